This design comes from an exercise in tuning for small area, a short achievable clock period and few clock cycles on the open sky130 flow, not from production work.
At most, simulation tests tie the RTL to the original design; equivalence was not proved.
The runs stand in the order in which they began. Some may have run side by side, so a run need not build on the results above it, and the first need not be the original design.
Some runs may be left out. An edit can pass the tests and still lose a function that they never use.
The RTL of runs 5 to 10, 13, 14, 16 to 18, 22, 25 to 31, 42 and 43 was laid out without a check of its function.
Power is estimated from default activity; no workload was simulated.

--- flow/config.mk ---
export PLATFORM = sky130hd
export DESIGN_NAME = dark_pixel_centroid
export DESIGN_NICKNAME = dark_pixel_centroid
export VERILOG_FILES = /design/flow/design.v
export SDC_FILE = /design/flow/constraint.sdc
export NUM_CORES = 4
export LEC_CHECK = 0
export CAP_MARGIN = 20
export CORE_MARGIN = 2
export CORE_UTILIZATION = 40
export SLEW_MARGIN = 20
--- flow/run.sh ---
#!/bin/bash
# synth_recipe.tcl (not shown) runs the flow's synth.tcl, then flattens the netlist and writes it again
# the make line also repeats each setting of config.mk as NAME=value (left out here)
make -C /OpenROAD-flow-scripts/flow DESIGN_CONFIG=/design/flow/config.mk WORK_HOME=/design/flow/orfs CLKGATE_MAP_FILE= SYNTH_SCRIPT=/design/flow/synth_recipe.tcl finish
--- flow/design.v ---
package dpc_pkg;
	localparam int MAX_DIM   = 256;
	localparam int COORD_W   = $clog2(MAX_DIM);
	localparam int COORD_MAX = MAX_DIM - 1;
	localparam int STEP_W    = $clog2(COORD_W + 1);
	localparam int PIX_W  = 8;
	localparam int DIM_W  = 9;
	localparam int CNT_W  = 17;
	localparam int SUM_W  = 24;
	localparam int OUT_W  = 9;
	localparam int CFG_IW = 3;
	localparam int CFG_DW = 17;
	localparam int QDEPTH = 2;
	typedef enum logic [CFG_IW-1:0] {
		REG_IMAGE_WIDTH    = 3'd0,
		REG_DARK_THRESHOLD = 3'd1,
		REG_WIN_X_START    = 3'd2,
		REG_WIN_X_END      = 3'd3,
		REG_WIN_Y_START    = 3'd4,
		REG_WIN_Y_END      = 3'd5,
		REG_MIN_COUNT      = 3'd6,
		REG_MAX_COUNT      = 3'd7
	} cfg_idx_t;
	typedef struct packed {
		logic [DIM_W-1:0] image_width;
		logic [PIX_W-1:0] dark_threshold;
		logic [DIM_W-1:0] win_x_start;
		logic [DIM_W-1:0] win_x_end;
		logic [DIM_W-1:0] win_y_start;
		logic [DIM_W-1:0] win_y_end;
		logic [CNT_W-1:0] min_count;
		logic [CNT_W-1:0] max_count;
	} cfg_t;
	typedef struct packed {
		logic [CNT_W-1:0] count;
		logic [SUM_W-1:0] sum_x;
		logic [SUM_W-1:0] sum_y;
	} frame_acc_t;
	typedef struct packed {
		logic full;
		logic empty;
	} q_status_t;
	typedef struct packed {
		logic               busy;
		logic [COORD_W-1:0] quotient;
	} div_status_t;
	typedef enum logic [1:0] {
		B_IDLE,
		B_RUN,
		B_DONE
	} back_state_t;
endpackage
import dpc_pkg::*;
module dpc_queue (
	input  logic       clk,
	input  logic       arst_n,
	input  logic       push,
	input  dpc_pkg::frame_acc_t push_data,
	input  logic       pop,
	output dpc_pkg::frame_acc_t pop_data,
	output dpc_pkg::q_status_t  qstat
);
	localparam int PTR_W = $clog2(QDEPTH);
	logic [CNT_W+2*SUM_W-1:0] mem_q [QDEPTH];
	logic [PTR_W-1:0]   wr_q, rd_q;
	logic [PTR_W:0]     fill_q;
	assign qstat.full  = fill_q == (PTR_W+1)'(QDEPTH);
	assign qstat.empty = fill_q == '0;
	assign pop_data    = mem_q[rd_q];
	always_ff @(posedge clk) begin
		if (push) mem_q[wr_q] <= push_data;
	end
	always_ff @(posedge clk or negedge arst_n) begin
		if (!arst_n) begin
			wr_q   <= '0;
			rd_q   <= '0;
			fill_q <= '0;
		end else begin
			if (push) wr_q <= wr_q + PTR_W'(1);
			if (pop)  rd_q <= rd_q + PTR_W'(1);
			if (push && !pop)      fill_q <= fill_q + (PTR_W+1)'(1);
			else if (pop && !push) fill_q <= fill_q - (PTR_W+1)'(1);
		end
	end
endmodule
import dpc_pkg::*;
module dpc_div (
	input  logic             clk,
	input  logic             arst_n,
	input  logic             start,
	input  logic [SUM_W-1:0] dividend,
	input  logic [CNT_W-1:0] divisor,
	output dpc_pkg::div_status_t      status
);
	logic [CNT_W-1:0]   rem_q, div_q;
	logic [COORD_W-1:0] bits_q, quo_q;
	logic [STEP_W-1:0]  steps_q;
	logic               sat_q;
	logic [CNT_W:0]     trial;
	logic               fits;
	assign trial = {rem_q, bits_q[COORD_W-1]};
	assign fits  = trial >= {1'b0, div_q};
	assign status.busy     = steps_q != '0;
	assign status.quotient = sat_q ? '1 : quo_q;
	always_ff @(posedge clk or negedge arst_n) begin
		if (!arst_n) begin
			steps_q <= '0;
		end else if (start) begin
			steps_q <= STEP_W'(COORD_W);
		end else if (steps_q != '0) begin
			steps_q <= steps_q - STEP_W'(1);
		end
	end
	always_ff @(posedge clk) begin
		if (start) begin
			sat_q  <= (SUM_W+1)'(dividend) >= {divisor, {COORD_W{1'b0}}};
			rem_q  <= CNT_W'(dividend[SUM_W-1:COORD_W]);
			bits_q <= dividend[COORD_W-1:0];
			div_q  <= divisor;
			quo_q  <= '0;
		end else if (steps_q != '0) begin
			bits_q <= {bits_q[COORD_W-2:0], 1'b0};
			if (fits) begin
				rem_q <= CNT_W'(trial - {1'b0, div_q});
				quo_q <= {quo_q[COORD_W-2:0], 1'b1};
			end else begin
				rem_q <= trial[CNT_W-1:0];
				quo_q <= {quo_q[COORD_W-2:0], 1'b0};
			end
		end
	end
endmodule
import dpc_pkg::*;
module dpc_front (
	input  logic             clk,
	input  logic             arst_n,
	input  dpc_pkg::cfg_t             cfg,
	input  logic             s_tvalid,
	output logic             s_tready,
	input  logic [PIX_W-1:0] s_tdata,    
	input  logic             s_tlast,    
	input  dpc_pkg::q_status_t        qstat,
	output logic             push,
	output dpc_pkg::frame_acc_t       push_data
);
	logic [COORD_W-1:0] col_q, row_q;
	logic [CNT_W-1:0]   cnt_q, cnt_nx;
	logic [SUM_W-1:0]   sx_q, sy_q, sx_nx, sy_nx;
	logic [DIM_W-1:0]   w_eff, col_inc;
	logic [SUM_W:0]     sx_add, sy_add;
	logic               in_win, accept, row_end;
	assign s_tready = !qstat.full;
	assign accept   = s_tvalid && s_tready;
	always_comb begin
		if (cfg.image_width == '0) begin
			w_eff = DIM_W'(1);
		end else if (cfg.image_width > DIM_W'(MAX_DIM)) begin
			w_eff = DIM_W'(MAX_DIM);
		end else begin
			w_eff = cfg.image_width;
		end
	end
	assign col_inc = DIM_W'(col_q) + DIM_W'(1);
	assign row_end = col_inc >= w_eff;
	assign in_win = (DIM_W'(col_q) >= cfg.win_x_start) && (DIM_W'(col_q) < cfg.win_x_end) &&
		(DIM_W'(row_q) >= cfg.win_y_start) && (DIM_W'(row_q) < cfg.win_y_end) &&
		(s_tdata < cfg.dark_threshold);
	assign sx_add = {1'b0, sx_q} + (SUM_W+1)'(col_q);
	assign sy_add = {1'b0, sy_q} + (SUM_W+1)'(row_q);
	always_comb begin
		cnt_nx = cnt_q;
		sx_nx  = sx_q;
		sy_nx  = sy_q;
		if (in_win) begin
			if (cnt_q != '1) cnt_nx = cnt_q + CNT_W'(1);
			sx_nx = sx_add[SUM_W] ? '1 : sx_add[SUM_W-1:0];
			sy_nx = sy_add[SUM_W] ? '1 : sy_add[SUM_W-1:0];
		end
	end
	assign push            = accept && s_tlast;
	assign push_data.count = cnt_nx;
	assign push_data.sum_x = sx_nx;
	assign push_data.sum_y = sy_nx;
	always_ff @(posedge clk or negedge arst_n) begin
		if (!arst_n) begin
			col_q <= '0;
			row_q <= '0;
			cnt_q <= '0;
			sx_q  <= '0;
			sy_q  <= '0;
		end else if (accept) begin
			if (s_tlast) begin
				col_q <= '0;
				row_q <= '0;
				cnt_q <= '0;
				sx_q  <= '0;
				sy_q  <= '0;
			end else begin
				cnt_q <= cnt_nx;
				sx_q  <= sx_nx;
				sy_q  <= sy_nx;
				if (row_end) begin
					col_q <= '0;
					if (row_q != COORD_W'(COORD_MAX)) row_q <= row_q + COORD_W'(1);
				end else begin
					col_q <= col_inc[COORD_W-1:0];
				end
			end
		end
	end
endmodule
import dpc_pkg::*;
module dpc_back (
	input  logic                       clk,
	input  logic                       arst_n,
	input  dpc_pkg::cfg_t                       cfg,
	input  dpc_pkg::q_status_t                  qstat,
	input  dpc_pkg::frame_acc_t                 pop_data,
	output logic                       pop,
	output logic                       m_tvalid,
	input  logic                       m_tready,
	output logic [2*OUT_W+CNT_W+4:0]   m_tdata,    
	output logic                       m_tuser     
);
	dpc_pkg::back_state_t      state_q, state_nx;
	dpc_pkg::div_status_t      dx, dy;
	logic [CNT_W-1:0] cnt_q;
	logic             found_q, found_nx, out_free, load;
	logic             m_tvalid_q;
	logic [2*OUT_W+CNT_W+4:0] tdata_q;
	logic             tuser_q;
	assign found_nx = (pop_data.count != '0) && (pop_data.count >= cfg.min_count) &&
		(pop_data.count <= cfg.max_count);
	assign out_free = !m_tvalid_q || m_tready;
	dpc_div u_div_x (
		.clk      (clk),
		.arst_n   (arst_n),
		.start    (pop && found_nx),
		.dividend (pop_data.sum_x),
		.divisor  (pop_data.count),
		.status   (dx)
	);
	dpc_div u_div_y (
		.clk      (clk),
		.arst_n   (arst_n),
		.start    (pop && found_nx),
		.dividend (pop_data.sum_y),
		.divisor  (pop_data.count),
		.status   (dy)
	);
	always_comb begin
		state_nx = state_q;
		case (state_q)
			B_IDLE: begin
				if (!qstat.empty) state_nx = found_nx ? B_RUN : B_DONE;
			end
			B_RUN: begin
				if (!dx.busy && !dy.busy) state_nx = B_DONE;
			end
			B_DONE: begin
				if (out_free) state_nx = B_IDLE;
			end
			default: state_nx = B_IDLE;
		endcase
	end
	always_comb begin
		pop  = 1'b0;
		load = 1'b0;
		case (state_q)
			B_IDLE:  pop  = !qstat.empty;
			B_DONE:  load = out_free;
			default: ;
		endcase
	end
	always_ff @(posedge clk or negedge arst_n) begin
		if (!arst_n) begin
			state_q    <= B_IDLE;
			m_tvalid_q <= 1'b0;
		end else begin
			state_q <= state_nx;
			if (load)          m_tvalid_q <= 1'b1;
			else if (m_tready) m_tvalid_q <= 1'b0;
		end
	end
	always_ff @(posedge clk) begin
		if (pop) begin
			cnt_q   <= pop_data.count;
			found_q <= found_nx;
		end
		if (load) begin
			tuser_q <= found_q;
			if (found_q) begin
				tdata_q <= {5'b0, cnt_q, (OUT_W)'(dy.quotient), (OUT_W)'(dx.quotient)};
			end else begin
				tdata_q <= {5'b0, {CNT_W{1'b0}}, {OUT_W{1'b1}}, {OUT_W{1'b1}}};
			end
		end
	end
	assign m_tvalid = m_tvalid_q;
	assign m_tdata  = tdata_q;
	assign m_tuser  = tuser_q;
endmodule
import dpc_pkg::*;
module dark_pixel_centroid (
	input  logic                      clk,
	input  logic                      arst_n,
	input  logic                      cfg_valid,
	output logic                      cfg_ready,
	input  logic [CFG_IW-1:0]         cfg_index,
	input  logic [CFG_DW-1:0]         cfg_data,
	input  logic                      s_tvalid,
	output logic                      s_tready,
	input  logic [PIX_W-1:0]          s_tdata,    
	input  logic                      s_tlast,    
	output logic                      m_tvalid,
	input  logic                      m_tready,
	output logic [2*OUT_W+CNT_W+4:0]  m_tdata,    
	output logic                      m_tuser     
);
	dpc_pkg::cfg_t       cfg_q;
	dpc_pkg::q_status_t  qstat;
	dpc_pkg::frame_acc_t push_data, pop_data;
	logic       push, pop;
	assign cfg_ready = 1'b1;
	always_ff @(posedge clk or negedge arst_n) begin
		if (!arst_n) begin
			cfg_q.image_width    <= DIM_W'(96);
			cfg_q.dark_threshold <= PIX_W'(85);
			cfg_q.win_x_start    <= DIM_W'(10);
			cfg_q.win_x_end      <= DIM_W'(86);
			cfg_q.win_y_start    <= DIM_W'(10);
			cfg_q.win_y_end      <= DIM_W'(86);
			cfg_q.min_count      <= CNT_W'(180);
			cfg_q.max_count      <= CNT_W'(3176);
		end else if (cfg_valid && cfg_ready) begin
			case (cfg_index)
				REG_IMAGE_WIDTH:    cfg_q.image_width    <= cfg_data[DIM_W-1:0];
				REG_DARK_THRESHOLD: cfg_q.dark_threshold <= cfg_data[PIX_W-1:0];
				REG_WIN_X_START:    cfg_q.win_x_start    <= cfg_data[DIM_W-1:0];
				REG_WIN_X_END:      cfg_q.win_x_end      <= cfg_data[DIM_W-1:0];
				REG_WIN_Y_START:    cfg_q.win_y_start    <= cfg_data[DIM_W-1:0];
				REG_WIN_Y_END:      cfg_q.win_y_end      <= cfg_data[DIM_W-1:0];
				REG_MIN_COUNT:      cfg_q.min_count      <= cfg_data[CNT_W-1:0];
				REG_MAX_COUNT:      cfg_q.max_count      <= cfg_data[CNT_W-1:0];
				default: ;
			endcase
		end
	end
	dpc_front u_front (
		.clk       (clk),
		.arst_n    (arst_n),
		.cfg       (cfg_q),
		.s_tvalid  (s_tvalid),
		.s_tready  (s_tready),
		.s_tdata   (s_tdata),
		.s_tlast   (s_tlast),
		.qstat     (qstat),
		.push      (push),
		.push_data (push_data)
	);
	dpc_queue u_queue (
		.clk       (clk),
		.arst_n    (arst_n),
		.push      (push),
		.push_data (push_data),
		.pop       (pop),
		.pop_data  (pop_data),
		.qstat     (qstat)
	);
	dpc_back u_back (
		.clk      (clk),
		.arst_n   (arst_n),
		.cfg      (cfg_q),
		.qstat    (qstat),
		.pop_data (pop_data),
		.pop      (pop),
		.m_tvalid (m_tvalid),
		.m_tready (m_tready),
		.m_tdata  (m_tdata),
		.m_tuser  (m_tuser)
	);
endmodule
--- flow/constraint.sdc ---
create_clock -name core_clock -period 5.0 [get_ports {clk}]
set_input_delay 1.0000 -clock core_clock [delete_from_list [all_inputs] [get_ports {clk}]]
set_output_delay 1.0000 -clock core_clock [all_outputs]
set_load 0.01 [all_outputs]
==> results of run 1 <==
==> Yosys cell counts, types with 26 or more instances <==
cell      count
mux2_2      127
dfrtp_1     156
edfxtp_1    250
clkbuf_1     69
ha_1        168
o21a_1       28
nand3_1      49
mux2i_1      47
nand2_1     221
a31oi_1      46
xnor2_1      37
nor3_1       43
nor2_1      105
or3_1        27
a211oi_1     28
a21oi_1     130
xor2_1       26
a21o_1       39
inv_1       152
nand2b_1     27
and3_1       28
o21ai_0     115
and2_1       35
dfstp_2      27
==> state kept, by name (all words and copies together), names as in the netlist, 2 cells and up <==
signal / cells
u_back.u_div_x.div_q: 17
u_back.cnt_q: 17
u_front.cnt_q: 17
cfg_q: 87
u_back.tdata_q: 34
u_front.row_q: 8
u_queue.mem_q: 130
u_queue.fill_q: 2
u_front.sy_q: 24
u_back.u_div_x.quo_q: 8
u_back.state_q: 2
u_back.u_div_x.bits_q: 8
u_back.u_div_y.bits_q: 8
u_front.sx_q: 24
u_front.col_q: 8
u_back.u_div_x.steps_q: 4
u_back.u_div_y.rem_q: 17
u_back.u_div_y.steps_q: 4
u_back.u_div_y.quo_q: 8
u_back.u_div_x.rem_q: 17
==> area by class of cell <==
cell class | instances | area [µm²] | share of cell area [%]
sequential | 451 | 12500 | 44.3
multi-input combinational | 1584 | 11300 | 40.0
clock buffer | 62 | 1300 | 4.63
timing repair buffer | 129 | 1240 | 4.42
tap | 790 | 988 | 3.51
inverter | 154 | 578 | 2.05
clock inverter | 28 | 299 | 1.06
==> worst min path at each step <==
stage	start	endpoint	depth (start not counted)
CTS	arst_n	u_back.u_div_y.steps_q[3]	1
detailed placement	u_back.u_div_x.quo_q[7]	u_back.u_div_x.quo_q[7]	2
global placement	u_back.u_div_y.quo_q[7]	u_back.u_div_y.quo_q[7]	2
finish	arst_n	u_back.u_div_y.steps_q[1]	1
floorplan	u_back.u_div_x.quo_q[7]	u_back.u_div_x.quo_q[7]	2
global route	u_back.u_div_x.quo_q[7]	u_back.u_div_x.quo_q[7]	2
==> layer usage <==
metal  wire (µm)  vias up  track usage, %
met3        2440      117            2.27
li1            -     8560               -
met2       29700      407            32.9
met1       29200     8749            27.4
met4        2100        0            7.71
met5           0        -               0
==> critical path, delay by kind of cell (launching register included) <==
| family | cells | cell delay (ns) |
|---|---|---|
| AOI/OAI and AO/OA | 5 | 1.01 |
| adders and majority gates | 1 | 0.32 |
| buffers and inverters | 5 | 0.84 |
| DFF | 1 | 0.66 |
| muxes | 2 | 0.60 |
| and+or+nand+nor | 2 | 0.46 |
==> metrics by stage <==
stage	hold WS, ns	cell area (µm²)	setup slack, ns	power (mW)	cells
5_1_grt	0.469	28200	0.451	16.9	3198
3_5_place_dp	0.443	26600	0.512	12.3	3107
6_report	0.430	28200	0.808	15.9	3198
2_1_floorplan	0.427	24800	0.00840	10.3	2296
4_1_cts	0.447	28200	0.836	16.0	3197
3_3_place_gp	0.436	26600	0.465	12.1	3106
==> logic make-up after synthesis <==
family | after synthesis
AO/OA/AOI/OAI | 526
XOR/XNOR | 63
adder cells (fa/ha/maj) | 172
buffers and inverters | 261
flip-flops | 451
multiplexers | 175
other | 2
AND/OR/NAND/NOR | 642
==> where the power goes <==
group	switching (mW)	total, mW	internal [mW]
Clock	1.52	3.64	2.11
Combinational	3.66	6.49	2.83
Sequential	0.515	5.75	5.23
==> flow_summary.ini, run 1 <==
[final_layout]
layout_common_cells = edfxtp_1 (250), nand2_1 (220), ha_1 (168), dfrtp_1 (155), inv_1 (151)
drive_gt1_share_pct = 13.2
antenna_cells = 0
n_fill_cell = 5628
fin_util_pct = 45.8
layout-area-overhead-vs-synth_pct = 13.9
layout_commonest_cell = edfxtp_1
nets = 2574

[timing]
slew_headroom_pct = 27.7
finalClockSkew_ns = 0.0206
rsz0062_at_grt = no
finalSetupTns_ns = 0
period_share_pct = 83.8
setup_violations = 0
clock.fmax_mhz = 239
worstMarginPinSlew_ns = 1.08
hold_viol = 0
slew_viol_final = 0
min_period_ns = 4.19

[grt]
antenna_found_initial = 0
overflow = 0
track_usage_pct = 20.1
grt_max_degree = 105
grt_pass1_vias = 18072
grt_pass1_wl_mm = 100

[critical_path]
crit_end = u_back.u_div_x.bits_q[4]
startpoint = u_queue.rd_q
path_class = flop to flop
reg2reg_depth = 15
crit_required_ns = 5.33
arrival_ns = 4.53
regToRegEndpoint = u_back.u_div_x.bits_q[4]
critical_path.max_fanout = 50
cpMaxStageDelayCell = dfrtp_4
crit_path_end_kind = flop
worstPathCellList = mux2i_1 > buf_4 > inv_1 > ha_1 > o21ai_0 > o21ai_0 > o2111ai_1 > a221oi_1 > o31ai_1 > or3_1 > inv_1 > nand2_1 > inv_2 > buf_12 > mux2_2
r2r-start = u_queue.rd_q
cp-start-kind = flop
slowest_delay_ns = 0.66
r2r_setup_slack_ns = 0.81

[placement]
place.gp.congestion = 0.893
io_buffers = 71
post-dp-hpwl_mm = 45.5

[yosys]
synth_top_area_share_pct = 30.3
async_flop_share_pct = 40.6
ys_types = 85
synthAdderAreaFrac_pct = 8.82
synthCells = 2292
synth_mux_area_share_pct = 7.73
synthSimpleGateAreaFrac_pct = 12.8
avgSynthCellArea_um2 = 10.8
ys_seq_area_share_pct = 50.4
synth_edf_count = 250
synth_area_um2 = 24700
synth_compound_area_share_pct = 13.8
ys_ff_latch = 451
ys_warn_count = 5
ys.flop_type = edfxtp_1
synth_top_area_cell = edfxtp_1
synth_comb_area_leader = compound AO/OA/AOI/OAI gates
synth_xor_area_share_pct = 2.23
synthTopCellsByArea = edfxtp_1 (30%), dfrtp_1 (16%), ha_1 (8.5%), mux2_2 (5.8%), nand2_1 (3.4%)

[clock_tree]
h-tree-depth = 2
cts_root_buf = clkbuf_16
cts_buffer_depth = 3
cts_sinks = 451
cts_setup_buffers = 0
cts_buffers = 48
post_cts_resize_count = 0
cts_tree = done
cts_hold_buf = 0
clk_latency_ns = 0.60
cts.clk_slew.worst_paths_ns = 0.06

[routing]
routed_via_density = 5.58
wire_per_inst_um = 19.8
dr.pass1.iters = 5
drtIter0Drc = 1243
drt-total-wl_mm = 63.4
via_count = 17833
ant_nets = 0
drc_errors = 0

[floorplanning]
core_area_um2 = 61500
initial_core_util_pct = 40.2
fp.dieArea_um2 = 63900
die_y_um = 253
rows = 91
dieWidth_um = 253
boundaryPins = 78

[power]
ir_drop_mv = 0.298
p_per_area_nw_per_um2 = 563
p_leak_nw = 11.7

[run]
cap_violations = 0

[min_path]
worstHoldPathType = primary input to async pin

[outcome]
status = complete, no violations
Testbench counts, summed over its fixed seeds: cycles 109,820.
==> inputs of run 2 (changes only) <==
==> flow/design.v (replaced) <==
package dpc_pkg;
	localparam int PIX_W  = 8;
	localparam int DIM_W  = 9;
	localparam int CNT_W  = 17;
	localparam int SUM_W  = 24;
	localparam int CFG_IW = 3;
	localparam int CFG_DW = 17;
endpackage
module dark_pixel_centroid (
	input  logic        clk,
	input  logic        arst_n,
	input  logic        cfg_valid,
	output logic        cfg_ready,
	input  logic [2:0]  cfg_index,
	input  logic [16:0] cfg_data,
	input  logic        s_tvalid,
	output logic        s_tready,
	input  logic [7:0]  s_tdata,
	input  logic        s_tlast,
	output logic        m_tvalid,
	input  logic        m_tready,
	output logic [39:0] m_tdata,
	output logic        m_tuser
);
	logic [8:0]  cfg_w, cfg_xs, cfg_xe, cfg_ys, cfg_ye;
	logic [7:0]  cfg_thr;
	logic [16:0] cfg_min, cfg_max;
	logic rdy_q, div_q, vld_q, found_q;
	logic [7:0]  col_q, row_q;    
	logic [16:0] cnt_q;           
	logic [25:0] x_q;             
	logic [23:0] y_q;             
	assign cfg_ready = 1'b1;
	always_ff @(posedge clk or negedge arst_n) begin
		if (!arst_n) begin
			cfg_w   <= 9'd96;
			cfg_thr <= 8'd85;
			cfg_xs  <= 9'd10;
			cfg_xe  <= 9'd86;
			cfg_ys  <= 9'd10;
			cfg_ye  <= 9'd86;
			cfg_min <= 17'd180;
			cfg_max <= 17'd3176;
		end else if (cfg_valid) begin
			case (cfg_index)
				3'd0: cfg_w   <= cfg_data[8:0];
				3'd1: cfg_thr <= cfg_data[7:0];
				3'd2: cfg_xs  <= cfg_data[8:0];
				3'd3: cfg_xe  <= cfg_data[8:0];
				3'd4: cfg_ys  <= cfg_data[8:0];
				3'd5: cfg_ye  <= cfg_data[8:0];
				3'd6: cfg_min <= cfg_data;
				3'd7: cfg_max <= cfg_data;
				default: ;
			endcase
		end
	end
	logic       accept, last, in_win, wrap;
	logic [8:0] col_inc;
	logic [24:0] sx_add, sy_add;
	assign accept  = s_tvalid && rdy_q;
	assign last    = accept && s_tlast;
	assign col_inc = {1'b0, col_q} + 9'd1;
	assign wrap    = (col_inc == cfg_w) || (cfg_w == 9'd0) || (cfg_w[8] && col_inc[8]);
	assign in_win  = accept && (s_tdata < cfg_thr) &&
		({1'b0, col_q} >= cfg_xs) && ({1'b0, col_q} < cfg_xe) &&
		({1'b0, row_q} >= cfg_ys) && ({1'b0, row_q} < cfg_ye);
	assign sx_add = {1'b0, x_q[23:0]} + {17'd0, col_q};
	assign sy_add = {1'b0, y_q} + {17'd0, row_q};
	logic [17:0] trial;
	logic [18:0] diff;
	logic        fits, swap, div_end;
	assign trial   = x_q[25:8];
	assign diff    = {1'b0, trial} - {2'b0, cnt_q};
	assign fits    = !diff[18];
	assign swap    = div_q && (col_q == 8'd9);
	assign div_end = div_q && (col_q == 8'd18);
	always_ff @(posedge clk or negedge arst_n) begin
		if (!arst_n) begin
			rdy_q <= 1'b0;
			div_q <= 1'b0;
			vld_q <= 1'b0;
		end else begin
			if (!rdy_q && !div_q && !vld_q) rdy_q <= 1'b1;
			else if (last)                   rdy_q <= 1'b0;
			if (last)          div_q <= 1'b1;
			else if (div_end)  div_q <= 1'b0;
			if (div_end)       vld_q <= 1'b1;
			else if (m_tready) vld_q <= 1'b0;
		end
	end
	always_ff @(posedge clk) begin
		found_q <= (cnt_q != 17'd0) && (cnt_q >= cfg_min) && (cnt_q <= cfg_max);
		if (!rdy_q && !div_q && !vld_q) begin
			col_q <= '0;
			row_q <= '0;
			cnt_q <= '0;
			x_q   <= '0;
			y_q   <= '0;
		end else if (div_q) begin
			col_q <= col_q + 8'd1;
			if (swap) begin
				x_q      <= {2'b0, y_q};
				y_q[8:0] <= x_q[8:0];
			end else begin
				x_q <= {fits ? diff[16:0] : trial[16:0], x_q[7:0], fits};
			end
		end else if (accept) begin
			if (in_win) begin
				if (cnt_q != 17'h1ffff) cnt_q <= cnt_q + 17'd1;
				x_q[23:0] <= sx_add[24] ? 24'hffffff : sx_add[23:0];
				y_q       <= sy_add[24] ? 24'hffffff : sy_add[23:0];
			end
			if (s_tlast) begin
				col_q <= '0;
				row_q <= '0;
			end else if (wrap) begin
				col_q <= '0;
				if (row_q != 8'hff) row_q <= row_q + 8'd1;
			end else begin
				col_q <= col_inc[7:0];
			end
		end
	end
	assign s_tready = rdy_q;
	assign m_tvalid = vld_q;
	assign m_tuser  = found_q;
	assign m_tdata  = {5'b0, cnt_q & {17{found_q}},
		!found_q, x_q[7:0] | {8{x_q[8] || !found_q}},
		!found_q, y_q[7:0] | {8{y_q[8] || !found_q}}};
endmodule
==> run 2 against run 1 <==
  * Routed wire length down 50%
  * Synthesized area down 53%
  * Hold slack better by 0.076 ns
  * Global-route usage up 1.1 points
  * First-iteration DRC count down 43%
  * Clock skew down 0.0076 ns
  * Fmax up 14%
  * Count of clock-buffer cells in the layout down 42
  * Cell count down 44%
  * Synthesized cell count down 41%
  * Combinational power down 59%
==> flow_summary.ini, run 2 <==
[timing]
slew_viol_final = 0
holdWs_ns = 0.506
clock.fmax_mhz = 271
rsz0062_at_grt = no
setup_violations = 0
min_period_ns = 3.69
finalSetupTns_ns = 0
hold_viol = 0
finalClockSkew_ns = 0.0129
worstMarginPinSlew_ns = 0.981
period_share_pct = 73.7
slew_headroom_pct = 34.5

[final_layout]
layout-area-overhead-vs-synth_pct = 14.6
layout_commonest_cell = nand2_1
reg_top3 = x_q (26), y_q (24)
drive_gt1_share_pct = 11.1
antenna_cells = 0
largest_reg_flops = 26
n_fill_cell = 2804
top_register = x_q
layout_common_cells = nand2_1 (128), ha_1 (112), inv_1 (107), nor2_1 (103), o21ai_0 (90)
nets = 1550

[grt]
grt_max_degree = 59
grt_pass1_vias = 9760
overflow = 0
antenna_found_initial = 0
track_usage_pct = 21.2
grt_use_met2_pct = 35.9
grtUsageMet1_pct = 28.3
grt_busiest_layer = met2
grt_use_met3_pct = 3.28
grt_pass1_wl_mm = 51.8

[clock_tree]
cts_setup_buffers = 0
cts.clk_slew.worst_paths_ns = 0.07
cts_sinks = 174
cts_buffers = 17
h-tree-depth = 4
clk_latency_ns = 0.45
cts_tree = done
cts_root_buf = clkbuf_16
post_cts_resize_count = 0
cts_hold_buf = 0
cts_buffer_depth = 2

[placement]
post-dp-hpwl_mm = 23.4
place.gp.congestion = 0.856
io_buffers = 71

[floorplanning]
boundaryPins = 78
dieWidth_um = 175
die_y_um = 175
core_area_um2 = 28700
rows = 62
fp.dieArea_um2 = 30500
initial_core_util_pct = 40.5

[yosys]
synth_top_area_cell = dfxtp_1
ys_seq_area_share_pct = 34.1
synth.most_common_cell = nand2_1
synthTopCellsByArea = dfxtp_1 (14%), dfrtp_1 (14%), ha_1 (12%), mux2_2 (6.6%), dfstp_2 (6.1%)
ys.flop_type = dfxtp_1
synth_area_um2 = 11600
synth_edf_count = 0
synthCells = 1348
ys_warn_count = 1
avgSynthCellArea_um2 = 8.63
ys_ff_latch = 174
ys_types = 77
synth_top_area_share_pct = 14.5
async_flop_share_pct = 51.7
synth_commonest_cells = nand2_1 (128), ha_1 (112), inv_1 (107)

[critical_path]
cp-start-kind = flop
arrival_ns = 4.00
path_class = flop to flop
critical_path.max_fanout = 18
crit_required_ns = 5.31
crit_path_end_kind = flop

[routing]
wire_per_inst_um = 17.6
drc_errors = 0
ant_nets = 0
dr.pass1.iters = 5
drtIter0Drc = 706
routed_via_density = 5.60
via_count = 10063
drt-total-wl_mm = 31.7

[run]
cap_violations = 0

[min_path]
worstHoldPathType = flop to flop

[outcome]
status = complete, no violations

[power]
ir_drop_mv = 0.310
p_leak_nw = 5.53
fin_total_pwr_mw = 6.28
p_per_area_nw_per_um2 = 471
## run 2: kinds of logic (layout without fill, tap and decap cells)
kind of cell             Yosys count  count (layout)  synth area share (%)
AO/OA/AOI/OAI                    314             314                  17.2
XOR/XNOR                          60              60                  4.52
adder cells (fa/ha/maj)          115             115                  12.6
buffers and inverters            164             226                  5.56
flip-flops                       174             174                  34.1
multiplexers                      74              74                  7.10
other                              2               6                0.0646
AND/OR/NAND/NOR                  445             445                  18.9
## run 2: worst max-delay path, cell delays in order, from the launching register on
cell and delay, ns:
dfxtp_1 0.67, inv_1 0.20, ha_1 0.25, fa_1 0.41
nor2b_1 0.18, o31a_1 0.25, o2111ai_1 0.15, a21oi_1 0.23
or3_1 0.41, mux2_2 0.41, a221oi_1 0.28, a21oi_1 0.10
## run 2: worst paths after layout
kind | from | to | slack (ns) | cells after the start
max | x_q[8] | x_q[12] | 1.31 | 11
min | cfg_xs[1] | cfg_xs[1] | 0.51 | 2
max reg2reg | x_q[8] | x_q[12] | 1.31 | 11
min reg2reg | cfg_xs[1] | cfg_xs[1] | 0.51 | 2
max in group asynchronous | arst_n | cfg_xe[6] | 3.45 | 2
min in group asynchronous | arst_n | cfg_ye[0] | 0.61 | 1
## run 2: area by class of cell
class                      instances  area (µm²)  share of cell area (%)
clock buffer                      20         447                    3.35
clock inverter                    12         158                    1.18
inverter                         107         402                    3.01
multi-input combinational       1014        7040                    52.8
sequential                       174        3970                    29.8
tap                              384         480                    3.60
timing repair buffer              87         840                    6.30
## run 2: per-stage QoR
stage                     cell area, µm²  util (%)  worst slack [ns]  std cells
after floorplan                    11600         -              1.92       1352
after global placement             12700      44.3             0.924       1764
after detailed placement           12700      44.3             0.913       1765
after CTS                          13300      46.4              1.31       1797
after global routing               13300      46.4              1.00       1798
final                              13300      46.4              1.31       1798
## run 2: metal layers
layer	up-vias	share of wire (%)
li1	4950	-
met1	4843	47
met2	232	47
met3	38	3.9
met4	0	1.6
met5	-	0
## run 2: power breakdown
part | internal (mW) | switching, mW | total [mW]
logic | 1.18 | 1.46 | 2.65
registers | 1.78 | 0.441 | 2.22
clock network | 0.805 | 0.607 | 1.41
total | 3.76 | 2.51 | 6.28
Testbench counts for the RTL of run 2, summed over its fixed seeds: cycles 110,388.
==> inputs of run 3 (changes only) <==
--- a/flow/config.mk
+++ b/flow/config.mk
@@ -6,6 +6,8 @@
 export NUM_CORES = 4
 export LEC_CHECK = 0
+export ABC_CLOCK_PERIOD_IN_PS = 2000
 export CAP_MARGIN = 20
 export CORE_MARGIN = 2
 export CORE_UTILIZATION = 40
+export SETUP_SLACK_MARGIN = 3.0
 export SLEW_MARGIN = 20
==> run 3 against run 2 <==
  * Synthesized area stayed put
  * Global-route usage is 1.9 points higher
  * Combinational power is 39% higher
  * Hold slack worse by 0.013 ns
  * Routed wire length is 14% higher
  * Cell count is 6.5% higher
  * Clock power is 3% lower
  * Largest cell class unchanged
  * Largest power group unchanged
  * Highest routed layer unchanged
==> flow_summary.ini, run 3 <==
[power]
power_frac_clock_pct = 18.7
p_sw_mw = 3.11
p_per_area_nw_per_um2 = 456
power.share.sequential_pct = 31.0
switching_share_pct = 42.5
ir_drop_mv = 0.331
p_int_mw = 4.20
p_leak_nw = 6.60
pwr-share-comb_pct = 50.3

[routing]
ant_nets = 0
drc_errors = 0
drtIter0Drc = 744
routed_via_density = 5.70
via_count = 10915
wire_per_inst_um = 18.9
drt-total-wl_mm = 36.1
dr.pass1.iters = 5

[clock_tree]
cts.clk_slew.worst_paths_ns = 0.08
h-tree-depth = 4
cts_root_buf = clkbuf_16
clk_latency_ns = 0.45
cts_sinks = 174
cts_tree = done
cts_buffer_depth = 2
cts_buffers = 17

[placement]
io_buffers = 71
place.gp.congestion = 0.839
dpl-instance-area_um2 = 13000
dp.cells = 1760
pre_cts_ws_ns = 1.12
post-dp-hpwl_mm = 23.4

[final_layout]
reg_top3 = x_q (26), y_q (24)
top_register = x_q
fin_area_um2 = 16000
nets = 1666
layout_common_cells = nand2_1 (120), inv_1 (91), ha_1 (87), nor2_1 (78), buf_4 (71)
layout_commonest_cell = nand2_1
antenna_cells = 0
largest_reg_flops = 26
layout-area-overhead-vs-synth_pct = 37.7
instances_no_fill = 1914
drive_gt1_share_pct = 37.0

[grt]
grt_pass1_wl_mm = 56.4
track_usage_pct = 23.2
antenna_found_initial = 0
overflow = 0
grt_pass1_vias = 10552
grt_max_degree = 65

[timing]
rsz0062_at_grt = yes
worstMarginPinSlew_ns = 1.06
finalClockSkew_ns = 0.0181
min_period_ns = 2.84
period_share_pct = 56.7
setup_violations = 0
clock.fmax_mhz = 352
layout_setup_ws_ns = 2.16
hold_viol = 0
finalSetupTns_ns = 0
slew_viol_final = 0
holdWs_ns = 0.493
slew_headroom_pct = 29.4

[min_path]
worstHoldPathType = flop to flop
hold_depth = 2
min_to = cfg_ys[1]
min-delay-start = cfg_ys[1]

[yosys]
synthTopCellsByArea = dfxtp_1 (14%), dfrtp_1 (14%), ha_1 (12%), mux2_2 (6.6%), dfstp_2 (6.1%)
ys_seq_area_share_pct = 34.1
synthCells = 1348
async_flop_share_pct = 51.7
avgSynthCellArea_um2 = 8.63
synth_top_area_cell = dfxtp_1
ys_ff_latch = 174
synth_commonest_cells = nand2_1 (128), ha_1 (112), inv_1 (107)
synth_edf_count = 0
ys.flop_type = dfxtp_1
ys_warn_count = 1
synth_top_area_share_pct = 14.5
synth.most_common_cell = nand2_1
ys_types = 77
synth_area_um2 = 11600

[critical_path]
slowest_delay_ns = 0.47
path_class = primary input to flop
regToRegEndpoint = cnt_q[13]
arrival_ns = 3.19
r2r_setup_slack_ns = 2.20
cp_num_buf_inv = 2
crit_path_end_kind = flop
critical_path.top_delay_family = simple AND/OR/NAND/NOR gates
r2r-start = cfg_ye[2]
cp-start-kind = primary input
cpMaxStageDelayCell = or4_4
reg2reg_depth = 11
crit_required_ns = 5.36
worstPathCellList = clkdlybuf4s15_1 > ha_4 > o21ai_2 > nor2_1 > o21ai_1 > a211o_1 > nand4_4 > or4_4 > buf_6 > nor3_4 > mux2i_1
critical_path.max_fanout = 3

[outcome]
status = complete, no violations

[floorplanning]
core_area_um2 = 28700
fp.dieArea_um2 = 30500
die_y_um = 175
rows = 62
initial_core_util_pct = 40.5
dieWidth_um = 175
boundaryPins = 78

[run]
cap_violations = 0
## run 3: cell counts after synthesis
No cell type changed its count.
## run 3: repair_timing
item / 4_1_cts / 5_1_grt
setup buffers: 73 / 39
hold buffers: 0 / 0
pin swaps: 80 / 65
gates resized for setup: 378 / 172
setup endpoints to repair: 210 / 132
gates cloned: 7 / 3
## run 3: how the worst max path moves through the flow
stage          startpoint        end  slack, ns  cells after the start
6_report       s_tdata[1]  cnt_q[13]       2.16                     11
5_1_grt         cfg_ye[2]  cnt_q[13]       2.09                     11
4_1_cts         cfg_ye[2]  cnt_q[15]       2.15                     10
3_5_place_dp   s_tdata[5]  cnt_q[15]       1.12                     10
3_3_place_gp   s_tdata[1]  cnt_q[15]       1.10                     10
2_1_floorplan  s_tdata[5]  cnt_q[15]       2.07                      9
## run 3: layout make-up
cell class                 instances  area, µm²
multi-input combinational       1018       8520
fill                            2525      12700
sequential                       174       4080
inverter                         107        422
tap                              384        480
clock buffer                      17        425
timing repair inverter             2       12.5
clock inverter                    15        170
timing repair buffer             197       1920
## run 3: worst register-to-register path, cell delays in order (launching register included)
cell     delay [ns]
dfstp_2        0.54
inv_2          0.04
ha_4           0.20
a211o_1        0.26
a31oi_2        0.18
or4_4          0.16
and4_4         0.23
nand4_4        0.15
or4_4          0.47
buf_6          0.15
nor3_4         0.11
mux2i_1        0.23
## run 3: per-stage QoR
stage | util, % | total power, mW
4_1_cts | 52.0 | 6.76
5_1_grt | 55.8 | 7.79
3_3_place_gp | 45.4 | 4.93
2_1_floorplan | - | 4.34
3_5_place_dp | 45.4 | 5.00
6_report | 55.8 | 7.31
## run 3: kinds of logic (layout without fill, tap and decap cells)
group / Yosys count / after routing / synth area share, %
other: 2 / 6 / 0.0646
DFF: 174 / 174 / 34.1
muxes: 74 / 74 / 7.10
AOI/OAI and AO/OA: 314 / 314 / 17.2
xor gates and xnor gates: 60 / 60 / 4.52
and+or+nand+nor: 445 / 449 / 18.9
adders and majority gates: 115 / 115 / 12.6
buffers and inverters: 164 / 338 / 5.56
## run 3: layer usage
layer / part of all wire [%] / wire, µm / track usage, % / vias up
met1: 44 / 16000 / 30.5 / 5347
met3: 5.4 / 1950 / 4.05 / 55
li1: - / - / - / 5197
met2: 48 / 17400 / 38.8 / 316
met5: 0 / 0 / 0 / -
met4: 2.2 / 789 / 6.98 / 0
## run 3: power by group through the flow
stage               combinational [mW]  clock, mW  sequential, mW
floorplan                         2.31          0            2.03
global placement                  2.69          0            2.24
detailed placement                2.75          0            2.25
CTS                               3.14       1.39            2.23
global route                      4.03       1.45            2.31
finish                            3.68       1.37            2.27
==> inputs of run 4 (changes only) <==
--- a/flow/config.mk
+++ b/flow/config.mk
@@ -6,8 +6,8 @@
 export NUM_CORES = 4
 export LEC_CHECK = 0
-export ABC_CLOCK_PERIOD_IN_PS = 2000
+export ABC_CLOCK_PERIOD_IN_PS = 2500
 export CAP_MARGIN = 20
 export CORE_MARGIN = 2
 export CORE_UTILIZATION = 40
-export SETUP_SLACK_MARGIN = 3.0
+export SETUP_SLACK_MARGIN = 2.5
 export SLEW_MARGIN = 20
==> run 4 against run 3 <==
  * First-iteration DRC count down 8.7%
  * Die area unchanged
  * Power down 2.3%
  * Fmax up 2.1%
  * Utilization down 1.3 points
  * Largest power group unchanged
==> flow_summary.ini, run 4 <==
[routing]
ant_nets = 0
routed_via_density = 5.70
drt-total-wl_mm = 35.5
drtIter0Drc = 679
dr.pass1.iters = 6
wire_per_inst_um = 18.7
via_count = 10832
drc_errors = 0

[final_layout]
layout-area-overhead-vs-synth_pct = 34.5
antenna_cells = 0
top_register = x_q
drive_gt1_share_pct = 35.4
layout_common_cells = nand2_1 (115), inv_1 (91), nor2_1 (87), ha_1 (84), buf_4 (84)
reg_top3 = x_q (26), y_q (24)
nets = 1651
largest_reg_flops = 26
instances_no_fill = 1899
layout_commonest_cell = nand2_1

[run]
cap_violations = 0

[clock_tree]
clk_latency_ns = 0.44
cts.clk_slew.worst_paths_ns = 0.08
cts_buffers = 17
h-tree-depth = 4
cts_hold_buf = 0
cts_buffer_depth = 2
cts_root_buf = clkbuf_16
cts_tree = done
cts_sinks = 174

[yosys]
ys_ff_latch = 174
synthSimpleGateAreaFrac_pct = 18.9
async_flop_share_pct = 51.7
synth_area_um2 = 11600
synth_comb_area_leader = simple AND/OR/NAND/NOR gates
synthCells = 1348
synth_top_area_cell = dfxtp_1
synth_edf_count = 0
ys_warn_count = 1
synthTopCellsByArea = dfxtp_1 (14%), dfrtp_1 (14%), ha_1 (12%), mux2_2 (6.6%), dfstp_2 (6.1%)
synth_commonest_cells = nand2_1 (128), ha_1 (112), inv_1 (107)
synth.most_common_cell = nand2_1
synth_mux_area_share_pct = 7.10
synth_compound_area_share_pct = 17.2
ys_seq_area_share_pct = 34.1
ys.flop_type = dfxtp_1
ys_types = 77
synth_top_area_share_pct = 14.5
avgSynthCellArea_um2 = 8.63
synth_xor_area_share_pct = 4.52
synthAdderAreaFrac_pct = 12.6

[power]
p_per_area_nw_per_um2 = 457
fin_total_pwr_mw = 7.14
ir_drop_mv = 0.303
p_leak_nw = 6.52

[outcome]
status = complete, no violations

[timing]
slew_viol_final = 0
clock.fmax_mhz = 360
worstMarginPinSlew_ns = 0.940
finalClockSkew_ns = 0.0208
rsz0062_at_grt = yes
finalSetupTns_ns = 0
period_share_pct = 55.6
setup_violations = 0
hold_viol = 0
min_period_ns = 2.78
slew_headroom_pct = 37.1

[grt]
grt_pass1_wl_mm = 54.0
grt_use_met2_pct = 37.4
grt_busiest_layer = met2
antenna_found_initial = 0
grt_max_degree = 61
track_usage_pct = 22.2
grt_pass1_vias = 10164
grt_use_met3_pct = 4.02
overflow = 0
grtUsageMet1_pct = 29.4

[floorplanning]
fp.dieArea_um2 = 30500
core_area_um2 = 28700
initial_core_util_pct = 40.5
die_y_um = 175
dieWidth_um = 175
boundaryPins = 78
rows = 62

[critical_path]
path_class = flop to flop
arrival_ns = 3.10
cp-start-kind = flop
crit_path_end_kind = flop
critical_path.max_fanout = 6
crit_required_ns = 5.33

[placement]
post-dp-hpwl_mm = 23.3
io_buffers = 71
dp.cells = 1763
place.gp.congestion = 0.841

[min_path]
worstHoldPathType = flop to flop
run 4: cell count changes in the layout (fill, tap and decap cells not counted), sizes merged, moves of 2 or more:
cell / delta
clkinvlp: -3
dlygate4sd2: -8
dlymetal6s2s: +3
clkdlybuf4s50: +7
buf: -19
clkbuf: +5
clkdlybuf4s15: -2
clkinv: +2
run 4: final timing paths:
check                           from     endpoint  slack (ns)  cells past startpoint
setup / recovery           cfg_ye[2]      x_q[14]        2.22                     11
hold / removal                y_q[5]       y_q[5]        0.50                      2
setup reg to reg           cfg_ye[2]      x_q[14]        2.22                     11
hold reg to reg               y_q[5]       y_q[5]        0.50                      2
max in group asynchronous     arst_n     cfg_w[6]        3.40                      2
min in group asynchronous     arst_n  cfg_min[14]        0.63                      1
run 4: power breakdown:
| part | switching, mW | total [mW] | internal (mW) |
|---|---|---|---|
| Combinational | 1.85 | 3.53 | 1.68 |
| Sequential | 0.444 | 2.24 | 1.80 |
| Clock | 0.693 | 1.37 | 0.674 |
| Total | 2.99 | 7.14 | 4.15 |
run 4: layout make-up:
cell class,instances,area (µm²)
clock buffers,17,425
clock inverters,15,173
fillers,2593,13100
inverters,107,420
multi-input cells,1019,8450
flip-flops and latches,174,4080
well taps,384,480
repair buffers,182,1600
repair inverters,1,7.51
run 4: what timing repair did:
| item | CTS | global route |
|---|---|---|
| cloned | 3 | 6 |
| setup endpoints to repair | 133 | 109 |
| setup buffers | 43 | 52 |
| gates resized for setup | 275 | 236 |
| pin swaps | 38 | 98 |
run 4: stage by stage:
stage,setup WS (ns),utilization [%],hold slack (ns),area (µm²)
floorplan,2.07,-,0.455,11900
global placement,1.27,44.8,0.487,12900
detailed placement,1.22,44.9,0.489,12900
CTS,2.20,49.6,0.497,14200
global route,2.14,54.5,0.513,15600
finish,2.22,54.5,0.501,15600
run 4: cells by family (layout without fill, tap and decap cells):
group,count (synthesis),in the layout
simple gates,445,450
compound gates,314,314
flops,174,174
buf+inv,164,322
fa+ha+maj,115,115
mux,74,74
xor+xnor,60,60
other cells,2,6
run 4: worst max-delay path, cell delays in order (launching register included):
cell     delay, ns
dfstp_2       0.54
inv_2         0.04
ha_4          0.21
a211o_1       0.26
a31oi_2       0.18
or4_1         0.13
and4_4        0.23
buf_6         0.10
nand3_4       0.17
nor3_4        0.19
mux2_4        0.32
a221o_1       0.28
run 4: per-layer routing:
metal,part of all wire [%],routed length [µm]
met1,45,16000
met2,48,17100
met3,4.6,1640
met4,2.2,767
met5,0,0
==> inputs of run 5 (changes only) <==
==> flow/design.v (replaced) <==
package dpc_pkg;
	localparam int PIX_W  = 8;
	localparam int DIM_W  = 9;
	localparam int CNT_W  = 17;
	localparam int SUM_W  = 24;
	localparam int CFG_IW = 3;
	localparam int CFG_DW = 17;
endpackage
module dark_pixel_centroid (
	input  logic        clk,
	input  logic        arst_n,
	input  logic        cfg_valid,
	output logic        cfg_ready,
	input  logic [2:0]  cfg_index,
	input  logic [16:0] cfg_data,
	input  logic        s_tvalid,
	output logic        s_tready,
	input  logic [7:0]  s_tdata,
	input  logic        s_tlast,
	output logic        m_tvalid,
	input  logic        m_tready,
	output logic [39:0] m_tdata,
	output logic        m_tuser
);
	logic [8:0]  cfg_w, cfg_xs, cfg_xe, cfg_ys, cfg_ye;
	logic [7:0]  cfg_thr;
	logic [16:0] cfg_min, cfg_max;
	assign cfg_ready = 1'b1;
	always_ff @(posedge clk or negedge arst_n) begin
		if (!arst_n) begin
			cfg_w   <= 9'd96;
			cfg_thr <= 8'd85;
			cfg_xs  <= 9'd10;
			cfg_xe  <= 9'd86;
			cfg_ys  <= 9'd10;
			cfg_ye  <= 9'd86;
			cfg_min <= 17'd180;
			cfg_max <= 17'd3176;
		end else if (cfg_valid) begin
			case (cfg_index)
				3'd0: cfg_w   <= cfg_data[8:0];
				3'd1: cfg_thr <= cfg_data[7:0];
				3'd2: cfg_xs  <= cfg_data[8:0];
				3'd3: cfg_xe  <= cfg_data[8:0];
				3'd4: cfg_ys  <= cfg_data[8:0];
				3'd5: cfg_ye  <= cfg_data[8:0];
				3'd6: cfg_min <= cfg_data;
				3'd7: cfg_max <= cfg_data;
				default: ;
			endcase
		end
	end
	logic rdy_q, v0_q, div_q, vld_q;
	logic l0_q, d0_q;
	logic clr;
	logic [7:0]  col_q, row_q;    
	logic        xs_q, xe_q;      
	logic        ys_q, ye_q;      
	logic [16:0] cnt_q;           
	logic        nz_q, min_q, max_q;   
	logic [25:0] x_q;             
	logic [23:0] y_q;             
	logic        found_q, nf_q;
	assign clr = !rdy_q && !v0_q && !div_q && !vld_q;
	logic       in_win, wrap, inc;
	logic [8:0] col_inc, row_inc;
	logic [16:0] cnt_inc;
	logic [24:0] sx_add, sy_add;
	assign col_inc = {1'b0, col_q} + 9'd1;
	assign row_inc = {1'b0, row_q} + 9'd1;
	assign wrap    = (col_inc == cfg_w) || (cfg_w == 9'd0) || (cfg_w[8] && col_inc[8]);
	assign in_win  = v0_q && d0_q &&
		(xs_q || cfg_xs == 9'd0) && !(xe_q || cfg_xe == 9'd0) &&
		(ys_q || cfg_ys == 9'd0) && !(ye_q || cfg_ye == 9'd0);
	assign inc     = in_win && (cnt_q != 17'h1ffff);
	assign cnt_inc = cnt_q + 17'd1;
	assign sx_add = {1'b0, x_q[23:0]} + {17'd0, col_q & {8{in_win}}};
	assign sy_add = {1'b0, y_q} + {17'd0, row_q & {8{in_win}}};
	logic [17:0] trial;
	logic [18:0] diff;
	logic        fits, swap, fin, found;
	assign trial = x_q[25:8];
	assign diff  = {1'b0, trial} - {2'b0, cnt_q};
	assign fits  = !diff[18];
	assign swap  = div_q && (col_q == 8'd9);
	assign fin   = div_q && (col_q == 8'd19);
	assign found = (min_q || (nz_q && cfg_min == 17'd0)) && !max_q;
	always_ff @(posedge clk or negedge arst_n) begin
		if (!arst_n) begin
			rdy_q <= 1'b0;
			v0_q  <= 1'b0;
			div_q <= 1'b0;
			vld_q <= 1'b0;
		end else begin
			v0_q <= s_tvalid && rdy_q;
			if (clr)                       rdy_q <= 1'b1;
			else if (s_tvalid && s_tlast)  rdy_q <= 1'b0;
			if (v0_q && l0_q)  div_q <= 1'b1;
			else if (fin)      div_q <= 1'b0;
			if (fin)           vld_q <= 1'b1;
			else if (m_tready) vld_q <= 1'b0;
		end
	end
	always_ff @(posedge clk) begin
		l0_q    <= s_tlast;
		d0_q    <= s_tdata < cfg_thr;
		found_q <= found;
		nf_q    <= !found;
		if (clr || (v0_q && l0_q)) begin
			col_q <= '0;
			row_q <= '0;
			xs_q  <= 1'b0;
			xe_q  <= 1'b0;
			ys_q  <= 1'b0;
			ye_q  <= 1'b0;
		end else if (div_q) begin
			col_q <= col_q + 8'd1;
		end else if (v0_q) begin
			if (wrap) begin
				col_q <= '0;
				xs_q  <= 1'b0;
				xe_q  <= 1'b0;
				if (row_q != 8'hff) begin
					row_q <= row_inc[7:0];
					if (row_inc == cfg_ys) ys_q <= 1'b1;
					if (row_inc == cfg_ye) ye_q <= 1'b1;
				end
			end else begin
				col_q <= col_inc[7:0];
				if (col_inc == cfg_xs) xs_q <= 1'b1;
				if (col_inc == cfg_xe) xe_q <= 1'b1;
			end
		end
		if (clr) begin
			cnt_q <= '0;
			nz_q  <= 1'b0;
			min_q <= 1'b0;
			max_q <= 1'b0;
		end else if (fin) begin
			if (!found_q) cnt_q <= '0;
		end else if (inc) begin
			cnt_q <= cnt_inc;
			nz_q  <= 1'b1;
			if (cnt_inc == cfg_min) min_q <= 1'b1;
			if (cnt_q == cfg_max)   max_q <= 1'b1;
		end
		if (clr) begin
			x_q <= '0;
			y_q <= '0;
		end else if (swap) begin
			x_q <= {2'b0, y_q};
			y_q <= {y_q[23:9], x_q[8:0]};
		end else if (fin) begin
			x_q[7:0] <= x_q[7:0] | {8{x_q[8] || !found_q}};
			y_q[7:0] <= y_q[7:0] | {8{y_q[8] || !found_q}};
		end else begin
			y_q <= sy_add[24] ? 24'hffffff : sy_add[23:0];
			if (div_q) x_q <= {fits ? diff[16:0] : trial[16:0], x_q[7:0], fits};
			else       x_q <= {2'b0, sx_add[24] ? 24'hffffff : sx_add[23:0]};
		end
	end
	assign s_tready = rdy_q;
	assign m_tvalid = vld_q;
	assign m_tuser  = found_q;
	assign m_tdata  = {5'b0, cnt_q, nf_q, x_q[7:0], nf_q, y_q[7:0]};
endmodule
--- a/flow/config.mk
+++ b/flow/config.mk
@@ -6,8 +6,7 @@
 export NUM_CORES = 4
 export LEC_CHECK = 0
-export ABC_CLOCK_PERIOD_IN_PS = 2500
 export CAP_MARGIN = 20
 export CORE_MARGIN = 2
 export CORE_UTILIZATION = 40
-export SETUP_SLACK_MARGIN = 2.5
+export SETUP_SLACK_MARGIN = 3.0
 export SLEW_MARGIN = 20
==> run 5 against run 4 <==
  * Cell count is 4.1% lower
  * Register-to-register slack worse by 0.86 ns
  * Combinational power is 2% higher
  * Global-route usage is 0.19 points lower
  * Fmax is 24% lower
  * Clock skew is 0.0089 ns lower
  * Worst setup slack worse by 0.86 ns
  * Utilization is 1.3 points higher
  * Count of clock-buffer cells in the layout is 1 higher
  * Sequential share of layout area is 1.2 points higher
  * Routed wire length is 3.9% lower
  * Critical path depth is 4 higher
  * Largest cell class unchanged
==> flow_summary.ini, run 5 <==
[timing]
finalClockSkew_ns = 0.0119
slew_viol_final = 0
clock.fmax_mhz = 275
finalSetupTns_ns = 0
worstMarginPinSlew_ns = 0.908
rsz0062_at_grt = yes
period_share_pct = 72.8
setup_violations = 0
slew_headroom_pct = 39.5
holdWs_ns = 0.469
min_period_ns = 3.64
hold_viol = 0

[grt]
grt_pass1_wl_mm = 52.5
antenna_found_initial = 0
overflow = 0
grt_max_degree = 70
grt_pass1_vias = 9517
track_usage_pct = 22.0

[clock_tree]
cts.clk_slew.worst_paths_ns = 0.08
h-tree-depth = 4
cts_sinks = 185
cts_tree = done
cts_root_buf = clkbuf_16
cts_buffer_depth = 2
clk_latency_ns = 0.45
cts_buffers = 17

[yosys]
synth.most_common_cell = dfxtp_1
ys_warn_count = 1
synth_commonest_cells = dfxtp_1 (94), nand2_1 (93), nor2_1 (89)
ys_ff_latch = 185
ys_seq_area_share_pct = 36.5
async_flop_share_pct = 49.2
synth_area_um2 = 11500
ys.flop_type = dfxtp_1
synth_edf_count = 0
synth_top_area_share_pct = 16.4
ys_types = 79
synthCells = 1244
avgSynthCellArea_um2 = 9.24
synth_top_area_cell = dfxtp_1
synthTopCellsByArea = dfxtp_1 (16%), dfrtp_1 (14%), mux2_2 (7.9%), dfstp_2 (6.2%), xnor2_1 (6.2%)

[final_layout]
reg_top3 = x_q (26), y_q (24)
largest_reg_flops = 26
fin_util_pct = 55.8
layout-area-overhead-vs-synth_pct = 38.2
drive_gt1_share_pct = 39.8
nets = 1508
top_register = x_q
fin_area_um2 = 15900
antenna_cells = 0
layout_common_cells = buf_4 (98), nand2_1 (82), xnor2_1 (78), nor2_1 (73), buf_6 (70)
n_fill_cell = 2454
layout_commonest_cell = buf_4
multi_input_area_um2 = 8210
instances_no_fill = 1822
register_area_um2 = 4340

[run]
cap_violations = 0

[critical_path]
path_class = flop to flop
worstPathCellList = or4_4 > nor4_4 > nor4b_2 > buf_4 > buf_6 > and2_4 > ha_4 > o21a_1 > o2111ai_2 > or4b_4 > nor2b_4 > buf_12 > buf_8 > a221oi_4 > a221o_1
crit_path_end_kind = flop
reg2reg_depth = 15
arrival_ns = 4.03
cp-start-kind = flop
r2r-start = cfg_xe[4]
crit_required_ns = 5.39
cpMaxStageDelayCell = or4b_4
critical_path.max_fanout = 7
slowest_delay_ns = 0.55
regToRegEndpoint = x_q[14]
r2r_setup_slack_ns = 1.36

[floorplanning]
dieWidth_um = 174
die_y_um = 174
initial_core_util_pct = 40.4
fp.dieArea_um2 = 30100
rows = 62
boundaryPins = 78
core_area_um2 = 28500

[min_path]
hold_depth = 2
worstHoldPathType = flop to flop
min-delay-start = min_q
min_to = min_q

[power]
p_per_area_nw_per_um2 = 464
p_leak_nw = 6.37
ir_drop_mv = 0.226

[placement]
place.gp.congestion = 0.874
post-dp-hpwl_mm = 22.2
dpl-instance-area_um2 = 12900
io_buffers = 71
dp.cells = 1640

[routing]
via_count = 10122
drtIter0Drc = 675
dr.pass1.iters = 5
wire_per_inst_um = 18.7
drt-total-wl_mm = 34.1
ant_nets = 0
routed_via_density = 5.56
drc_errors = 0

[outcome]
status = complete, no violations
==> run 5: cell families (layout without fill, tap and decap cells) <==
| logic type | after synthesis | in the layout | synth area share, % |
|---|---|---|---|
| compound gates | 274 | 274 | 15.7 |
| xor+xnor | 141 | 141 | 11.4 |
| fa+ha+maj | 49 | 49 | 5.53 |
| buf+inv | 109 | 294 | 4.23 |
| flops | 185 | 185 | 36.5 |
| mux | 102 | 102 | 9.79 |
| other cells | 2 | 6 | 0.0653 |
| simple gates | 382 | 387 | 16.8 |
==> run 5: worst max path at each step <==
stage,cells after the start,to,slack [ns],start
final,15,x_q[14],1.36,cfg_xe[4]
after global routing,16,x_q[20],1.22,cfg_ys[8]
after CTS,15,x_q[14],1.33,cfg_xe[4]
after detailed placement,15,x_q[9],0.91,cfg_xe[6]
after global placement,15,x_q[9],0.94,cfg_xe[6]
after floorplan,14,x_q[8],1.74,cfg_ys[6]
==> run 5: routing by layer <==
| layer | vias to the layer above | global-route usage, % | share of wire, % |
|---|---|---|---|
| met5 | - | 0 | 0 |
| met1 | 4965 | 30.8 | 46 |
| met4 | 0 | 5.47 | 1.6 |
| met2 | 264 | 35.6 | 48 |
| met3 | 41 | 3.36 | 4.2 |
| li1 | 4852 | - | - |
==> run 5: metrics by stage <==
step / total power, mW / setup slack (ns)
final: 7.38 / 1.36
after global placement: 5.15 / 0.938
after CTS: 7.01 / 1.33
after floorplan: 4.52 / 1.74
after detailed placement: 5.21 / 0.912
after global routing: 7.83 / 1.22
==> run 5: layout make-up <==
type / instances / share of cell area (%)
Multi-Input combinational cell: 959 / 51.7
Sequential cell: 185 / 27.3
Timing Repair Buffer: 223 / 13.2
Tap cell: 384 / 3.02
Clock buffer: 18 / 2.76
Clock inverter: 14 / 1.10
Inverter: 39 / 0.937
==> run 5: worst max-delay path, delay by kind of cell (launching register included) <==
family,cells,cell delay (ns)
AOI/OAI and AO/OA,4,0.73
adders and majority gates,1,0.26
buffers and inverters,4,0.56
DFF,1,0.38
and+or+nand+nor,6,1.66
==> run 5: where the power goes <==
group          total, mW  switching [mW]  internal [mW]
Sequential          2.38           0.461           1.92
Clock               1.41           0.714          0.693
Combinational       3.59            1.77           1.82
Total               7.38            2.94           4.43
==> run 5: what timing repair did <==
action / 4_1_cts / 5_1_grt
resized for setup: 382 / 110
pin swaps: 72 / 86
hold buffers: 0 / 0
setup endpoints to repair: 216 / 121
setup buffers: 107 / 37
gates cloned: 5 / 1
==> inputs of run 6 (changes only) <==
--- a/flow/config.mk
+++ b/flow/config.mk
@@ -9,4 +9,4 @@
 export CORE_MARGIN = 2
 export CORE_UTILIZATION = 40
-export SETUP_SLACK_MARGIN = 3.0
+export SETUP_SLACK_MARGIN = 2.6
 export SLEW_MARGIN = 20
==> run 6 against run 5 <==
  * Sequential share of layout area rose by 0.49 points
  * Hold slack worse by 0.0055 ns
  * Non-clock buffer count fell by 29
  * Cell count down 1.6%
  * Design area fell by 2.7%
  * Global-route usage fell by 0.32 points
  * Synthesized area stayed put
  * Clock power up 3%
  * Utilization down 1.5 points
  * Combinational power fell by 5%
  * Highest routed layer unchanged
  * Fmax fell by 7.3%
  * Still clean
  * Register-to-register slack got worse by 0.29 ns
  * Largest power group unchanged
==> flow_summary.ini, run 6 <==
[routing]
drc_errors = 0
via_count = 10047
dr.pass1.iters = 5
wl_met2_mm = 16.3
drtIter0Drc = 573
met1_length_mm = 15.5
wire_per_inst_um = 18.8
routed-wl-met3_mm = 1.36
routed_via_density = 5.61
top_layer = met4
ant_nets = 0
drt-total-wl_mm = 33.8

[clock_tree]
cts_buffers = 17
cts_hold_buf = 0
cts_sinks = 185
cts.clk_slew.worst_paths_ns = 0.08
cts_buffer_depth = 2
h-tree-depth = 4
clk_latency_ns = 0.45
cts_root_buf = clkbuf_16
cts_tree = done

[final_layout]
layout_common_cells = buf_4 (93), nand2_1 (83), mux2_2 (81), xnor2_1 (79), nor2_1 (76)
layout-area-overhead-vs-synth_pct = 34.5
top_register = x_q
reg_top3 = x_q (26), y_q (24)
drive_gt1_share_pct = 35.2
layout_commonest_cell = buf_4
nets = 1478
largest_reg_flops = 26
antenna_cells = 0
n_fill_cell = 2508

[critical_path]
arrival_ns = 4.32
r2r_setup_slack_ns = 1.07
crit_required_ns = 5.39
path_class = flop to flop
regToRegEndpoint = x_q[19]
worstPathCellList = nor4_2 > a31oi_1 > nor4b_2 > buf_4 > and2_4 > ha_4 > fa_2 > a211oi_4 > o211ai_1 > or4b_4 > nor2b_4 > buf_12 > buf_4 > a221oi_2 > a221o_1
critical_path.max_fanout = 8
critical_path.top_delay_family = simple AND/OR/NAND/NOR gates
cp_common_cell = buf_4
crit_path_end_kind = flop
cp_num_buf_inv = 3
cpMaxStageDelayCell = or4b_4
reg2reg_depth = 15
slowest_delay_ns = 0.54
r2r-start = cfg_xs[5]
cp-start-kind = flop

[timing]
setup_violations = 0
slew_viol_final = 0
period_share_pct = 78.5
rsz0062_at_grt = yes
worstMarginPinSlew_ns = 0.976
clock.fmax_mhz = 255
finalClockSkew_ns = 0.0170
min_period_ns = 3.93
finalSetupTns_ns = 0
hold_viol = 0
slew_headroom_pct = 34.9

[yosys]
synth_top_area_share_pct = 16.4
synth.most_common_cell = dfxtp_1
synth_compound_area_share_pct = 15.7
synth_comb_area_leader = simple AND/OR/NAND/NOR gates
synth_mux_area_share_pct = 9.79
synthSimpleGateAreaFrac_pct = 16.8
ys_warn_count = 1
synth_xor_area_share_pct = 11.4
synth_top_area_cell = dfxtp_1
synth_commonest_cells = dfxtp_1 (94), nand2_1 (93), nor2_1 (89)
ys_ff_latch = 185
synth_area_um2 = 11500
async_flop_share_pct = 49.2
synthCells = 1244
ys_seq_area_share_pct = 36.5
ys.flop_type = dfxtp_1
synthAdderAreaFrac_pct = 5.53
synth_edf_count = 0
avgSynthCellArea_um2 = 9.24
ys_types = 79
synthTopCellsByArea = dfxtp_1 (16%), dfrtp_1 (14%), mux2_2 (7.9%), dfstp_2 (6.2%), xnor2_1 (6.2%)

[floorplanning]
initial_core_util_pct = 40.4
core_area_um2 = 28500
die_y_um = 174
fp.dieArea_um2 = 30100
boundaryPins = 78
rows = 62
dieWidth_um = 174

[min_path]
min_to = min_q
min-delay-start = min_q
worstHoldPathType = flop to flop
hold_depth = 2

[grt]
overflow = 0
track_usage_pct = 21.7
grt_max_degree = 74
grt_pass1_vias = 9566
grt_pass1_wl_mm = 52.0
antenna_found_initial = 0

[power]
ir_drop_mv = 0.241
p_leak_nw = 6.15
power_frac_clock_pct = 19.9
pwr-share-comb_pct = 47.1
fin_total_pwr_mw = 7.27
p_int_mw = 4.33
switching_share_pct = 40.4
power.share.sequential_pct = 33.0
p_per_area_nw_per_um2 = 470
p_sw_mw = 2.94

[placement]
io_buffers = 71
post-dp-hpwl_mm = 22.1
place.gp.congestion = 0.880

[outcome]
status = complete, no violations

[run]
cap_violations = 0
==> run 6: cell families after synthesis <==
kind of cell,count (synthesis)
xor+xnor,141
flops,185
mux,102
other cells,2
simple gates,382
buf+inv,109
compound gates,274
fa+ha+maj,49
==> run 6: timing repair <==
item,4_1_cts,5_1_grt
pin swaps,34,67
gates resized for setup,172,123
setup endpoints to repair,169,111
setup buffers,75,36
cloned,4,2
==> run 6: power by group through the flow <==
stage / clock network [mW] / logic [mW] / registers (mW)
after floorplan: 0 / 2.27 / 2.20
after global placement: 0 / 2.73 / 2.38
after detailed placement: 0 / 2.78 / 2.38
after CTS: 1.47 / 3.08 / 2.36
after global routing: 1.54 / 3.72 / 2.46
final: 1.45 / 3.42 / 2.40
==> run 6: per-layer routing <==
metal  vias to the layer above  global-route usage [%]
li1                       4809                       -
met5                         -                       0
met3                        50                    3.11
met2                       266                    35.3
met4                         0                    7.10
met1                      4922                    29.6
==> run 6: worst max-delay path by stage <==
stage	from	endpoint	slack (ns)	depth (start not counted)
after floorplan	cfg_ys[6]	x_q[8]	1.74	14
after global placement	cfg_xe[6]	x_q[9]	0.96	15
after detailed placement	cfg_xe[6]	x_q[9]	0.89	15
after CTS	cfg_xe[6]	x_q[22]	1.39	16
after global routing	cfg_xs[5]	x_q[22]	0.99	16
final	cfg_xs[5]	x_q[19]	1.07	15
==> run 6: area by class of cell <==
type	count	area (µm²)	share of cell area (%)
repair buffers	194	1810	11.7
flip-flops and latches	185	4300	27.8
clock inverters	15	200	1.29
multi-input cells	958	8090	52.3
inverters	39	163	1.05
clock buffers	17	425	2.75
well taps	384	480	3.11
==> run 6: through the flow <==
step | instance area [µm²] | instances | hold WS, ns | worst slack (ns) | utilization, %
finish | 15500 | 1792 | 0.463 | 1.07 | 54.3
global route | 15500 | 1792 | 0.482 | 0.993 | 54.3
CTS | 14500 | 1754 | 0.463 | 1.39 | 51.0
detailed placement | 12800 | 1643 | 0.451 | 0.885 | 45.0
global placement | 12800 | 1643 | 0.446 | 0.963 | 45.0
floorplan | 11900 | 1248 | 0.426 | 1.74 | -
==> run 6: tightest hold or removal path: cells and delay by family (launching register included) <==
kind / cells / cell delay, ns
compound gates: 1 / 0.05
simple gates: 1 / 0.05
flops: 1 / 0.32
==> inputs of run 7 (changes only) <==
--- a/flow/design.v
+++ b/flow/design.v
@@ -55,4 +55,5 @@
 	logic clr;
 	logic [7:0]  col_q, row_q;    
+	logic        fs_q;            
 	logic        xs_q, xe_q;      
 	logic        ys_q, ye_q;      
@@ -63,16 +64,14 @@
 	logic        found_q, nf_q;
 	assign clr = !rdy_q && !v0_q && !div_q && !vld_q;
-	logic       in_win, wrap, inc;
+	logic       in_win, wrap, inc, eq_min, eq_max;
 	logic [8:0] col_inc, row_inc;
-	logic [16:0] cnt_inc;
 	logic [24:0] sx_add, sy_add;
 	assign col_inc = {1'b0, col_q} + 9'd1;
 	assign row_inc = {1'b0, row_q} + 9'd1;
 	assign wrap    = (col_inc == cfg_w) || (cfg_w == 9'd0) || (cfg_w[8] && col_inc[8]);
-	assign in_win  = v0_q && d0_q &&
-		(xs_q || cfg_xs == 9'd0) && !(xe_q || cfg_xe == 9'd0) &&
-		(ys_q || cfg_ys == 9'd0) && !(ye_q || cfg_ye == 9'd0);
+	assign in_win  = v0_q && d0_q && xs_q && !xe_q && ys_q && !ye_q;
 	assign inc     = in_win && (cnt_q != 17'h1ffff);
-	assign cnt_inc = cnt_q + 17'd1;
+	assign eq_min  = cnt_q == cfg_min;
+	assign eq_max  = cnt_q == cfg_max;
 	assign sx_add = {1'b0, x_q[23:0]} + {17'd0, col_q & {8{in_win}}};
 	assign sy_add = {1'b0, y_q} + {17'd0, row_q & {8{in_win}}};
@@ -85,5 +84,5 @@
 	assign swap  = div_q && (col_q == 8'd9);
 	assign fin   = div_q && (col_q == 8'd19);
-	assign found = (min_q || (nz_q && cfg_min == 17'd0)) && !max_q;
+	assign found = nz_q && (min_q || eq_min) && !max_q;
 	always_ff @(posedge clk or negedge arst_n) begin
 		if (!arst_n) begin
@@ -107,18 +106,22 @@
 		found_q <= found;
 		nf_q    <= !found;
+		if (clr || (v0_q && l0_q) || (fs_q && !v0_q)) begin
+			fs_q <= 1'b1;
+			xs_q <= cfg_xs == 9'd0;
+			xe_q <= cfg_xe == 9'd0;
+			ys_q <= cfg_ys == 9'd0;
+			ye_q <= cfg_ye == 9'd0;
+		end
 		if (clr || (v0_q && l0_q)) begin
 			col_q <= '0;
 			row_q <= '0;
-			xs_q  <= 1'b0;
-			xe_q  <= 1'b0;
-			ys_q  <= 1'b0;
-			ye_q  <= 1'b0;
 		end else if (div_q) begin
 			col_q <= col_q + 8'd1;
 		end else if (v0_q) begin
+			fs_q <= 1'b0;
 			if (wrap) begin
 				col_q <= '0;
-				xs_q  <= 1'b0;
-				xe_q  <= 1'b0;
+				xs_q  <= cfg_xs == 9'd0;
+				xe_q  <= cfg_xe == 9'd0;
 				if (row_q != 8'hff) begin
 					row_q <= row_inc[7:0];
@@ -140,8 +143,8 @@
 			if (!found_q) cnt_q <= '0;
 		end else if (inc) begin
-			cnt_q <= cnt_inc;
+			cnt_q <= cnt_q + 17'd1;
 			nz_q  <= 1'b1;
-			if (cnt_inc == cfg_min) min_q <= 1'b1;
-			if (cnt_q == cfg_max)   max_q <= 1'b1;
+			if (eq_min) min_q <= 1'b1;
+			if (eq_max) max_q <= 1'b1;
 		end
 		if (clr) begin
==> run 7 against run 6 <==
  * Die area decreased by 1.1%
  * Cell count is 2.8% lower
  * Clock power down 5%
  * Critical path depth shrank 2
  * Power up 1.0%
  * Design area down 2.4%
  * First-iteration DRC count down 5.6%
  * Utilization is 0.14 points lower
  * Register-to-register slack gained 0.97 ns
  * Worst setup slack better by 0.97 ns
  * Count of clock-buffer cells in the layout increased by 1
  * Largest power group unchanged
==> flow_summary.ini, run 7 <==
[yosys]
synth_mux_area_share_pct = 9.33
ys_ff_latch = 186
synthSimpleGateAreaFrac_pct = 17.3
ys_warn_count = 1
synthTopCellsByArea = dfxtp_1 (17%), dfrtp_1 (14%), mux2_2 (7.9%), xnor2_1 (7.0%), dfstp_2 (6.2%)
synth.most_common_cell = nand2_1
synthCells = 1216
avgSynthCellArea_um2 = 9.35
synth_area_um2 = 11400
synth_compound_area_share_pct = 14.7
synth_top_area_share_pct = 16.7
ys_types = 84
synth_top_area_cell = dfxtp_1
synth_xor_area_share_pct = 11.3
synth_commonest_cells = nand2_1 (96), dfxtp_1 (95), xnor2_1 (91)
synth_comb_area_leader = simple AND/OR/NAND/NOR gates
synth_edf_count = 0
ys.flop_type = dfxtp_1
ys_seq_area_share_pct = 37.1
synthAdderAreaFrac_pct = 5.59
async_flop_share_pct = 48.9

[timing]
min_period_ns = 2.95
worstMarginPinSlew_ns = 1.12
finalSetupTns_ns = 0
setup_violations = 0
rsz0062_at_grt = yes
clock.fmax_mhz = 338
period_share_pct = 59.1
holdWs_ns = 0.459
hold_viol = 0
finalClockSkew_ns = 0.0150
slew_viol_final = 0
slew_headroom_pct = 24.7

[min_path]
worstHoldPathType = flop to flop
min-delay-start = fs_q

[placement]
dp.cells = 1605
io_buffers = 71
post-dp-hpwl_mm = 21.9
place.gp.congestion = 0.808

[grt]
track_usage_pct = 21.3
overflow = 0
grt_pass1_wl_mm = 51.1
grt_pass1_vias = 9325
grt_max_degree = 58
grtUsageMet1_pct = 27.9
grt_use_met3_pct = 3.10
antenna_found_initial = 0
grt_busiest_layer = met2
grt_use_met2_pct = 37.1

[power]
ir_drop_mv = 0.208
p_leak_nw = 6.11
p_per_area_nw_per_um2 = 486

[critical_path]
path_class = flop to flop
regToRegEndpoint = x_q[14]
crit_required_ns = 5.33
critical_path.max_fanout = 7
cp_num_buf_inv = 2
cpMaxStageDelayCell = dfxtp_2
critical_path.top_delay_family = simple AND/OR/NAND/NOR gates
crit_path_end_kind = flop
worstPathCellList = nor4bb_4 > buf_4 > buf_4 > and3_4 > and2_4 > ha_4 > o21a_1 > o21a_1 > o22a_4 > nand4_1 > and2_4 > a221oi_2 > a221o_1
reg2reg_depth = 13
crit_cells = 13
r2r_setup_slack_ns = 2.05
startpoint = ye_q
slowest_delay_ns = 0.34
r2r-start = ye_q
arrival_ns = 3.28
cp-start-kind = flop
crit_end = x_q[14]

[clock_tree]
h-tree-depth = 4
cts_sinks = 186
clk_latency_ns = 0.45
cts_tree = done
cts_buffer_depth = 2
cts_hold_buf = 0
cts_buffers = 17
cts_root_buf = clkbuf_16
cts.clk_slew.worst_paths_ns = 0.08

[final_layout]
antenna_cells = 0
reg_top3 = x_q (26), y_q (24)
layout-area-overhead-vs-synth_pct = 32.8
n_fill_cell = 2462
layout_commonest_cell = nand2_1
drive_gt1_share_pct = 35.7
largest_reg_flops = 26
instances_no_fill = 1741
layout_common_cells = nand2_1 (92), xnor2_1 (87), buf_4 (83), mux2_2 (80), nor2_1 (72)
top_register = x_q
nets = 1433

[floorplanning]
fp.dieArea_um2 = 29800
boundaryPins = 78
core_area_um2 = 27900
rows = 61
die_y_um = 173
dieWidth_um = 173
initial_core_util_pct = 40.8

[routing]
routed_via_density = 5.52
drc_errors = 0
drtIter0Drc = 541
drt-total-wl_mm = 32.5
wire_per_inst_um = 18.7
dr.pass1.iters = 5
ant_nets = 0
via_count = 9615

[outcome]
status = complete, no violations

[run]
cap_violations = 0
==> run 7: changes by cell type in the layout (fill, tap and decap cells not counted), moves of 9 or more <==
cell,delta
a21oi_1,-14
nand4_1,+11
buf_4,-10
dfxtp_1,-10
nand2_1,+9
==> run 7: worst min-delay path by stage <==
stage           end  slack (ns)  cells after the start
4_1_cts        fs_q        0.46                      2
6_report       fs_q        0.46                      2
5_1_grt        fs_q        0.48                      2
3_5_place_dp   fs_q        0.44                      2
3_3_place_gp   fs_q        0.44                      2
2_1_floorplan  fs_q        0.43                      2
==> run 7: repair_timing <==
action | CTS | global route
pin swaps | 58 | 57
endpoints found under the setup margin | 153 | 101
resized for setup | 184 | 91
cloned | 7 | 1
setup buffers | 58 | 38
==> run 7: final cells by class <==
cell class	count	area, µm²	share of cell area (%)
sequential	186	4350	28.8
clock buffer	18	429	2.84
clock inverter	14	178	1.18
timing repair buffer	178	1640	10.9
tap	378	473	3.13
inverter	43	168	1.11
multi-input combinational	924	7860	52.1
==> run 7: worst register-to-register path, delay by kind of cell, from the launching register on <==
kind | cells | cell delay (ns)
AOI/OAI and AO/OA | 5 | 0.91
adders and majority gates | 1 | 0.20
buffers and inverters | 2 | 0.26
DFF | 1 | 0.34
and+or+nand+nor | 5 | 1.12
==> run 7: logic make-up after synthesis <==
| kind of cell | after synthesis |
|---|---|
| compound gates | 242 |
| xor+xnor | 145 |
| fa+ha+maj | 49 |
| buf+inv | 117 |
| flops | 186 |
| mux | 96 |
| other cells | 2 |
| simple gates | 379 |
==> run 7: where the power goes <==
group | total, mW | internal [mW] | leakage [nW] | switching [mW]
logic | 3.53 | 1.78 | 3.96 | 1.75
clock network | 1.38 | 0.680 | 0.292 | 0.701
registers | 2.43 | 1.92 | 1.85 | 0.505
==> run 7: stage by stage <==
step | power (mW) | util, % | worst slack, ns | area (µm²)
after global routing | 7.81 | 54.2 | 1.95 | 15100
after detailed placement | 5.29 | 45.4 | 1.37 | 12700
after floorplan | 4.59 | - | 1.94 | 11900
after CTS | 7.17 | 51.6 | 2.11 | 14400
after global placement | 5.22 | 45.4 | 1.44 | 12700
final | 7.34 | 54.2 | 2.05 | 15100
==> run 7: per-layer routing <==
layer	vias up	routed length, µm
met5	-	0
met4	0	503
met3	41	1220
met2	191	16100
met1	4751	14700
li1	4632	-
==> inputs of run 8 (changes only) <==
--- a/flow/config.mk
+++ b/flow/config.mk
@@ -9,4 +9,4 @@
 export CORE_MARGIN = 2
 export CORE_UTILIZATION = 40
-export SETUP_SLACK_MARGIN = 2.6
+export SETUP_SLACK_MARGIN = 3.0
 export SLEW_MARGIN = 20
==> run 8 against run 7 <==
  * Hold slack lost 0.0074 ns
  * Die area is the same
  * Clock skew grew 0.0034 ns
  * Largest power group unchanged
==> flow_summary.ini, run 8 <==
[clock_tree]
clk_latency_ns = 0.45
cts_tree = done
cts_buffers = 17
cts_hold_buf = 0
cts.clk_slew.worst_paths_ns = 0.08
h-tree-depth = 4
cts_sinks = 186
cts_buffer_depth = 2
cts_root_buf = clkbuf_16

[floorplanning]
boundaryPins = 78
core_area_um2 = 27900
initial_core_util_pct = 40.8
fp.dieArea_um2 = 29800
rows = 61
die_y_um = 173
dieWidth_um = 173

[power]
p_leak_nw = 6.21
ir_drop_mv = 0.218
p_per_area_nw_per_um2 = 484

[critical_path]
r2r_setup_slack_ns = 1.98
critical_path.top_delay_family = simple AND/OR/NAND/NOR gates
crit_required_ns = 5.33
reg2reg_depth = 14
cpMaxStageDelayCell = dfxtp_2
cp_num_buf_inv = 3
startpoint = xe_q
worstPathCellList = nor4bb_4 > buf_4 > and3_4 > and2_4 > ha_4 > buf_6 > a21oi_2 > o211ai_1 > o22a_2 > nand4_1 > and2_4 > buf_4 > a221oi_2 > a221o_1
r2r-start = xe_q
path_class = flop to flop
slowest_delay_ns = 0.34
critical_path.max_fanout = 7
crit_end = x_q[11]
crit_path_end_kind = flop
regToRegEndpoint = x_q[11]
cp-start-kind = flop
crit_cells = 14
arrival_ns = 3.36

[timing]
clock.fmax_mhz = 331
finalClockSkew_ns = 0.0184
setup_violations = 0
min_period_ns = 3.02
finalSetupTns_ns = 0
slew_viol_final = 0
period_share_pct = 60.5
slew_headroom_pct = 29.1
rsz0062_at_grt = yes
worstMarginPinSlew_ns = 1.06
hold_viol = 0

[placement]
post-dp-hpwl_mm = 22.1
dpl-instance-area_um2 = 12800
io_buffers = 71
place.gp.congestion = 0.835
dp.cells = 1604

[final_layout]
top_register = x_q
register_area_um2 = 4380
nets = 1453
drive_gt1_share_pct = 39.4
reg_top3 = x_q (26), y_q (24)
layout_commonest_cell = buf_4
layout_common_cells = buf_4 (94), nand2_1 (92), xnor2_1 (86), nor2_1 (71), dfrtp_1 (60)
n_fill_cell = 2430
largest_reg_flops = 26
instances_no_fill = 1761
multi_input_area_um2 = 7870
fin_area_um2 = 15300
layout-area-overhead-vs-synth_pct = 34.5
fin_util_pct = 54.9
antenna_cells = 0

[routing]
dr.pass1.iters = 5
ant_nets = 0
drc_errors = 0
via_count = 9707
wire_per_inst_um = 19.0
routed_via_density = 5.51
drtIter0Drc = 640
drt-total-wl_mm = 33.4

[outcome]
status = complete, no violations

[yosys]
synthTopCellsByArea = dfxtp_1 (17%), dfrtp_1 (14%), mux2_2 (7.9%), xnor2_1 (7.0%), dfstp_2 (6.2%)
synth_edf_count = 0
ys_types = 84
synth.most_common_cell = nand2_1
avgSynthCellArea_um2 = 9.35
synth_top_area_cell = dfxtp_1
synth_commonest_cells = nand2_1 (96), dfxtp_1 (95), xnor2_1 (91)
synth_top_area_share_pct = 16.7
ys_seq_area_share_pct = 37.1
synth_area_um2 = 11400
ys_warn_count = 1
async_flop_share_pct = 48.9
ys.flop_type = dfxtp_1
synthCells = 1216
ys_ff_latch = 186

[min_path]
worstHoldPathType = flop to flop
hold_depth = 2

[grt]
overflow = 0
grt_max_degree = 57
grt_pass1_wl_mm = 53.0
grt_pass1_vias = 9495
antenna_found_initial = 0
track_usage_pct = 22.2

[run]
cap_violations = 0
-- run 8: worst min path at each step --
stage          start  endpoint
3_3_place_gp    fs_q      fs_q
5_1_grt         fs_q      fs_q
2_1_floorplan   fs_q      fs_q
6_report        fs_q      fs_q
3_5_place_dp    fs_q      fs_q
4_1_cts         fs_q      fs_q
-- run 8: layout make-up --
class / count / area share [%]
tap: 378 / 3.09
inverter: 43 / 1.09
sequential: 186 / 28.6
timing repair buffer: 200 / 11.7
clock inverter: 15 / 1.22
multi-input combinational: 922 / 51.4
clock buffer: 17 / 2.78
-- run 8: worst register-to-register path, stage by stage (launching register included) --
cell	delay, ns
dfxtp_2	0.34
nor4bb_4	0.29
buf_4	0.17
and3_4	0.21
and2_4	0.16
ha_4	0.21
buf_6	0.12
a21oi_2	0.16
o211ai_1	0.13
o22a_2	0.27
nand4_1	0.19
and2_4	0.24
buf_4	0.13
a221oi_2	0.05
a221o_1	0.27
-- run 8: cells by family after synthesis --
logic type	synth area share (%)
mux	9.33
flops	37.1
simple gates	17.3
fa+ha+maj	5.59
xor+xnor	11.3
other cells	0.0661
buf+inv	4.65
compound gates	14.7
-- run 8: what timing repair did --
item	4_1_cts	5_1_grt
setup buffers	104	15
resized for setup	386	44
pin swaps	68	55
gates cloned	6	0
setup endpoints to repair	217	119
-- run 8: metrics by stage --
stage	setup slack (ns)	power (mW)	hold slack, ns
after CTS	2.09	7.27	0.454
after detailed placement	1.35	5.33	0.443
final	1.98	7.40	0.452
after global placement	1.42	5.28	0.446
after floorplan	1.94	4.65	0.426
after global routing	1.83	7.85	0.478
-- run 8: where the power goes --
group	leakage [nW]	internal, mW	switching [mW]	total, mW
registers	1.86	1.93	0.488	2.42
logic	4.06	1.82	1.75	3.57
clock network	0.294	0.686	0.734	1.42
-- run 8: layer usage --
layer / share of wire [%] / GRT usage (%) / wire (µm)
met1: 46 / 30.2 / 15400
met2: 48 / 36.9 / 16100
met3: 3.8 / 3.23 / 1250
met4: 2.1 / 6.34 / 689
met5: 0 / 0 / 0
==> inputs of run 9 (changes only) <==
--- a/flow/design.v
+++ b/flow/design.v
@@ -52,5 +52,5 @@
 	end
 	logic rdy_q, v0_q, div_q, vld_q;
-	logic l0_q, d0_q;
+	logic l0_q, w0_q;
 	logic clr;
 	logic [7:0]  col_q, row_q;    
@@ -62,18 +62,23 @@
 	logic [25:0] x_q;             
 	logic [23:0] y_q;             
+	logic        cx_q, cy_q;      
 	logic        found_q, nf_q;
 	assign clr = !rdy_q && !v0_q && !div_q && !vld_q;
 	logic       in_win, wrap, inc, eq_min, eq_max;
+	logic       xs_d, xe_d, ys_d, ye_d;
 	logic [8:0] col_inc, row_inc;
-	logic [24:0] sx_add, sy_add;
+	logic [8:0] sx_lo, sy_lo;
+	logic [16:0] sx_hi, sy_hi;
 	assign col_inc = {1'b0, col_q} + 9'd1;
 	assign row_inc = {1'b0, row_q} + 9'd1;
 	assign wrap    = (col_inc == cfg_w) || (cfg_w == 9'd0) || (cfg_w[8] && col_inc[8]);
-	assign in_win  = v0_q && d0_q && xs_q && !xe_q && ys_q && !ye_q;
+	assign in_win  = w0_q;
 	assign inc     = in_win && (cnt_q != 17'h1ffff);
 	assign eq_min  = cnt_q == cfg_min;
 	assign eq_max  = cnt_q == cfg_max;
-	assign sx_add = {1'b0, x_q[23:0]} + {17'd0, col_q & {8{in_win}}};
-	assign sy_add = {1'b0, y_q} + {17'd0, row_q & {8{in_win}}};
+	assign sx_lo = {1'b0, x_q[7:0]} + {1'b0, col_q & {8{in_win}}};
+	assign sy_lo = {1'b0, y_q[7:0]} + {1'b0, row_q & {8{in_win}}};
+	assign sx_hi = {1'b0, x_q[23:8]} + {16'd0, cx_q};
+	assign sy_hi = {1'b0, y_q[23:8]} + {16'd0, cy_q};
 	logic [17:0] trial;
 	logic [18:0] diff;
@@ -82,7 +87,31 @@
 	assign diff  = {1'b0, trial} - {2'b0, cnt_q};
 	assign fits  = !diff[18];
-	assign swap  = div_q && (col_q == 8'd9);
-	assign fin   = div_q && (col_q == 8'd19);
+	assign swap  = div_q && (col_q == 8'd10);
+	assign fin   = div_q && (col_q == 8'd20);
 	assign found = nz_q && (min_q || eq_min) && !max_q;
+	always_comb begin
+		xs_d = xs_q;
+		xe_d = xe_q;
+		ys_d = ys_q;
+		ye_d = ye_q;
+		if (clr || (v0_q && l0_q) || (fs_q && !v0_q)) begin
+			xs_d = cfg_xs == 9'd0;
+			xe_d = cfg_xe == 9'd0;
+			ys_d = cfg_ys == 9'd0;
+			ye_d = cfg_ye == 9'd0;
+		end else if (v0_q) begin
+			if (wrap) begin
+				xs_d = cfg_xs == 9'd0;
+				xe_d = cfg_xe == 9'd0;
+				if (row_q != 8'hff) begin
+					if (row_inc == cfg_ys) ys_d = 1'b1;
+					if (row_inc == cfg_ye) ye_d = 1'b1;
+				end
+			end else begin
+				if (col_inc == cfg_xs) xs_d = 1'b1;
+				if (col_inc == cfg_xe) xe_d = 1'b1;
+			end
+		end
+	end
 	always_ff @(posedge clk or negedge arst_n) begin
 		if (!arst_n) begin
@@ -103,14 +132,13 @@
 	always_ff @(posedge clk) begin
 		l0_q    <= s_tlast;
-		d0_q    <= s_tdata < cfg_thr;
+		w0_q    <= s_tvalid && rdy_q && (s_tdata < cfg_thr) && xs_d && !xe_d && ys_d && !ye_d;
 		found_q <= found;
 		nf_q    <= !found;
-		if (clr || (v0_q && l0_q) || (fs_q && !v0_q)) begin
-			fs_q <= 1'b1;
-			xs_q <= cfg_xs == 9'd0;
-			xe_q <= cfg_xe == 9'd0;
-			ys_q <= cfg_ys == 9'd0;
-			ye_q <= cfg_ye == 9'd0;
-		end
+		xs_q <= xs_d;
+		xe_q <= xe_d;
+		ys_q <= ys_d;
+		ye_q <= ye_d;
+		if (clr || (v0_q && l0_q)) fs_q <= 1'b1;
+		else if (v0_q)             fs_q <= 1'b0;
 		if (clr || (v0_q && l0_q)) begin
 			col_q <= '0;
@@ -119,18 +147,9 @@
 			col_q <= col_q + 8'd1;
 		end else if (v0_q) begin
-			fs_q <= 1'b0;
 			if (wrap) begin
 				col_q <= '0;
-				xs_q  <= cfg_xs == 9'd0;
-				xe_q  <= cfg_xe == 9'd0;
-				if (row_q != 8'hff) begin
-					row_q <= row_inc[7:0];
-					if (row_inc == cfg_ys) ys_q <= 1'b1;
-					if (row_inc == cfg_ye) ye_q <= 1'b1;
-				end
+				if (row_q != 8'hff) row_q <= row_inc[7:0];
 			end else begin
 				col_q <= col_inc[7:0];
-				if (col_inc == cfg_xs) xs_q <= 1'b1;
-				if (col_inc == cfg_xe) xe_q <= 1'b1;
 			end
 		end
@@ -148,7 +167,11 @@
 			if (eq_max) max_q <= 1'b1;
 		end
+		cx_q <= sx_lo[8];
+		cy_q <= sy_lo[8];
 		if (clr) begin
-			x_q <= '0;
-			y_q <= '0;
+			x_q  <= '0;
+			y_q  <= '0;
+			cx_q <= 1'b0;
+			cy_q <= 1'b0;
 		end else if (swap) begin
 			x_q <= {2'b0, y_q};
@@ -158,7 +181,7 @@
 			y_q[7:0] <= y_q[7:0] | {8{y_q[8] || !found_q}};
 		end else begin
-			y_q <= sy_add[24] ? 24'hffffff : sy_add[23:0];
-			if (div_q) x_q <= {fits ? diff[16:0] : trial[16:0], x_q[7:0], fits};
-			else       x_q <= {2'b0, sx_add[24] ? 24'hffffff : sx_add[23:0]};
+			y_q <= sy_hi[16] ? 24'hffffff : {sy_hi[15:0], sy_lo[7:0]};
+			if (div_q && col_q != 8'd0) x_q <= {fits ? diff[16:0] : trial[16:0], x_q[7:0], fits};
+			else x_q <= {2'b0, sx_hi[16] ? 24'hffffff : {sx_hi[15:0], sx_lo[7:0]}};
 		end
 	end
==> run 9 against run 8 <==
  * Clock skew hardly changed
  * Utilization up 2.8 points
  * Sequential cell count is 2 higher
  * Critical path depth did not move
  * Combinational power up 29%
  * Synthesized cell count grew 3.9%
  * Design area rose by 7.4%
  * Sequential power is essentially flat
  * Synthesized area rose by 1.2%
  * Die area up 1.1%
  * Fmax rose by 7.9%
  * Critical path type unchanged
  * Highest routed layer unchanged
==> flow_summary.ini, run 9 <==
[outcome]
status = complete, no violations

[min_path]
min_to = col_q[4]
hold_depth = 1
worstHoldPathType = flop to flop
min-delay-start = col_q[4]

[timing]
slew_headroom_pct = 27.8
slew_viol_final = 0
clock.fmax_mhz = 357
layout_setup_ws_ns = 2.20
rsz0062_at_grt = yes
worstMarginPinSlew_ns = 1.08
setup_violations = 0
min_period_ns = 2.80
hold_viol = 0
period_share_pct = 56.0
finalSetupTns_ns = 0
finalClockSkew_ns = 0.0185

[final_layout]
n_fill_cell = 2418
top_register = x_q
fin_util_pct = 57.7
antenna_cells = 0
largest_reg_flops = 26
layout_commonest_cell = buf_4
drive_gt1_share_pct = 43.8
reg_top3 = x_q (26), y_q (24)
layout_common_cells = buf_4 (144), nor2_1 (74), xnor2_1 (74), nand2_1 (74), buf_6 (70)
layout-area-overhead-vs-synth_pct = 42.8
nets = 1587

[floorplanning]
core_area_um2 = 28500
boundaryPins = 78
fp.dieArea_um2 = 30100
dieWidth_um = 174
rows = 62
initial_core_util_pct = 40.4
die_y_um = 174

[critical_path]
arrival_ns = 3.13
critical_path.top_delay_family = compound AO/OA/AOI/OAI gates
worstPathCellList = inv_2 > ha_4 > fa_2 > nor2b_4 > o31a_1 > o31a_1 > buf_4 > a31o_4 > a21oi_4 > buf_4 > buf_6 > nand2_4 > a311oi_2 > o21ai_1
regToRegEndpoint = x_q[16]
crit_required_ns = 5.33
slowest_delay_ns = 0.33
cp-start-kind = flop
r2r-start = x_q[8]
reg2reg_depth = 14
cpMaxStageDelayCell = dfxtp_2
cp_num_buf_inv = 4
r2r_setup_slack_ns = 2.20
path_class = flop to flop
crit_path_end_kind = flop
critical_path.max_fanout = 6

[yosys]
synth_area_um2 = 11500
synthCells = 1263
synth_top_area_share_pct = 16.9
avgSynthCellArea_um2 = 9.10
synth_commonest_cells = dfxtp_1 (97), o21ai_0 (89), nor2_1 (87)
synth_top_area_cell = dfxtp_1
synth.most_common_cell = dfxtp_1
async_flop_share_pct = 48.4
ys_types = 76
synthTopCellsByArea = dfxtp_1 (17%), dfrtp_1 (14%), mux2_2 (8.0%), dfstp_2 (6.2%), xnor2_1 (6.2%)
ys_seq_area_share_pct = 37.0
ys.flop_type = dfxtp_1
ys_warn_count = 1
synth_edf_count = 0
ys_ff_latch = 188

[run]
cap_violations = 0

[routing]
drc_errors = 0
drtIter0Drc = 743
ant_nets = 0
via_count = 10461
drt-total-wl_mm = 35.9
wire_per_inst_um = 18.9
dr.pass1.iters = 5
routed_via_density = 5.52

[placement]
place.gp.congestion = 0.899
pre_cts_ws_ns = 1.61
post-dp-hpwl_mm = 22.5
io_buffers = 71

[grt]
track_usage_pct = 22.8
grt_pass1_wl_mm = 54.9
antenna_found_initial = 0
grt_pass1_vias = 10079
overflow = 0
grt_max_degree = 67

[clock_tree]
cts_buffer_depth = 2
cts_root_buf = clkbuf_16
cts_tree = done
cts_sinks = 188
clk_latency_ns = 0.44
cts_hold_buf = 0
cts_buffers = 17
h-tree-depth = 4
cts.clk_slew.worst_paths_ns = 0.08

[power]
p_leak_nw = 6.70
p_per_area_nw_per_um2 = 515
ir_drop_mv = 0.320
## run 9: cell families after synthesis
| kind of cell | share of synthesized area [%] |
|---|---|
| AOI/OAI and AO/OA | 16.1 |
| xor gates and xnor gates | 10.4 |
| adders and majority gates | 6.07 |
| buffers and inverters | 4.62 |
| DFF | 37.0 |
| muxes | 9.26 |
| other | 0.0653 |
| and+or+nand+nor | 16.4 |
## run 9: how the worst max path moves through the flow
stage                      start          to  cells past startpoint
floorplan               cnt_q[2]     x_q[25]                     11
global placement    cfg_index[1]  cfg_max[9]                      3
detailed placement  cfg_index[1]  cfg_max[8]                      3
CTS                      x_q[10]     x_q[25]                      9
global route              x_q[8]     x_q[16]                     14
finish                    x_q[8]     x_q[16]                     14
## run 9: where the power goes
group	switching, mW	internal [mW]	total (mW)
clock	0.723	0.693	1.42
sequential	0.465	1.97	2.44
combinational	2.29	2.32	4.61
total	3.48	4.99	8.46
## run 9: per-stage QoR
stage	hold slack [ns]	instance area (µm²)	std cells	total power, mW
2_1_floorplan	0.429	12200	1267	4.77
3_3_place_gp	0.448	12900	1662	5.50
3_5_place_dp	0.462	12900	1662	5.56
4_1_cts	0.478	15500	1851	7.84
5_1_grt	0.521	16400	1896	8.96
6_report	0.503	16400	1896	8.46
## run 9: final cells by class
class | instances | area (µm²) | area share [%]
Inverter | 53 | 218 | 1.33
Sequential cell | 188 | 4430 | 27.0
Multi-Input combinational cell | 958 | 8150 | 49.6
Clock buffer | 18 | 439 | 2.67
Timing Repair Buffer | 281 | 2530 | 15.4
Tap cell | 384 | 480 | 2.93
Clock inverter | 14 | 173 | 1.05
## run 9: per-layer routing
metal	up-vias	global-route usage (%)	wire (µm)
met3	57	3.11	1340
met2	253	37.9	17700
li1	5004	-	-
met5	-	0	0
met4	0	6.67	690
met1	5147	31.0	16200
## run 9: worst register-to-register path, delay by kind of cell (launching register included)
kind	cells	cell delay, ns
AO/OA/AOI/OAI	6	1.37
adder cells (fa/ha/maj)	2	0.37
buffers and inverters	4	0.47
flip-flops	1	0.33
AND/OR/NAND/NOR	2	0.15
## run 9: timing repair
item / in CTS / in global routing
resized for setup: 383 / 142
setup buffers: 154 / 45
pin swaps: 73 / 92
setup endpoints to repair: 217 / 129
endpoints found under the hold margin: 0 / 0
cloned: 3 / 0
==> inputs of run 10 (changes only) <==
--- a/flow/config.mk
+++ b/flow/config.mk
@@ -9,4 +9,4 @@
 export CORE_MARGIN = 2
 export CORE_UTILIZATION = 40
-export SETUP_SLACK_MARGIN = 3.0
+export SETUP_SLACK_MARGIN = 3.3
 export SLEW_MARGIN = 20
==> run 10 against run 9 <==
  * Critical path depth down 3
  * Synthesized cell count unchanged
  * Fmax up 2.1%
  * Combinational power up 4%
  * First-iteration DRC count rose by 6.7%
  * Power is 2.5% higher
  * Sequential share of layout area shrank 0.48 points
  * Non-clock buffer count is 3 lower
  * Die area did not move
  * Clock skew is essentially flat
  * Clock power hardly changed
  * Cell count unchanged
  * Critical path type unchanged
  * Critical endpoint is now x_q[25]
  * Largest power group unchanged
==> flow_summary.ini, run 10 <==
[floorplanning]
fp.dieArea_um2 = 30100
boundaryPins = 78
dieWidth_um = 174
rows = 62
core_area_um2 = 28500
initial_core_util_pct = 40.4
die_y_um = 174

[timing]
slew_headroom_pct = 45.2
finalClockSkew_ns = 0.0184
setup_violations = 0
holdWs_ns = 0.494
period_share_pct = 54.9
slew_viol_final = 0
hold_viol = 0
rsz0062_at_grt = yes
finalSetupTns_ns = 0
clock.fmax_mhz = 364
min_period_ns = 2.75
worstMarginPinSlew_ns = 0.821

[yosys]
synth_mux_area_share_pct = 9.26
synthTopCellsByArea = dfxtp_1 (17%), dfrtp_1 (14%), mux2_2 (8.0%), dfstp_2 (6.2%), xnor2_1 (6.2%)
synth_compound_area_share_pct = 16.1
synth_comb_area_leader = simple AND/OR/NAND/NOR gates
ys.flop_type = dfxtp_1
synth.most_common_cell = dfxtp_1
ys_seq_area_share_pct = 37.0
synth_top_area_cell = dfxtp_1
ys_types = 76
synth_commonest_cells = dfxtp_1 (97), o21ai_0 (89), nor2_1 (87)
synth_top_area_share_pct = 16.9
synthAdderAreaFrac_pct = 6.07
synth_area_um2 = 11500
synth_edf_count = 0
ys_ff_latch = 188
synthSimpleGateAreaFrac_pct = 16.4
synth_xor_area_share_pct = 10.4
avgSynthCellArea_um2 = 9.10
synthCells = 1263
ys_warn_count = 1
async_flop_share_pct = 48.4

[min_path]
min-delay-start = nz_q
worstHoldPathType = flop to flop
min_to = nz_q
hold_depth = 2

[critical_path]
path_class = flop to flop
crit_required_ns = 5.34
regToRegEndpoint = x_q[25]
crit_path_end_kind = flop
r2r_setup_slack_ns = 2.25
critical_path.max_fanout = 4
r2r-start = x_q[8]
cp-start-kind = flop
reg2reg_depth = 11
arrival_ns = 3.09

[power]
power_frac_clock_pct = 16.1
p_int_mw = 5.10
p_leak_nw = 6.79
p_sw_mw = 3.57
pwr-share-comb_pct = 55.4
switching_share_pct = 41.2
p_per_area_nw_per_um2 = 518
ir_drop_mv = 0.279
fin_total_pwr_mw = 8.67
power.share.sequential_pct = 28.5

[clock_tree]
h-tree-depth = 4
cts_root_buf = clkbuf_16
cts.clk_slew.worst_paths_ns = 0.08
cts_buffer_depth = 2
cts_sinks = 188
cts_buffers = 17
cts_tree = done
clk_latency_ns = 0.44

[placement]
dp.cells = 1660
io_buffers = 71
post-dp-hpwl_mm = 22.4
place.gp.congestion = 0.869

[final_layout]
n_fill_cell = 2336
antenna_cells = 0
largest_reg_flops = 26
nets = 1587
layout_common_cells = buf_4 (152), buf_6 (77), nand2_1 (75), nor2_1 (70), xnor2_1 (68)
layout-area-overhead-vs-synth_pct = 45.5
drive_gt1_share_pct = 45.0
reg_top3 = x_q (26), y_q (24)
instances_no_fill = 1896
layout_commonest_cell = buf_4
top_register = x_q

[run]
cap_violations = 0

[routing]
drtIter0Drc = 793
wire_per_inst_um = 19.4
dr.pass1.iters = 5
drt-total-wl_mm = 36.7
drc_errors = 0
routed_via_density = 5.64
ant_nets = 0
via_count = 10685

[grt]
antenna_found_initial = 0
track_usage_pct = 23.5
grt_max_degree = 59
grt_pass1_vias = 10398
grt_pass1_wl_mm = 56.5
overflow = 0

[outcome]
status = complete, no violations
[run 10: cell counts after synthesis]
Identical to the previous run, type by type.
[run 10: worst max-delay path by stage]
stage          cells past startpoint  slack (ns)          from           to
4_1_cts                            9        2.26       x_q[17]      x_q[25]
6_report                          11        2.25        x_q[8]      x_q[25]
5_1_grt                           11        2.15        x_q[8]      x_q[25]
2_1_floorplan                     11        2.20      cnt_q[2]      x_q[25]
3_5_place_dp                       3        1.61  cfg_index[1]  cfg_min[11]
3_3_place_gp                       3        1.66  cfg_index[1]  cfg_min[13]
[run 10: timing repair]
item	CTS	global route
gates cloned	9	0
pin swaps	101	89
gates resized for setup	431	138
endpoints found under the setup margin	221	178
setup buffers	150	45
hold buffers	0	0
[run 10: critical path, cell delays in order (launching register included)]
cell and delay, ns:
dfxtp_4 0.37, inv_4 0.08, ha_4 0.13, fa_2 0.22, nor2b_4 0.05, o31a_1 0.26
o31a_1 0.28, a311o_1 0.36, a211oi_2 0.20, o21bai_1 0.11, mux2_4 0.32, a2111oi_4 0.27
[run 10: cells by family after synthesis]
group | Yosys count
XOR/XNOR | 132
AO/OA/AOI/OAI | 290
multiplexers | 96
flip-flops | 188
adder cells (fa/ha/maj) | 54
buffers and inverters | 123
other | 2
AND/OR/NAND/NOR | 378
[run 10: per-layer routing]
metal | vias to the layer above | global-route usage (%) | wire (µm)
met2 | 337 | 38.7 | 17900
met1 | 5237 | 31.2 | 15900
li1 | 5025 | - | -
met3 | 86 | 4.12 | 1790
met4 | 0 | 8.55 | 1120
met5 | - | 0 | 0
[run 10: power by group through the flow]
| stage | clock network, mW | registers (mW) | logic [mW] |
|---|---|---|---|
| after global placement | 0 | 2.50 | 3.04 |
| after CTS | 1.42 | 2.44 | 4.26 |
| after floorplan | 0 | 2.27 | 2.53 |
| after global routing | 1.49 | 2.52 | 5.16 |
| final | 1.40 | 2.47 | 4.80 |
| after detailed placement | 0 | 2.51 | 3.09 |
[run 10: through the flow]
stage	instance area [µm²]	worst slack, ns	utilization (%)
floorplan	12400	2.20	-
CTS	15800	2.26	55.3
global route	16700	2.15	58.8
detailed placement	13000	1.61	45.8
finish	16700	2.25	58.8
global placement	13000	1.66	45.8
[run 10: layout make-up]
class                      instances  area, µm²  share of cell area [%]
multi-input combinational        961       8380                    50.1
clock inverter                    14        173                    1.03
sequential                       188       4430                    26.5
inverter                          53        213                    1.27
tap                              384        480                    2.87
clock buffer                      18        439                    2.63
timing repair buffer             278       2610                    15.6
==> inputs of run 11 (changes only) <==
==> flow/design.v (replaced) <==
package dpc_pkg;
	localparam int PIX_W  = 8;
	localparam int DIM_W  = 9;
	localparam int CNT_W  = 17;
	localparam int SUM_W  = 24;
	localparam int CFG_IW = 3;
	localparam int CFG_DW = 17;
endpackage
module dark_pixel_centroid (
	input  logic        clk,
	input  logic        arst_n,
	input  logic        cfg_valid,
	output logic        cfg_ready,
	input  logic [2:0]  cfg_index,
	input  logic [16:0] cfg_data,
	input  logic        s_tvalid,
	output logic        s_tready,
	input  logic [7:0]  s_tdata,
	input  logic        s_tlast,
	output logic        m_tvalid,
	input  logic        m_tready,
	output logic [39:0] m_tdata,
	output logic        m_tuser
);
	logic [7:0]  cfg_wm1;                         
	logic [8:0]  cfg_xs1, cfg_xe1, cfg_ys1, cfg_ye1;   
	logic [7:0]  cfg_thr;
	logic [16:0] cfg_min, cfg_max;
	logic [8:0]  cfg_dec;
	assign cfg_ready = 1'b1;
	assign cfg_dec   = cfg_data[8:0] - 9'd1;
	always_ff @(posedge clk or negedge arst_n) begin
		if (!arst_n) begin
			cfg_wm1 <= 8'd95;
			cfg_thr <= 8'd85;
			cfg_xs1 <= 9'd9;
			cfg_xe1 <= 9'd85;
			cfg_ys1 <= 9'd9;
			cfg_ye1 <= 9'd85;
			cfg_min <= 17'd180;
			cfg_max <= 17'd3176;
		end else if (cfg_valid) begin
			case (cfg_index)
				3'd0: cfg_wm1 <= cfg_dec[8] ? {8{cfg_data[8]}} : cfg_dec[7:0];
				3'd1: cfg_thr <= cfg_data[7:0];
				3'd2: cfg_xs1 <= cfg_dec;
				3'd3: cfg_xe1 <= cfg_dec;
				3'd4: cfg_ys1 <= cfg_dec;
				3'd5: cfg_ye1 <= cfg_dec;
				3'd6: cfg_min <= cfg_data;
				3'd7: cfg_max <= cfg_data;
				default: ;
			endcase
		end
	end
	logic rdy_q, v0_q, div_q, vld_q;
	logic l0_q, w0_q;
	logic clr, last;
	logic [7:0]  col_q, row_q;    
	logic        fs_q;            
	logic        xs_q, xe_q;      
	logic        ys_q, ye_q;      
	logic [16:0] cnt_q;           
	logic        full_q;          
	logic        nz_q, min_q, max_q;   
	logic [26:0] x_q;             
	logic [23:0] y_q;             
	logic        cx_q, cy_q;      
	logic        found_q, nf_q;
	assign clr  = !rdy_q && !v0_q && !div_q && !vld_q;
	assign last = v0_q && l0_q;
	logic       wrap, inc, eq_min, eq_max;
	logic       xs_d, xe_d, ys_d, ye_d;
	logic       xs_z, xe_z, ys_z, ye_z;
	logic [8:0] sx_lo, sy_lo;
	logic [16:0] sx_hi, sy_hi;
	assign wrap = col_q == cfg_wm1;
	assign xs_z = &cfg_xs1;
	assign xe_z = &cfg_xe1;
	assign ys_z = &cfg_ys1;
	assign ye_z = &cfg_ye1;
	always_comb begin
		xs_d = xs_q;
		xe_d = xe_q;
		ys_d = ys_q;
		ye_d = ye_q;
		if (clr || last || (fs_q && !v0_q)) begin
			xs_d = xs_z;
			xe_d = xe_z;
			ys_d = ys_z;
			ye_d = ye_z;
		end else if (v0_q) begin
			if (wrap) begin
				xs_d = xs_z;
				xe_d = xe_z;
				if (row_q != 8'hff) begin
					if ({1'b0, row_q} == cfg_ys1) ys_d = 1'b1;
					if ({1'b0, row_q} == cfg_ye1) ye_d = 1'b1;
				end
			end else begin
				if ({1'b0, col_q} == cfg_xs1) xs_d = 1'b1;
				if ({1'b0, col_q} == cfg_xe1) xe_d = 1'b1;
			end
		end
	end
	assign inc    = w0_q && !full_q;
	assign eq_min = cnt_q == cfg_min;
	assign eq_max = cnt_q == cfg_max;
	assign sx_lo = {1'b0, x_q[7:0]} + {1'b0, col_q & {8{w0_q}}};
	assign sy_lo = {1'b0, y_q[7:0]} + {1'b0, row_q & {8{w0_q}}};
	assign sx_hi = {1'b0, x_q[23:8]} + {16'd0, cx_q};
	assign sy_hi = {1'b0, y_q[23:8]} + {16'd0, cy_q};
	logic [18:0] trial, nxt;
	logic [19:0] sum;
	logic        neg, step, swap, fin, found;
	assign trial = x_q[26:8];
	assign neg   = x_q[26];
	assign sum   = {trial, 1'b1} + {{2'b0, cnt_q} ^ {19{!neg}}, !neg};
	assign nxt   = sum[19:1];
	assign step  = div_q && (col_q != 8'd0) && (col_q != 8'd10);
	assign swap  = div_q && (col_q == 8'd10);
	assign fin   = div_q && (col_q == 8'd20);
	assign found = nz_q && (min_q || eq_min) && !max_q;
	always_ff @(posedge clk or negedge arst_n) begin
		if (!arst_n) begin
			rdy_q <= 1'b0;
			v0_q  <= 1'b0;
			div_q <= 1'b0;
			vld_q <= 1'b0;
		end else begin
			v0_q <= s_tvalid && rdy_q;
			if (clr)                       rdy_q <= 1'b1;
			else if (s_tvalid && s_tlast)  rdy_q <= 1'b0;
			if (last)          div_q <= 1'b1;
			else if (fin)      div_q <= 1'b0;
			if (fin)           vld_q <= 1'b1;
			else if (m_tready) vld_q <= 1'b0;
		end
	end
	always_ff @(posedge clk) begin
		l0_q    <= s_tlast;
		w0_q    <= s_tvalid && rdy_q && (s_tdata < cfg_thr) && xs_d && !xe_d && ys_d && !ye_d;
		found_q <= found;
		nf_q    <= !found;
		xs_q <= xs_d;
		xe_q <= xe_d;
		ys_q <= ys_d;
		ye_q <= ye_d;
		if (clr || last) fs_q <= 1'b1;
		else if (v0_q)   fs_q <= 1'b0;
		if (clr || last) begin
			col_q <= '0;
			row_q <= '0;
		end else if (div_q) begin
			col_q <= col_q + 8'd1;
		end else if (v0_q) begin
			if (wrap) begin
				col_q <= '0;
				if (row_q != 8'hff) row_q <= row_q + 8'd1;
			end else begin
				col_q <= col_q + 8'd1;
			end
		end
		if (clr) begin
			cnt_q  <= '0;
			full_q <= 1'b0;
			nz_q   <= 1'b0;
			min_q  <= 1'b0;
			max_q  <= 1'b0;
		end else if (fin) begin
			if (!found_q) cnt_q <= '0;
		end else if (inc) begin
			cnt_q <= cnt_q + 17'd1;
			nz_q  <= 1'b1;
			if (cnt_q == 17'h1fffe) full_q <= 1'b1;
			if (eq_min) min_q <= 1'b1;
			if (eq_max) max_q <= 1'b1;
		end
		cx_q <= sx_lo[8];
		cy_q <= sy_lo[8];
		if (clr) begin
			x_q  <= '0;
			y_q  <= '0;
			cx_q <= 1'b0;
			cy_q <= 1'b0;
		end else if (swap) begin
			x_q <= {3'b0, y_q};
			y_q <= {y_q[23:9], x_q[8:0]};
		end else if (fin) begin
			x_q[7:0] <= x_q[7:0] | {8{x_q[8] || !found_q}};
			y_q[7:0] <= y_q[7:0] | {8{y_q[8] || !found_q}};
		end else begin
			y_q <= sy_hi[16] ? 24'hffffff : {sy_hi[15:0], sy_lo[7:0]};
			if (step) x_q <= {nxt[17:0], x_q[7:0], !nxt[18]};
			else      x_q <= {3'b0, sx_hi[16] ? 24'hffffff : {sx_hi[15:0], sx_lo[7:0]}};
		end
	end
	assign s_tready = rdy_q;
	assign m_tvalid = vld_q;
	assign m_tuser  = found_q;
	assign m_tdata  = {5'b0, cnt_q, nf_q, x_q[7:0], nf_q, y_q[7:0]};
endmodule
--- a/flow/config.mk
+++ b/flow/config.mk
@@ -9,4 +9,4 @@
 export CORE_MARGIN = 2
 export CORE_UTILIZATION = 40
-export SETUP_SLACK_MARGIN = 3.3
+export SETUP_SLACK_MARGIN = 3.0
 export SLEW_MARGIN = 20
==> run 11 against run 10 <==
  * Utilization down 3.7 points
  * Non-clock buffer count down 40
  * Sequential share of layout area up 1.7 points
  * Sequential cell count up 1
  * Synthesized area up 1.3%
  * First-iteration DRC count up 6.9%
  * Routed wire length down 3.8%
  * Critical path depth down 2
  * Via count down 1.3%
==> flow_summary.ini, run 11 <==
[outcome]
status = complete, no violations

[yosys]
synth_top_area_share_pct = 17.0
ys_seq_area_share_pct = 36.7
ys_types = 98
async_flop_share_pct = 47.6
synth_top_area_cell = dfxtp_1
synth_area_um2 = 11600
synth.most_common_cell = nand2_1
avgSynthCellArea_um2 = 8.79
ys_ff_latch = 189
synthTopCellsByArea = dfxtp_1 (17%), dfrtp_1 (13%), dfstp_2 (7.0%), xnor2_1 (5.8%), ha_1 (5.6%)
synth_edf_count = 0
synth_commonest_cells = nand2_1 (139), o21ai_0 (100), dfxtp_1 (99)
ys.flop_type = dfxtp_1
ys_warn_count = 1
synthCells = 1324

[timing]
finalClockSkew_ns = 0.0148
period_share_pct = 45.6
setup_violations = 0
worstMarginPinSlew_ns = 0.789
finalSetupTns_ns = 0
slew_headroom_pct = 47.4
hold_viol = 0
min_period_ns = 2.28
clock.fmax_mhz = 438
rsz0062_at_grt = yes
slew_viol_final = 0
holdWs_ns = 0.484

[final_layout]
drive_gt1_share_pct = 38.9
largest_reg_flops = 27
top_register = x_q
register_area_um2 = 4460
nets = 1585
n_fill_cell = 2577
layout-area-overhead-vs-synth_pct = 35.8
reg_top3 = x_q (27), y_q (24)
layout_common_cells = buf_4 (135), nand2_1 (126), nor2_1 (79), o21ai_0 (76)
fin_util_pct = 55.1
multi_input_area_um2 = 8080
antenna_cells = 0
layout_commonest_cell = buf_4
instances_no_fill = 1894

[clock_tree]
h-tree-depth = 4
cts_buffers = 17
cts.clk_slew.worst_paths_ns = 0.07
cts_sinks = 189
cts_tree = done
cts_hold_buf = 0
cts_root_buf = clkbuf_16
cts_buffer_depth = 2
clk_latency_ns = 0.44

[grt]
grt_max_degree = 61
overflow = 0
antenna_found_initial = 0
track_usage_pct = 22.6
grt_pass1_wl_mm = 55.0
grt_pass1_vias = 9987

[floorplanning]
die_y_um = 175
boundaryPins = 78
core_area_um2 = 28700
fp.dieArea_um2 = 30500
initial_core_util_pct = 40.6
rows = 62
dieWidth_um = 175

[placement]
dp.cells = 1700
place.gp.congestion = 0.865
post-dp-hpwl_mm = 22.6
io_buffers = 71

[routing]
via_count = 10544
wire_per_inst_um = 18.6
ant_nets = 0
drc_errors = 0
drtIter0Drc = 848
dr.pass1.iters = 5
drt-total-wl_mm = 35.3
routed_via_density = 5.57

[run]
cap_violations = 0

[critical_path]
r2r-start = x_q[26]
arrival_ns = 2.60
worstPathCellList = buf_12 > xnor2_1 > ha_2 > nand3_1 > nor3_1 > a31oi_2 > a21oi_1 > or3_1 > a32o_1
startpoint = x_q[26]
cp-start-kind = flop
critical_path.max_fanout = 9
critical_path.top_delay_family = simple AND/OR/NAND/NOR gates
crit_path_end_kind = flop
cpMaxStageDelayCell = dfxtp_4
slowest_delay_ns = 0.40
cp_num_buf_inv = 1
path_class = flop to flop
crit_required_ns = 5.32

[min_path]
min-delay-start = cfg_wm1[4]
worstHoldPathType = flop to flop

[power]
fin_total_pwr_mw = 8.59
p_leak_nw = 6.55
ir_drop_mv = 0.267
p_per_area_nw_per_um2 = 543
run 11: cell count changes after synthesis, sizes merged, moves of 16 or more:
cell   change
xor2      +25
nand3     -19
nand2     +53
buf       +16
o21ai     +18
mux2      -46
run 11: metal layers:
| layer | global-route usage, % | part of all wire (%) |
|---|---|---|
| met2 | 37.4 | 48 |
| met5 | 0 | 0 |
| met4 | 6.18 | 2.0 |
| met1 | 31.4 | 45 |
| met3 | 2.48 | 4.6 |
run 11: logic make-up (layout without fill, tap and decap cells):
family / count (synthesis) / in the layout / synth area share, %
and+or+nand+nor: 433 / 434 / 18.8
AOI/OAI and AO/OA: 318 / 319 / 17.5
DFF: 189 / 189 / 36.7
xor gates and xnor gates: 150 / 150 / 11.3
buffers and inverters: 132 / 312 / 5.28
adders and majority gates: 54 / 54 / 5.93
muxes: 46 / 46 / 4.38
other: 2 / 6 / 0.0645
run 11: path summary, 6_finish.rpt:
kind | end | slack, ns | depth (start not counted)
worst min-delay path | cfg_wm1[4] | 0.48 | 2
worst min register to register | cfg_wm1[4] | 0.48 | 2
worst max register to register | x_q[25] | 2.72 | 9
min in group asynchronous | cfg_ys1[1] | 0.62 | 1
max in group asynchronous | cfg_wm1[3] | 3.43 | 2
worst max-delay path | x_q[25] | 2.72 | 9
run 11: worst min-delay path: cells and delay by family, from the launching register on:
family | cells | cell delay (ns)
DFF | 1 | 0.38
and+or+nand+nor | 1 | 0.05
AOI/OAI and AO/OA | 1 | 0.05
run 11: timing repair:
action | in CTS | in global routing
setup buffers | 116 | 43
setup endpoints to repair | 207 | 87
gates resized for setup | 427 | 144
pin swaps | 84 | 94
cloned | 3 | 0
run 11: power by group:
part / internal, mW / switching (mW)
registers: 1.96 / 0.440
clock network: 0.670 / 0.686
logic: 2.36 / 2.47
total: 5.00 / 3.60
run 11: through the flow:
step | instance area, µm² | worst slack [ns]
6_report | 15800 | 2.72
5_1_grt | 15800 | 2.60
4_1_cts | 14800 | 2.73
3_5_place_dp | 12700 | 1.54
3_3_place_gp | 12700 | 1.56
2_1_floorplan | 12000 | 2.50
run 11: cell type report:
| class | instances | share of cell area, % |
|---|---|---|
| repair buffers | 238 | 12.8 |
| clock buffers | 18 | 2.71 |
| clock inverters | 14 | 0.926 |
| inverters | 42 | 1.28 |
| flip-flops and latches | 189 | 28.2 |
| multi-input cells | 1009 | 51.1 |
| well taps | 384 | 3.04 |
Testbench counts for the RTL of run 11, summed over its fixed seeds: cycles 110,484.
==> inputs of run 12 (changes only) <==
--- a/flow/config.mk
+++ b/flow/config.mk
@@ -9,4 +9,4 @@
 export CORE_MARGIN = 2
 export CORE_UTILIZATION = 40
-export SETUP_SLACK_MARGIN = 3.0
+export SETUP_SLACK_MARGIN = 2.7
 export SLEW_MARGIN = 20
==> run 12 against run 11 <==
  * Clock power grew 3%
  * Still clean on timing, DRC and antenna
  * Combinational power shrank 17%
  * Routed wire length shrank 8.2%
  * Non-clock buffer count shrank 101
  * Register-to-register slack lost 0.07 ns
  * Synthesized area is the same
  * Die area is the same
  * Utilization shrank 5.9 points
  * Via count shrank 6.0%
==> flow_summary.ini, run 12 <==
[outcome]
status = complete, no violations

[min_path]
worstHoldPathType = flop to flop
hold_depth = 2
min-delay-start = cfg_wm1[2]
min_to = cfg_wm1[2]

[floorplanning]
rows = 62
core_area_um2 = 28700
fp.dieArea_um2 = 30500
dieWidth_um = 175
boundaryPins = 78
initial_core_util_pct = 40.6
die_y_um = 175

[timing]
worstMarginPinSlew_ns = 0.694
setup_violations = 0
clock.fmax_mhz = 425
rsz0062_at_grt = yes
finalSetupTns_ns = 0
slew_headroom_pct = 53.6
period_share_pct = 47.1
slew_viol_final = 0
finalClockSkew_ns = 0.0152
min_period_ns = 2.35
hold_viol = 0

[yosys]
synth_commonest_cells = nand2_1 (139), o21ai_0 (100), dfxtp_1 (99)
synth_comb_area_leader = simple AND/OR/NAND/NOR gates
synth_top_area_cell = dfxtp_1
synthCells = 1324
synth.most_common_cell = nand2_1
ys_ff_latch = 189
ys_warn_count = 1
ys.flop_type = dfxtp_1
synth_area_um2 = 11600
synth_xor_area_share_pct = 11.3
synth_top_area_share_pct = 17.0
synthSimpleGateAreaFrac_pct = 18.8
ys_seq_area_share_pct = 36.7
avgSynthCellArea_um2 = 8.79
ys_types = 98
synth_edf_count = 0
async_flop_share_pct = 47.6
synthTopCellsByArea = dfxtp_1 (17%), dfrtp_1 (13%), dfstp_2 (7.0%), xnor2_1 (5.8%), ha_1 (5.6%)
synth_mux_area_share_pct = 4.38
synthAdderAreaFrac_pct = 5.93
synth_compound_area_share_pct = 17.5

[clock_tree]
h-tree-depth = 4
cts_hold_buf = 0
clk_latency_ns = 0.45
cts_root_buf = clkbuf_16
cts_sinks = 189
cts_tree = done
cts_buffers = 17
cts.clk_slew.worst_paths_ns = 0.08
cts_buffer_depth = 2

[grt]
grt_pass1_wl_mm = 51.6
antenna_found_initial = 0
overflow = 0
track_usage_pct = 21.3
grt_max_degree = 55
grt_pass1_vias = 9541

[placement]
dpl-instance-area_um2 = 12500
post-dp-hpwl_mm = 22.5
place.gp.congestion = 0.840
io_buffers = 71

[power]
ir_drop_mv = 0.278
p_leak_nw = 5.89
p_per_area_nw_per_um2 = 551

[final_layout]
fin_util_pct = 49.2
layout_commonest_cell = nand2_1
drive_gt1_share_pct = 23.1
largest_reg_flops = 27
top_register = x_q
register_area_um2 = 4390
layout-area-overhead-vs-synth_pct = 21.2
multi_input_area_um2 = 7250
reg_top3 = x_q (27), y_q (24)
antenna_cells = 0
nets = 1484
layout_common_cells = nand2_1 (131), o21ai_0 (92), nor2_1 (88), xnor2_1 (70), xor2_1 (69)
fin_area_um2 = 14100
n_fill_cell = 2741

[run]
cap_violations = 0

[routing]
drt-total-wl_mm = 32.4
ant_nets = 0
dr.pass1.iters = 5
via_count = 9909
routed_via_density = 5.53
wire_per_inst_um = 18.1
drc_errors = 0
drtIter0Drc = 852

[critical_path]
cp-start-kind = flop
r2r_setup_slack_ns = 2.65
path_class = flop to flop
r2r-start = x_q[26]
crit_required_ns = 5.33
arrival_ns = 2.68
reg2reg_depth = 9
regToRegEndpoint = x_q[26]
crit_path_end_kind = flop
critical_path.max_fanout = 6
==> run 12: cell counts after synthesis <==
No cell type changed its count.
==> run 12: final cells by class <==
class	count	share of cell area, %
Clock buffer	18	3.04
Clock inverter	14	1.22
Inverter	42	1.29
Multi-Input combinational cell	1009	51.4
Sequential cell	189	31.1
Tap cell	384	3.40
Timing Repair Buffer	137	8.54
==> run 12: how the worst max path moves through the flow <==
stage / start / end / slack [ns] / depth (start not counted)
after floorplan: cfg_data[1] / cfg_ys1[8] / 2.50 / 8
after detailed placement: cfg_data[0] / cfg_wm1[6] / 1.55 / 8
final: x_q[26] / x_q[26] / 2.65 / 9
after global placement: cfg_data[0] / cfg_wm1[6] / 1.55 / 8
after CTS: cnt_q[3] / x_q[25] / 2.66 / 9
after global routing: x_q[26] / x_q[26] / 2.53 / 9
==> run 12: what timing repair did <==
item | 4_1_cts | 5_1_grt
hold endpoints to repair | 0 | 0
endpoints found under the setup margin | 194 | 88
setup buffers | 40 | 20
gates resized for setup | 165 | 80
cloned | 2 | 0
pin swaps | 23 | 32
==> run 12: per-layer routing <==
| metal | global-route usage [%] | wire, µm |
|---|---|---|
| met5 | 0 | 0 |
| met4 | 7.74 | 785 |
| met3 | 2.83 | 1120 |
| met2 | 34.3 | 15100 |
| met1 | 29.4 | 15400 |
==> run 12: kinds of logic after synthesis <==
logic type,Yosys count
adders and majority gates,54
xor gates and xnor gates,150
other,2
buffers and inverters,132
muxes,46
and+or+nand+nor,433
DFF,189
AOI/OAI and AO/OA,318
==> run 12: stage by stage <==
| stage | setup slack [ns] | instances | power (mW) | hold WS [ns] |
|---|---|---|---|---|
| 2_1_floorplan | 2.50 | 1328 | 4.90 | 0.429 |
| 5_1_grt | 2.53 | 1793 | 8.30 | 0.500 |
| 3_5_place_dp | 1.55 | 1699 | 5.75 | 0.454 |
| 3_3_place_gp | 1.55 | 1699 | 5.69 | 0.454 |
| 4_1_cts | 2.66 | 1773 | 7.39 | 0.472 |
| 6_report | 2.65 | 1793 | 7.77 | 0.477 |
==> run 12: critical path: stages (launching register included) <==
cell and delay, ns:
dfxtp_4 0.39, buf_8 0.16, xnor2_2 0.13, ha_1 0.36
nand2_2 0.10, o311ai_4 0.36, nand2_2 0.21, o211ai_1 0.25
mux2i_1 0.22, nand2_1 0.06
==> run 12: report_power, final <==
| group | internal, mW | leakage (nW) | switching, mW |
|---|---|---|---|
| registers | 1.93 | 1.88 | 0.455 |
| clock network | 0.679 | 0.290 | 0.720 |
| logic | 1.85 | 3.71 | 2.14 |
==> inputs of run 13 (changes only) <==
--- a/flow/design.v
+++ b/flow/design.v
@@ -54,6 +54,7 @@
 		end
 	end
-	logic rdy_q, v0_q, div_q, vld_q;
-	logic l0_q, w0_q;
+	logic rdy_q, v0_q, div_q, vld_q, clr_q;
+	logic last_q, w0_q;           
+	logic lo_q, hi_q, swap_q, fin_q;
 	logic clr, last;
 	logic [7:0]  col_q, row_q;    
@@ -67,7 +68,8 @@
 	logic [23:0] y_q;             
 	logic        cx_q, cy_q;      
+	logic        cd_q;            
 	logic        found_q, nf_q;
-	assign clr  = !rdy_q && !v0_q && !div_q && !vld_q;
-	assign last = v0_q && l0_q;
+	assign clr  = clr_q;
+	assign last = last_q;
 	logic       wrap, inc, eq_min, eq_max;
 	logic       xs_d, xe_d, ys_d, ye_d;
@@ -111,33 +113,40 @@
 	assign sx_hi = {1'b0, x_q[23:8]} + {16'd0, cx_q};
 	assign sy_hi = {1'b0, y_q[23:8]} + {16'd0, cy_q};
-	logic [18:0] trial, nxt;
-	logic [19:0] sum;
-	logic        neg, step, swap, fin, found;
-	assign trial = x_q[26:8];
-	assign neg   = x_q[26];
-	assign sum   = {trial, 1'b1} + {{2'b0, cnt_q} ^ {19{!neg}}, !neg};
-	assign nxt   = sum[19:1];
-	assign step  = div_q && (col_q != 8'd0) && (col_q != 8'd10);
-	assign swap  = div_q && (col_q == 8'd10);
-	assign fin   = div_q && (col_q == 8'd20);
+	logic [11:0] lo;
+	logic [9:0]  hi;
+	logic        neg, found;
+	assign neg     = x_q[26];
+	assign lo      = {1'b0, x_q[17:8], 1'b1} + {1'b0, cnt_q[9:0] ^ {10{!neg}}, !neg};
+	assign hi      = {x_q[26:18], 1'b1} + {{2'b0, cnt_q[16:10]} ^ {9{!neg}}, cd_q};
 	assign found = nz_q && (min_q || eq_min) && !max_q;
 	always_ff @(posedge clk or negedge arst_n) begin
 		if (!arst_n) begin
-			rdy_q <= 1'b0;
-			v0_q  <= 1'b0;
-			div_q <= 1'b0;
-			vld_q <= 1'b0;
+			rdy_q  <= 1'b0;
+			v0_q   <= 1'b0;
+			last_q <= 1'b0;
+			div_q  <= 1'b0;
+			vld_q  <= 1'b0;
+			clr_q  <= 1'b1;
+			lo_q   <= 1'b0;
+			hi_q   <= 1'b0;
+			swap_q <= 1'b0;
+			fin_q  <= 1'b0;
 		end else begin
-			v0_q <= s_tvalid && rdy_q;
-			if (clr)                       rdy_q <= 1'b1;
+			v0_q   <= s_tvalid && rdy_q;
+			last_q <= s_tvalid && rdy_q && s_tlast;
+			clr_q  <= vld_q && m_tready;
+			if (clr_q)                     rdy_q <= 1'b1;
 			else if (s_tvalid && s_tlast)  rdy_q <= 1'b0;
-			if (last)          div_q <= 1'b1;
-			else if (fin)      div_q <= 1'b0;
-			if (fin)           vld_q <= 1'b1;
+			if (last_q)        div_q <= 1'b1;
+			else if (fin_q)    div_q <= 1'b0;
+			if (fin_q)         vld_q <= 1'b1;
 			else if (m_tready) vld_q <= 1'b0;
+			lo_q   <= div_q && !col_q[0] && (col_q <= 8'd16 || (col_q >= 8'd20 && col_q <= 8'd36));
+			hi_q   <= div_q &&  col_q[0] && (col_q <= 8'd17 || (col_q >= 8'd21 && col_q <= 8'd37));
+			swap_q <= div_q && col_q == 8'd18;
+			fin_q  <= div_q && col_q == 8'd38;
 		end
 	end
 	always_ff @(posedge clk) begin
-		l0_q    <= s_tlast;
 		w0_q    <= s_tvalid && rdy_q && (s_tdata < cfg_thr) && xs_d && !xe_d && ys_d && !ye_d;
 		found_q <= found;
@@ -168,5 +177,5 @@
 			min_q  <= 1'b0;
 			max_q  <= 1'b0;
-		end else if (fin) begin
+		end else if (fin_q) begin
 			if (!found_q) cnt_q <= '0;
 		end else if (inc) begin
@@ -184,14 +193,20 @@
 			cx_q <= 1'b0;
 			cy_q <= 1'b0;
-		end else if (swap) begin
+		end else if (swap_q) begin
 			x_q <= {3'b0, y_q};
 			y_q <= {y_q[23:9], x_q[8:0]};
-		end else if (fin) begin
+		end else if (fin_q) begin
 			x_q[7:0] <= x_q[7:0] | {8{x_q[8] || !found_q}};
 			y_q[7:0] <= y_q[7:0] | {8{y_q[8] || !found_q}};
 		end else begin
 			y_q <= sy_hi[16] ? 24'hffffff : {sy_hi[15:0], sy_lo[7:0]};
-			if (step) x_q <= {nxt[17:0], x_q[7:0], !nxt[18]};
-			else      x_q <= {3'b0, sx_hi[16] ? 24'hffffff : {sx_hi[15:0], sx_lo[7:0]}};
+			if (lo_q) begin
+				x_q[17:8] <= lo[10:1];
+				cd_q      <= lo[11];
+			end else if (hi_q) begin
+				x_q <= {hi[8:1], x_q[17:0], !hi[9]};
+			end else begin
+				x_q <= {3'b0, sx_hi[16] ? 24'hffffff : {sx_hi[15:0], sx_lo[7:0]}};
+			end
 		end
 	end
--- a/flow/config.mk
+++ b/flow/config.mk
@@ -9,4 +9,4 @@
 export CORE_MARGIN = 2
 export CORE_UTILIZATION = 40
-export SETUP_SLACK_MARGIN = 2.7
+export SETUP_SLACK_MARGIN = 2.9
 export SLEW_MARGIN = 20
==> run 13 against run 12 <==
  * Largest cell class unchanged
  * Design area up 4.1%
  * Routed wire length decreased by 1.1%
  * Utilization increased by 2.0 points
  * Still clean
  * Global-route usage down 0.52 points
  * Power shrank 11%
  * Synthesized area is 0.39% higher
  * First-iteration DRC count shrank 36%
  * Via count shrank 0.45%
==> flow_summary.ini, run 13 <==
[clock_tree]
cts_buffer_depth = 2
cts_buffers = 17
h-tree-depth = 4
clk_latency_ns = 0.44
cts_hold_buf = 0
cts_sinks = 195
cts_root_buf = clkbuf_16
cts.clk_slew.worst_paths_ns = 0.08
cts_tree = done

[run]
cap_violations = 0

[placement]
pre_cts_ws_ns = 1.79
dp.cells = 1701
io_buffers = 71
dpl-instance-area_um2 = 12600
post-dp-hpwl_mm = 21.7
place.gp.congestion = 0.837

[min_path]
worstHoldPathType = flop to flop
min-delay-start = col_q[0]

[routing]
drc_errors = 0
via_count = 9864
ant_nets = 0
routed_via_density = 5.43
drt-total-wl_mm = 32.1
wire_per_inst_um = 17.6
dr.pass1.iters = 7
drtIter0Drc = 545

[final_layout]
layout-area-overhead-vs-synth_pct = 25.7
largest_reg_flops = 27
top_register = x_q
fin_util_pct = 51.2
instances_no_fill = 1817
reg_top3 = x_q (27), y_q (24)
drive_gt1_share_pct = 28.2
fin_area_um2 = 14700
layout_common_cells = nand2_1 (121), nor2_1 (116), xnor2_1 (83), o21ai_0 (79), a21oi_1 (69)
nets = 1510
layout_commonest_cell = nand2_1

[critical_path]
critical_path.max_fanout = 4
startpoint = w0_q
arrival_ns = 2.67
worstPathCellList = and2_4 > ha_4 > fa_2 > a21o_1 > a21oi_2 > nor2b_2 > or4_1 > o211a_1 > o221ai_2 > a211oi_2
crit_required_ns = 5.29
cpMaxStageDelayCell = or4_1
crit_path_end_kind = flop
r2r_setup_slack_ns = 2.62
cp-start-kind = flop
r2r-start = w0_q
path_class = flop to flop
slowest_delay_ns = 0.40

[timing]
hold_viol = 0
slew_headroom_pct = 46.8
finalSetupTns_ns = 0
clock.fmax_mhz = 420
period_share_pct = 47.6
layout_setup_ws_ns = 2.62
worstMarginPinSlew_ns = 0.799
setup_violations = 0
min_period_ns = 2.38
rsz0062_at_grt = yes
finalClockSkew_ns = 0.0148
holdWs_ns = 0.467
slew_viol_final = 0

[power]
p_leak_nw = 5.95
p_int_mw = 4.20
pwr-share-comb_pct = 42.4
p_sw_mw = 2.72
fin_total_pwr_mw = 6.92
ir_drop_mv = 0.222
power_frac_clock_pct = 20.6
switching_share_pct = 39.3
p_per_area_nw_per_um2 = 471
power.share.sequential_pct = 37.1

[yosys]
async_flop_share_pct = 49.2
synthTopCellsByArea = dfxtp_1 (17%), dfrtp_1 (14%), dfstp_2 (7.2%), xnor2_1 (7.1%), ha_1 (5.8%)
ys_ff_latch = 195
synth.most_common_cell = nand2_1
synth_area_um2 = 11700
ys_warn_count = 1
avgSynthCellArea_um2 = 8.77
ys_types = 74
ys_seq_area_share_pct = 37.9
synth_commonest_cells = nand2_1 (129), nor2_1 (123), dfxtp_1 (98)
ys.flop_type = dfxtp_1
synthCells = 1333
synth_top_area_share_pct = 16.8
synth_top_area_cell = dfxtp_1
synth_edf_count = 1

[floorplanning]
initial_core_util_pct = 40.7
rows = 62
fp.dieArea_um2 = 30600
die_y_um = 175
dieWidth_um = 175
core_area_um2 = 28700
boundaryPins = 78

[outcome]
status = complete, no violations

[grt]
antenna_found_initial = 1
track_usage_pct = 20.8
grt_max_degree = 67
grtUsageMet1_pct = 28.2
grt_busiest_layer = met2
overflow = 0
grt_pass1_vias = 9476
grt_use_met3_pct = 3.11
grt_use_met2_pct = 33.9
grt_pass1_wl_mm = 50.9
==> run 13: repair_timing <==
action                                  in CTS  in global routing
pin swaps                                   57                 59
resized for setup                          265                118
endpoints found under the setup margin     198                135
setup buffers                               52                 31
==> run 13: power by group through the flow <==
stage               sequential, mW  combinational (mW)  clock, mW
finish                        2.57                2.93       1.42
CTS                           2.54                2.60       1.45
global route                  2.63                3.25       1.51
detailed placement            2.56                2.39          0
global placement              2.56                2.35          0
floorplan                     2.27                2.09          0
==> run 13: logic make-up (layout without fill, tap and decap cells) <==
| kind of cell | count (synthesis) | in the layout | synth area share (%) |
|---|---|---|---|
| xor+xnor | 154 | 154 | 11.6 |
| fa+ha+maj | 57 | 57 | 6.29 |
| flops | 195 | 195 | 37.9 |
| buf+inv | 128 | 223 | 5.28 |
| simple gates | 458 | 458 | 19.0 |
| compound gates | 296 | 296 | 15.7 |
| mux | 43 | 43 | 4.06 |
| other cells | 2 | 7 | 0.0643 |
==> run 13: cell type report <==
type                            count  area [µm²]
Fill cell                        2677       14000
Multi-Input combinational cell   1014        7480
Sequential cell                   195        4590
Timing Repair Buffer              158        1410
Tap cell                          384         480
Clock buffer                       18         429
Clock inverter                     14         179
Inverter                           33         136
Antenna cell                        1        2.50
==> run 13: final timing paths <==
path / to / depth (start not counted)
hold / removal: lo_q / 1
setup / recovery: x_q[6] / 10
hold reg to reg: lo_q / 1
max in group asynchronous: swap_q / 2
min in group asynchronous: cfg_ys1[6] / 1
setup reg to reg: x_q[6] / 10
==> run 13: critical path: cells and delay by family (launching register included) <==
kind                       cells  cell delay (ns)
AOI/OAI and AO/OA              5             0.70
and+or+nand+nor                3             0.65
adders and majority gates      2             0.50
DFF                            1             0.39
==> run 13: metal layers <==
layer  wire length [µm]  up-vias
met4                768        0
met1              14800     4761
li1                   -     4832
met2              15100      225
met3               1470       46
met5                  0        -
==> inputs of run 14 (changes only) <==
--- a/flow/config.mk
+++ b/flow/config.mk
@@ -9,4 +9,4 @@
 export CORE_MARGIN = 2
 export CORE_UTILIZATION = 40
-export SETUP_SLACK_MARGIN = 2.9
+export SETUP_SLACK_MARGIN = 2.7
 export SLEW_MARGIN = 20
==> run 14 against run 13 <==
  * Global-route usage down 0.37 points
  * First-iteration DRC count up 9.5%
  * Cell count down 1.2%
  * Via count down 1.4%
  * Sequential power down 2%
  * Routed wire length down 3.0%
  * Fmax down 4.4%
  * Hold slack better by 0.014 ns
  * Power down 2.6%
  * Register-to-register slack worse by 0.11 ns
  * Largest cell class unchanged
  * Highest routed layer unchanged
==> flow_summary.ini, run 14 <==
[yosys]
synthCells = 1333
synth_top_area_share_pct = 16.8
synth_area_um2 = 11700
ys_warn_count = 1
ys_seq_area_share_pct = 37.9
ys_types = 74
synthTopCellsByArea = dfxtp_1 (17%), dfrtp_1 (14%), dfstp_2 (7.2%), xnor2_1 (7.1%), ha_1 (5.8%)
synth.most_common_cell = nand2_1
synth_top_area_cell = dfxtp_1
avgSynthCellArea_um2 = 8.77
async_flop_share_pct = 49.2
ys_ff_latch = 195
synth_edf_count = 1
ys.flop_type = dfxtp_1
synth_commonest_cells = nand2_1 (129), nor2_1 (123), dfxtp_1 (98)

[timing]
clock.fmax_mhz = 401
finalSetupTns_ns = 0
layout_setup_ws_ns = 2.51
holdWs_ns = 0.481
worstMarginPinSlew_ns = 0.828
setup_violations = 0
slew_viol_final = 0
min_period_ns = 2.49
rsz0062_at_grt = yes
finalClockSkew_ns = 0.0136
slew_headroom_pct = 44.8
period_share_pct = 49.8
hold_viol = 0

[routing]
via_count = 9725
drtIter0Drc = 597
drc_errors = 0
ant_nets = 0
wire_per_inst_um = 17.3
drt-total-wl_mm = 31.1
routed_via_density = 5.41
dr.pass1.iters = 5

[placement]
place.gp.congestion = 0.811
post-dp-hpwl_mm = 21.8
pre_cts_ws_ns = 1.77
io_buffers = 71
dpl-instance-area_um2 = 12500

[critical_path]
arrival_ns = 2.77
critical_path.max_fanout = 7
crit_path_end_kind = flop
crit_required_ns = 5.28
cpMaxStageDelayCell = o41ai_4
cp_num_buf_inv = 1
critical_path.top_delay_family = compound AO/OA/AOI/OAI gates
path_class = flop to flop
slowest_delay_ns = 0.42
worstPathCellList = buf_12 > xnor2_4 > ha_1 > a21o_1 > o21ba_4 > o21a_4 > o41ai_4 > o21ai_2 > o211ai_1 > a211oi_1
cp-start-kind = flop

[grt]
grt_pass1_vias = 9283
grt_pass1_wl_mm = 50.1
grt_max_degree = 67
track_usage_pct = 20.4
antenna_found_initial = 1
overflow = 0

[power]
p_leak_nw = 5.80
p_per_area_nw_per_um2 = 478
ir_drop_mv = 0.216

[clock_tree]
cts_tree = done
cts_hold_buf = 0
cts_buffers = 17
cts_buffer_depth = 2
cts_sinks = 195
cts_root_buf = clkbuf_16
clk_latency_ns = 0.44
cts.clk_slew.worst_paths_ns = 0.07
h-tree-depth = 4

[final_layout]
fin_area_um2 = 14100
fin_util_pct = 49.2
n_fill_cell = 2754
reg_top3 = x_q (27), y_q (24)
multi_input_area_um2 = 7160
largest_reg_flops = 27
nets = 1488
layout_common_cells = nand2_1 (121), nor2_1 (118), xnor2_1 (86), o21ai_0 (80), a21oi_1 (70)
drive_gt1_share_pct = 22.6
layout_commonest_cell = nand2_1
register_area_um2 = 4550
top_register = x_q
layout-area-overhead-vs-synth_pct = 20.8

[floorplanning]
fp.dieArea_um2 = 30600
dieWidth_um = 175
initial_core_util_pct = 40.7
die_y_um = 175
rows = 62
boundaryPins = 78
core_area_um2 = 28700

[outcome]
status = complete, no violations

[run]
cap_violations = 0

[min_path]
worstHoldPathType = flop to flop
## run 14: per-stage QoR
step | cells | power, mW
final | 1796 | 6.75
after global routing | 1794 | 7.20
after CTS | 1758 | 6.46
after detailed placement | 1704 | 4.95
after global placement | 1704 | 4.89
after floorplan | 1337 | 4.33
## run 14: cell families after synthesis
kind of cell,count (synthesis),share of synthesized area [%]
AOI/OAI and AO/OA,296,15.7
xor gates and xnor gates,154,11.6
adders and majority gates,57,6.29
buffers and inverters,128,5.28
DFF,195,37.9
muxes,43,4.06
other,2,0.0643
and+or+nand+nor,458,19.0
## run 14: final cells by class
type                    instances  share of cell area, %
multi-input cells            1014                   50.7
diodes                          2                 0.0354
well taps                     384                   3.40
repair buffers                136                   8.52
clock buffers                  18                   3.04
clock inverters                14                   1.16
inverters                      33                  0.921
flip-flops and latches        195                   32.2
## run 14: final timing paths
check | cells after the start | from | slack, ns | to
setup reg to reg | 10 | x_q[26] | 2.51 | x_q[0]
max in group asynchronous | 2 | arst_n | 3.36 | cfg_min[7]
setup / recovery | 10 | x_q[26] | 2.51 | x_q[0]
hold reg to reg | 1 | x_q[24] | 0.48 | x_q[24]
min in group asynchronous | 1 | arst_n | 0.64 | cfg_ye1[5]
hold / removal | 1 | x_q[24] | 0.48 | x_q[24]
## run 14: routing by layer
| layer | share of wire (%) | vias to the layer above | routed length (µm) | global-route usage [%] |
|---|---|---|---|---|
| met1 | 48 | 4686 | 14800 | 28.3 |
| met5 | 0 | - | 0 | 0 |
| met2 | 47 | 205 | 14600 | 33.3 |
| li1 | - | 4804 | - | - |
| met3 | 3.8 | 30 | 1170 | 2.98 |
| met4 | 1.5 | 0 | 468 | 5.63 |
## run 14: what timing repair did
| action | in CTS | in global routing |
|---|---|---|
| resized for setup | 158 | 81 |
| endpoints found under the setup margin | 163 | 87 |
| pin swaps | 34 | 57 |
| setup buffers | 22 | 36 |
## run 14: power by group
part	internal, mW	total, mW	switching, mW	leakage (nW)
Clock	0.715	1.40	0.684	0.288
Sequential	1.98	2.52	0.536	1.96
Combinational	1.41	2.83	1.42	3.55
Total	4.11	6.75	2.64	5.80
==> inputs of run 15 (changes only) <==
==> flow/design.v: back to that of run 11 <==
--- a/flow/config.mk
+++ b/flow/config.mk
@@ -8,5 +8,6 @@
 export CAP_MARGIN = 20
 export CORE_MARGIN = 2
-export CORE_UTILIZATION = 40
+export CORE_UTILIZATION = 60
+export CTS_BUF_LIST = sky130_fd_sc_hd__clkbuf_8
 export SETUP_SLACK_MARGIN = 2.7
 export SLEW_MARGIN = 20
==> run 15 against run 14 <==
  * Critical path type unchanged
  * Critical path depth unchanged
  * Sequential share of layout area decreased by 0.55 points
  * Design area fell by 1.4%
  * Highest routed layer unchanged
  * Sequential cell count down 6
  * Worst setup slack better by 0.15 ns
==> flow_summary.ini, run 15 <==
[yosys]
async_flop_share_pct = 47.6
synth_area_um2 = 11600
synth_top_area_cell = dfxtp_1
synth_comb_area_leader = simple AND/OR/NAND/NOR gates
ys_types = 98
ys_seq_area_share_pct = 36.7
ys.flop_type = dfxtp_1
synthSimpleGateAreaFrac_pct = 18.8
synthTopCellsByArea = dfxtp_1 (17%), dfrtp_1 (13%), dfstp_2 (7.0%), xnor2_1 (5.8%), ha_1 (5.6%)
synth_mux_area_share_pct = 4.38
synth_compound_area_share_pct = 17.5
synth_edf_count = 0
ys_ff_latch = 189
synth_commonest_cells = nand2_1 (139), o21ai_0 (100), dfxtp_1 (99)
synthCells = 1324
synth.most_common_cell = nand2_1
synthAdderAreaFrac_pct = 5.93
avgSynthCellArea_um2 = 8.79
synth_top_area_share_pct = 17.0
ys_warn_count = 1
synth_xor_area_share_pct = 11.3

[final_layout]
reg_top3 = x_q (27), y_q (24)
fin_area_um2 = 13900
antenna_cells = 0
largest_reg_flops = 27
layout_commonest_cell = nand2_1
instances_no_fill = 1674
drive_gt1_share_pct = 24.3
top_register = x_q
layout-area-overhead-vs-synth_pct = 19.6
nets = 1489
layout_common_cells = nand2_1 (131), o21ai_0 (91), nor2_1 (89), xor2_1 (71), xnor2_1 (67)

[power]
fin_total_pwr_mw = 7.70
p_leak_nw = 5.81
p_per_area_nw_per_um2 = 553
ir_drop_mv = 0.273

[critical_path]
worstPathCellList = buf_12 > xnor2_1 > ha_1 > o21ai_2 > a21oi_2 > o211ai_1 > buf_4 > a21oi_4 > or3_1 > a32o_1
slowest_delay_ns = 0.39
critical_path.top_delay_family = compound AO/OA/AOI/OAI gates
crit_path_end_kind = flop
path_class = flop to flop
cp-start-kind = flop
critical_path.max_fanout = 7
cpMaxStageDelayCell = dfxtp_4
crit_required_ns = 5.38
cp_num_buf_inv = 2
arrival_ns = 2.73

[outcome]
status = complete, no violations

[placement]
post-dp-hpwl_mm = 21.4
io_buffers = 71
dpl-instance-area_um2 = 12300
dp.cells = 1575
place.gp.congestion = 0.937

[floorplanning]
core_area_um2 = 18900
boundaryPins = 78
rows = 50
dieWidth_um = 143
die_y_um = 143
initial_core_util_pct = 61.6
fp.dieArea_um2 = 20500

[timing]
clock.fmax_mhz = 426
slew_headroom_pct = 51.0
finalSetupTns_ns = 0
period_share_pct = 46.9
worstMarginPinSlew_ns = 0.729
finalClockSkew_ns = 0.0178
min_period_ns = 2.35
slew_viol_final = 0
hold_viol = 0
setup_violations = 0
rsz0062_at_grt = yes

[grt]
overflow = 0
grt_max_degree = 55
track_usage_pct = 30.4
antenna_found_initial = 0
grt_pass1_wl_mm = 48.8
grt_pass1_vias = 9233

[clock_tree]
cts_tree = done
cts_hold_buf = 0
cts.clk_slew.worst_paths_ns = 0.10
cts_root_buf = clkbuf_8
clk_latency_ns = 0.49
cts_buffer_depth = 2
cts_buffers = 17
h-tree-depth = 4
cts_sinks = 189

[routing]
wire_per_inst_um = 18.6
drtIter0Drc = 636
dr.pass1.iters = 5
drc_errors = 0
drt-total-wl_mm = 31.2
ant_nets = 0
routed_via_density = 6.03
via_count = 10095

[run]
cap_violations = 0

[min_path]
worstHoldPathType = flop to flop
-- run 15: changes by cell type after synthesis, moves of 12 or more --
cell | before | now
a31oi_1 | 7 | 19
xnor2_1 | 95 | 77
buf_2 | 4 | 17
xor2_1 | 58 | 72
nor2_1 | 123 | 93
a22oi_1 | 3 | 15
a21o_1 | 25 | 11
a211oi_1 | 24 | 2
-- run 15: logic make-up (layout without fill, tap and decap cells) --
group / count (synthesis) / count (layout)
other: 2 / 6
adder cells (fa/ha/maj): 54 / 54
AND/OR/NAND/NOR: 433 / 433
multiplexers: 46 / 46
AO/OA/AOI/OAI: 318 / 318
flip-flops: 189 / 189
XOR/XNOR: 150 / 150
buffers and inverters: 132 / 218
-- run 15: worst reg2reg max path, cell delays in order (launching register included) --
cell      delay (ns)
dfxtp_4         0.39
buf_12          0.16
xnor2_1         0.20
ha_1            0.32
o21ai_2         0.21
a21oi_2         0.10
o211ai_1        0.09
buf_4           0.16
a21oi_4         0.05
or3_1           0.34
a32o_1          0.24
-- run 15: worst paths after layout --
kind / start / end / slack, ns / cells after the start
max: x_q[26] / x_q[25] / 2.65 / 10
min: x_q[25] / x_q[25] / 0.48 / 1
max reg2reg: x_q[26] / x_q[25] / 2.65 / 10
min reg2reg: x_q[25] / x_q[25] / 0.48 / 1
max in group asynchronous: arst_n / cfg_wm1[6] / 3.50 / 2
min in group asynchronous: arst_n / cfg_min[10] / 0.52 / 1
-- run 15: layout make-up --
class	instances	area [µm²]
multi-input cells	1007	7330
clock buffers	18	248
inverters	42	181
well taps	260	325
flip-flops and latches	189	4410
fillers	1437	4970
repair buffers	144	1250
clock inverters	14	185
-- run 15: metal layers --
layer | global-route usage (%) | share of wire (%) | vias up
met5 | 0 | 0 | -
met4 | 9.08 | 2.2 | 0
met3 | 4.63 | 5.6 | 52
met2 | 49.9 | 48 | 352
met1 | 41.7 | 45 | 4858
li1 | - | - | 4833
-- run 15: where the power goes --
group | switching, mW | internal, mW | leakage, nW
Sequential | 0.475 | 1.94 | 1.89
Combinational | 2.23 | 1.98 | 3.71
Clock | 0.665 | 0.402 | 0.213
-- run 15: per-stage QoR --
step | utilization [%] | worst slack (ns) | hold WS (ns)
final | 73.7 | 2.65 | 0.485
after global routing | 73.7 | 2.56 | 0.510
after CTS | 70.5 | 2.61 | 0.489
after detailed placement | 65.3 | 1.58 | 0.460
after global placement | 65.3 | 1.62 | 0.447
after floorplan | - | 2.50 | 0.429
-- run 15: what timing repair did --
item                                    in CTS  in global routing
gates resized for setup                    162                105
endpoints found under the setup margin     184                 82
setup buffers                               47                 20
pin swaps                                   23                 36
Testbench counts for the RTL of run 15, summed over its fixed seeds: cycles 110,484.
==> inputs of run 16 (changes only) <==
--- a/flow/design.v
+++ b/flow/design.v
@@ -54,6 +54,7 @@
 		end
 	end
-	logic rdy_q, v0_q, div_q, vld_q;
-	logic l0_q, w0_q;
+	logic rdy_q, v0_q, div_q, vld_q, clr_q;
+	logic last_q, w0_q;           
+	logic lo_q, hi_q, swap_q, fin_q;
 	logic clr, last;
 	logic [7:0]  col_q, row_q;    
@@ -67,12 +68,15 @@
 	logic [23:0] y_q;             
 	logic        cx_q, cy_q;      
+	logic        cd_q;            
 	logic        found_q, nf_q;
-	assign clr  = !rdy_q && !v0_q && !div_q && !vld_q;
-	assign last = v0_q && l0_q;
+	assign clr  = clr_q;
+	assign last = last_q;
 	logic       wrap, inc, eq_min, eq_max;
 	logic       xs_d, xe_d, ys_d, ye_d;
 	logic       xs_z, xe_z, ys_z, ye_z;
+	logic [23:0] xa, ya;
 	logic [8:0] sx_lo, sy_lo;
 	logic [16:0] sx_hi, sy_hi;
+	logic       force_x, force_y;
 	assign wrap = col_q == cfg_wm1;
 	assign xs_z = &cfg_xs1;
@@ -107,37 +111,48 @@
 	assign eq_min = cnt_q == cfg_min;
 	assign eq_max = cnt_q == cfg_max;
-	assign sx_lo = {1'b0, x_q[7:0]} + {1'b0, col_q & {8{w0_q}}};
-	assign sy_lo = {1'b0, y_q[7:0]} + {1'b0, row_q & {8{w0_q}}};
-	assign sx_hi = {1'b0, x_q[23:8]} + {16'd0, cx_q};
-	assign sy_hi = {1'b0, y_q[23:8]} + {16'd0, cy_q};
-	logic [18:0] trial, nxt;
-	logic [19:0] sum;
-	logic        neg, step, swap, fin, found;
-	assign trial = x_q[26:8];
-	assign neg   = x_q[26];
-	assign sum   = {trial, 1'b1} + {{2'b0, cnt_q} ^ {19{!neg}}, !neg};
-	assign nxt   = sum[19:1];
-	assign step  = div_q && (col_q != 8'd0) && (col_q != 8'd10);
-	assign swap  = div_q && (col_q == 8'd10);
-	assign fin   = div_q && (col_q == 8'd20);
+	assign xa      = x_q[23:0] & {24{!clr}};
+	assign ya      = y_q & {24{!clr}};
+	assign sx_lo   = {1'b0, xa[7:0]} + {1'b0, col_q & {8{w0_q}}};
+	assign sy_lo   = {1'b0, ya[7:0]} + {1'b0, row_q & {8{w0_q}}};
+	assign sx_hi   = {1'b0, xa[23:8]} + {16'd0, cx_q && !clr};
+	assign sy_hi   = {1'b0, ya[23:8]} + {16'd0, cy_q && !clr};
+	assign force_x = sx_hi[16] || (fin_q && (x_q[8] || !found_q));
+	assign force_y = sy_hi[16] || (fin_q && (y_q[8] || !found_q));
+	logic [11:0] lo;
+	logic [9:0]  hi;
+	logic        neg, found;
+	assign neg     = x_q[26];
+	assign lo      = {1'b0, x_q[17:8], 1'b1} + {1'b0, cnt_q[9:0] ^ {10{!neg}}, !neg};
+	assign hi      = {x_q[26:18], 1'b1} + {{2'b0, cnt_q[16:10]} ^ {9{!neg}}, cd_q};
 	assign found = nz_q && (min_q || eq_min) && !max_q;
 	always_ff @(posedge clk or negedge arst_n) begin
 		if (!arst_n) begin
-			rdy_q <= 1'b0;
-			v0_q  <= 1'b0;
-			div_q <= 1'b0;
-			vld_q <= 1'b0;
+			rdy_q  <= 1'b0;
+			v0_q   <= 1'b0;
+			last_q <= 1'b0;
+			div_q  <= 1'b0;
+			vld_q  <= 1'b0;
+			clr_q  <= 1'b1;
+			lo_q   <= 1'b0;
+			hi_q   <= 1'b0;
+			swap_q <= 1'b0;
+			fin_q  <= 1'b0;
 		end else begin
-			v0_q <= s_tvalid && rdy_q;
-			if (clr)                       rdy_q <= 1'b1;
+			v0_q   <= s_tvalid && rdy_q;
+			last_q <= s_tvalid && rdy_q && s_tlast;
+			clr_q  <= vld_q && m_tready;
+			if (clr_q)                     rdy_q <= 1'b1;
 			else if (s_tvalid && s_tlast)  rdy_q <= 1'b0;
-			if (last)          div_q <= 1'b1;
-			else if (fin)      div_q <= 1'b0;
-			if (fin)           vld_q <= 1'b1;
+			if (last_q)        div_q <= 1'b1;
+			else if (fin_q)    div_q <= 1'b0;
+			if (fin_q)         vld_q <= 1'b1;
 			else if (m_tready) vld_q <= 1'b0;
+			lo_q   <= div_q && !col_q[0] && (col_q <= 8'd16 || (col_q >= 8'd20 && col_q <= 8'd36));
+			hi_q   <= div_q &&  col_q[0] && (col_q <= 8'd17 || (col_q >= 8'd21 && col_q <= 8'd37));
+			swap_q <= div_q && col_q == 8'd18;
+			fin_q  <= div_q && col_q == 8'd38;
 		end
 	end
 	always_ff @(posedge clk) begin
-		l0_q    <= s_tlast;
 		w0_q    <= s_tvalid && rdy_q && (s_tdata < cfg_thr) && xs_d && !xe_d && ys_d && !ye_d;
 		found_q <= found;
@@ -162,14 +177,11 @@
 			end
 		end
+		cnt_q <= (cnt_q & {17{!(clr || (fin_q && !found_q))}}) + {16'd0, inc};
 		if (clr) begin
-			cnt_q  <= '0;
 			full_q <= 1'b0;
 			nz_q   <= 1'b0;
 			min_q  <= 1'b0;
 			max_q  <= 1'b0;
-		end else if (fin) begin
-			if (!found_q) cnt_q <= '0;
 		end else if (inc) begin
-			cnt_q <= cnt_q + 17'd1;
 			nz_q  <= 1'b1;
 			if (cnt_q == 17'h1fffe) full_q <= 1'b1;
@@ -179,19 +191,15 @@
 		cx_q <= sx_lo[8];
 		cy_q <= sy_lo[8];
-		if (clr) begin
-			x_q  <= '0;
-			y_q  <= '0;
-			cx_q <= 1'b0;
-			cy_q <= 1'b0;
-		end else if (swap) begin
-			x_q <= {3'b0, y_q};
-			y_q <= {y_q[23:9], x_q[8:0]};
-		end else if (fin) begin
-			x_q[7:0] <= x_q[7:0] | {8{x_q[8] || !found_q}};
-			y_q[7:0] <= y_q[7:0] | {8{y_q[8] || !found_q}};
+		y_q  <= force_y ? 24'hffffff : {sy_hi[15:0], sy_lo[7:0]};
+		if (swap_q) begin
+			x_q      <= {3'b0, y_q};
+			y_q[8:0] <= x_q[8:0];
+		end else if (lo_q) begin
+			x_q[17:8] <= lo[10:1];
+			cd_q      <= lo[11];
+		end else if (hi_q) begin
+			x_q <= {hi[8:1], x_q[17:0], !hi[9]};
 		end else begin
-			y_q <= sy_hi[16] ? 24'hffffff : {sy_hi[15:0], sy_lo[7:0]};
-			if (step) x_q <= {nxt[17:0], x_q[7:0], !nxt[18]};
-			else      x_q <= {3'b0, sx_hi[16] ? 24'hffffff : {sx_hi[15:0], sx_lo[7:0]}};
+			x_q <= {3'b0, force_x ? 24'hffffff : {sx_hi[15:0], sx_lo[7:0]}};
 		end
 	end
--- a/flow/config.mk
+++ b/flow/config.mk
@@ -8,6 +8,5 @@
 export CAP_MARGIN = 20
 export CORE_MARGIN = 2
-export CORE_UTILIZATION = 60
-export CTS_BUF_LIST = sky130_fd_sc_hd__clkbuf_8
+export CORE_UTILIZATION = 40
 export SETUP_SLACK_MARGIN = 2.7
 export SLEW_MARGIN = 20
==> run 16 against run 15 <==
  * Combinational power down 38%
  * Global-route usage down 9.7 points
  * Non-clock buffer count up 17
  * Synthesized cell count down 5.4%
  * Routed wire length up 0.69%
  * Die area up 48%
  * Synthesized area down 0.42%
  * Hold slack worse by 0.011 ns
  * Sequential cell count up 6
  * Count of clock-buffer cells in the layout unchanged
  * Utilization down 23 points
  * Largest power group unchanged
==> flow_summary.ini, run 16 <==
[grt]
grt_pass1_vias = 9097
track_usage_pct = 20.6
overflow = 0
antenna_found_initial = 0
grt_max_degree = 67
grt_pass1_wl_mm = 49.8

[floorplanning]
die_y_um = 174
initial_core_util_pct = 40.5
dieWidth_um = 174
fp.dieArea_um2 = 30400
boundaryPins = 78
core_area_um2 = 28600
rows = 62

[routing]
drtIter0Drc = 574
via_count = 9328
ant_nets = 0
drt-total-wl_mm = 31.4
wire_per_inst_um = 18.1
drc_errors = 0
dr.pass1.iters = 7
routed_via_density = 5.37

[power]
p_leak_nw = 5.91
ir_drop_mv = 0.282
p_per_area_nw_per_um2 = 456

[timing]
finalClockSkew_ns = 0.0160
slew_viol_final = 0
setup_violations = 0
hold_viol = 0
finalSetupTns_ns = 0
worstMarginPinSlew_ns = 0.852
clock.fmax_mhz = 401
rsz0062_at_grt = yes
period_share_pct = 49.9
slew_headroom_pct = 43.2
min_period_ns = 2.49

[yosys]
synth_commonest_cells = xnor2_1 (104), nand2_1 (100), dfxtp_1 (84), o21ai_0 (84), nor2_1 (83)
synthSimpleGateAreaFrac_pct = 19.1
synthTopCellsByArea = dfxtp_1 (15%), dfrtp_1 (14%), xnor2_1 (7.9%), dfstp_2 (7.3%), ha_1 (5.8%)
synth_top_area_share_pct = 14.5
ys_seq_area_share_pct = 39.5
synth_compound_area_share_pct = 13.2
synth_mux_area_share_pct = 3.66
synth_xor_area_share_pct = 12.2
synthCells = 1253
synth_area_um2 = 11600
synth_comb_area_leader = simple AND/OR/NAND/NOR gates
synth_edf_count = 15
ys_types = 82
async_flop_share_pct = 49.2
synth.most_common_cell = xnor2_1
avgSynthCellArea_um2 = 9.25
ys.flop_type = dfxtp_1
synthAdderAreaFrac_pct = 6.44
synth_top_area_cell = dfxtp_1
ys_warn_count = 1
ys_ff_latch = 195

[final_layout]
top_register = x_q
drive_gt1_share_pct = 27.0
nets = 1430
multi_input_area_um2 = 7080
antenna_cells = 0
layout-area-overhead-vs-synth_pct = 24.9
register_area_um2 = 4660
reg_top3 = x_q (27), y_q (24)
layout_commonest_cell = xnor2_1
layout_common_cells = xnor2_1 (97), nand2_1 (93), nor2_1 (76), dfrtp_1 (64), buf_4 (64)
n_fill_cell = 2569
instances_no_fill = 1736
largest_reg_flops = 27

[clock_tree]
clk_latency_ns = 0.46
cts_buffers = 17
cts.clk_slew.worst_paths_ns = 0.07
h-tree-depth = 4
cts_root_buf = clkbuf_16
cts_tree = done
cts_buffer_depth = 2
cts_hold_buf = 0
cts_sinks = 195

[min_path]
worstHoldPathType = flop to flop

[outcome]
status = complete, no violations

[placement]
post-dp-hpwl_mm = 21.2
io_buffers = 71
place.gp.congestion = 0.836
dp.cells = 1624

[critical_path]
crit_path_end_kind = flop
arrival_ns = 2.69
critical_path.max_fanout = 3
crit_required_ns = 5.19
cp-start-kind = flop
path_class = flop to flop

[run]
cap_violations = 0
==> run 16: worst max-delay path, cell delays in order (launching register included) <==
cell and delay [ns]:
dfstp_4 0.64, buf_6 0.13, nor2b_4 0.05, ha_4 0.15, fa_2 0.35, a21o_1 0.19
a21oi_2 0.15, o21ai_1 0.09, a211oi_1 0.28, o21ai_1 0.11, o311a_1 0.11
==> run 16: worst paths after layout <==
path | startpoint | endpoint | slack [ns] | depth (start not counted)
min in group asynchronous | arst_n | cfg_ye1[3] | 0.65 | 1
max in group asynchronous | arst_n | cfg_max[5] | 3.36 | 2
worst min-delay path | max_q | max_q | 0.47 | 2
worst min register to register | max_q | max_q | 0.47 | 2
worst max register to register | clr_q | x_q[6] | 2.51 | 10
worst max-delay path | clr_q | x_q[6] | 2.51 | 10
==> run 16: area by class of cell <==
type / count / area share [%]
clock buffers: 18 / 2.96
clock inverters: 14 / 1.26
inverters: 37 / 0.959
multi-input cells: 927 / 48.9
flip-flops and latches: 195 / 32.2
well taps: 384 / 3.32
repair buffers: 161 / 10.5
==> run 16: power by group <==
part,total (mW),switching (mW),internal [mW]
combinational,2.62,1.32,1.30
sequential,2.57,0.522,2.04
clock,1.42,0.735,0.685
total,6.61,2.58,4.03
==> run 16: kinds of logic (layout without fill, tap and decap cells) <==
kind of cell,count (synthesis),in the layout
AND/OR/NAND/NOR,419,419
flip-flops,195,195
buffers and inverters,135,230
other,2,6
AO/OA/AOI/OAI,244,244
adder cells (fa/ha/maj),58,58
XOR/XNOR,162,162
multiplexers,38,38
==> run 16: metal layers <==
layer  vias to the layer above  track usage (%)  share of wire [%]
li1                       4526                -                  -
met1                      4548             28.0                 47
met2                       222             33.6                 47
met5                         -                0                  0
met4                         0             6.72                1.7
met3                        32             3.30                4.2
==> run 16: timing repair <==
action / CTS / global route
endpoints found under the setup margin: 173 / 92
cloned: 1 / 0
setup buffers: 55 / 24
pin swaps: 35 / 51
hold endpoints to repair: 0 / 0
gates resized for setup: 179 / 122
==> run 16: metrics by stage <==
stage	area [µm²]	hold slack, ns	setup slack (ns)	utilization (%)	total power, mW
6_report	14500	0.474	2.51	50.6	6.61
5_1_grt	14500	0.488	2.41	50.6	7.05
4_1_cts	13900	0.477	2.51	48.5	6.45
3_5_place_dp	12500	0.455	1.71	43.5	4.86
3_3_place_gp	12400	0.450	1.71	43.5	4.82
2_1_floorplan	11800	0.432	2.32	-	4.26
==> inputs of run 17 (changes only) <==
--- a/flow/config.mk
+++ b/flow/config.mk
@@ -9,4 +9,4 @@
 export CORE_MARGIN = 2
 export CORE_UTILIZATION = 40
-export SETUP_SLACK_MARGIN = 2.7
+export SETUP_SLACK_MARGIN = 2.9
 export SLEW_MARGIN = 20
==> run 17 against run 16 <==
  * Global-route usage up 0.20 points
  * Highest routed layer is now met5
  * Sequential share of layout area down 1.2 points
  * Count of clock-buffer cells in the layout up 1
==> flow_summary.ini, run 17 <==
[yosys]
synthTopCellsByArea = dfxtp_1 (15%), dfrtp_1 (14%), xnor2_1 (7.9%), dfstp_2 (7.3%), ha_1 (5.8%)
ys_ff_latch = 195
synth.most_common_cell = xnor2_1
synth_area_um2 = 11600
synth_top_area_share_pct = 14.5
synth_top_area_cell = dfxtp_1
ys_types = 82
ys.flop_type = dfxtp_1
ys_seq_area_share_pct = 39.5
synth_comb_area_leader = simple AND/OR/NAND/NOR gates
synth_edf_count = 15
synth_compound_area_share_pct = 13.2
synth_commonest_cells = xnor2_1 (104), nand2_1 (100), dfxtp_1 (84), o21ai_0 (84), nor2_1 (83)
ys_warn_count = 1
synth_xor_area_share_pct = 12.2
synthAdderAreaFrac_pct = 6.44
synth_mux_area_share_pct = 3.66
synthCells = 1253
async_flop_share_pct = 49.2
synthSimpleGateAreaFrac_pct = 19.1
avgSynthCellArea_um2 = 9.25

[routing]
routed_via_density = 5.28
drtIter0Drc = 518
dr.pass1.iters = 5
drc_errors = 0
drt-total-wl_mm = 32.1
via_count = 9358
wire_per_inst_um = 18.1
ant_nets = 0

[min_path]
worstHoldPathType = flop to flop
hold_depth = 2

[grt]
antenna_found_initial = 1
grt_pass1_wl_mm = 49.9
track_usage_pct = 20.8
overflow = 0
grt_max_degree = 64
grt_pass1_vias = 9146

[critical_path]
crit_required_ns = 5.34
arrival_ns = 2.83
cp-start-kind = flop
crit_path_end_kind = flop
critical_path.max_fanout = 7
slowest_delay_ns = 0.71
path_class = flop to flop
cpMaxStageDelayCell = dfstp_4
cp_common_cell = buf_6
reg2reg_depth = 13
worstPathCellList = buf_12 > buf_6 > buf_6 > nor2b_1 > ha_2 > ha_4 > inv_2 > nor2_4 > and4_4 > a31oi_4 > buf_8 > and2_4 > a2bb2oi_1

[timing]
setup_violations = 0
finalClockSkew_ns = 0.0170
finalSetupTns_ns = 0
clock.fmax_mhz = 401
rsz0062_at_grt = yes
holdWs_ns = 0.476
period_share_pct = 49.8
layout_setup_ws_ns = 2.51
min_period_ns = 2.49
slew_viol_final = 0
worstMarginPinSlew_ns = 0.897
hold_viol = 0
slew_headroom_pct = 40.0

[floorplanning]
fp.dieArea_um2 = 30400
initial_core_util_pct = 40.5
die_y_um = 174
core_area_um2 = 28600
dieWidth_um = 174
rows = 62
boundaryPins = 78

[final_layout]
top_register = x_q
instances_no_fill = 1773
largest_reg_flops = 27
drive_gt1_share_pct = 32.8
layout-area-overhead-vs-synth_pct = 30.1
antenna_cells = 0
nets = 1467
reg_top3 = x_q (27), y_q (24)
layout_commonest_cell = xnor2_1
layout_common_cells = xnor2_1 (97), nand2_1 (94), buf_4 (87), nor2_1 (74), dfrtp_1 (64)
fin_util_pct = 52.7

[power]
ir_drop_mv = 0.256
p_leak_nw = 6.12
p_per_area_nw_per_um2 = 444

[placement]
pre_cts_ws_ns = 1.73
dp.cells = 1623
post-dp-hpwl_mm = 21.3
io_buffers = 71
place.gp.congestion = 0.831

[clock_tree]
cts_buffer_depth = 2
cts_root_buf = clkbuf_16
cts.clk_slew.worst_paths_ns = 0.07
cts_sinks = 195
h-tree-depth = 4
clk_latency_ns = 0.46
cts_hold_buf = 0
cts_buffers = 17
cts_tree = done

[outcome]
status = complete, no violations

[run]
cap_violations = 0
==> run 17: worst paths after layout <==
path / to / from / slack (ns)
worst max-delay path: y_q[7] / clr_q / 2.51
worst min-delay path: nz_q / nz_q / 0.48
worst max register to register: y_q[7] / clr_q / 2.51
worst min register to register: nz_q / nz_q / 0.48
max in group asynchronous: cfg_max[5] / arst_n / 3.42
min in group asynchronous: cfg_ye1[7] / arst_n / 0.62
==> run 17: metal layers <==
layer	vias up	GRT usage [%]	part of all wire (%)	routed length (µm)
li1	4590	-	-	-
met3	40	3.06	3.7	1180
met5	-	0	0.037	12
met4	2	5.74	1.7	543
met1	4536	28.5	47	15000
met2	190	34.4	48	15400
==> run 17: timing repair <==
action / 4_1_cts / 5_1_grt
setup buffers: 84 / 31
gates cloned: 3 / 0
gates resized for setup: 310 / 107
endpoints found under the setup margin: 212 / 112
pin swaps: 62 / 41
==> run 17: final cells by class <==
class	count	area [µm²]
Inverter	37	141
Sequential cell	195	4670
Clock buffer	19	443
Timing Repair Buffer	197	1900
Fill cell	2536	13500
Multi-Input combinational cell	928	7310
Tap cell	384	480
Clock inverter	13	140
==> run 17: worst max-delay path, delay by kind of cell, from the launching register on <==
kind,cells,cell delay (ns)
fa+ha+maj,2,0.35
simple gates,4,0.44
buf+inv,5,0.56
compound gates,2,0.28
flops,1,0.71
==> run 17: where the power goes <==
| group | internal (mW) | switching (mW) |
|---|---|---|
| clock network | 0.682 | 0.693 |
| logic | 1.38 | 1.38 |
| registers | 2.05 | 0.521 |
==> run 17: kinds of logic after synthesis <==
logic type / count (synthesis)
and+or+nand+nor: 419
AOI/OAI and AO/OA: 244
buffers and inverters: 135
adders and majority gates: 58
DFF: 195
other: 2
muxes: 38
xor gates and xnor gates: 162
==> run 17: metrics by stage <==
stage	cell area, µm²	total power, mW
after global routing	15100	7.14
final	15100	6.70
after floorplan	11900	4.30
after CTS	14400	6.53
after detailed placement	12500	4.89
after global placement	12500	4.83
==> inputs of run 18 (changes only) <==
==> flow/flow/run.sh (new file) <==
#!/bin/bash
# The standard layout (standard.sh: the standard flow's synthesis and ORFS flow, unchanged), with the
# ports buffered by the smallest buffer instead of the resizer's default pick; the resizer
# still upsizes or adds buffers where a port's load or timing needs it.
set -euo pipefail
bash standard.sh finish \
	'BUFFER_PORTS_ARGS=-buffer_cell sky130_fd_sc_hd__buf_1' \
	> make_finish.log 2>&1
==> flow/standard.sh (new file) <==
#!/bin/bash
# synth_recipe.tcl (not shown) runs the flow's synth.tcl, then flattens the netlist and writes it again
# the make line also repeats each setting of config.mk as NAME=value (left out here)
make -C /OpenROAD-flow-scripts/flow DESIGN_CONFIG=/design/flow/config.mk WORK_HOME=/design/flow/orfs CLKGATE_MAP_FILE= SYNTH_SCRIPT=/design/flow/synth_recipe.tcl "${@:-finish}"
--- a/flow/config.mk
+++ b/flow/config.mk
@@ -9,4 +9,4 @@
 export CORE_MARGIN = 2
 export CORE_UTILIZATION = 40
-export SETUP_SLACK_MARGIN = 2.9
+export SETUP_SLACK_MARGIN = 2.7
 export SLEW_MARGIN = 20
removed: flow/run.sh
==> run 18 against run 17 <==
  * Cell count is 4.5% lower
  * Critical endpoint is now x_q[6]
  * Still clean
  * Sequential power increased by 2%
  * Sequential share of layout area grew 3.5 points
==> flow_summary.ini, run 18 <==
[final_layout]
fin_util_pct = 46.7
layout_commonest_cell = xnor2_1
layout-area-overhead-vs-synth_pct = 15.3
nets = 1387
fin_area_um2 = 13400
n_fill_cell = 2722
drive_gt1_share_pct = 19.5
layout_common_cells = xnor2_1 (101), nand2_1 (98), nor2_1 (81), o21ai_0 (67), buf_1 (66)
instances_no_fill = 1693
reg_top3 = x_q (27), y_q (24)
top_register = x_q
antenna_cells = 0
largest_reg_flops = 27

[floorplanning]
core_area_um2 = 28600
die_y_um = 174
fp.dieArea_um2 = 30400
boundaryPins = 78
initial_core_util_pct = 40.5
dieWidth_um = 174
rows = 62

[timing]
period_share_pct = 48.6
finalClockSkew_ns = 0.0134
rsz0062_at_grt = yes
layout_setup_ws_ns = 2.57
clock.fmax_mhz = 411
setup_violations = 0
holdWs_ns = 0.492
finalSetupTns_ns = 0
min_period_ns = 2.43
worstMarginPinSlew_ns = 0.855
hold_viol = 0
slew_viol_final = 0
slew_headroom_pct = 43.0

[yosys]
synthTopCellsByArea = dfxtp_1 (15%), dfrtp_1 (14%), xnor2_1 (7.9%), dfstp_2 (7.3%), ha_1 (5.8%)
synth_area_um2 = 11600
synth_top_area_cell = dfxtp_1
synthCells = 1253
async_flop_share_pct = 49.2
synth_commonest_cells = xnor2_1 (104), nand2_1 (100), dfxtp_1 (84), o21ai_0 (84), nor2_1 (83)
avgSynthCellArea_um2 = 9.25
ys_ff_latch = 195
ys_types = 82
ys_seq_area_share_pct = 39.5
synth.most_common_cell = xnor2_1
synth_edf_count = 15
ys_warn_count = 1
ys.flop_type = dfxtp_1
synth_top_area_share_pct = 14.5

[critical_path]
crit_path_end_kind = flop
reg2reg_depth = 9
arrival_ns = 2.64
path_class = flop to flop
startpoint = clr_q
slowest_delay_ns = 0.72
cpMaxStageDelayCell = dfstp_4
critical_path.max_fanout = 7
worstPathCellList = buf_8 > nor2b_1 > ha_1 > a21o_1 > a21oi_2 > o21ai_1 > a211oi_1 > o21ai_1 > o311a_1
cp_num_buf_inv = 1
r2r_setup_slack_ns = 2.57
crit_required_ns = 5.21
cp_common_cell = o21ai_1
r2r-start = clr_q
cp-start-kind = flop
critical_path.top_delay_family = compound AO/OA/AOI/OAI gates
regToRegEndpoint = x_q[6]

[power]
fin_total_pwr_mw = 6.41
p_leak_nw = 5.29
p_per_area_nw_per_um2 = 479
ir_drop_mv = 0.260

[placement]
io_buffers = 71
post-dp-hpwl_mm = 21.1
dp.cells = 1619
dpl-instance-area_um2 = 12000
pre_cts_ws_ns = 1.70
place.gp.congestion = 0.856

[clock_tree]
clk_latency_ns = 0.46
cts_buffers = 17
cts_sinks = 195
cts.clk_slew.worst_paths_ns = 0.08
cts_tree = done
cts_hold_buf = 0
h-tree-depth = 4
cts_root_buf = clkbuf_16
cts_buffer_depth = 2

[routing]
drt-total-wl_mm = 30.6
routed_via_density = 5.36
wire_per_inst_um = 18.1
drc_errors = 0
dr.pass1.iters = 5
ant_nets = 0
via_count = 9072
drtIter0Drc = 690

[grt]
grt_pass1_wl_mm = 49.2
track_usage_pct = 20.4
grt_max_degree = 61
overflow = 0
antenna_found_initial = 0
grt_pass1_vias = 8936

[min_path]
min_to = nz_q
min-delay-start = nz_q
hold_depth = 2
worstHoldPathType = flop to flop

[outcome]
status = complete, no violations

[run]
cap_violations = 0
==> run 18: cell type report <==
type | instances | area (µm²) | area share (%)
clock buffers | 17 | 425 | 3.18
repair buffers | 117 | 758 | 5.67
multi-input cells | 928 | 6770 | 50.7
flip-flops and latches | 195 | 4610 | 34.5
well taps | 384 | 480 | 3.59
inverters | 37 | 141 | 1.06
clock inverters | 15 | 185 | 1.38
==> run 18: how the worst max path moves through the flow <==
stage	slack, ns	endpoint	cells after the start
2_1_floorplan	2.32	x_q[21]	12
3_3_place_gp	1.74	y_q[6]	9
3_5_place_dp	1.70	y_q[7]	9
4_1_cts	2.55	x_q[16]	10
5_1_grt	2.47	x_q[6]	9
6_report	2.57	x_q[6]	9
==> run 18: kinds of logic (layout without fill, tap and decap cells) <==
logic type      after synthesis  after routing  synth area share (%)
buf+inv                     135            186                  5.78
flops                       195            195                  39.5
fa+ha+maj                    58             58                  6.44
mux                          38             38                  3.66
other cells                   2              6                0.0648
xor+xnor                    162            162                  12.2
compound gates              244            245                  13.2
simple gates                419            419                  19.1
==> run 18: what timing repair did <==
action,4_1_cts,5_1_grt
cloned,1,0
pin swaps,9,30
resized for setup,36,79
endpoints found under the setup margin,120,90
setup buffers,21,20
==> run 18: metal layers <==
metal	vias up	wire [µm]	GRT usage, %
li1	4434	-	-
met1	4384	14900	29.0
met2	221	13800	31.6
met3	33	1380	3.57
met4	0	532	6.37
met5	-	0	0
==> run 18: worst reg2reg max path: stages, from the launching register on <==
cell	delay, ns
dfstp_4	0.72
buf_8	0.16
nor2b_1	0.06
ha_1	0.36
a21o_1	0.21
a21oi_2	0.18
o21ai_1	0.09
a211oi_1	0.23
o21ai_1	0.09
o311a_1	0.11
==> run 18: power by group <==
group | switching, mW | leakage [nW] | internal, mW
clock | 0.734 | 0.296 | 0.685
sequential | 0.580 | 1.96 | 2.05
combinational | 1.22 | 3.03 | 1.14
total | 2.53 | 5.29 | 3.88
==> inputs of run 19 (changes only) <==
--- a/flow/design.v
+++ b/flow/design.v
@@ -75,5 +75,4 @@
 	logic       xs_d, xe_d, ys_d, ye_d;
 	logic       xs_z, xe_z, ys_z, ye_z;
-	logic [23:0] xa, ya;
 	logic [8:0] sx_lo, sy_lo;
 	logic [16:0] sx_hi, sy_hi;
@@ -111,12 +110,10 @@
 	assign eq_min = cnt_q == cfg_min;
 	assign eq_max = cnt_q == cfg_max;
-	assign xa      = x_q[23:0] & {24{!clr}};
-	assign ya      = y_q & {24{!clr}};
-	assign sx_lo   = {1'b0, xa[7:0]} + {1'b0, col_q & {8{w0_q}}};
-	assign sy_lo   = {1'b0, ya[7:0]} + {1'b0, row_q & {8{w0_q}}};
-	assign sx_hi   = {1'b0, xa[23:8]} + {16'd0, cx_q && !clr};
-	assign sy_hi   = {1'b0, ya[23:8]} + {16'd0, cy_q && !clr};
-	assign force_x = sx_hi[16] || (fin_q && (x_q[8] || !found_q));
-	assign force_y = sy_hi[16] || (fin_q && (y_q[8] || !found_q));
+	assign sx_lo   = {1'b0, x_q[7:0]} + {1'b0, col_q & {8{w0_q}}};
+	assign sy_lo   = {1'b0, y_q[7:0]} + {1'b0, row_q & {8{w0_q}}};
+	assign sx_hi   = {1'b0, x_q[23:8]} + {16'd0, cx_q};
+	assign sy_hi   = {1'b0, y_q[23:8]} + {16'd0, cy_q};
+	assign force_x = (cx_q && x_q[23:8] == 16'hffff) || (fin_q && (x_q[8] || !found_q));
+	assign force_y = (cy_q && y_q[23:8] == 16'hffff) || (fin_q && (y_q[8] || !found_q));
 	logic [11:0] lo;
 	logic [9:0]  hi;
@@ -177,5 +174,5 @@
 			end
 		end
-		cnt_q <= (cnt_q & {17{!(clr || (fin_q && !found_q))}}) + {16'd0, inc};
+		cnt_q <= (clr || (fin_q && !found_q)) ? 17'd0 : cnt_q + {16'd0, inc};
 		if (clr) begin
 			full_q <= 1'b0;
@@ -189,8 +186,10 @@
 			if (eq_max) max_q <= 1'b1;
 		end
-		cx_q <= sx_lo[8];
-		cy_q <= sy_lo[8];
-		y_q  <= force_y ? 24'hffffff : {sy_hi[15:0], sy_lo[7:0]};
-		if (swap_q) begin
+		cx_q <= sx_lo[8] && !clr;
+		cy_q <= sy_lo[8] && !clr;
+		y_q  <= clr ? 24'd0 : force_y ? 24'hffffff : {sy_hi[15:0], sy_lo[7:0]};
+		if (clr) begin
+			x_q <= '0;
+		end else if (swap_q) begin
 			x_q      <= {3'b0, y_q};
 			y_q[8:0] <= x_q[8:0];
==> flow/run.sh (new file) <==
#!/bin/bash
# synth_recipe.tcl (not shown) runs the flow's synth.tcl, then flattens the netlist and writes it again
# the make line also repeats each setting of config.mk as NAME=value (left out here)
make -C /OpenROAD-flow-scripts/flow DESIGN_CONFIG=/design/flow/config.mk WORK_HOME=/design/flow/orfs CLKGATE_MAP_FILE= SYNTH_SCRIPT=/design/flow/synth_recipe.tcl finish
removed: flow/flow/run.sh
removed: flow/standard.sh
==> run 19 against run 18 <==
  * Clock skew grew 0.0024 ns
  * Sequential share of layout area shrank 1.2 points
  * Die area shrank 1.1%
  * Critical path type is now primary input to flop
  * Still clean
  * Power grew 1.8%
==> flow_summary.ini, run 19 <==
[outcome]
status = complete, no violations

[final_layout]
layout_common_cells = nand2_1 (111), xnor2_1 (97), nor2_1 (82), a21oi_1 (70), o21ai_0 (65)
layout-area-overhead-vs-synth_pct = 19.1
layout_commonest_cell = nand2_1
fin_util_pct = 48.7
drive_gt1_share_pct = 19.4
top_register = x_q
antenna_cells = 0
largest_reg_flops = 27
reg_top3 = x_q (27), y_q (24)
nets = 1413
n_fill_cell = 2662

[yosys]
async_flop_share_pct = 49.2
synth_edf_count = 1
synth_commonest_cells = nand2_1 (114), xnor2_1 (103), dfxtp_1 (98)
ys_types = 73
synth.most_common_cell = nand2_1
ys.flop_type = dfxtp_1
synthTopCellsByArea = dfxtp_1 (17%), dfrtp_1 (14%), xnor2_1 (7.9%), dfstp_2 (7.3%), ha_1 (5.9%)
ys_ff_latch = 195
avgSynthCellArea_um2 = 8.93
synth_top_area_share_pct = 17.1
ys_seq_area_share_pct = 38.7
synthCells = 1283
synth_top_area_cell = dfxtp_1
ys_warn_count = 1
synth_area_um2 = 11500

[critical_path]
path_class = primary input to flop
regToRegEndpoint = cd_q
r2r-start = cnt_q[2]
crit_path_end_kind = flop
r2r_setup_slack_ns = 2.70
startpoint = cfg_valid
arrival_ns = 2.75
cpMaxStageDelayCell = clkdlybuf4s50_1
reg2reg_depth = 9
cp-start-kind = primary input
crit_required_ns = 5.39
crit_end = cfg_thr[0]
worstPathCellList = clkdlybuf4s50_1 > nor2b_1 > and3b_2 > mux2_2
slowest_delay_ns = 0.59
critical_path.max_fanout = 15

[placement]
place.gp.congestion = 0.858
io_buffers = 71
post-dp-hpwl_mm = 21.2

[grt]
track_usage_pct = 19.9
grt_pass1_vias = 8866
grt_pass1_wl_mm = 48.3
antenna_found_initial = 0
overflow = 0
grt_max_degree = 79

[floorplanning]
initial_core_util_pct = 40.9
rows = 61
boundaryPins = 78
core_area_um2 = 28000
dieWidth_um = 173
die_y_um = 173
fp.dieArea_um2 = 30000

[timing]
clock.fmax_mhz = 424
hold_viol = 0
finalClockSkew_ns = 0.0158
min_period_ns = 2.36
worstMarginPinSlew_ns = 0.963
rsz0062_at_grt = yes
slew_viol_final = 0
finalSetupTns_ns = 0
period_share_pct = 47.2
slew_headroom_pct = 35.5
setup_violations = 0

[routing]
routed_via_density = 5.40
wire_per_inst_um = 17.5
dr.pass1.iters = 4
ant_nets = 0
drc_errors = 0
drt-total-wl_mm = 30.0
via_count = 9248
drtIter0Drc = 522

[power]
p_leak_nw = 5.64
p_per_area_nw_per_um2 = 478
ir_drop_mv = 0.245

[clock_tree]
clk_latency_ns = 0.46
cts_sinks = 195
cts.clk_slew.worst_paths_ns = 0.09
h-tree-depth = 4
cts_buffer_depth = 2
cts_hold_buf = 0
cts_root_buf = clkbuf_16
cts_tree = done
cts_buffers = 17

[run]
cap_violations = 0

[min_path]
hold_depth = 2
worstHoldPathType = flop to flop
run 19: cell types whose count changed in the layout (fill, tap and decap cells not counted), sizes merged, moves of 8 or more:
| cell | previous run | this run |
|---|---|---|
| a21oi | 51 | 74 |
| a2bb2oi | 11 | 2 |
| and2 | 24 | 16 |
| buf | 116 | 46 |
| clkdlybuf4s50 | 0 | 25 |
| dfxtp | 84 | 98 |
| dlygate4sd2 | 0 | 39 |
| edfxtp | 15 | 1 |
| inv | 44 | 63 |
| nand2 | 100 | 115 |
| nor2b | 36 | 10 |
| o21ai | 87 | 78 |
| o221ai | 5 | 13 |
run 19: final cells by class:
cell class	instances	area [µm²]	area share, %
tap	378	473	3.47
clock inverter	15	234	1.71
multi-input combinational	943	6740	49.4
inverter	53	199	1.46
sequential	195	4540	33.3
clock buffer	17	425	3.12
timing repair buffer	112	1040	7.59
run 19: power breakdown:
| group | switching (mW) | total [mW] | internal (mW) |
|---|---|---|---|
| logic | 1.27 | 2.52 | 1.26 |
| registers | 0.511 | 2.48 | 1.97 |
| clock network | 0.768 | 1.52 | 0.755 |
| total | 2.54 | 6.53 | 3.98 |
run 19: cell families after synthesis:
family	after synthesis	synth area share, %
buf+inv	150	5.87
other cells	2	0.0655
xor+xnor	161	12.3
simple gates	406	17.8
compound gates	273	15.0
fa+ha+maj	57	6.42
flops	195	38.7
mux	39	3.77
run 19: worst min-delay path by stage:
stage / from / endpoint / slack [ns]
2_1_floorplan: x_q[24] / x_q[24] / 0.43
3_3_place_gp: nz_q / nz_q / 0.45
3_5_place_dp: x_q[24] / x_q[24] / 0.46
4_1_cts: x_q[24] / x_q[24] / 0.47
5_1_grt: x_q[24] / x_q[24] / 0.49
6_report: x_q[24] / x_q[24] / 0.47
run 19: worst max-delay path, delay by kind of cell:
family / cells / cell delay (ns)
buffers and inverters: 1 / 0.59
muxes: 1 / 0.36
and+or+nand+nor: 2 / 0.79
run 19: metrics by stage:
step | cell area (µm²) | hold WS (ns) | worst slack, ns | power, mW | std cells
5_1_grt | 13600 | 0.494 | 2.58 | 6.97 | 1713
3_5_place_dp | 12200 | 0.455 | 1.52 | 4.77 | 1643
6_report | 13600 | 0.468 | 2.64 | 6.53 | 1713
2_1_floorplan | 11500 | 0.432 | 2.37 | 4.18 | 1287
4_1_cts | 13300 | 0.474 | 2.60 | 6.37 | 1700
3_3_place_gp | 12200 | 0.448 | 1.57 | 4.72 | 1643
run 19: repair_timing:
| item | in CTS | in global routing |
|---|---|---|
| pin swaps | 18 | 36 |
| resized for setup | 158 | 52 |
| cloned | 0 | 1 |
| setup buffers | 25 | 12 |
| setup endpoints to repair | 144 | 64 |
run 19: per-layer routing:
layer	vias up	wire length, µm	global-route usage [%]	share of wire (%)
li1	4546	-	-	-
met1	4449	14400	27.6	48
met2	209	13800	32.3	46
met3	44	1280	3.36	4.3
met4	0	558	5.12	1.9
met5	-	0	0	0
Testbench counts for the RTL of run 19, summed over its fixed seeds: cycles 111,092.
==> inputs of run 20 (changes only) <==
--- a/flow/config.mk
+++ b/flow/config.mk
@@ -9,4 +9,5 @@
 export CORE_MARGIN = 2
 export CORE_UTILIZATION = 40
-export SETUP_SLACK_MARGIN = 2.7
+export SETUP_SLACK_MARGIN = 3.0
 export SLEW_MARGIN = 20
+export TNS_END_PERCENT = 5
==> run 20 against run 19 <==
  * Hold slack better by 0.015 ns
  * Via count down 0.61%
  * Sequential power about the same
  * Clock skew up 0.00087 ns
  * Largest power group is now sequential cells
==> flow_summary.ini, run 20 <==
[timing]
setup_violations = 0
hold_viol = 0
holdWs_ns = 0.483
period_share_pct = 48.2
slew_headroom_pct = 33.3
finalSetupTns_ns = 0
worstMarginPinSlew_ns = 0.997
finalClockSkew_ns = 0.0167
rsz0062_at_grt = yes
slew_viol_final = 0
layout_setup_ws_ns = 2.59
clock.fmax_mhz = 415
min_period_ns = 2.41

[power]
p_per_area_nw_per_um2 = 467
fin_total_pwr_mw = 6.33
ir_drop_mv = 0.237
p_leak_nw = 5.61

[floorplanning]
initial_core_util_pct = 40.9
dieWidth_um = 173
rows = 61
die_y_um = 173
fp.dieArea_um2 = 30000
boundaryPins = 78
core_area_um2 = 28000

[critical_path]
cpMaxStageDelayCell = clkdlybuf4s50_1
cp-start-kind = flop
cp_num_buf_inv = 1
path_class = flop to primary output
critical_path.max_fanout = 6
critical_path.top_delay_family = buffers and inverters
worstPathCellList = clkdlybuf4s50_1
slowest_delay_ns = 0.55
crit_required_ns = 4.00
crit_path_end_kind = primary output
arrival_ns = 1.41

[grt]
overflow = 0
grt_pass1_vias = 8643
antenna_found_initial = 0
grt_pass1_wl_mm = 47.6
grt_max_degree = 59
track_usage_pct = 19.7

[placement]
place.gp.congestion = 0.867
io_buffers = 71
dp.cells = 1643
dpl-instance-area_um2 = 12300
pre_cts_ws_ns = 1.48
post-dp-hpwl_mm = 21.1

[yosys]
synth.most_common_cell = nand2_1
synth_commonest_cells = nand2_1 (114), xnor2_1 (103), dfxtp_1 (98)
async_flop_share_pct = 49.2
avgSynthCellArea_um2 = 8.93
ys_ff_latch = 195
ys.flop_type = dfxtp_1
ys_seq_area_share_pct = 38.7
synth_top_area_share_pct = 17.1
synth_area_um2 = 11500
synth_edf_count = 1
ys_warn_count = 1
ys_types = 73
synthTopCellsByArea = dfxtp_1 (17%), dfrtp_1 (14%), xnor2_1 (7.9%), dfstp_2 (7.3%), ha_1 (5.9%)
synthCells = 1283
synth_top_area_cell = dfxtp_1

[final_layout]
layout-area-overhead-vs-synth_pct = 18.2
n_fill_cell = 2670
antenna_cells = 0
layout_commonest_cell = nand2_1
top_register = x_q
fin_area_um2 = 13600
layout_common_cells = nand2_1 (113), xnor2_1 (97), nor2_1 (83), o21ai_0 (72), a21oi_1 (71)
largest_reg_flops = 27
nets = 1413
instances_no_fill = 1713
drive_gt1_share_pct = 18.2
reg_top3 = x_q (27), y_q (24)
fin_util_pct = 48.4

[clock_tree]
cts_hold_buf = 0
cts_root_buf = clkbuf_16
h-tree-depth = 4
cts_tree = done
cts_sinks = 195
cts_buffers = 17
cts.clk_slew.worst_paths_ns = 0.09
clk_latency_ns = 0.45
cts_buffer_depth = 2

[routing]
via_count = 9192
ant_nets = 0
drt-total-wl_mm = 29.8
wire_per_inst_um = 17.4
routed_via_density = 5.37
drc_errors = 0
dr.pass1.iters = 6
drtIter0Drc = 504

[run]
cap_violations = 0

[min_path]
worstHoldPathType = flop to flop

[outcome]
status = complete, no violations
==> run 20: cell counts after synthesis <==
Identical to the previous run, type by type.
==> run 20: repair_timing <==
| item | CTS | global route |
|---|---|---|
| resized for setup | 58 | 84 |
| pin swaps | 9 | 7 |
| cloned | 1 | 1 |
| endpoints found under the setup margin | 191 | 177 |
| setup buffers | 8 | 28 |
==> run 20: logic make-up after synthesis <==
logic type | after synthesis | synth area share (%)
and+or+nand+nor | 406 | 17.8
DFF | 195 | 38.7
muxes | 39 | 3.77
other | 2 | 0.0655
xor gates and xnor gates | 161 | 12.3
buffers and inverters | 150 | 5.87
adders and majority gates | 57 | 6.42
AOI/OAI and AO/OA | 273 | 15.0
==> run 20: metal layers <==
layer	up-vias	routed length (µm)	track usage, %
met1	4425	14100	27.7
met4	0	386	4.77
li1	4553	-	-
met2	188	13900	31.3
met3	26	1300	3.62
met5	-	0	0
==> run 20: tightest hold or removal path: stages, from the launching register on <==
cell,delay [ns]
dfxtp_1,0.34
a21oi_1,0.06
nand2_1,0.06
==> run 20: report_power, final <==
part	switching [mW]	internal [mW]
Clock	0.741	0.689
Combinational	1.22	1.23
Sequential	0.495	1.97
==> run 20: cell type report <==
class	instances	area [µm²]	share of cell area (%)
inverters	53	199	1.47
multi-input cells	944	6650	49.1
clock inverters	15	190	1.40
well taps	378	473	3.49
flip-flops and latches	195	4530	33.4
repair buffers	111	1080	7.99
clock buffers	17	425	3.14
==> run 20: worst paths after layout <==
path                                 from     endpoint  slack, ns  cells after the start
worst max register to register    x_q[26]         cd_q       2.66                      9
worst max-delay path            cnt_q[15]  m_tdata[33]       2.59                      1
worst min-delay path              x_q[25]      x_q[25]       0.48                      2
worst min register to register    x_q[25]      x_q[25]       0.48                      2
min in group asynchronous          arst_n   cfg_ye1[1]       0.55                      1
max in group asynchronous          arst_n         lo_q       3.37                      2
==> inputs of run 21 (changes only) <==
==> flow/flow/run.sh (new file) <==
#!/bin/bash
# The standard layout (standard.sh: the standard flow's synthesis and ORFS flow, unchanged), with the
# ports buffered by the smallest buffer instead of the resizer's default pick; the resizer
# still upsizes or adds buffers where a port's load or timing needs it.
set -euo pipefail
bash standard.sh finish \
	'BUFFER_PORTS_ARGS=-buffer_cell sky130_fd_sc_hd__buf_1' \
	> make_finish.log 2>&1
==> flow/standard.sh (new file) <==
#!/bin/bash
# synth_recipe.tcl (not shown) runs the flow's synth.tcl, then flattens the netlist and writes it again
# the make line also repeats each setting of config.mk as NAME=value (left out here)
make -C /OpenROAD-flow-scripts/flow DESIGN_CONFIG=/design/flow/config.mk WORK_HOME=/design/flow/orfs CLKGATE_MAP_FILE= SYNTH_SCRIPT=/design/flow/synth_recipe.tcl "${@:-finish}"
--- a/flow/config.mk
+++ b/flow/config.mk
@@ -9,5 +9,4 @@
 export CORE_MARGIN = 2
 export CORE_UTILIZATION = 40
-export SETUP_SLACK_MARGIN = 3.0
+export SETUP_SLACK_MARGIN = 2.7
 export SLEW_MARGIN = 20
-export TNS_END_PERCENT = 5
removed: flow/run.sh
==> run 21 against run 20 <==
  * Still clean on timing, DRC and antenna
  * Non-clock buffer count shrank 17
  * Sequential share of layout area grew 1.5 points
  * Synthesized cell count is the same
  * Combinational power shrank 7%
  * Clock skew shrank 0.0028 ns
  * Highest routed layer unchanged
==> flow_summary.ini, run 21 <==
[outcome]
status = complete, no violations

[floorplanning]
dieWidth_um = 173
boundaryPins = 78
rows = 61
fp.dieArea_um2 = 30000
initial_core_util_pct = 40.9
core_area_um2 = 28000
die_y_um = 173

[final_layout]
layout-area-overhead-vs-synth_pct = 12.0
layout_common_cells = nand2_1 (113), xnor2_1 (101), nor2_1 (83), dfxtp_1 (76)
n_fill_cell = 2757
reg_top3 = x_q (27), y_q (24)
largest_reg_flops = 27
fin_area_um2 = 12800
drive_gt1_share_pct = 15.6
nets = 1395
top_register = x_q
antenna_cells = 0
layout_commonest_cell = nand2_1
instances_no_fill = 1695
fin_util_pct = 45.8

[critical_path]
r2r_setup_slack_ns = 2.72
crit_path_end_kind = flop
cp-start-kind = primary input
regToRegEndpoint = cd_q
startpoint = cfg_data[4]
arrival_ns = 2.68
reg2reg_depth = 8
r2r-start = x_q[26]
crit_required_ns = 5.30
path_class = primary input to flop
critical_path.max_fanout = 7

[yosys]
async_flop_share_pct = 49.2
ys_warn_count = 1
synth_top_area_cell = dfxtp_1
synth_commonest_cells = nand2_1 (114), xnor2_1 (103), dfxtp_1 (98)
synthCells = 1283
synthTopCellsByArea = dfxtp_1 (17%), dfrtp_1 (14%), xnor2_1 (7.9%), dfstp_2 (7.3%), ha_1 (5.9%)
ys_types = 73
avgSynthCellArea_um2 = 8.93
synth.most_common_cell = nand2_1
ys_seq_area_share_pct = 38.7
ys_ff_latch = 195
ys.flop_type = dfxtp_1
synth_top_area_share_pct = 17.1
synth_edf_count = 1
synth_area_um2 = 11500

[timing]
finalSetupTns_ns = 0
setup_violations = 0
rsz0062_at_grt = yes
holdWs_ns = 0.471
layout_setup_ws_ns = 2.62
period_share_pct = 47.6
clock.fmax_mhz = 420
min_period_ns = 2.38
slew_headroom_pct = 34.3
hold_viol = 0
finalClockSkew_ns = 0.0139
worstMarginPinSlew_ns = 0.982
slew_viol_final = 0

[power]
p_leak_nw = 5.14
ir_drop_mv = 0.191
p_per_area_nw_per_um2 = 476
fin_total_pwr_mw = 6.10

[routing]
drc_errors = 0
drt-total-wl_mm = 29.2
drtIter0Drc = 678
ant_nets = 0
routed_via_density = 5.36
dr.pass1.iters = 6
wire_per_inst_um = 17.2
via_count = 9092

[clock_tree]
cts_buffers = 17
clk_latency_ns = 0.44
h-tree-depth = 4
cts.clk_slew.worst_paths_ns = 0.07
cts_sinks = 195
cts_root_buf = clkbuf_16
cts_tree = done
cts_hold_buf = 0
cts_buffer_depth = 2

[placement]
place.gp.congestion = 0.841
dpl-instance-area_um2 = 11800
dp.cells = 1644
post-dp-hpwl_mm = 21.2
io_buffers = 71
pre_cts_ws_ns = 1.91

[min_path]
min-delay-start = x_q[24]
hold_depth = 2
min_to = x_q[24]
worstHoldPathType = flop to flop

[grt]
antenna_found_initial = 0
track_usage_pct = 19.5
overflow = 0
grt_max_degree = 73
grt_pass1_vias = 8725
grt_pass1_wl_mm = 47.5

[run]
cap_violations = 0
## run 21: cell types whose count changed in the layout (fill, tap and decap cells not counted), moves of 4 or more
cell | previous run | this run
buf_1 | 0 | 64
clkdlybuf4s50_1 | 54 | 0
buf_4 | 36 | 18
dfxtp_1 | 61 | 76
dfxtp_4 | 20 | 7
dlymetal6s2s_1 | 9 | 0
o21ai_0 | 72 | 67
a21oi_1 | 71 | 67
a21oi_2 | 3 | 7
o21ai_1 | 6 | 10
xnor2_1 | 97 | 101
xnor2_2 | 6 | 2
## run 21: what timing repair did
| item | CTS | global route |
|---|---|---|
| setup endpoints to repair | 66 | 44 |
| gates resized for setup | 43 | 53 |
| gates cloned | 0 | 2 |
| setup buffers | 7 | 10 |
| pin swaps | 5 | 20 |
## run 21: layout make-up
class / count / area, µm² / area share (%)
clock buffer: 19 / 443 / 3.45
timing repair buffer: 94 / 504 / 3.93
clock inverter: 13 / 140 / 1.09
inverter: 53 / 199 / 1.55
multi-input combinational: 943 / 6600 / 51.4
sequential: 195 / 4480 / 34.9
tap: 378 / 473 / 3.68
## run 21: cells by family (layout without fill, tap and decap cells)
group / Yosys count / after routing / share of synthesized area, %
AND/OR/NAND/NOR: 406 / 406 / 17.8
AO/OA/AOI/OAI: 273 / 274 / 15.0
adder cells (fa/ha/maj): 57 / 57 / 6.42
flip-flops: 195 / 195 / 38.7
multiplexers: 39 / 39 / 3.77
other: 2 / 6 / 0.0655
buffers and inverters: 150 / 179 / 5.87
XOR/XNOR: 161 / 161 / 12.3
## run 21: worst max path at each step
stage | endpoint | slack, ns | cells past startpoint
finish | cfg_ye1[8] | 2.62 | 7
CTS | cfg_xs1[8] | 2.60 | 7
floorplan | cfg_ys1[8] | 2.37 | 7
global route | cfg_ye1[8] | 2.57 | 7
global placement | cfg_ys1[8] | 1.95 | 7
detailed placement | cfg_ys1[8] | 1.91 | 7
## run 21: worst max-delay path, cell delays in order
cell,delay [ns]
buf_8,0.11
or3_4,0.37
or3b_4,0.39
or3_4,0.44
nand2_4,0.10
nor2b_4,0.19
o21ai_1,0.08
## run 21: power by group
part | switching (mW) | total, mW | internal (mW) | leakage [nW]
registers | 0.510 | 2.48 | 1.97 | 1.96
clock network | 0.676 | 1.36 | 0.681 | 0.283
logic | 1.18 | 2.27 | 1.09 | 2.90
## run 21: per-layer routing
layer  share of wire (%)  vias to the layer above  GRT usage [%]
met3                 3.2                       35           2.81
met1                  49                     4349           27.9
met5                   0                        -              0
li1                    -                     4507              -
met4                 2.2                        0           6.21
met2                  45                      201           30.3
==> inputs of run 22 (changes only) <==
--- a/flow/design.v
+++ b/flow/design.v
@@ -29,5 +29,7 @@
 	logic [8:0]  cfg_dec;
 	assign cfg_ready = 1'b1;
-	assign cfg_dec   = cfg_data[8:0] - 9'd1;
+	always_comb begin
+		for (int i = 0; i < 9; i++) cfg_dec[i] = cfg_data[i] ^ ~|(cfg_data[8:0] & ((9'd1 << i) - 9'd1));
+	end
 	always_ff @(posedge clk or negedge arst_n) begin
 		if (!arst_n) begin
@@ -69,4 +71,5 @@
 	logic        cx_q, cy_q;      
 	logic        cd_q;            
+	logic        qp_q;            
 	logic        found_q, nf_q;
 	assign clr  = clr_q;
@@ -115,4 +118,6 @@
 	assign sy_hi   = {1'b0, y_q[23:8]} + {16'd0, cy_q};
 	assign force_x = (cx_q && x_q[23:8] == 16'hffff) || (fin_q && (x_q[8] || !found_q));
+	logic  qbit;
+	assign qbit = !x_q[26];
 	assign force_y = (cy_q && y_q[23:8] == 16'hffff) || (fin_q && (y_q[8] || !found_q));
 	logic [11:0] lo;
@@ -189,16 +194,18 @@
 		cy_q <= sy_lo[8] && !clr;
 		y_q  <= clr ? 24'd0 : force_y ? 24'hffffff : {sy_hi[15:0], sy_lo[7:0]};
+		qp_q <= hi_q;
 		if (clr) begin
 			x_q <= '0;
 		end else if (swap_q) begin
 			x_q      <= {3'b0, y_q};
-			y_q[8:0] <= x_q[8:0];
+			y_q[8:0] <= {x_q[8:1], qbit};
 		end else if (lo_q) begin
 			x_q[17:8] <= lo[10:1];
 			cd_q      <= lo[11];
+			if (qp_q) x_q[0] <= qbit;
 		end else if (hi_q) begin
-			x_q <= {hi[8:1], x_q[17:0], !hi[9]};
+			x_q <= {hi[8:1], x_q[17:0], 1'b0};
 		end else begin
-			x_q <= {3'b0, force_x ? 24'hffffff : {sx_hi[15:0], sx_lo[7:0]}};
+			x_q <= {3'b0, force_x ? 24'hffffff : {sx_hi[15:0], sx_lo[7:1], fin_q ? qbit : sx_lo[0]}};
 		end
 	end
==> run 22 against run 21 <==
  * Still clean on timing, DRC and antenna
  * Non-clock buffer count is 3 higher
  * Count of clock-buffer cells in the layout down 1
  * Worst setup slack improved by 0.0019 ns
  * Fmax about the same
  * Clock power up 4%
  * Critical endpoint is now x_q[26]
==> flow_summary.ini, run 22 <==
[outcome]
status = complete, no violations

[yosys]
ys.flop_type = dfxtp_1
ys_warn_count = 1
synth_top_area_share_pct = 17.2
synth_area_um2 = 11500
synth_commonest_cells = nand2_1 (109), nor2_1 (103), dfxtp_1 (99)
avgSynthCellArea_um2 = 8.94
synth_edf_count = 1
ys_ff_latch = 196
synthCells = 1288
async_flop_share_pct = 49.0
ys_types = 79
ys_seq_area_share_pct = 38.7
synthTopCellsByArea = dfxtp_1 (17%), dfrtp_1 (14%), dfstp_2 (7.3%), xnor2_1 (6.8%), ha_1 (6.0%)
synth_top_area_cell = dfxtp_1
synth.most_common_cell = nand2_1

[timing]
setup_violations = 0
min_period_ns = 2.38
slew_viol_final = 0
worstMarginPinSlew_ns = 0.919
period_share_pct = 47.6
layout_setup_ws_ns = 2.62
rsz0062_at_grt = yes
clock.fmax_mhz = 420
finalClockSkew_ns = 0.0184
hold_viol = 0
finalSetupTns_ns = 0
holdWs_ns = 0.478
slew_headroom_pct = 38.5

[floorplanning]
fp.dieArea_um2 = 30200
core_area_um2 = 28500
initial_core_util_pct = 40.4
rows = 62
dieWidth_um = 174
die_y_um = 174
boundaryPins = 78

[grt]
grt_pass1_vias = 9025
antenna_found_initial = 0
overflow = 0
grt_max_degree = 60
grt_pass1_wl_mm = 48.7
track_usage_pct = 20.0

[clock_tree]
h-tree-depth = 4
cts_root_buf = clkbuf_16
cts_tree = done
cts_buffer_depth = 2
cts_sinks = 196
cts_buffers = 17
clk_latency_ns = 0.45
cts.clk_slew.worst_paths_ns = 0.09

[final_layout]
layout_commonest_cell = nand2_1
layout_common_cells = nand2_1 (107), nor2_1 (102), o21ai_0 (87), xnor2_1 (83), dfxtp_1 (75)
drive_gt1_share_pct = 15.7
n_fill_cell = 2834
register_area_um2 = 4500
multi_input_area_um2 = 6710
nets = 1401
reg_top3 = x_q (27), y_q (24)
antenna_cells = 0
instances_no_fill = 1706
layout-area-overhead-vs-synth_pct = 12.9
top_register = x_q
largest_reg_flops = 27

[critical_path]
crit_path_end_kind = flop
cpMaxStageDelayCell = dfxtp_4
slowest_delay_ns = 0.41
worstPathCellList = xnor2_4 > fa_2 > a21o_1 > a211o_1 > a2111oi_4 > o31ai_2 > a21o_1 > a311oi_1
path_class = flop to flop
arrival_ns = 2.72
critical_path.max_fanout = 7
crit_required_ns = 5.35
cp_common_cell = a21o_1
r2r_setup_slack_ns = 2.62
cp-start-kind = flop

[placement]
pre_cts_ws_ns = 2.04
post-dp-hpwl_mm = 21.6
io_buffers = 71
dp.cells = 1655
place.gp.congestion = 0.878

[power]
ir_drop_mv = 0.210
p_leak_nw = 5.19
p_per_area_nw_per_um2 = 492

[routing]
ant_nets = 0
drtIter0Drc = 559
drt-total-wl_mm = 30.0
wire_per_inst_um = 17.6
via_count = 9210
drc_errors = 0
routed_via_density = 5.40
dr.pass1.iters = 5

[min_path]
worstHoldPathType = flop to flop

[run]
cap_violations = 0
-- run 22: cell types whose count changed after synthesis, moves of 9 or more --
| cell | change |
|---|---|
| o21ai_0 | +20 |
| nor2_1 | +19 |
| a211oi_1 | +9 |
| xnor2_1 | -13 |
| a21oi_1 | -9 |
-- run 22: worst paths after layout --
| check | startpoint | to | depth (start not counted) |
|---|---|---|---|
| max | x_q[26] | x_q[26] | 8 |
| min reg2reg | ye_q | ye_q | 2 |
| max reg2reg | x_q[26] | x_q[26] | 8 |
| min | ye_q | ye_q | 2 |
| min in group asynchronous | arst_n | cfg_ys1[2] | 1 |
| max in group asynchronous | arst_n | cfg_wm1[4] | 2 |
-- run 22: stage by stage --
stage	util [%]	total power, mW	instance area, µm²
4_1_cts	44.8	6.28	12800
3_5_place_dp	42.0	4.72	12000
5_1_grt	45.6	6.84	13000
3_3_place_gp	42.0	4.67	12000
2_1_floorplan	-	4.22	11700
6_report	45.6	6.41	13000
-- run 22: worst max-delay path, delay by kind of cell (launching register included) --
| kind | cells | cell delay (ns) |
|---|---|---|
| compound gates | 6 | 1.36 |
| xor+xnor | 1 | 0.15 |
| fa+ha+maj | 1 | 0.37 |
| flops | 1 | 0.41 |
-- run 22: power breakdown --
group / leakage [nW] / switching, mW / internal (mW)
sequential: 1.97 / 0.487 / 1.98
combinational: 2.92 / 1.31 / 1.21
clock: 0.294 / 0.729 / 0.696
total: 5.19 / 2.52 / 3.88
-- run 22: kinds of logic after synthesis --
group | share of synthesized area [%]
adder cells (fa/ha/maj) | 6.58
XOR/XNOR | 11.9
multiplexers | 2.98
other | 0.0652
flip-flops | 38.7
AND/OR/NAND/NOR | 17.8
AO/OA/AOI/OAI | 16.1
buffers and inverters | 5.90
-- run 22: per-layer routing --
| metal | vias to the layer above | track usage [%] | part of all wire, % |
|---|---|---|---|
| met2 | 203 | 33.2 | 47 |
| met3 | 39 | 2.81 | 3.5 |
| met4 | 0 | 4.83 | 1.7 |
| met5 | - | 0 | 0 |
| met1 | 4441 | 27.7 | 48 |
| li1 | 4527 | - | - |
-- run 22: final cells by class --
type / instances / share of cell area [%]
Inverter: 51 / 1.65
Clock buffer: 18 / 3.37
Clock inverter: 14 / 1.36
Multi-Input combinational cell: 946 / 51.6
Sequential cell: 196 / 34.6
Timing Repair Buffer: 97 / 3.75
Tap cell: 384 / 3.69
-- run 22: what timing repair did --
item                       4_1_cts  5_1_grt
setup buffers                   11        8
setup endpoints to repair       49       34
hold buffers                     0        0
cloned                           0        0
pin swaps                        9       16
gates resized for setup         39       36
==> inputs of run 23 (changes only) <==
--- a/flow/design.v
+++ b/flow/design.v
@@ -29,7 +29,5 @@
 	logic [8:0]  cfg_dec;
 	assign cfg_ready = 1'b1;
-	always_comb begin
-		for (int i = 0; i < 9; i++) cfg_dec[i] = cfg_data[i] ^ ~|(cfg_data[8:0] & ((9'd1 << i) - 9'd1));
-	end
+	assign cfg_dec   = cfg_data[8:0] - 9'd1;
 	always_ff @(posedge clk or negedge arst_n) begin
 		if (!arst_n) begin
@@ -71,5 +69,4 @@
 	logic        cx_q, cy_q;      
 	logic        cd_q;            
-	logic        qp_q;            
 	logic        found_q, nf_q;
 	assign clr  = clr_q;
@@ -118,6 +115,4 @@
 	assign sy_hi   = {1'b0, y_q[23:8]} + {16'd0, cy_q};
 	assign force_x = (cx_q && x_q[23:8] == 16'hffff) || (fin_q && (x_q[8] || !found_q));
-	logic  qbit;
-	assign qbit = !x_q[26];
 	assign force_y = (cy_q && y_q[23:8] == 16'hffff) || (fin_q && (y_q[8] || !found_q));
 	logic [11:0] lo;
@@ -194,18 +189,16 @@
 		cy_q <= sy_lo[8] && !clr;
 		y_q  <= clr ? 24'd0 : force_y ? 24'hffffff : {sy_hi[15:0], sy_lo[7:0]};
-		qp_q <= hi_q;
 		if (clr) begin
 			x_q <= '0;
 		end else if (swap_q) begin
 			x_q      <= {3'b0, y_q};
-			y_q[8:0] <= {x_q[8:1], qbit};
+			y_q[8:0] <= x_q[8:0];
 		end else if (lo_q) begin
 			x_q[17:8] <= lo[10:1];
 			cd_q      <= lo[11];
-			if (qp_q) x_q[0] <= qbit;
 		end else if (hi_q) begin
-			x_q <= {hi[8:1], x_q[17:0], 1'b0};
+			x_q <= {hi[8:1], x_q[17:0], !hi[9]};
 		end else begin
-			x_q <= {3'b0, force_x ? 24'hffffff : {sx_hi[15:0], sx_lo[7:1], fin_q ? qbit : sx_lo[0]}};
+			x_q <= {3'b0, force_x ? 24'hffffff : {sx_hi[15:0], sx_lo[7:0]}};
 		end
 	end
--- a/flow/config.mk
+++ b/flow/config.mk
@@ -9,4 +9,4 @@
 export CORE_MARGIN = 2
 export CORE_UTILIZATION = 40
-export SETUP_SLACK_MARGIN = 2.7
+export SETUP_SLACK_MARGIN = 2.85
 export SLEW_MARGIN = 20
==> run 23 against run 22 <==
  * Utilization increased by 2.3 points
  * Count of clock-buffer cells in the layout increased by 1
  * Still clean
  * Combinational power increased by 8%
  * Critical path depth decreased by 1
  * Critical endpoint is now cfg_wm1[5]
  * Hold slack got worse by 0.0055 ns
  * First-iteration DRC count increased by 22%
  * Cell count increased by 0.47%
==> flow_summary.ini, run 23 <==
[final_layout]
antenna_cells = 0
layout_common_cells = nand2_1 (112), xnor2_1 (94), nor2_1 (82), dfxtp_1 (66), buf_1 (66)
fin_util_pct = 47.9
reg_top3 = x_q (27), y_q (24)
drive_gt1_share_pct = 20.7
largest_reg_flops = 27
fin_area_um2 = 13400
top_register = x_q
layout-area-overhead-vs-synth_pct = 17.0
layout_commonest_cell = nand2_1
nets = 1414

[placement]
place.gp.congestion = 0.863
post-dp-hpwl_mm = 21.0
pre_cts_ws_ns = 1.91
dpl-instance-area_um2 = 11800
io_buffers = 71

[power]
p_leak_nw = 5.31
ir_drop_mv = 0.192
p_per_area_nw_per_um2 = 491
fin_total_pwr_mw = 6.59

[yosys]
synthCells = 1283
synth_commonest_cells = nand2_1 (114), xnor2_1 (103), dfxtp_1 (98)
synth_top_area_cell = dfxtp_1
ys_seq_area_share_pct = 38.7
synthTopCellsByArea = dfxtp_1 (17%), dfrtp_1 (14%), xnor2_1 (7.9%), dfstp_2 (7.3%), ha_1 (5.9%)
synthSimpleGateAreaFrac_pct = 17.8
synth_top_area_share_pct = 17.1
async_flop_share_pct = 49.2
synth_edf_count = 1
synth_area_um2 = 11500
synth_compound_area_share_pct = 15.0
synth.most_common_cell = nand2_1
avgSynthCellArea_um2 = 8.93
synth_mux_area_share_pct = 3.77
ys_warn_count = 1
ys.flop_type = dfxtp_1
synth_xor_area_share_pct = 12.3
synthAdderAreaFrac_pct = 6.42
ys_types = 73
ys_ff_latch = 195
synth_comb_area_leader = simple AND/OR/NAND/NOR gates

[clock_tree]
cts_buffer_depth = 2
h-tree-depth = 4
cts_root_buf = clkbuf_16
cts_tree = done
cts_buffers = 17
cts_sinks = 195
clk_latency_ns = 0.45
cts_hold_buf = 0
cts.clk_slew.worst_paths_ns = 0.08

[grt]
grt_max_degree = 67
antenna_found_initial = 0
overflow = 0
track_usage_pct = 19.8
grt_pass1_vias = 8703
grt_pass1_wl_mm = 47.9

[timing]
worstMarginPinSlew_ns = 1.03
finalClockSkew_ns = 0.0149
hold_viol = 0
rsz0062_at_grt = yes
slew_viol_final = 0
period_share_pct = 47.4
setup_violations = 0
clock.fmax_mhz = 422
slew_headroom_pct = 31.2
layout_setup_ws_ns = 2.63
min_period_ns = 2.37
finalSetupTns_ns = 0

[routing]
drtIter0Drc = 683
ant_nets = 0
via_count = 9332
dr.pass1.iters = 5
routed_via_density = 5.44
drc_errors = 0
drt-total-wl_mm = 30.8
wire_per_inst_um = 18.0

[critical_path]
cp-start-kind = primary input
path_class = primary input to flop
crit_required_ns = 5.30
critical_path.max_fanout = 4
arrival_ns = 2.67
r2r_setup_slack_ns = 2.66
crit_path_end_kind = flop

[floorplanning]
initial_core_util_pct = 40.9
boundaryPins = 78
core_area_um2 = 28000
dieWidth_um = 173
rows = 61
die_y_um = 173
fp.dieArea_um2 = 30000

[run]
cap_violations = 0

[outcome]
status = complete, no violations

[min_path]
worstHoldPathType = flop to flop
## run 23: changes by cell type after synthesis, sizes merged, moves of 7 or more
cell,previous run,this run
xnor2,90,103
a211oi,15,6
o21ai,96,78
nor2,103,85
a21oi,66,74
xor2,66,58
or3,6,14
mux2,26,33
## run 23: metal layers
| layer | routed length, µm | vias up | GRT usage (%) |
|---|---|---|---|
| met4 | 447 | 0 | 5.47 |
| met1 | 14900 | 4539 | 28.3 |
| met2 | 14400 | 206 | 31.4 |
| met5 | 0 | - | 0 |
| met3 | 1010 | 32 | 2.72 |
| li1 | - | 4555 | - |
## run 23: area by class of cell
class,instances,area (µm²)
Clock buffer,19,433
Clock inverter,13,156
Fill cell,2675,14600
Inverter,53,203
Multi-Input combinational cell,943,6960
Sequential cell,195,4510
Tap cell,378,473
Timing Repair Buffer,112,668
Timing Repair inverter,1,5.00
## run 23: logic make-up (layout without fill, tap and decap cells)
family                     after synthesis  count (layout)
other                                    2               6
AOI/OAI and AO/OA                      273             274
buffers and inverters                  150             198
and+or+nand+nor                        406             406
xor gates and xnor gates               161             161
DFF                                    195             195
muxes                                   39              39
adders and majority gates               57              57
## run 23: path summary, 6_finish.rpt
check | start | endpoint | cells past startpoint
max | cfg_data[4] | cfg_wm1[5] | 7
min | x_q[24] | x_q[24] | 2
max reg2reg | x_q[26] | cd_q | 8
min reg2reg | x_q[24] | x_q[24] | 2
max in group asynchronous | arst_n | cfg_wm1[3] | 2
min in group asynchronous | arst_n | cfg_ye1[3] | 1
## run 23: report_power, final
part           leakage, nW  switching, mW  internal [mW]
Clock                0.286          0.713          0.677
Combinational         3.06           1.35           1.36
Sequential            1.97          0.515           1.97
Total                 5.31           2.58           4.01
## run 23: stage by stage
stage	cells	hold WS, ns
after floorplan	1287	0.432
after global placement	1642	0.448
after detailed placement	1643	0.461
after CTS	1691	0.480
after global routing	1714	0.493
final	1714	0.472
## run 23: worst max-delay path, cell delays in order
cell	delay (ns)
buf_8	0.10
or3_4	0.39
or3b_4	0.39
or3_4	0.41
buf_12	0.17
nor2_4	0.14
o31ai_2	0.08
## run 23: repair_timing
action | CTS | global route
gates resized for setup | 91 | 81
endpoints found under the setup margin | 83 | 59
setup buffers | 15 | 22
gates cloned | 1 | 1
pin swaps | 24 | 55
Testbench counts for the RTL of run 23, summed over its fixed seeds: cycles 111,092.
==> inputs of run 24 (changes only) <==
--- a/flow/config.mk
+++ b/flow/config.mk
@@ -9,4 +9,5 @@
 export CORE_MARGIN = 2
 export CORE_UTILIZATION = 40
-export SETUP_SLACK_MARGIN = 2.85
+export CTS_BUF_LIST = sky130_fd_sc_hd__clkbuf_8
+export SETUP_SLACK_MARGIN = 2.7
 export SLEW_MARGIN = 20
==> run 24 against run 23 <==
  * Non-clock buffer count shrank 21
  * First-iteration DRC count shrank 2.0%
  * Fmax grew 2.2%
  * Clock power shrank 27%
  * Count of clock-buffer cells in the layout shrank 1
  * Global-route usage shrank 0.48 points
  * Sequential power is essentially flat
  * Critical path depth is the same
  * Sequential cell count is the same
  * Die area is the same
  * Hold slack gained 0.0085 ns
  * Largest cell class unchanged
==> flow_summary.ini, run 24 <==
[critical_path]
crit_path_end_kind = flop
regToRegEndpoint = cd_q
path_class = primary input to flop
arrival_ns = 2.66
slowest_delay_ns = 0.43
crit_required_ns = 5.34
reg2reg_depth = 8
r2r-start = x_q[26]
worstPathCellList = buf_8 > or3_4 > or3b_4 > or3_4 > nand2_4 > nor2b_4 > o21ai_1
cp-start-kind = primary input
cpMaxStageDelayCell = or3_4
critical_path.max_fanout = 8
r2r_setup_slack_ns = 2.72
cp_common_cell = or3_4

[grt]
grt_pass1_vias = 8712
antenna_found_initial = 0
grt_max_degree = 73
overflow = 0
grt_pass1_wl_mm = 47.2
track_usage_pct = 19.4

[timing]
slew_headroom_pct = 34.0
setup_violations = 0
period_share_pct = 46.4
finalClockSkew_ns = 0.0182
holdWs_ns = 0.481
clock.fmax_mhz = 431
finalSetupTns_ns = 0
layout_setup_ws_ns = 2.68
min_period_ns = 2.32
hold_viol = 0
rsz0062_at_grt = yes
slew_viol_final = 0
worstMarginPinSlew_ns = 0.986

[clock_tree]
clk_latency_ns = 0.47
cts_root_buf = clkbuf_8
cts_buffers = 17
cts_sinks = 195
h-tree-depth = 4
cts_tree = done
cts_buffer_depth = 2
cts_hold_buf = 0
cts.clk_slew.worst_paths_ns = 0.11

[floorplanning]
initial_core_util_pct = 40.9
core_area_um2 = 28000
fp.dieArea_um2 = 30000
boundaryPins = 78
die_y_um = 173
dieWidth_um = 173
rows = 61

[power]
ir_drop_mv = 0.191
p_per_area_nw_per_um2 = 458
pwr-share-comb_pct = 39.5
switching_share_pct = 40.3
power_frac_clock_pct = 17.6
p_int_mw = 3.44
p_leak_nw = 5.03
power.share.sequential_pct = 42.8
p_sw_mw = 2.33
fin_total_pwr_mw = 5.77

[placement]
post-dp-hpwl_mm = 21.2
io_buffers = 71
place.gp.congestion = 0.841
pre_cts_ws_ns = 1.91
dp.cells = 1644

[final_layout]
layout_common_cells = nand2_1 (114), xnor2_1 (101), nor2_1 (82), dfxtp_1 (74), a21oi_1 (68)
antenna_cells = 0
layout_commonest_cell = nand2_1
top_register = x_q
nets = 1392
reg_top3 = x_q (27), y_q (24)
largest_reg_flops = 27
layout-area-overhead-vs-synth_pct = 9.86
drive_gt1_share_pct = 15.2
instances_no_fill = 1692

[min_path]
min-delay-start = nz_q
worstHoldPathType = flop to flop
hold_depth = 2
min_to = nz_q

[yosys]
ys_seq_area_share_pct = 38.7
synth_top_area_cell = dfxtp_1
ys_types = 73
async_flop_share_pct = 49.2
synthCells = 1283
synth_commonest_cells = nand2_1 (114), xnor2_1 (103), dfxtp_1 (98)
avgSynthCellArea_um2 = 8.93
ys_warn_count = 1
synth_area_um2 = 11500
synth.most_common_cell = nand2_1
synth_top_area_share_pct = 17.1
synthTopCellsByArea = dfxtp_1 (17%), dfrtp_1 (14%), xnor2_1 (7.9%), dfstp_2 (7.3%), ha_1 (5.9%)
synth_edf_count = 1
ys_ff_latch = 195
ys.flop_type = dfxtp_1

[routing]
wire_per_inst_um = 17.1
drtIter0Drc = 669
drc_errors = 0
routed_via_density = 5.35
drt-total-wl_mm = 28.9
via_count = 9059
ant_nets = 0
dr.pass1.iters = 6

[run]
cap_violations = 0

[outcome]
status = complete, no violations
[run 24: cell counts after synthesis]
Identical to the previous run, type by type.
[run 24: logic make-up (layout without fill, tap and decap cells)]
group | after synthesis | count (layout) | synth area share, %
xor+xnor | 161 | 161 | 12.3
flops | 195 | 195 | 38.7
other cells | 2 | 6 | 0.0655
fa+ha+maj | 57 | 57 | 6.42
mux | 39 | 39 | 3.77
compound gates | 273 | 274 | 15.0
simple gates | 406 | 406 | 17.8
buf+inv | 150 | 176 | 5.87
[run 24: what timing repair did]
item,CTS,global route
pin swaps,6,11
setup endpoints to repair,63,63
setup buffers,6,8
resized for setup,48,43
cloned,0,2
[run 24: through the flow]
step,utilization [%],instance area [µm²]
finish,44.9,12600
global placement,42.1,11800
detailed placement,42.1,11800
global route,44.9,12600
floorplan,-,11500
CTS,44.1,12400
[run 24: worst max-delay path: cells and delay by family]
| family | cells | cell delay (ns) |
|---|---|---|
| AOI/OAI and AO/OA | 1 | 0.07 |
| and+or+nand+nor | 5 | 1.49 |
| buffers and inverters | 1 | 0.11 |
[run 24: worst max path at each step]
stage	start	cells past startpoint	slack (ns)	to
global placement	cfg_data[4]	7	1.95	cfg_ys1[8]
finish	cfg_data[4]	7	2.68	cfg_ye1[8]
CTS	cfg_data[2]	7	2.66	cfg_ye1[8]
global route	w0_q	10	2.61	x_q[7]
detailed placement	cfg_data[4]	7	1.91	cfg_ys1[8]
floorplan	cfg_data[4]	7	2.37	cfg_ys1[8]
[run 24: routing by layer]
layer / vias to the layer above / global-route usage (%) / part of all wire [%]
li1: 4494 / - / -
met1: 4312 / 27.7 / 49
met2: 215 / 30.1 / 45
met3: 38 / 3.25 / 3.6
met4: 0 / 5.47 / 2.2
met5: - / 0 / 0
[run 24: final cells by class]
type                            count  area (µm²)
Fill cell                        2776       15400
Multi-Input combinational cell    943        6560
Sequential cell                   195        4480
Timing Repair Buffer               91         488
Tap cell                          378         473
Clock buffer                       18         248
Inverter                           53         199
Clock inverter                     14         144
[run 24: power groups by stage]
stage          Clock, mW  Combinational, mW  Sequential [mW]
2_1_floorplan          0               1.94             2.23
3_3_place_gp           0               2.12             2.49
3_5_place_dp           0               2.17             2.50
4_1_cts             1.05               2.22             2.46
5_1_grt             1.11               2.57             2.53
6_report            1.02               2.28             2.47
==> inputs of run 25 (changes only) <==
--- a/flow/design.v
+++ b/flow/design.v
@@ -63,5 +63,4 @@
 	logic        ys_q, ye_q;      
 	logic [16:0] cnt_q;           
-	logic        full_q;          
 	logic        nz_q, min_q, max_q;   
 	logic [26:0] x_q;             
@@ -69,5 +68,5 @@
 	logic        cx_q, cy_q;      
 	logic        cd_q;            
-	logic        found_q, nf_q;
+	logic        found_q;
 	assign clr  = clr_q;
 	assign last = last_q;
@@ -107,5 +106,5 @@
 		end
 	end
-	assign inc    = w0_q && !full_q;
+	assign inc    = w0_q && !(&cnt_q);
 	assign eq_min = cnt_q == cfg_min;
 	assign eq_max = cnt_q == cfg_max;
@@ -154,5 +153,4 @@
 		w0_q    <= s_tvalid && rdy_q && (s_tdata < cfg_thr) && xs_d && !xe_d && ys_d && !ye_d;
 		found_q <= found;
-		nf_q    <= !found;
 		xs_q <= xs_d;
 		xe_q <= xe_d;
@@ -176,5 +174,4 @@
 		cnt_q <= (clr || (fin_q && !found_q)) ? 17'd0 : cnt_q + {16'd0, inc};
 		if (clr) begin
-			full_q <= 1'b0;
 			nz_q   <= 1'b0;
 			min_q  <= 1'b0;
@@ -182,8 +179,8 @@
 		end else if (inc) begin
 			nz_q  <= 1'b1;
-			if (cnt_q == 17'h1fffe) full_q <= 1'b1;
 			if (eq_min) min_q <= 1'b1;
 			if (eq_max) max_q <= 1'b1;
 		end
+		cd_q <= lo[11];
 		cx_q <= sx_lo[8] && !clr;
 		cy_q <= sy_lo[8] && !clr;
@@ -196,5 +193,4 @@
 		end else if (lo_q) begin
 			x_q[17:8] <= lo[10:1];
-			cd_q      <= lo[11];
 		end else if (hi_q) begin
 			x_q <= {hi[8:1], x_q[17:0], !hi[9]};
@@ -206,4 +202,4 @@
 	assign m_tvalid = vld_q;
 	assign m_tuser  = found_q;
-	assign m_tdata  = {5'b0, cnt_q, nf_q, x_q[7:0], nf_q, y_q[7:0]};
+	assign m_tdata  = {5'b0, cnt_q, !found_q, x_q[7:0], !found_q, y_q[7:0]};
 endmodule
--- a/flow/config.mk
+++ b/flow/config.mk
@@ -10,4 +10,5 @@
 export CORE_UTILIZATION = 40
 export CTS_BUF_LIST = sky130_fd_sc_hd__clkbuf_8
+export CTS_CLUSTER_SIZE = 10
 export SETUP_SLACK_MARGIN = 2.7
 export SLEW_MARGIN = 20
==> run 25 against run 24 <==
  * Still clean
  * Critical path depth increased by 3
  * Non-clock buffer count increased by 20
  * Sequential cell count down 2
  * Worst setup slack improved by 0.024 ns
  * Clock power increased by 6%
  * Cell count down 0.77%
  * Synthesized cell count decreased by 2.8%
  * Sequential share of layout area is 0.57 points lower
  * First-iteration DRC count shrank 25%
  * Clock skew is 0.0033 ns higher
  * Design area is 0.73% higher
  * Die area fell by 2.4%
  * Highest routed layer unchanged
==> flow_summary.ini, run 25 <==
[outcome]
status = complete, no violations

[grt]
grt_max_degree = 74
antenna_found_initial = 0
grt_pass1_wl_mm = 45.2
track_usage_pct = 19.6
grt_pass1_vias = 8503
overflow = 0

[timing]
period_share_pct = 45.9
slew_viol_final = 0
setup_violations = 0
slew_headroom_pct = 37.9
finalClockSkew_ns = 0.0215
finalSetupTns_ns = 0
rsz0062_at_grt = yes
clock.fmax_mhz = 436
min_period_ns = 2.30
hold_viol = 0
worstMarginPinSlew_ns = 0.932

[critical_path]
path_class = flop to flop
slowest_delay_ns = 0.40
cp-start-kind = flop
crit_path_end_kind = flop
arrival_ns = 2.66
worstPathCellList = buf_6 > and2_1 > ha_1 > nor2b_1 > o21ai_1 > a21oi_2 > o21a_1 > or3_1 > a21oi_1 > o31ai_1
cpMaxStageDelayCell = dfxtp_4
crit_required_ns = 5.37
critical_path.max_fanout = 6

[clock_tree]
cts_tree = done
cts_buffer_depth = 2
h-tree-depth = 4
clk_latency_ns = 0.50
cts_hold_buf = 0
cts_sinks = 193
cts.clk_slew.worst_paths_ns = 0.12
cts_root_buf = clkbuf_8
cts_buffers = 17

[placement]
place.gp.congestion = 0.868
io_buffers = 71
post-dp-hpwl_mm = 20.2

[yosys]
synth_commonest_cells = nand2_1 (107), xnor2_1 (107), dfxtp_1 (97)
synthTopCellsByArea = dfxtp_1 (17%), dfrtp_1 (14%), xnor2_1 (8.4%), dfstp_2 (7.5%), ha_1 (6.0%)
synthCells = 1247
synth_top_area_cell = dfxtp_1
ys_types = 69
synth_compound_area_share_pct = 14.0
ys.flop_type = dfxtp_1
avgSynthCellArea_um2 = 8.96
ys_warn_count = 1
synth_area_um2 = 11200
synthAdderAreaFrac_pct = 6.58
synth_xor_area_share_pct = 13.7
async_flop_share_pct = 49.7
synth_top_area_share_pct = 17.4
synth_edf_count = 0
synth_mux_area_share_pct = 3.58
ys_ff_latch = 193
synth_comb_area_leader = simple AND/OR/NAND/NOR gates
ys_seq_area_share_pct = 39.2
synthSimpleGateAreaFrac_pct = 16.9

[routing]
drc_errors = 0
dr.pass1.iters = 5
drtIter0Drc = 505
routed_via_density = 5.28
drt-total-wl_mm = 28.3
wire_per_inst_um = 16.9
via_count = 8867
ant_nets = 0

[final_layout]
antenna_cells = 0
top_register = x_q
layout_common_cells = xnor2_1 (105), nand2_1 (103), nor2_1 (87), a21oi_1 (76), dfxtp_1 (70)
reg_top3 = x_q (27), y_q (24)
layout-area-overhead-vs-synth_pct = 13.5
largest_reg_flops = 27
drive_gt1_share_pct = 19.2
nets = 1379
layout_commonest_cell = xnor2_1

[power]
p_leak_nw = 5.13
p_per_area_nw_per_um2 = 481
ir_drop_mv = 0.220
fin_total_pwr_mw = 6.10

[min_path]
worstHoldPathType = flop to flop

[floorplanning]
rows = 61
fp.dieArea_um2 = 29300
boundaryPins = 78
initial_core_util_pct = 40.4
dieWidth_um = 171
die_y_um = 171
core_area_um2 = 27600

[run]
cap_violations = 0
==> run 25: cell count changes after synthesis, sizes merged, moves of 5 or more <==
cell / previous run / this run
a21o: 14 / 20
a21oi: 74 / 86
nor2: 85 / 91
xor2: 58 / 68
o31a: 7 / 1
clkbuf: 60 / 55
and3: 13 / 22
o21a: 15 / 2
nand2: 115 / 108
nand3: 34 / 27
a311oi: 7 / 1
or3: 14 / 8
==> run 25: metal layers <==
metal	share of wire, %	wire length (µm)	vias up	track usage, %
li1	-	-	4364	-
met1	47	13300	4311	26.2
met2	49	13800	162	33.0
met3	3.1	880	30	3.08
met4	1.3	374	0	5.05
met5	0	0	-	0
==> run 25: cell families after synthesis <==
| group | count (synthesis) |
|---|---|
| compound gates | 256 |
| xor+xnor | 175 |
| fa+ha+maj | 57 |
| buf+inv | 148 |
| flops | 193 |
| mux | 36 |
| other cells | 2 |
| simple gates | 380 |
==> run 25: worst max-delay path, delay by kind of cell (launching register included) <==
kind	cells	cell delay [ns]
adders and majority gates	1	0.32
DFF	1	0.40
AOI/OAI and AO/OA	5	0.71
buffers and inverters	1	0.13
and+or+nand+nor	3	0.60
==> run 25: layout make-up <==
cell class              count  area (µm²)
clock inverters            15         191
well taps                 378         473
clock buffers              17         234
inverters                  55         214
flip-flops and latches    193        4440
multi-input cells         910        6510
repair buffers            111         612
fillers                  2697       14900
==> run 25: stage by stage <==
step | worst slack, ns | area [µm²] | hold WS (ns) | util [%] | cells
2_1_floorplan | 2.38 | 11300 | 0.398 | - | 1251
3_3_place_gp | 2.01 | 11600 | 0.420 | 41.9 | 1611
3_5_place_dp | 1.97 | 11600 | 0.420 | 41.9 | 1612
4_1_cts | 2.70 | 12300 | 0.451 | 44.4 | 1659
5_1_grt | 2.56 | 12700 | 0.477 | 45.9 | 1679
6_report | 2.70 | 12700 | 0.445 | 45.9 | 1679
==> run 25: final timing paths <==
check	cells past startpoint	end	slack, ns	from
worst max-delay path	10	x_q[6]	2.70	w0_q
worst min register to register	1	found_q	0.45	max_q
worst max register to register	10	x_q[6]	2.70	w0_q
worst min-delay path	1	found_q	0.45	max_q
min in group asynchronous	1	cfg_ys1[2]	0.60	arst_n
max in group asynchronous	2	clr_q	3.46	arst_n
==> run 25: report_power, final <==
| group | switching [mW] | internal (mW) | total [mW] |
|---|---|---|---|
| clock | 0.690 | 0.387 | 1.08 |
| combinational | 1.29 | 1.18 | 2.47 |
| sequential | 0.542 | 2.01 | 2.55 |
==> run 25: timing repair <==
| action | CTS | global route |
|---|---|---|
| gates resized for setup | 52 | 66 |
| setup endpoints to repair | 76 | 72 |
| endpoints found under the hold margin | 0 | 0 |
| pin swaps | 10 | 25 |
| setup buffers | 15 | 20 |
==> inputs of run 26 (changes only) <==
--- a/flow/design.v
+++ b/flow/design.v
@@ -56,5 +56,5 @@
 	logic rdy_q, v0_q, div_q, vld_q, clr_q;
 	logic last_q, w0_q;           
-	logic lo_q, hi_q, swap_q, fin_q;
+	logic st_q, swap_q, fin_q;
 	logic clr, last;
 	logic [7:0]  col_q, row_q;    
@@ -67,5 +67,4 @@
 	logic [23:0] y_q;             
 	logic        cx_q, cy_q;      
-	logic        cd_q;            
 	logic        found_q;
 	assign clr  = clr_q;
@@ -115,10 +114,8 @@
 	assign force_x = (cx_q && x_q[23:8] == 16'hffff) || (fin_q && (x_q[8] || !found_q));
 	assign force_y = (cy_q && y_q[23:8] == 16'hffff) || (fin_q && (y_q[8] || !found_q));
-	logic [11:0] lo;
-	logic [9:0]  hi;
+	logic [19:0] sum;
 	logic        neg, found;
 	assign neg     = x_q[26];
-	assign lo      = {1'b0, x_q[17:8], 1'b1} + {1'b0, cnt_q[9:0] ^ {10{!neg}}, !neg};
-	assign hi      = {x_q[26:18], 1'b1} + {{2'b0, cnt_q[16:10]} ^ {9{!neg}}, cd_q};
+	assign sum     = {x_q[26:8], 1'b1} + {{2'b0, cnt_q} ^ {19{!neg}}, !neg};
 	assign found = nz_q && (min_q || eq_min) && !max_q;
 	always_ff @(posedge clk or negedge arst_n) begin
@@ -130,6 +127,5 @@
 			vld_q  <= 1'b0;
 			clr_q  <= 1'b1;
-			lo_q   <= 1'b0;
-			hi_q   <= 1'b0;
+			st_q   <= 1'b0;
 			swap_q <= 1'b0;
 			fin_q  <= 1'b0;
@@ -144,8 +140,7 @@
 			if (fin_q)         vld_q <= 1'b1;
 			else if (m_tready) vld_q <= 1'b0;
-			lo_q   <= div_q && !col_q[0] && (col_q <= 8'd16 || (col_q >= 8'd20 && col_q <= 8'd36));
-			hi_q   <= div_q &&  col_q[0] && (col_q <= 8'd17 || (col_q >= 8'd21 && col_q <= 8'd37));
-			swap_q <= div_q && col_q == 8'd18;
-			fin_q  <= div_q && col_q == 8'd38;
+			st_q   <= div_q && (col_q <= 8'd8 || (col_q >= 8'd10 && col_q <= 8'd18));
+			swap_q <= div_q && col_q == 8'd9;
+			fin_q  <= div_q && col_q == 8'd19;
 		end
 	end
@@ -182,5 +177,4 @@
 			if (eq_max) max_q <= 1'b1;
 		end
-		cd_q <= lo[11];
 		cx_q <= sx_lo[8] && !clr;
 		cy_q <= sy_lo[8] && !clr;
@@ -191,8 +185,6 @@
 			x_q      <= {3'b0, y_q};
 			y_q[8:0] <= x_q[8:0];
-		end else if (lo_q) begin
-			x_q[17:8] <= lo[10:1];
-		end else if (hi_q) begin
-			x_q <= {hi[8:1], x_q[17:0], !hi[9]};
+		end else if (st_q) begin
+			x_q <= {sum[18:1], x_q[7:0], !sum[19]};
 		end else begin
 			x_q <= {3'b0, force_x ? 24'hffffff : {sx_hi[15:0], sx_lo[7:0]}};
==> flow/flow/run.sh (replaced) <==
#!/bin/bash
# The standard layout (standard.sh: the standard flow's synthesis and ORFS flow, unchanged), with
# - the ports buffered by the smallest buffer instead of the resizer's default pick; the
#   resizer still upsizes or adds buffers where a port's load or timing needs it;
# - the clock tree built from clkbuf_8 cells under a clkbuf_16 root.
set -euo pipefail
bash standard.sh finish \
	'BUFFER_PORTS_ARGS=-buffer_cell sky130_fd_sc_hd__buf_1' \
	'CTS_ARGS=-sink_clustering_enable -repair_clock_nets -root_buf sky130_fd_sc_hd__clkbuf_16 -buf_list sky130_fd_sc_hd__clkbuf_8' \
	> make_finish.log 2>&1
--- a/flow/config.mk
+++ b/flow/config.mk
@@ -9,6 +9,4 @@
 export CORE_MARGIN = 2
 export CORE_UTILIZATION = 40
-export CTS_BUF_LIST = sky130_fd_sc_hd__clkbuf_8
-export CTS_CLUSTER_SIZE = 10
 export SETUP_SLACK_MARGIN = 2.7
 export SLEW_MARGIN = 20
==> run 26 against run 25 <==
  * Synthesized area down 1.4%
  * Clock skew down 0.0026 ns
  * Clock power about the same
  * Utilization up 0.14 points
  * Critical path type is now primary input to flop
  * Highest routed layer unchanged
==> flow_summary.ini, run 26 <==
[clock_tree]
cts_buffers = 17
cts.clk_slew.worst_paths_ns = 0.11
h-tree-depth = 4
cts_sinks = 191
cts_root_buf = clkbuf_16
cts_tree = done
cts_buffer_depth = 2
clk_latency_ns = 0.41

[floorplanning]
fp.dieArea_um2 = 28900
boundaryPins = 78
dieWidth_um = 170
core_area_um2 = 27000
die_y_um = 170
rows = 60
initial_core_util_pct = 40.8

[timing]
hold_viol = 0
clock.fmax_mhz = 406
worstMarginPinSlew_ns = 0.840
slew_viol_final = 0
layout_setup_ws_ns = 2.54
setup_violations = 0
finalSetupTns_ns = 0
min_period_ns = 2.46
finalClockSkew_ns = 0.0189
period_share_pct = 49.2
slew_headroom_pct = 43.7
rsz0062_at_grt = yes

[routing]
routed_via_density = 5.44
drt-total-wl_mm = 27.9
via_count = 8689
ant_nets = 0
dr.pass1.iters = 5
wire_per_inst_um = 17.5
drtIter0Drc = 447
drc_errors = 0

[min_path]
worstHoldPathType = flop to flop
min-delay-start = y_q[7]
hold_depth = 2
min_to = x_q[7]

[yosys]
synth_top_area_share_pct = 17.4
synth_top_area_cell = dfxtp_1
synthSimpleGateAreaFrac_pct = 17.7
synth.most_common_cell = nor2_1
synthTopCellsByArea = dfxtp_1 (17%), dfrtp_1 (14%), xnor2_1 (7.9%), dfstp_2 (7.6%), ha_1 (6.0%)
synthAdderAreaFrac_pct = 6.48
ys_warn_count = 1
avgSynthCellArea_um2 = 9.03
ys_ff_latch = 191
synth_comb_area_leader = simple AND/OR/NAND/NOR gates
synth_mux_area_share_pct = 4.25
ys_seq_area_share_pct = 39.4
ys.flop_type = dfxtp_1
synth_compound_area_share_pct = 13.1
synth_xor_area_share_pct = 13.7
synthCells = 1220
synth_edf_count = 0
async_flop_share_pct = 49.7
ys_types = 75
synth_area_um2 = 11000
synth_commonest_cells = nor2_1 (108), nand2_1 (101), xnor2_1 (99)

[final_layout]
largest_reg_flops = 27
instances_no_fill = 1598
drive_gt1_share_pct = 19.2
antenna_cells = 0
layout-area-overhead-vs-synth_pct = 12.9
layout_commonest_cell = nor2_1
reg_top3 = x_q (27), y_q (24)
layout_common_cells = nor2_1 (106), nand2_1 (98), xnor2_1 (94), xor2_1 (74), dfxtp_1 (70)
top_register = x_q
nets = 1333

[critical_path]
cp_num_buf_inv = 1
slowest_delay_ns = 0.47
worstPathCellList = buf_8 > or3_4 > or2_4 > or4_4 > nor2_4 > a21oi_2 > mux2_4
cp-start-kind = primary input
crit_path_end_kind = flop
r2r_setup_slack_ns = 2.58
reg2reg_depth = 10
crit_required_ns = 5.30
arrival_ns = 2.76
critical_path.top_delay_family = simple AND/OR/NAND/NOR gates
crit_cells = 7
regToRegEndpoint = x_q[23]
path_class = primary input to flop
cpMaxStageDelayCell = or4_4
critical_path.max_fanout = 7
r2r-start = x_q[26]

[grt]
grt_pass1_vias = 8308
grt_use_met3_pct = 3.33
grt_use_met2_pct = 32.0
grt_busiest_layer = met2
grt_max_degree = 61
antenna_found_initial = 0
track_usage_pct = 19.5
grt_pass1_wl_mm = 44.3
overflow = 0
grtUsageMet1_pct = 26.5

[power]
p_leak_nw = 4.94
p_sw_mw = 2.81
ir_drop_mv = 0.224
power_frac_clock_pct = 16.2
pwr-share-comb_pct = 44.9
power.share.sequential_pct = 38.9
p_int_mw = 3.87
p_per_area_nw_per_um2 = 537
switching_share_pct = 42.0
fin_total_pwr_mw = 6.68

[placement]
place.gp.congestion = 0.861
io_buffers = 71
dp.cells = 1550
post-dp-hpwl_mm = 20.1
pre_cts_ws_ns = 1.87

[run]
cap_violations = 0

[outcome]
status = complete, no violations
==> run 26: changes by cell type in the layout (fill, tap and decap cells not counted), moves of 7 or more <==
cell      delta
dfxtp_2     -11
xnor2_1     -11
o221ai_1    -12
nor2_1      +19
nand3_1     +17
dfxtp_4     +10
a21oi_1     -20
o21ai_0      -8
and3_1       -7
inv_1        -8
xor2_1       +8
buf_4       -20
==> run 26: logic make-up (layout without fill, tap and decap cells) <==
kind of cell,Yosys count,count (layout)
simple gates,394,394
compound gates,230,230
flops,191,191
xor+xnor,173,173
buf+inv,132,165
fa+ha+maj,56,56
mux,42,42
other cells,2,6
==> run 26: per-stage QoR <==
| stage | hold WS, ns | util (%) | cell area [µm²] |
|---|---|---|---|
| after floorplan | 0.398 | - | 11100 |
| after global placement | 0.426 | 42.2 | 11400 |
| after detailed placement | 0.422 | 42.2 | 11400 |
| after CTS | 0.446 | 45.0 | 12200 |
| after global routing | 0.473 | 46.0 | 12400 |
| final | 0.448 | 46.0 | 12400 |
==> run 26: worst max-delay path by stage <==
stage                      startpoint          to  slack [ns]
after global routing      cfg_data[2]  cfg_wm1[7]        2.51
after global placement        x_q[26]     x_q[18]        2.00
after CTS                 cfg_data[4]  cfg_wm1[5]        2.53
final                     cfg_data[4]  cfg_wm1[7]        2.54
after detailed placement      x_q[26]     x_q[23]        1.87
after floorplan           cfg_data[4]  cfg_wm1[5]        2.28
==> run 26: what timing repair did <==
item                                    CTS  global route
endpoints found under the setup margin   45            62
cloned                                    0             0
hold buffers                              0             0
gates resized for setup                  80            61
pin swaps                                13            13
setup buffers                            10             6
==> run 26: cell type report <==
type,instances,area [µm²]
Tap cell,341,427
Clock inverter,14,151
Multi-Input combinational cell,901,6540
Fill cell,2598,14600
Timing Repair Buffer,93,494
Inverter,40,150
Sequential cell,191,4420
Clock buffer,18,259
==> run 26: worst min-delay path: stages (launching register included) <==
cell	delay (ns)
dfxtp_1	0.33
nand2_1	0.06
nand2_1	0.04
==> run 26: per-layer routing <==
layer | part of all wire (%) | wire length (µm)
met2 | 47 | 13100
met4 | 1.3 | 369
met3 | 3.9 | 1100
met5 | 0 | 0
met1 | 48 | 13400
==> run 26: power by group through the flow <==
stage / registers (mW) / clock network [mW] / logic [mW]
3_5_place_dp: 2.63 / 0 / 2.61
2_1_floorplan: 2.32 / 0 / 2.32
3_3_place_gp: 2.63 / 0 / 2.56
6_report: 2.60 / 1.08 / 3.00
4_1_cts: 2.59 / 1.10 / 2.84
5_1_grt: 2.66 / 1.17 / 3.32
==> inputs of run 27 (changes only) <==
==> flow/flow/run.sh (replaced) <==
#!/bin/bash
# The standard layout (standard.sh: the standard flow's synthesis and ORFS flow, unchanged), with the
# ports buffered by the smallest buffer instead of the resizer's default pick; the resizer
# still upsizes or adds buffers where a port's load or timing needs it.
set -euo pipefail
bash standard.sh finish \
	'BUFFER_PORTS_ARGS=-buffer_cell sky130_fd_sc_hd__buf_1' \
	> make_finish.log 2>&1
--- a/flow/config.mk
+++ b/flow/config.mk
@@ -9,4 +9,6 @@
 export CORE_MARGIN = 2
 export CORE_UTILIZATION = 40
+export CTS_BUF_LIST = sky130_fd_sc_hd__clkbuf_8
+export CTS_CLUSTER_SIZE = 10
 export SETUP_SLACK_MARGIN = 2.7
 export SLEW_MARGIN = 20
==> run 27 against run 26 <==
  * Still clean
  * Power decreased by 0.41%
  * Global-route usage hardly changed
  * Die area unchanged
  * Utilization increased by 0.065 points
  * Non-clock buffer count grew 5
  * Hold slack lost 0.0023 ns
  * Combinational power hardly changed
  * First-iteration DRC count rose by 9.4%
  * Critical path type unchanged
  * Critical endpoint unchanged
==> flow_summary.ini, run 27 <==
[yosys]
synth_top_area_share_pct = 17.4
synth_top_area_cell = dfxtp_1
synth_area_um2 = 11000
synthTopCellsByArea = dfxtp_1 (17%), dfrtp_1 (14%), xnor2_1 (7.9%), dfstp_2 (7.6%), ha_1 (6.0%)
synth.most_common_cell = nor2_1
ys_warn_count = 1
synth_commonest_cells = nor2_1 (108), nand2_1 (101), xnor2_1 (99)
synthCells = 1220
avgSynthCellArea_um2 = 9.03
ys_types = 75
synth_edf_count = 0
ys_ff_latch = 191
async_flop_share_pct = 49.7
ys_seq_area_share_pct = 39.4
ys.flop_type = dfxtp_1

[final_layout]
largest_reg_flops = 27
layout_commonest_cell = nor2_1
antenna_cells = 0
nets = 1338
drive_gt1_share_pct = 19.7
layout-area-overhead-vs-synth_pct = 13.1
top_register = x_q
reg_top3 = x_q (27), y_q (24)
layout_common_cells = nor2_1 (105), nand2_1 (98), xnor2_1 (95), xor2_1 (74), dfxtp_1 (69)

[clock_tree]
clk_latency_ns = 0.48
cts_root_buf = clkbuf_8
cts_sinks = 191
cts_buffer_depth = 2
cts_tree = done
h-tree-depth = 4
cts_hold_buf = 0
cts.clk_slew.worst_paths_ns = 0.11
cts_buffers = 17

[placement]
post-dp-hpwl_mm = 20.1
io_buffers = 71
place.gp.congestion = 0.861

[floorplanning]
die_y_um = 170
core_area_um2 = 27000
rows = 60
dieWidth_um = 170
initial_core_util_pct = 40.8
boundaryPins = 78
fp.dieArea_um2 = 28900

[routing]
routed_via_density = 5.41
ant_nets = 0
drt-total-wl_mm = 27.9
drc_errors = 0
wire_per_inst_um = 17.4
drtIter0Drc = 489
via_count = 8673
dr.pass1.iters = 7

[timing]
hold_viol = 0
min_period_ns = 2.42
slew_viol_final = 0
slew_headroom_pct = 44.8
setup_violations = 0
finalClockSkew_ns = 0.0190
finalSetupTns_ns = 0
rsz0062_at_grt = yes
period_share_pct = 48.5
clock.fmax_mhz = 413
worstMarginPinSlew_ns = 0.823

[power]
fin_total_pwr_mw = 6.65
ir_drop_mv = 0.184
p_per_area_nw_per_um2 = 534
p_leak_nw = 4.94

[outcome]
status = complete, no violations

[min_path]
worstHoldPathType = flop to flop

[critical_path]
path_class = primary input to flop
crit_path_end_kind = flop
r2r_setup_slack_ns = 2.61
crit_required_ns = 5.37
arrival_ns = 2.80
critical_path.max_fanout = 7
cp-start-kind = primary input

[grt]
track_usage_pct = 19.5
overflow = 0
grt_max_degree = 61
grt_pass1_wl_mm = 44.2
antenna_found_initial = 0
grt_pass1_vias = 8264

[run]
cap_violations = 0
==> run 27: cell counts after synthesis <==
No cell type changed its count.
==> run 27: worst max-delay path, stage by stage <==
cell,delay (ns)
buf_8,0.10
or3_4,0.38
or2_4,0.24
or4_4,0.47
nor2_4,0.29
a21oi_2,0.05
mux2_4,0.26
==> run 27: cell type report <==
type                            instances  area, µm²
Clock buffer                           18        248
Clock inverter                         14        151
Fill cell                            2599      14600
Inverter                               40        150
Multi-Input combinational cell        901       6530
Sequential cell                       191       4420
Tap cell                              341        427
Timing Repair Buffer                   98        536
==> run 27: kinds of logic after synthesis <==
| kind of cell | share of synthesized area [%] |
|---|---|
| XOR/XNOR | 13.7 |
| adder cells (fa/ha/maj) | 6.48 |
| other | 0.0681 |
| buffers and inverters | 5.37 |
| flip-flops | 39.4 |
| multiplexers | 4.25 |
| AO/OA/AOI/OAI | 13.1 |
| AND/OR/NAND/NOR | 17.7 |
==> run 27: final timing paths <==
check                                  from    endpoint  cells past startpoint
worst max-delay path            cfg_data[4]  cfg_wm1[7]                      7
worst max register to register      x_q[26]     x_q[23]                     10
min in group asynchronous            arst_n  cfg_thr[1]                      1
worst min register to register       y_q[7]      x_q[7]                      2
max in group asynchronous            arst_n  cfg_min[2]                      2
worst min-delay path                 y_q[7]      x_q[7]                      2
==> run 27: repair_timing <==
| action | in CTS | in global routing |
|---|---|---|
| endpoints found under the hold margin | 0 | 0 |
| pin swaps | 10 | 22 |
| cloned | 0 | 0 |
| setup buffers | 10 | 11 |
| gates resized for setup | 67 | 74 |
| setup endpoints to repair | 50 | 55 |
==> run 27: routing by layer <==
metal / wire length [µm] / global-route usage, % / vias to the layer above
met5: 0 / 0 / -
met4: 335 / 5.09 / 0
met3: 1180 / 3.30 / 22
met2: 13200 / 32.2 / 189
met1: 13200 / 26.5 / 4183
li1: - / - / 4279
==> run 27: report_power, final <==
part           internal (mW)  switching [mW]  total, mW
Sequential              2.01           0.587       2.60
Combinational           1.43            1.58       3.01
Clock                  0.427           0.625       1.05
==> run 27: per-stage QoR <==
step / util, % / instance area (µm²) / setup WS [ns] / instances / hold slack [ns]
4_1_cts: 44.7 / 12100 / 2.60 / 1592 / 0.446
5_1_grt: 46.1 / 12500 / 2.54 / 1603 / 0.473
6_report: 46.1 / 12500 / 2.58 / 1603 / 0.446
2_1_floorplan: - / 11100 / 2.28 / 1224 / 0.398
3_3_place_gp: 42.2 / 11400 / 2.00 / 1550 / 0.426
3_5_place_dp: 42.2 / 11400 / 1.87 / 1550 / 0.422
==> inputs of run 28 (changes only) <==
--- a/flow/design.v
+++ b/flow/design.v
@@ -23,29 +23,26 @@
 	output logic        m_tuser
 );
-	logic [7:0]  cfg_wm1;                         
-	logic [8:0]  cfg_xs1, cfg_xe1, cfg_ys1, cfg_ye1;   
+	logic [8:0]  cfg_w, cfg_xs, cfg_xe, cfg_ys, cfg_ye;
 	logic [7:0]  cfg_thr;
 	logic [16:0] cfg_min, cfg_max;
-	logic [8:0]  cfg_dec;
 	assign cfg_ready = 1'b1;
-	assign cfg_dec   = cfg_data[8:0] - 9'd1;
 	always_ff @(posedge clk or negedge arst_n) begin
 		if (!arst_n) begin
-			cfg_wm1 <= 8'd95;
+			cfg_w   <= 9'd96;
 			cfg_thr <= 8'd85;
-			cfg_xs1 <= 9'd9;
-			cfg_xe1 <= 9'd85;
-			cfg_ys1 <= 9'd9;
-			cfg_ye1 <= 9'd85;
+			cfg_xs  <= 9'd10;
+			cfg_xe  <= 9'd86;
+			cfg_ys  <= 9'd10;
+			cfg_ye  <= 9'd86;
 			cfg_min <= 17'd180;
 			cfg_max <= 17'd3176;
 		end else if (cfg_valid) begin
 			case (cfg_index)
-				3'd0: cfg_wm1 <= cfg_dec[8] ? {8{cfg_data[8]}} : cfg_dec[7:0];
+				3'd0: cfg_w   <= cfg_data[8:0];
 				3'd1: cfg_thr <= cfg_data[7:0];
-				3'd2: cfg_xs1 <= cfg_dec;
-				3'd3: cfg_xe1 <= cfg_dec;
-				3'd4: cfg_ys1 <= cfg_dec;
-				3'd5: cfg_ye1 <= cfg_dec;
+				3'd2: cfg_xs  <= cfg_data[8:0];
+				3'd3: cfg_xe  <= cfg_data[8:0];
+				3'd4: cfg_ys  <= cfg_data[8:0];
+				3'd5: cfg_ye  <= cfg_data[8:0];
 				3'd6: cfg_min <= cfg_data;
 				3'd7: cfg_max <= cfg_data;
@@ -56,8 +53,9 @@
 	logic rdy_q, v0_q, div_q, vld_q, clr_q;
 	logic last_q, w0_q;           
-	logic st_q, swap_q, fin_q;
+	logic lo_q, hi_q, swap_q, fin_q;
 	logic clr, last;
 	logic [7:0]  col_q, row_q;    
 	logic        fs_q;            
+	logic        wrap_q;          
 	logic        xs_q, xe_q;      
 	logic        ys_q, ye_q;      
@@ -67,18 +65,24 @@
 	logic [23:0] y_q;             
 	logic        cx_q, cy_q;      
+	logic        cd_q;            
 	logic        found_q;
 	assign clr  = clr_q;
 	assign last = last_q;
 	logic       wrap, inc, eq_min, eq_max;
-	logic       xs_d, xe_d, ys_d, ye_d;
-	logic       xs_z, xe_z, ys_z, ye_z;
+	logic       xs_d, xe_d, ys_d, ye_d, wrap_d;
+	logic       xs_z, xe_z, ys_z, ye_z, w1;
+	logic [8:0] col_inc, row_inc, col_inc2;
 	logic [8:0] sx_lo, sy_lo;
 	logic [16:0] sx_hi, sy_hi;
 	logic       force_x, force_y;
-	assign wrap = col_q == cfg_wm1;
-	assign xs_z = &cfg_xs1;
-	assign xe_z = &cfg_xe1;
-	assign ys_z = &cfg_ys1;
-	assign ye_z = &cfg_ye1;
+	assign wrap     = wrap_q;
+	assign col_inc  = {1'b0, col_q} + 9'd1;
+	assign row_inc  = {1'b0, row_q} + 9'd1;
+	assign col_inc2 = {{1'b0, col_q[7:1]} + 8'd1, col_q[0]};
+	assign xs_z     = cfg_xs == 9'd0;
+	assign xe_z     = cfg_xe == 9'd0;
+	assign ys_z     = cfg_ys == 9'd0;
+	assign ye_z     = cfg_ye == 9'd0;
+	assign w1       = cfg_w[8:1] == 8'd0;
 	always_comb begin
 		xs_d = xs_q;
@@ -86,20 +90,24 @@
 		ys_d = ys_q;
 		ye_d = ye_q;
+		wrap_d = wrap_q;
 		if (clr || last || (fs_q && !v0_q)) begin
-			xs_d = xs_z;
-			xe_d = xe_z;
-			ys_d = ys_z;
-			ye_d = ye_z;
+			xs_d   = xs_z;
+			xe_d   = xe_z;
+			ys_d   = ys_z;
+			ye_d   = ye_z;
+			wrap_d = w1;
 		end else if (v0_q) begin
 			if (wrap) begin
-				xs_d = xs_z;
-				xe_d = xe_z;
+				xs_d   = xs_z;
+				xe_d   = xe_z;
+				wrap_d = w1;
 				if (row_q != 8'hff) begin
-					if ({1'b0, row_q} == cfg_ys1) ys_d = 1'b1;
-					if ({1'b0, row_q} == cfg_ye1) ye_d = 1'b1;
+					if (row_inc == cfg_ys) ys_d = 1'b1;
+					if (row_inc == cfg_ye) ye_d = 1'b1;
 				end
 			end else begin
-				if ({1'b0, col_q} == cfg_xs1) xs_d = 1'b1;
-				if ({1'b0, col_q} == cfg_xe1) xe_d = 1'b1;
+				if (col_inc == cfg_xs) xs_d = 1'b1;
+				if (col_inc == cfg_xe) xe_d = 1'b1;
+				wrap_d = (col_inc2 == cfg_w) || (cfg_w[8] && col_inc2[8]);
 			end
 		end
@@ -114,8 +122,10 @@
 	assign force_x = (cx_q && x_q[23:8] == 16'hffff) || (fin_q && (x_q[8] || !found_q));
 	assign force_y = (cy_q && y_q[23:8] == 16'hffff) || (fin_q && (y_q[8] || !found_q));
-	logic [19:0] sum;
+	logic [11:0] lo;
+	logic [9:0]  hi;
 	logic        neg, found;
 	assign neg     = x_q[26];
-	assign sum     = {x_q[26:8], 1'b1} + {{2'b0, cnt_q} ^ {19{!neg}}, !neg};
+	assign lo      = {1'b0, x_q[17:8], 1'b1} + {1'b0, cnt_q[9:0] ^ {10{!neg}}, !neg};
+	assign hi      = {x_q[26:18], 1'b1} + {{2'b0, cnt_q[16:10]} ^ {9{!neg}}, cd_q};
 	assign found = nz_q && (min_q || eq_min) && !max_q;
 	always_ff @(posedge clk or negedge arst_n) begin
@@ -127,5 +137,6 @@
 			vld_q  <= 1'b0;
 			clr_q  <= 1'b1;
-			st_q   <= 1'b0;
+			lo_q   <= 1'b0;
+			hi_q   <= 1'b0;
 			swap_q <= 1'b0;
 			fin_q  <= 1'b0;
@@ -140,7 +151,8 @@
 			if (fin_q)         vld_q <= 1'b1;
 			else if (m_tready) vld_q <= 1'b0;
-			st_q   <= div_q && (col_q <= 8'd8 || (col_q >= 8'd10 && col_q <= 8'd18));
-			swap_q <= div_q && col_q == 8'd9;
-			fin_q  <= div_q && col_q == 8'd19;
+			lo_q   <= div_q && !col_q[0] && (col_q <= 8'd16 || (col_q >= 8'd20 && col_q <= 8'd36));
+			hi_q   <= div_q &&  col_q[0] && (col_q <= 8'd17 || (col_q >= 8'd21 && col_q <= 8'd37));
+			swap_q <= div_q && col_q == 8'd18;
+			fin_q  <= div_q && col_q == 8'd38;
 		end
 	end
@@ -148,4 +160,5 @@
 		w0_q    <= s_tvalid && rdy_q && (s_tdata < cfg_thr) && xs_d && !xe_d && ys_d && !ye_d;
 		found_q <= found;
+		wrap_q <= wrap_d;
 		xs_q <= xs_d;
 		xe_q <= xe_d;
@@ -162,7 +175,7 @@
 			if (wrap) begin
 				col_q <= '0;
-				if (row_q != 8'hff) row_q <= row_q + 8'd1;
+				if (row_q != 8'hff) row_q <= row_inc[7:0];
 			end else begin
-				col_q <= col_q + 8'd1;
+				col_q <= col_inc[7:0];
 			end
 		end
@@ -177,4 +190,5 @@
 			if (eq_max) max_q <= 1'b1;
 		end
+		cd_q <= lo[11];
 		cx_q <= sx_lo[8] && !clr;
 		cy_q <= sy_lo[8] && !clr;
@@ -185,6 +199,8 @@
 			x_q      <= {3'b0, y_q};
 			y_q[8:0] <= x_q[8:0];
-		end else if (st_q) begin
-			x_q <= {sum[18:1], x_q[7:0], !sum[19]};
+		end else if (lo_q) begin
+			x_q[17:8] <= lo[10:1];
+		end else if (hi_q) begin
+			x_q <= {hi[8:1], x_q[17:0], !hi[9]};
 		end else begin
 			x_q <= {3'b0, force_x ? 24'hffffff : {sx_hi[15:0], sx_lo[7:0]}};
--- a/flow/config.mk
+++ b/flow/config.mk
@@ -10,5 +10,4 @@
 export CORE_UTILIZATION = 40
 export CTS_BUF_LIST = sky130_fd_sc_hd__clkbuf_8
-export CTS_CLUSTER_SIZE = 10
 export SETUP_SLACK_MARGIN = 2.7
 export SLEW_MARGIN = 20
==> run 28 against run 27 <==
  * First-iteration DRC count is 73% higher
  * Register-to-register slack improved by 0.14 ns
  * Via count up 7.2%
  * Worst setup slack better by 0.18 ns
  * Sequential power about the same
  * Critical path depth rose by 2
  * Combinational power down 8.3%
  * Fmax increased by 7.8%
==> flow_summary.ini, run 28 <==
[final_layout]
antenna_cells = 0
fin_util_pct = 45.8
largest_reg_flops = 27
layout-area-overhead-vs-synth_pct = 12.5
n_fill_cell = 2799
layout_commonest_cell = xnor2_1
reg_top3 = x_q (27), y_q (24)
drive_gt1_share_pct = 21.0
nets = 1410
top_register = x_q
fin_area_um2 = 13200
layout_common_cells = xnor2_1 (107), nor2_1 (81), mux2_2 (80), a21oi_1 (78), buf_1 (70)

[timing]
clock.fmax_mhz = 445
slew_headroom_pct = 43.2
period_share_pct = 45.0
rsz0062_at_grt = yes
min_period_ns = 2.25
setup_violations = 0
finalClockSkew_ns = 0.0212
layout_setup_ws_ns = 2.75
worstMarginPinSlew_ns = 0.847
hold_viol = 0
slew_viol_final = 0
finalSetupTns_ns = 0

[power]
p_leak_nw = 5.11
ir_drop_mv = 0.165
fin_total_pwr_mw = 6.47
p_per_area_nw_per_um2 = 490

[critical_path]
r2r-start = col_q[1]
slowest_delay_ns = 0.43
r2r_setup_slack_ns = 2.75
crit_path_end_kind = flop
cpMaxStageDelayCell = dfxtp_4
path_class = flop to flop
cp_num_buf_inv = 1
crit_required_ns = 5.39
startpoint = col_q[1]
critical_path.max_fanout = 8
critical_path.top_delay_family = simple AND/OR/NAND/NOR gates
worstPathCellList = inv_1 > ha_4 > xor2_1 > or4_1 > nor4_2 > nand3_1 > o31ai_2 > nor4_1 > o2111a_1
cp-start-kind = flop
arrival_ns = 2.64

[grt]
grt_use_met2_pct = 31.8
grtUsageMet1_pct = 28.3
overflow = 0
grt_max_degree = 63
track_usage_pct = 20.1
antenna_found_initial = 0
grt_use_met3_pct = 2.98
grt_pass1_vias = 8798
grt_pass1_wl_mm = 48.9
grt_busiest_layer = met2

[routing]
ant_nets = 0
routed_via_density = 5.42
drtIter0Drc = 846
dr.pass1.iters = 5
drt-total-wl_mm = 30.6
wire_per_inst_um = 17.8
drc_errors = 0
via_count = 9296

[yosys]
synth_top_area_cell = dfxtp_1
ys_ff_latch = 195
async_flop_share_pct = 49.7
synth_edf_count = 1
ys.flop_type = dfxtp_1
synthTopCellsByArea = dfxtp_1 (17%), dfrtp_1 (15%), xnor2_1 (8.3%), mux2_2 (7.7%), dfstp_2 (6.3%)
ys_warn_count = 1
synth_commonest_cells = xnor2_1 (111), dfxtp_1 (97), a21oi_1 (86)
synth_top_area_share_pct = 16.6
synth_area_um2 = 11700
synthCells = 1275
ys_seq_area_share_pct = 37.8
avgSynthCellArea_um2 = 9.20
synth.most_common_cell = xnor2_1
ys_types = 70

[floorplanning]
core_area_um2 = 28800
rows = 62
die_y_um = 175
fp.dieArea_um2 = 30700
dieWidth_um = 175
boundaryPins = 78
initial_core_util_pct = 40.8

[clock_tree]
cts_root_buf = clkbuf_8
cts_sinks = 195
cts.clk_slew.worst_paths_ns = 0.11
h-tree-depth = 4
cts_buffers = 17
clk_latency_ns = 0.50
cts_buffer_depth = 2
cts_tree = done
cts_hold_buf = 0

[run]
cap_violations = 0

[outcome]
status = complete, no violations

[placement]
io_buffers = 71
post-dp-hpwl_mm = 21.6
place.gp.congestion = 0.856
pre_cts_ws_ns = 2.07
dpl-instance-area_um2 = 12100

[min_path]
min-delay-start = max_q
worstHoldPathType = flop to flop
run 28: cell type report:
| class | count | area, µm² | share of cell area (%) |
|---|---|---|---|
| Clock inverter | 14 | 166 | 1.26 |
| Sequential cell | 195 | 4520 | 34.3 |
| Timing Repair Buffer | 116 | 619 | 4.69 |
| Timing Repair inverter | 2 | 10.0 | 0.0759 |
| Multi-Input combinational cell | 924 | 6900 | 52.3 |
| Tap cell | 384 | 480 | 3.64 |
| Clock buffer | 18 | 248 | 1.88 |
| Inverter | 62 | 244 | 1.85 |
run 28: layer usage:
layer	vias to the layer above	routed length, µm
met5	-	0
met4	0	503
met3	33	1220
met2	227	14300
met1	4498	14500
li1	4538	-
run 28: metrics by stage:
stage / instances / hold WS [ns]
after floorplan: 1279 / 0.398
after global placement: 1642 / 0.422
after detailed placement: 1643 / 0.414
after CTS: 1690 / 0.433
after global routing: 1715 / 0.456
final: 1715 / 0.434
run 28: where the power goes:
part | internal (mW) | switching (mW) | leakage [nW]
sequential | 2.05 | 0.584 | 1.96
combinational | 1.35 | 1.41 | 2.95
clock | 0.432 | 0.647 | 0.195
total | 3.83 | 2.64 | 5.11
run 28: cells by family after synthesis:
kind of cell    Yosys count  share of synthesized area [%]
buf+inv                 160                           5.94
simple gates            346                           14.8
compound gates          263                           14.5
fa+ha+maj                58                           6.38
flops                   195                           37.8
xor+xnor                166                           12.4
other cells               2                         0.0640
mux                      85                           8.11
run 28: final timing paths:
kind                                  end  depth (start not counted)
worst min-delay path              found_q                          1
worst max-delay path                 w0_q                          9
max in group asynchronous       cfg_xe[2]                          2
worst max register to register       w0_q                          9
worst min register to register    found_q                          1
min in group asynchronous       cfg_ye[0]                          1
run 28: what timing repair did:
item / CTS / global route
setup buffers: 14 / 24
gates cloned: 1 / 1
gates resized for setup: 53 / 58
setup endpoints to repair: 72 / 35
pin swaps: 4 / 17
run 28: worst register-to-register path: stages (launching register included):
cell and delay [ns]:
dfxtp_4 0.43, inv_1 0.12, ha_4 0.27, xor2_1 0.15
or4_1 0.42, nor4_2 0.22, nand3_1 0.12, o31ai_2 0.22
nor4_1 0.08, o2111a_1 0.13
==> inputs of run 29 (changes only) <==
==> flow/design.v: back to that of run 25 <==
==> run 29 against run 28 <==
  * Still clean
  * Utilization barely moved
  * Synthesized area is 4.7% lower
  * Die area fell by 4.6%
  * Synthesized cell count is 2.2% lower
  * Non-clock buffer count is 5 lower
  * Sequential power decreased by 3%
==> flow_summary.ini, run 29 <==
[critical_path]
path_class = flop to flop
critical_path.top_delay_family = compound AO/OA/AOI/OAI gates
arrival_ns = 2.66
crit_path_end_kind = flop
crit_required_ns = 5.37
worstPathCellList = buf_6 > and2_1 > ha_1 > nor2b_1 > o21ai_1 > a21oi_2 > o21a_1 > or3_1 > a21oi_1 > o31ai_1
regToRegEndpoint = x_q[6]
r2r_setup_slack_ns = 2.70
reg2reg_depth = 10
cp_num_buf_inv = 1
cp-start-kind = flop
slowest_delay_ns = 0.40
critical_path.max_fanout = 6
r2r-start = w0_q
cpMaxStageDelayCell = dfxtp_4

[clock_tree]
cts_tree = done
cts_hold_buf = 0
h-tree-depth = 4
cts_buffers = 17
cts_buffer_depth = 2
cts.clk_slew.worst_paths_ns = 0.12
cts_root_buf = clkbuf_8
cts_sinks = 193
clk_latency_ns = 0.50

[routing]
ant_nets = 0
drt-total-wl_mm = 28.3
drc_errors = 0
dr.pass1.iters = 5
routed_via_density = 5.28
drtIter0Drc = 505
wire_per_inst_um = 16.9
via_count = 8867

[yosys]
synth_edf_count = 0
ys_types = 69
synthTopCellsByArea = dfxtp_1 (17%), dfrtp_1 (14%), xnor2_1 (8.4%), dfstp_2 (7.5%), ha_1 (6.0%)
async_flop_share_pct = 49.7
synth_commonest_cells = nand2_1 (107), xnor2_1 (107), dfxtp_1 (97)
synth_top_area_share_pct = 17.4
synthCells = 1247
synth_area_um2 = 11200
ys.flop_type = dfxtp_1
ys_ff_latch = 193
ys_warn_count = 1
avgSynthCellArea_um2 = 8.96
synth_top_area_cell = dfxtp_1
ys_seq_area_share_pct = 39.2

[floorplanning]
dieWidth_um = 171
die_y_um = 171
core_area_um2 = 27600
initial_core_util_pct = 40.4
fp.dieArea_um2 = 29300
boundaryPins = 78
rows = 61

[power]
p_leak_nw = 5.13
fin_total_pwr_mw = 6.10
ir_drop_mv = 0.220
p_per_area_nw_per_um2 = 481

[final_layout]
top_register = x_q
nets = 1379
antenna_cells = 0
reg_top3 = x_q (27), y_q (24)
layout-area-overhead-vs-synth_pct = 13.5
layout_common_cells = xnor2_1 (105), nand2_1 (103), nor2_1 (87), a21oi_1 (76), dfxtp_1 (70)
largest_reg_flops = 27
layout_commonest_cell = xnor2_1
drive_gt1_share_pct = 19.2

[outcome]
status = complete, no violations

[grt]
track_usage_pct = 19.6
grt_pass1_vias = 8503
antenna_found_initial = 0
grt_max_degree = 74
overflow = 0
grt_pass1_wl_mm = 45.2

[timing]
slew_headroom_pct = 37.9
min_period_ns = 2.30
finalClockSkew_ns = 0.0215
finalSetupTns_ns = 0
period_share_pct = 45.9
clock.fmax_mhz = 436
rsz0062_at_grt = yes
worstMarginPinSlew_ns = 0.932
hold_viol = 0
slew_viol_final = 0
setup_violations = 0

[min_path]
hold_depth = 1
min_to = found_q
min-delay-start = max_q
worstHoldPathType = flop to flop

[placement]
post-dp-hpwl_mm = 20.2
io_buffers = 71
place.gp.congestion = 0.868

[run]
cap_violations = 0
==> run 29: worst max-delay path by stage <==
stage,slack [ns],start,end,cells after the start
final,2.70,w0_q,x_q[6],10
after global routing,2.56,x_q[26],x_q[14],10
after CTS,2.70,w0_q,x_q[6],10
after detailed placement,1.97,cfg_data[0],cfg_xe1[8],8
after global placement,2.01,cfg_data[0],cfg_xe1[8],8
after floorplan,2.38,cfg_data[4],cfg_xs1[8],7
==> run 29: per-stage QoR <==
| stage | setup slack (ns) | instance area [µm²] | utilization [%] | hold slack [ns] | std cells |
|---|---|---|---|---|---|
| final | 2.70 | 12700 | 45.9 | 0.445 | 1679 |
| after global routing | 2.56 | 12700 | 45.9 | 0.477 | 1679 |
| after detailed placement | 1.97 | 11600 | 41.9 | 0.420 | 1612 |
| after global placement | 2.01 | 11600 | 41.9 | 0.420 | 1611 |
| after CTS | 2.70 | 12300 | 44.4 | 0.451 | 1659 |
| after floorplan | 2.38 | 11300 | - | 0.398 | 1251 |
==> run 29: cell type report <==
type,count,area [µm²]
sequential,193,4440
fill,2697,14900
clock inverter,15,191
inverter,55,214
tap,378,473
clock buffer,17,234
multi-input combinational,910,6510
timing repair buffer,111,612
==> run 29: repair_timing <==
| action | 4_1_cts | 5_1_grt |
|---|---|---|
| setup endpoints to repair | 76 | 72 |
| pin swaps | 10 | 25 |
| setup buffers | 15 | 20 |
| gates resized for setup | 52 | 66 |
==> run 29: cell families (layout without fill, tap and decap cells) <==
group                    Yosys count  after routing  share of synthesized area [%]
AND/OR/NAND/NOR                  380            380                           16.9
other                              2              6                         0.0672
multiplexers                      36             36                           3.58
flip-flops                       193            193                           39.2
adder cells (fa/ha/maj)           57             57                           6.58
XOR/XNOR                         175            175                           13.7
AO/OA/AOI/OAI                    256            256                           14.0
buffers and inverters            148            198                           6.00
==> run 29: report_power, final <==
part | total (mW) | leakage (nW) | internal, mW | switching, mW
registers | 2.55 | 1.95 | 2.01 | 0.542
clock network | 1.08 | 0.207 | 0.387 | 0.690
logic | 2.47 | 2.97 | 1.18 | 1.29
total | 6.10 | 5.13 | 3.58 | 2.53
==> run 29: per-layer routing <==
metal / global-route usage [%] / wire (µm) / vias up
li1: - / - / 4364
met3: 3.08 / 880 / 30
met2: 33.0 / 13800 / 162
met1: 26.2 / 13300 / 4311
met5: 0 / 0 / -
met4: 5.05 / 374 / 0
==> inputs of run 30 (changes only) <==
==> flow/flow/run.sh (replaced) <==
#!/bin/bash
# The standard layout (standard.sh: the standard flow's synthesis and ORFS flow, unchanged), with the
# ports buffered by the smallest buffer instead of the resizer's default pick, and ORFS's
# power recovery after global routing (downsizing gates off the critical paths).
set -euo pipefail
bash standard.sh finish \
	'BUFFER_PORTS_ARGS=-buffer_cell sky130_fd_sc_hd__buf_1' \
	'RECOVER_POWER=100' \
	> make_finish.log 2>&1
==> run 30 against run 29 <==
  * Now fails the layout checks on max-capacitance violations, max-slew violations
  * Register-to-register slack got worse by 0.67 ns
  * Critical path depth rose by 1
  * Die area did not move
  * Synthesized cell count did not move
  * Sequential power barely moved
  * Sequential share of layout area rose by 0.53 points
  * Design area fell by 2.4%
  * Clock skew barely moved
  * Fmax fell by 23%
  * Via count fell by 0.70%
==> flow_summary.ini, run 30 <==
[outcome]
status = finished with violations
so_faults = max-capacitance violations, max-slew violations

[critical_path]
cp-start-kind = flop
crit_required_ns = 5.39
arrival_ns = 3.36
r2r-start = cnt_q[10]
crit_path_end_kind = flop
cp_common_cell = and3_1
cpMaxStageDelayCell = nor2_1
critical_path.max_fanout = 6
cp_num_buf_inv = 0
worstPathCellList = and3_1 > and3_1 > and3_1 > a31oi_1 > ha_4 > ha_1 > nand3_1 > nor2_1 > nand3_1 > xor2_1 > nor2_1
slowest_delay_ns = 0.50
regToRegEndpoint = cnt_q[10]
reg2reg_depth = 11
r2r_setup_slack_ns = 2.03
critical_path.top_delay_family = simple AND/OR/NAND/NOR gates
path_class = flop to flop

[clock_tree]
cts_sinks = 193
cts_tree = done
cts_root_buf = clkbuf_8
cts.clk_slew.worst_paths_ns = 0.12
cts_buffers = 17
h-tree-depth = 4
clk_latency_ns = 0.49
cts_buffer_depth = 2
cts_hold_buf = 0

[yosys]
synth_top_area_share_pct = 17.4
ys_ff_latch = 193
avgSynthCellArea_um2 = 8.96
ys_seq_area_share_pct = 39.2
synth_top_area_cell = dfxtp_1
synth_area_um2 = 11200
synth_commonest_cells = nand2_1 (107), xnor2_1 (107), dfxtp_1 (97)
ys_warn_count = 1
ys_types = 69
async_flop_share_pct = 49.7
ys.flop_type = dfxtp_1
synthTopCellsByArea = dfxtp_1 (17%), dfrtp_1 (14%), xnor2_1 (8.4%), dfstp_2 (7.5%), ha_1 (6.0%)
synthCells = 1247
synth_edf_count = 0

[final_layout]
layout_commonest_cell = xnor2_1
multi_input_area_um2 = 6290
drive_gt1_share_pct = 15.1
fin_util_pct = 44.8
fin_area_um2 = 12400
layout-area-overhead-vs-synth_pct = 10.8
largest_reg_flops = 27
nets = 1379
register_area_um2 = 4400
instances_no_fill = 1679
reg_top3 = x_q (27), y_q (24)
top_register = x_q
antenna_cells = 0
n_fill_cell = 2747
layout_common_cells = xnor2_1 (105), nand2_1 (104), nor2_1 (91), dfxtp_1 (88), a21oi_1 (79)

[power]
ir_drop_mv = 0.220
p_leak_nw = 5.05
fin_total_pwr_mw = 6.04
p_per_area_nw_per_um2 = 488

[timing]
finalClockSkew_ns = 0.0220
worstMarginPinSlew_ns = 1.97
rsz0062_at_grt = yes
layout_setup_ws_ns = 2.03
hold_viol = 0
slew_headroom_pct = -31.3
finalSetupTns_ns = 0
slew_viol_final = 25
min_period_ns = 2.97
clock.fmax_mhz = 337
holdWs_ns = 0.452
setup_violations = 0
period_share_pct = 59.3

[floorplanning]
boundaryPins = 78
core_area_um2 = 27600
dieWidth_um = 171
die_y_um = 171
initial_core_util_pct = 40.4
fp.dieArea_um2 = 29300
rows = 61

[run]
cap_violations = 1

[placement]
dp.cells = 1612
pre_cts_ws_ns = 1.97
place.gp.congestion = 0.868
io_buffers = 71
dpl-instance-area_um2 = 11600
post-dp-hpwl_mm = 20.2

[grt]
grt_max_degree = 74
grt_pass1_vias = 8503
antenna_found_initial = 0
overflow = 0
track_usage_pct = 19.6
grt_pass1_wl_mm = 45.2

[min_path]
worstHoldPathType = flop to flop
min-delay-start = max_q
hold_depth = 1
min_to = found_q

[routing]
drtIter0Drc = 571
wire_per_inst_um = 16.9
ant_nets = 0
drt-total-wl_mm = 28.4
drc_errors = 0
dr.pass1.iters = 5
via_count = 8805
routed_via_density = 5.24
==> run 30: changes by cell type in the layout (fill, tap and decap cells not counted), moves of 4 or more <==
cell / before / now
nor2_1: 87 / 91
clkbuf_1: 0 / 7
o21ai_1: 12 / 5
o21ai_0: 64 / 71
dfxtp_4: 10 / 3
buf_4: 38 / 33
dfxtp_1: 70 / 88
dfxtp_2: 17 / 6
==> run 30: per-layer routing <==
layer | global-route usage (%) | part of all wire (%) | vias up
met2 | 33.0 | 48 | 150
met4 | 5.05 | 1.3 | 0
met1 | 26.2 | 47 | 4274
met3 | 3.08 | 3.4 | 27
li1 | - | - | 4354
met5 | 0 | 0 | -
==> run 30: kinds of logic (layout without fill, tap and decap cells) <==
logic type                 Yosys count  after routing  share of synthesized area [%]
and+or+nand+nor                    380            380                           16.9
adders and majority gates           57             57                           6.58
muxes                               36             36                           3.58
AOI/OAI and AO/OA                  256            256                           14.0
xor gates and xnor gates           175            175                           13.7
other                                2              6                         0.0672
buffers and inverters              148            198                           6.00
DFF                                193            193                           39.2
==> run 30: area by class of cell <==
type                    instances  share of cell area [%]
multi-input cells             910                    50.8
inverters                      55                    1.71
flip-flops and latches        193                    35.6
clock buffers                  17                    1.89
clock inverters                15                    1.55
repair buffers                111                    4.64
well taps                     378                    3.82
==> run 30: worst max-delay path by stage <==
stage	startpoint	to	slack [ns]	depth (start not counted)
finish	cnt_q[10]	cnt_q[10]	2.03	11
global route	cnt_q[10]	cnt_q[10]	1.86	11
CTS	w0_q	x_q[6]	2.70	10
detailed placement	cfg_data[0]	cfg_xe1[8]	1.97	8
global placement	cfg_data[0]	cfg_xe1[8]	2.01	8
floorplan	cfg_data[4]	cfg_xs1[8]	2.38	7
==> run 30: report_power, final <==
group	leakage (nW)	internal [mW]	switching, mW
Combinational	2.91	1.15	1.27
Sequential	1.94	2.01	0.533
Clock	0.207	0.387	0.689
Total	5.05	3.55	2.49
==> run 30: repair_timing <==
item | CTS | global route
setup buffers | 15 | 20
gates resized for setup | 52 | 66
pin swaps | 10 | 25
endpoints found under the setup margin | 76 | 72
==> inputs of run 31 (changes only) <==
==> flow/design.v: back to that of run 28 <==
==> flow/flow/run.sh (replaced) <==
#!/bin/bash
# The standard layout (standard.sh: the standard flow's synthesis and ORFS flow, unchanged), with the
# ports buffered by the smallest buffer instead of the resizer's default pick; the resizer
# still upsizes or adds buffers where a port's load or timing needs it.
set -euo pipefail
bash standard.sh finish \
	'BUFFER_PORTS_ARGS=-buffer_cell sky130_fd_sc_hd__buf_1' \
	> make_finish.log 2>&1
--- a/flow/config.mk
+++ b/flow/config.mk
@@ -10,4 +10,4 @@
 export CORE_UTILIZATION = 40
 export CTS_BUF_LIST = sky130_fd_sc_hd__clkbuf_8
-export SETUP_SLACK_MARGIN = 2.7
+export SETUP_SLACK_MARGIN = 2.6
 export SLEW_MARGIN = 20
==> run 31 against run 30 <==
  * Now clean on timing, DRC and antenna
  * Sequential share of layout area fell by 0.74 points
  * Die area rose by 4.8%
  * Synthesized area rose by 5.0%
  * Clock power fell by 6%
  * Global-route usage rose by 0.23 points
  * Via count rose by 5.1%
  * Register-to-register slack improved by 0.58 ns
  * First-iteration DRC count rose by 21%
  * Combinational power rose by 9.5%
  * Cell count rose by 1.5%
  * Power rose by 4.9%
  * Critical path type unchanged
  * Highest routed layer unchanged
==> flow_summary.ini, run 31 <==
[clock_tree]
cts_root_buf = clkbuf_8
cts_sinks = 195
cts_buffers = 17
cts_hold_buf = 0
h-tree-depth = 4
cts_buffer_depth = 2
cts.clk_slew.worst_paths_ns = 0.11
cts_tree = done
clk_latency_ns = 0.48

[yosys]
ys_ff_latch = 195
ys_warn_count = 1
synth_edf_count = 1
synth_commonest_cells = xnor2_1 (111), dfxtp_1 (97), a21oi_1 (86)
synthCells = 1275
ys_seq_area_share_pct = 37.8
synthTopCellsByArea = dfxtp_1 (17%), dfrtp_1 (15%), xnor2_1 (8.3%), mux2_2 (7.7%), dfstp_2 (6.3%)
synth_top_area_cell = dfxtp_1
async_flop_share_pct = 49.7
synth_area_um2 = 11700
synth_top_area_share_pct = 16.6
avgSynthCellArea_um2 = 9.20
ys.flop_type = dfxtp_1
synth.most_common_cell = xnor2_1
ys_types = 70

[critical_path]
worstPathCellList = xnor2_1 > ha_1 > a21oi_1 > o211ai_1 > a31oi_1 > xnor2_1 > a21oi_1 > a221oi_1
critical_path.top_delay_family = compound AO/OA/AOI/OAI gates
crit_required_ns = 5.38
cp-start-kind = flop
r2r_setup_slack_ns = 2.62
cpMaxStageDelayCell = dfxtp_2
reg2reg_depth = 8
path_class = flop to flop
slowest_delay_ns = 0.52
critical_path.max_fanout = 9
crit_path_end_kind = flop
cp_num_buf_inv = 0
crit_cells = 8
arrival_ns = 2.77

[grt]
overflow = 0
grt_pass1_wl_mm = 48.4
grt_pass1_vias = 8764
antenna_found_initial = 0
track_usage_pct = 19.8
grt_max_degree = 63

[timing]
period_share_pct = 47.7
slew_viol_final = 0
slew_headroom_pct = 40.9
setup_violations = 0
finalClockSkew_ns = 0.0224
hold_viol = 0
finalSetupTns_ns = 0
rsz0062_at_grt = yes
min_period_ns = 2.38
clock.fmax_mhz = 419
worstMarginPinSlew_ns = 0.881

[final_layout]
layout_common_cells = xnor2_1 (109), a21oi_1 (81), nor2_1 (81), mux2_2 (80), dfxtp_1 (72)
drive_gt1_share_pct = 18.4
layout-area-overhead-vs-synth_pct = 10.4
fin_util_pct = 45.0
nets = 1399
top_register = x_q
antenna_cells = 0
largest_reg_flops = 27
reg_top3 = x_q (27), y_q (24)
layout_commonest_cell = xnor2_1

[floorplanning]
rows = 62
initial_core_util_pct = 40.8
die_y_um = 175
boundaryPins = 78
dieWidth_um = 175
core_area_um2 = 28800
fp.dieArea_um2 = 30700

[placement]
place.gp.congestion = 0.860
io_buffers = 71
post-dp-hpwl_mm = 21.7

[routing]
via_count = 9251
met1_length_mm = 14.5
wire_per_inst_um = 17.8
drc_errors = 0
drtIter0Drc = 693
wl_met2_mm = 14.1
routed-wl-met3_mm = 1.19
routed_via_density = 5.43
dr.pass1.iters = 5
drt-total-wl_mm = 30.4
top_layer = met4
ant_nets = 0

[min_path]
worstHoldPathType = flop to flop
hold_depth = 1

[power]
ir_drop_mv = 0.198
p_leak_nw = 5.04
p_per_area_nw_per_um2 = 489

[outcome]
status = complete, no violations

[run]
cap_violations = 0
-- run 31: power by group --
part	internal (mW)	switching [mW]
Combinational	1.29	1.36
Sequential	2.05	0.608
Clock	0.389	0.633
Total	3.73	2.60
-- run 31: worst paths after layout --
| check | from | endpoint |
|---|---|---|
| max | cnt_q[0] | x_q[16] |
| min | last_q | div_q |
| max reg2reg | cnt_q[0] | x_q[16] |
| min reg2reg | last_q | div_q |
| max in group asynchronous | arst_n | cfg_xs[3] |
| min in group asynchronous | arst_n | rdy_q |
-- run 31: kinds of logic (layout without fill, tap and decap cells) --
logic type	Yosys count	count (layout)	share of synthesized area [%]
AO/OA/AOI/OAI	263	263	14.5
XOR/XNOR	166	166	12.4
adder cells (fa/ha/maj)	58	58	6.38
buffers and inverters	160	201	5.94
flip-flops	195	195	37.8
multiplexers	85	85	8.11
other	2	6	0.0640
AND/OR/NAND/NOR	346	346	14.8
-- run 31: through the flow --
stage                     power [mW]  hold slack [ns]  worst slack, ns  instance area (µm²)  std cells
after global placement          5.11            0.426             2.12                12100       1643
after CTS                       6.24            0.467             2.53                12600       1685
final                           6.33            0.467             2.62                12900       1704
after detailed placement        5.17            0.436             2.05                12100       1643
after global routing            6.81            0.496             2.43                12900       1704
after floorplan                 4.59            0.398             2.60                11800       1279
-- run 31: area by class of cell --
type | count | area (µm²)
clock inverters | 13 | 110
inverters | 62 | 240
well taps | 384 | 480
fillers | 2786 | 15800
repair inverters | 1 | 5.00
multi-input cells | 924 | 6800
clock buffers | 19 | 262
flip-flops and latches | 195 | 4510
repair buffers | 106 | 539
-- run 31: worst register-to-register path: cells and delay by family (launching register included) --
family,cells,cell delay (ns)
xor+xnor,2,0.31
fa+ha+maj,1,0.25
flops,1,0.52
compound gates,5,1.21
-- run 31: routing by layer --
layer  vias up  global-route usage, %
li1       4542                      -
met1      4463                   27.7
met2       204                   31.9
met3        42                   3.13
met4         0                   5.10
met5         -                      0
-- run 31: repair_timing --
| action | CTS | global route |
|---|---|---|
| setup buffers | 9 | 19 |
| endpoints found under the hold margin | 0 | 0 |
| setup endpoints to repair | 55 | 34 |
| gates resized for setup | 44 | 37 |
| cloned | 1 | 0 |
| pin swaps | 3 | 8 |
==> inputs of run 32 (changes only) <==
==> flow/design.v: back to that of run 19 <==
--- a/flow/config.mk
+++ b/flow/config.mk
@@ -9,5 +9,5 @@
 export CORE_MARGIN = 2
 export CORE_UTILIZATION = 40
-export CTS_BUF_LIST = sky130_fd_sc_hd__clkbuf_8
-export SETUP_SLACK_MARGIN = 2.6
+export CTS_BUF_LIST = sky130_fd_sc_hd__clkbuf_8 sky130_fd_sc_hd__clkbuf_16
+export SETUP_SLACK_MARGIN = 2.7
 export SLEW_MARGIN = 20
==> run 32 against run 31 <==
  * Critical path type is now primary input to flop
  * Count of clock-buffer cells in the layout fell by 1
  * Combinational power fell by 14%
  * Utilization rose by 0.85 points
  * Synthesized area fell by 2.3%
  * First-iteration DRC count fell by 2.6%
  * Clock power rose by 33%
  * Largest cell class unchanged
==> flow_summary.ini, run 32 <==
[outcome]
status = complete, no violations

[final_layout]
layout-area-overhead-vs-synth_pct = 12.0
multi_input_area_um2 = 6600
antenna_cells = 0
layout_common_cells = nand2_1 (113), xnor2_1 (101), nor2_1 (83), dfxtp_1 (76)
drive_gt1_share_pct = 15.6
layout_commonest_cell = nand2_1
top_register = x_q
register_area_um2 = 4480
nets = 1395
instances_no_fill = 1695
largest_reg_flops = 27
n_fill_cell = 2757
reg_top3 = x_q (27), y_q (24)

[clock_tree]
cts_buffers = 17
cts_buffer_depth = 2
cts_root_buf = clkbuf_16
cts_tree = done
h-tree-depth = 4
cts_sinks = 195
clk_latency_ns = 0.44
cts.clk_slew.worst_paths_ns = 0.07

[critical_path]
cp_common_cell = or3_4
cp_num_buf_inv = 1
critical_path.max_fanout = 7
worstPathCellList = buf_8 > or3_4 > or3b_4 > or3_4 > nand2_4 > nor2b_4 > o21ai_1
path_class = primary input to flop
slowest_delay_ns = 0.44
cpMaxStageDelayCell = or3_4
crit_required_ns = 5.30
critical_path.top_delay_family = simple AND/OR/NAND/NOR gates
crit_path_end_kind = flop
cp-start-kind = primary input
arrival_ns = 2.68

[placement]
io_buffers = 71
place.gp.congestion = 0.841
post-dp-hpwl_mm = 21.2
dp.cells = 1644

[yosys]
synth.most_common_cell = nand2_1
synthTopCellsByArea = dfxtp_1 (17%), dfrtp_1 (14%), xnor2_1 (7.9%), dfstp_2 (7.3%), ha_1 (5.9%)
synth_commonest_cells = nand2_1 (114), xnor2_1 (103), dfxtp_1 (98)
synthCells = 1283
avgSynthCellArea_um2 = 8.93
ys_ff_latch = 195
ys_warn_count = 1
synth_top_area_share_pct = 17.1
ys.flop_type = dfxtp_1
async_flop_share_pct = 49.2
synth_area_um2 = 11500
ys_types = 73
ys_seq_area_share_pct = 38.7
synth_edf_count = 1
synth_top_area_cell = dfxtp_1

[power]
p_int_mw = 3.73
power.share.sequential_pct = 40.6
p_leak_nw = 5.15
pwr-share-comb_pct = 37.2
fin_total_pwr_mw = 6.10
p_sw_mw = 2.37
switching_share_pct = 38.8
p_per_area_nw_per_um2 = 475
ir_drop_mv = 0.191
power_frac_clock_pct = 22.2

[timing]
period_share_pct = 47.7
worstMarginPinSlew_ns = 0.979
clock.fmax_mhz = 420
slew_headroom_pct = 34.5
setup_violations = 0
rsz0062_at_grt = yes
slew_viol_final = 0
hold_viol = 0
finalSetupTns_ns = 0
finalClockSkew_ns = 0.0135
min_period_ns = 2.38

[routing]
drc_errors = 0
via_count = 9098
dr.pass1.iters = 5
routed_via_density = 5.37
drtIter0Drc = 675
wire_per_inst_um = 17.2
ant_nets = 0
drt-total-wl_mm = 29.2

[grt]
grt_pass1_wl_mm = 47.5
track_usage_pct = 19.5
grt_max_degree = 73
overflow = 0
antenna_found_initial = 0
grt_pass1_vias = 8725

[floorplanning]
rows = 61
die_y_um = 173
dieWidth_um = 173
boundaryPins = 78
initial_core_util_pct = 40.9
fp.dieArea_um2 = 30000
core_area_um2 = 28000

[min_path]
worstHoldPathType = flop to flop

[run]
cap_violations = 0
-- run 32: changes by cell type in the layout (fill, tap and decap cells not counted), sizes merged, moves of 12 or more --
cell / before / now
a221oi: 20 / 6
nand2: 68 / 115
mux2: 80 / 33
buf: 103 / 91
a21oi: 86 / 74
nand4: 18 / 33
o21ai: 59 / 78
-- run 32: worst paths after layout --
kind	startpoint	endpoint	slack (ns)	depth (start not counted)
worst max-delay path	cfg_data[4]	cfg_ye1[8]	2.62	7
worst min-delay path	max_q	max_q	0.47	2
worst max register to register	x_q[26]	cd_q	2.72	8
worst min register to register	max_q	max_q	0.47	2
max in group asynchronous	arst_n	cfg_wm1[1]	3.38	2
min in group asynchronous	arst_n	cfg_ye1[3]	0.68	1
-- run 32: through the flow --
stage                     hold WS, ns  worst slack, ns  utilization (%)  cell area [µm²]
after floorplan                 0.432             2.37                -            11500
after global placement          0.454             1.95             42.1            11800
after detailed placement        0.458             1.91             42.1            11800
after CTS                       0.476             2.60             44.8            12500
after global routing            0.488             2.57             45.8            12800
final                           0.474             2.62             45.8            12800
-- run 32: power by group through the flow --
| stage | combinational [mW] | clock [mW] | sequential [mW] |
|---|---|---|---|
| 4_1_cts | 2.22 | 1.38 | 2.47 |
| 2_1_floorplan | 1.94 | 0 | 2.23 |
| 3_5_place_dp | 2.17 | 0 | 2.50 |
| 3_3_place_gp | 2.12 | 0 | 2.49 |
| 5_1_grt | 2.56 | 1.44 | 2.54 |
| 6_report | 2.27 | 1.36 | 2.48 |
-- run 32: layout make-up --
type	count	area share (%)
clock buffers	18	3.42
well taps	378	3.68
multi-input cells	943	51.4
inverters	53	1.55
clock inverters	14	1.12
repair buffers	94	3.93
flip-flops and latches	195	34.9
-- run 32: timing repair --
action,CTS,global route
resized for setup,43,53
endpoints found under the setup margin,66,44
hold buffers,0,0
gates cloned,0,2
setup buffers,7,10
pin swaps,5,20
-- run 32: kinds of logic after synthesis --
group / Yosys count / share of synthesized area, %
flops: 195 / 38.7
simple gates: 406 / 17.8
fa+ha+maj: 57 / 6.42
other cells: 2 / 0.0655
mux: 39 / 3.77
buf+inv: 150 / 5.87
compound gates: 273 / 15.0
xor+xnor: 161 / 12.3
-- run 32: worst min-delay path, cell delays in order, from the launching register on --
cell and delay [ns]:
dfxtp_1 0.33, a41oi_1 0.04, nor2_1 0.07
-- run 32: per-layer routing --
metal	track usage, %	vias to the layer above	share of wire [%]
li1	-	4507	-
met1	27.9	4348	49
met2	30.3	206	45
met3	2.81	37	3.4
met4	6.21	0	2.1
met5	0	-	0
Testbench counts for the RTL of run 32, summed over its fixed seeds: cycles 111,092.
==> inputs of run 33 (changes only) <==
--- a/flow/config.mk
+++ b/flow/config.mk
@@ -9,5 +9,6 @@
 export CORE_MARGIN = 2
 export CORE_UTILIZATION = 40
-export CTS_BUF_LIST = sky130_fd_sc_hd__clkbuf_8 sky130_fd_sc_hd__clkbuf_16
+export CTS_BUF_LIST = sky130_fd_sc_hd__clkbuf_8
+export CTS_CLUSTER_DIAMETER = 30
 export SETUP_SLACK_MARGIN = 2.7
 export SLEW_MARGIN = 20
==> run 33 against run 32 <==
  * Synthesized area unchanged
  * Sequential power barely moved
  * Cell count shrank 0.18%
  * Still clean
  * Critical endpoint unchanged
  * Largest cell class unchanged
  * Power down 5.5%
  * Clock skew grew 0.0048 ns
  * Fmax rose by 2.8%
  * Die area did not move
  * Clock power shrank 25%
  * Non-clock buffer count decreased by 3
==> flow_summary.ini, run 33 <==
[outcome]
status = complete, no violations

[final_layout]
layout_common_cells = nand2_1 (114), xnor2_1 (101), nor2_1 (82), dfxtp_1 (74), a21oi_1 (68)
layout-area-overhead-vs-synth_pct = 9.86
largest_reg_flops = 27
reg_top3 = x_q (27), y_q (24)
fin_util_pct = 44.9
drive_gt1_share_pct = 15.2
antenna_cells = 0
fin_area_um2 = 12600
top_register = x_q
nets = 1392
layout_commonest_cell = nand2_1
instances_no_fill = 1692

[power]
p_per_area_nw_per_um2 = 458
p_leak_nw = 5.03
power.share.sequential_pct = 42.8
pwr-share-comb_pct = 39.5
p_int_mw = 3.44
p_sw_mw = 2.33
switching_share_pct = 40.3
ir_drop_mv = 0.191
power_frac_clock_pct = 17.6

[clock_tree]
cts_root_buf = clkbuf_8
clk_latency_ns = 0.47
cts.clk_slew.worst_paths_ns = 0.11
h-tree-depth = 4
cts_buffers = 17
cts_buffer_depth = 2
cts_sinks = 195
cts_hold_buf = 0
cts_tree = done

[yosys]
synth.most_common_cell = nand2_1
synth_area_um2 = 11500
synthTopCellsByArea = dfxtp_1 (17%), dfrtp_1 (14%), xnor2_1 (7.9%), dfstp_2 (7.3%), ha_1 (5.9%)
async_flop_share_pct = 49.2
ys_types = 73
synthCells = 1283
ys_warn_count = 1
synth_top_area_cell = dfxtp_1
synth_edf_count = 1
synth_top_area_share_pct = 17.1
synth_commonest_cells = nand2_1 (114), xnor2_1 (103), dfxtp_1 (98)
ys.flop_type = dfxtp_1
avgSynthCellArea_um2 = 8.93
ys_ff_latch = 195
ys_seq_area_share_pct = 38.7

[timing]
clock.fmax_mhz = 431
hold_viol = 0
holdWs_ns = 0.481
setup_violations = 0
slew_headroom_pct = 34.0
min_period_ns = 2.32
period_share_pct = 46.4
worstMarginPinSlew_ns = 0.986
slew_viol_final = 0
finalSetupTns_ns = 0
rsz0062_at_grt = yes
finalClockSkew_ns = 0.0182

[critical_path]
cp-start-kind = primary input
crit_required_ns = 5.34
path_class = primary input to flop
critical_path.max_fanout = 8
critical_path.top_delay_family = simple AND/OR/NAND/NOR gates
cp_common_cell = or3_4
worstPathCellList = buf_8 > or3_4 > or3b_4 > or3_4 > nand2_4 > nor2b_4 > o21ai_1
cp_num_buf_inv = 1
crit_path_end_kind = flop
slowest_delay_ns = 0.43
r2r_setup_slack_ns = 2.72
r2r-start = x_q[26]
reg2reg_depth = 8
arrival_ns = 2.66
regToRegEndpoint = cd_q
cpMaxStageDelayCell = or3_4

[min_path]
min-delay-start = nz_q
hold_depth = 2
worstHoldPathType = flop to flop
min_to = nz_q

[routing]
ant_nets = 0
drt-total-wl_mm = 28.9
routed_via_density = 5.35
wire_per_inst_um = 17.1
drtIter0Drc = 669
drc_errors = 0
via_count = 9059
dr.pass1.iters = 6

[floorplanning]
dieWidth_um = 173
boundaryPins = 78
core_area_um2 = 28000
rows = 61
die_y_um = 173
initial_core_util_pct = 40.9
fp.dieArea_um2 = 30000

[placement]
io_buffers = 71
place.gp.congestion = 0.841
dp.cells = 1644
dpl-instance-area_um2 = 11800
post-dp-hpwl_mm = 21.2

[grt]
grt_max_degree = 73
grt_pass1_vias = 8712
track_usage_pct = 19.4
overflow = 0
grt_pass1_wl_mm = 47.2
antenna_found_initial = 0

[run]
cap_violations = 0
run 33: cell types whose count changed in the layout (fill, tap and decap cells not counted), moves of 2 or more:
cell,change
ha_1,+2
ha_4,-3
buf_6,-2
dfxtp_1,-2
clkbuf_16,-16
dfxtp_2,+2
clkbuf_8,+17
nor2_2,+2
run 33: worst max path at each step:
stage | start | end | slack (ns) | depth (start not counted)
4_1_cts | cfg_data[2] | cfg_ye1[8] | 2.66 | 7
6_report | cfg_data[4] | cfg_ye1[8] | 2.68 | 7
3_5_place_dp | cfg_data[4] | cfg_ys1[8] | 1.91 | 7
2_1_floorplan | cfg_data[4] | cfg_ys1[8] | 2.37 | 7
5_1_grt | w0_q | x_q[7] | 2.61 | 10
3_3_place_gp | cfg_data[4] | cfg_ys1[8] | 1.95 | 7
run 33: layout make-up:
type / count / area [µm²]
multi-input combinational: 943 / 6560
inverter: 53 / 199
clock inverter: 14 / 144
tap: 378 / 473
fill: 2776 / 15400
sequential: 195 / 4480
timing repair buffer: 91 / 488
clock buffer: 18 / 248
run 33: logic make-up (layout without fill, tap and decap cells):
family                   Yosys count  count (layout)  share of synthesized area (%)
AO/OA/AOI/OAI                    273             274                           15.0
XOR/XNOR                         161             161                           12.3
flip-flops                       195             195                           38.7
adder cells (fa/ha/maj)           57              57                           6.42
multiplexers                      39              39                           3.77
buffers and inverters            150             176                           5.87
AND/OR/NAND/NOR                  406             406                           17.8
other                              2               6                         0.0655
run 33: metrics by stage:
stage	power, mW	setup WS (ns)
after global placement	4.62	1.95
after detailed placement	4.67	1.91
after CTS	5.73	2.66
after floorplan	4.18	2.37
after global routing	6.21	2.61
final	5.77	2.68
run 33: worst register-to-register path, cell delays in order, from the launching register on:
cell	delay [ns]
dfxtp_4	0.42
xnor2_1	0.15
ha_1	0.36
a21oi_1	0.17
nand2_1	0.07
a221o_1	0.35
a21o_1	0.19
a21o_1	0.18
a21o_1	0.16
run 33: repair_timing:
item / 4_1_cts / 5_1_grt
setup buffers: 6 / 8
endpoints found under the setup margin: 63 / 63
cloned: 0 / 2
pin swaps: 6 / 11
gates resized for setup: 48 / 43
run 33: routing by layer:
layer | routed length [µm] | vias to the layer above | global-route usage, %
li1 | - | 4494 | -
met1 | 14300 | 4312 | 27.7
met2 | 13000 | 215 | 30.1
met3 | 1060 | 38 | 3.25
met4 | 628 | 0 | 5.47
met5 | 0 | - | 0
run 33: power by group through the flow:
stage                     sequential (mW)  clock, mW  combinational (mW)
after floorplan                      2.23          0                1.94
after global placement               2.49          0                2.12
after detailed placement             2.50          0                2.17
after CTS                            2.46       1.05                2.22
after global routing                 2.53       1.11                2.57
final                                2.47       1.02                2.28
==> inputs of run 34 (changes only) <==
--- a/flow/design.v
+++ b/flow/design.v
@@ -29,5 +29,7 @@
 	logic [8:0]  cfg_dec;
 	assign cfg_ready = 1'b1;
-	assign cfg_dec   = cfg_data[8:0] - 9'd1;
+	always_comb begin
+		for (int i = 0; i < 9; i++) cfg_dec[i] = cfg_data[i] ^ ~|(cfg_data[8:0] & ((9'd1 << i) - 9'd1));
+	end
 	always_ff @(posedge clk or negedge arst_n) begin
 		if (!arst_n) begin
--- a/flow/config.mk
+++ b/flow/config.mk
@@ -10,5 +10,4 @@
 export CORE_UTILIZATION = 40
 export CTS_BUF_LIST = sky130_fd_sc_hd__clkbuf_8
-export CTS_CLUSTER_DIAMETER = 30
 export SETUP_SLACK_MARGIN = 2.7
 export SLEW_MARGIN = 20
==> run 34 against run 33 <==
  * Clock power barely moved
  * Via count is 1.6% lower
  * Global-route usage rose by 0.41 points
  * Register-to-register slack worse by 0.02 ns
  * Worst setup slack improved by 0.015 ns
  * Largest cell class unchanged
  * Non-clock buffer count is 9 higher
  * Clock skew up 0.00064 ns
  * Design area is 0.20% lower
  * Combinational power rose by 14%
==> flow_summary.ini, run 34 <==
[outcome]
status = complete, no violations

[clock_tree]
cts_hold_buf = 0
cts_tree = done
h-tree-depth = 4
cts_buffer_depth = 2
cts_buffers = 17
cts_sinks = 195
cts.clk_slew.worst_paths_ns = 0.11
cts_root_buf = clkbuf_8
clk_latency_ns = 0.49

[grt]
overflow = 0
track_usage_pct = 19.8
grt_max_degree = 60
grt_pass1_wl_mm = 45.2
antenna_found_initial = 0
grt_pass1_vias = 8336

[critical_path]
arrival_ns = 2.69
crit_required_ns = 5.38
path_class = flop to flop
critical_path.max_fanout = 7
reg2reg_depth = 9
r2r_setup_slack_ns = 2.70
cp-start-kind = flop
crit_path_end_kind = flop

[min_path]
hold_depth = 2
worstHoldPathType = flop to flop

[yosys]
ys.flop_type = dfxtp_1
synth_top_area_share_pct = 17.5
synth_top_area_cell = dfxtp_1
synth_area_um2 = 11200
synth_commonest_cells = nand2_1 (107), xnor2_1 (107), dfxtp_1 (98)
ys_types = 73
synth_edf_count = 1
async_flop_share_pct = 49.2
ys_ff_latch = 195
synthCells = 1247
avgSynthCellArea_um2 = 8.99
ys_warn_count = 1
synthTopCellsByArea = dfxtp_1 (18%), dfrtp_1 (14%), xnor2_1 (8.4%), dfstp_2 (7.5%), ha_1 (6.3%)
ys_seq_area_share_pct = 39.6

[routing]
dr.pass1.iters = 5
via_count = 8917
drt-total-wl_mm = 28.8
routed_via_density = 5.35
ant_nets = 0
wire_per_inst_um = 17.3
drc_errors = 0
drtIter0Drc = 478

[floorplanning]
core_area_um2 = 27700
boundaryPins = 78
initial_core_util_pct = 40.5
fp.dieArea_um2 = 29400
dieWidth_um = 171
rows = 61
die_y_um = 171

[timing]
clock.fmax_mhz = 434
slew_headroom_pct = 46.9
finalClockSkew_ns = 0.0189
slew_viol_final = 0
hold_viol = 0
worstMarginPinSlew_ns = 0.797
setup_violations = 0
holdWs_ns = 0.478
finalSetupTns_ns = 0
period_share_pct = 46.1
min_period_ns = 2.30
rsz0062_at_grt = yes

[placement]
post-dp-hpwl_mm = 21.1
dp.cells = 1613
io_buffers = 71
place.gp.congestion = 0.877
dpl-instance-area_um2 = 11700

[power]
p_per_area_nw_per_um2 = 498
p_leak_nw = 4.99
ir_drop_mv = 0.194

[final_layout]
reg_top3 = x_q (27), y_q (24)
drive_gt1_share_pct = 17.8
largest_reg_flops = 27
antenna_cells = 0
layout_common_cells = xnor2_1 (103), nand2_1 (103), nor2_1 (81), a21oi_1 (78), o21ai_0 (78)
top_register = x_q
n_fill_cell = 2704
layout-area-overhead-vs-synth_pct = 12.1
nets = 1369
instances_no_fill = 1667
fin_area_um2 = 12600

[run]
cap_violations = 0
-- run 34: path summary, 6_finish.rpt --
kind,from,to
max,x_q[26],x_q[15]
min,nz_q,nz_q
max in group asynchronous,arst_n,cfg_max[3]
max reg2reg,x_q[26],x_q[15]
min in group asynchronous,arst_n,cfg_thr[1]
min reg2reg,nz_q,nz_q
-- run 34: logic make-up after synthesis --
family                   share of synthesized area, %
AO/OA/AOI/OAI                                    15.4
XOR/XNOR                                         13.0
adder cells (fa/ha/maj)                          6.79
buffers and inverters                            5.64
flip-flops                                       39.6
multiplexers                                     3.36
other                                          0.0670
AND/OR/NAND/NOR                                  16.2
-- run 34: cell type report --
type | count | area [µm²] | area share (%)
multi-input cells | 917 | 6520 | 51.9
flip-flops and latches | 195 | 4500 | 35.8
repair buffers | 100 | 522 | 4.15
well taps | 378 | 473 | 3.76
clock buffers | 17 | 234 | 1.86
inverters | 45 | 176 | 1.40
clock inverters | 15 | 145 | 1.16
-- run 34: where the power goes --
part / leakage [nW] / switching, mW / internal, mW
logic: 2.83 / 1.33 / 1.26
clock network: 0.196 / 0.627 / 0.410
registers: 1.96 / 0.581 / 2.04
-- run 34: layer usage --
metal / up-vias / GRT usage (%) / routed length, µm
met3: 30 / 3.01 / 1110
met2: 168 / 33.5 / 14100
met1: 4349 / 26.3 / 13200
met4: 0 / 5.38 / 416
li1: 4370 / - / -
met5: - / 0 / 0
-- run 34: worst max-delay path: stages (launching register included) --
cell     delay (ns)
dfxtp_4        0.47
xnor2_1        0.13
ha_2           0.22
a21o_1         0.18
a21o_1         0.15
a41o_1         0.24
o31a_1         0.26
o21a_1         0.18
o21a_1         0.17
o41ai_2        0.18
-- run 34: through the flow --
stage               utilization (%)  power (mW)  setup WS (ns)
global placement               42.1        4.97           2.15
finish                         45.4        6.25           2.70
CTS                            44.4        6.18           2.63
detailed placement             42.1        5.03           2.10
global route                   45.4        6.69           2.59
floorplan                         -        4.45           2.55
-- run 34: what timing repair did --
action / in CTS / in global routing
resized for setup: 43 / 52
endpoints found under the setup margin: 55 / 68
setup buffers: 13 / 9
pin swaps: 7 / 21
Testbench counts for the RTL of run 34, summed over its fixed seeds: cycles 111,092.
==> inputs of run 35 (changes only) <==
--- a/flow/config.mk
+++ b/flow/config.mk
@@ -10,4 +10,4 @@
 export CORE_UTILIZATION = 40
 export CTS_BUF_LIST = sky130_fd_sc_hd__clkbuf_8
-export SETUP_SLACK_MARGIN = 2.7
+export SETUP_SLACK_MARGIN = 2.78
 export SLEW_MARGIN = 20
==> run 35 against run 34 <==
  * Combinational power grew 6%
  * Die area unchanged
  * Worst setup slack improved by 0.021 ns
  * Clock skew fell by 0.0011 ns
  * Global-route usage up 0.50 points
  * Sequential share of layout area fell by 0.71 points
  * Critical path type unchanged
  * Synthesized area is the same
  * Critical endpoint unchanged
  * Clock power grew 5%
  * Cell count up 1.1%
  * Critical path depth is 1 higher
  * Sequential power barely moved
==> flow_summary.ini, run 35 <==
[placement]
pre_cts_ws_ns = 2.07
place.gp.congestion = 0.861
dpl-instance-area_um2 = 11700
io_buffers = 71
post-dp-hpwl_mm = 20.7

[grt]
grt_max_degree = 66
grt_pass1_vias = 8574
overflow = 0
grt_pass1_wl_mm = 46.4
antenna_found_initial = 0
track_usage_pct = 20.3

[yosys]
avgSynthCellArea_um2 = 8.99
synth_top_area_share_pct = 17.5
synthCells = 1247
ys_types = 73
synth_edf_count = 1
ys_warn_count = 1
synthTopCellsByArea = dfxtp_1 (18%), dfrtp_1 (14%), xnor2_1 (8.4%), dfstp_2 (7.5%), ha_1 (6.3%)
ys.flop_type = dfxtp_1
async_flop_share_pct = 49.2
ys_seq_area_share_pct = 39.6
synth_area_um2 = 11200
synth_top_area_cell = dfxtp_1
ys_ff_latch = 195
synth_commonest_cells = nand2_1 (107), xnor2_1 (107), dfxtp_1 (98)

[critical_path]
cp_common_cell = o21a_1
r2r-start = x_q[26]
critical_path.max_fanout = 6
startpoint = x_q[26]
arrival_ns = 2.69
regToRegEndpoint = x_q[15]
crit_path_end_kind = flop
reg2reg_depth = 10
r2r_setup_slack_ns = 2.72
slowest_delay_ns = 0.40
worstPathCellList = buf_6 > buf_4 > xnor2_2 > ha_1 > o21a_1 > o21a_1 > o31a_1 > o21a_1 > o21a_1 > o41ai_2
crit_end = x_q[15]
cp-start-kind = flop
path_class = flop to flop
crit_required_ns = 5.40
cpMaxStageDelayCell = dfxtp_4

[final_layout]
fin_area_um2 = 12900
layout_common_cells = nand2_1 (102), xnor2_1 (100), nor2_1 (79), a21oi_1 (74), o21ai_0 (70)
drive_gt1_share_pct = 20.8
reg_top3 = x_q (27), y_q (24)
largest_reg_flops = 27
layout_commonest_cell = nand2_1
layout-area-overhead-vs-synth_pct = 14.7
antenna_cells = 0
top_register = x_q
nets = 1388

[power]
fin_total_pwr_mw = 6.43
p_per_area_nw_per_um2 = 500
ir_drop_mv = 0.178
p_leak_nw = 5.13

[timing]
clock.fmax_mhz = 438
hold_viol = 0
period_share_pct = 45.7
slew_headroom_pct = 41.4
worstMarginPinSlew_ns = 0.880
finalSetupTns_ns = 0
rsz0062_at_grt = yes
setup_violations = 0
min_period_ns = 2.28
slew_viol_final = 0
finalClockSkew_ns = 0.0178
layout_setup_ws_ns = 2.72

[floorplanning]
die_y_um = 171
core_area_um2 = 27700
dieWidth_um = 171
fp.dieArea_um2 = 29400
rows = 61
initial_core_util_pct = 40.5
boundaryPins = 78

[clock_tree]
cts_root_buf = clkbuf_8
cts_sinks = 195
h-tree-depth = 4
cts_buffers = 17
cts_buffer_depth = 2
cts_tree = done
clk_latency_ns = 0.49
cts.clk_slew.worst_paths_ns = 0.11

[routing]
drtIter0Drc = 533
drt-total-wl_mm = 29.1
routed_via_density = 5.31
drc_errors = 0
via_count = 8951
wire_per_inst_um = 17.3
dr.pass1.iters = 5
ant_nets = 0

[outcome]
status = complete, no violations

[min_path]
worstHoldPathType = flop to flop

[run]
cap_violations = 0
[run 35: cell count changes in the layout (fill, tap and decap cells not counted), sizes merged]
cell and delta:
buf +18, inv -6, clkinvlp +4, bufinv +2, clkbuf +1
[run 35: worst min path at each step]
stage / startpoint / endpoint / slack, ns / cells past startpoint
floorplan: nz_q / nz_q / 0.43 / 2
global placement: x_q[25] / x_q[25] / 0.45 / 2
detailed placement: x_q[25] / x_q[25] / 0.46 / 2
CTS: x_q[25] / x_q[25] / 0.48 / 2
global route: x_q[24] / x_q[24] / 0.50 / 2
finish: x_q[25] / x_q[25] / 0.46 / 2
[run 35: power breakdown]
part	internal, mW	total, mW	leakage, nW	switching [mW]
logic	1.34	2.74	2.95	1.39
clock network	0.507	1.09	0.214	0.580
registers	2.05	2.61	1.97	0.558
total	3.90	6.43	5.13	2.53
[run 35: logic make-up (layout without fill, tap and decap cells)]
group | count (synthesis) | in the layout | share of synthesized area (%)
AND/OR/NAND/NOR | 374 | 374 | 16.2
AO/OA/AOI/OAI | 278 | 278 | 15.4
flip-flops | 195 | 195 | 39.6
XOR/XNOR | 166 | 166 | 13.0
buffers and inverters | 139 | 196 | 5.64
adder cells (fa/ha/maj) | 59 | 59 | 6.79
multiplexers | 34 | 34 | 3.36
other | 2 | 6 | 0.0670
[run 35: worst max-delay path: cells and delay by family, from the launching register on]
kind / cells / cell delay, ns
adder cells (fa/ha/maj): 1 / 0.31
AO/OA/AOI/OAI: 6 / 1.04
flip-flops: 1 / 0.40
buffers and inverters: 2 / 0.32
XOR/XNOR: 1 / 0.13
[run 35: area by class of cell]
type,instances,area (µm²)
fillers,2640,14800
flip-flops and latches,195,4510
clock inverters,14,161
clock buffers,18,248
multi-input cells,917,6590
inverters,45,195
repair buffers,118,681
repair inverters,1,5.00
well taps,378,473
[run 35: stage by stage]
stage	std cells	utilization [%]	hold WS, ns
floorplan	1251	-	0.431
global placement	1612	42.1	0.449
detailed placement	1612	42.1	0.455
CTS	1668	45.0	0.477
global route	1686	46.4	0.505
finish	1686	46.4	0.465
[run 35: per-layer routing]
metal / track usage [%] / up-vias / wire length, µm
li1: - / 4408 / -
met1: 27.6 / 4324 / 13600
met2: 33.2 / 188 / 13800
met3: 2.92 / 31 / 1100
met4: 6.52 / 0 / 504
met5: 0 / - / 0
[run 35: what timing repair did]
| action | in CTS | in global routing |
|---|---|---|
| setup buffers | 23 | 18 |
| setup endpoints to repair | 95 | 65 |
| pin swaps | 13 | 39 |
| resized for setup | 74 | 65 |
| gates cloned | 1 | 0 |
| hold buffers | 0 | 0 |
==> inputs of run 36 (changes only) <==
--- a/flow/config.mk
+++ b/flow/config.mk
@@ -10,4 +10,5 @@
 export CORE_UTILIZATION = 40
 export CTS_BUF_LIST = sky130_fd_sc_hd__clkbuf_8
-export SETUP_SLACK_MARGIN = 2.78
+export PLACE_DENSITY = 0.7
+export SETUP_SLACK_MARGIN = 2.7
 export SLEW_MARGIN = 20
==> run 36 against run 35 <==
  * Cell count shrank 1.2%
  * First-iteration DRC count grew 17%
  * Clock power shrank about 10%
  * Critical path type unchanged
  * Largest cell class unchanged
==> flow_summary.ini, run 36 <==
[outcome]
status = complete, no violations

[routing]
drt-total-wl_mm = 29.0
wire_per_inst_um = 17.4
routed_via_density = 5.41
drtIter0Drc = 625
drc_errors = 0
dr.pass1.iters = 5
via_count = 9004
ant_nets = 0

[critical_path]
critical_path.max_fanout = 4
arrival_ns = 2.70
crit_required_ns = 5.37
cp-start-kind = flop
path_class = flop to flop
crit_path_end_kind = flop

[yosys]
synth_comb_area_leader = simple AND/OR/NAND/NOR gates
ys_seq_area_share_pct = 39.6
ys.flop_type = dfxtp_1
avgSynthCellArea_um2 = 8.99
synth_commonest_cells = nand2_1 (107), xnor2_1 (107), dfxtp_1 (98)
synth_top_area_share_pct = 17.5
synthTopCellsByArea = dfxtp_1 (18%), dfrtp_1 (14%), xnor2_1 (8.4%), dfstp_2 (7.5%), ha_1 (6.3%)
synthCells = 1247
synth_mux_area_share_pct = 3.36
synthSimpleGateAreaFrac_pct = 16.2
synth_top_area_cell = dfxtp_1
synthAdderAreaFrac_pct = 6.79
async_flop_share_pct = 49.2
ys_types = 73
ys_warn_count = 1
ys_ff_latch = 195
synth_xor_area_share_pct = 13.0
synth_compound_area_share_pct = 15.4
synth_area_um2 = 11200
synth_edf_count = 1

[final_layout]
nets = 1367
instances_no_fill = 1665
fin_area_um2 = 12500
layout-area-overhead-vs-synth_pct = 11.9
layout_common_cells = xnor2_1 (103), nand2_1 (103), nor2_1 (81), a21oi_1 (80), o21ai_0 (75)
top_register = x_q
fin_util_pct = 45.3
antenna_cells = 0
reg_top3 = x_q (27), y_q (24)
largest_reg_flops = 27
drive_gt1_share_pct = 17.6

[clock_tree]
cts_buffer_depth = 2
cts_sinks = 195
cts_hold_buf = 0
cts_root_buf = clkbuf_8
clk_latency_ns = 0.49
cts_tree = done
cts.clk_slew.worst_paths_ns = 0.10
h-tree-depth = 4
cts_buffers = 17

[placement]
dp.cells = 1611
pre_cts_ws_ns = 2.13
dpl-instance-area_um2 = 11600
io_buffers = 71
place.gp.congestion = 0.864
post-dp-hpwl_mm = 20.9

[min_path]
worstHoldPathType = flop to flop

[timing]
holdWs_ns = 0.480
finalSetupTns_ns = 0
hold_viol = 0
slew_headroom_pct = 43.4
finalClockSkew_ns = 0.0127
clock.fmax_mhz = 428
setup_violations = 0
layout_setup_ws_ns = 2.67
min_period_ns = 2.33
period_share_pct = 46.7
slew_viol_final = 0
worstMarginPinSlew_ns = 0.848
rsz0062_at_grt = yes

[floorplanning]
initial_core_util_pct = 40.5
fp.dieArea_um2 = 29400
rows = 61
die_y_um = 171
dieWidth_um = 171
core_area_um2 = 27700
boundaryPins = 78

[grt]
track_usage_pct = 20.1
grt_pass1_wl_mm = 46.4
overflow = 0
grt_max_degree = 58
grt_pass1_vias = 8639
antenna_found_initial = 1

[power]
fin_total_pwr_mw = 6.22
p_leak_nw = 4.97
p_per_area_nw_per_um2 = 496
ir_drop_mv = 0.218

[run]
cap_violations = 0
[run 36: changes by cell type in the layout (fill, tap and decap cells not counted), moves of 4 or more]
cell | before | now
clkinv_2 | 5 | 1
dfxtp_2 | 27 | 23
o21ai_1 | 21 | 15
a21oi_2 | 9 | 4
xnor2_2 | 5 | 1
buf_4 | 36 | 19
dfxtp_1 | 60 | 65
a21oi_1 | 74 | 80
o21ai_0 | 70 | 75
[run 36: worst max-delay path, stage by stage, from the launching register on]
cell	delay [ns]
dfxtp_4	0.41
and2_1	0.14
ha_1	0.16
inv_1	0.06
fa_2	0.35
nor2b_1	0.12
o21ai_1	0.11
a21boi_2	0.24
o31ai_4	0.11
xnor2_1	0.13
o311ai_1	0.29
o21ai_1	0.10
[run 36: final timing paths]
kind,from,to,slack [ns],cells past startpoint
max,w0_q,x_q[6],2.67,11
min in group asynchronous,arst_n,cfg_thr[1],0.59,1
max in group asynchronous,arst_n,cfg_xe1[6],3.41,2
max reg2reg,w0_q,x_q[6],2.67,11
min reg2reg,x_q[24],x_q[24],0.48,2
min,x_q[24],x_q[24],0.48,2
[run 36: power by group]
group | leakage (nW) | total (mW) | switching (mW) | internal [mW]
combinational | 2.83 | 2.63 | 1.37 | 1.27
sequential | 1.97 | 2.61 | 0.567 | 2.04
clock | 0.182 | 0.981 | 0.624 | 0.358
[run 36: cell type report]
cell class	instances	area (µm²)
clock buffer	17	234
clock inverter	15	123
fill	2656	15200
inverter	45	180
multi-input combinational	917	6510
sequential	195	4500
tap	378	473
timing repair buffer	98	531
[run 36: timing repair]
item                       CTS  global route
setup buffers               11            10
resized for setup           42            68
pin swaps                    5            17
setup endpoints to repair   49            72
[run 36: per-layer routing]
| metal | GRT usage [%] | share of wire, % | up-vias |
|---|---|---|---|
| li1 | - | - | 4361 |
| met1 | 26.8 | 44 | 4351 |
| met2 | 33.4 | 50 | 244 |
| met3 | 3.82 | 4.9 | 46 |
| met4 | 5.56 | 1.5 | 2 |
| met5 | 0 | 0.038 | - |
[run 36: cell families after synthesis]
| family | count (synthesis) |
|---|---|
| xor+xnor | 166 |
| other cells | 2 |
| fa+ha+maj | 59 |
| mux | 34 |
| simple gates | 374 |
| flops | 195 |
| compound gates | 278 |
| buf+inv | 139 |
==> inputs of run 37 (changes only) <==
--- a/flow/config.mk
+++ b/flow/config.mk
@@ -10,5 +10,5 @@
 export CORE_UTILIZATION = 40
 export CTS_BUF_LIST = sky130_fd_sc_hd__clkbuf_8
-export PLACE_DENSITY = 0.7
+export PLACE_DENSITY = 0.5
 export SETUP_SLACK_MARGIN = 2.7
 export SLEW_MARGIN = 20
==> run 37 against run 36 <==
  * Power rose by 1.1%
  * Cell count up 0.54%
  * Clock power is essentially flat
  * Synthesized cell count stayed put
  * Fmax up 0.22%
  * Routed wire length increased by 8.4%
  * First-iteration DRC count shrank 30%
  * Critical endpoint is now y_q[6]
  * Largest power group is now sequential cells
==> flow_summary.ini, run 37 <==
[outcome]
status = complete, no violations

[yosys]
avgSynthCellArea_um2 = 8.99
ys_types = 73
synthCells = 1247
synth_top_area_share_pct = 17.5
ys_ff_latch = 195
synth_area_um2 = 11200
synth_commonest_cells = nand2_1 (107), xnor2_1 (107), dfxtp_1 (98)
ys_seq_area_share_pct = 39.6
async_flop_share_pct = 49.2
synth_edf_count = 1
synthTopCellsByArea = dfxtp_1 (18%), dfrtp_1 (14%), xnor2_1 (8.4%), dfstp_2 (7.5%), ha_1 (6.3%)
ys.flop_type = dfxtp_1
synth_top_area_cell = dfxtp_1
ys_warn_count = 1

[clock_tree]
h-tree-depth = 4
cts_tree = done
cts_sinks = 195
cts_root_buf = clkbuf_8
cts_buffers = 17
cts.clk_slew.worst_paths_ns = 0.12
cts_buffer_depth = 2
clk_latency_ns = 0.49

[grt]
grt_max_degree = 63
grt_pass1_wl_mm = 48.5
grt_pass1_vias = 8383
overflow = 0
antenna_found_initial = 0
track_usage_pct = 21.7

[placement]
place.gp.congestion = 0.813
io_buffers = 71
dp.cells = 1613
post-dp-hpwl_mm = 22.2

[critical_path]
critical_path.max_fanout = 7
path_class = flop to flop
regToRegEndpoint = y_q[6]
r2r_setup_slack_ns = 2.67
arrival_ns = 2.71
r2r-start = w0_q
reg2reg_depth = 13
cp-start-kind = flop
crit_required_ns = 5.38
crit_path_end_kind = flop

[final_layout]
antenna_cells = 0
reg_top3 = x_q (27), y_q (24)
top_register = x_q
fin_util_pct = 45.5
layout-area-overhead-vs-synth_pct = 12.4
instances_no_fill = 1674
drive_gt1_share_pct = 18.7
largest_reg_flops = 27
nets = 1376
layout_common_cells = xnor2_1 (103), nand2_1 (103), nor2_1 (81), a21oi_1 (76), o21ai_0 (73)

[routing]
wire_per_inst_um = 18.8
drt-total-wl_mm = 31.4
drtIter0Drc = 437
ant_nets = 0
routed_via_density = 5.26
drc_errors = 0
dr.pass1.iters = 5
via_count = 8802

[timing]
finalSetupTns_ns = 0
worstMarginPinSlew_ns = 0.905
slew_headroom_pct = 39.6
finalClockSkew_ns = 0.0269
period_share_pct = 46.6
min_period_ns = 2.33
setup_violations = 0
clock.fmax_mhz = 429
slew_viol_final = 0
hold_viol = 0
rsz0062_at_grt = yes

[min_path]
min_to = nz_q
min-delay-start = nz_q
worstHoldPathType = flop to flop
hold_depth = 2

[floorplanning]
fp.dieArea_um2 = 29400
boundaryPins = 78
initial_core_util_pct = 40.5
core_area_um2 = 27700
die_y_um = 171
rows = 61
dieWidth_um = 171

[run]
cap_violations = 0

[power]
ir_drop_mv = 0.207
p_leak_nw = 5.01
p_per_area_nw_per_um2 = 499
## run 37: changes by cell type in the layout (fill, tap and decap cells not counted), sizes merged
cell,delta
clkinvlp,+3
clkbuf,+1
buf,+8
inv,-1
clkinv,-2
## run 37: repair_timing
item / CTS / global route
endpoints found under the setup margin: 79 / 56
gates cloned: 0 / 1
setup buffers: 17 / 11
hold buffers: 0 / 0
resized for setup: 48 / 64
pin swaps: 4 / 36
## run 37: power by group
part | total (mW) | leakage [nW] | switching (mW) | internal (mW)
clock network | 1.01 | 0.183 | 0.641 | 0.374
logic | 2.62 | 2.87 | 1.35 | 1.28
registers | 2.66 | 1.96 | 0.620 | 2.04
## run 37: worst max-delay path by stage
stage	to	slack (ns)	cells past startpoint	start
2_1_floorplan	x_q[15]	2.55	11	x_q[26]
5_1_grt	y_q[7]	2.52	12	w0_q
3_3_place_gp	cfg_wm1[5]	2.15	9	cfg_data[0]
4_1_cts	x_q[6]	2.61	11	w0_q
6_report	y_q[6]	2.67	13	w0_q
3_5_place_dp	cfg_wm1[5]	2.14	9	cfg_data[0]
## run 37: routing by layer
metal | global-route usage [%] | vias to the layer above | share of wire [%]
li1 | - | 4394 | -
met1 | 29.3 | 4258 | 47
met2 | 36.6 | 127 | 49
met3 | 3.15 | 23 | 2.8
met4 | 5.05 | 0 | 1.4
met5 | 0 | - | 0
## run 37: critical path, stage by stage, from the launching register on
cell and delay (ns):
dfxtp_4 0.41, buf_6 0.10, buf_6 0.11, and2_4 0.16, ha_4 0.13, inv_2 0.04
fa_2 0.39, nor2b_2 0.12, o21ai_1 0.07, nand2b_1 0.12, a31oi_2 0.12, xor2_1 0.17
nand3_1 0.09, o211a_1 0.16
## run 37: kinds of logic after synthesis
| kind of cell | synth area share [%] |
|---|---|
| and+or+nand+nor | 16.2 |
| AOI/OAI and AO/OA | 15.4 |
| DFF | 39.6 |
| xor gates and xnor gates | 13.0 |
| buffers and inverters | 5.64 |
| adders and majority gates | 6.79 |
| muxes | 3.36 |
| other | 0.0670 |
## run 37: area by class of cell
cell class                      instances  area (µm²)
Inverter                               45         185
Tap cell                              378         473
Timing Repair Buffer                  106         566
Sequential cell                       195        4500
Timing Repair inverter                  1        5.00
Fill cell                            2754       15100
Multi-Input combinational cell        917        6510
Clock buffer                           18         248
Clock inverter                         14         119
## run 37: through the flow
step | cell area [µm²] | setup slack, ns | power (mW) | hold WS (ns)
floorplan | 11300 | 2.55 | 4.45 | 0.431
global placement | 11700 | 2.15 | 5.03 | 0.445
detailed placement | 11700 | 2.14 | 5.06 | 0.460
CTS | 12300 | 2.61 | 6.17 | 0.484
global route | 12600 | 2.52 | 6.77 | 0.518
finish | 12600 | 2.67 | 6.29 | 0.491
==> inputs of run 38 (changes only) <==
--- a/flow/config.mk
+++ b/flow/config.mk
@@ -10,5 +10,5 @@
 export CORE_UTILIZATION = 40
 export CTS_BUF_LIST = sky130_fd_sc_hd__clkbuf_8
-export PLACE_DENSITY = 0.5
 export SETUP_SLACK_MARGIN = 2.7
 export SLEW_MARGIN = 20
+export TNS_END_PERCENT = 30
==> run 38 against run 37 <==
  * Sequential share of layout area rose by 0.93 points
  * Hold slack got worse by 0.0026 ns
  * Sequential power fell by 2%
  * Non-clock buffer count fell by 18
  * Routed wire length fell by 9.5%
  * Register-to-register slack barely moved
  * Count of clock-buffer cells in the layout fell by 1
  * Fmax fell by 0.24%
  * Sequential cell count did not move
  * Critical path type unchanged
  * Largest cell class unchanged
==> flow_summary.ini, run 38 <==
[outcome]
status = complete, no violations

[placement]
place.gp.congestion = 0.822
dp.cells = 1612
io_buffers = 71
post-dp-hpwl_mm = 20.7
pre_cts_ws_ns = 2.08

[yosys]
synth_compound_area_share_pct = 15.4
synthCells = 1247
synthSimpleGateAreaFrac_pct = 16.2
avgSynthCellArea_um2 = 8.99
synthAdderAreaFrac_pct = 6.79
ys_types = 73
synth_area_um2 = 11200
synth_xor_area_share_pct = 13.0
synth_edf_count = 1
ys_ff_latch = 195
synth_mux_area_share_pct = 3.36
synthTopCellsByArea = dfxtp_1 (18%), dfrtp_1 (14%), xnor2_1 (8.4%), dfstp_2 (7.5%), ha_1 (6.3%)
synth_top_area_cell = dfxtp_1
ys_seq_area_share_pct = 39.6
async_flop_share_pct = 49.2
synth_top_area_share_pct = 17.5
ys.flop_type = dfxtp_1
ys_warn_count = 1
synth_comb_area_leader = simple AND/OR/NAND/NOR gates
synth_commonest_cells = nand2_1 (107), xnor2_1 (107), dfxtp_1 (98)

[clock_tree]
cts_buffer_depth = 2
cts_hold_buf = 0
cts_root_buf = clkbuf_8
cts_buffers = 17
cts_sinks = 195
clk_latency_ns = 0.48
h-tree-depth = 4
cts.clk_slew.worst_paths_ns = 0.11
cts_tree = done

[floorplanning]
boundaryPins = 78
fp.dieArea_um2 = 29400
core_area_um2 = 27700
rows = 61
dieWidth_um = 171
initial_core_util_pct = 40.5
die_y_um = 171

[timing]
period_share_pct = 46.7
slew_headroom_pct = 42.4
finalSetupTns_ns = 0
layout_setup_ws_ns = 2.67
finalClockSkew_ns = 0.0291
hold_viol = 0
worstMarginPinSlew_ns = 0.865
clock.fmax_mhz = 428
min_period_ns = 2.33
rsz0062_at_grt = yes
holdWs_ns = 0.488
setup_violations = 0
slew_viol_final = 0

[final_layout]
nets = 1358
reg_top3 = x_q (27), y_q (24)
instances_no_fill = 1656
layout_common_cells = xnor2_1 (105), nand2_1 (104), nor2_1 (82), a21oi_1 (82), o21ai_0 (80)
drive_gt1_share_pct = 14.1
top_register = x_q
layout-area-overhead-vs-synth_pct = 9.23
layout_commonest_cell = xnor2_1
largest_reg_flops = 27
fin_util_pct = 44.2
antenna_cells = 0

[grt]
grt_pass1_wl_mm = 46.1
antenna_found_initial = 0
grt_pass1_vias = 8466
track_usage_pct = 20.0
overflow = 0
grt_max_degree = 59

[power]
p_leak_nw = 4.90
ir_drop_mv = 0.187
p_per_area_nw_per_um2 = 501

[routing]
ant_nets = 0
drc_errors = 0
routed_via_density = 5.29
drtIter0Drc = 618
wire_per_inst_um = 17.2
via_count = 8767
dr.pass1.iters = 5
drt-total-wl_mm = 28.4

[run]
cap_violations = 0

[critical_path]
reg2reg_depth = 7
arrival_ns = 2.74
critical_path.max_fanout = 7
r2r_setup_slack_ns = 2.67
cp-start-kind = flop
crit_required_ns = 5.40
crit_path_end_kind = flop
path_class = flop to flop

[min_path]
worstHoldPathType = flop to flop
hold_depth = 2
run 38: routing by layer:
metal / up-vias / global-route usage, % / routed length (µm)
li1: 4353 / - / -
met1: 4228 / 29.0 / 14100
met2: 161 / 31.2 / 12800
met3: 25 / 2.92 / 1120
met4: 0 / 4.90 / 374
met5: - / 0 / 0
run 38: final cells by class:
cell class	count	area (µm²)
fillers	2756	15500
multi-input cells	917	6300
flip-flops and latches	195	4480
well taps	378	473
repair buffers	88	403
clock buffers	17	234
inverters	45	173
clock inverters	15	170
repair inverters	1	7.51
run 38: final timing paths:
path                          endpoint    start
hold reg to reg                   nz_q     nz_q
hold / removal                    nz_q     nz_q
setup / recovery               x_q[12]  x_q[12]
setup reg to reg               x_q[12]  x_q[12]
max in group asynchronous   cfg_xe1[6]   arst_n
min in group asynchronous  cfg_max[16]   arst_n
run 38: critical path, stage by stage, from the launching register on:
cell	delay, ns
dfxtp_1	0.48
nand4_1	0.22
or4_4	0.51
o31ai_4	0.33
nor2_2	0.15
a221oi_2	0.30
a211oi_2	0.08
a211oi_2	0.19
run 38: what timing repair did:
item | 4_1_cts | 5_1_grt
cloned | 1 | 0
resized for setup | 46 | 25
pin swaps | 4 | 4
setup endpoints to repair | 57 | 77
setup buffers | 11 | 0
run 38: report_power, final:
part           total [mW]  internal (mW)  switching, mW  leakage (nW)
Combinational        2.47           1.18           1.29          2.74
Clock                1.06          0.418          0.637         0.200
Sequential           2.61           2.04          0.575          1.96
run 38: cell families (layout without fill, tap and decap cells):
group	Yosys count	after routing
buffers and inverters	139	166
xor gates and xnor gates	166	166
adders and majority gates	59	59
AOI/OAI and AO/OA	278	278
other	2	6
muxes	34	34
and+or+nand+nor	374	374
DFF	195	195
run 38: through the flow:
step,instance area (µm²),total power [mW]
2_1_floorplan,11300,4.45
4_1_cts,12200,6.13
3_3_place_gp,11600,4.93
3_5_place_dp,11600,4.99
5_1_grt,12200,6.60
6_report,12200,6.13
==> inputs of run 39 (changes only) <==
--- a/flow/config.mk
+++ b/flow/config.mk
@@ -10,5 +10,4 @@
 export CORE_UTILIZATION = 40
 export CTS_BUF_LIST = sky130_fd_sc_hd__clkbuf_8
-export SETUP_SLACK_MARGIN = 2.7
+export SETUP_SLACK_MARGIN = 2.65
 export SLEW_MARGIN = 20
-export TNS_END_PERCENT = 30
==> run 39 against run 38 <==
  * Still clean
  * Clock power hardly changed
  * Die area stayed put
  * Critical path depth is 3 higher
  * Synthesized cell count stayed put
  * Sequential power is 2% higher
  * First-iteration DRC count is 26% lower
  * Via count is 1.2% higher
  * Routed wire length is 0.63% higher
  * Register-to-register slack hardly changed
  * Critical path type unchanged
  * Largest power group unchanged
==> flow_summary.ini, run 39 <==
[yosys]
synth_commonest_cells = nand2_1 (107), xnor2_1 (107), dfxtp_1 (98)
synthCells = 1247
ys.flop_type = dfxtp_1
synthTopCellsByArea = dfxtp_1 (18%), dfrtp_1 (14%), xnor2_1 (8.4%), dfstp_2 (7.5%), ha_1 (6.3%)
synth_edf_count = 1
synth_top_area_share_pct = 17.5
avgSynthCellArea_um2 = 8.99
ys_ff_latch = 195
async_flop_share_pct = 49.2
ys_types = 73
synth_area_um2 = 11200
ys_warn_count = 1
synth_top_area_cell = dfxtp_1
ys_seq_area_share_pct = 39.6

[timing]
setup_violations = 0
finalSetupTns_ns = 0
finalClockSkew_ns = 0.0214
rsz0062_at_grt = yes
min_period_ns = 2.33
layout_setup_ws_ns = 2.67
clock.fmax_mhz = 429
period_share_pct = 46.7
hold_viol = 0
slew_headroom_pct = 42.4
slew_viol_final = 0
worstMarginPinSlew_ns = 0.864

[critical_path]
crit_path_end_kind = flop
critical_path.max_fanout = 6
cp-start-kind = flop
r2r-start = x_q[26]
crit_required_ns = 5.38
reg2reg_depth = 10
arrival_ns = 2.71
path_class = flop to flop
regToRegEndpoint = x_q[16]
r2r_setup_slack_ns = 2.67

[grt]
antenna_found_initial = 0
track_usage_pct = 20.1
grt_max_degree = 63
grt_pass1_vias = 8563
grt_pass1_wl_mm = 46.3
overflow = 0

[final_layout]
fin_util_pct = 44.8
drive_gt1_share_pct = 15.6
antenna_cells = 0
reg_top3 = x_q (27), y_q (24)
layout_commonest_cell = nand2_1
layout-area-overhead-vs-synth_pct = 10.8
nets = 1361
top_register = x_q
largest_reg_flops = 27
layout_common_cells = nand2_1 (104), xnor2_1 (103), nor2_1 (82), o21ai_0 (80), a21oi_1 (78)

[run]
cap_violations = 0

[placement]
post-dp-hpwl_mm = 20.8
io_buffers = 71
pre_cts_ws_ns = 2.13
place.gp.congestion = 0.838

[floorplanning]
rows = 61
initial_core_util_pct = 40.5
boundaryPins = 78
die_y_um = 171
fp.dieArea_um2 = 29400
core_area_um2 = 27700
dieWidth_um = 171

[routing]
drc_errors = 0
drtIter0Drc = 459
ant_nets = 0
via_count = 8873
drt-total-wl_mm = 28.6
wire_per_inst_um = 17.2
dr.pass1.iters = 6
routed_via_density = 5.35

[clock_tree]
cts_buffers = 17
cts_root_buf = clkbuf_8
cts_buffer_depth = 2
h-tree-depth = 4
clk_latency_ns = 0.49
cts.clk_slew.worst_paths_ns = 0.11
cts_sinks = 195
cts_tree = done
cts_hold_buf = 0

[power]
p_per_area_nw_per_um2 = 504
ir_drop_mv = 0.201
fin_total_pwr_mw = 6.26
p_leak_nw = 4.95

[min_path]
hold_depth = 2
worstHoldPathType = flop to flop
min-delay-start = x_q[25]
min_to = x_q[25]

[outcome]
status = complete, no violations
==> run 39: cell counts after synthesis <==
Identical to the previous run, type by type.
==> run 39: repair_timing <==
| action | 4_1_cts | 5_1_grt |
|---|---|---|
| setup buffers | 5 | 12 |
| endpoints found under the setup margin | 41 | 49 |
| resized for setup | 28 | 49 |
| pin swaps | 4 | 11 |
==> run 39: worst max-delay path, stage by stage, from the launching register on <==
cell      delay, ns
dfxtp_4        0.41
buf_6          0.14
xnor2_1        0.15
ha_1           0.24
nor2b_2        0.16
nor3_2         0.15
o21bai_1       0.15
a21o_1         0.24
a21oi_2        0.19
xnor2_1        0.09
a221o_1        0.30
==> run 39: cell type report <==
cell class	instances	area, µm²
Fill cell	2700	15300
Multi-Input combinational cell	917	6400
Sequential cell	195	4490
Tap cell	378	473
Timing Repair Buffer	92	447
Clock buffer	17	234
Inverter	45	190
Clock inverter	15	183
==> run 39: power by group <==
group	internal (mW)	switching, mW	leakage [nW]	total [mW]
logic	1.24	1.29	2.78	2.53
clock network	0.429	0.656	0.215	1.08
registers	2.04	0.607	1.96	2.65
==> run 39: logic make-up (layout without fill, tap and decap cells) <==
family	Yosys count	count (layout)	synth area share [%]
compound gates	278	278	15.4
xor+xnor	166	166	13.0
fa+ha+maj	59	59	6.79
buf+inv	139	169	5.64
flops	195	195	39.6
mux	34	34	3.36
other cells	2	6	0.0670
simple gates	374	374	16.2
==> run 39: worst max-delay path by stage <==
stage	start	to	slack (ns)	depth (start not counted)
after global placement	cfg_data[0]	cfg_wm1[5]	2.14	9
after floorplan	x_q[26]	x_q[15]	2.55	11
final	x_q[26]	x_q[16]	2.67	10
after detailed placement	cfg_data[0]	cfg_wm1[5]	2.13	9
after CTS	col_q[0]	x_q[6]	2.42	11
after global routing	col_q[0]	x_q[6]	2.52	11
==> run 39: per-stage QoR <==
stage / hold slack, ns / instance area, µm² / instances
2_1_floorplan: 0.431 / 11300 / 1251
3_3_place_gp: 0.447 / 11600 / 1610
3_5_place_dp: 0.467 / 11600 / 1610
4_1_cts: 0.493 / 12100 / 1647
5_1_grt: 0.534 / 12400 / 1659
6_report: 0.490 / 12400 / 1659
==> run 39: routing by layer <==
layer	up-vias	GRT usage (%)	routed length, µm
li1	4346	-	-
met1	4284	27.9	13600
met2	209	32.6	13300
met3	34	3.22	1260
met4	0	5.60	461
met5	-	0	0
==> inputs of run 40 (changes only) <==
--- a/flow/config.mk
+++ b/flow/config.mk
@@ -10,4 +10,5 @@
 export CORE_UTILIZATION = 40
 export CTS_BUF_LIST = sky130_fd_sc_hd__clkbuf_8
-export SETUP_SLACK_MARGIN = 2.65
+export SETUP_SLACK_MARGIN = 2.7
 export SLEW_MARGIN = 20
+export TNS_END_PERCENT = 0
==> run 40 against run 39 <==
  * Sequential power decreased by 2%
  * First-iteration DRC count increased by 27%
  * Cell count decreased by 0.18%
  * Global-route usage decreased by 0.19 points
  * Critical path type unchanged
  * Via count decreased by 1.0%
  * Sequential cell count unchanged
  * Critical path depth decreased by 3
  * Non-clock buffer count decreased by 4
  * Clock power about the same
  * Sequential share of layout area increased by 0.50 points
  * Routed wire length decreased by 0.60%
==> flow_summary.ini, run 40 <==
[outcome]
status = complete, no violations

[min_path]
min_to = nz_q
min-delay-start = nz_q
worstHoldPathType = flop to flop
hold_depth = 2

[final_layout]
multi_input_area_um2 = 6290
antenna_cells = 0
nets = 1358
top_register = x_q
drive_gt1_share_pct = 13.5
register_area_um2 = 4480
instances_no_fill = 1656
fin_util_pct = 44.1
layout-area-overhead-vs-synth_pct = 9.10
layout_common_cells = nand2_1 (105), xnor2_1 (104), o21ai_0 (83), nor2_1 (82), a21oi_1 (82)
n_fill_cell = 2762
reg_top3 = x_q (27), y_q (24)
largest_reg_flops = 27
layout_commonest_cell = nand2_1
fin_area_um2 = 12200

[grt]
overflow = 0
grt_max_degree = 59
grt_pass1_vias = 8458
grt_use_met2_pct = 31.2
track_usage_pct = 20.0
antenna_found_initial = 0
grtUsageMet1_pct = 29.0
grt_pass1_wl_mm = 46.1
grt_use_met3_pct = 2.92
grt_busiest_layer = met2

[yosys]
ys_seq_area_share_pct = 39.6
synth_edf_count = 1
avgSynthCellArea_um2 = 8.99
synthTopCellsByArea = dfxtp_1 (18%), dfrtp_1 (14%), xnor2_1 (8.4%), dfstp_2 (7.5%), ha_1 (6.3%)
synth_area_um2 = 11200
ys_warn_count = 1
synth_top_area_cell = dfxtp_1
synth_top_area_share_pct = 17.5
synth_commonest_cells = nand2_1 (107), xnor2_1 (107), dfxtp_1 (98)
synthCells = 1247
ys_ff_latch = 195
async_flop_share_pct = 49.2
ys_types = 73
ys.flop_type = dfxtp_1

[critical_path]
critical_path.top_delay_family = compound AO/OA/AOI/OAI gates
reg2reg_depth = 7
r2r_setup_slack_ns = 2.68
slowest_delay_ns = 0.50
cpMaxStageDelayCell = or4_4
arrival_ns = 2.72
critical_path.max_fanout = 7
cp_num_buf_inv = 0
cp_common_cell = a211oi_2
crit_cells = 7
crit_path_end_kind = flop
crit_required_ns = 5.40
cp-start-kind = flop
regToRegEndpoint = x_q[12]
path_class = flop to flop
worstPathCellList = nand4_1 > or4_4 > o31ai_4 > nor2_2 > a221oi_2 > a211oi_2 > a211oi_2
r2r-start = x_q[12]

[timing]
finalClockSkew_ns = 0.0304
setup_violations = 0
slew_viol_final = 0
min_period_ns = 2.32
rsz0062_at_grt = yes
worstMarginPinSlew_ns = 0.877
clock.fmax_mhz = 431
hold_viol = 0
finalSetupTns_ns = 0
slew_headroom_pct = 41.6
period_share_pct = 46.4

[clock_tree]
cts_tree = done
cts_root_buf = clkbuf_8
cts_sinks = 195
cts_hold_buf = 0
h-tree-depth = 4
clk_latency_ns = 0.49
cts_buffers = 17
cts_buffer_depth = 2
cts.clk_slew.worst_paths_ns = 0.11

[routing]
ant_nets = 0
drt-total-wl_mm = 28.4
via_count = 8783
drtIter0Drc = 582
routed_via_density = 5.30
wire_per_inst_um = 17.2
drc_errors = 0
dr.pass1.iters = 5

[power]
ir_drop_mv = 0.188
fin_total_pwr_mw = 6.13
p_leak_nw = 4.90
p_per_area_nw_per_um2 = 501

[floorplanning]
die_y_um = 171
boundaryPins = 78
dieWidth_um = 171
rows = 61
initial_core_util_pct = 40.5
fp.dieArea_um2 = 29400
core_area_um2 = 27700

[placement]
io_buffers = 71
post-dp-hpwl_mm = 20.7
place.gp.congestion = 0.822
dp.cells = 1612
dpl-instance-area_um2 = 11600

[run]
cap_violations = 0
[run 40: cell count changes in the layout (fill, tap and decap cells not counted), sizes merged]
cell,delta
clkinv,+1
clkinvlp,+3
buf,-4
inv,-3
[run 40: final cells by class]
| cell class | count | share of cell area [%] |
|---|---|---|
| Tap cell | 378 | 3.87 |
| Timing Repair inverter | 1 | 0.0614 |
| Timing Repair Buffer | 88 | 3.29 |
| Sequential cell | 195 | 36.6 |
| Clock buffer | 17 | 1.91 |
| Clock inverter | 15 | 1.39 |
| Multi-Input combinational cell | 917 | 51.4 |
| Inverter | 45 | 1.41 |
[run 40: worst max path at each step]
| stage | start | to |
|---|---|---|
| after floorplan | x_q[26] | x_q[15] |
| after global placement | cfg_data[0] | cfg_ys1[8] |
| after detailed placement | cfg_data[0] | cfg_ys1[8] |
| after CTS | cnt_q[10] | x_q[26] |
| after global routing | w0_q | y_q[6] |
| final | x_q[12] | x_q[12] |
[run 40: where the power goes]
part | switching, mW | internal (mW)
Clock | 0.636 | 0.418
Sequential | 0.576 | 2.04
Combinational | 1.28 | 1.18
[run 40: tightest hold or removal path, delay by kind of cell (launching register included)]
family / cells / cell delay, ns
flops: 1 / 0.34
simple gates: 2 / 0.12
[run 40: cell families (layout without fill, tap and decap cells)]
kind of cell               Yosys count  count (layout)  synth area share, %
AOI/OAI and AO/OA                  278             278                 15.4
xor gates and xnor gates           166             166                 13.0
adders and majority gates           59              59                 6.79
buffers and inverters              139             166                 5.64
DFF                                195             195                 39.6
muxes                               34              34                 3.36
other                                2               6               0.0670
and+or+nand+nor                    374             374                 16.2
[run 40: stage by stage]
stage,setup WS (ns),hold slack (ns)
floorplan,2.55,0.431
global placement,2.17,0.449
detailed placement,2.08,0.461
CTS,2.67,0.487
global route,2.53,0.517
finish,2.68,0.488
[run 40: routing by layer]
metal | vias to the layer above | wire (µm)
met1 | 4230 | 14000
met5 | - | 0
li1 | 4348 | -
met3 | 26 | 1130
met4 | 0 | 348
met2 | 179 | 12900
[run 40: what timing repair did]
| item | in CTS | in global routing |
|---|---|---|
| resized for setup | 35 | 24 |
| endpoints found under the setup margin | 57 | 78 |
| setup buffers | 10 | 1 |
| pin swaps | 3 | 2 |
| cloned | 1 | 0 |
==> inputs of run 41 (changes only) <==
--- a/flow/config.mk
+++ b/flow/config.mk
@@ -10,5 +10,5 @@
 export CORE_UTILIZATION = 40
 export CTS_BUF_LIST = sky130_fd_sc_hd__clkbuf_8
-export SETUP_SLACK_MARGIN = 2.7
+export SETUP_SLACK_MARGIN = 2.8
 export SLEW_MARGIN = 20
 export TNS_END_PERCENT = 0
==> run 41 against run 40 <==
  * Still clean on timing, DRC and antenna
  * Register-to-register slack is essentially flat
  * Combinational power about the same
  * Worst setup slack did not move
  * Clock power about the same
  * Synthesized area stayed put
  * Design area stayed put
  * Global-route usage stayed put
  * Non-clock buffer count did not move
  * Sequential share of layout area did not move
  * Largest cell class unchanged
==> flow_summary.ini, run 41 <==
[placement]
post-dp-hpwl_mm = 20.7
io_buffers = 71
place.gp.congestion = 0.822
pre_cts_ws_ns = 2.08

[power]
p_leak_nw = 4.90
ir_drop_mv = 0.188
p_per_area_nw_per_um2 = 501

[routing]
drc_errors = 0
dr.pass1.iters = 5
routed_via_density = 5.30
via_count = 8783
drtIter0Drc = 582
ant_nets = 0
wire_per_inst_um = 17.2
drt-total-wl_mm = 28.4

[timing]
slew_viol_final = 0
clock.fmax_mhz = 431
rsz0062_at_grt = yes
period_share_pct = 46.4
setup_violations = 0
worstMarginPinSlew_ns = 0.877
hold_viol = 0
finalClockSkew_ns = 0.0304
layout_setup_ws_ns = 2.68
min_period_ns = 2.32
finalSetupTns_ns = 0
slew_headroom_pct = 41.6

[grt]
grt_max_degree = 59
track_usage_pct = 20.0
grt_pass1_vias = 8458
grt_pass1_wl_mm = 46.1
antenna_found_initial = 0
overflow = 0

[yosys]
synth_commonest_cells = nand2_1 (107), xnor2_1 (107), dfxtp_1 (98)
ys_warn_count = 1
ys_ff_latch = 195
synth_area_um2 = 11200
synth_top_area_share_pct = 17.5
ys_types = 73
ys_seq_area_share_pct = 39.6
synth_top_area_cell = dfxtp_1
async_flop_share_pct = 49.2
synth_edf_count = 1
synthCells = 1247
ys.flop_type = dfxtp_1
synthTopCellsByArea = dfxtp_1 (18%), dfrtp_1 (14%), xnor2_1 (8.4%), dfstp_2 (7.5%), ha_1 (6.3%)
avgSynthCellArea_um2 = 8.99

[critical_path]
cp-start-kind = flop
crit_path_end_kind = flop
critical_path.max_fanout = 7
crit_required_ns = 5.40
arrival_ns = 2.72
path_class = flop to flop

[clock_tree]
cts_buffers = 17
cts.clk_slew.worst_paths_ns = 0.11
cts_sinks = 195
cts_hold_buf = 0
h-tree-depth = 4
cts_tree = done
clk_latency_ns = 0.49
cts_root_buf = clkbuf_8
cts_buffer_depth = 2

[final_layout]
drive_gt1_share_pct = 13.5
layout-area-overhead-vs-synth_pct = 9.10
largest_reg_flops = 27
antenna_cells = 0
layout_commonest_cell = nand2_1
reg_top3 = x_q (27), y_q (24)
top_register = x_q
nets = 1358
layout_common_cells = nand2_1 (105), xnor2_1 (104), o21ai_0 (83), nor2_1 (82), a21oi_1 (82)

[floorplanning]
initial_core_util_pct = 40.5
fp.dieArea_um2 = 29400
dieWidth_um = 171
die_y_um = 171
rows = 61
boundaryPins = 78
core_area_um2 = 27700

[run]
cap_violations = 0

[min_path]
worstHoldPathType = flop to flop

[outcome]
status = complete, no violations
-- run 41: path summary, 6_finish.rpt --
| kind | startpoint | to | cells past startpoint | slack (ns) |
|---|---|---|---|---|
| max reg2reg | x_q[12] | x_q[12] | 7 | 2.68 |
| min in group asynchronous | arst_n | cfg_max[8] | 1 | 0.61 |
| max | x_q[12] | x_q[12] | 7 | 2.68 |
| min | nz_q | nz_q | 2 | 0.49 |
| max in group asynchronous | arst_n | cfg_wm1[6] | 2 | 3.36 |
| min reg2reg | nz_q | nz_q | 2 | 0.49 |
-- run 41: timing repair --
| item | in CTS | in global routing |
|---|---|---|
| resized for setup | 35 | 24 |
| setup buffers | 10 | 1 |
| pin swaps | 3 | 2 |
| gates cloned | 1 | 0 |
| setup endpoints to repair | 91 | 101 |
-- run 41: layout make-up --
| type | count | area, µm² |
|---|---|---|
| multi-input cells | 917 | 6290 |
| clock buffers | 17 | 234 |
| repair buffers | 88 | 403 |
| repair inverters | 1 | 7.51 |
| fillers | 2762 | 15500 |
| clock inverters | 15 | 170 |
| well taps | 378 | 473 |
| flip-flops and latches | 195 | 4480 |
| inverters | 45 | 173 |
-- run 41: worst max-delay path: stages (launching register included) --
cell	delay (ns)
dfxtp_1	0.47
nand4_1	0.21
or4_4	0.50
o31ai_4	0.33
nor2_2	0.15
a221oi_2	0.30
a211oi_2	0.08
a211oi_2	0.19
-- run 41: power breakdown --
group	total [mW]	switching, mW	internal, mW
Clock	1.05	0.636	0.418
Combinational	2.46	1.28	1.18
Sequential	2.61	0.576	2.04
Total	6.13	2.49	3.63
-- run 41: logic make-up (layout without fill, tap and decap cells) --
logic type	after synthesis	count (layout)	synth area share, %
other cells	2	6	0.0670
buf+inv	139	166	5.64
fa+ha+maj	59	59	6.79
compound gates	278	278	15.4
xor+xnor	166	166	13.0
mux	34	34	3.36
flops	195	195	39.6
simple gates	374	374	16.2
-- run 41: metrics by stage --
stage	instance area, µm²	util, %	total power [mW]	std cells	hold WS, ns
global route	12200	44.1	6.59	1656	0.517
CTS	12100	43.8	6.11	1655	0.487
global placement	11600	41.7	4.93	1611	0.449
floorplan	11300	-	4.45	1251	0.431
detailed placement	11600	41.8	4.99	1612	0.461
finish	12200	44.1	6.13	1656	0.488
-- run 41: per-layer routing --
layer	up-vias	wire (µm)	global-route usage [%]
li1	4348	-	-
met1	4230	14000	29.0
met2	179	12900	31.2
met3	26	1130	2.92
met4	0	348	4.90
met5	-	0	0
==> inputs of run 42 (changes only) <==
==> flow/design.v: back to that of run 28 <==
--- a/flow/config.mk
+++ b/flow/config.mk
@@ -10,5 +10,5 @@
 export CORE_UTILIZATION = 40
 export CTS_BUF_LIST = sky130_fd_sc_hd__clkbuf_8
-export SETUP_SLACK_MARGIN = 2.8
+export SETUP_SLACK_MARGIN = 2.7
 export SLEW_MARGIN = 20
 export TNS_END_PERCENT = 0
==> run 42 against run 41 <==
  * Routed wire length grew 5.1%
  * Synthesized area grew 4.6%
  * Sequential power grew 2%
  * Clock power is essentially flat
  * Via count grew 4.6%
  * Combinational power grew 6%
  * Non-clock buffer count grew 9
  * Sequential cell count is the same
  * Synthesized cell count grew 2.2%
  * Largest cell class unchanged
==> flow_summary.ini, run 42 <==
[critical_path]
r2r-start = row_q[0]
crit_path_end_kind = flop
arrival_ns = 2.81
r2r_setup_slack_ns = 2.62
regToRegEndpoint = w0_q
cp-start-kind = flop
path_class = flop to flop
critical_path.max_fanout = 9
crit_required_ns = 5.43
reg2reg_depth = 7

[routing]
routed-wl-met3_mm = 1.07
drc_errors = 0
wl_met2_mm = 13.8
routed_via_density = 5.42
top_layer = met4
drtIter0Drc = 628
met1_length_mm = 14.5
ant_nets = 0
dr.pass1.iters = 4
drt-total-wl_mm = 29.9
via_count = 9183
wire_per_inst_um = 17.6

[min_path]
min_to = found_q
hold_depth = 1
min-delay-start = max_q
worstHoldPathType = flop to flop

[timing]
setup_violations = 0
min_period_ns = 2.38
clock.fmax_mhz = 419
finalSetupTns_ns = 0
slew_headroom_pct = 48.2
hold_viol = 0
holdWs_ns = 0.449
finalClockSkew_ns = 0.0238
period_share_pct = 47.7
slew_viol_final = 0
rsz0062_at_grt = yes
worstMarginPinSlew_ns = 0.774

[floorplanning]
boundaryPins = 78
core_area_um2 = 28800
die_y_um = 175
initial_core_util_pct = 40.8
rows = 62
dieWidth_um = 175
fp.dieArea_um2 = 30700

[yosys]
synth_top_area_share_pct = 16.6
synthTopCellsByArea = dfxtp_1 (17%), dfrtp_1 (15%), xnor2_1 (8.3%), mux2_2 (7.7%), dfstp_2 (6.3%)
synthCells = 1275
async_flop_share_pct = 49.7
synth_edf_count = 1
synth_area_um2 = 11700
ys_ff_latch = 195
avgSynthCellArea_um2 = 9.20
ys_types = 70
ys_warn_count = 1
ys_seq_area_share_pct = 37.8
synth_top_area_cell = dfxtp_1
synth.most_common_cell = xnor2_1
ys.flop_type = dfxtp_1
synth_commonest_cells = xnor2_1 (111), dfxtp_1 (97), a21oi_1 (86)

[final_layout]
drive_gt1_share_pct = 17.2
antenna_cells = 0
multi_input_area_um2 = 6730
top_register = x_q
layout-area-overhead-vs-synth_pct = 9.46
layout_common_cells = xnor2_1 (110), a21oi_1 (85), nor2_1 (81), mux2_2 (80), dfxtp_1 (74)
register_area_um2 = 4490
n_fill_cell = 2805
layout_commonest_cell = xnor2_1
reg_top3 = x_q (27), y_q (24)
nets = 1390
largest_reg_flops = 27

[placement]
place.gp.congestion = 0.852
post-dp-hpwl_mm = 21.5
io_buffers = 71

[grt]
track_usage_pct = 19.5
grt_pass1_wl_mm = 47.9
overflow = 0
grt_max_degree = 63
grt_pass1_vias = 8771
antenna_found_initial = 0

[clock_tree]
cts_sinks = 195
cts_buffer_depth = 2
h-tree-depth = 4
cts_root_buf = clkbuf_8
cts.clk_slew.worst_paths_ns = 0.12
cts_buffers = 17
clk_latency_ns = 0.48
cts_tree = done
cts_hold_buf = 0

[power]
p_leak_nw = 5.01
p_per_area_nw_per_um2 = 494
ir_drop_mv = 0.217

[run]
cap_violations = 0

[outcome]
status = complete, no violations
run 42: changes by cell type in the layout (fill, tap and decap cells not counted), moves of 16 or more:
cell / delta
nand2_1: -37
nand4_1: -17
o21ai_0: -28
inv_1: +17
a221oi_1: +16
mux2_2: +51
run 42: logic make-up after synthesis:
kind of cell | count (synthesis) | share of synthesized area, %
muxes | 85 | 8.11
adders and majority gates | 58 | 6.38
and+or+nand+nor | 346 | 14.8
buffers and inverters | 160 | 5.94
DFF | 195 | 37.8
AOI/OAI and AO/OA | 263 | 14.5
xor gates and xnor gates | 166 | 12.4
other | 2 | 0.0640
run 42: how the worst max path moves through the flow:
stage,start,end,slack [ns],depth (start not counted)
3_5_place_dp,cfg_index[0],cfg_max[8],2.09,3
5_1_grt,cnt_q[10],cnt_q[14],2.50,9
6_report,row_q[0],w0_q,2.62,7
4_1_cts,col_q[1],w0_q,2.59,9
2_1_floorplan,cnt_q[9],cnt_q[16],2.59,12
3_3_place_gp,cfg_index[1],cfg_min[12],2.07,3
run 42: report_power, final:
group / switching [mW] / internal (mW) / total, mW
clock: 0.639 / 0.437 / 1.08
sequential: 0.613 / 2.05 / 2.66
combinational: 1.33 / 1.28 / 2.61
run 42: cell type report:
type | count | share of cell area, %
timing repair inverter | 1 | 0.0390
multi-input combinational | 924 | 52.4
clock inverter | 14 | 1.29
timing repair buffer | 97 | 3.75
tap | 384 | 3.74
sequential | 195 | 35.0
inverter | 62 | 1.87
clock buffer | 18 | 1.93
run 42: metal layers:
metal	track usage, %	vias up
met3	2.42	31
met4	5.45	0
li1	-	4526
met5	0	-
met2	31.7	184
met1	27.4	4442
run 42: per-stage QoR:
step / instance area (µm²) / utilization, % / instances / setup slack, ns / power [mW]
final: 12800 / 44.6 / 1695 / 2.62 / 6.35
after global routing: 12800 / 44.6 / 1695 / 2.50 / 6.81
after CTS: 12600 / 44.0 / 1681 / 2.59 / 6.30
after detailed placement: 12100 / 42.0 / 1643 / 2.09 / 5.16
after global placement: 12100 / 42.0 / 1642 / 2.07 / 5.11
after floorplan: 11800 / - / 1279 / 2.59 / 4.59
run 42: repair_timing:
action / in CTS / in global routing
setup buffers: 5 / 14
setup endpoints to repair: 76 / 63
gates resized for setup: 41 / 19
endpoints found under the hold margin: 0 / 0
pin swaps: 1 / 2
cloned: 1 / 0
run 42: worst max-delay path: stages (launching register included):
cell       delay [ns]
dfxtp_4          0.40
ha_1             0.37
xor2_1           0.18
or4_1            0.46
a2111oi_0        0.34
nand4_1          0.20
o21ai_2          0.21
o2111a_1         0.20
==> inputs of run 43 (changes only) <==
--- a/flow/design.v
+++ b/flow/design.v
@@ -23,26 +23,31 @@
 	output logic        m_tuser
 );
-	logic [8:0]  cfg_w, cfg_xs, cfg_xe, cfg_ys, cfg_ye;
+	logic [7:0]  cfg_wm1;                         
+	logic [8:0]  cfg_xs1, cfg_xe1, cfg_ys1, cfg_ye1;   
 	logic [7:0]  cfg_thr;
 	logic [16:0] cfg_min, cfg_max;
+	logic [8:0]  cfg_dec;
 	assign cfg_ready = 1'b1;
+	always_comb begin
+		for (int i = 0; i < 9; i++) cfg_dec[i] = cfg_data[i] ^ ~|(cfg_data[8:0] & ((9'd1 << i) - 9'd1));
+	end
 	always_ff @(posedge clk or negedge arst_n) begin
 		if (!arst_n) begin
-			cfg_w   <= 9'd96;
+			cfg_wm1 <= 8'd95;
 			cfg_thr <= 8'd85;
-			cfg_xs  <= 9'd10;
-			cfg_xe  <= 9'd86;
-			cfg_ys  <= 9'd10;
-			cfg_ye  <= 9'd86;
+			cfg_xs1 <= 9'd9;
+			cfg_xe1 <= 9'd85;
+			cfg_ys1 <= 9'd9;
+			cfg_ye1 <= 9'd85;
 			cfg_min <= 17'd180;
 			cfg_max <= 17'd3176;
 		end else if (cfg_valid) begin
 			case (cfg_index)
-				3'd0: cfg_w   <= cfg_data[8:0];
+				3'd0: cfg_wm1 <= cfg_dec[8] ? {8{cfg_data[8]}} : cfg_dec[7:0];
 				3'd1: cfg_thr <= cfg_data[7:0];
-				3'd2: cfg_xs  <= cfg_data[8:0];
-				3'd3: cfg_xe  <= cfg_data[8:0];
-				3'd4: cfg_ys  <= cfg_data[8:0];
-				3'd5: cfg_ye  <= cfg_data[8:0];
+				3'd2: cfg_xs1 <= cfg_dec;
+				3'd3: cfg_xe1 <= cfg_dec;
+				3'd4: cfg_ys1 <= cfg_dec;
+				3'd5: cfg_ye1 <= cfg_dec;
 				3'd6: cfg_min <= cfg_data;
 				3'd7: cfg_max <= cfg_data;
@@ -57,5 +62,4 @@
 	logic [7:0]  col_q, row_q;    
 	logic        fs_q;            
-	logic        wrap_q;          
 	logic        xs_q, xe_q;      
 	logic        ys_q, ye_q;      
@@ -70,19 +74,14 @@
 	assign last = last_q;
 	logic       wrap, inc, eq_min, eq_max;
-	logic       xs_d, xe_d, ys_d, ye_d, wrap_d;
-	logic       xs_z, xe_z, ys_z, ye_z, w1;
-	logic [8:0] col_inc, row_inc, col_inc2;
+	logic       xs_d, xe_d, ys_d, ye_d;
+	logic       xs_z, xe_z, ys_z, ye_z;
 	logic [8:0] sx_lo, sy_lo;
 	logic [16:0] sx_hi, sy_hi;
 	logic       force_x, force_y;
-	assign wrap     = wrap_q;
-	assign col_inc  = {1'b0, col_q} + 9'd1;
-	assign row_inc  = {1'b0, row_q} + 9'd1;
-	assign col_inc2 = {{1'b0, col_q[7:1]} + 8'd1, col_q[0]};
-	assign xs_z     = cfg_xs == 9'd0;
-	assign xe_z     = cfg_xe == 9'd0;
-	assign ys_z     = cfg_ys == 9'd0;
-	assign ye_z     = cfg_ye == 9'd0;
-	assign w1       = cfg_w[8:1] == 8'd0;
+	assign wrap = col_q == cfg_wm1;
+	assign xs_z = &cfg_xs1;
+	assign xe_z = &cfg_xe1;
+	assign ys_z = &cfg_ys1;
+	assign ye_z = &cfg_ye1;
 	always_comb begin
 		xs_d = xs_q;
@@ -90,24 +89,20 @@
 		ys_d = ys_q;
 		ye_d = ye_q;
-		wrap_d = wrap_q;
 		if (clr || last || (fs_q && !v0_q)) begin
-			xs_d   = xs_z;
-			xe_d   = xe_z;
-			ys_d   = ys_z;
-			ye_d   = ye_z;
-			wrap_d = w1;
+			xs_d = xs_z;
+			xe_d = xe_z;
+			ys_d = ys_z;
+			ye_d = ye_z;
 		end else if (v0_q) begin
 			if (wrap) begin
-				xs_d   = xs_z;
-				xe_d   = xe_z;
-				wrap_d = w1;
+				xs_d = xs_z;
+				xe_d = xe_z;
 				if (row_q != 8'hff) begin
-					if (row_inc == cfg_ys) ys_d = 1'b1;
-					if (row_inc == cfg_ye) ye_d = 1'b1;
+					if ({1'b0, row_q} == cfg_ys1) ys_d = 1'b1;
+					if ({1'b0, row_q} == cfg_ye1) ye_d = 1'b1;
 				end
 			end else begin
-				if (col_inc == cfg_xs) xs_d = 1'b1;
-				if (col_inc == cfg_xe) xe_d = 1'b1;
-				wrap_d = (col_inc2 == cfg_w) || (cfg_w[8] && col_inc2[8]);
+				if ({1'b0, col_q} == cfg_xs1) xs_d = 1'b1;
+				if ({1'b0, col_q} == cfg_xe1) xe_d = 1'b1;
 			end
 		end
@@ -160,5 +155,4 @@
 		w0_q    <= s_tvalid && rdy_q && (s_tdata < cfg_thr) && xs_d && !xe_d && ys_d && !ye_d;
 		found_q <= found;
-		wrap_q <= wrap_d;
 		xs_q <= xs_d;
 		xe_q <= xe_d;
@@ -175,7 +169,7 @@
 			if (wrap) begin
 				col_q <= '0;
-				if (row_q != 8'hff) row_q <= row_inc[7:0];
+				if (row_q != 8'hff) row_q <= row_q + 8'd1;
 			end else begin
-				col_q <= col_inc[7:0];
+				col_q <= col_q + 8'd1;
 			end
 		end
==> run 43 against run 42 <==
  * Still clean
  * Count of clock-buffer cells in the layout down 1
  * Combinational power decreased by 5%
  * Routed wire length is 2.9% lower
  * Fmax rose by 2.5%
  * Clock skew is 0.0050 ns lower
  * Sequential power fell by 5%
  * Synthesized area fell by 3.5%
  * Critical path depth decreased by 6
  * Via count shrank 2.0%
  * First-iteration DRC count fell by 27%
  * Design area decreased by 1.5%
  * Cell count is 0.53% lower
  * Critical path type is now flop to primary output
  * Largest cell class unchanged
  * Largest power group unchanged
  * Highest routed layer is now met5
==> flow_summary.ini, run 43 <==
[final_layout]
nets = 1388
layout_common_cells = nand2_1 (106), nor2_1 (94), xnor2_1 (90), o21ai_0 (72), dfxtp_1 (72)
drive_gt1_share_pct = 16.2
register_area_um2 = 4450
antenna_cells = 0
top_register = x_q
layout_commonest_cell = nand2_1
multi_input_area_um2 = 6520
fin_util_pct = 45.4
layout-area-overhead-vs-synth_pct = 11.7
largest_reg_flops = 27
n_fill_cell = 2696
reg_top3 = x_q (27), y_q (24)

[routing]
wire_per_inst_um = 17.2
drt-total-wl_mm = 29.0
drtIter0Drc = 461
dr.pass1.iters = 5
routed_via_density = 5.34
ant_nets = 0
via_count = 9003
drc_errors = 0

[critical_path]
cp_num_buf_inv = 1
startpoint = cnt_q[3]
worstPathCellList = buf_1
critical_path.top_delay_family = flip-flops
path_class = flop to primary output
critical_path.max_fanout = 7
crit_required_ns = 4.00
crit_path_end_kind = primary output
slowest_delay_ns = 0.63
arrival_ns = 1.33
cp-start-kind = flop
cpMaxStageDelayCell = dfxtp_1
r2r-start = x_q[14]

[yosys]
synth_mux_area_share_pct = 3.23
synthSimpleGateAreaFrac_pct = 17.3
synth_compound_area_share_pct = 15.3
avgSynthCellArea_um2 = 8.93
synth_xor_area_share_pct = 12.4
async_flop_share_pct = 49.7
synth_area_um2 = 11300
synth.most_common_cell = nand2_1
synthTopCellsByArea = dfxtp_1 (17%), dfrtp_1 (14%), dfstp_2 (7.4%), xnor2_1 (7.2%), ha_1 (6.2%)
ys.flop_type = dfxtp_1
synth_edf_count = 0
ys_seq_area_share_pct = 38.7
synth_top_area_share_pct = 17.2
synth_comb_area_leader = simple AND/OR/NAND/NOR gates
synth_commonest_cells = nand2_1 (107), dfxtp_1 (97), nor2_1 (96)
synth_top_area_cell = dfxtp_1
ys_warn_count = 1
synthAdderAreaFrac_pct = 6.72
ys_ff_latch = 193
synthCells = 1268
ys_types = 77

[timing]
hold_viol = 0
holdWs_ns = 0.441
finalSetupTns_ns = 0
rsz0062_at_grt = yes
clock.fmax_mhz = 430
slew_viol_final = 0
setup_violations = 0
slew_headroom_pct = 33.6
period_share_pct = 46.5
min_period_ns = 2.33
worstMarginPinSlew_ns = 0.993
finalClockSkew_ns = 0.0188

[min_path]
min-delay-start = max_q
worstHoldPathType = flop to flop

[clock_tree]
h-tree-depth = 4
cts_hold_buf = 0
cts_buffers = 17
cts.clk_slew.worst_paths_ns = 0.12
cts_sinks = 193
cts_tree = done
cts_buffer_depth = 2
cts_root_buf = clkbuf_8
clk_latency_ns = 0.50

[grt]
grt_pass1_wl_mm = 46.7
grt_pass1_vias = 8628
grt_max_degree = 69
track_usage_pct = 20.1
overflow = 0
antenna_found_initial = 1

[run]
cap_violations = 0

[floorplanning]
dieWidth_um = 172
core_area_um2 = 27900
fp.dieArea_um2 = 29700
boundaryPins = 78
initial_core_util_pct = 40.6
rows = 61
die_y_um = 172

[power]
p_per_area_nw_per_um2 = 481
fin_total_pwr_mw = 6.08
p_leak_nw = 5.10
ir_drop_mv = 0.174

[placement]
post-dp-hpwl_mm = 20.8
io_buffers = 71
place.gp.congestion = 0.831

[outcome]
status = complete, no violations
-- run 43: changes by cell type in the layout (fill, tap and decap cells not counted), sizes merged, moves of 11 or more --
cell,delta
mux2,-52
o21ai,+19
and3,+12
a221oi,-11
xor2,+12
xnor2,-18
a21oi,-18
nand2,+39
nor2,+12
-- run 43: worst paths after layout --
path | end | slack, ns | cells after the start
min in group asynchronous | cfg_ys1[7] | 0.65 | 1
hold reg to reg | found_q | 0.44 | 1
setup reg to reg | x_q[12] | 2.70 | 6
setup / recovery | m_tdata[21] | 2.67 | 1
max in group asynchronous | cfg_max[3] | 3.36 | 2
hold / removal | found_q | 0.44 | 1
-- run 43: power breakdown --
part	leakage (nW)	internal (mW)	total [mW]	switching, mW
Clock	0.212	0.388	1.08	0.687
Combinational	2.94	1.19	2.47	1.28
Sequential	1.95	1.99	2.54	0.548
Total	5.10	3.57	6.08	2.51
-- run 43: metrics by stage --
| step | instance area (µm²) | cells | setup slack [ns] |
|---|---|---|---|
| 4_1_cts | 12300 | 1669 | 2.62 |
| 2_1_floorplan | 11500 | 1272 | 2.64 |
| 3_5_place_dp | 11800 | 1630 | 2.01 |
| 5_1_grt | 12600 | 1686 | 2.55 |
| 3_3_place_gp | 11800 | 1630 | 2.06 |
| 6_report | 12600 | 1686 | 2.67 |
-- run 43: cell families (layout without fill, tap and decap cells) --
family                   Yosys count  count (layout)
other                              2               6
buffers and inverters            160             196
AO/OA/AOI/OAI                    266             266
flip-flops                       193             193
AND/OR/NAND/NOR                  395             395
XOR/XNOR                         160             160
adder cells (fa/ha/maj)           59              59
multiplexers                      33              33
-- run 43: layout make-up --
type,instances,area share (%)
Clock inverter,15,1.47
Sequential cell,193,35.2
Clock buffer,17,1.85
Tap cell,378,3.74
Inverter,63,2.13
Timing Repair inverter,1,0.0396
Timing Repair Buffer,100,3.99
Multi-Input combinational cell,919,51.6
-- run 43: routing by layer --
layer | vias to the layer above | wire length [µm] | track usage (%)
met5 | - | 13 | 0
met4 | 2 | 399 | 5.52
met3 | 35 | 1220 | 3.09
met2 | 172 | 13700 | 33.5
met1 | 4337 | 13700 | 27.2
li1 | 4457 | - | -
-- run 43: timing repair --
| item | 4_1_cts | 5_1_grt |
|---|---|---|
| pin swaps | 3 | 14 |
| setup endpoints to repair | 76 | 90 |
| gates cloned | 0 | 1 |
| gates resized for setup | 32 | 50 |
| setup buffers | 7 | 16 |

static timing again, ports no longer ideal:
No port has a modelled driver above. Below, the same layouts with a new extraction and two added sets of constraints.
Step 1 (the two cells are an assumption about what drives the block):
set clk [get_ports {clk}]
set_driving_cell -lib_cell sky130_fd_sc_hd__clkbuf_16 $clk
set_driving_cell -lib_cell sky130_fd_sc_hd__buf_2 [delete_from_list [all_inputs] $clk]
Step 2 also shifts input and output timing later by t, the mid clock arrival at the registers, as if the neighbouring blocks saw the same clock.
Slacks: no drivers / after step 1 / after step 2; pairs: no drivers / after step 1.
| run | t (ns) | setup WS [ns] | hold slack, ns | worst slew at a driven data input, ns |
|---|---|---|---|---|
| run 1 | 0.651 | 0.808 / 0.808 / 0.454 | 0.430 / 0.407 / 0.447 | 0.04 |
| run 2 | 0.487 | 1.315 / 1.315 / 0.857 | 0.506 / 0.506 / 0.506 | 0.04 |
| run 3 | 0.487 | 2.163 / 2.191 / 1.705 | 0.493 / 0.493 / 0.493 | 0.05 |
| run 4 | 0.483 | 2.221 / 2.221 / 1.784 | 0.501 / 0.501 / 0.501 | 0.03 |
| run 5 | 0.492 | 1.360 / 1.360 / 1.360 | 0.469 / 0.469 / 0.469 | 0.04 |
| run 6 | 0.493 | 1.075 / 1.075 / 1.075 | 0.463 / 0.463 / 0.463 | 0.03 |
| run 7 | 0.490 | 2.046 / 2.046 / 2.046 | 0.459 / 0.459 / 0.459 | 0.04 |
| run 8 | 0.491 | 1.977 / 1.977 / 1.977 | 0.452 / 0.452 / 0.452 | 0.04 |
| run 9 | 0.486 | 2.198 / 2.198 / 2.137 | 0.503 / 0.503 / 0.503 | 0.04 |
| run 10 | 0.482 | 2.255 / 2.255 / 2.109 | 0.494 / 0.494 / 0.494 | 0.04 |
| run 11 | 0.482 | 2.719 / 2.719 / 2.375 | 0.484 / 0.484 / 0.484 | 0.06 |
| run 12 | 0.488 | 2.647 / 2.647 / 2.278 | 0.477 / 0.477 / 0.477 | 0.04 |
| run 13 | 0.483 | 2.618 / 2.618 / 2.472 | 0.467 / 0.467 / 0.467 | 0.07 |
| run 14 | 0.484 | 2.509 / 2.489 / 2.273 | 0.481 / 0.481 / 0.481 | 0.07 |
| run 15 | 0.526 | 2.654 / 2.654 / 2.225 | 0.485 / 0.485 / 0.485 | 0.05 |
| run 16 | 0.493 | 2.505 / 2.505 / 2.240 | 0.474 / 0.474 / 0.474 | 0.05 |
| run 17 | 0.502 | 2.509 / 2.509 / 2.250 | 0.476 / 0.476 / 0.476 | 0.07 |
| run 18 | 0.495 | 2.568 / 2.568 / 2.220 | 0.492 / 0.492 / 0.492 | 0.05 |
| run 19 | 0.499 | 2.639 / 2.663 / 2.164 | 0.468 / 0.468 / 0.468 | 0.05 |
| run 20 | 0.492 | 2.592 / 2.541 / 2.115 | 0.483 / 0.483 / 0.483 | 0.05 |
| run 21 | 0.479 | 2.619 / 2.625 / 2.146 | 0.471 / 0.471 / 0.471 | 0.06 |
| run 22 | 0.485 | 2.621 / 2.621 / 2.309 | 0.478 / 0.478 / 0.478 | 0.05 |
| run 23 | 0.489 | 2.629 / 2.639 / 2.149 | 0.472 / 0.472 / 0.472 | 0.06 |
| run 24 | 0.510 | 2.681 / 2.683 / 2.173 | 0.481 / 0.481 / 0.481 | 0.06 |
| run 25 | 0.529 | 2.705 / 2.705 / 2.208 | 0.445 / 0.445 / 0.445 | 0.06 |
| run 26 | 0.445 | 2.539 / 2.547 / 2.102 | 0.448 / 0.448 / 0.448 | 0.05 |
| run 27 | 0.516 | 2.576 / 2.582 / 2.065 | 0.446 / 0.446 / 0.446 | 0.05 |
| run 28 | 0.534 | 2.752 / 2.752 / 2.365 | 0.434 / 0.434 / 0.434 | 0.03 |
| run 29 | 0.529 | 2.705 / 2.705 / 2.208 | 0.445 / 0.445 / 0.445 | 0.06 |
| run 30 | 0.525 | 2.035 / 2.035 / 1.841 | 0.452 / 0.452 / 0.452 | 0.04 |
| run 31 | 0.513 | 2.615 / 2.615 / 2.479 | 0.467 / 0.467 / 0.467 | 0.04 |
| run 32 | 0.478 | 2.616 / 2.623 / 2.145 | 0.474 / 0.474 / 0.474 | 0.06 |
| run 33 | 0.510 | 2.681 / 2.683 / 2.173 | 0.481 / 0.481 / 0.481 | 0.06 |
| run 34 | 0.524 | 2.696 / 2.696 / 2.289 | 0.478 / 0.478 / 0.478 | 0.04 |
| run 35 | 0.529 | 2.717 / 2.717 / 2.295 | 0.465 / 0.465 / 0.465 | 0.04 |
| run 36 | 0.530 | 2.666 / 2.666 / 2.271 | 0.480 / 0.479 / 0.479 | 0.06 |
| run 37 | 0.524 | 2.671 / 2.671 / 2.294 | 0.491 / 0.491 / 0.491 | 0.03 |
| run 38 | 0.514 | 2.666 / 2.665 / 2.266 | 0.488 / 0.488 / 0.488 | 0.04 |
| run 39 | 0.520 | 2.667 / 2.649 / 2.217 | 0.490 / 0.490 / 0.490 | 0.06 |
| run 40 | 0.516 | 2.679 / 2.668 / 2.204 | 0.488 / 0.488 / 0.488 | 0.04 |
| run 41 | 0.516 | 2.679 / 2.668 / 2.204 | 0.488 / 0.488 / 0.488 | 0.04 |
| run 42 | 0.509 | 2.616 / 2.616 / 2.350 | 0.449 / 0.449 / 0.449 | 0.04 |
| run 43 | 0.536 | 2.673 / 2.631 / 2.213 | 0.441 / 0.441 / 0.441 | 0.06 |
The setup slack of run 27, which loses most, moves by +0.006 ns with the drivers and by -0.511 ns with both steps.
